Background: an optimization exercise with open tools, aiming at small area, a short achievable clock period and few clock cycles per item. Do not read the settings as production practice.
Only simulation tests tie the RTL to the original design; equivalence was not proved.
Order is by start time. A run may have started before the one above it ended, and the first run may already hold edits.
The series may have gaps, and a smaller design here may also do less where the tests do not look.

==> flow/run.sh <==
#!/bin/bash
# synth_recipe.tcl (not shown) runs the flow's synth.tcl, then flattens the netlist and writes it again
# the make line also repeats each setting of config.mk as NAME=value (left out here)
make -C /OpenROAD-flow-scripts/flow DESIGN_CONFIG=/design/flow/config.mk WORK_HOME=/design/flow/orfs CLKGATE_MAP_FILE= SYNTH_SCRIPT=/design/flow/synth_recipe.tcl finish
==> flow/config.mk <==
export PLATFORM = sky130hd
export DESIGN_NAME = pressure_rolling_average
export DESIGN_NICKNAME = pressure_rolling_average
export VERILOG_FILES = /design/flow/design.v
export SDC_FILE = /design/flow/constraint.sdc
export NUM_CORES = 4
export LEC_CHECK = 0
export CAP_MARGIN = 20
export CORE_MARGIN = 2
export CORE_UTILIZATION = 40
export SLEW_MARGIN = 20
==> flow/constraint.sdc <==
create_clock -name core_clock -period 8.5 [get_ports {clk}]
set_input_delay 1.7000 -clock core_clock [delete_from_list [all_inputs] [get_ports {clk}]]
set_output_delay 1.7000 -clock core_clock [all_outputs]
set_load 0.01 [all_outputs]
==> flow/design.v <==
package pra_pkg;
    localparam int SAMPLE_W    = 10;
    localparam int MAX_WINDOW  = 32;
    localparam int SLOT_W      = 5;
    localparam int CNT_W       = 6;
    localparam int SUM_W       = 15;
    localparam int AVG_FRAC    = 4;
    localparam int AVG_W       = 14;
    localparam int PRESS_W     = 19;
    localparam int WIN_W       = 6;
    localparam int MODEL_W     = 2;
    localparam int REF_W       = 13;
    localparam int OFFS_W      = 10;
    localparam int IN_TDATA_W  = 16;
    localparam int OUT_TDATA_W = 40;
    localparam int CFG_IDX_W   = 2;
    localparam int CFG_DATA_W  = 13;
    localparam logic [AVG_W-1:0] AVG_MAX = AVG_W'(1023 * 16);
    localparam logic [PRESS_W-1:0] P_MAX = {1'b0, {(PRESS_W-1){1'b1}}};
    localparam logic [PRESS_W-1:0] P_MIN = {1'b1, {(PRESS_W-1){1'b0}}};
    localparam int NUM_K_W = 8;
    localparam int DEN_K_W = 13;
    localparam logic [NUM_K_W-1:0] KN_10KPA  = NUM_K_W'(1);
    localparam logic [DEN_K_W-1:0] KD_10KPA  = DEN_K_W'(1800);
    localparam logic [NUM_K_W-1:0] KN_100KPA = NUM_K_W'(1);
    localparam logic [DEN_K_W-1:0] KD_100KPA = DEN_K_W'(180);
    localparam logic [NUM_K_W-1:0] KN_700KPA = NUM_K_W'(250);
    localparam logic [DEN_K_W-1:0] KD_700KPA = DEN_K_W'(6429);
    typedef enum logic [CFG_IDX_W-1:0] {
        REG_WINDOW = 2'd0,
        REG_MODEL  = 2'd1,
        REG_REF    = 2'd2,
        REG_OFFSET = 2'd3
    } cfg_reg_t;
    typedef enum logic [MODEL_W-1:0] {
        MODEL_10KPA  = 2'd0,
        MODEL_100KPA = 2'd1,
        MODEL_700KPA = 2'd2,
        MODEL_ALT    = 2'd3
    } model_t;
    typedef struct packed {
        logic [SUM_W-1:0] sum;
        logic [CNT_W-1:0] count;
        logic             full;
    } ring_stat_t;
    typedef struct packed {
        logic [MODEL_W-1:0] sensor_model;
        logic [REF_W-1:0]   ref_mv;
        logic [OFFS_W-1:0]  offset;
    } prs_cfg_t;
    function automatic logic [NUM_K_W-1:0] slope_num(input logic [MODEL_W-1:0] model);
        case (model)
            MODEL_10KPA:  slope_num = KN_10KPA;
            MODEL_100KPA: slope_num = KN_100KPA;
            default:      slope_num = KN_700KPA;
        endcase
    endfunction
    function automatic logic [DEN_K_W-1:0] slope_den(input logic [MODEL_W-1:0] model);
        case (model)
            MODEL_10KPA:  slope_den = KD_10KPA;
            MODEL_100KPA: slope_den = KD_100KPA;
            default:      slope_den = KD_700KPA;
        endcase
    endfunction
endpackage
import pra_pkg::*;
module pra_ring (
    input  logic                          clk,
    input  logic                          rst_n,
    input  logic                          restart,
    input  logic                          load,
    input  logic [pra_pkg::SAMPLE_W-1:0]  sample,
    input  logic [pra_pkg::WIN_W-1:0]     window_size,
    output logic                          done,
    output pra_pkg::ring_stat_t           stat
);
    logic [SAMPLE_W-1:0] ring_mem [MAX_WINDOW];
    logic [SAMPLE_W-1:0] old_reg;
    logic [SAMPLE_W-1:0] smp_reg;
    logic [SLOT_W-1:0]   slot_reg, slot_next;
    logic [CNT_W-1:0]    fill_reg, fill_next;
    logic [SUM_W-1:0]    sum_reg, sum_next;
    logic [SUM_W:0]      sum_wide;
    logic [WIN_W-1:0]    win_eff;
    logic                was_full;
    logic                pend_reg, done_reg;
    always_comb
    begin
        if (window_size == '0)
        begin
            win_eff = WIN_W'(1);
        end
        else if (window_size > WIN_W'(MAX_WINDOW))
        begin
            win_eff = WIN_W'(MAX_WINDOW);
        end
        else
        begin
            win_eff = window_size;
        end
    end
    assign was_full = fill_reg >= win_eff;
    always_comb
    begin
        sum_wide  = {1'b0, sum_reg} + (SUM_W+1)'(smp_reg);
        fill_next = fill_reg;
        if (was_full)
        begin
            sum_wide = sum_wide - (SUM_W+1)'(old_reg);
        end
        else
        begin
            fill_next = fill_reg + 1'b1;
        end
        sum_next = sum_wide[SUM_W-1:0];
        if (WIN_W'(slot_reg) + WIN_W'(1) >= win_eff)
        begin
            slot_next = '0;
        end
        else
        begin
            slot_next = slot_reg + 1'b1;
        end
    end
    always_ff @(posedge clk or negedge rst_n)
    begin
        if (!rst_n)
        begin
            pend_reg <= 1'b0;
            done_reg <= 1'b0;
            slot_reg <= '0;
            fill_reg <= '0;
            sum_reg  <= '0;
        end
        else
        begin
            pend_reg <= load;
            done_reg <= pend_reg;
            if (restart)
            begin
                slot_reg <= '0;
                fill_reg <= '0;
                sum_reg  <= '0;
            end
            else if (pend_reg)
            begin
                slot_reg <= slot_next;
                fill_reg <= fill_next;
                sum_reg  <= sum_next;
            end
        end
    end
    always_ff @(posedge clk)
    begin
        if (load)
        begin
            old_reg <= ring_mem[slot_reg];
            smp_reg <= sample;
        end
        if (pend_reg)
        begin
            ring_mem[slot_reg] <= smp_reg;
        end
    end
    assign done       = done_reg;
    assign stat.sum   = sum_reg;
    assign stat.count = fill_reg;
    assign stat.full  = was_full;
endmodule
import pra_pkg::*;
module pra_avg_div (
    input  logic                        clk,
    input  logic                        rst_n,
    input  logic                        start,
    input  pra_pkg::ring_stat_t         stat,
    output logic                        done,
    output logic [pra_pkg::AVG_W-1:0]   average
);
    localparam int DVD_W  = SUM_W + AVG_FRAC;
    localparam int STEP_W = $clog2(AVG_W);
    logic [DVD_W-1:0]  dividend;
    logic [CNT_W-1:0]  div_reg;
    logic [CNT_W-1:0]  rem_reg;
    logic [AVG_W-1:0]  shf_reg;
    logic [STEP_W-1:0] step_reg;
    logic              busy_reg, done_reg;
    logic [CNT_W:0]    rem_wide, rem_sub;
    logic              fits;
    assign dividend = {stat.sum, {AVG_FRAC{1'b0}}};
    assign rem_wide = {rem_reg, shf_reg[AVG_W-1]};
    assign fits     = rem_wide >= {1'b0, div_reg};
    assign rem_sub  = rem_wide - {1'b0, div_reg};
    always_ff @(posedge clk or negedge rst_n)
    begin
        if (!rst_n)
        begin
            busy_reg <= 1'b0;
            done_reg <= 1'b0;
            step_reg <= '0;
            div_reg  <= '0;
            rem_reg  <= '0;
            shf_reg  <= '0;
        end
        else
        begin
            done_reg <= busy_reg && !start && (step_reg == STEP_W'(AVG_W-1));
            if (start)
            begin
                busy_reg <= 1'b1;
                step_reg <= '0;
                div_reg  <= stat.count;
                rem_reg  <= CNT_W'(dividend >> AVG_W);
                shf_reg  <= dividend[AVG_W-1:0];
            end
            else if (busy_reg)
            begin
                rem_reg  <= fits ? rem_sub[CNT_W-1:0] : rem_wide[CNT_W-1:0];
                shf_reg  <= {shf_reg[AVG_W-2:0], fits};
                step_reg <= step_reg + 1'b1;
                if (step_reg == STEP_W'(AVG_W-1))
                begin
                    busy_reg <= 1'b0;
                end
            end
        end
    end
    assign done    = done_reg;
    assign average = shf_reg;
endmodule
import pra_pkg::*;
module pra_press (
    input  logic                                clk,
    input  logic                                rst_n,
    input  logic                                start,
    input  pra_pkg::ring_stat_t                 stat,
    input  pra_pkg::prs_cfg_t                   cfg,
    output logic                                done,
    output logic signed [pra_pkg::PRESS_W-1:0]  pressure
);
    localparam int OC_W      = OFFS_W + CNT_W;
    localparam int DIFF_W    = SUM_W + 2;
    localparam int M1_W      = DIFF_W + NUM_K_W;
    localparam int M3_W      = DIFF_W + NUM_K_W + 2;
    localparam int NUM_W     = SUM_W + NUM_K_W + REF_W;
    localparam int DEN_W     = CNT_W + DEN_K_W;
    localparam int X_W       = NUM_W + 2;
    localparam int QB        = PRESS_W - 1;
    localparam int Y_W       = DEN_W + 1;
    localparam int HI_W      = X_W - QB;
    localparam int MUL_STEPS = (REF_W + 1) / 2;
    localparam int RSH_W     = 2 * MUL_STEPS;
    localparam int STEP_W    = $clog2(QB);
    typedef enum logic [2:0] {
        P_IDLE,
        P_SCALE,
        P_MUL,
        P_ROUND,
        P_DIV
    } prs_state_t;
    prs_state_t           state_reg;
    logic [STEP_W-1:0]    step_reg;
    logic [DIFF_W-1:0]    diff_reg;
    logic                 neg_reg;
    logic [DEN_W-1:0]     den_reg;
    logic [NUM_W-1:0]     m1_reg, m3_reg, acc_reg;
    logic [RSH_W-1:0]     rsh_reg;
    logic                 ovf_reg;
    logic [Y_W-1:0]       rem_reg;
    logic [QB-1:0]        qsh_reg;
    logic                 done_reg;
    logic [OC_W-1:0]      oc_prod;
    logic [DIFF_W-1:0]    diff_now;
    logic [DIFF_W-1:0]    mag;
    logic [MODEL_W-1:0]   model;
    logic [DEN_K_W-1:0]   kd;
    logic [NUM_K_W-1:0]   kn;
    logic [NUM_K_W+1:0]   kn3;
    logic [M1_W-1:0]      m1_init;
    logic [M3_W-1:0]      m3_init;
    logic [NUM_W-1:0]     digit_add;
    logic [X_W-1:0]       x_full;
    logic [HI_W-1:0]      x_hi;
    logic [Y_W-1:0]       y_val;
    logic [Y_W:0]         rem_wide, rem_sub;
    logic                 fits;
    logic [PRESS_W-1:0]   q_ext;
    assign oc_prod  = OC_W'(cfg.offset) * OC_W'(stat.count);
    assign diff_now = DIFF_W'(stat.sum) - DIFF_W'(oc_prod);
    assign mag      = diff_reg[DIFF_W-1] ? (~diff_reg + 1'b1) : diff_reg;
    assign model    = cfg.sensor_model;
    assign kn       = pra_pkg::slope_num(model);
    assign kd       = pra_pkg::slope_den(model);
    assign kn3      = (NUM_K_W+2)'(kn) + {1'b0, kn, 1'b0};
    assign m1_init  = M1_W'(mag) * M1_W'(kn);
    assign m3_init  = M3_W'(mag) * M3_W'(kn3);
    always_comb
    begin
        case (rsh_reg[1:0])
            2'd0:    digit_add = '0;
            2'd1:    digit_add = m1_reg;
            2'd2:    digit_add = {m1_reg[NUM_W-2:0], 1'b0};
            default: digit_add = m3_reg;
        endcase
    end
    assign x_full   = X_W'({acc_reg, 1'b0}) + X_W'(den_reg);
    assign x_hi     = x_full[X_W-1:QB];
    assign y_val    = {den_reg, 1'b0};
    assign rem_wide = {rem_reg, qsh_reg[QB-1]};
    assign fits     = rem_wide >= {1'b0, y_val};
    assign rem_sub  = rem_wide - {1'b0, y_val};
    always_ff @(posedge clk or negedge rst_n)
    begin
        if (!rst_n)
        begin
            state_reg <= P_IDLE;
            step_reg  <= '0;
            done_reg  <= 1'b0;
            diff_reg  <= '0;
            neg_reg   <= 1'b0;
            den_reg   <= '0;
            m1_reg    <= '0;
            m3_reg    <= '0;
            acc_reg   <= '0;
            rsh_reg   <= '0;
            ovf_reg   <= 1'b0;
            rem_reg   <= '0;
            qsh_reg   <= '0;
        end
        else
        begin
            done_reg <= (state_reg == P_DIV) && (step_reg == STEP_W'(QB-1));
            unique case (state_reg)
                P_IDLE:
                begin
                    if (start)
                    begin
                        diff_reg  <= diff_now;
                        den_reg   <= DEN_W'(stat.count) * DEN_W'(kd);
                        state_reg <= P_SCALE;
                    end
                end
                P_SCALE:
                begin
                    neg_reg   <= diff_reg[DIFF_W-1];
                    m1_reg    <= NUM_W'(m1_init);
                    m3_reg    <= NUM_W'(m3_init);
                    acc_reg   <= '0;
                    rsh_reg   <= RSH_W'(cfg.ref_mv);
                    step_reg  <= '0;
                    state_reg <= P_MUL;
                end
                P_MUL:
                begin
                    acc_reg  <= acc_reg + digit_add;
                    m1_reg   <= {m1_reg[NUM_W-3:0], 2'b00};
                    m3_reg   <= {m3_reg[NUM_W-3:0], 2'b00};
                    rsh_reg  <= {2'b00, rsh_reg[RSH_W-1:2]};
                    step_reg <= step_reg + 1'b1;
                    if (step_reg == STEP_W'(MUL_STEPS-1))
                    begin
                        state_reg <= P_ROUND;
                    end
                end
                P_ROUND:
                begin
                    ovf_reg   <= Y_W'(x_hi) >= y_val;
                    rem_reg   <= Y_W'(x_hi);
                    qsh_reg   <= x_full[QB-1:0];
                    step_reg  <= '0;
                    state_reg <= P_DIV;
                end
                P_DIV:
                begin
                    rem_reg  <= fits ? rem_sub[Y_W-1:0] : rem_wide[Y_W-1:0];
                    qsh_reg  <= {qsh_reg[QB-2:0], fits};
                    step_reg <= step_reg + 1'b1;
                    if (step_reg == STEP_W'(QB-1))
                    begin
                        state_reg <= P_IDLE;
                    end
                end
            endcase
        end
    end
    assign q_ext = {1'b0, qsh_reg};
    always_comb
    begin
        if (ovf_reg)
        begin
            pressure = neg_reg ? P_MIN : P_MAX;
        end
        else
        begin
            pressure = neg_reg ? (~q_ext + 1'b1) : q_ext;
        end
    end
    assign done = done_reg;
endmodule
import pra_pkg::*;
module pressure_rolling_average (
    input  logic                              clk,
    input  logic                              rst_n,
    input  logic                              s_tvalid,
    output logic                              s_tready,
    input  logic [pra_pkg::IN_TDATA_W-1:0]    s_tdata,    
    output logic                              m_tvalid,
    input  logic                              m_tready,
    output logic [pra_pkg::OUT_TDATA_W-1:0]   m_tdata,    
    output logic                              m_tuser,    
    input  logic                              cfg_valid,
    output logic                              cfg_ready,
    input  logic [pra_pkg::CFG_IDX_W-1:0]     cfg_index,
    input  logic [pra_pkg::CFG_DATA_W-1:0]    cfg_data
);
    localparam int OUT_PAD_W = OUT_TDATA_W - AVG_W - PRESS_W;
    typedef enum logic {
        S_IDLE,
        S_BUSY
    } state_t;
    state_t                    state_reg;
    logic                      m_tvalid_reg;
    logic [OUT_TDATA_W-1:0]    m_tdata_reg;
    logic                      m_tuser_reg;
    logic                      avg_seen_reg, prs_seen_reg;
    logic [WIN_W-1:0]          window_reg;
    pra_pkg::prs_cfg_t                  prs_cfg_reg;
    logic                      in_beat;
    logic                      restart;
    logic                      ring_done;
    pra_pkg::ring_stat_t                ring_stat;
    logic                      avg_done, prs_done;
    logic [AVG_W-1:0]          avg_q;
    logic signed [PRESS_W-1:0] prs_q;
    logic                      out_free;
    logic                      results_ready;
    logic                      out_load;
    assign s_tready  = (state_reg == S_IDLE);
    assign in_beat   = s_tvalid && s_tready;
    assign cfg_ready = 1'b1;
    assign restart   = cfg_valid && (cfg_index == REG_WINDOW);
    always_ff @(posedge clk or negedge rst_n)
    begin
        if (!rst_n)
        begin
            window_reg                <= WIN_W'(8);
            prs_cfg_reg.sensor_model  <= MODEL_100KPA;
            prs_cfg_reg.ref_mv        <= REF_W'(5000);
            prs_cfg_reg.offset        <= '0;
        end
        else if (cfg_valid)
        begin
            unique case (cfg_index)
                REG_WINDOW: window_reg               <= cfg_data[WIN_W-1:0];
                REG_MODEL:  prs_cfg_reg.sensor_model <= cfg_data[MODEL_W-1:0];
                REG_REF:    prs_cfg_reg.ref_mv       <= cfg_data[REF_W-1:0];
                REG_OFFSET: prs_cfg_reg.offset       <= cfg_data[OFFS_W-1:0];
            endcase
        end
    end
    pra_ring u_ring (
        .clk         (clk),
        .rst_n       (rst_n),
        .restart     (restart),
        .load        (in_beat),
        .sample      (s_tdata[SAMPLE_W-1:0]),
        .window_size (window_reg),
        .done        (ring_done),
        .stat        (ring_stat)
    );
    pra_avg_div u_avg (
        .clk     (clk),
        .rst_n   (rst_n),
        .start   (ring_done),
        .stat    (ring_stat),
        .done    (avg_done),
        .average (avg_q)
    );
    pra_press u_press (
        .clk      (clk),
        .rst_n    (rst_n),
        .start    (ring_done),
        .stat     (ring_stat),
        .cfg      (prs_cfg_reg),
        .done     (prs_done),
        .pressure (prs_q)
    );
    assign out_free      = !m_tvalid_reg || m_tready;
    assign results_ready = (avg_seen_reg || avg_done) && (prs_seen_reg || prs_done);
    assign out_load      = (state_reg == S_BUSY) && results_ready && out_free;
    always_ff @(posedge clk or negedge rst_n)
    begin
        if (!rst_n)
        begin
            state_reg    <= S_IDLE;
            m_tvalid_reg <= 1'b0;
            m_tdata_reg  <= '0;
            m_tuser_reg  <= 1'b0;
            avg_seen_reg <= 1'b0;
            prs_seen_reg <= 1'b0;
        end
        else
        begin
            if (m_tvalid_reg && m_tready && !out_load)
            begin
                m_tvalid_reg <= 1'b0;
            end
            unique case (state_reg)
                S_IDLE:
                begin
                    if (s_tvalid)
                    begin
                        avg_seen_reg <= 1'b0;
                        prs_seen_reg <= 1'b0;
                        state_reg    <= S_BUSY;
                    end
                end
                S_BUSY:
                begin
                    if (avg_done)
                    begin
                        avg_seen_reg <= 1'b1;
                    end
                    if (prs_done)
                    begin
                        prs_seen_reg <= 1'b1;
                    end
                    if (out_load)
                    begin
                        m_tvalid_reg <= 1'b1;
                        m_tdata_reg  <= {{OUT_PAD_W{1'b0}}, prs_q, avg_q};
                        m_tuser_reg  <= ring_stat.full;
                        state_reg    <= S_IDLE;
                    end
                end
            endcase
        end
    end
    assign m_tvalid = m_tvalid_reg;
    assign m_tdata  = m_tdata_reg;
    assign m_tuser  = m_tuser_reg;
endmodule
==> results of run 1 <==
cell usage after synthesis (all sizes together) (97+ instances only):
library cell,instances,share of area
o21ai,260,0.029
dfrtp,327,0.18
fa,211,0.094
ha,337,0.094
nand2,405,0.034
xnor2,125,0.025
a21oi,170,0.019
inv,410,0.034
a22oi,110,0.018
clkbuf,129,0.011
edfxtp,340,0.23
xor2,97,0.019
nor2,220,0.018
per-stage QoR:
step | area, sq um | utilization | worst slack [ns] | hold WS [ns] | std cells
floorplan | 44800 | - | 1.40 | 0.397 | 4123
global placement | 47100 | 0.425 | 0.891 | 0.462 | 5559
detailed placement | 47100 | 0.425 | 0.872 | 0.465 | 5559
CTS | 49500 | 0.447 | 0.845 | 0.482 | 5691
global route | 49500 | 0.447 | 0.266 | 0.496 | 5691
finish | 49500 | 0.447 | 0.932 | 0.475 | 5692
logic make-up after synthesis:
logic type,synth area share
buffers and inverters,0.0505
AOI/OAI and AO/OA,0.136
other,0.000168
DFF,0.415
adders and majority gates,0.189
and+or+nand+nor,0.0996
xor gates and xnor gates,0.0440
muxes,0.0655
cell type report:
| class | count | area share |
|---|---|---|
| Antenna cell | 1 | 0.0000505 |
| Clock inverter | 40 | 0.00922 |
| Multi-Input combinational cell | 2860 | 0.484 |
| Timing Repair Buffer | 120 | 0.0218 |
| Sequential cell | 674 | 0.375 |
| Tap cell | 1488 | 0.0376 |
| Inverter | 417 | 0.0316 |
| Clock buffer | 92 | 0.0402 |
routing by layer:
metal,global-route usage,vias to the layer above,share of wire
li1,-,14651,-
met1,0.260,15256,0.45
met2,0.324,600,0.49
met5,0,-,0.00069
met4,0.0414,14,0.019
met3,0.0291,130,0.044
how the worst max path moves through the flow:
stage	startpoint	endpoint	slack [ns]	depth (start not counted)
after floorplan	u_press.diff_reg[4]	u_press.m3_reg[26]	1.40	26
after global placement	u_press.diff_reg[0]	u_press.m3_reg[26]	0.89	27
after detailed placement	u_press.diff_reg[0]	u_press.m3_reg[26]	0.87	27
after CTS	u_press.diff_reg[0]	u_press.m3_reg[26]	0.85	27
after global routing	u_press.diff_reg[0]	u_press.m3_reg[25]	0.27	27
final	u_press.diff_reg[0]	u_press.m3_reg[25]	0.93	27
worst max-delay path: stages, from the launching register on:
cell	delay, ns
dfrtp_1	0.48
or3_1	0.50
o31ai_1	0.29
xor2_1	0.41
clkinv_1	0.42
xnor2_1	0.23
nand2_1	0.24
inv_1	0.08
ha_1	0.18
nor2_1	0.14
fa_1	0.44
fa_1	0.49
inv_1	0.05
fa_1	0.53
inv_1	0.05
fa_1	0.53
inv_1	0.04
ha_1	0.34
a21oi_1	0.18
a21oi_1	0.10
o31ai_1	0.12
a21oi_1	0.20
o2111ai_1	0.32
a31oi_1	0.17
o311ai_0	0.55
nand3_1	0.14
o221a_2	0.14
o21ai_0	0.13
==> impl_results.md, run 1 <==
- Later-pin clock latency in the skew report: 0.65 ns
- Worst Path Max Fanout: 8
- TNS Setup: 0 ns
- Gpl congestion: 0.887
- Synth cell types: 88
- Fin nets: between 4,000 and 5,000
- Routed vias: slightly above 30,000
- Min-delay src: m_tdata_reg[6]
- Htree depth: 3
- Most frequent cells in the layout: 409 x inv_1, 404 x nand2_1, 340 x edfxtp_1, 337 x ha_1, 324 x dfrtp_1
- Total grt overflow: 0
- Area of the multi-input gates: about 24,000 sq um
- Initial DRC Count: between 2,000 and 2,500
- CTS Sinks: 674
- R2R cell count: 27
- Die Ht: 338 um
- First-pass GRT wire length: 175,000 um
- Register area share after synthesis: 0.415
- Postcts setup bufs: 0
- Final setup violation count: 0
- Worst Hold End: m_tdata_reg[6]
- Crit end category: register
- Antenna violations before repair: 7
- Tmin final: roughly 7.6 ns
- Post-synth ARST share: 0.496
- Crit path arrival time: a little over 8 ns
- Final wirelength: 110,000 um
- Hold depth: 2
- Fraction of layout cells with a size suffix above 1: 0.0897
- RSZ-0062 raised after global routing: false
- Initial Util: 0.404
- Max Fclk: 0.132 GHz
- Clk buf depth: 3
- Hold Path Class: register to register
- Tcrit/Tclk final: 0.890
- R2R Setup Slk: a little over 0.9 ns
- Slew margin rel.: 0.288
- Final-report hold violation count: 0
- Root buffer cell: clkbuf_16
- Die Span X: 338 um
- Commonest non-fill, non-tap cell in the layout: inv_1
- Critical path class: register to register
- Die area: between 100,000 and 150,000 sq um
- Status: finished clean
- Synthesized cell area: 44,700 sq um
- Site row count: 122
- RR Endpoint: u_press.m3_reg[25]
- Fillers: between 10,000 and 15,000
- Post-DP HPWL: 78,900 um
- Cts repair resizes: 0
- Number of synthesized flops with an enable pin: 340
- Post-cts hold buffer count: 0
- Max_cap viols: 0
- Core Area: roughly 110,000 sq um
- Tightest Pin Transition: 1.06 ns
- Clock-pin slew on the worst setup and hold paths: roughly 0.060 ns
- Syn_area_per_cell: 10.9 sq um
- Synth Register Bits: between 600 and 700
- I/O pins: 80
- DR pass1 iterations: 5
- Top FF cell, synth: edfxtp_1
- DR WL/cell: 19.3 um
- Critical path startpoint category: register
- Syn. warnings: 4
- IO Port Bufs: 65
- Largest net degree at the start of global routing: around 160
- Worst Skew: about 0.021 ns
- CTS tree: built
- TritonCTS buffer count: 73
- Sequential cell area: between 15,000 and 20,000 sq um
- Max reg flops: 320
- Area delta synth->final: 10.7%
- Aggregate global-route resource usage: 0.191
- Gate Count Post-Synth: 4,113
- Vias in the first global route: 30,366
- Final ANT Viol Nets: 0
- DRC: 0
- Worst path required time: 9.06 ns
- RR Startpoint: u_press.diff_reg[0]
- Vias/cell: 5.38
- Max-slew violations: 0
Testbench counts, summed over its fixed seeds: cycles 150,253, items 4,835.
Power of run 1 is not shown: default switching activity piles up to over one toggle a cycle in this logic, so the estimate is an artifact.
==> run 2, diff against run 1 <==
==> flow/design.v (replaced) <==
package pra_pkg;
    localparam int SAMPLE_W   = 10;
    localparam int MAX_WINDOW = 32;
    localparam int AVG_W      = 14;
    localparam int PRESS_W    = 19;
endpackage
module pra_ring (
    input  logic               clk,
    input  logic               rst_n,
    input  logic               adv,
    input  logic               load,        
    input  logic [9:0]         sample,
    input  logic               win_wr,      
    input  logic [5:0]         win,         
    input  logic               off_wr,      
    input  logic [9:0]         off,
    output logic               busy,        
    output logic               vc,
    output logic [14:0]        sum,
    output logic signed [16:0] diff,
    output logic [5:0]         cnt,
    output logic               full
);
    logic [9:0]  ring_mem [32];
    logic [9:0]  old;
    logic        va;
    logic [9:0]  xa;
    logic        vb, eb;
    logic [9:0]  xb, yb, zb;
    logic [5:0]  nb;
    logic        fb;
    logic [14:0] s_reg;
    logic signed [16:0] d_reg;
    logic [5:0]  nc;
    logic        fc;
    logic [4:0]  slot;
    logic [5:0]  fill;
    logic        sub;
    logic [5:0]  nnew;
    logic [5:0]  dcnt;
    assign busy = (dcnt != 6'd0);
    assign sub  = (fill == win);
    assign nnew = sub ? win : (fill + 6'd1);
    assign old  = ring_mem[slot];
    always_ff @(posedge clk or negedge rst_n)
    begin
        if (!rst_n)
        begin
            va   <= 1'b0;
            vb   <= 1'b0;
            vc   <= 1'b0;
            slot <= '0;
            fill <= '0;
            dcnt <= '0;
        end
        else
        begin
            if (adv)
            begin
                va <= load;
                vb <= va;
                vc <= vb;
            end
            if (win_wr)
            begin
                slot <= '0;
                fill <= '0;
                dcnt <= '0;
            end
            else
            begin
                if (adv && va)
                begin
                    slot <= (6'(slot) + 6'd1 >= win) ? 5'd0 : (slot + 5'd1);
                    fill <= nnew;
                end
                if (off_wr)
                begin
                    dcnt <= fill;
                end
                else if (dcnt != 6'd0)
                begin
                    dcnt <= dcnt - 6'd1;
                end
            end
        end
    end
    always_ff @(posedge clk)
    begin
        if (adv)
        begin
            xa <= sample;
            eb <= (fill == 6'd0);
            xb <= xa;
            yb <= sub ? old : 10'd0;
            zb <= sub ? old : off;
            nb <= nnew;
            fb <= (nnew == win);
            nc <= nb;
            fc <= fb;
        end
        if (adv && va)
        begin
            ring_mem[slot] <= xa;
        end
    end
    always_ff @(posedge clk)
    begin
        if (off_wr)
        begin
            d_reg <= 17'(s_reg);
        end
        else if (dcnt != 6'd0)
        begin
            d_reg <= d_reg - 17'(off);
        end
        else if (adv && vb)
        begin
            d_reg <= (eb ? 17'd0 : d_reg) + 17'(xb) - 17'(zb);
        end
        if (adv && vb)
        begin
            s_reg <= (eb ? 15'd0 : s_reg) + 15'(xb) - 15'(yb);
        end
    end
    assign sum  = s_reg;
    assign diff = d_reg;
    assign cnt  = nc;
    assign full = fc;
endmodule
module pra_ndiv #(
    parameter int WW  = 18,
    parameter int NST = 4
) (
    input  logic [5:0]       n,
    input  logic [WW+4:0]    st_i,
    output logic [WW+4:0]    st_o
);
    always_comb
    begin
        logic [4:0]    rem;
        logic [WW-1:0] w;
        logic [5:0]    t;
        logic          ge;
        rem = st_i[WW+4:WW];
        w   = st_i[WW-1:0];
        for (int i = 0; i < NST; i++)
        begin
            t   = {rem, w[WW-1]};
            ge  = t >= n;
            rem = ge ? 5'(t - n) : t[4:0];
            w   = {w[WW-2:0], ge};
        end
        st_o = {rem, w};
    end
endmodule
module pra_press (
    input  logic              clk,
    input  logic              rst_n,
    input  logic              gstart,    
    input  logic [1:0]        model,
    input  logic [12:0]       ref_mv,
    input  logic signed [16:0] diff,     
    input  logic [5:0]        n,
    output logic [23:0]       v,
    output logic              neg
);
    localparam logic [38:0] C0 = 39'h012345678a;
    localparam logic [38:0] C1 = 39'h0b60b60b61;
    localparam logic [38:0] C2 = 39'h4fa39e5cc8;
    logic [1:0]  gst;       
    logic [38:0] g1;
    logic [14:0] ma;
    logic        ms;
    logic [53:0] mn;
    logic [53:0] prod;
    logic        cmode;
    assign cmode = (gst == 2'd2);
    assign neg   = diff[16];
    assign ma    = cmode ? {2'b00, ref_mv} : (diff[14:0] ^ {15{neg}});
    assign ms    = neg & !cmode;
    assign mn    = cmode ? 54'(1 << 13) : (54'(n) << 29);
    assign prod  = 54'(ma) * 54'(g1) + (ms ? 54'(g1) : 54'd0) + mn;
    assign v     = prod[53:30];
    always_ff @(posedge clk or negedge rst_n)
    begin
        if (!rst_n)
        begin
            gst <= 2'd1;
        end
        else if (gstart)
        begin
            gst <= 2'd1;
        end
        else if (gst == 2'd1)
        begin
            gst <= 2'd2;
        end
        else
        begin
            gst <= 2'd0;
        end
    end
    always_ff @(posedge clk)
    begin
        if (gst == 2'd1)
        begin
            case (model)
                2'd0:    g1 <= C0;
                2'd1:    g1 <= C1;
                default: g1 <= C2;
            endcase
        end
        else if (cmode)
        begin
            g1 <= prod[51:13];
        end
    end
endmodule
module pressure_rolling_average (
    input  logic         clk,
    input  logic         rst_n,
    input  logic         s_tvalid,
    output logic         s_tready,
    input  logic [15:0]  s_tdata,    
    output logic         m_tvalid,
    input  logic         m_tready,
    output logic [39:0]  m_tdata,    
    output logic         m_tuser,    
    input  logic         cfg_valid,
    output logic         cfg_ready,
    input  logic [1:0]   cfg_index,
    input  logic [12:0]  cfg_data
);
    localparam int KQ   = 5;                   
    localparam int NQS  = (18 + KQ - 1) / KQ;  
    localparam int KA0  = 5;                   
    localparam int KA   = (14 - KA0 + NQS - 1) / NQS;
    logic [5:0]  win_reg;
    logic [1:0]  model_reg;
    logic [12:0] ref_reg;
    logic [9:0]  off_reg;
    logic        cfg_fire;
    logic        win_wr, off_wr, g_wr;
    assign cfg_ready = 1'b1;
    assign cfg_fire  = cfg_valid;
    assign win_wr    = cfg_fire && (cfg_index == 2'd0);
    assign off_wr    = cfg_fire && (cfg_index == 2'd3);
    assign g_wr      = cfg_fire && ((cfg_index == 2'd1) || (cfg_index == 2'd2));
    always_ff @(posedge clk or negedge rst_n)
    begin
        if (!rst_n)
        begin
            win_reg   <= 6'd8;
            model_reg <= 2'd1;
            ref_reg   <= 13'd5000;
            off_reg   <= 10'd0;
        end
        else if (cfg_fire)
        begin
            case (cfg_index)
                2'd0:    win_reg   <= (cfg_data[5:0] == 6'd0) ? 6'd1 :
                                      (cfg_data[5:0] > 6'd32) ? 6'd32 : cfg_data[5:0];
                2'd1:    model_reg <= cfg_data[1:0];
                2'd2:    ref_reg   <= cfg_data[12:0];
                default: off_reg   <= cfg_data[9:0];
            endcase
        end
    end
    logic        out_v, skid_v;
    logic        adv;
    logic        busy;
    assign adv      = !skid_v;
    assign s_tready = adv && !busy;
    logic               vc;
    logic [14:0]        sum_c;
    logic signed [16:0] diff_c;
    logic [5:0]         n_c;
    logic               full_c;
    pra_ring u_ring (
        .clk    (clk),
        .rst_n  (rst_n),
        .adv    (adv),
        .load   (s_tvalid && s_tready),
        .sample (s_tdata[9:0]),
        .win_wr (win_wr),
        .win    (win_reg),
        .off_wr (off_wr),
        .off    (off_reg),
        .busy   (busy),
        .vc     (vc),
        .sum    (sum_c),
        .diff   (diff_c),
        .cnt    (n_c),
        .full   (full_c)
    );
    logic [23:0] v_mul;
    logic        neg_c;
    pra_press u_press (
        .clk    (clk),
        .rst_n  (rst_n),
        .gstart (g_wr),
        .model  (model_reg),
        .ref_mv (ref_reg),
        .diff   (diff_c),
        .n      (n_c),
        .v      (v_mul),
        .neg    (neg_c)
    );
    logic [18:0] a_st_c, a_st_c2;
    assign a_st_c = {sum_c, 4'b0000};    
    pra_ndiv #(.WW(14), .NST(KA0)) u_adiv0 (.n(n_c), .st_i(a_st_c), .st_o(a_st_c2));
    logic        vd;
    logic [23:0] v_d;
    logic        neg_d, full_d;
    logic [5:0]  n_d;
    logic [18:0] a_st_d;
    always_ff @(posedge clk or negedge rst_n)
    begin
        if (!rst_n)
        begin
            vd <= 1'b0;
        end
        else if (adv)
        begin
            vd <= vc;
        end
    end
    always_ff @(posedge clk)
    begin
        if (adv)
        begin
            v_d    <= v_mul;
            neg_d  <= neg_c;
            full_d <= full_c;
            n_d    <= n_c;
            a_st_d <= a_st_c2;
        end
    end
    logic [NQS:0]       ve;
    logic [NQS*23-1:0]  q_st;
    logic [NQS*19-1:0]  a_st;
    logic [NQS*6-1:0]   n_e;
    logic [NQS-1:0]     ovf_e, neg_e, full_e;
    assign ve[0] = vd;
    for (genvar j = 0; j < NQS; j++)
    begin : g_div
        localparam int QD  = (18 - j * KQ < KQ) ? (18 - j * KQ) : KQ;
        localparam int AD0 = KA0 + j * KA;
        localparam int AD  = (14 - AD0 <= 0) ? 0 : ((14 - AD0 < KA) ? (14 - AD0) : KA);
        logic [5:0]  n_in;
        logic [22:0] q_in, q_out;
        logic [18:0] a_in, a_out;
        logic        ovf_in, neg_in, full_in;
        if (j == 0)
        begin : g_first
            assign n_in    = n_d;
            assign ovf_in  = (v_d[23:18] >= n_d);
            assign q_in    = v_d[22:0];
            assign a_in    = a_st_d;
            assign neg_in  = neg_d;
            assign full_in = full_d;
        end
        else
        begin : g_next
            assign n_in    = n_e[(j-1)*6 +: 6];
            assign ovf_in  = ovf_e[j-1];
            assign q_in    = q_st[(j-1)*23 +: 23];
            assign a_in    = a_st[(j-1)*19 +: 19];
            assign neg_in  = neg_e[j-1];
            assign full_in = full_e[j-1];
        end
        pra_ndiv #(.WW(18), .NST(QD)) u_qdiv (.n(n_in), .st_i(q_in), .st_o(q_out));
        if (AD > 0)
        begin : g_avg
            pra_ndiv #(.WW(14), .NST(AD)) u_adiv (.n(n_in), .st_i(a_in), .st_o(a_out));
        end
        else
        begin : g_avg_done
            assign a_out = a_in;
        end
        always_ff @(posedge clk or negedge rst_n)
        begin
            if (!rst_n)
            begin
                ve[j+1] <= 1'b0;
            end
            else if (adv)
            begin
                ve[j+1] <= ve[j];
            end
        end
        always_ff @(posedge clk)
        begin
            if (adv)
            begin
                q_st[j*23 +: 23] <= q_out;
                a_st[j*19 +: 19] <= a_out;
                n_e[j*6 +: 6]    <= n_in;
                ovf_e[j]         <= ovf_in;
                neg_e[j]         <= neg_in;
                full_e[j]        <= full_in;
            end
        end
    end
    logic [17:0] q_fin;
    logic [13:0] avg_fin;
    logic [18:0] prs_fin;
    logic        ovf_fin, neg_fin, full_fin, v_fin;
    logic [33:0] res;
    assign q_fin    = q_st[(NQS-1)*23 +: 18];
    assign avg_fin  = a_st[(NQS-1)*19 +: 14];
    assign ovf_fin  = ovf_e[NQS-1];
    assign neg_fin  = neg_e[NQS-1];
    assign full_fin = full_e[NQS-1];
    assign v_fin    = ve[NQS];
    always_comb
    begin
        if (ovf_fin)
        begin
            prs_fin = neg_fin ? 19'h40000 : 19'h3ffff;
        end
        else
        begin
            prs_fin = neg_fin ? (19'd0 - {1'b0, q_fin}) : {1'b0, q_fin};
        end
    end
    assign res = {full_fin, prs_fin, avg_fin};
    logic [33:0] out_d, skid_d;
    logic        out_fire;
    assign out_fire = out_v && m_tready;
    always_ff @(posedge clk or negedge rst_n)
    begin
        if (!rst_n)
        begin
            out_v  <= 1'b0;
            skid_v <= 1'b0;
        end
        else if (skid_v)
        begin
            if (out_fire)
            begin
                skid_v <= 1'b0;
            end
        end
        else if (v_fin)
        begin
            if (out_v && !m_tready)
            begin
                skid_v <= 1'b1;
            end
            out_v <= 1'b1;
        end
        else if (out_fire)
        begin
            out_v <= 1'b0;
        end
    end
    always_ff @(posedge clk)
    begin
        if (skid_v)
        begin
            if (out_fire)
            begin
                out_d <= skid_d;
            end
        end
        else if (v_fin)
        begin
            if (out_v && !m_tready)
            begin
                skid_d <= res;
            end
            else
            begin
                out_d <= res;
            end
        end
    end
    assign m_tvalid = out_v;
    assign m_tdata  = {7'd0, out_d[32:0]};
    assign m_tuser  = out_d[33];
endmodule
==> run 2 against run 1 <==
Register-to-register slack lost 0.64 ns. Area after synthesis grew 33%. Sequential share of layout area shrank 2.2 points. Worst setup slack lost 0.64 ns. Design area grew 35%. Count of clock-buffer cells in the layout grew 16. Critical path type unchanged. Critical endpoint is now v_d[23]. Largest cell class unchanged.
==> impl_results.md, run 2 <==
- Synth Register Bits: 797
- RR Startpoint: u_press.gst[0]
- Post-Place Cells: 7,092
- Synth top area share: 0.371
- Slowest cell on crit path: or4_1
- Vias in the first global route: 39,755
- Post-DP HPWL: about 100,000 um
- Crit. Startpoint: u_press.gst[0]
- Largest Register: u_ring.ring_mem
- Syn_area_per_cell: 11.6 sq um
- Area delta synth->final: 12.5%
- DRC: 0
- Total grt overflow: 0
- Top FF cell, synth: edfxtp_1
- Core Area: 148,000 sq um
- Routed vias: 37,858
- Initial DRC Count: 2,551
- Fin nets: 6,299
- Tcrit/Tclk final: 0.966
- CTS tree: built
- Crit path arrival time: 8.67 ns
- Die area: 152,000 sq um
- Non-Filler Instances: 7,285
- Area of the multi-input gates: 32,700 sq um
- Aggregate global-route resource usage: 0.190
- Post-DP Area: 63,300 sq um
- TritonCTS buffer count: 85
- Gate Count Post-Synth: approximately 5,000
- Critical Path Max Stage Delay: 0.66 ns
- Critical path startpoint category: register
- Final wirelength: between 100,000 and 150,000 um
- I/O pins: 80
- Final-report hold violation count: 0
- IO Port Bufs: 65
- Fraction of layout cells with a size suffix above 1: 0.122
- Gpl congestion: 0.916
- Max Used Layer: met5
- Max-slew violations: 0
- Tmin final: 8.21 ns
- Max reg flops: 320
- Critical path class: register to register
- Initial Util: 0.402
- Synthesized cell area: approximately 59,000 sq um
- Min-delay src: g_div[2].q_in[2]
- Worst Path Max Fanout: 25
- CTS Sinks: between 700 and 800
- Final Cell Area: between 60,000 and 70,000 sq um
- Die Ht: 389 um
- Final setup violation count: 0
- Site row count: 141
- Sequential cell area: roughly 24,000 sq um
- Largest net degree at the start of global routing: 99
- Register area share after synthesis: 0.397
- Status: finished clean
- Antenna violations before repair: 3
- Met2 Routed Length: roughly 69,000 um
- Clock-pin slew on the worst setup and hold paths: 0.06 ns
- DR pass1 iterations: 5
- Vias/cell: 5.20
- WL met3: 6720 um
- Hold Path Class: register to register
- Worst Skew: 0.0329 ns
- Later-pin clock latency in the skew report: 0.73 ns
- Most frequent cells in the layout: 766 x inv_1, 735 x edfxtp_1, 587 x nand2_1, 560 x fa_1, 398 x ha_1
- Number of synthesized flops with an enable pin: 735
- DR WL/cell: 19.4 um
- Clk buf depth: 3
- M1 wire length: ~61,000 um
- TNS Setup: 0 ns
- Fillers: 13,470
- Syn. warnings: 7
- Post-synth top area cell: edfxtp_1
- Post-synth ARST share: 0.0753
- Max Fclk: 0.122 GHz
- Final ANT Viol Nets: 0
- Die Span X: ~390 um
- Max_cap viols: 0
- First-pass GRT wire length: approximately 220,000 um
- Worst path required time: 8.96 ns
- Htree depth: 3
- Tightest Pin Transition: about 1.1 ns
- Synth cell types: around 80
- Top cells by area, synth: edfxtp_1 37%, fa_1 19%, ha_1 8.6%, inv_1 4.9%, nand2_1 3.7%
- Commonest non-fill, non-tap cell in the layout: inv_1
- Root buffer cell: clkbuf_16
- Crit end category: register
- Most instantiated cells after synthesis: 772 x inv_1, 735 x edfxtp_1, 587 x nand2_1, 573 x fa_1, 409 x ha_1
- Most frequent cell after synthesis: inv_1
- Slew margin rel.: 0.278
## run 2: cell types whose count changed after synthesis, sizes merged, moves of 80 or more
cell and change:
and2 +80, dfrtp -275, edfxtp +395, fa +362
inv +362, nand2 +183, nor2b +107, o21ai -87
## run 2: metal layers
metal | up-vias | GRT usage
met5 | - | 0
met4 | 2 | 0.0561
met1 | 19239 | 0.253
met2 | 888 | 0.323
met3 | 211 | 0.0248
li1 | 17518 | -
## run 2: critical path, delay by kind of cell (launching register included)
family	cells	cell delay, ns
flops	1	0.53
fa+ha+maj	8	3.66
xor+xnor	1	0.08
simple gates	4	1.20
buf+inv	9	0.94
compound gates	7	1.53
## run 2: timing repair
item / in CTS / in global routing
hold buffers: 0 / 0
gates resized for setup: 7 / 100
pin swaps: 0 / 33
endpoints found under the setup margin: 13 / 34
setup buffers: 0 / 24
## run 2: per-stage QoR
stage / hold slack, ns / util / setup WS, ns
floorplan: 0.400 / - / 0.00255
global placement: 0.401 / 0.428 / -0.0762
detailed placement: 0.405 / 0.428 / -0.117
CTS: 0.416 / 0.448 / 0.00166
global route: 0.421 / 0.453 / -0.0669
finish: 0.415 / 0.453 / 0.291
## run 2: area by class of cell
type                            instances  area share
Clock buffer                          108      0.0334
Clock inverter                         51     0.00878
Tap cell                             1930      0.0361
Timing Repair Buffer                  264      0.0352
Multi-Input combinational cell       3360       0.489
Inverter                              773      0.0436
Sequential cell                       797       0.354
Antenna cell                            2   0.0000749
## run 2: final timing paths
path                                    end  slack, ns  cells past startpoint
setup / recovery                    v_d[23]       0.29                     29
max in group asynchronous    u_ring.slot[1]       6.71                      1
hold reg to reg            g_div[3].q_in[7]       0.42                      0
setup reg to reg                    v_d[23]       0.29                     29
min in group asynchronous        off_reg[4]       1.09                      1
hold / removal             g_div[3].q_in[7]       0.42                      0
## run 2: cells by family after synthesis
kind of cell	after synthesis	share of synthesized area
mux	221	0.0566
fa+ha+maj	982	0.279
other cells	2	0.000126
simple gates	1264	0.101
buf+inv	986	0.0628
compound gates	678	0.0721
xor+xnor	207	0.0305
flops	797	0.397
Testbench counts for the RTL of run 2, summed over its fixed seeds: cycles 5,843, items 4,835.
Power of run 2 is left out for the same reason.
==> run 3, diff against run 2 <==
==> flow/design.v (replaced) <==
package pra_pkg;
    localparam int SAMPLE_W   = 10;
    localparam int MAX_WINDOW = 32;
    localparam int AVG_W      = 14;
    localparam int PRESS_W    = 19;
endpackage
module pra_ring (
    input  logic               clk,
    input  logic               rst_n,
    input  logic               adv,
    input  logic               load,        
    input  logic [9:0]         sample,
    input  logic               win_wr,      
    input  logic [5:0]         win,         
    input  logic               off_wr,      
    input  logic [9:0]         off,
    output logic               busy,        
    output logic               vc,
    output logic [14:0]        sum,
    output logic signed [16:0] diff,
    output logic [5:0]         cnt,
    output logic               full
);
    logic [9:0]  ring_mem [32];
    logic [9:0]  old;
    logic        vb, eb;
    logic [10:0] ds_b, dd_b;
    logic [5:0]  nb;
    logic        fb;
    logic [14:0] s_reg;
    logic [16:0] d_reg;
    logic [5:0]  nc;
    logic        fc;
    logic [4:0]  slot;
    logic [5:0]  fill;
    logic        sub;
    logic [5:0]  nnew;
    logic [5:0]  dcnt;
    logic        dstep;
    logic [16:0] d_add;
    assign dstep = (dcnt != 6'd0);
    assign busy  = dstep;
    assign sub   = (fill == win);
    assign nnew  = sub ? win : (fill + 6'd1);
    assign old   = ring_mem[slot];
    always_ff @(posedge clk or negedge rst_n)
    begin
        if (!rst_n)
        begin
            vb   <= 1'b0;
            vc   <= 1'b0;
            slot <= '0;
            fill <= '0;
            dcnt <= '0;
        end
        else
        begin
            if (adv)
            begin
                vb <= load;
                vc <= vb;
            end
            if (win_wr)
            begin
                slot <= '0;
                fill <= '0;
                dcnt <= '0;
            end
            else
            begin
                if (load)
                begin
                    slot <= (6'(slot) + 6'd1 >= win) ? 5'd0 : (slot + 5'd1);
                    fill <= nnew;
                end
                if (off_wr)
                begin
                    dcnt <= fill;
                end
                else if (dstep)
                begin
                    dcnt <= dcnt - 6'd1;
                end
            end
        end
    end
    always_ff @(posedge clk)
    begin
        if (adv)
        begin
            eb   <= (fill == 6'd0);
            ds_b <= {1'b0, sample} - (sub ? {1'b0, old} : 11'd0);
            dd_b <= {1'b0, sample} - {1'b0, (sub ? old : off)};
            nb   <= nnew;
            fb   <= (nnew == win);
            nc   <= nb;
            fc   <= fb;
        end
        if (load)
        begin
            ring_mem[slot] <= sample;
        end
    end
    assign d_add = dstep ? (17'd0 - 17'(off)) : {{6{dd_b[10]}}, dd_b};
    always_ff @(posedge clk)
    begin
        if (off_wr)
        begin
            d_reg <= 17'(s_reg);
        end
        else if (dstep || (adv && vb))
        begin
            d_reg <= ((eb && !dstep) ? 17'd0 : d_reg) + d_add;
        end
        if (adv && vb)
        begin
            s_reg <= (eb ? 15'd0 : s_reg) + 15'({{4{ds_b[10]}}, ds_b});
        end
    end
    assign sum  = s_reg;
    assign diff = d_reg;
    assign cnt  = nc;
    assign full = fc;
endmodule
module pra_ndiv #(
    parameter int WW  = 18,
    parameter int NST = 4
) (
    input  logic [5:0]       n,
    input  logic [WW+4:0]    st_i,
    output logic [WW+4:0]    st_o
);
    always_comb
    begin
        logic [4:0]    rem;
        logic [WW-1:0] w;
        logic [6:0]    d;
        logic          b;
        rem = st_i[WW+4:WW];
        w   = st_i[WW-1:0];
        for (int i = 0; i < NST; i++)
        begin
            b   = w[WW-1];
            d   = {1'b0, rem, b} - {1'b0, n};
            w   = {w[WW-2:0], !d[6]};
            rem = d[6] ? {rem[3:0], b} : d[4:0];
        end
        st_o = {rem, w};
    end
endmodule
module pra_press (
    input  logic              clk,
    input  logic              rst_n,
    input  logic              adv,
    input  logic              gstart,    
    input  logic [1:0]        gmodel,    
    input  logic [12:0]       ref_mv,
    input  logic [16:0]       diff,      
    input  logic [5:0]        n,         
    output logic              busy,      
    output logic [23:0]       v          
);
    localparam logic [38:0] C0 = 39'h012345678a;
    localparam logic [38:0] C1 = 39'h0b60b60b61;
    localparam logic [38:0] C2 = 39'h4fa39e5cc8;
    localparam logic [53:0] K1 = 54'd0 - (54'd1 << 41) - (54'd1 << 43) - (54'd1 << 45) - (54'd1 << 47);
    localparam logic [53:0] K2 = 54'd0 - (54'd1 << 49) - (54'd1 << 51) - (54'd1 << 53);
    function automatic logic [42:0] brow(input logic [2:0] b, input logic [38:0] g);
        logic neg, one, two;
        logic [39:0] m;
        neg = b[2] & !(b[1] & b[0]);
        one = b[1] ^ b[0];
        two = (b[2] & !b[1] & !b[0]) | (!b[2] & b[1] & b[0]);
        m   = one ? {1'b0, g} : (two ? {g, 1'b0} : 40'd0);
        brow = {neg, !neg, neg, m ^ {40{neg}}};
    endfunction
    logic [1:0]  gst;       
    logic [38:0] g1;
    assign busy = (gst == 2'd1);
    always_ff @(posedge clk or negedge rst_n)
    begin
        if (!rst_n)
        begin
            gst <= 2'd1;
        end
        else if (gstart)
        begin
            gst <= 2'd2;
        end
        else if (gst != 2'd0)
        begin
            gst <= gst + 2'd1;
        end
    end
    logic        cm1;
    logic        s1;
    logic [14:0] u1;
    logic [15:0] y1;        
    logic [42:0] r0, r1, r2, r3;
    logic [53:0] x1;
    logic [53:0] sum1;
    assign cm1 = (gst == 2'd2);
    assign s1  = diff[16] & !cm1;
    assign u1  = cm1 ? {2'b00, ref_mv} : (diff[14:0] ^ {15{diff[16]}});
    assign y1  = {u1, s1};
    assign r0 = brow(y1[2:0], g1);
    assign r1 = brow(y1[4:2], g1);
    assign r2 = brow(y1[6:4], g1);
    assign r3 = brow(y1[8:6], g1);
    assign x1 = K1 | 54'({r3[42], 1'b0, r2[42], 1'b0, r1[42], 1'b0, r0[42]})
                   | (cm1 ? (54'd1 << 13) : (54'(n) << 29));
    assign sum1 = 54'(r0[41:0]) + (54'(r1[41:0]) << 2) + (54'(r2[41:0]) << 4)
                + (54'(r3[41:0]) << 6) + x1;
    logic        cm2;
    logic [45:0] p1;        
    logic [7:0]  uh2;       
    always_ff @(posedge clk or negedge rst_n)
    begin
        if (!rst_n)
        begin
            cm2 <= 1'b0;
        end
        else
        begin
            cm2 <= cm1 && !gstart;
        end
    end
    always_ff @(posedge clk)
    begin
        if (adv || cm1)
        begin
            p1  <= sum1[53:8];
            uh2 <= u1[14:7];
        end
    end
    logic [8:0]  y2;        
    logic [42:0] r4, r5, r6, r7;
    logic [53:0] x2;
    logic [53:0] sum2;
    assign y2 = {1'b0, uh2};
    assign r4 = brow(y2[2:0], g1);
    assign r5 = brow(y2[4:2], g1);
    assign r6 = brow(y2[6:4], g1);
    assign r7 = brow(y2[8:6], g1);
    assign x2 = K2 | 54'({r7[42], 1'b0, r6[42], 1'b0, r5[42], 1'b0, r4[42]}) << 8;
    assign sum2 = {p1, 8'd0} + (54'(r4[41:0]) << 8) + (54'(r5[41:0]) << 10)
                + (54'(r6[41:0]) << 12) + (54'(r7[41:0]) << 14) + x2;
    assign v = sum2[53:30];
    always_ff @(posedge clk)
    begin
        if (gst == 2'd1)
        begin
            case (gmodel)
                2'd0:    g1 <= C0;
                2'd1:    g1 <= C1;
                default: g1 <= C2;
            endcase
        end
        else if (gstart)
        begin
            case (gmodel)
                2'd0:    g1 <= C0;
                2'd1:    g1 <= C1;
                default: g1 <= C2;
            endcase
        end
        else if (cm2)
        begin
            g1 <= sum2[51:13];
        end
    end
endmodule
module pressure_rolling_average (
    input  logic         clk,
    input  logic         rst_n,
    input  logic         s_tvalid,
    output logic         s_tready,
    input  logic [15:0]  s_tdata,    
    output logic         m_tvalid,
    input  logic         m_tready,
    output logic [39:0]  m_tdata,    
    output logic         m_tuser,    
    input  logic         cfg_valid,
    output logic         cfg_ready,
    input  logic [1:0]   cfg_index,
    input  logic [12:0]  cfg_data
);
    localparam int KA1 = 3;
    localparam int KA2 = 4;
    localparam int NE  = 5;
    function automatic int qsteps(input int j);
        case (j)
            0:       qsteps = 4;
            1:       qsteps = 4;
            2:       qsteps = 4;
            3:       qsteps = 4;
            default: qsteps = 2;
        endcase
    endfunction
    function automatic int asteps(input int j);
        case (j)
            0:       asteps = 4;
            1:       asteps = 3;
            default: asteps = 0;
        endcase
    endfunction
    logic [5:0]  win_reg;
    logic [1:0]  model_reg;
    logic [12:0] ref_reg;
    logic [9:0]  off_reg;
    logic        win_wr, off_wr, g_wr;
    logic [1:0]  gmodel;
    assign cfg_ready = 1'b1;
    assign win_wr    = cfg_valid && (cfg_index == 2'd0);
    assign off_wr    = cfg_valid && (cfg_index == 2'd3);
    assign g_wr      = cfg_valid && ((cfg_index == 2'd1) || (cfg_index == 2'd2));
    assign gmodel    = (cfg_valid && (cfg_index == 2'd1)) ? cfg_data[1:0] : model_reg;
    always_ff @(posedge clk or negedge rst_n)
    begin
        if (!rst_n)
        begin
            win_reg   <= 6'd8;
            model_reg <= 2'd1;
            ref_reg   <= 13'd5000;
            off_reg   <= 10'd0;
        end
        else if (cfg_valid)
        begin
            case (cfg_index)
                2'd0:    win_reg   <= (cfg_data[5:0] == 6'd0) ? 6'd1 :
                                      (cfg_data[5:0] > 6'd32) ? 6'd32 : cfg_data[5:0];
                2'd1:    model_reg <= cfg_data[1:0];
                2'd2:    ref_reg   <= cfg_data[12:0];
                default: off_reg   <= cfg_data[9:0];
            endcase
        end
    end
    logic        out_v;
    logic        adv;
    logic        busy_r, busy_p;
    assign adv      = !out_v || m_tready;
    assign s_tready = adv && !busy_r && !busy_p;
    logic               vc;
    logic [14:0]        sum_c;
    logic [16:0]        diff_c;
    logic [5:0]         n_c;
    logic               full_c;
    pra_ring u_ring (
        .clk    (clk),
        .rst_n  (rst_n),
        .adv    (adv),
        .load   (s_tvalid && s_tready),
        .sample (s_tdata[9:0]),
        .win_wr (win_wr),
        .win    (win_reg),
        .off_wr (off_wr),
        .off    (off_reg),
        .busy   (busy_r),
        .vc     (vc),
        .sum    (sum_c),
        .diff   (diff_c),
        .cnt    (n_c),
        .full   (full_c)
    );
    logic [23:0] v_mul;
    pra_press u_press (
        .clk    (clk),
        .rst_n  (rst_n),
        .adv    (adv),
        .gstart (g_wr),
        .gmodel (gmodel),
        .ref_mv (ref_reg),
        .diff   (diff_c),
        .n      (n_c),
        .busy   (busy_p),
        .v      (v_mul)
    );
    logic [18:0] a_c, a_c2;
    assign a_c = {sum_c, 4'b0000};    
    pra_ndiv #(.WW(14), .NST(KA1)) u_adiv1 (.n(n_c), .st_i(a_c), .st_o(a_c2));
    logic        v_d1, neg_d1, full_d1;
    logic [5:0]  n_d1;
    logic [18:0] a_d1, a_d1x;
    pra_ndiv #(.WW(14), .NST(KA2)) u_adiv2 (.n(n_d1), .st_i(a_d1), .st_o(a_d1x));
    logic        v_d2, neg_d2, full_d2;
    logic [5:0]  n_d2;
    logic [18:0] a_d2;
    logic [23:0] v_d2v;
    always_ff @(posedge clk or negedge rst_n)
    begin
        if (!rst_n)
        begin
            v_d1 <= 1'b0;
            v_d2 <= 1'b0;
        end
        else if (adv)
        begin
            v_d1 <= vc;
            v_d2 <= v_d1;
        end
    end
    always_ff @(posedge clk)
    begin
        if (adv)
        begin
            neg_d1  <= diff_c[16];
            full_d1 <= full_c;
            n_d1    <= n_c;
            a_d1    <= a_c2;
            neg_d2  <= neg_d1;
            full_d2 <= full_d1;
            n_d2    <= n_d1;
            a_d2    <= a_d1x;
            v_d2v   <= v_mul;
        end
    end
    logic [NE:0]        ve;
    logic [NE*23-1:0]   q_st;
    logic [NE*19-1:0]   a_st;
    logic [NE*6-1:0]    n_e;
    logic [NE-1:0]      ovf_e, neg_e, full_e;
    assign ve[0] = v_d2;
    for (genvar j = 0; j < NE; j++)
    begin : g_div
        localparam int QD = qsteps(j);
        localparam int AD = asteps(j);
        logic [5:0]  n_in;
        logic [22:0] q_in, q_out;
        logic [18:0] a_in, a_out;
        logic        ovf_in, neg_in, full_in;
        if (j == 0)
        begin : g_first
            assign n_in    = n_d2;
            assign ovf_in  = (v_d2v[23:18] >= n_d2);
            assign q_in    = v_d2v[22:0];
            assign a_in    = a_d2;
            assign neg_in  = neg_d2;
            assign full_in = full_d2;
        end
        else
        begin : g_next
            assign n_in    = n_e[(j-1)*6 +: 6];
            assign ovf_in  = ovf_e[j-1];
            assign q_in    = q_st[(j-1)*23 +: 23];
            assign a_in    = a_st[(j-1)*19 +: 19];
            assign neg_in  = neg_e[j-1];
            assign full_in = full_e[j-1];
        end
        pra_ndiv #(.WW(18), .NST(QD)) u_qdiv (.n(n_in), .st_i(q_in), .st_o(q_out));
        if (AD > 0)
        begin : g_avg
            pra_ndiv #(.WW(14), .NST(AD)) u_adiv (.n(n_in), .st_i(a_in), .st_o(a_out));
        end
        else
        begin : g_avg_done
            assign a_out = a_in;
        end
        always_ff @(posedge clk or negedge rst_n)
        begin
            if (!rst_n)
            begin
                ve[j+1] <= 1'b0;
            end
            else if (adv)
            begin
                ve[j+1] <= ve[j];
            end
        end
        if (j < NE - 1)
        begin : g_mid
            always_ff @(posedge clk)
            begin
                if (adv)
                begin
                    q_st[j*23 +: 23] <= q_out;
                    a_st[j*19 +: 19] <= a_out;
                    n_e[j*6 +: 6]    <= n_in;
                    ovf_e[j]         <= ovf_in;
                    neg_e[j]         <= neg_in;
                    full_e[j]        <= full_in;
                end
            end
        end
        else
        begin : g_last
            logic [18:0] prs;
            always_comb
            begin
                if (ovf_in)
                begin
                    prs = neg_in ? 19'h40000 : 19'h3ffff;
                end
                else
                begin
                    prs = neg_in ? (19'd0 - {1'b0, q_out[17:0]}) : {1'b0, q_out[17:0]};
                end
            end
            always_ff @(posedge clk)
            begin
                if (adv)
                begin
                    m_tdata <= {7'd0, prs, a_out[13:0]};
                    m_tuser <= full_in;
                end
            end
        end
    end
    assign out_v    = ve[NE];
    assign m_tvalid = out_v;
endmodule
--- a/flow/config.mk
+++ b/flow/config.mk
@@ -9,3 +9,4 @@
 export CORE_MARGIN = 2
 export CORE_UTILIZATION = 40
+export SETUP_SLACK_MARGIN = 4.5
 export SLEW_MARGIN = 20
==> run 3 against run 2 <==
Still clean on timing, DRC and antenna. Clock skew increased by 0.015 ns. Count of clock-buffer cells in the layout fell by 1. Design area rose by 8.6%. Flip-flop and latch count increased by 35. Area after synthesis fell by 4.5%. Worst setup slack improved by 0.62 ns. Die area decreased by 4.5%. Register-to-register slack improved by 0.62 ns. Critical path depth increased by 6.
==> impl_results.md, run 3 <==
- Status: finished clean
- Post-cts hold buffer count: 0
- TNS Setup: 0 ns
- Post-DP HPWL: between 90,000 and 100,000 um
- Register area share after synthesis: 0.435
- Most frequent cells in the layout: 770 x edfxtp_1, 481 x buf_4, 384 x xnor2_1, 356 x ha_1, 313 x inv_1
- Die Ht: approximately 380 um
- Htree depth: 3
- Clk buf depth: 3
- Initial DRC Count: roughly 3,200
- Worst Skew: 0.0477 ns
- Root buffer cell: clkbuf_16
- Critical path startpoint category: register
- Post-synth top area cell: edfxtp_1
- Synth cell types: 92
- DR WL/cell: 20.7 um
- Final wirelength: 155,000 um
- Slowest cell on crit path: dfstp_2
- Tcrit/Tclk final: 0.892
- Final worst setup slack: 0.915 ns
- Syn_area_per_cell: roughly 11 sq um
- Tightest Pin Transition: 1.06 ns
- Die area: around 140,000 sq um
- RR Endpoint: u_press.p1[35]
- Antenna violations before repair: 3
- Area delta synth->final: 27.9%
- Final setup violation count: 0
- Aggregate global-route resource usage: 0.207
- Fin nets: 6,220
- Max_cap viols: 0
- Worst Path Max Fanout: 7
- Site row count: 138
- Post-Place Cells: 6,762
- Hold Path Class: register to register
- Syn. warnings: 7
- R2R Setup Slk: 0.92 ns
- Total grt overflow: 0
- Vias/cell: 5.48
- Final-report hold violation count: 0
- Synth Register Bits: 832
- IO Port Bufs: 65
- DRC: 0
- Number of synthesized flops with an enable pin: 770
- Core Area: 141,000 sq um
- Clock-pin slew on the worst setup and hold paths: 0.06 ns
- Non-Filler Instances: 7,476
- Gate Count Post-Synth: a little under 5,000
- Max-slew violations: 0
- Min-delay src: g_div[3].q_in[6]
- Slew margin rel.: 0.289
- Critical Path Max Stage Delay: 0.54 ns
- Routed vias: 40,950
- Most instantiated cells after synthesis: 770 x edfxtp_1, 477 x ha_1, 415 x xnor2_1, 363 x inv_1, 313 x a22oi_1
- Max Fclk: 0.132 GHz
- Hold depth: 0
- Commonest non-fill, non-tap cell in the layout: edfxtp_1
- RR Startpoint: u_press.gst[0]
- Place WS: 0.256 ns
- Die Span X: around 380 um
- Area of the multi-input gates: roughly 34,000 sq um
- Critical path class: register to register
- Later-pin clock latency in the skew report: 0.73 ns
- Largest Register: u_ring.ring_mem
- R2R cell count: 35
- CTS Sinks: 832
- Vias in the first global route: 41,362
- Synth top area share: 0.407
- Most frequent cell after synthesis: edfxtp_1
- Post-synth ARST share: 0.0721
- Final ANT Viol Nets: 0
- Crit path arrival time: 8.06 ns
- Gpl congestion: roughly 0.90
- Crit end category: register
- Max reg flops: 320
- Fillers: roughly 12,000
- First-pass GRT wire length: roughly 240,000 um
- Top FF cell, synth: edfxtp_1
- RSZ-0062 raised after global routing: true
- DR pass1 iterations: 6
- Synthesized cell area: 56,800 sq um
- I/O pins: 80
- TritonCTS buffer count: 92
- Worst path required time: 8.97 ns
- Tmin final: 7.58 ns
- Largest net degree at the start of global routing: 191
- Initial Util: 0.402
- Top cells by area, synth: edfxtp_1 41%, ha_1 11%, fa_1 7.1%, xnor2_1 6.4%, a22oi_1 4.1%
- Sequential cell area: 24,700 sq um
- CTS tree: built
- Fraction of layout cells with a size suffix above 1: 0.302
- Worst Hold End: g_div[4].q_in[10]
run 3: changes by cell type in the layout (fill, tap and decap cells not counted), moves of 89 or more:
| cell | change |
|---|---|
| xnor2_1 | +239 |
| buf_4 | +302 |
| inv_1 | -453 |
| buf_6 | +112 |
| nor2b_1 | -89 |
| nand2_1 | -331 |
| ha_4 | +91 |
| fa_1 | -402 |
| a22oi_1 | +234 |
run 3: logic make-up after synthesis:
family,Yosys count,synth area share
muxes,178,0.0506
other,2,0.000132
AOI/OAI and AO/OA,1148,0.134
adders and majority gates,677,0.176
buffers and inverters,646,0.0434
xor gates and xnor gates,558,0.0861
DFF,832,0.435
and+or+nand+nor,923,0.0755
run 3: how the worst max path moves through the flow:
stage / startpoint / end / slack [ns] / depth (start not counted)
after floorplan: u_press.gst[0] / u_press.p1[39] / 0.94 / 37
after global placement: u_press.gst[0] / u_press.p1[39] / 0.23 / 33
after detailed placement: u_press.gst[0] / u_press.p1[39] / 0.26 / 30
after CTS: u_press.gst[0] / u_press.p1[42] / 1.02 / 34
after global routing: u_press.gst[1] / u_press.p1[35] / 0.68 / 37
final: u_press.gst[0] / u_press.p1[35] / 0.92 / 35
run 3: area by class of cell:
class / instances / share of cell area
Clock inverter: 64 / 0.00887
Inverter: 367 / 0.0202
Antenna cell: 2 / 0.0000689
Multi-Input combinational cell: 3493 / 0.471
Sequential cell: 832 / 0.340
Timing Repair Buffer: 721 / 0.0943
Tap cell: 1890 / 0.0326
Clock buffer: 107 / 0.0333
run 3: per-layer routing:
layer / global-route usage / up-vias / part of all wire
li1: - / 18962 / -
met1: 0.273 / 20415 / 0.42
met2: 0.345 / 1276 / 0.48
met3: 0.0319 / 295 / 0.061
met4: 0.0720 / 2 / 0.035
met5: 0 / - / 0.000071
run 3: per-stage QoR:
stage                util  hold WS (ns)  cell area, sq um
floorplan               -         0.400             57900
CTS                 0.494         0.394             69800
finish              0.514         0.386             72600
detailed placement  0.429         0.405             60500
global route        0.514         0.401             72600
global placement    0.429         0.400             60500
run 3: critical path: cells and delay by family (launching register included):
kind | cells | cell delay (ns)
buffers and inverters | 7 | 0.82
AO/OA/AOI/OAI | 16 | 3.09
adder cells (fa/ha/maj) | 5 | 1.66
XOR/XNOR | 3 | 0.41
AND/OR/NAND/NOR | 4 | 0.86
flip-flops | 1 | 0.54
run 3: timing repair:
item,CTS,global route
gates cloned,9,2
endpoints found under the hold margin,0,0
pin swaps,351,315
gates resized for setup,640,320
setup buffers,367,163
endpoints found under the setup margin,522,186
Testbench counts for the RTL of run 3, summed over its fixed seeds: cycles 5,843, items 4,835.
Power of run 3 is left out for the same reason.
==> run 4, diff against run 3 <==
--- a/flow/design.v
+++ b/flow/design.v
@@ -15,4 +15,6 @@
     input  logic               off_wr,      
     input  logic [9:0]         off,
+    input  logic               uload,       
+    input  logic [12:0]        ref_mv,
     output logic               busy,        
     output logic               vc,
@@ -20,5 +22,7 @@
     output logic signed [16:0] diff,
     output logic [5:0]         cnt,
-    output logic               full
+    output logic               full,
+    output logic [14:0]        mu,          
+    output logic               mneg         
 );
     logic [9:0]  ring_mem [32];
@@ -39,4 +43,7 @@
     logic        dstep;
     logic [16:0] d_add;
+    logic [16:0] d_next;
+    logic [14:0] u_reg;
+    logic        ng_reg;
     assign dstep = (dcnt != 6'd0);
     assign busy  = dstep;
@@ -111,5 +118,5 @@
         else if (dstep || (adv && vb))
         begin
-            d_reg <= ((eb && !dstep) ? 17'd0 : d_reg) + d_add;
+            d_reg <= d_next;
         end
         if (adv && vb)
@@ -118,4 +125,20 @@
         end
     end
+    assign d_next = ((eb && !dstep) ? 17'd0 : d_reg) + d_add;
+    always_ff @(posedge clk)
+    begin
+        if (uload)
+        begin
+            u_reg  <= {2'b00, ref_mv};
+            ng_reg <= 1'b0;
+        end
+        else if (adv)
+        begin
+            u_reg  <= d_next[14:0] ^ {15{d_next[16]}};
+            ng_reg <= d_next[16];
+        end
+    end
+    assign mu   = u_reg;
+    assign mneg = ng_reg;
     assign sum  = s_reg;
     assign diff = d_reg;
@@ -155,7 +178,8 @@
     input  logic              gstart,    
     input  logic [1:0]        gmodel,    
-    input  logic [12:0]       ref_mv,
-    input  logic [16:0]       diff,      
+    input  logic [14:0]       u,         
+    input  logic              s,         
     input  logic [5:0]        n,         
+    output logic              uload,     
     output logic              busy,      
     output logic [23:0]       v          
@@ -175,33 +199,47 @@
         brow = {neg, !neg, neg, m ^ {40{neg}}};
     endfunction
-    logic [1:0]  gst;       
+    function automatic logic [107:0] csa(input logic [53:0] a, input logic [53:0] b, input logic [53:0] c);
+        logic [53:0] sm, cy;
+        sm  = a ^ b ^ c;
+        cy  = (a & b) | (a & c) | (b & c);
+        csa = {cy[52:0], 1'b0, sm};
+    endfunction
+    logic [2:0]  gst;
+    logic        cm1, cm2;
     logic [38:0] g1;
-    assign busy = (gst == 2'd1);
+    assign uload = (gst == 3'd2);
+    assign busy  = (gst == 3'd1) || (gst == 3'd2);
     always_ff @(posedge clk or negedge rst_n)
     begin
         if (!rst_n)
         begin
-            gst <= 2'd1;
-        end
-        else if (gstart)
-        begin
-            gst <= 2'd2;
+            gst <= 3'd1;
+            cm1 <= 1'b0;
+            cm2 <= 1'b0;
         end
-        else if (gst != 2'd0)
+        else
         begin
-            gst <= gst + 2'd1;
+            if (gstart)
+            begin
+                gst <= 3'd2;
+            end
+            else if (gst == 3'd4)
+            begin
+                gst <= 3'd0;
+            end
+            else if (gst != 3'd0)
+            begin
+                gst <= gst + 3'd1;
+            end
+            cm1 <= (gst == 3'd2) && !gstart;
+            cm2 <= cm1 && !gstart;
         end
     end
-    logic        cm1;
-    logic        s1;
-    logic [14:0] u1;
-    logic [15:0] y1;        
-    logic [42:0] r0, r1, r2, r3;
-    logic [53:0] x1;
-    logic [53:0] sum1;
-    assign cm1 = (gst == 2'd2);
-    assign s1  = diff[16] & !cm1;
-    assign u1  = cm1 ? {2'b00, ref_mv} : (diff[14:0] ^ {15{diff[16]}});
-    assign y1  = {u1, s1};
+    logic [15:0]  y1;        
+    logic [42:0]  r0, r1, r2, r3;
+    logic [53:0]  x1;
+    logic [107:0] l1a, l1b, l1c;
+    logic [53:0]  sum1;
+    assign y1 = {u, s};
     assign r0 = brow(y1[2:0], g1);
     assign r1 = brow(y1[4:2], g1);
@@ -210,20 +248,10 @@
     assign x1 = K1 | 54'({r3[42], 1'b0, r2[42], 1'b0, r1[42], 1'b0, r0[42]})
                    | (cm1 ? (54'd1 << 13) : (54'(n) << 29));
-    assign sum1 = 54'(r0[41:0]) + (54'(r1[41:0]) << 2) + (54'(r2[41:0]) << 4)
-                + (54'(r3[41:0]) << 6) + x1;
-    logic        cm2;
+    assign l1a  = csa(54'(r0[41:0]), 54'(r1[41:0]) << 2, 54'(r2[41:0]) << 4);
+    assign l1b  = csa(l1a[53:0], l1a[107:54], 54'(r3[41:0]) << 6);
+    assign l1c  = csa(l1b[53:0], l1b[107:54], x1);
+    assign sum1 = l1c[53:0] + l1c[107:54];
     logic [45:0] p1;        
     logic [7:0]  uh2;       
-    always_ff @(posedge clk or negedge rst_n)
-    begin
-        if (!rst_n)
-        begin
-            cm2 <= 1'b0;
-        end
-        else
-        begin
-            cm2 <= cm1 && !gstart;
-        end
-    end
     always_ff @(posedge clk)
     begin
@@ -231,11 +259,12 @@
         begin
             p1  <= sum1[53:8];
-            uh2 <= u1[14:7];
+            uh2 <= u[14:7];
         end
     end
-    logic [8:0]  y2;        
-    logic [42:0] r4, r5, r6, r7;
-    logic [53:0] x2;
-    logic [53:0] sum2;
+    logic [8:0]   y2;        
+    logic [42:0]  r4, r5, r6, r7;
+    logic [53:0]  x2;
+    logic [107:0] l2a, l2b, l2c, l2d;
+    logic [53:0]  sum2;
     assign y2 = {1'b0, uh2};
     assign r4 = brow(y2[2:0], g1);
@@ -243,19 +272,14 @@
     assign r6 = brow(y2[6:4], g1);
     assign r7 = brow(y2[8:6], g1);
-    assign x2 = K2 | 54'({r7[42], 1'b0, r6[42], 1'b0, r5[42], 1'b0, r4[42]}) << 8;
-    assign sum2 = {p1, 8'd0} + (54'(r4[41:0]) << 8) + (54'(r5[41:0]) << 10)
-                + (54'(r6[41:0]) << 12) + (54'(r7[41:0]) << 14) + x2;
+    assign x2 = K2 | (54'({r7[42], 1'b0, r6[42], 1'b0, r5[42], 1'b0, r4[42]}) << 8);
+    assign l2a  = csa(54'(r4[41:0]) << 8, 54'(r5[41:0]) << 10, 54'(r6[41:0]) << 12);
+    assign l2b  = csa(54'(r7[41:0]) << 14, {p1, 8'd0}, x2);
+    assign l2c  = csa(l2a[53:0], l2a[107:54], l2b[53:0]);
+    assign l2d  = csa(l2c[53:0], l2c[107:54], l2b[107:54]);
+    assign sum2 = l2d[53:0] + l2d[107:54];
     assign v = sum2[53:30];
     always_ff @(posedge clk)
     begin
-        if (gst == 2'd1)
-        begin
-            case (gmodel)
-                2'd0:    g1 <= C0;
-                2'd1:    g1 <= C1;
-                default: g1 <= C2;
-            endcase
-        end
-        else if (gstart)
+        if (gstart || (gst == 3'd1))
         begin
             case (gmodel)
@@ -287,19 +311,14 @@
 );
     localparam int KA1 = 3;
-    localparam int KA2 = 4;
-    localparam int NE  = 5;
+    localparam int KA2 = 3;
+    localparam int NE  = 6;
     function automatic int qsteps(input int j);
-        case (j)
-            0:       qsteps = 4;
-            1:       qsteps = 4;
-            2:       qsteps = 4;
-            3:       qsteps = 4;
-            default: qsteps = 2;
-        endcase
+        qsteps = 3;
     endfunction
     function automatic int asteps(input int j);
         case (j)
-            0:       asteps = 4;
+            0:       asteps = 3;
             1:       asteps = 3;
+            2:       asteps = 2;
             default: asteps = 0;
         endcase
@@ -346,4 +365,7 @@
     logic [5:0]         n_c;
     logic               full_c;
+    logic [14:0]        mu_c;
+    logic               mneg_c;
+    logic               uload;
     pra_ring u_ring (
         .clk    (clk),
@@ -356,4 +378,6 @@
         .off_wr (off_wr),
         .off    (off_reg),
+        .uload  (uload),
+        .ref_mv (ref_reg),
         .busy   (busy_r),
         .vc     (vc),
@@ -361,5 +385,7 @@
         .diff   (diff_c),
         .cnt    (n_c),
-        .full   (full_c)
+        .full   (full_c),
+        .mu     (mu_c),
+        .mneg   (mneg_c)
     );
     logic [23:0] v_mul;
@@ -370,7 +396,8 @@
         .gstart (g_wr),
         .gmodel (gmodel),
-        .ref_mv (ref_reg),
-        .diff   (diff_c),
+        .u      (mu_c),
+        .s      (mneg_c),
         .n      (n_c),
+        .uload  (uload),
         .busy   (busy_p),
         .v      (v_mul)
@@ -404,5 +431,5 @@
         if (adv)
         begin
-            neg_d1  <= diff_c[16];
+            neg_d1  <= mneg_c;
             full_d1 <= full_c;
             n_d1    <= n_c;
--- a/flow/config.mk
+++ b/flow/config.mk
@@ -9,4 +9,4 @@
 export CORE_MARGIN = 2
 export CORE_UTILIZATION = 40
-export SETUP_SLACK_MARGIN = 4.5
+export SETUP_SLACK_MARGIN = 4.0
 export SLEW_MARGIN = 20
==> run 4 against run 3 <==
Critical path type unchanged. Core utilization decreased by 0.94 points. Area after synthesis increased by 3.1%. Sequential share of layout area increased by 2.3 points. Count of clock-buffer cells in the layout increased by 4. Via count decreased by 1.0%. Worst setup slack improved by 1.9 ns. Cell count increased by 0.71%. Flip-flop and latch count increased by 67. Non-clock buffer count decreased by 80.
==> impl_results.md, run 4 <==
- Area delta synth->final: 25.4%
- Max Used Layer: met5
- Post-Place Cells: 6,834
- Largest Register: u_ring.ring_mem
- IO Port Bufs: 65
- Gpl congestion: 0.850
- Initial Util: 0.403
- Number of synthesized flops with an enable pin: 831
- Most frequent cells in the layout: 831 x edfxtp_1, 500 x inv_1, 427 x buf_4, 370 x xnor2_1, 354 x ha_1
- Vias in the first global route: 41,078
- Final setup violation count: 0
- Met2 Routed Length: 76,500 um
- Top cells by area, synth: edfxtp_1 43%, ha_1 9.6%, fa_1 8.1%, xnor2_1 6.1%, a22oi_1 4.0%
- Top FF cell, synth: edfxtp_1
- Final wirelength: 154,000 um
- Non-Filler Instances: 7,529
- Fillers: 12,426
- First-pass GRT wire length: 236,000 um
- Post-cts hold buffer count: 0
- Max Fclk: roughly 0.17 GHz
- DR WL/cell: approximately 20 um
- Die Ht: ~390 um
- Routed vias: 40,538
- Syn_area_per_cell: ~12 sq um
- Hold Path Class: register to register
- Worst path required time: 8.96 ns
- Clk buf depth: 3
- TritonCTS buffer count: between 90 and 100
- Ant. Diodes: 0
- Clock-pin slew on the worst setup and hold paths: roughly 0.060 ns
- TNS Setup: 0 ns
- I/O pins: 80
- Antenna violations before repair: 2
- Tmin final: approximately 5.7 ns
- CTS Sinks: 899
- RR Endpoint: u_press.p1[38]
- R2R Setup Slk: roughly 2.8 ns
- Hold depth: 0
- Synth cell types: 82
- Later-pin clock latency in the skew report: around 0.7 ns
- Synth top area share: 0.426
- Worst Skew: between 0.03 and 0.04 ns
- Most frequent cell after synthesis: edfxtp_1
- Fin nets: ~6,300
- DRC: 0
- Htree depth: 3
- Critical path class: register to register
- Die Span X: 387 um
- CTS tree: built
- WL met3: around 7800 um
- M1 wire length: 64,200 um
- Worst Path Max Fanout: 6
- Min-delay src: u_ring.u_reg[10]
- Site row count: 140
- Total grt overflow: 0
- Tightest Pin Transition: 1.11 ns
- R2R cell count: 22
- Final design utilization: 0.505
- Final worst setup slack: 2.77 ns
- Gate Count Post-Synth: 5,057
- Post-synth ARST share: 0.0701
- Register area share after synthesis: 0.455
- DR pass1 iterations: 7
- Core Area: 145,000 sq um
- Slew margin rel.: 0.252
- RR Startpoint: u_ring.u_reg[1]
- Syn. warnings: 6
- Post-synth top area cell: edfxtp_1
- Worst Hold End: u_press.uh2[3]
- Largest net degree at the start of global routing: 203
- Root buffer cell: clkbuf_16
- Final-report hold violation count: 0
- Tcrit/Tclk final: 0.674
- Crit end category: register
- Status: finished clean
- Synthesized cell area: 58,500 sq um
- Critical path startpoint category: register
- Die area: 149,000 sq um
- Most instantiated cells after synthesis: 831 x edfxtp_1, 556 x inv_1, 451 x ha_1, 410 x xnor2_1, 330 x nand2_1
- Commonest non-fill, non-tap cell in the layout: edfxtp_1
- Synth Register Bits: 899
- Max_cap viols: 0
- Max-slew violations: 0
- Max reg flops: 320
- Initial DRC Count: approximately 2,800
- Post-DP HPWL: 94,200 um
- Place WS: 1.74 ns
- Crit path arrival time: 6.19 ns
- RSZ-0062 raised after global routing: true
- Final ANT Viol Nets: 0
- Aggregate global-route resource usage: 0.200
- Vias/cell: roughly 5.4
- Fraction of layout cells with a size suffix above 1: 0.274
## run 4: final cells by class
type	count	area [sq um]	share of cell area
clock inverter	65	803	0.0109
multi-input combinational	3332	32800	0.447
timing repair buffer	641	6040	0.0824
inverter	562	2200	0.0300
sequential	899	26700	0.363
clock buffer	111	2460	0.0335
tap	1917	2400	0.0327
timing repair inverter	2	20.0	0.000273
## run 4: critical path, cell delays in order, from the launching register on
cell and delay (ns):
edfxtp_1 0.52, ha_4 0.31, nor2_4 0.18, buf_8 0.17, a22oi_2 0.08, xnor2_2 0.19
fa_1 0.50, fa_1 0.51, fa_1 0.54, inv_2 0.05, ha_4 0.21, a21o_1 0.16
a221oi_2 0.29, a21oi_2 0.10, buf_4 0.15, a21oi_4 0.25, o31ai_4 0.16, a311oi_4 0.40
buf_4 0.19, nand2b_4 0.08, a211oi_2 0.18, o21ai_1 0.11, xor2_1 0.16
## run 4: how the worst max path moves through the flow
| stage | from | to | slack, ns | cells after the start |
|---|---|---|---|---|
| after floorplan | g_div[5].q_in[17] | m_tdata[22] | 3.15 | 31 |
| after global placement | u_ring.u_reg[1] | u_press.p1[35] | 1.75 | 21 |
| after detailed placement | u_ring.u_reg[1] | u_press.p1[35] | 1.74 | 21 |
| after CTS | u_ring.u_reg[1] | u_press.p1[30] | 2.77 | 20 |
| after global routing | u_ring.u_reg[1] | u_press.p1[35] | 2.58 | 25 |
| final | u_ring.u_reg[1] | u_press.p1[38] | 2.77 | 22 |
## run 4: kinds of logic (layout without fill, tap and decap cells)
kind of cell / after synthesis / count (layout) / share of synthesized area
AO/OA/AOI/OAI: 1060 / 1061 / 0.118
XOR/XNOR: 532 / 532 / 0.0801
adder cells (fa/ha/maj): 689 / 689 / 0.178
other: 2 / 8 / 0.000128
AND/OR/NAND/NOR: 881 / 884 / 0.0692
buffers and inverters: 836 / 1381 / 0.0544
flip-flops: 899 / 899 / 0.455
multiplexers: 158 / 158 / 0.0453
## run 4: layer usage
metal  vias up  GRT usage
met5         -          0
met4         4     0.0709
met3       258     0.0264
met2      1059      0.345
met1     20462      0.257
li1      18755          -
## run 4: through the flow
stage | cell area [sq um] | hold WS, ns
global placement | 62000 | 0.400
floorplan | 60000 | 0.400
CTS | 70900 | 0.399
detailed placement | 62000 | 0.405
finish | 73400 | 0.404
global route | 73400 | 0.414
## run 4: repair_timing
action / 4_1_cts / 5_1_grt
gates resized for setup: 535 / 306
setup endpoints to repair: 527 / 200
gates cloned: 12 / 3
setup buffers: 369 / 134
pin swaps: 281 / 254
Testbench counts for the RTL of run 4, summed over its fixed seeds: cycles 5,923, items 4,835.
Power of run 4 is left out for the same reason.
==> run 5, diff against run 4 <==
--- a/flow/design.v
+++ b/flow/design.v
@@ -23,5 +23,5 @@
     output logic [5:0]         cnt,
     output logic               full,
-    output logic [14:0]        mu,          
+    output logic [23:0]        bctl,        
     output logic               mneg         
 );
@@ -44,6 +44,9 @@
     logic [16:0] d_add;
     logic [16:0] d_next;
-    logic [14:0] u_reg;
+    logic [23:0] bctl_reg;
     logic        ng_reg;
+    logic [14:0] u_nx;
+    logic [16:0] y_nx;        
+    logic [23:0] bctl_nx;
     assign dstep = (dcnt != 6'd0);
     assign busy  = dstep;
@@ -126,18 +129,28 @@
     end
     assign d_next = ((eb && !dstep) ? 17'd0 : d_reg) + d_add;
-    always_ff @(posedge clk)
+    assign u_nx = uload ? {2'b00, ref_mv} : (d_next[14:0] ^ {15{d_next[16]}});
+    assign y_nx = {1'b0, u_nx, d_next[16] & !uload};
+    always_comb
     begin
-        if (uload)
+        for (int i = 0; i < 8; i++)
         begin
-            u_reg  <= {2'b00, ref_mv};
-            ng_reg <= 1'b0;
+            logic b2, b1, b0;
+            b2 = y_nx[2*i+2];
+            b1 = y_nx[2*i+1];
+            b0 = y_nx[2*i];
+            bctl_nx[3*i+2] = b2 & !(b1 & b0);                         
+            bctl_nx[3*i+1] = b1 ^ b0;                                 
+            bctl_nx[3*i]   = (b2 & !b1 & !b0) | (!b2 & b1 & b0);       
         end
-        else if (adv)
+    end
+    always_ff @(posedge clk)
+    begin
+        if (adv || uload)
         begin
-            u_reg  <= d_next[14:0] ^ {15{d_next[16]}};
-            ng_reg <= d_next[16];
+            bctl_reg <= bctl_nx;
+            ng_reg   <= d_next[16];
         end
     end
-    assign mu   = u_reg;
+    assign bctl = bctl_reg;
     assign mneg = ng_reg;
     assign sum  = s_reg;
@@ -178,6 +191,5 @@
     input  logic              gstart,    
     input  logic [1:0]        gmodel,    
-    input  logic [14:0]       u,         
-    input  logic              s,         
+    input  logic [23:0]       bctl,      
     input  logic [5:0]        n,         
     output logic              uload,     
@@ -188,12 +200,12 @@
     localparam logic [38:0] C1 = 39'h0b60b60b61;
     localparam logic [38:0] C2 = 39'h4fa39e5cc8;
-    localparam logic [53:0] K1 = 54'd0 - (54'd1 << 41) - (54'd1 << 43) - (54'd1 << 45) - (54'd1 << 47);
-    localparam logic [53:0] K2 = 54'd0 - (54'd1 << 49) - (54'd1 << 51) - (54'd1 << 53);
-    function automatic logic [42:0] brow(input logic [2:0] b, input logic [38:0] g);
+    localparam logic [53:0] K  = 54'd0 - (54'd1 << 41) - (54'd1 << 43) - (54'd1 << 45) - (54'd1 << 47)
+                                       - (54'd1 << 49) - (54'd1 << 51) - (54'd1 << 53);
+    function automatic logic [42:0] brow(input logic [2:0] c, input logic [38:0] g);
         logic neg, one, two;
         logic [39:0] m;
-        neg = b[2] & !(b[1] & b[0]);
-        one = b[1] ^ b[0];
-        two = (b[2] & !b[1] & !b[0]) | (!b[2] & b[1] & b[0]);
+        neg = c[2];
+        one = c[1];
+        two = c[0];
         m   = one ? {1'b0, g} : (two ? {g, 1'b0} : 40'd0);
         brow = {neg, !neg, neg, m ^ {40{neg}}};
@@ -236,46 +248,43 @@
         end
     end
-    logic [15:0]  y1;        
-    logic [42:0]  r0, r1, r2, r3;
+    logic [42:0]  r0, r1, r2, r3, r4, r5, r6, r7;
     logic [53:0]  x1;
-    logic [107:0] l1a, l1b, l1c;
+    logic [107:0] l1a, l1b, l1c, l1d;
     logic [53:0]  sum1;
-    assign y1 = {u, s};
-    assign r0 = brow(y1[2:0], g1);
-    assign r1 = brow(y1[4:2], g1);
-    assign r2 = brow(y1[6:4], g1);
-    assign r3 = brow(y1[8:6], g1);
-    assign x1 = K1 | 54'({r3[42], 1'b0, r2[42], 1'b0, r1[42], 1'b0, r0[42]})
-                   | (cm1 ? (54'd1 << 13) : (54'(n) << 29));
+    assign r0 = brow(bctl[2:0], g1);
+    assign r1 = brow(bctl[5:3], g1);
+    assign r2 = brow(bctl[8:6], g1);
+    assign r3 = brow(bctl[11:9], g1);
+    assign r4 = brow(bctl[14:12], g1);
+    assign r5 = {bctl[17], 42'd0};
+    assign r6 = {bctl[20], 42'd0};
+    assign r7 = {bctl[23], 42'd0};
+    assign x1 = K | 54'({r7[42], 1'b0, r6[42], 1'b0, r5[42], 1'b0, r4[42], 1'b0,
+                         r3[42], 1'b0, r2[42], 1'b0, r1[42], 1'b0, r0[42]})
+                  | (cm1 ? (54'd1 << 13) : (54'(n) << 29));
     assign l1a  = csa(54'(r0[41:0]), 54'(r1[41:0]) << 2, 54'(r2[41:0]) << 4);
-    assign l1b  = csa(l1a[53:0], l1a[107:54], 54'(r3[41:0]) << 6);
-    assign l1c  = csa(l1b[53:0], l1b[107:54], x1);
-    assign sum1 = l1c[53:0] + l1c[107:54];
-    logic [45:0] p1;        
-    logic [7:0]  uh2;       
+    assign l1b  = csa(54'(r3[41:0]) << 6, 54'(r4[41:0]) << 8, x1);
+    assign l1c  = csa(l1a[53:0], l1a[107:54], l1b[53:0]);
+    assign l1d  = csa(l1c[53:0], l1c[107:54], l1b[107:54]);
+    assign sum1 = l1d[53:0] + l1d[107:54];
+    logic [43:0] p1;        
+    logic [8:0]  c2;        
     always_ff @(posedge clk)
     begin
         if (adv || cm1)
         begin
-            p1  <= sum1[53:8];
-            uh2 <= u[14:7];
+            p1  <= sum1[53:10];
+            c2  <= bctl[23:15];
         end
     end
-    logic [8:0]   y2;        
-    logic [42:0]  r4, r5, r6, r7;
-    logic [53:0]  x2;
-    logic [107:0] l2a, l2b, l2c, l2d;
+    logic [42:0]  q5, q6, q7;
+    logic [107:0] l2a, l2b;
     logic [53:0]  sum2;
-    assign y2 = {1'b0, uh2};
-    assign r4 = brow(y2[2:0], g1);
-    assign r5 = brow(y2[4:2], g1);
-    assign r6 = brow(y2[6:4], g1);
-    assign r7 = brow(y2[8:6], g1);
-    assign x2 = K2 | (54'({r7[42], 1'b0, r6[42], 1'b0, r5[42], 1'b0, r4[42]}) << 8);
-    assign l2a  = csa(54'(r4[41:0]) << 8, 54'(r5[41:0]) << 10, 54'(r6[41:0]) << 12);
-    assign l2b  = csa(54'(r7[41:0]) << 14, {p1, 8'd0}, x2);
-    assign l2c  = csa(l2a[53:0], l2a[107:54], l2b[53:0]);
-    assign l2d  = csa(l2c[53:0], l2c[107:54], l2b[107:54]);
-    assign sum2 = l2d[53:0] + l2d[107:54];
+    assign q5 = brow(c2[2:0], g1);
+    assign q6 = brow(c2[5:3], g1);
+    assign q7 = brow(c2[8:6], g1);
+    assign l2a  = csa(54'(q5[41:0]) << 10, 54'(q6[41:0]) << 12, 54'(q7[41:0]) << 14);
+    assign l2b  = csa(l2a[53:0], l2a[107:54], {p1, 10'd0});
+    assign sum2 = l2b[53:0] + l2b[107:54];
     assign v = sum2[53:30];
     always_ff @(posedge clk)
@@ -365,5 +374,5 @@
     logic [5:0]         n_c;
     logic               full_c;
-    logic [14:0]        mu_c;
+    logic [23:0]        bctl_c;
     logic               mneg_c;
     logic               uload;
@@ -386,5 +395,5 @@
         .cnt    (n_c),
         .full   (full_c),
-        .mu     (mu_c),
+        .bctl   (bctl_c),
         .mneg   (mneg_c)
     );
@@ -396,6 +405,5 @@
         .gstart (g_wr),
         .gmodel (gmodel),
-        .u      (mu_c),
-        .s      (mneg_c),
+        .bctl   (bctl_c),
         .n      (n_c),
         .uload  (uload),
@@ -511,5 +519,11 @@
         else
         begin : g_last
-            logic [18:0] prs;
+            logic [18:0]    prs;
+            logic [18-QD:0] hi_p, hi_n, hi_n1;
+            logic [QD-1:0]  lo;
+            assign hi_p  = {1'b0, q_in[17-QD:0]};
+            assign hi_n  = ~hi_p;
+            assign hi_n1 = hi_n + 1'b1;
+            assign lo    = q_out[QD-1:0];
             always_comb
             begin
@@ -518,7 +532,15 @@
                     prs = neg_in ? 19'h40000 : 19'h3ffff;
                 end
+                else if (!neg_in)
+                begin
+                    prs = {hi_p, lo};
+                end
+                else if (lo == '0)
+                begin
+                    prs = {hi_n1, lo};
+                end
                 else
                 begin
-                    prs = neg_in ? (19'd0 - {1'b0, q_out[17:0]}) : {1'b0, q_out[17:0]};
+                    prs = {hi_n, QD'(0) - lo};
                 end
             end
==> run 5 against run 4 <==
Still clean on timing, DRC and antenna. Via count is 4.6% higher. Worst hold slack better by 0.0083 ns. Count of clock-buffer cells in the layout increased by 10. Core utilization rose by 1.9 points. Largest cell class unchanged. Highest routed layer is now met4.
==> impl_results.md, run 5 <==
- IO Port Bufs: 65
- R2R cell count: 29
- Core Area: 146,000 sq um
- Clk buf depth: 3
- RR Endpoint: m_tdata[28]
- Most frequent cell after synthesis: edfxtp_1
- Final setup violation count: 0
- Total grt overflow: 0
- Routed vias: 42,422
- Aggregate global-route resource usage: 0.203
- CTS Sinks: 903
- Largest net degree at the start of global routing: 171
- Die Ht: about 390 um
- Largest Register: u_ring.ring_mem
- Crit. Startpoint: g_div[5].q_in[17]
- Number of synthesized flops with an enable pin: 838
- Hold depth: 0
- Site row count: 140
- Vias in the first global route: 41,493
- RSZ-0062 raised after global routing: true
- Later-pin clock latency in the skew report: 0.75 ns
- Root buffer cell: clkbuf_16
- Slew margin rel.: 0.274
- Worst path required time: 8.97 ns
- Post-synth top area cell: edfxtp_1
- Htree depth: 3
- Final design utilization: 0.524
- Top FF cell, synth: edfxtp_1
- Critical path class: register to register
- Area delta synth->final: 29.7%
- Post-DP HPWL: 96,100 um
- Tightest Pin Transition: between 1 and 1.5 ns
- Crit end category: register
- Tcrit/Tclk final: 0.651
- R2R Setup Slk: a little under 3 ns
- Fraction of layout cells with a size suffix above 1: 0.305
- Slowest cell on crit path: edfxtp_1
- Final ANT Viol Nets: 0
- Antenna violations before repair: 2
- Vias/cell: about 5.4
- Most instantiated cells after synthesis: 838 x edfxtp_1, 509 x nand2_1, 498 x inv_1, 412 x ha_1, 407 x xnor2_1
- Post-DP Area: around 62,000 sq um
- Syn. warnings: 6
- Post-synth ARST share: 0.0698
- Final wirelength: 161,000 um
- Max_cap viols: 0
- Final Cell Area: between 70,000 and 80,000 sq um
- Fillers: about 12,000
- Initial Util: 0.404
- CTS tree: built
- DRC: 0
- TNS Setup: 0 ns
- Clock-pin slew on the worst setup and hold paths: roughly 0.060 ns
- Register area share after synthesis: 0.454
- Synthesized cell area: approximately 60,000 sq um
- Commonest non-fill, non-tap cell in the layout: edfxtp_1
- Final-report hold violation count: 0
- Max Fclk: approximately 0.18 GHz
- DR pass1 iterations: 7
- Top cells by area, synth: edfxtp_1 43%, ha_1 8.7%, fa_1 8.0%, xnor2_1 6.0%, nand2_1 3.2%
- DR WL/cell: 20.4 um
- Critical Path Max Stage Delay: 0.37 ns
- Most frequent cells in the layout: 838 x edfxtp_1, 507 x buf_4, 482 x nand2_1, 423 x inv_1, 372 x xnor2_1
- Critical path startpoint category: register
- Worst Path Max Fanout: 4
- Synth Register Bits: around 900
- Status: finished clean
- RR Startpoint: g_div[5].q_in[17]
- First-pass GRT wire length: 240,000 um
- Hold Path Class: register to register
- Synth cell types: between 70 and 80
- Post-cts hold buffer count: 0
- Max reg flops: 320
- Crit path arrival time: around 6 ns
- Fin nets: 6,538
- Max-slew violations: 0
- Gpl congestion: 0.857
- Tmin final: 5.53 ns
- Die area: about 150,000 sq um
- I/O pins: 80
- Critical Path Sink: m_tdata[28]
- Gate Count Post-Synth: 5,218
- Synth top area share: 0.427
- Initial DRC Count: 3,430
- Worst Skew: 0.0568 ns
- Syn_area_per_cell: between 10 and 15 sq um
- Die Span X: roughly 390 um
- TritonCTS buffer count: 99
==> run 5: changes by cell type in the layout (fill, tap and decap cells not counted), sizes merged, moves of 14 or more <==
cell,change
nand2,+179
buf,+161
a22oi,-98
o21ai,+72
inv,-62
ha,-39
nand2b,-20
mux2,+17
clkbuf,+14
==> run 5: critical path, delay by kind of cell (launching register included) <==
family	cells	cell delay (ns)
AOI/OAI and AO/OA	13	2.18
xor gates and xnor gates	1	0.09
adders and majority gates	6	1.32
buffers and inverters	3	0.24
DFF	1	0.37
muxes	2	0.57
and+or+nand+nor	4	0.48
==> run 5: how the worst min path moves through the flow <==
stage,from,endpoint,slack (ns)
after detailed placement,a_st[1],a_st[23],0.40
after global placement,u_ring.fb,u_ring.fc,0.40
after CTS,g_div[2].q_in[10],g_div[3].q_in[13],0.40
after global routing,a_st[4],a_st[26],0.42
after floorplan,a_d1[7],a_d2[10],0.40
final,g_div[1].q_in[11],g_div[2].q_in[14],0.41
==> run 5: per-layer routing <==
metal | vias to the layer above | wire length (um) | global-route usage
li1 | 19643 | - | -
met1 | 21105 | 67000 | 0.265
met2 | 1348 | 78300 | 0.341
met3 | 326 | 8600 | 0.0264
met4 | 0 | 6610 | 0.0822
met5 | - | 0 | 0
==> run 5: what timing repair did <==
action,in CTS,in global routing
setup endpoints to repair,516,184
setup buffers,459,195
resized for setup,558,564
gates cloned,22,9
pin swaps,240,349
==> run 5: metrics by stage <==
step                      hold WS (ns)  std cells  setup slack, ns
after floorplan                  0.400       5224             3.12
after global placement           0.401       6986             2.38
after detailed placement         0.405       6986             2.34
after CTS                        0.403       7648             2.94
after global routing             0.423       7852             2.70
final                            0.413       7855             2.97
==> run 5: final cells by class <==
type                       count  area, sq um  share of cell area
sequential                   903        26800               0.351
timing repair inverter         2         17.5            0.000229
timing repair buffer         812         8110               0.106
inverter                     503         1950              0.0255
antenna                        3         7.51           0.0000982
tap                         1917         2400              0.0314
clock buffer                 121         2590              0.0339
multi-input combinational   3534        33900               0.443
clock inverter                60          738             0.00965
==> run 5: logic make-up (layout without fill, tap and decap cells) <==
| group | after synthesis | after routing | share of synthesized area |
|---|---|---|---|
| AOI/OAI and AO/OA | 1091 | 1091 | 0.117 |
| xor gates and xnor gates | 525 | 525 | 0.0780 |
| adders and majority gates | 648 | 648 | 0.167 |
| and+or+nand+nor | 1079 | 1081 | 0.0826 |
| muxes | 181 | 181 | 0.0493 |
| buffers and inverters | 789 | 1498 | 0.0509 |
| DFF | 903 | 903 | 0.454 |
| other | 2 | 11 | 0.000127 |
Testbench counts for the RTL of run 5, summed over its fixed seeds: cycles 5,923, items 4,835.
Power of run 5 is left out for the same reason.
==> run 6, diff against run 5 <==
--- a/flow/config.mk
+++ b/flow/config.mk
@@ -9,4 +9,4 @@
 export CORE_MARGIN = 2
 export CORE_UTILIZATION = 40
-export SETUP_SLACK_MARGIN = 4.0
+export SETUP_SLACK_MARGIN = 3.0
 export SLEW_MARGIN = 20
==> run 6 against run 5 <==
Area after synthesis unchanged. Via count decreased by 7.5%. Fmax about the same. Design area decreased by 12%. Critical endpoint is now m_tdata[27]. Register-to-register slack about the same. Global-route usage decreased by 1.7 points.
==> impl_results.md, run 6 <==
- Status: finished clean
- Commonest non-fill, non-tap cell in the layout: edfxtp_1
- Most used cell, CP: a21oi_2
- Die area: 150,000 sq um
- Later-pin clock latency in the skew report: 0.73 ns
- Die Ht: 388 um
- Register area share after synthesis: 0.454
- Synthesized cell area: 59,000 sq um
- Post-synth ARST share: 0.0698
- Core Area: around 150,000 sq um
- Largest Register: u_ring.ring_mem
- GRT Max-Usage Layer: met2
- Vias/cell: 5.34
- Aggregate global-route resource usage: 0.185
- Initial Util: 0.404
- Max_cap viols: 0
- Area delta synth->final: 14.4%
- Final Cell Area: 67,500 sq um
- Max Fclk: 0.181 GHz
- Gpl congestion: 0.862
- Initial DRC Count: around 2,800
- Post-DP Area: 61,600 sq um
- CTS tree: built
- Worst Path Max Fanout: 6
- Final ANT Viol Nets: 0
- Post-DP HPWL: 96,100 um
- Final worst setup slack: 2.96 ns
- Ant. Diodes: 0
- Critical path startpoint category: register
- Final-report hold violation count: 0
- Gate Count Post-Synth: between 5,000 and 6,000
- Most frequent cells in the layout: 838 x edfxtp_1, 505 x nand2_1, 487 x inv_1, 406 x xnor2_1, 392 x ha_1
- Slew margin rel.: 0.300
- Clk buf depth: 3
- Hold Path Class: register to register
- Vias in the first global route: 38,903
- Most instantiated cells after synthesis: 838 x edfxtp_1, 509 x nand2_1, 498 x inv_1, 412 x ha_1, 407 x xnor2_1
- Largest net degree at the start of global routing: 80
- IO Port Bufs: 65
- Antenna violations before repair: 5
- Tcrit/Tclk final: 0.651
- Fraction of layout cells with a size suffix above 1: 0.132
- Post-synth top area cell: edfxtp_1
- Total grt overflow: 0
- Max-slew violations: 0
- Fin nets: between 6,000 and 7,000
- Critical Path Max Stage Delay: 0.38 ns
- Crit end category: register
- Syn_area_per_cell: approximately 11 sq um
- Slowest cell on crit path: edfxtp_1
- Critical path class: register to register
- Worst path required time: between 8 and 9 ns
- Synth top area share: 0.427
- I/O pins: 80
- Crit path arrival time: 5.96 ns
- Root buffer cell: clkbuf_16
- RSZ-0062 raised after global routing: true
- First-pass GRT wire length: 222,000 um
- Synth cell types: 79
- Routed vias: between 30,000 and 40,000
- Number of synthesized flops with an enable pin: 838
- Die Span X: 388 um
- TritonCTS buffer count: 98
- Post-cts hold buffer count: 0
- Place WS: approximately 2.1 ns
- TNS Setup: 0 ns
- CTS Sinks: 903
- Synth Register Bits: ~900
- Global-route met1 utilization: 0.247
- Final wirelength: 142,000 um
- Final setup violation count: 0
- Tmin final: about 5.5 ns
- GR Util met3: 0.0243
- Crit path buf inv count: 5
- Top FF cell, synth: edfxtp_1
- M2 GR Usage: 0.312
- Most frequent cell after synthesis: edfxtp_1
- Htree depth: 3
- Site row count: 140
- Worst Skew: 0.0359 ns
- DRC: 0
- Fillers: 13,159
- Clock-pin slew on the worst setup and hold paths: ~0.06 ns
- Tightest Pin Transition: 1.05 ns
- DR WL/cell: 19.3 um
- Syn. warnings: 6
- Top cells by area, synth: edfxtp_1 43%, ha_1 8.7%, fa_1 8.0%, xnor2_1 6.0%, nand2_1 3.2%
- DR pass1 iterations: 5
- Largest delay share family, worst path: compound AO/OA/AOI/OAI gates
- Max reg flops: 320
run 6: cell counts after synthesis:
Identical to the previous run, type by type.
run 6: cells by family (layout without fill, tap and decap cells):
| kind of cell | after synthesis | after routing | share of synthesized area |
|---|---|---|---|
| and+or+nand+nor | 1079 | 1080 | 0.0826 |
| other | 2 | 8 | 0.000127 |
| DFF | 903 | 903 | 0.454 |
| xor gates and xnor gates | 525 | 525 | 0.0780 |
| muxes | 181 | 181 | 0.0493 |
| buffers and inverters | 789 | 1000 | 0.0509 |
| AOI/OAI and AO/OA | 1091 | 1091 | 0.117 |
| adders and majority gates | 648 | 648 | 0.167 |
run 6: path summary, 6_finish.rpt:
check	start	slack (ns)	cells past startpoint	end
setup / recovery	g_div[5].q_in[17]	2.96	31	m_tdata[27]
hold / removal	g_div[3].q_in[11]	0.41	0	g_div[4].q_in[14]
setup reg to reg	g_div[5].q_in[17]	2.96	31	m_tdata[27]
hold reg to reg	g_div[3].q_in[11]	0.41	0	g_div[4].q_in[14]
max in group asynchronous	rst_n	6.76	1	u_ring.slot[1]
min in group asynchronous	rst_n	1.10	1	u_ring.slot[4]
run 6: per-stage QoR:
stage / utilization / hold WS, ns / std cells
final: 0.462 / 0.410 / 7353
after global routing: 0.462 / 0.417 / 7353
after CTS: 0.451 / 0.408 / 7243
after detailed placement: 0.422 / 0.405 / 6990
after global placement: 0.422 / 0.401 / 6990
after floorplan: - / 0.400 / 5224
run 6: what timing repair did:
item                       CTS  global route
resized for setup           93           124
pin swaps                   31            71
cloned                       3             3
setup buffers               68           107
setup endpoints to repair  114           115
run 6: area by class of cell:
| class | count | area (sq um) | share of cell area |
|---|---|---|---|
| Multi-Input combinational cell | 3533 | 30100 | 0.445 |
| Sequential cell | 903 | 26800 | 0.397 |
| Timing Repair Buffer | 314 | 3070 | 0.0455 |
| Clock buffer | 114 | 2510 | 0.0372 |
| Tap cell | 1917 | 2400 | 0.0356 |
| Inverter | 503 | 1920 | 0.0284 |
| Clock inverter | 68 | 702 | 0.0104 |
| Timing Repair inverter | 1 | 8.76 | 0.000130 |
run 6: worst reg2reg max path, delay by kind of cell (launching register included):
family / cells / cell delay (ns)
AOI/OAI and AO/OA: 12 / 1.78
adders and majority gates: 6 / 1.39
buffers and inverters: 5 / 0.48
DFF: 1 / 0.38
muxes: 2 / 0.57
and+or+nand+nor: 6 / 0.66
run 6: routing by layer:
| layer | vias to the layer above | share of wire |
|---|---|---|
| met5 | - | 0.00029 |
| met4 | 6 | 0.036 |
| met3 | 239 | 0.050 |
| met2 | 1049 | 0.48 |
| met1 | 19309 | 0.43 |
| li1 | 18654 | - |
Power of run 6 is left out for the same reason.
==> run 7, diff against run 6 <==
--- a/flow/config.mk
+++ b/flow/config.mk
@@ -9,4 +9,3 @@
 export CORE_MARGIN = 2
 export CORE_UTILIZATION = 40
-export SETUP_SLACK_MARGIN = 3.0
 export SLEW_MARGIN = 20
==> run 7 against run 6 <==
Still clean on timing, DRC and antenna. Synthesized cell count did not move. Clock skew up 0.0023 ns. Routed wire length down 2.5%.
==> impl_results.md, run 7 <==
- Site row count: 140
- DR WL/cell: slightly below 20 um
- Slowest cell on crit path: a21oi_1
- Top cells by area, synth: edfxtp_1 43%, ha_1 8.7%, fa_1 8.0%, xnor2_1 6.0%, nand2_1 3.2%
- Most frequent cell after synthesis: edfxtp_1
- TritonCTS buffer count: 96
- CTS Sinks: 903
- Final-report hold violation count: 0
- Max Fclk: about 0.14 GHz
- Tmin final: 6.97 ns
- Post-synth ARST share: 0.0698
- Post-cts hold buffer count: 0
- TNS Setup: 0 ns
- Worst hold slack: 0.391 ns
- Die Span X: approximately 390 um
- Register area share after synthesis: 0.454
- Synth Register Bits: roughly 900
- Antenna violations before repair: 4
- Area delta synth->final: 9.55%
- Fin nets: 5,856
- Tcrit/Tclk final: 0.820
- Slew margin rel.: 0.280
- Crit path arrival time: 7.38 ns
- Total grt overflow: 0
- Final Cell Area: 64,600 sq um
- Routed vias: around 39,000
- Critical path startpoint category: register
- Ant. Diodes: 0
- R2R Setup Slk: 1.53 ns
- Syn. warnings: 6
- Critical path class: register to register
- Most frequent cells in the layout: 838 x edfxtp_1, 508 x nand2_1, 497 x inv_1, 412 x ha_1, 407 x xnor2_1
- Commonest non-fill, non-tap cell in the layout: edfxtp_1
- Initial Util: 0.404
- Top FF cell, synth: edfxtp_1
- Min-delay src: u_ring.bctl_reg[16]
- Core Area: 146,000 sq um
- Clk buf depth: 3
- Post-Place Cells: 6,992
- Initial DRC Count: roughly 2,700
- Largest delay share family, worst path: compound AO/OA/AOI/OAI gates
- Synth cell types: 79
- R2R cell count: 31
- First-pass GRT wire length: 220,000 um
- Worst path required time: 8.91 ns
- Post-DP HPWL: between 90,000 and 100,000 um
- Crit end category: register
- DR pass1 iterations: 6
- Worst Hold End: u_press.c2[1]
- Htree depth: 3
- Die area: 150,000 sq um
- DRC: 0
- Worst Skew: between 0.03 and 0.04 ns
- Max_cap viols: 0
- IO Port Bufs: 65
- Clock-pin slew on the worst setup and hold paths: 0.06 ns
- Synth top area share: 0.427
- RR Startpoint: g_div[5].q_in[17]
- Hold depth: 0
- Fraction of layout cells with a size suffix above 1: 0.0777
- Non-Filler Instances: 7,170
- Max-slew violations: 0
- Worst Path Max Fanout: 10
- Cts repair resizes: 0
- Largest net degree at the start of global routing: 86
- Most instantiated cells after synthesis: 838 x edfxtp_1, 509 x nand2_1, 498 x inv_1, 412 x ha_1, 407 x xnor2_1
- Vias/cell: 5.38
- Synthesized cell area: 59,000 sq um
- Gpl congestion: between 0.9 and 1
- Post-synth top area cell: edfxtp_1
- Status: finished clean
- RR Endpoint: m_tdata[23]
- Post-DP Area: 61,500 sq um
- Later-pin clock latency in the skew report: a little over 0.7 ns
- Syn_area_per_cell: 11.3 sq um
- I/O pins: 80
- Largest Register: u_ring.ring_mem
- Die Ht: 388 um
- Root buffer cell: clkbuf_16
- CTS tree: built
- Fillers: around 13,000
- Aggregate global-route resource usage: 0.184
- Number of synthesized flops with an enable pin: roughly 840
- Gate Count Post-Synth: 5,218
- Max reg flops: 320
- Final wirelength: 139,000 um
- Crit path buf inv count: 3
- Most used cell, CP: a21oi_1
- Hold Path Class: register to register
- Postcts setup bufs: 0
- Tightest Pin Transition: between 1 and 1.5 ns
- RSZ-0062 raised after global routing: false
- Final ANT Viol Nets: 0
- Final setup violation count: 0
- Critical Path Max Stage Delay: 0.66 ns
- Vias in the first global route: 38,989
==> run 7: cell types whose count changed in the layout (fill, tap and decap cells not counted), moves of 12 or more <==
cell	before	now
buf_12	32	0
ha_1	392	412
o21ai_0	250	264
buf_4	199	73
a21oi_1	227	269
buf_6	12	0
ha_4	14	0
a21oi_2	32	0
==> run 7: cells by family after synthesis <==
group | after synthesis | synth area share
AOI/OAI and AO/OA | 1091 | 0.117
xor gates and xnor gates | 525 | 0.0780
buffers and inverters | 789 | 0.0509
other | 2 | 0.000127
adders and majority gates | 648 | 0.167
and+or+nand+nor | 1079 | 0.0826
DFF | 903 | 0.454
muxes | 181 | 0.0493
==> run 7: worst reg2reg max path, delay by kind of cell (launching register included) <==
kind | cells | cell delay, ns
flops | 1 | 0.36
buf+inv | 3 | 0.32
simple gates | 6 | 0.85
mux | 2 | 0.51
compound gates | 14 | 2.80
fa+ha+maj | 6 | 1.87
==> run 7: per-stage QoR <==
stage,setup slack (ns),util
2_1_floorplan,0.0414,-
3_3_place_gp,1.70,0.422
3_5_place_dp,1.57,0.422
4_1_cts,1.52,0.443
5_1_grt,0.881,0.443
6_report,1.53,0.443
==> run 7: cell type report <==
| cell class | instances | area (sq um) | area share |
|---|---|---|---|
| Tap cell | 1917 | 2400 | 0.0371 |
| Sequential cell | 903 | 26800 | 0.415 |
| Inverter | 503 | 1900 | 0.0293 |
| Clock buffer | 129 | 2610 | 0.0404 |
| Timing Repair Buffer | 137 | 1190 | 0.0184 |
| Clock inverter | 49 | 474 | 0.00734 |
| Multi-Input combinational cell | 3532 | 29200 | 0.453 |
==> run 7: per-layer routing <==
metal,wire length [um],up-vias,track usage,part of all wire
met4,4090,4,0.0566,0.029
met1,60400,19094,0.243,0.44
li1,-,18297,-,-
met3,6600,225,0.0259,0.048
met5,25,-,0,0.00018
met2,67500,945,0.315,0.49
==> run 7: how the worst max path moves through the flow <==
stage | startpoint | to | slack [ns] | depth (start not counted)
CTS | g_div[5].q_in[17] | m_tdata[23] | 1.52 | 31
global route | g_div[5].q_in[17] | m_tdata[23] | 0.88 | 31
global placement | g_div[5].q_in[17] | m_tdata[23] | 1.70 | 30
floorplan | m_tready | u_ring.d_reg[0] | 0.04 | 7
detailed placement | g_div[5].q_in[17] | m_tdata[23] | 1.57 | 31
finish | g_div[5].q_in[17] | m_tdata[23] | 1.53 | 31
Power of run 7 is left out for the same reason.
==> run 8, diff against run 7 <==
--- a/flow/config.mk
+++ b/flow/config.mk
@@ -9,3 +9,4 @@
 export CORE_MARGIN = 2
 export CORE_UTILIZATION = 40
+export SETUP_SLACK_MARGIN = 2.0
 export SLEW_MARGIN = 20
==> run 8 against run 7 <==
Still clean on timing, DRC and antenna. First-iteration DRC count rose by 0.79%. Core utilization rose by 0.20 points. Design area rose by 0.46%. Routed wire length fell by 1.5%. Register-to-register slack improved by 0.86 ns. Worst setup slack improved by 0.86 ns. Highest routed layer is now met4.
==> impl_results.md, run 8 <==
- TNS Setup: 0 ns
- Final design utilization: 0.445
- Core Area: 146,000 sq um
- Crit path arrival time: about 6.6 ns
- Site row count: 140
- Die Ht: 388 um
- Synth Register Bits: 903
- Crit end category: register
- Worst Hold End: g_div[5].a_in[6]
- Adder-cell area share of the yosys netlist: 0.167
- Area delta synth->final: 10.0%
- Most instantiated cells after synthesis: 838 x edfxtp_1, 509 x nand2_1, 498 x inv_1, 412 x ha_1, 407 x xnor2_1
- Number of synthesized flops with an enable pin: ~840
- Largest net degree at the start of global routing: around 80
- Worst hold slack: between 0.3 and 0.4 ns
- Tmin final: just over 6 ns
- I/O pins: 80
- Slowest cell on crit path: fa_1
- Worst Path Max Fanout: 43
- Gate Count Post-Synth: 5,218
- Hold Path Class: register to register
- RR Endpoint: u_press.p1[26]
- RR Startpoint: u_ring.bctl_reg[4]
- Crit path buf inv count: 4
- Fin nets: 5,862
- Fraction of layout cells with a size suffix above 1: 0.0843
- Post-synth ARST share: 0.0698
- Synthesized cell area: 59,000 sq um
- TritonCTS buffer count: between 90 and 100
- CP Cell Sequence: buf_4 -> nor2b_2 -> buf_6 -> a22oi_1 -> xnor2_1 -> fa_1 -> inv_1 -> fa_1 -> fa_1 -> inv_1 -> ha_1 -> nand2_1 -> nor3_1 -> o2111ai_1 -> nand3_1 -> a41o_1 -> a21oi_1 -> a31oi_1 -> mux2i_1 -> nand3_1
- Worst Skew: 0.0504 ns
- Tightest Pin Transition: 1.08 ns
- Register area share after synthesis: 0.454
- Multiplexer area fraction after synthesis: 0.0493
- Largest Register: u_ring.ring_mem
- Max-slew violations: 0
- R2R Setup Slk: 2.39 ns
- Die area: 150,000 sq um
- Post-synthesis compound-gate area fraction: 0.117
- Worst path required time: 8.95 ns
- Total grt overflow: 0
- Tcrit/Tclk final: 0.719
- Final setup violation count: 0
- Final worst setup slack: around 2.4 ns
- Status: finished clean
- Max reg flops: 320
- R2R cell count: 20
- Vias/cell: ~5.3
- Clk buf depth: 3
- Initial Util: 0.404
- Largest delay share family, worst path: adder cells
- Fillers: 13,397
- Most used cell, CP: fa_1
- Most frequent cells in the layout: 838 x edfxtp_1, 508 x nand2_1, 496 x inv_1, 410 x ha_1, 407 x xnor2_1
- Final wirelength: 137,000 um
- CTS Sinks: about 900
- Hold depth: 0
- Clock-pin slew on the worst setup and hold paths: 0.06 ns
- Critical Path Max Stage Delay: approximately 0.53 ns
- Aggregate global-route resource usage: 0.181
- Max Fclk: 0.164 GHz
- Critical path class: register to register
- Final ANT Viol Nets: 0
- IO Port Bufs: 65
- Gpl congestion: 0.900
- Htree depth: 3
- CTS tree: built
- RSZ-0062 raised after global routing: false
- Later-pin clock latency in the skew report: 0.73 ns
- Top FF cell, synth: edfxtp_1
- Vias in the first global route: 38,237
- Place WS: between 1.5 and 2 ns
- Synth cell types: 79
- Critical path startpoint category: register
- Largest family of logic cells by synthesized area: adder cells
- Most frequent cell after synthesis: edfxtp_1
- Final-report hold violation count: 0
- DR WL/cell: 19.0 um
- Slew margin rel.: 0.279
- Syn. warnings: 6
- Die Span X: 388 um
- Syn_area_per_cell: 11.3 sq um
- Initial DRC Count: 2,677
- Root buffer cell: clkbuf_16
- Top cells by area, synth: edfxtp_1 43%, ha_1 8.7%, fa_1 8.0%, xnor2_1 6.0%, nand2_1 3.2%
- Min-delay src: g_div[4].a_in[6]
- Antenna violations before repair: 1
- Simple-gate share of the synthesized area: 0.0826
- Max_cap viols: 0
- DR pass1 iterations: 5
- Post-synth top area cell: edfxtp_1
- Routed vias: 38,226
- Commonest non-fill, non-tap cell in the layout: edfxtp_1
- Post-DP HPWL: 96,400 um
- XOR/XNOR share of the synthesized area: 0.0780
- DRC: 0
- First-pass GRT wire length: 216,000 um
- Synth top area share: 0.427
==> run 8: layout make-up <==
class	instances	area [sq um]	area share
multi-input combinational	3532	29300	0.452
sequential	903	26800	0.413
clock buffer	114	2520	0.0389
tap	1917	2400	0.0370
inverter	503	1900	0.0293
timing repair buffer	143	1240	0.0191
clock inverter	63	707	0.0109
antenna	2	5.00	0.0000771
==> run 8: timing repair <==
action                     4_1_cts  5_1_grt
setup endpoints to repair       10       43
pin swaps                        0        2
setup buffers                    0       10
resized for setup                3       22
hold buffers                     0        0
gates cloned                     0        0
==> run 8: worst max-delay path by stage <==
| stage | start | end | slack (ns) | cells past startpoint |
|---|---|---|---|---|
| 6_report | u_ring.bctl_reg[4] | u_press.p1[26] | 2.39 | 20 |
| 3_5_place_dp | g_div[5].q_in[17] | m_tdata[24] | 1.73 | 28 |
| 3_3_place_gp | g_div[5].q_in[17] | m_tdata[23] | 1.74 | 31 |
| 5_1_grt | g_div[5].q_in[17] | m_tdata[25] | 2.01 | 30 |
| 2_1_floorplan | g_div[5].q_in[17] | m_tdata[23] | 2.15 | 30 |
| 4_1_cts | g_div[5].q_in[17] | m_tdata[24] | 2.02 | 28 |
==> run 8: worst reg2reg max path, delay by kind of cell, from the launching register on <==
kind | cells | cell delay, ns
buffers and inverters | 4 | 0.74
AO/OA/AOI/OAI | 5 | 1.28
AND/OR/NAND/NOR | 5 | 1.17
multiplexers | 1 | 0.24
flip-flops | 1 | 0.36
XOR/XNOR | 1 | 0.20
adder cells (fa/ha/maj) | 4 | 1.88
==> run 8: per-layer routing <==
| metal | global-route usage | routed length [um] | vias to the layer above |
|---|---|---|---|
| met5 | 0 | 0 | - |
| met4 | 0.0537 | 3480 | 0 |
| met3 | 0.0251 | 6380 | 187 |
| met2 | 0.308 | 66400 | 912 |
| met1 | 0.238 | 60300 | 18861 |
| li1 | - | - | 18266 |
==> run 8: cell families (layout without fill, tap and decap cells) <==
logic type | count (synthesis) | in the layout
adder cells (fa/ha/maj) | 648 | 648
AND/OR/NAND/NOR | 1079 | 1079
AO/OA/AOI/OAI | 1091 | 1091
buffers and inverters | 789 | 823
flip-flops | 903 | 903
multiplexers | 181 | 181
XOR/XNOR | 525 | 525
other | 2 | 10
==> run 8: through the flow <==
step	std cells	cell area, sq um
finish	7177	64900
global route	7175	64900
CTS	7165	64700
detailed placement	6988	61500
global placement	6988	61500
floorplan	5224	59000
Power of run 8 is left out for the same reason.
==> run 9, diff against run 8 <==
--- a/flow/config.mk
+++ b/flow/config.mk
@@ -8,5 +8,5 @@
 export CAP_MARGIN = 20
 export CORE_MARGIN = 2
-export CORE_UTILIZATION = 40
-export SETUP_SLACK_MARGIN = 2.0
+export CORE_UTILIZATION = 55
+export SETUP_SLACK_MARGIN = 3.0
 export SLEW_MARGIN = 20
==> run 9 against run 8 <==
Global-route usage rose by 9.2 points. Count of clock-buffer cells in the layout rose by 5. Worst setup slack improved by 0.59 ns. Die area fell by 27%. Register-to-register slack improved by 0.59 ns. Cell count fell by 4.0%. Flip-flop and latch count did not move. Via count rose by 4.8%. Critical endpoint is now m_tdata[23]. Sequential share of layout area fell by 1.6 points. Fmax rose by 11%. Core utilization rose by 19 points. Routed wire length rose by 11%.
==> impl_results.md, run 9 <==
- Vias/cell: 5.81
- RR Startpoint: g_div[5].q_in[17]
- Clock-pin slew on the worst setup and hold paths: ~0.060 ns
- Synth Register Bits: 903
- Synth cell types: 79
- Most frequent cell after synthesis: edfxtp_1
- Die Span X: between 300 and 400 um
- TNS Setup: 0 ns
- DR WL/cell: ~22 um
- Critical path startpoint category: register
- Max_cap viols: 0
- Critical Path Max Stage Delay: 0.37 ns
- Largest net degree at the start of global routing: slightly below 80
- Die area: 110,000 sq um
- Syn_area_per_cell: 11.3 sq um
- Most instantiated cells after synthesis: 838 x edfxtp_1, 509 x nand2_1, 498 x inv_1, 412 x ha_1, 407 x xnor2_1
- Htree depth: 3
- Core Area: 107,000 sq um
- DR pass1 iterations: 6
- Max Fclk: 0.181 GHz
- Routed vias: approximately 40,000
- Tcrit/Tclk final: 0.649
- RR Endpoint: m_tdata[23]
- Final wirelength: roughly 150,000 um
- Aggregate global-route resource usage: 0.272
- Worst hold slack: 0.402 ns
- R2R Setup Slk: a little under 3 ns
- Later-pin clock latency in the skew report: slightly above 0.7 ns
- Commonest non-fill, non-tap cell in the layout: edfxtp_1
- RSZ-0062 raised after global routing: true
- Clk buf depth: 3
- Fin nets: 6,085
- DRC: 0
- Antenna violations before repair: 4
- Largest Register: u_ring.ring_mem
- Top FF cell, synth: edfxtp_1
- Synth top area share: 0.427
- I/O pins: 80
- Initial DRC Count: 3,366
- Final Cell Area: 67,600 sq um
- Worst path required time: 8.89 ns
- Total grt overflow: 0
- Max-slew violations: 0
- Area delta synth->final: 14.6%
- Status: finished clean
- Final setup violation count: 0
- CTS tree: built
- Gate Count Post-Synth: 5,218
- Slowest cell on crit path: edfxtp_1
- Final design utilization: 0.633
- Fraction of layout cells with a size suffix above 1: 0.146
- Site row count: 120
- Gpl congestion: about 0.91
- Hold Path Class: register to register
- Post-DP HPWL: 99,700 um
- Slew margin rel.: 0.259
- Top cells by area, synth: edfxtp_1 43%, ha_1 8.7%, fa_1 8.0%, xnor2_1 6.0%, nand2_1 3.2%
- Min-delay src: a_d1[9]
- Tmin final: 5.52 ns
- Final-report hold violation count: 0
- Final ANT Viol Nets: 0
- Tightest Pin Transition: 1.11 ns
- CTS Sinks: 903
- Most used cell, CP: a21oi_2
- Crit path arrival time: 5.91 ns
- Worst Skew: 0.0445 ns
- Max reg flops: 320
- R2R cell count: 31
- Worst Hold End: a_d2[12]
- Critical path class: register to register
- Post-synth top area cell: edfxtp_1
- Synthesized cell area: 59,000 sq um
- Syn. warnings: 6
- Initial Util: 0.552
- Number of synthesized flops with an enable pin: between 800 and 900
- Most frequent cells in the layout: 838 x edfxtp_1, 500 x nand2_1, 487 x inv_1, 405 x xnor2_1, 386 x ha_1
- Register area share after synthesis: 0.454
- Post-DP Area: 60,900 sq um
- TritonCTS buffer count: 98
- Crit end category: register
- Vias in the first global route: 39,624
- Post-synth ARST share: 0.0698
- IO Port Bufs: 65
- Root buffer cell: clkbuf_16
- Worst Path Max Fanout: 4
- Hold depth: 0
- Post-cts hold buffer count: 0
- Die Ht: 331 um
- First-pass GRT wire length: 232,000 um
==> run 9: repair_timing <==
action | 4_1_cts | 5_1_grt
cloned | 6 | 4
endpoints found under the setup margin | 112 | 120
setup buffers | 88 | 135
pin swaps | 30 | 77
gates resized for setup | 136 | 134
==> run 9: metal layers <==
metal	up-vias	part of all wire	GRT usage
met5	-	0.00018	0
met4	4	0.028	0.0818
met3	234	0.067	0.0454
met2	1239	0.46	0.436
met1	19820	0.44	0.383
li1	18746	-	-
==> run 9: worst max path at each step <==
stage / from / end
global route: g_div[5].q_in[17] / m_tdata[23]
floorplan: g_div[5].q_in[17] / m_tdata[28]
detailed placement: u_ring.bctl_reg[4] / u_press.p1[41]
CTS: g_div[5].q_in[17] / m_tdata[23]
finish: g_div[5].q_in[17] / m_tdata[23]
global placement: u_ring.bctl_reg[4] / u_press.p1[41]
==> run 9: cell type report <==
cell class                 instances  area, sq um
antenna                            1         2.50
clock buffer                     119         2550
clock inverter                    63          711
fill                            8457        39200
inverter                         503         1930
multi-input combinational       3533        30300
sequential                       903        26800
tap                             1403         1760
timing repair buffer             362         3560
timing repair inverter             1         8.76
==> run 9: logic make-up after synthesis <==
| group | after synthesis | synth area share |
|---|---|---|
| AO/OA/AOI/OAI | 1091 | 0.117 |
| AND/OR/NAND/NOR | 1079 | 0.0826 |
| flip-flops | 903 | 0.454 |
| buffers and inverters | 789 | 0.0509 |
| adder cells (fa/ha/maj) | 648 | 0.167 |
| XOR/XNOR | 525 | 0.0780 |
| multiplexers | 181 | 0.0493 |
| other | 2 | 0.000127 |
==> run 9: stage by stage <==
stage / setup slack (ns) / std cells
2_1_floorplan: 2.99 / 5224
3_3_place_gp: 1.78 / 6472
3_5_place_dp: 1.80 / 6472
4_1_cts: 2.91 / 6748
5_1_grt: 2.64 / 6887
6_report: 2.98 / 6888
==> run 9: critical path: cells and delay by family (launching register included) <==
family | cells | cell delay (ns)
compound gates | 14 | 2.17
fa+ha+maj | 6 | 1.46
simple gates | 6 | 0.65
flops | 1 | 0.37
mux | 2 | 0.29
buf+inv | 3 | 0.28
Power of run 9 is left out for the same reason.
==> run 10, diff against run 9 <==
--- a/flow/config.mk
+++ b/flow/config.mk
@@ -8,5 +8,5 @@
 export CAP_MARGIN = 20
 export CORE_MARGIN = 2
-export CORE_UTILIZATION = 55
-export SETUP_SLACK_MARGIN = 3.0
+export CORE_UTILIZATION = 40
+export SETUP_SLACK_MARGIN = 3.3
 export SLEW_MARGIN = 20
==> run 10 against run 9 <==
Register-to-register slack improved by 0.12 ns. Highest routed layer is now met4. Global-route usage decreased by 8.0 points. Still clean on timing, DRC and antenna. Core utilization decreased by 16 points.
==> impl_results.md, run 10 <==
- Largest Register: u_ring.ring_mem
- CTS Sinks: 903
- Most frequent cells in the layout: 838 x edfxtp_1, 499 x nand2_1, 469 x inv_1, 403 x xnor2_1, 367 x ha_1
- Site row count: 140
- Vias in the first global route: 40,248
- Ant. Diodes: 0
- Top FF cell, synth: edfxtp_1
- Synth cell types: 79
- Tcrit/Tclk final: 0.634
- Vias/cell: 5.38
- Aggregate global-route resource usage: 0.192
- Crit path arrival time: 5.82 ns
- Final ANT Viol Nets: 0
- Fillers: 12,915
- Die area: about 150,000 sq um
- RSZ-0062 raised after global routing: true
- Most instantiated cells after synthesis: 838 x edfxtp_1, 509 x nand2_1, 498 x inv_1, 412 x ha_1, 407 x xnor2_1
- Clock-pin slew on the worst setup and hold paths: 0.07 ns
- IO Port Bufs: 65
- Routed vias: 40,175
- Tmin final: 5.39 ns
- Synthesized cell area: 59,000 sq um
- R2R cell count: 30
- TNS Setup: 0 ns
- Final Cell Area: just under 70,000 sq um
- Hold depth: 0
- Fraction of layout cells with a size suffix above 1: 0.179
- DRC: 0
- Min-delay src: a_d1[1]
- Most used cell, CP: a21oi_2
- Clk buf depth: 3
- Syn. warnings: 6
- TritonCTS buffer count: 97
- Slew margin rel.: 0.183
- Later-pin clock latency in the skew report: 0.75 ns
- Die Ht: 388 um
- Post-Place Cells: around 7,000
- Register area share after synthesis: 0.454
- Largest family of logic cells by synthesized area: adder cells
- Critical Path Max Stage Delay: 0.38 ns
- Post-synthesis compound-gate area fraction: 0.117
- Area delta synth->final: 18.1%
- CTS tree: built
- Number of synthesized flops with an enable pin: approximately 840
- Critical path startpoint category: register
- Worst Skew: 0.0824 ns
- Most frequent cell after synthesis: edfxtp_1
- Max_cap viols: 0
- Status: finished clean
- Post-DP HPWL: 97,000 um
- Adder-cell area share of the yosys netlist: 0.167
- Top cells by area, synth: edfxtp_1 43%, ha_1 8.7%, fa_1 8.0%, xnor2_1 6.0%, nand2_1 3.2%
- RR Startpoint: g_div[5].q_in[17]
- Crit end category: register
- R2R Setup Slk: around 3.1 ns
- Tightest Pin Transition: between 1 and 1.5 ns
- Total grt overflow: 0
- Fin nets: 6,159
- Final setup violation count: 0
- Gpl congestion: 0.888
- Post-synth top area cell: edfxtp_1
- Largest net degree at the start of global routing: 200
- Worst hold slack: 0.410 ns
- Initial Util: 0.404
- Max-slew violations: 0
- Commonest non-fill, non-tap cell in the layout: edfxtp_1
- XOR/XNOR share of the synthesized area: 0.0780
- Initial DRC Count: around 2,600
- Synth top area share: 0.427
- Post-DP Area: around 60,000 sq um
- DR pass1 iterations: 7
- Critical path class: register to register
- Antenna violations before repair: 1
- Multiplexer area fraction after synthesis: 0.0493
- Root buffer cell: clkbuf_16
- Worst path required time: 8.92 ns
- Max Fclk: 0.185 GHz
- Die Span X: 388 um
- Gate Count Post-Synth: ~5,200
- Worst Hold End: a_d2[4]
- Final wirelength: 148,000 um
- Max reg flops: 320
- Final-report hold violation count: 0
- Syn_area_per_cell: 11.3 sq um
- Slowest cell on crit path: edfxtp_1
- Worst Path Max Fanout: 4
- Hold Path Class: register to register
- RR Endpoint: m_tdata[27]
- Non-Filler Instances: 7,473
- I/O pins: 80
- DR WL/cell: 19.9 um
- Simple-gate share of the synthesized area: 0.0826
- First-pass GRT wire length: 229,000 um
- Post-synth ARST share: 0.0698
- Synth Register Bits: 903
- Core Area: 146,000 sq um
- Htree depth: 3
run 10: cell count changes in the layout (fill, tap and decap cells not counted), moves of 17 or more:
cell / before / now
ha_4: 18 / 38
ha_1: 386 / 367
a21oi_2: 32 / 56
buf_4: 237 / 286
inv_1: 487 / 469
a21oi_1: 226 / 201
inv_2: 9 / 26
run 10: routing by layer:
metal / vias up / share of wire / global-route usage
met3: 285 / 0.049 / 0.0246
met1: 19922 / 0.44 / 0.258
met2: 1098 / 0.48 / 0.321
met4: 0 / 0.035 / 0.0683
met5: - / 0 / 0
li1: 18870 / - / -
run 10: critical path, delay by kind of cell, from the launching register on:
family	cells	cell delay (ns)
AND/OR/NAND/NOR	6	0.63
buffers and inverters	2	0.13
adder cells (fa/ha/maj)	6	1.35
AO/OA/AOI/OAI	14	2.04
flip-flops	1	0.38
multiplexers	2	0.56
run 10: final cells by class:
| type | count | area (sq um) | share of cell area |
|---|---|---|---|
| Clock buffer | 119 | 2520 | 0.0362 |
| Timing Repair inverter | 2 | 17.5 | 0.000252 |
| Timing Repair Buffer | 437 | 4360 | 0.0626 |
| Sequential cell | 903 | 26800 | 0.385 |
| Tap cell | 1917 | 2400 | 0.0344 |
| Inverter | 503 | 1920 | 0.0275 |
| Clock inverter | 60 | 692 | 0.00993 |
| Multi-Input combinational cell | 3532 | 30900 | 0.444 |
run 10: kinds of logic after synthesis:
group,after synthesis
xor+xnor,525
buf+inv,789
other cells,2
flops,903
mux,181
compound gates,1091
fa+ha+maj,648
simple gates,1079
run 10: timing repair:
action | in CTS | in global routing
pin swaps | 54 | 162
gates resized for setup | 175 | 243
hold buffers | 0 | 0
gates cloned | 6 | 4
endpoints found under the setup margin | 155 | 131
setup buffers | 184 | 117
run 10: how the worst max path moves through the flow:
stage,startpoint,endpoint,slack [ns],cells past startpoint
after CTS,g_div[5].q_in[17],m_tdata[25],2.99,30
after global routing,g_div[5].q_in[17],m_tdata[23],2.80,30
after global placement,u_ring.bctl_reg[7],u_press.p1[30],1.88,20
after floorplan,g_div[5].q_in[17],m_tdata[23],3.05,31
final,g_div[5].q_in[17],m_tdata[27],3.11,30
after detailed placement,u_ring.bctl_reg[7],u_press.p1[30],1.84,19
run 10: stage by stage:
step | utilization | setup WS, ns
2_1_floorplan | - | 3.05
3_3_place_gp | 0.422 | 1.88
3_5_place_dp | 0.422 | 1.84
4_1_cts | 0.463 | 2.99
5_1_grt | 0.477 | 2.80
6_report | 0.477 | 3.11
Power of run 10 is left out for the same reason.
==> run 11, diff against run 10 <==
--- a/flow/design.v
+++ b/flow/design.v
@@ -149,5 +149,5 @@
         begin
             bctl_reg <= bctl_nx;
-            ng_reg   <= d_next[16];
+            ng_reg   <= d_next[16] & !uload;
         end
     end
@@ -193,4 +193,5 @@
     input  logic [23:0]       bctl,      
     input  logic [5:0]        n,         
+    input  logic              neg,       
     output logic              uload,     
     output logic              busy,      
@@ -260,7 +261,11 @@
     assign r6 = {bctl[20], 42'd0};
     assign r7 = {bctl[23], 42'd0};
-    assign x1 = K | 54'({r7[42], 1'b0, r6[42], 1'b0, r5[42], 1'b0, r4[42], 1'b0,
-                         r3[42], 1'b0, r2[42], 1'b0, r1[42], 1'b0, r0[42]})
-                  | (cm1 ? (54'd1 << 13) : (54'(n) << 29));
+    logic [5:0]  nx;
+    logic [53:0] kx;
+    assign nx = neg ? (6'd0 - n) : n;
+    assign kx = neg ? (K - (54'd1 << 35)) : K;
+    assign x1 = kx | 54'({r7[42], 1'b0, r6[42], 1'b0, r5[42], 1'b0, r4[42], 1'b0,
+                          r3[42], 1'b0, r2[42], 1'b0, r1[42], 1'b0, r0[42]})
+                   | (cm1 ? (54'd1 << 13) : (54'(nx) << 29));
     assign l1a  = csa(54'(r0[41:0]), 54'(r1[41:0]) << 2, 54'(r2[41:0]) << 4);
     assign l1b  = csa(54'(r3[41:0]) << 6, 54'(r4[41:0]) << 8, x1);
@@ -407,4 +412,5 @@
         .bctl   (bctl_c),
         .n      (n_c),
+        .neg    (mneg_c),
         .uload  (uload),
         .busy   (busy_p),
@@ -454,5 +460,5 @@
     logic [NE*19-1:0]   a_st;
     logic [NE*6-1:0]    n_e;
-    logic [NE-1:0]      ovf_e, neg_e, full_e;
+    logic [NE-1:0]      ovf_e, neg_e, full_e, zf_e;
     assign ve[0] = v_d2;
     for (genvar j = 0; j < NE; j++)
@@ -463,9 +469,10 @@
         logic [22:0] q_in, q_out;
         logic [18:0] a_in, a_out;
-        logic        ovf_in, neg_in, full_in;
+        logic        ovf_in, neg_in, full_in, zf_in;
         if (j == 0)
         begin : g_first
             assign n_in    = n_d2;
             assign ovf_in  = (v_d2v[23:18] >= n_d2);
+            assign zf_in   = neg_d2 && (v_d2v[23:5] == '1);
             assign q_in    = v_d2v[22:0];
             assign a_in    = a_d2;
@@ -477,4 +484,5 @@
             assign n_in    = n_e[(j-1)*6 +: 6];
             assign ovf_in  = ovf_e[j-1];
+            assign zf_in   = zf_e[j-1];
             assign q_in    = q_st[(j-1)*23 +: 23];
             assign a_in    = a_st[(j-1)*19 +: 19];
@@ -512,4 +520,5 @@
                     n_e[j*6 +: 6]    <= n_in;
                     ovf_e[j]         <= ovf_in;
+                    zf_e[j]          <= zf_in;
                     neg_e[j]         <= neg_in;
                     full_e[j]        <= full_in;
@@ -519,28 +528,18 @@
         else
         begin : g_last
-            logic [18:0]    prs;
-            logic [18-QD:0] hi_p, hi_n, hi_n1;
-            logic [QD-1:0]  lo;
-            assign hi_p  = {1'b0, q_in[17-QD:0]};
-            assign hi_n  = ~hi_p;
-            assign hi_n1 = hi_n + 1'b1;
-            assign lo    = q_out[QD-1:0];
+            logic [18:0] prs;
             always_comb
             begin
-                if (ovf_in)
+                if (zf_in)
                 begin
-                    prs = neg_in ? 19'h40000 : 19'h3ffff;
-                end
-                else if (!neg_in)
-                begin
-                    prs = {hi_p, lo};
+                    prs = 19'd0;
                 end
-                else if (lo == '0)
+                else if (ovf_in)
                 begin
-                    prs = {hi_n1, lo};
+                    prs = neg_in ? 19'h40000 : 19'h3ffff;
                 end
                 else
                 begin
-                    prs = {hi_n, QD'(0) - lo};
+                    prs = {1'b0, q_out[17:0]} ^ {19{neg_in}};
                 end
             end
--- a/flow/config.mk
+++ b/flow/config.mk
@@ -9,4 +9,4 @@
 export CORE_MARGIN = 2
 export CORE_UTILIZATION = 40
-export SETUP_SLACK_MARGIN = 3.3
+export SETUP_SLACK_MARGIN = 3.0
 export SLEW_MARGIN = 20
==> run 11 against run 10 <==
Design area is 2.4% lower. Sequential share of layout area is 1.2 points higher. Clock skew down 0.026 ns. Core utilization is 1.6 points lower. Worst hold slack worse by 0.0011 ns. Worst setup slack worse by 0.040 ns. Routed wire length is 3.0% lower. Critical path depth down 6. Synthesized cell count grew 1.6%. Count of clock-buffer cells in the layout is 2 higher. Cell count up 0.15%. Via count fell by 1.5%. Largest cell class unchanged.
==> impl_results.md, run 11 <==
- Most instantiated cells after synthesis: 843 x edfxtp_1, 633 x nand2_1, 496 x inv_1, 402 x ha_1, 399 x xnor2_1
- Clk buf depth: 3
- I/O pins: 80
- Largest Register: u_ring.ring_mem
- Worst Path Max Fanout: 4
- Crit. Startpoint: u_ring.nc[1]
- Post-synthesis compound-gate area fraction: 0.110
- Most frequent cells in the layout: 843 x edfxtp_1, 624 x nand2_1, 483 x inv_1, 397 x xnor2_1, 391 x ha_1
- Worst Hold End: g_div[4].q_in[12]
- Later-pin clock latency in the skew report: between 0.7 and 0.8 ns
- Synth cell types: 87
- Syn. warnings: 6
- Initial DRC Count: ~2,600
- Tightest Pin Transition: approximately 1.1 ns
- Critical path class: register to register
- CP Cell Sequence: clkinvlp_4 -> buf_4 -> buf_4 -> buf_12 -> buf_4 -> nand3_2 -> o31ai_2 -> xnor2_1 -> nand2_2 -> fa_2 -> fa_2 -> inv_2 -> fa_2 -> ha_4 -> a21o_1 -> a21o_1 -> a21o_1 -> a21o_1 -> a21oi_2 -> o21ai_0 -> a31o_2 -> a31o_4 -> or4_1 -> nand4_1
- Largest delay share family, worst path: adder cells
- Max reg flops: 320
- Fin nets: 6,154
- Die Span X: 389 um
- Initial Util: 0.402
- Die area: 151,000 sq um
- Ant. Diodes: 0
- Antenna violations before repair: 4
- Post-synth ARST share: 0.0694
- Worst hold slack: 0.409 ns
- R2R cell count: 24
- Status: finished clean
- Final ANT Viol Nets: 0
- GRT Max-Usage Layer: met2
- RR Startpoint: u_ring.nc[1]
- Final setup violation count: 0
- Tmin final: 5.43 ns
- Core Area: around 150,000 sq um
- R2R Setup Slk: slightly above 3 ns
- Final Cell Area: between 60,000 and 70,000 sq um
- Final-report hold violation count: 0
- IO Port Bufs: 65
- Worst Skew: about 0.056 ns
- DR pass1 iterations: 5
- M2 GR Usage: 0.311
- XOR/XNOR share of the synthesized area: 0.0813
- Top cells by area, synth: edfxtp_1 43%, ha_1 8.5%, fa_1 8.2%, xnor2_1 5.9%, nand2_1 4.0%
- Max Fclk: 0.184 GHz
- Crit path buf inv count: 6
- Min-delay src: g_div[3].q_in[9]
- Synthesized cell area: 59,200 sq um
- Gpl congestion: 0.881
- Tcrit/Tclk final: 0.639
- Max_cap viols: 0
- Slowest cell on crit path: fa_2
- Die Ht: 389 um
- Htree depth: 3
- DRC: 0
- Post-cts hold buffer count: 0
- Most used cell, CP: a21o_1
- Max-slew violations: 0
- Hold depth: 0
- CTS Sinks: between 900 and 1,000
- Largest family of logic cells by synthesized area: adder cells
- Register area share after synthesis: 0.455
- Slew margin rel.: 0.279
- Root buffer cell: clkbuf_16
- Aggregate global-route resource usage: 0.188
- Multiplexer area fraction after synthesis: 0.0476
- Synth top area share: 0.428
- CTS tree: built
- Vias/cell: 5.29
- GR Util met3: 0.0296
- Syn_area_per_cell: ~11 sq um
- Post-DP Area: between 60,000 and 70,000 sq um
- Critical Path Max Stage Delay: 0.64 ns
- Largest net degree at the start of global routing: 152
- Total grt overflow: 0
- Most frequent cell after synthesis: edfxtp_1
- Critical path startpoint category: register
- Site row count: 141
- Synth Register Bits: 908
- TritonCTS buffer count: around 100
- Crit path arrival time: roughly 6 ns
- Worst path required time: 9.11 ns
- TNS Setup: 0 ns
- Global-route met1 utilization: 0.253
- Number of synthesized flops with an enable pin: around 840
- Commonest non-fill, non-tap cell in the layout: edfxtp_1
- Top FF cell, synth: edfxtp_1
- Fillers: 13,270
- Gate Count Post-Synth: approximately 5,300
- Crit end category: register
- Post-DP HPWL: about 100,000 um
- RSZ-0062 raised after global routing: true
- Clock-pin slew on the worst setup and hold paths: 0.07 ns
- Vias in the first global route: just under 40,000
- Adder-cell area share of the yosys netlist: 0.167
- DR WL/cell: between 15 and 20 um
- Routed vias: 39,557
- Hold Path Class: register to register
- Fraction of layout cells with a size suffix above 1: 0.134
- Area delta synth->final: 14.9%
- Post-synth top area cell: edfxtp_1
- RR Endpoint: u_press.p1[38]
- Simple-gate share of the synthesized area: 0.0885
- First-pass GRT wire length: 224,000 um
- Final wirelength: between 100,000 and 150,000 um
## run 11: cell families (layout without fill, tap and decap cells)
family | count (synthesis) | count (layout)
DFF | 908 | 908
adders and majority gates | 644 | 644
xor gates and xnor gates | 542 | 542
other | 2 | 8
and+or+nand+nor | 1190 | 1190
muxes | 173 | 173
buffers and inverters | 795 | 1039
AOI/OAI and AO/OA | 1050 | 1050
## run 11: worst max-delay path by stage
stage / to / slack (ns) / cells after the start
detailed placement: u_ring.ring_mem[31][2] / 2.11 / 9
global route: g_div[3].q_in[19] / 2.89 / 21
global placement: u_press.p1[39] / 2.13 / 20
floorplan: g_div[3].q_in[19] / 3.00 / 20
CTS: g_div[3].q_in[19] / 2.87 / 19
finish: u_press.p1[38] / 3.07 / 24
## run 11: per-stage QoR
stage	setup WS (ns)	util	cells
floorplan	3.00	-	5310
global route	2.89	0.462	7484
global placement	2.13	0.419	7079
finish	3.07	0.462	7484
CTS	2.87	0.453	7400
detailed placement	2.11	0.419	7079
## run 11: layer usage
layer | vias to the layer above | wire length (um)
met5 | - | 13
met2 | 995 | 68600
met4 | 2 | 4430
met3 | 231 | 7910
met1 | 19576 | 63000
li1 | 18753 | -
## run 11: area by class of cell
| cell class | instances | area, sq um | share of cell area |
|---|---|---|---|
| Multi-Input combinational cell | 3607 | 29900 | 0.439 |
| Sequential cell | 908 | 26900 | 0.396 |
| Timing Repair Buffer | 354 | 3360 | 0.0494 |
| Clock buffer | 121 | 2620 | 0.0386 |
| Tap cell | 1930 | 2410 | 0.0355 |
| Inverter | 501 | 1960 | 0.0289 |
| Clock inverter | 60 | 791 | 0.0116 |
| Timing Repair inverter | 3 | 26.3 | 0.000386 |
## run 11: what timing repair did
item	in CTS	in global routing
endpoints found under the setup margin	141	99
resized for setup	80	146
setup buffers	137	81
pin swaps	19	62
cloned	3	3
hold endpoints to repair	0	0
Testbench counts for the RTL of run 11, summed over its fixed seeds: cycles 5,923, items 4,835.
Power of run 11 is left out for the same reason.
==> run 12, diff against run 11 <==
--- a/flow/design.v
+++ b/flow/design.v
@@ -24,5 +24,6 @@
     output logic               full,
     output logic [23:0]        bctl,        
-    output logic               mneg         
+    output logic               mneg,        
+    output logic [5:0]         mnx          
 );
     logic [9:0]  ring_mem [32];
@@ -46,4 +47,5 @@
     logic [23:0] bctl_reg;
     logic        ng_reg;
+    logic [5:0]  nx_reg;
     logic [14:0] u_nx;
     logic [16:0] y_nx;        
@@ -150,7 +152,9 @@
             bctl_reg <= bctl_nx;
             ng_reg   <= d_next[16] & !uload;
+            nx_reg   <= (d_next[16] & !uload) ? (6'd0 - nb) : nb;
         end
     end
     assign bctl = bctl_reg;
+    assign mnx  = nx_reg;
     assign mneg = ng_reg;
     assign sum  = s_reg;
@@ -194,4 +198,5 @@
     input  logic [5:0]        n,         
     input  logic              neg,       
+    input  logic [5:0]        nx,        
     output logic              uload,     
     output logic              busy,      
@@ -261,7 +266,5 @@
     assign r6 = {bctl[20], 42'd0};
     assign r7 = {bctl[23], 42'd0};
-    logic [5:0]  nx;
     logic [53:0] kx;
-    assign nx = neg ? (6'd0 - n) : n;
     assign kx = neg ? (K - (54'd1 << 35)) : K;
     assign x1 = kx | 54'({r7[42], 1'b0, r6[42], 1'b0, r5[42], 1'b0, r4[42], 1'b0,
@@ -324,5 +327,5 @@
     input  logic [12:0]  cfg_data
 );
-    localparam int KA1 = 3;
+    localparam int KA1 = 2;
     localparam int KA2 = 3;
     localparam int NE  = 6;
@@ -334,5 +337,5 @@
             0:       asteps = 3;
             1:       asteps = 3;
-            2:       asteps = 2;
+            2:       asteps = 3;
             default: asteps = 0;
         endcase
@@ -381,4 +384,5 @@
     logic [23:0]        bctl_c;
     logic               mneg_c;
+    logic [5:0]         mnx_c;
     logic               uload;
     pra_ring u_ring (
@@ -401,5 +405,6 @@
         .full   (full_c),
         .bctl   (bctl_c),
-        .mneg   (mneg_c)
+        .mneg   (mneg_c),
+        .mnx    (mnx_c)
     );
     logic [23:0] v_mul;
@@ -413,4 +418,5 @@
         .n      (n_c),
         .neg    (mneg_c),
+        .nx     (mnx_c),
         .uload  (uload),
         .busy   (busy_p),
==> run 12 against run 11 <==
Global-route usage fell by 0.16 points. Synthesized cell count grew 1.1%. Design area decreased by 0.64%. Register-to-register slack improved by 0.09 ns. Via count is essentially flat. Area after synthesis up 0.83%. Worst setup slack improved by 0.070 ns. Worst hold slack improved by 0.00052 ns. Count of clock-buffer cells in the layout shrank 11. Sequential share of layout area is 0.48 points higher. Fmax increased by 1.3%. First-iteration DRC count rose by 11%. Critical endpoint is now s_tready.
==> impl_results.md, run 12 <==
- Final ANT Viol Nets: 0
- Gate Count Post-Synth: 5,362
- Fillers: about 13,000
- Initial Util: 0.403
- Largest net degree at the start of global routing: 81
- Die Span X: 390 um
- Syn_area_per_cell: 11.1 sq um
- RSZ-0062 raised after global routing: true
- Number of synthesized flops with an enable pin: 848
- TritonCTS buffer count: 100
- Root buffer cell: clkbuf_16
- Worst path required time: 6.80 ns
- IO Port Bufs: 65
- Most instantiated cells after synthesis: 848 x edfxtp_1, 659 x nand2_1, 496 x inv_1, 407 x xnor2_1, 402 x ha_1
- Worst Skew: around 0.079 ns
- Antenna violations before repair: 3
- TNS Setup: 0 ns
- Initial DRC Count: 2,900
- Slew margin rel.: 0.296
- Critical path class: input pin to output port
- Post-DP HPWL: 98,200 um
- Die Ht: 390 um
- DRC: 0
- Final setup violation count: 0
- DR WL/cell: 19.1 um
- Vias/cell: around 5.3
- Final-report hold violation count: 0
- Htree depth: 3
- First-pass GRT wire length: 223,000 um
- Later-pin clock latency in the skew report: 0.78 ns
- Top cells by area, synth: edfxtp_1 43%, ha_1 8.4%, fa_1 8.1%, xnor2_1 6.0%, nand2_1 4.1%
- Tightest Pin Transition: 1.05 ns
- Max reg flops: 320
- Synthesized cell area: 59,700 sq um
- Largest Register: u_ring.ring_mem
- Tcrit/Tclk final: 0.631
- Core Area: between 100,000 and 150,000 sq um
- Synth Register Bits: 913
- Status: finished clean
- Gpl congestion: between 0.8 and 0.9
- Final wirelength: roughly 140,000 um
- Hold Path Class: register to register
- Max_cap viols: 0
- Die area: 152,000 sq um
- Vias in the first global route: 39,100
- CTS tree: built
- Fin nets: 6,134
- Top FF cell, synth: edfxtp_1
- Critical path startpoint category: input pin
- Max Fclk: 0.186 GHz
- Total grt overflow: 0
- Commonest non-fill, non-tap cell in the layout: edfxtp_1
- I/O pins: 80
- Post-synth ARST share: 0.0690
- Area delta synth->final: 13.2%
- Site row count: around 140
- Fraction of layout cells with a size suffix above 1: 0.119
- Crit end category: output port
- Most frequent cell after synthesis: edfxtp_1
- CTS Sinks: 913
- Post-cts hold buffer count: 0
- DR pass1 iterations: 6
- Tmin final: 5.36 ns
- Clock-pin slew on the worst setup and hold paths: 0.06 ns
- Max-slew violations: 0
- Register area share after synthesis: 0.454
- Post-synth top area cell: edfxtp_1
- Crit path arrival time: 3.66 ns
- Synth cell types: 79
- Worst Path Max Fanout: 65
- Synth top area share: 0.427
- Clk buf depth: 3
- Routed vias: 39,519
- Most frequent cells in the layout: 848 x edfxtp_1, 656 x nand2_1, 487 x inv_1, 405 x xnor2_1, 398 x ha_1
- Syn. warnings: 6
- Aggregate global-route resource usage: 0.187
==> run 12: changes by cell type after synthesis, sizes merged, moves of 8 or more <==
cell    change
mux2        +9
nor2       -28
o211ai     -12
a211oi     +11
xnor2       +8
nand2      +26
nand2b     -14
nand3      +15
or3         +9
==> run 12: cell families after synthesis <==
kind of cell,synth area share
compound gates,0.112
simple gates,0.0896
buf+inv,0.0510
mux,0.0480
xor+xnor,0.0803
other cells,0.000126
flops,0.454
fa+ha+maj,0.165
==> run 12: worst max-delay path, stage by stage <==
cell and delay [ns]:
clkdlybuf4s50_1 0.40, nor2b_1 0.13, buf_6 0.25, clkinv_16 0.22
o21ai_2 0.24, nor2_1 0.14, clkdlybuf4s50_1 0.51
==> run 12: final cells by class <==
cell class,count,area [sq um],share of cell area
clock buffers,110,2540,0.0376
multi-input cells,3655,30000,0.444
flip-flops and latches,913,27100,0.401
inverters,501,1960,0.0291
well taps,1930,2410,0.0357
diodes,1,2.50,0.0000370
clock inverters,79,855,0.0126
repair buffers,283,2660,0.0393
==> run 12: per-stage QoR <==
step | utilization | std cells | instance area (sq um) | worst slack, ns | hold WS, ns
floorplan | - | 5368 | 59700 | 3.02 | 0.400
global placement | 0.421 | 7144 | 62300 | 1.91 | 0.400
detailed placement | 0.421 | 7145 | 62300 | 1.89 | 0.405
CTS | 0.451 | 7411 | 66700 | 3.00 | 0.402
global route | 0.456 | 7472 | 67600 | 2.95 | 0.407
finish | 0.456 | 7472 | 67600 | 3.14 | 0.409
==> run 12: metal layers <==
layer | vias to the layer above | part of all wire | routed length, um | global-route usage
li1 | 18830 | - | - | -
met1 | 19402 | 0.44 | 63300 | 0.255
met2 | 1079 | 0.48 | 68000 | 0.309
met3 | 208 | 0.052 | 7430 | 0.0237
met4 | 0 | 0.029 | 4110 | 0.0599
met5 | - | 0 | 0 | 0
==> run 12: final timing paths <==
| check | startpoint | end | slack (ns) | cells after the start |
|---|---|---|---|---|
| worst max-delay path | m_tready | s_tready | 3.14 | 7 |
| worst min register to register | g_div[4].q_in[3] | g_div[5].q_in[6] | 0.41 | 0 |
| min in group asynchronous | rst_n | ve[6] | 1.11 | 2 |
| worst min-delay path | g_div[4].q_in[3] | g_div[5].q_in[6] | 0.41 | 0 |
| max in group asynchronous | rst_n | u_ring.slot[0] | 6.70 | 2 |
| worst max register to register | u_ring.bctl_reg[1] | u_press.p1[39] | 3.16 | 19 |
==> run 12: what timing repair did <==
item / in CTS / in global routing
endpoints found under the hold margin: 0 / 0
setup buffers: 77 / 60
gates resized for setup: 65 / 89
pin swaps: 8 / 18
setup endpoints to repair: 88 / 85
Testbench counts for the RTL of run 12, summed over its fixed seeds: cycles 5,923, items 4,835.
Power of run 12 is left out for the same reason.
==> run 13, diff against run 12 <==
--- a/flow/design.v
+++ b/flow/design.v
@@ -42,5 +42,5 @@
     logic [5:0]  nnew;
     logic [5:0]  dcnt;
-    logic        dstep;
+    logic        dstep;       
     logic [16:0] d_add;
     logic [16:0] d_next;
@@ -51,5 +51,4 @@
     logic [16:0] y_nx;        
     logic [23:0] bctl_nx;
-    assign dstep = (dcnt != 6'd0);
     assign busy  = dstep;
     assign sub   = (fill == win);
@@ -65,4 +64,5 @@
             fill <= '0;
             dcnt <= '0;
+            dstep <= 1'b0;
         end
         else
@@ -75,7 +75,8 @@
             if (win_wr)
             begin
-                slot <= '0;
-                fill <= '0;
-                dcnt <= '0;
+                slot  <= '0;
+                fill  <= '0;
+                dcnt  <= '0;
+                dstep <= 1'b0;
             end
             else
@@ -88,9 +89,11 @@
                 if (off_wr)
                 begin
-                    dcnt <= fill;
+                    dcnt  <= fill;
+                    dstep <= (fill != 6'd0);
                 end
                 else if (dstep)
                 begin
-                    dcnt <= dcnt - 6'd1;
+                    dcnt  <= dcnt - 6'd1;
+                    dstep <= (dcnt != 6'd1);
                 end
             end
@@ -189,4 +192,51 @@
     end
 endmodule
+module pra_ndiv4 #(
+    parameter int WW  = 18,
+    parameter int NST = 2
+) (
+    input  logic [5:0]       n,
+    input  logic [7:0]       n3,      
+    input  logic [WW+4:0]    st_i,
+    output logic [WW+4:0]    st_o
+);
+    always_comb
+    begin
+        logic [4:0]    rem;
+        logic [WW-1:0] w;
+        logic [6:0]    t;
+        logic [8:0]    d1, d2, d3;
+        rem = st_i[WW+4:WW];
+        w   = st_i[WW-1:0];
+        for (int i = 0; i < NST; i++)
+        begin
+            t  = {rem, w[WW-1:WW-2]};
+            d1 = {2'b00, t} - {3'b000, n};
+            d2 = {2'b00, t} - {2'b00, n, 1'b0};
+            d3 = {2'b00, t} - {1'b0, n3};
+            if (!d3[8])
+            begin
+                rem = d3[4:0];
+                w   = {w[WW-3:0], 2'd3};
+            end
+            else if (!d2[8])
+            begin
+                rem = d2[4:0];
+                w   = {w[WW-3:0], 2'd2};
+            end
+            else if (!d1[8])
+            begin
+                rem = d1[4:0];
+                w   = {w[WW-3:0], 2'd1};
+            end
+            else
+            begin
+                rem = t[4:0];
+                w   = {w[WW-3:0], 2'd0};
+            end
+        end
+        st_o = {rem, w};
+    end
+endmodule
 module pra_press (
     input  logic              clk,
@@ -256,6 +306,6 @@
     logic [42:0]  r0, r1, r2, r3, r4, r5, r6, r7;
     logic [53:0]  x1;
-    logic [107:0] l1a, l1b, l1c, l1d;
-    logic [53:0]  sum1;
+    logic [107:0] l1a, l1b, l1c, l1d, l1e;
+    logic [12:0]  lo1;
     assign r0 = brow(bctl[2:0], g1);
     assign r1 = brow(bctl[5:3], g1);
@@ -263,5 +313,5 @@
     assign r3 = brow(bctl[11:9], g1);
     assign r4 = brow(bctl[14:12], g1);
-    assign r5 = {bctl[17], 42'd0};
+    assign r5 = brow(bctl[17:15], g1);
     assign r6 = {bctl[20], 42'd0};
     assign r7 = {bctl[23], 42'd0};
@@ -271,27 +321,30 @@
                           r3[42], 1'b0, r2[42], 1'b0, r1[42], 1'b0, r0[42]})
                    | (cm1 ? (54'd1 << 13) : (54'(nx) << 29));
-    assign l1a  = csa(54'(r0[41:0]), 54'(r1[41:0]) << 2, 54'(r2[41:0]) << 4);
-    assign l1b  = csa(54'(r3[41:0]) << 6, 54'(r4[41:0]) << 8, x1);
-    assign l1c  = csa(l1a[53:0], l1a[107:54], l1b[53:0]);
-    assign l1d  = csa(l1c[53:0], l1c[107:54], l1b[107:54]);
-    assign sum1 = l1d[53:0] + l1d[107:54];
-    logic [43:0] p1;        
-    logic [8:0]  c2;        
+    assign l1a = csa(54'(r0[41:0]), 54'(r1[41:0]) << 2, 54'(r2[41:0]) << 4);
+    assign l1b = csa(54'(r3[41:0]) << 6, 54'(r4[41:0]) << 8, 54'(r5[41:0]) << 10);
+    assign l1c = csa(l1a[53:0], l1a[107:54], l1b[53:0]);
+    assign l1d = csa(l1c[53:0], l1c[107:54], l1b[107:54]);
+    assign l1e = csa(l1d[53:0], l1d[107:54], x1);
+    assign lo1 = {1'b0, l1e[11:0]} + {1'b0, l1e[65:54]};
+    logic [41:0] ps1, pc1;   
+    logic        pk1;        
+    logic [5:0]  c2;         
     always_ff @(posedge clk)
     begin
         if (adv || cm1)
         begin
-            p1  <= sum1[53:10];
-            c2  <= bctl[23:15];
+            ps1 <= l1e[53:12];
+            pc1 <= l1e[107:66];
+            pk1 <= lo1[12];
+            c2  <= bctl[23:18];
         end
     end
-    logic [42:0]  q5, q6, q7;
+    logic [42:0]  q6, q7;
     logic [107:0] l2a, l2b;
     logic [53:0]  sum2;
-    assign q5 = brow(c2[2:0], g1);
-    assign q6 = brow(c2[5:3], g1);
-    assign q7 = brow(c2[8:6], g1);
-    assign l2a  = csa(54'(q5[41:0]) << 10, 54'(q6[41:0]) << 12, 54'(q7[41:0]) << 14);
-    assign l2b  = csa(l2a[53:0], l2a[107:54], {p1, 10'd0});
+    assign q6 = brow(c2[2:0], g1);
+    assign q7 = brow(c2[5:3], g1);
+    assign l2a  = csa(54'(q6[41:0]) << 12, (54'(q7[41:0]) << 14) | (54'(pk1) << 12), {ps1, 12'd0});
+    assign l2b  = csa(l2a[53:0], l2a[107:54], {pc1, 12'd0});
     assign sum2 = l2b[53:0] + l2b[107:54];
     assign v = sum2[53:30];
@@ -328,14 +381,14 @@
 );
     localparam int KA1 = 2;
-    localparam int KA2 = 3;
-    localparam int NE  = 6;
+    localparam int KA2 = 2;
+    localparam int NE  = 5;
     function automatic int qsteps(input int j);
-        qsteps = 3;
+        qsteps = (j < 4) ? 2 : 1;
     endfunction
     function automatic int asteps(input int j);
         case (j)
-            0:       asteps = 3;
-            1:       asteps = 3;
-            2:       asteps = 3;
+            0:       asteps = 2;
+            1:       asteps = 2;
+            2:       asteps = 1;
             default: asteps = 0;
         endcase
@@ -432,4 +485,5 @@
     logic        v_d2, neg_d2, full_d2;
     logic [5:0]  n_d2;
+    logic [7:0]  n3_d2;
     logic [18:0] a_d2;
     logic [23:0] v_d2v;
@@ -458,4 +512,5 @@
             full_d2 <= full_d1;
             n_d2    <= n_d1;
+            n3_d2   <= {2'b00, n_d1} + {1'b0, n_d1, 1'b0};
             a_d2    <= a_d1x;
             v_d2v   <= v_mul;
@@ -466,4 +521,5 @@
     logic [NE*19-1:0]   a_st;
     logic [NE*6-1:0]    n_e;
+    logic [NE*8-1:0]    n3_e;
     logic [NE-1:0]      ovf_e, neg_e, full_e, zf_e;
     assign ve[0] = v_d2;
@@ -473,4 +529,5 @@
         localparam int AD = asteps(j);
         logic [5:0]  n_in;
+        logic [7:0]  n3_in;
         logic [22:0] q_in, q_out;
         logic [18:0] a_in, a_out;
@@ -479,4 +536,5 @@
         begin : g_first
             assign n_in    = n_d2;
+            assign n3_in   = n3_d2;
             assign ovf_in  = (v_d2v[23:18] >= n_d2);
             assign zf_in   = neg_d2 && (v_d2v[23:5] == '1);
@@ -489,4 +547,5 @@
         begin : g_next
             assign n_in    = n_e[(j-1)*6 +: 6];
+            assign n3_in   = n3_e[(j-1)*8 +: 8];
             assign ovf_in  = ovf_e[j-1];
             assign zf_in   = zf_e[j-1];
@@ -496,8 +555,8 @@
             assign full_in = full_e[j-1];
         end
-        pra_ndiv #(.WW(18), .NST(QD)) u_qdiv (.n(n_in), .st_i(q_in), .st_o(q_out));
+        pra_ndiv4 #(.WW(18), .NST(QD)) u_qdiv (.n(n_in), .n3(n3_in), .st_i(q_in), .st_o(q_out));
         if (AD > 0)
         begin : g_avg
-            pra_ndiv #(.WW(14), .NST(AD)) u_adiv (.n(n_in), .st_i(a_in), .st_o(a_out));
+            pra_ndiv4 #(.WW(14), .NST(AD)) u_adiv (.n(n_in), .n3(n3_in), .st_i(a_in), .st_o(a_out));
         end
         else
@@ -525,4 +584,5 @@
                     a_st[j*19 +: 19] <= a_out;
                     n_e[j*6 +: 6]    <= n_in;
+                    n3_e[j*8 +: 8]   <= n3_in;
                     ovf_e[j]         <= ovf_in;
                     zf_e[j]          <= zf_in;
==> run 13 against run 12 <==
Design area grew 1.9%. Flip-flop and latch count rose by 26. Critical path depth decreased by 2. Worst setup slack gained 0.0081 ns. Critical endpoint unchanged. Via count rose by 1.8%. Cell count rose by 2.5%. Sequential share of layout area increased by 0.40 points. Worst hold slack got worse by 0.039 ns. First-iteration DRC count fell by 1.3%.
==> impl_results.md, run 13 <==
- Root buffer cell: clkbuf_16
- Fillers: 14,094
- Global-route met1 utilization: 0.261
- Clock-pin slew on the worst setup and hold paths: 0.06 ns
- Total grt overflow: 0
- Post-synth top area cell: edfxtp_1
- Final worst setup slack: about 3.1 ns
- Post-synthesis compound-gate area fraction: 0.104
- Final Cell Area: 68,800 sq um
- GRT Max-Usage Layer: met2
- Fin nets: 6,311
- Most frequent cells in the layout: 874 x edfxtp_1, 677 x nand2_1, 521 x inv_1, 463 x ha_1, 430 x xnor2_1
- Htree depth: 3
- Top FF cell, synth: edfxtp_1
- Initial Util: 0.403
- Syn_area_per_cell: around 11 sq um
- TritonCTS buffer count: 104
- DR pass1 iterations: 5
- XOR/XNOR share of the synthesized area: 0.0752
- Final wirelength: 146,000 um
- Final-report hold violation count: 0
- I/O pins: 80
- DRC: 0
- Simple-gate share of the synthesized area: 0.0896
- Place WS: around 2.5 ns
- Area delta synth->final: 10.8%
- Largest Register: u_ring.ring_mem
- Vias in the first global route: 40,069
- Multiplexer area fraction after synthesis: 0.0441
- RSZ-0062 raised after global routing: true
- Max Fclk: 0.187 GHz
- Later-pin clock latency in the skew report: 0.77 ns
- Crit path arrival time: 3.66 ns
- Routed vias: 40,213
- Antenna violations before repair: 4
- Worst Path Max Fanout: 12
- Synth cell types: 74
- Die area: 158,000 sq um
- Synth Register Bits: 939
- Site row count: 144
- Clk buf depth: 3
- Synthesized cell area: 62,100 sq um
- Initial DRC Count: ~2,900
- CTS tree: built
- M2 GR Usage: 0.299
- Max_cap viols: 0
- Tmin final: between 5 and 6 ns
- Gate Count Post-Synth: 5,534
- Worst Skew: about 0.080 ns
- Post-DP Area: 64,800 sq um
- Vias/cell: 5.25
- Max reg flops: between 300 and 400
- Syn. warnings: 8
- Synth top area share: 0.423
- Tightest Pin Transition: 1.05 ns
- First-pass GRT wire length: 230,000 um
- Final ANT Viol Nets: 0
- Status: finished clean
- Adder-cell area share of the yosys netlist: 0.188
- Post-DP HPWL: 98,800 um
- Aggregate global-route resource usage: 0.185
- Critical path startpoint category: input pin
- Largest net degree at the start of global routing: 185
- Slew margin rel.: 0.300
- Max-slew violations: 0
- Largest family of logic cells by synthesized area: adder cells
- GR Util met3: 0.0266
- Crit end category: output port
- Gpl congestion: approximately 0.85
- Post-synth ARST share: 0.0671
- Die Span X: 398 um
- Commonest non-fill, non-tap cell in the layout: edfxtp_1
- Register area share after synthesis: 0.449
- Critical path class: input pin to output port
- Worst path required time: a little under 7 ns
- Top cells by area, synth: edfxtp_1 42%, fa_1 9.4%, ha_1 9.3%, xnor2_1 6.1%, nand2_1 4.1%
- Final setup violation count: 0
- Most instantiated cells after synthesis: 874 x edfxtp_1, 677 x nand2_1, 523 x inv_1, 463 x ha_1, 430 x xnor2_1
- TNS Setup: 0 ns
- Die Ht: between 300 and 400 um
- Core Area: 154,000 sq um
- CTS Sinks: 939
- Tcrit/Tclk final: 0.630
- Final design utilization: 0.447
- IO Port Bufs: 65
- Hold Path Class: register to register
- Number of synthesized flops with an enable pin: between 800 and 900
- Fraction of layout cells with a size suffix above 1: 0.0784
- DR WL/cell: between 15 and 20 um
- Most frequent cell after synthesis: edfxtp_1
==> run 13: cell types whose count changed after synthesis, sizes merged, moves of 22 or more <==
cell and change:
ha +61, o21ai +55, fa +51, xor2 -36, mux2 -35, a22oi -30, a21oi -29, mux2i +27
edfxtp +26, inv +25, nor2b +24, xnor2 +22
==> run 13: per-layer routing <==
| layer | vias up | wire [um] |
|---|---|---|
| li1 | 19130 | - |
| met1 | 19802 | 66400 |
| met2 | 1058 | 68100 |
| met3 | 223 | 8320 |
| met4 | 0 | 3500 |
| met5 | - | 0 |
==> run 13: timing repair <==
| item | in CTS | in global routing |
|---|---|---|
| setup endpoints to repair | 32 | 55 |
| endpoints found under the hold margin | 0 | 0 |
| hold buffers | 0 | 0 |
| setup buffers | 6 | 24 |
| resized for setup | 7 | 21 |
==> run 13: area by class of cell <==
type	instances	area (sq um)	area share
Sequential cell	939	27900	0.405
Clock inverter	68	836	0.0121
Multi-Input combinational cell	3781	31300	0.454
Tap cell	2044	2560	0.0372
Inverter	527	2010	0.0292
Antenna cell	1	2.50	0.0000364
Clock buffer	130	2790	0.0406
Timing Repair Buffer	166	1490	0.0216
==> run 13: worst paths after layout <==
| path | start | to | slack (ns) | depth (start not counted) |
|---|---|---|---|---|
| setup / recovery | m_tready | s_tready | 3.14 | 5 |
| hold / removal | g_div[3].q_out[12] | g_div[4].q_in[12] | 0.37 | 0 |
| setup reg to reg | u_press.g1[8] | u_press.g1[26] | 3.20 | 17 |
| hold reg to reg | g_div[3].q_out[12] | g_div[4].q_in[12] | 0.37 | 0 |
| max in group asynchronous | rst_n | u_ring.slot[1] | 6.72 | 2 |
| min in group asynchronous | rst_n | model_reg[1] | 1.14 | 2 |
==> run 13: per-stage QoR <==
stage / hold slack (ns) / std cells
global placement: 0.401 / 7425
global route: 0.375 / 7656
detailed placement: 0.405 / 7426
CTS: 0.367 / 7630
floorplan: 0.400 / 5541
finish: 0.371 / 7656
==> run 13: logic make-up after synthesis <==
kind of cell	Yosys count
mux	169
compound gates	1062
other cells	2
fa+ha+maj	757
flops	939
buf+inv	821
xor+xnor	531
simple gates	1253
==> run 13: critical path: stages <==
cell and delay [ns]:
clkdlybuf4s50_1 0.47, nor2b_2 0.04, buf_4 0.21, nor4_1 0.56
clkdlybuf4s50_1 0.68
Testbench counts for the RTL of run 13, summed over its fixed seeds: cycles 5,843, items 4,835.
Power of run 13 is left out for the same reason.
==> run 14, diff against run 13 <==
--- a/flow/design.v
+++ b/flow/design.v
@@ -306,6 +306,6 @@
     logic [42:0]  r0, r1, r2, r3, r4, r5, r6, r7;
     logic [53:0]  x1;
-    logic [107:0] l1a, l1b, l1c, l1d, l1e;
-    logic [12:0]  lo1;
+    logic [107:0] l1a, l1b, l1c, l1d, l1e, l1f, l1g;
+    logic [13:0]  lo1;
     assign r0 = brow(bctl[2:0], g1);
     assign r1 = brow(bctl[5:3], g1);
@@ -314,6 +314,6 @@
     assign r4 = brow(bctl[14:12], g1);
     assign r5 = brow(bctl[17:15], g1);
-    assign r6 = {bctl[20], 42'd0};
-    assign r7 = {bctl[23], 42'd0};
+    assign r6 = brow(bctl[20:18], g1);
+    assign r7 = brow(bctl[23:21], g1);
     logic [53:0] kx;
     assign kx = neg ? (K - (54'd1 << 35)) : K;
@@ -323,29 +323,23 @@
     assign l1a = csa(54'(r0[41:0]), 54'(r1[41:0]) << 2, 54'(r2[41:0]) << 4);
     assign l1b = csa(54'(r3[41:0]) << 6, 54'(r4[41:0]) << 8, 54'(r5[41:0]) << 10);
-    assign l1c = csa(l1a[53:0], l1a[107:54], l1b[53:0]);
-    assign l1d = csa(l1c[53:0], l1c[107:54], l1b[107:54]);
-    assign l1e = csa(l1d[53:0], l1d[107:54], x1);
-    assign lo1 = {1'b0, l1e[11:0]} + {1'b0, l1e[65:54]};
-    logic [41:0] ps1, pc1;   
+    assign l1c = csa(54'(r6[41:0]) << 12, 54'(r7[41:0]) << 14, x1);
+    assign l1d = csa(l1a[53:0], l1a[107:54], l1b[53:0]);
+    assign l1e = csa(l1b[107:54], l1c[53:0], l1c[107:54]);
+    assign l1f = csa(l1d[53:0], l1d[107:54], l1e[53:0]);
+    assign l1g = csa(l1f[53:0], l1f[107:54], l1e[107:54]);
+    assign lo1 = {1'b0, l1g[12:0]} + {1'b0, l1g[66:54]};
+    logic [40:0] ps1, pc1;   
     logic        pk1;        
-    logic [5:0]  c2;         
     always_ff @(posedge clk)
     begin
         if (adv || cm1)
         begin
-            ps1 <= l1e[53:12];
-            pc1 <= l1e[107:66];
-            pk1 <= lo1[12];
-            c2  <= bctl[23:18];
+            ps1 <= l1g[53:13];
+            pc1 <= l1g[107:67];
+            pk1 <= lo1[13];
         end
     end
-    logic [42:0]  q6, q7;
-    logic [107:0] l2a, l2b;
     logic [53:0]  sum2;
-    assign q6 = brow(c2[2:0], g1);
-    assign q7 = brow(c2[5:3], g1);
-    assign l2a  = csa(54'(q6[41:0]) << 12, (54'(q7[41:0]) << 14) | (54'(pk1) << 12), {ps1, 12'd0});
-    assign l2b  = csa(l2a[53:0], l2a[107:54], {pc1, 12'd0});
-    assign sum2 = l2b[53:0] + l2b[107:54];
+    assign sum2 = {ps1, 13'd0} + {pc1, 13'd0} + (54'(pk1) << 13);
     assign v = sum2[53:30];
     always_ff @(posedge clk)
@@ -380,9 +374,9 @@
     input  logic [12:0]  cfg_data
 );
-    localparam int KA1 = 2;
-    localparam int KA2 = 2;
-    localparam int NE  = 5;
+    localparam int KA1 = 2;      
+    localparam int KA2 = 2;      
+    localparam int NE  = 4;
     function automatic int qsteps(input int j);
-        qsteps = (j < 4) ? 2 : 1;
+        qsteps = (j < 3) ? 2 : 1;
     endfunction
     function automatic int asteps(input int j);
@@ -390,5 +384,4 @@
             0:       asteps = 2;
             1:       asteps = 2;
-            2:       asteps = 1;
             default: asteps = 0;
         endcase
@@ -481,11 +474,19 @@
     logic        v_d1, neg_d1, full_d1;
     logic [5:0]  n_d1;
+    logic [7:0]  n3_d1;
     logic [18:0] a_d1, a_d1x;
-    pra_ndiv #(.WW(14), .NST(KA2)) u_adiv2 (.n(n_d1), .st_i(a_d1), .st_o(a_d1x));
+    pra_ndiv4 #(.WW(14), .NST(KA2)) u_adiv2 (.n(n_d1), .n3(n3_d1), .st_i(a_d1), .st_o(a_d1x));
+    logic [22:0] q_d1x, q_d1y;
+    logic        ovf_d1x, zf_d1x;
+    assign ovf_d1x = (v_mul[23:18] >= n_d1);
+    assign zf_d1x  = neg_d1 && (v_mul[23:5] == '1);
+    pra_ndiv4 #(.WW(18), .NST(1)) u_qdiv0 (.n(n_d1), .n3(n3_d1), .st_i(v_mul[22:0]), .st_o(q_d1x));
+    pra_ndiv  #(.WW(18), .NST(1)) u_qdiv1 (.n(n_d1), .st_i(q_d1x), .st_o(q_d1y));
     logic        v_d2, neg_d2, full_d2;
     logic [5:0]  n_d2;
     logic [7:0]  n3_d2;
     logic [18:0] a_d2;
-    logic [23:0] v_d2v;
+    logic [22:0] q_d2;
+    logic        ovf_d2, zf_d2;
     always_ff @(posedge clk or negedge rst_n)
     begin
@@ -508,11 +509,14 @@
             full_d1 <= full_c;
             n_d1    <= n_c;
+            n3_d1   <= {2'b00, n_c} + {1'b0, n_c, 1'b0};
             a_d1    <= a_c2;
             neg_d2  <= neg_d1;
             full_d2 <= full_d1;
             n_d2    <= n_d1;
-            n3_d2   <= {2'b00, n_d1} + {1'b0, n_d1, 1'b0};
+            n3_d2   <= n3_d1;
             a_d2    <= a_d1x;
-            v_d2v   <= v_mul;
+            q_d2    <= q_d1y;
+            ovf_d2  <= ovf_d1x;
+            zf_d2   <= zf_d1x;
         end
     end
@@ -537,7 +541,7 @@
             assign n_in    = n_d2;
             assign n3_in   = n3_d2;
-            assign ovf_in  = (v_d2v[23:18] >= n_d2);
-            assign zf_in   = neg_d2 && (v_d2v[23:5] == '1);
-            assign q_in    = v_d2v[22:0];
+            assign ovf_in  = ovf_d2;
+            assign zf_in   = zf_d2;
+            assign q_in    = q_d2;
             assign a_in    = a_d2;
             assign neg_in  = neg_d2;
@@ -555,5 +559,14 @@
             assign full_in = full_e[j-1];
         end
-        pra_ndiv4 #(.WW(18), .NST(QD)) u_qdiv (.n(n_in), .n3(n3_in), .st_i(q_in), .st_o(q_out));
+        if (j < NE - 1)
+        begin : g_q4
+            pra_ndiv4 #(.WW(18), .NST(QD)) u_qdiv (.n(n_in), .n3(n3_in), .st_i(q_in), .st_o(q_out));
+        end
+        else
+        begin : g_q42
+            logic [22:0] q_mid;
+            pra_ndiv4 #(.WW(18), .NST(QD)) u_qdiv (.n(n_in), .n3(n3_in), .st_i(q_in), .st_o(q_mid));
+            pra_ndiv  #(.WW(18), .NST(1))  u_qdiv2 (.n(n_in), .st_i(q_mid), .st_o(q_out));
+        end
         if (AD > 0)
         begin : g_avg
==> run 14 against run 13 <==
Still clean on timing, DRC and antenna. Cell count shrank 5.1%. Design area shrank 2.2%. Sequential share of layout area shrank 1.5 points. Largest cell class unchanged.
==> impl_results.md, run 14 <==
- Most frequent cell after synthesis: edfxtp_1
- Ant. Diodes: 0
- Core Area: around 150,000 sq um
- Fin nets: 6,002
- Tcrit/Tclk final: 0.712
- Clk buf depth: 3
- Largest delay share family, worst path: compound AO/OA/AOI/OAI gates
- Root buffer cell: clkbuf_16
- Synth Register Bits: about 890
- Die Span X: 392 um
- Crit. Startpoint: u_press.pc1[1]
- Crit path buf inv count: 1
- Synth top area share: 0.408
- DR pass1 iterations: 6
- Critical path class: register to register
- Post-cts hold buffer count: 0
- Worst Skew: 0.0955 ns
- Slowest cell on crit path: edfxtp_1
- DRC: 0
- Sequential cell area: 26,300 sq um
- Antenna violations before repair: 1
- Hold Path Class: register to register
- Total grt overflow: 0
- Clock-pin slew on the worst setup and hold paths: approximately 0.060 ns
- Post-synth ARST share: 0.0701
- Final ANT Viol Nets: 0
- Synth cell types: 85
- Initial DRC Count: 3,217
- Initial Util: 0.403
- Top cells by area, synth: edfxtp_1 41%, ha_1 11%, fa_1 9.8%, xnor2_1 6.1%, a22oi_1 3.2%
- Aggregate global-route resource usage: 0.194
- Final-report hold violation count: 0
- Worst Path Max Fanout: 6
- RSZ-0062 raised after global routing: true
- Fraction of layout cells with a size suffix above 1: 0.104
- Tightest Pin Transition: 1.08 ns
- Gpl congestion: around 0.9
- Syn. warnings: 8
- Final setup violation count: 0
- Slew margin rel.: 0.279
- Vias in the first global route: 39,423
- Most used cell, CP: a21o_1
- Largest Register: u_ring.ring_mem
- I/O pins: 80
- Max Fclk: 0.165 GHz
- Routed vias: 39,020
- TNS Setup: 0 ns
- Gate Count Post-Synth: 5,146
- Top FF cell, synth: edfxtp_1
- Crit path arrival time: roughly 6.5 ns
- CTS tree: built
- Area delta synth->final: 11.6%
- Vias/cell: 5.37
- Status: finished clean
- TritonCTS buffer count: between 90 and 100
- Post-synth top area cell: edfxtp_1
- Post-DP HPWL: 103,000 um
- RR Startpoint: u_press.pc1[1]
- Fillers: 13,670
- Most frequent cells in the layout: 821 x edfxtp_1, 494 x ha_1, 444 x inv_1, 419 x xnor2_1, 383 x nand2_1
- Final Cell Area: 67,300 sq um
- Final wirelength: 148,000 um
- Crit end category: register
- Largest net degree at the start of global routing: 164
- Max-slew violations: 0
- DR WL/cell: 20.4 um
- Critical path startpoint category: register
- Syn_area_per_cell: 11.7 sq um
- CTS Sinks: 885
- Number of synthesized flops with an enable pin: between 800 and 900
- Die area: around 150,000 sq um
- First-pass GRT wire length: 232,000 um
- Critical Path Max Stage Delay: about 0.42 ns
- Later-pin clock latency in the skew report: 0.77 ns
- Min-delay src: full_d2
- Tmin final: 6.05 ns
- Site row count: between 100 and 150
- Register area share after synthesis: 0.435
- Worst path required time: ~9 ns
- Synthesized cell area: 60,400 sq um
- Die Ht: 392 um
- Htree depth: 3
- IO Port Bufs: 65
- Max_cap viols: 0
- Max reg flops: 320
- Post-DP Area: 63,100 sq um
- Area of the multi-input gates: 31,900 sq um
- Most instantiated cells after synthesis: 821 x edfxtp_1, 509 x ha_1, 450 x inv_1, 423 x xnor2_1, 384 x nand2_1
- Commonest non-fill, non-tap cell in the layout: edfxtp_1
-- run 14: path summary, 6_finish.rpt --
path / cells after the start / endpoint / slack [ns]
min in group asynchronous: 2 / ve[4] / 1.16
worst min register to register: 0 / g_div[1].full_in / 0.41
worst max register to register: 29 / q_d2[22] / 2.45
worst min-delay path: 0 / g_div[1].full_in / 0.41
max in group asynchronous: 2 / u_ring.slot[1] / 6.71
worst max-delay path: 29 / q_d2[22] / 2.45
-- run 14: worst reg2reg max path: cells and delay by family, from the launching register on --
family                   cells  cell delay [ns]
AND/OR/NAND/NOR              4             0.34
AO/OA/AOI/OAI               15             2.60
buffers and inverters        1             0.14
adder cells (fa/ha/maj)      6             1.56
multiplexers                 2             0.51
flip-flops                   1             0.42
XOR/XNOR                     1             0.25
-- run 14: cell families after synthesis --
kind of cell	Yosys count	share of synthesized area
compound gates	1044	0.114
simple gates	946	0.0724
flops	885	0.435
fa+ha+maj	804	0.203
buf+inv	723	0.0457
xor+xnor	541	0.0788
mux	201	0.0511
other cells	2	0.000124
-- run 14: cell type report --
class | instances | area share
Clock buffer | 122 | 0.0388
Clock inverter | 63 | 0.0109
Inverter | 456 | 0.0257
Multi-Input combinational cell | 3544 | 0.474
Sequential cell | 885 | 0.390
Tap cell | 2016 | 0.0375
Timing Repair Buffer | 178 | 0.0228
-- run 14: repair_timing --
item / 4_1_cts / 5_1_grt
setup buffers: 33 / 15
gates resized for setup: 55 / 34
pin swaps: 25 / 27
setup endpoints to repair: 13 / 36
-- run 14: per-stage QoR --
step,std cells,setup WS [ns],hold slack [ns],util
4_1_cts,7247,2.61,0.414,0.447
2_1_floorplan,5152,2.91,0.400,-
6_report,7264,2.45,0.412,0.450
3_5_place_dp,7029,1.81,0.405,0.422
3_3_place_gp,7029,1.84,0.401,0.422
5_1_grt,7264,2.26,0.418,0.450
-- run 14: metal layers --
metal / share of wire / global-route usage / vias to the layer above
met5: 0.000094 / 0 / -
met4: 0.026 / 0.0566 / 2
met3: 0.063 / 0.0336 / 238
met2: 0.46 / 0.305 / 1121
met1: 0.45 / 0.275 / 19367
li1: - / - / 18292
Testbench counts for the RTL of run 14, summed over its fixed seeds: cycles 5,763, items 4,835.
Power of run 14 is left out for the same reason.
==> run 15, diff against run 14 <==
--- a/flow/design.v
+++ b/flow/design.v
@@ -307,5 +307,4 @@
     logic [53:0]  x1;
     logic [107:0] l1a, l1b, l1c, l1d, l1e, l1f, l1g;
-    logic [13:0]  lo1;
     assign r0 = brow(bctl[2:0], g1);
     assign r1 = brow(bctl[5:3], g1);
@@ -328,18 +327,15 @@
     assign l1f = csa(l1d[53:0], l1d[107:54], l1e[53:0]);
     assign l1g = csa(l1f[53:0], l1f[107:54], l1e[107:54]);
-    assign lo1 = {1'b0, l1g[12:0]} + {1'b0, l1g[66:54]};
-    logic [40:0] ps1, pc1;   
-    logic        pk1;        
+    logic [53:0] ps1, pc1;   
     always_ff @(posedge clk)
     begin
         if (adv || cm1)
         begin
-            ps1 <= l1g[53:13];
-            pc1 <= l1g[107:67];
-            pk1 <= lo1[13];
+            ps1 <= l1g[53:0];
+            pc1 <= l1g[107:54];
         end
     end
     logic [53:0]  sum2;
-    assign sum2 = {ps1, 13'd0} + {pc1, 13'd0} + (54'(pk1) << 13);
+    assign sum2 = ps1 + pc1;
     assign v = sum2[53:30];
     always_ff @(posedge clk)
@@ -376,7 +372,7 @@
     localparam int KA1 = 2;      
     localparam int KA2 = 2;      
-    localparam int NE  = 4;
+    localparam int NE  = 5;
     function automatic int qsteps(input int j);
-        qsteps = (j < 3) ? 2 : 1;
+        qsteps = (j < 4) ? 2 : 1;
     endfunction
     function automatic int asteps(input int j);
@@ -477,10 +473,7 @@
     logic [18:0] a_d1, a_d1x;
     pra_ndiv4 #(.WW(14), .NST(KA2)) u_adiv2 (.n(n_d1), .n3(n3_d1), .st_i(a_d1), .st_o(a_d1x));
-    logic [22:0] q_d1x, q_d1y;
     logic        ovf_d1x, zf_d1x;
     assign ovf_d1x = (v_mul[23:18] >= n_d1);
     assign zf_d1x  = neg_d1 && (v_mul[23:5] == '1);
-    pra_ndiv4 #(.WW(18), .NST(1)) u_qdiv0 (.n(n_d1), .n3(n3_d1), .st_i(v_mul[22:0]), .st_o(q_d1x));
-    pra_ndiv  #(.WW(18), .NST(1)) u_qdiv1 (.n(n_d1), .st_i(q_d1x), .st_o(q_d1y));
     logic        v_d2, neg_d2, full_d2;
     logic [5:0]  n_d2;
@@ -516,5 +509,5 @@
             n3_d2   <= n3_d1;
             a_d2    <= a_d1x;
-            q_d2    <= q_d1y;
+            q_d2    <= v_mul[22:0];
             ovf_d2  <= ovf_d1x;
             zf_d2   <= zf_d1x;
@@ -559,14 +552,5 @@
             assign full_in = full_e[j-1];
         end
-        if (j < NE - 1)
-        begin : g_q4
-            pra_ndiv4 #(.WW(18), .NST(QD)) u_qdiv (.n(n_in), .n3(n3_in), .st_i(q_in), .st_o(q_out));
-        end
-        else
-        begin : g_q42
-            logic [22:0] q_mid;
-            pra_ndiv4 #(.WW(18), .NST(QD)) u_qdiv (.n(n_in), .n3(n3_in), .st_i(q_in), .st_o(q_mid));
-            pra_ndiv  #(.WW(18), .NST(1))  u_qdiv2 (.n(n_in), .st_i(q_mid), .st_o(q_out));
-        end
+        pra_ndiv4 #(.WW(18), .NST(QD)) u_qdiv (.n(n_in), .n3(n3_in), .st_i(q_in), .st_o(q_out));
         if (AD > 0)
         begin : g_avg
==> run 15 against run 14 <==
Count of clock-buffer cells in the layout up 13. Still clean. Flip-flop and latch count up 74. Largest cell class unchanged. Critical path type is now input pin to output port. Routed wire length up 1.6%. Synthesized cell count up 2.8%.
==> impl_results.md, run 15 <==
- Status: finished clean
- Syn. warnings: 7
- Commonest non-fill, non-tap cell in the layout: edfxtp_1
- Antenna violations before repair: 3
- Worst Skew: 0.0975 ns
- Site row count: 145
- Max Fclk: 0.190 GHz
- Most instantiated cells after synthesis: 894 x edfxtp_1, 468 x ha_1, 461 x inv_1, 402 x nand2_1, 369 x xnor2_1
- Fin nets: approximately 6,000
- Slowest cell on crit path: clkdlybuf4s50_1
- Clk buf depth: 3
- Post-synth top area cell: edfxtp_1
- IO Port Bufs: 65
- Gate Count Post-Synth: 5,288
- CTS Sinks: 959
- TNS Setup: 0 ns
- Synthesized cell area: ~62,000 sq um
- Tmin final: 5.27 ns
- Final wirelength: 151,000 um
- Critical path class: input pin to output port
- Most frequent cell after synthesis: edfxtp_1
- Worst Hold End: a_st[29]
- CP Cell Sequence: clkdlybuf4s50_1 -> nor2b_2 -> buf_4 -> nor4_1 -> clkdlybuf4s50_1
- Fraction of layout cells with a size suffix above 1: 0.0801
- Number of synthesized flops with an enable pin: 894
- Largest Register: u_ring.ring_mem
- Final setup violation count: 0
- Most frequent cells in the layout: 894 x edfxtp_1, 468 x ha_1, 460 x inv_1, 402 x nand2_1, 369 x xnor2_1
- Tcrit/Tclk final: 0.620
- R2R Setup Slk: between 3 and 4 ns
- Non-Filler Instances: 7,389
- Post-Place Cells: 7,183
- Max reg flops: 320
- Min-delay src: g_div[1].a_out[10]
- Most used cell, CP: clkdlybuf4s50_1
- Initial DRC Count: 3,195
- TritonCTS buffer count: 106
- Later-pin clock latency in the skew report: between 0.7 and 0.8 ns
- Syn_area_per_cell: ~12 sq um
- Top cells by area, synth: edfxtp_1 43%, ha_1 9.4%, fa_1 9.3%, xnor2_1 5.2%, a22oi_1 3.1%
- Slew margin rel.: 0.226
- Post-DP HPWL: 104,000 um
- Hold Path Class: register to register
- Clock-pin slew on the worst setup and hold paths: 0.06 ns
- Crit path arrival time: 3.57 ns
- Max_cap viols: 0
- Total grt overflow: 0
- Final ANT Viol Nets: 0
- Htree depth: 3
- RR Startpoint: g_div[1].g_avg.u_adiv.n[0]
- Vias in the first global route: approximately 40,000
- Register area share after synthesis: 0.456
- Tightest Pin Transition: 1.16 ns
- Ant. Diodes: 0
- Area delta synth->final: 10.0%
- Worst Path Max Fanout: 12
- Critical Path Max Stage Delay: approximately 0.67 ns
- RR Endpoint: g_div[2].q_in[18]
- Critical path startpoint category: input pin
- DRC: 0
- Core Area: 156,000 sq um
- First-pass GRT wire length: 235,000 um
- DR pass1 iterations: 5
- Routed vias: 39,903
- Largest net degree at the start of global routing: 167
- Max-slew violations: 0
- DR WL/cell: 20.4 um
- Root buffer cell: clkbuf_16
- CTS tree: built
- Synth cell types: 91
- I/O pins: 80
- Initial Util: 0.401
- R2R cell count: 21
- Die Span X: around 400 um
- Vias/cell: approximately 5.4
- Worst path required time: 6.80 ns
- Die Ht: 399 um
- Fillers: 14,369
- Post-synth ARST share: 0.0657
- Die area: ~160,000 sq um
- Synth Register Bits: 959
- Top FF cell, synth: edfxtp_1
- RSZ-0062 raised after global routing: true
- Gpl congestion: 0.872
- Crit end category: output port
- Aggregate global-route resource usage: 0.189
- Hold depth: 0
- Synth top area share: 0.430
- Final-report hold violation count: 0
[run 15: cell count changes after synthesis, sizes merged, moves of 18 or more]
cell	previous run	this run
clkbuf	213	232
nand2	384	402
ha	509	468
edfxtp	821	894
xnor2	424	369
o21ai	227	249
o211ai	5	25
xor2	117	157
[run 15: how the worst max path moves through the flow]
| stage | end | slack [ns] | start | depth (start not counted) |
|---|---|---|---|---|
| finish | s_tready | 3.23 | m_tready | 5 |
| global route | g_div[4].q_in[19] | 2.94 | g_div[3].n_in[1] | 21 |
| CTS | g_div[4].q_in[19] | 3.01 | g_div[3].q_in[17] | 23 |
| detailed placement | a_st[15] | 2.98 | n_d2[1] | 21 |
| global placement | a_st[15] | 2.90 | n_d2[1] | 21 |
| floorplan | u_press.pc1[10] | 3.38 | m_tready | 3 |
[run 15: cell families (layout without fill, tap and decap cells)]
logic type | Yosys count | after routing | synth area share
buffers and inverters | 759 | 796 | 0.0469
adders and majority gates | 760 | 760 | 0.187
xor gates and xnor gates | 526 | 526 | 0.0737
other | 2 | 8 | 0.000120
AOI/OAI and AO/OA | 1129 | 1129 | 0.118
and+or+nand+nor | 971 | 971 | 0.0726
DFF | 959 | 959 | 0.456
muxes | 182 | 182 | 0.0460
[run 15: timing repair]
item,4_1_cts,5_1_grt
hold buffers,0,0
gates resized for setup,1,22
setup buffers,0,7
endpoints found under the setup margin,1,42
[run 15: worst max-delay path, delay by kind of cell]
kind | cells | cell delay [ns]
AND/OR/NAND/NOR | 2 | 0.52
buffers and inverters | 3 | 1.35
[run 15: final cells by class]
type                       count  area, sq um  share of cell area
clock buffer                 135         2850              0.0415
clock inverter                63          669             0.00973
inverter                     467         1780              0.0259
multi-input combinational   3576        31200               0.454
sequential                   959        28500               0.414
tap                         2058         2570              0.0374
timing repair buffer         131         1170              0.0170
[run 15: metal layers]
metal,global-route usage,share of wire
met1,0.263,0.45
met5,0,0
met3,0.0307,0.062
met2,0.301,0.46
met4,0.0597,0.027
[run 15: metrics by stage]
stage | setup WS (ns) | util | area [sq um] | hold WS (ns)
2_1_floorplan | 3.38 | - | 62500 | 0.400
3_3_place_gp | 2.90 | 0.418 | 65100 | 0.401
3_5_place_dp | 2.98 | 0.418 | 65100 | 0.405
4_1_cts | 3.01 | 0.441 | 68600 | 0.361
5_1_grt | 2.94 | 0.442 | 68800 | 0.390
6_report | 3.23 | 0.442 | 68800 | 0.368
Testbench counts for the RTL of run 15, summed over its fixed seeds: cycles 5,843, items 4,835.
Power of run 15 is left out for the same reason.
==> run 16, diff against run 15 <==
--- a/flow/design.v
+++ b/flow/design.v
@@ -37,5 +37,6 @@
     logic [5:0]  nc;
     logic        fc;
-    logic [4:0]  slot;
+    logic [4:0]  slot, slot_nx;
+    logic [9:0]  old_r;
     logic [5:0]  fill;
     logic        sub;
@@ -48,11 +49,17 @@
     logic        ng_reg;
     logic [5:0]  nx_reg;
-    logic [14:0] u_nx;
-    logic [16:0] y_nx;        
     logic [23:0] bctl_nx;
     assign busy  = dstep;
     assign sub   = (fill == win);
     assign nnew  = sub ? win : (fill + 6'd1);
-    assign old   = ring_mem[slot];
+    assign old   = old_r;
+    assign slot_nx = (6'(slot) + 6'd1 >= win) ? 5'd0 : (slot + 5'd1);
+    always_ff @(posedge clk)
+    begin
+        if (load)
+        begin
+            old_r <= (win == 6'd1) ? sample : ring_mem[slot_nx];
+        end
+    end
     always_ff @(posedge clk or negedge rst_n)
     begin
@@ -84,5 +91,5 @@
                 if (load)
                 begin
-                    slot <= (6'(slot) + 6'd1 >= win) ? 5'd0 : (slot + 5'd1);
+                    slot <= slot_nx;
                     fill <= nnew;
                 end
@@ -134,19 +141,21 @@
     end
     assign d_next = ((eb && !dstep) ? 17'd0 : d_reg) + d_add;
-    assign u_nx = uload ? {2'b00, ref_mv} : (d_next[14:0] ^ {15{d_next[16]}});
-    assign y_nx = {1'b0, u_nx, d_next[16] & !uload};
-    always_comb
-    begin
+    function automatic logic [23:0] brecode(input logic [16:0] y);
         for (int i = 0; i < 8; i++)
         begin
             logic b2, b1, b0;
-            b2 = y_nx[2*i+2];
-            b1 = y_nx[2*i+1];
-            b0 = y_nx[2*i];
-            bctl_nx[3*i+2] = b2 & !(b1 & b0);                         
-            bctl_nx[3*i+1] = b1 ^ b0;                                 
-            bctl_nx[3*i]   = (b2 & !b1 & !b0) | (!b2 & b1 & b0);       
-        end
-    end
+            b2 = y[2*i+2];
+            b1 = y[2*i+1];
+            b0 = y[2*i];
+            brecode[3*i+2] = b2 & !(b1 & b0);                         
+            brecode[3*i+1] = b1 ^ b0;                                 
+            brecode[3*i]   = (b2 & !b1 & !b0) | (!b2 & b1 & b0);       
+        end
+    endfunction
+    logic [23:0] bctl_p, bctl_n, bctl_r;
+    assign bctl_p  = brecode({2'b00, d_next[14:0]} << 1);
+    assign bctl_n  = brecode({1'b0, ~d_next[14:0], 1'b1});
+    assign bctl_r  = brecode({3'b000, ref_mv, 1'b0});
+    assign bctl_nx = uload ? bctl_r : (d_next[16] ? bctl_n : bctl_p);
     always_ff @(posedge clk)
     begin
==> run 16 against run 15 <==
Still clean on timing, DRC and antenna. Count of clock-buffer cells in the layout decreased by 18. Global-route usage decreased by 0.061 points. Via count increased by 2.8%. Sequential share of layout area increased by 0.18 points. Cell count increased by 2.8%. Routed wire length increased by 0.49%. Critical path depth unchanged. Core utilization increased by 0.11 points. Area after synthesis increased by 0.60%. Fmax increased by 3.4%. Die area increased by 0.59%. Critical path type unchanged.
==> impl_results.md, run 16 <==
- Post-cts hold buffer count: 0
- Vias in the first global route: 41,080
- I/O pins: 80
- CTS Sinks: 969
- Ant. Diodes: 0
- Die area: 160,000 sq um
- Tmin final: 5.09 ns
- Hold depth: 0
- Max Fclk: between 0.15 and 0.2 GHz
- Critical path class: input pin to output port
- Synth top area share: 0.432
- DR WL/cell: 19.9 um
- RR Startpoint: u_ring.slot[0]
- Clock-pin slew on the worst setup and hold paths: roughly 0.060 ns
- Htree depth: 3
- Slew margin rel.: 0.244
- Fillers: 14,427
- Synth cell types: slightly below 90
- Worst Path Max Fanout: 12
- Site row count: 145
- Final wirelength: 151,000 um
- Final-report hold violation count: 0
- Fin nets: between 6,000 and 7,000
- Antenna violations before repair: 0
- Register area share after synthesis: 0.458
- Top FF cell, synth: edfxtp_1
- Min-delay src: a_st[31]
- GRT Max-Usage Layer: met2
- IO Port Bufs: 65
- Initial Util: 0.402
- R2R Setup Slk: 3.41 ns
- Top cells by area, synth: edfxtp_1 43%, ha_1 9.7%, fa_1 9.3%, xnor2_1 5.3%, inv_1 2.8%
- Synthesized cell area: between 60,000 and 70,000 sq um
- M2 GR Usage: 0.295
- Most instantiated cells after synthesis: 904 x edfxtp_1, 485 x ha_1, 471 x inv_1, 451 x nand2_1, 380 x xnor2_1
- Later-pin clock latency in the skew report: 0.78 ns
- Largest Register: u_ring.ring_mem
- Tightest Pin Transition: 1.13 ns
- Tcrit/Tclk final: 0.599
- Routed vias: 41,021
- Max reg flops: 320
- DRC: 0
- Gpl congestion: ~0.84
- Post-synth top area cell: edfxtp_1
- Worst Hold End: g_div[3].a_in[12]
- Max-slew violations: 0
- Critical path startpoint category: input pin
- Final ANT Viol Nets: 0
- Sequential cell area: 28,800 sq um
- DR pass1 iterations: 6
- Area of the multi-input gates: 31,300 sq um
- Aggregate global-route resource usage: 0.188
- Post-synth ARST share: 0.0650
- Area delta synth->final: 10.0%
- TritonCTS buffer count: roughly 110
- Core Area: 156,000 sq um
- RR Endpoint: u_ring.old_r[0]
- Worst Skew: 0.0739 ns
- Syn_area_per_cell: approximately 11 sq um
- CTS tree: built
- Hold Path Class: register to register
- First-pass GRT wire length: 240,000 um
- Commonest non-fill, non-tap cell in the layout: edfxtp_1
- Total grt overflow: 0
- Max_cap viols: 0
- Global-route met1 utilization: 0.268
- Post-DP HPWL: 105,000 um
- RSZ-0062 raised after global routing: true
- Crit end category: output port
- Gate Count Post-Synth: roughly 5,500
- Status: finished clean
- Clk buf depth: 3
- Root buffer cell: clkbuf_16
- Final setup violation count: 0
- Number of synthesized flops with an enable pin: 904
- Most frequent cell after synthesis: edfxtp_1
- TNS Setup: 0 ns
- GR Util met3: 0.0313
- R2R cell count: 14
- Die Ht: ~400 um
- Worst path required time: ~6.8 ns
- Most frequent cells in the layout: 904 x edfxtp_1, 485 x ha_1, 469 x inv_1, 447 x nand2_1, 379 x xnor2_1
- Syn. warnings: 7
- Initial DRC Count: approximately 3,400
- Die Span X: 400 um
- Vias/cell: 5.40
- Largest net degree at the start of global routing: 180
- Crit path arrival time: 3.39 ns
- Fraction of layout cells with a size suffix above 1: 0.0629
- Synth Register Bits: 969
==> run 16: cell count changes in the layout (fill, tap and decap cells not counted), sizes merged, moves of 22 or more <==
| cell | delta |
|---|---|
| a21oi | +63 |
| mux4 | -80 |
| a211oi | +45 |
| a21o | +33 |
| nand2 | +50 |
| nor3 | +22 |
| mux2i | +24 |
| o22ai | +22 |
| o221ai | +57 |
| a22oi | -37 |
==> run 16: timing repair <==
action,in CTS,in global routing
setup buffers,2,14
resized for setup,3,16
setup endpoints to repair,15,49
==> run 16: kinds of logic (layout without fill, tap and decap cells) <==
| family | after synthesis | after routing | share of synthesized area |
|---|---|---|---|
| AOI/OAI and AO/OA | 1277 | 1277 | 0.135 |
| xor gates and xnor gates | 525 | 525 | 0.0733 |
| adders and majority gates | 777 | 777 | 0.189 |
| buffers and inverters | 785 | 810 | 0.0477 |
| DFF | 969 | 969 | 0.458 |
| muxes | 122 | 122 | 0.0202 |
| other | 2 | 8 | 0.000119 |
| and+or+nand+nor | 1047 | 1047 | 0.0769 |
==> run 16: metal layers <==
metal  wire length [um]  vias up
met5                  0        -
met2              68200     1166
met4               4040        0
met3               9430      215
met1              69700    20222
li1                   -    19418
==> run 16: worst max-delay path by stage <==
stage	from	to	slack, ns	depth (start not counted)
floorplan	m_tready	u_press.pc1[10]	3.38	3
global placement	n_d2[1]	g_div[1].q_in[18]	2.74	20
detailed placement	m_tready	u_ring.ring_mem[28][0]	2.81	8
CTS	n_d2[1]	g_div[1].q_in[18]	2.97	20
global route	q_d2[17]	g_div[1].q_in[19]	3.00	22
finish	m_tready	s_tready	3.41	5
==> run 16: worst max-delay path: stages <==
cell and delay, ns:
clkdlybuf4s50_1 0.47, nor2b_2 0.04, buf_4 0.20, nor4_1 0.32, clkdlybuf4s50_1 0.65
==> run 16: cell type report <==
class | instances | area share
clock buffers | 117 | 0.0389
clock inverters | 73 | 0.0117
inverters | 477 | 0.0264
multi-input cells | 3756 | 0.452
flip-flops and latches | 969 | 0.416
well taps | 2058 | 0.0372
repair buffers | 143 | 0.0180
==> run 16: per-stage QoR <==
step,std cells,setup WS (ns),instance area (sq um),util,hold slack [ns]
after global placement,7386,2.74,65500,0.419,0.401
final,7593,3.41,69200,0.443,0.347
after detailed placement,7387,2.81,65500,0.419,0.405
after CTS,7579,2.97,69000,0.442,0.341
after global routing,7593,3.00,69200,0.443,0.350
after floorplan,5510,3.38,62900,-,0.400
Testbench counts for the RTL of run 16, summed over its fixed seeds: cycles 5,843, items 4,835.
Power of run 16 is left out for the same reason.
==> run 17, diff against run 16 <==
--- a/flow/design.v
+++ b/flow/design.v
@@ -427,5 +427,35 @@
     logic        busy_r, busy_p;
     assign adv      = !out_v || m_tready;
-    assign s_tready = adv && !busy_r && !busy_p;
+    logic        in_v;
+    logic [9:0]  in_d;
+    logic        s_fire;
+    logic        p_load;
+    logic [9:0]  p_data;
+    assign s_tready = !in_v && !busy_r && !busy_p;
+    assign s_fire   = s_tvalid && s_tready;
+    assign p_load   = adv && (in_v || s_fire);
+    assign p_data   = in_v ? in_d : s_tdata[9:0];
+    always_ff @(posedge clk or negedge rst_n)
+    begin
+        if (!rst_n)
+        begin
+            in_v <= 1'b0;
+        end
+        else if (adv)
+        begin
+            in_v <= 1'b0;
+        end
+        else if (s_fire)
+        begin
+            in_v <= 1'b1;
+        end
+    end
+    always_ff @(posedge clk)
+    begin
+        if (s_fire)
+        begin
+            in_d <= s_tdata[9:0];
+        end
+    end
     logic               vc;
     logic [14:0]        sum_c;
@@ -441,6 +471,6 @@
         .rst_n  (rst_n),
         .adv    (adv),
-        .load   (s_tvalid && s_tready),
-        .sample (s_tdata[9:0]),
+        .load   (p_load),
+        .sample (p_data),
         .win_wr (win_wr),
         .win    (win_reg),
==> run 17 against run 16 <==
Still clean. Design area up 0.36%. Count of clock-buffer cells in the layout up 9. Core utilization up 0.11 points. Largest cell class unchanged.
==> impl_results.md, run 17 <==
- Top FF cell, synth: edfxtp_1
- Fin nets: 6,127
- I/O pins: 80
- Post-DP Area: 65,600 sq um
- Synth cell types: 87
- Root buffer cell: clkbuf_16
- Antenna violations before repair: 3
- Post-DP HPWL: 104,000 um
- RSZ-0062 raised after global routing: false
- Fraction of layout cells with a size suffix above 1: 0.0764
- Area delta synth->final: 10.2%
- Critical path class: register to register
- Clock-pin slew on the worst setup and hold paths: 0.06 ns
- Most instantiated cells after synthesis: 914 x edfxtp_1, 485 x ha_1, 478 x inv_1, 417 x nand2_1, 365 x xnor2_1
- Die Span X: 401 um
- Status: finished clean
- DR pass1 iterations: 6
- Critical path startpoint category: register
- Die Ht: about 400 um
- Initial Util: 0.403
- Synthesized cell area: 63,000 sq um
- Vias in the first global route: 40,683
- Largest net degree at the start of global routing: 184
- Most used cell, CP: a21o_1
- CTS tree: built
- Htree depth: 3
- First-pass GRT wire length: 237,000 um
- Place WS: around 2.7 ns
- Syn. warnings: 7
- Initial DRC Count: 3,170
- Routed vias: roughly 40,000
- Gate Count Post-Synth: about 5,400
- Syn_area_per_cell: 11.8 sq um
- CTS Sinks: 980
- Final ANT Viol Nets: 0
- Final wirelength: 151,000 um
- Most frequent cells in the layout: 914 x edfxtp_1, 485 x ha_1, 476 x inv_1, 416 x nand2_1, 364 x xnor2_1
- Non-Filler Instances: ~7,500
- TNS Setup: 0 ns
- IO Port Bufs: 65
- Max Fclk: roughly 0.19 GHz
- Crit path arrival time: 5.79 ns
- Most frequent cell after synthesis: edfxtp_1
- DRC: 0
- Synth top area share: 0.436
- Vias/cell: 5.39
- Slew margin rel.: 0.224
- Post-cts hold buffer count: 0
- Worst Skew: approximately 0.075 ns
- Top cells by area, synth: edfxtp_1 44%, ha_1 9.6%, fa_1 9.2%, xnor2_1 5.1%, inv_1 2.8%
- Clk buf depth: 3
- Post-synth top area cell: edfxtp_1
- Max_cap viols: 0
- TritonCTS buffer count: 108
- DR WL/cell: 20.2 um
- Final setup violation count: 0
- Worst path required time: 9.02 ns
- Site row count: 145
- Final worst setup slack: 3.23 ns
- Gpl congestion: between 0.8 and 0.9
- Synth Register Bits: 980
- Register area share after synthesis: 0.462
- Largest Register: u_ring.ring_mem
- Tmin final: 5.27 ns
- Aggregate global-route resource usage: 0.187
- Crit end category: register
- Hold Path Class: register to register
- Slowest cell on crit path: dfrtp_4
- Max-slew violations: 0
- Worst Path Max Fanout: 46
- Post-synth ARST share: 0.0653
- Total grt overflow: 0
- Post-Place Cells: ~7,300
- Final Cell Area: around 69,000 sq um
- Tcrit/Tclk final: 0.620
- Later-pin clock latency in the skew report: roughly 0.76 ns
- Critical Path Max Stage Delay: about 0.74 ns
- Number of synthesized flops with an enable pin: 914
- Die area: around 160,000 sq um
- Tightest Pin Transition: around 1.2 ns
- Commonest non-fill, non-tap cell in the layout: edfxtp_1
- Max reg flops: 320
- Final-report hold violation count: 0
- CP Cell Sequence: buf_6 -> nand3_1 -> xor2_1 -> inv_1 -> ha_1 -> a21o_1 -> a21o_1 -> a211oi_4 -> buf_4 -> mux4_2 -> a211oi_1 -> nand4_1 -> o211a_1
- Core Area: 156,000 sq um
run 17: final cells by class:
type	count	area [sq um]
clock inverters	74	873
inverters	484	1830
repair buffers	124	1100
clock buffers	126	2780
diodes	1	2.50
well taps	2058	2570
flip-flops and latches	980	29100
multi-input cells	3617	31200
fillers	14409	87000
run 17: path summary, 6_finish.rpt:
kind                                startpoint         endpoint  slack (ns)  cells after the start
worst max register to register  u_ring.slot[0]  u_ring.old_r[5]        3.23                     13
min in group asynchronous                rst_n   u_ring.slot[1]        1.16                      2
worst min-delay path                     zf_d2   g_div[1].zf_in        0.39                      0
worst max-delay path            u_ring.slot[0]  u_ring.old_r[5]        3.23                     13
max in group asynchronous                rst_n   u_ring.slot[0]        6.68                      2
worst min register to register           zf_d2   g_div[1].zf_in        0.39                      0
run 17: cell families (layout without fill, tap and decap cells):
family	count (synthesis)	count (layout)	share of synthesized area
buffers and inverters	765	808	0.0462
other	2	9	0.000119
flip-flops	980	980	0.462
XOR/XNOR	514	514	0.0717
AND/OR/NAND/NOR	1014	1014	0.0748
multiplexers	206	206	0.0409
AO/OA/AOI/OAI	1098	1098	0.116
adder cells (fa/ha/maj)	777	777	0.189
run 17: per-stage QoR:
step | hold WS (ns) | utilization
5_1_grt | 0.387 | 0.444
2_1_floorplan | 0.400 | -
4_1_cts | 0.383 | 0.443
3_5_place_dp | 0.405 | 0.420
6_report | 0.388 | 0.444
3_3_place_gp | 0.401 | 0.420
run 17: per-layer routing:
layer / share of wire / global-route usage
met5: 0 / 0
met4: 0.026 / 0.0538
met3: 0.063 / 0.0305
met2: 0.46 / 0.295
met1: 0.46 / 0.266
run 17: timing repair:
action | 4_1_cts | 5_1_grt
setup buffers | 0 | 9
resized for setup | 5 | 16
setup endpoints to repair | 9 | 39
run 17: worst max-delay path, delay by kind of cell, from the launching register on:
family | cells | cell delay, ns
AO/OA/AOI/OAI | 5 | 1.44
buffers and inverters | 3 | 1.24
adder cells (fa/ha/maj) | 1 | 0.32
XOR/XNOR | 1 | 0.39
flip-flops | 1 | 0.74
AND/OR/NAND/NOR | 2 | 0.38
multiplexers | 1 | 0.43
Testbench counts for the RTL of run 17, summed over its fixed seeds: cycles 5,843, items 4,835.
Power of run 17 is left out for the same reason.
==> run 18, diff against run 17 <==
--- a/flow/design.v
+++ b/flow/design.v
@@ -13,4 +13,5 @@
     input  logic               win_wr,      
     input  logic [5:0]         win,         
+    input  logic [5:0]         win_nx,      
     input  logic               off_wr,      
     input  logic [9:0]         off,
@@ -54,5 +55,4 @@
     assign nnew  = sub ? win : (fill + 6'd1);
     assign old   = old_r;
-    assign slot_nx = (6'(slot) + 6'd1 >= win) ? 5'd0 : (slot + 5'd1);
     always_ff @(posedge clk)
     begin
@@ -69,4 +69,5 @@
             vc   <= 1'b0;
             slot <= '0;
+            slot_nx <= 5'd1;
             fill <= '0;
             dcnt <= '0;
@@ -82,5 +83,6 @@
             if (win_wr)
             begin
-                slot  <= '0;
+                slot    <= '0;
+                slot_nx <= (win_nx == 6'd1) ? 5'd0 : 5'd1;
                 fill  <= '0;
                 dcnt  <= '0;
@@ -91,6 +93,7 @@
                 if (load)
                 begin
-                    slot <= slot_nx;
-                    fill <= nnew;
+                    slot    <= slot_nx;
+                    slot_nx <= (6'(slot_nx) + 6'd1 >= win) ? 5'd0 : (slot_nx + 5'd1);
+                    fill    <= nnew;
                 end
                 if (off_wr)
@@ -398,4 +401,7 @@
     logic        win_wr, off_wr, g_wr;
     logic [1:0]  gmodel;
+    logic [5:0]  win_nx;
+    assign win_nx = (cfg_data[5:0] == 6'd0) ? 6'd1 :
+                    (cfg_data[5:0] > 6'd32) ? 6'd32 : cfg_data[5:0];
     assign cfg_ready = 1'b1;
     assign win_wr    = cfg_valid && (cfg_index == 2'd0);
@@ -415,6 +421,5 @@
         begin
             case (cfg_index)
-                2'd0:    win_reg   <= (cfg_data[5:0] == 6'd0) ? 6'd1 :
-                                      (cfg_data[5:0] > 6'd32) ? 6'd32 : cfg_data[5:0];
+                2'd0:    win_reg   <= win_nx;
                 2'd1:    model_reg <= cfg_data[1:0];
                 2'd2:    ref_reg   <= cfg_data[12:0];
@@ -475,4 +480,5 @@
         .win_wr (win_wr),
         .win    (win_reg),
+        .win_nx (win_nx),
         .off_wr (off_wr),
         .off    (off_reg),
==> run 18 against run 17 <==
First-iteration DRC count down 1.9%. Fmax up 0.88%. Die area up 0.63%. Count of clock-buffer cells in the layout up 8. Core utilization down 0.30 points. Still clean. Worst hold slack better by 0.015 ns. Routed wire length down 0.48%.
==> impl_results.md, run 18 <==
- Status: finished clean
- Worst Hold End: full_d1
- Fin nets: around 6,000
- Routed vias: about 40,000
- Clock-pin slew on the worst setup and hold paths: 0.06 ns
- Tcrit/Tclk final: 0.615
- Site row count: 146
- Min-delay src: u_ring.fc
- Gate Count Post-Synth: 5,381
- Sequential cell area: 29,200 sq um
- Post-synthesis compound-gate area fraction: 0.119
- Max reg flops: 320
- Area of the multi-input gates: about 31,000 sq um
- Syn. warnings: 7
- Synth Register Bits: 985
- Critical Path Max Stage Delay: between 0.9 and 1 ns
- Aggregate global-route resource usage: 0.186
- Synth top area share: 0.433
- Top FF cell, synth: edfxtp_1
- XOR/XNOR share of the synthesized area: 0.0733
- Largest Register: u_ring.ring_mem
- Core Area: 158,000 sq um
- Tightest Pin Transition: 1.19 ns
- Critical path startpoint category: input pin
- Commonest non-fill, non-tap cell in the layout: edfxtp_1
- TNS Setup: 0 ns
- Final worst setup slack: 3.28 ns
- Final-report hold violation count: 0
- Top cells by area, synth: edfxtp_1 43%, ha_1 9.5%, fa_1 9.2%, xnor2_1 5.2%, inv_1 2.8%
- IO Port Bufs: 65
- Area delta synth->final: 9.76%
- CP Cell Sequence: clkdlybuf4s50_1 -> nor2b_1 -> buf_4 -> inv_8 -> o21ai_1 -> buf_4 -> inv_1 -> nand3b_1 -> nor2_1
- Synthesized cell area: about 63,000 sq um
- Final wirelength: 150,000 um
- Post-DP HPWL: 103,000 um
- CTS tree: built
- Final setup violation count: 0
- DR WL/cell: about 20 um
- RSZ-0062 raised after global routing: true
- Later-pin clock latency in the skew report: 0.79 ns
- Crit. Startpoint: m_tready
- Critical path class: input pin to register
- Die Ht: about 400 um
- Die Span X: between 400 and 500 um
- Register area share after synthesis: 0.461
- Worst Skew: 0.0719 ns
- Max Fclk: 0.191 GHz
- Initial Util: 0.402
- Fillers: 14,452
- CTS Sinks: 985
- Adder-cell area share of the yosys netlist: 0.187
- R2R Setup Slk: 3.39 ns
- Post-synth ARST share: 0.0701
- Gpl congestion: around 0.86
- Htree depth: 3
- Most frequent cells in the layout: 914 x edfxtp_1, 482 x ha_1, 465 x inv_1, 418 x nand2_1, 379 x xnor2_1
- Multiplexer area fraction after synthesis: 0.0455
- Hold Path Class: register to register
- Die area: 162,000 sq um
- Vias/cell: between 5 and 6
- Crit path arrival time: approximately 5.6 ns
- Max_cap viols: 0
- Ant. Diodes: 0
- Most frequent cell after synthesis: edfxtp_1
- Number of synthesized flops with an enable pin: slightly above 900
- Tmin final: 5.22 ns
- Most used cell, CP: buf_4
- RR Startpoint: n3_d2[1]
- Final ANT Viol Nets: 0
- Largest net degree at the start of global routing: 153
- TritonCTS buffer count: roughly 110
- Post-synth top area cell: edfxtp_1
- Total grt overflow: 0
- I/O pins: 80
- Most instantiated cells after synthesis: 914 x edfxtp_1, 482 x ha_1, 469 x inv_1, 418 x nand2_1, 379 x xnor2_1
- Largest family of logic cells by synthesized area: adder cells
- R2R cell count: 19
- Hold depth: 0
- Worst Path Max Fanout: 94
- RR Endpoint: a_st[16]
- First-pass GRT wire length: 237,000 um
- Clk buf depth: 3
- Fraction of layout cells with a size suffix above 1: 0.0715
- Synth cell types: 88
- Vias in the first global route: just over 40,000
- Place WS: 2.45 ns
- DR pass1 iterations: 6
- Simple-gate share of the synthesized area: 0.0679
- Slowest cell on crit path: nor2_1
- Root buffer cell: clkbuf_16
- Slew margin rel.: 0.208
- DRC: 0
- Max-slew violations: 0
- Worst path required time: 8.85 ns
- Antenna violations before repair: 4
- Initial DRC Count: 3,110
- Syn_area_per_cell: 11.8 sq um
- Crit end category: register
-- run 18: worst max-delay path by stage --
stage / endpoint / slack, ns / depth (start not counted)
after global placement: u_ring.ring_mem[3][7] / 2.48 / 9
after CTS: g_div[1].q_in[18] / 3.03 / 21
after global routing: u_ring.ring_mem[2][2] / 2.98 / 9
final: u_ring.ring_mem[6][8] / 3.28 / 9
after floorplan: a_d1[0] / 3.29 / 4
after detailed placement: u_ring.ring_mem[3][7] / 2.45 / 9
-- run 18: kinds of logic after synthesis --
logic type,after synthesis
AO/OA/AOI/OAI,1154
multiplexers,230
other,2
adder cells (fa/ha/maj),774
flip-flops,985
XOR/XNOR,530
AND/OR/NAND/NOR,938
buffers and inverters,768
-- run 18: final cells by class --
cell class / count / area share
clock inverters: 67 / 0.0107
repair buffers: 115 / 0.0150
inverters: 475 / 0.0258
multi-input cells: 3634 / 0.451
well taps: 2072 / 0.0373
flip-flops and latches: 985 / 0.420
clock buffers: 134 / 0.0404
-- run 18: critical path: cells and delay by family --
| kind | cells | cell delay [ns] |
|---|---|---|
| buffers and inverters | 5 | 1.96 |
| AND/OR/NAND/NOR | 3 | 1.64 |
| AO/OA/AOI/OAI | 1 | 0.15 |
-- run 18: repair_timing --
action	in CTS	in global routing
setup buffers	3	4
resized for setup	2	13
hold buffers	0	0
setup endpoints to repair	11	52
-- run 18: per-layer routing --
layer,vias up,wire length (um),track usage,part of all wire
met1,19750,65300,0.246,0.43
met2,1081,72100,0.312,0.48
met5,-,22,0,0.00015
li1,18925,-,-,-
met4,4,5020,0.0659,0.033
met3,280,7750,0.0278,0.052
-- run 18: through the flow --
stage                     cell area [sq um]  hold slack [ns]  cells   util
final                                 69600            0.403   7482  0.441
after detailed placement              65900            0.405   7273  0.418
after floorplan                       63400            0.400   5387      -
after CTS                             69500            0.398   7477  0.440
after global routing                  69600            0.410   7482  0.441
after global placement                65900            0.402   7273  0.418
Testbench counts for the RTL of run 18, summed over its fixed seeds: cycles 5,843, items 4,835.
Power of run 18 is left out for the same reason.
==> run 19, diff against run 18 <==
--- a/flow/config.mk
+++ b/flow/config.mk
@@ -9,4 +9,4 @@
 export CORE_MARGIN = 2
 export CORE_UTILIZATION = 40
-export SETUP_SLACK_MARGIN = 3.0
+export SETUP_SLACK_MARGIN = 3.5
 export SLEW_MARGIN = 20
==> run 19 against run 18 <==
First-iteration DRC count shrank 4.3%. Count of clock-buffer cells in the layout shrank 5. Cell count grew 0.35%.
==> impl_results.md, run 19 <==
- Core Area: 158,000 sq um
- Max-slew violations: 0
- Vias/cell: between 5 and 6
- Post-synth top area cell: edfxtp_1
- Hold Path Class: register to register
- Largest net degree at the start of global routing: between 150 and 200
- Final-report hold violation count: 0
- Tightest Pin Transition: 1.12 ns
- Final ANT Viol Nets: 0
- Die Ht: 402 um
- Die Span X: 402 um
- Synth top area share: 0.433
- Commonest non-fill, non-tap cell in the layout: edfxtp_1
- Max Fclk: 0.212 GHz
- Crit path arrival time: 5.18 ns
- Antenna violations before repair: 5
- Site row count: 146
- CTS tree: built
- Worst path required time: ~9.0 ns
- Fin nets: 6,159
- Clock-pin slew on the worst setup and hold paths: 0.06 ns
- RSZ-0062 raised after global routing: false
- Crit end category: register
- Gpl congestion: approximately 0.87
- IO Port Bufs: 65
- Most frequent cell after synthesis: edfxtp_1
- Initial DRC Count: 2,976
- DRC: 0
- Root buffer cell: clkbuf_16
- Register area share after synthesis: 0.461
- Routed vias: 40,368
- Max_cap viols: 0
- Tmin final: 4.71 ns
- TritonCTS buffer count: 106
- Vias in the first global route: 41,169
- DR pass1 iterations: 6
- Status: finished clean
- Gate Count Post-Synth: between 5,000 and 6,000
- Syn. warnings: 7
- Ant. Diodes: 0
- CTS Sinks: 985
- Htree depth: 3
- I/O pins: 80
- Syn_area_per_cell: 11.8 sq um
- Most instantiated cells after synthesis: 914 x edfxtp_1, 482 x ha_1, 469 x inv_1, 418 x nand2_1, 379 x xnor2_1
- Area delta synth->final: 10.5%
- DR WL/cell: 20.1 um
- Top cells by area, synth: edfxtp_1 43%, ha_1 9.5%, fa_1 9.2%, xnor2_1 5.2%, inv_1 2.8%
- Tcrit/Tclk final: 0.554
- First-pass GRT wire length: about 240,000 um
- Synthesized cell area: 63,400 sq um
- Largest Register: u_ring.ring_mem
- Synth Register Bits: 985
- Worst Skew: 0.0880 ns
- Most frequent cells in the layout: 914 x edfxtp_1, 482 x ha_1, 461 x inv_1, 418 x nand2_1, 379 x xnor2_1
- R2R Setup Slk: ~3.8 ns
- Critical path class: register to register
- TNS Setup: 0 ns
- Total grt overflow: 0
- Final setup violation count: 0
- Later-pin clock latency in the skew report: slightly below 0.8 ns
- Clk buf depth: 3
- Fillers: 14,415
- Fraction of layout cells with a size suffix above 1: 0.0854
- Number of synthesized flops with an enable pin: 914
- Critical path startpoint category: register
- Synth cell types: 88
- Post-synth ARST share: 0.0701
- Slew margin rel.: 0.247
- Max reg flops: 320
- Aggregate global-route resource usage: 0.187
- Initial Util: 0.402
- Final wirelength: 151,000 um
- Post-DP HPWL: 103,000 um
- Top FF cell, synth: edfxtp_1
- Die area: 162,000 sq um
- Worst Path Max Fanout: 9
## run 19: timing repair
action	CTS	global route
resized for setup	23	59
pin swaps	0	1
endpoints found under the setup margin	201	125
setup buffers	13	22
hold buffers	0	0
## run 19: worst max-delay path, stage by stage, from the launching register on
cell      delay, ns
edfxtp_1       0.37
inv_1          0.13
ha_1           0.16
inv_1          0.10
fa_1           0.43
a21o_1         0.18
a21o_1         0.20
a21o_1         0.18
a21o_1         0.18
a21oi_2        0.16
nor2_2         0.10
a21o_1         0.22
mux2i_4        0.26
ha_1           0.31
nor2b_1        0.14
o21ai_0        0.15
nand2b_1       0.12
a21o_1         0.19
a21o_1         0.17
a21oi_1        0.20
nor2_2         0.13
a21o_1         0.20
mux2i_1        0.12
## run 19: kinds of logic (layout without fill, tap and decap cells)
group,count (synthesis),in the layout,synth area share
other,2,8,0.000118
muxes,230,230,0.0455
AOI/OAI and AO/OA,1154,1154,0.119
xor gates and xnor gates,530,530,0.0733
and+or+nand+nor,938,938,0.0679
adders and majority gates,774,774,0.187
buffers and inverters,768,817,0.0464
DFF,985,985,0.461
## run 19: metrics by stage
step	hold slack [ns]	cell area (sq um)	utilization	cells	setup WS (ns)
2_1_floorplan	0.400	63400	-	5387	3.74
3_3_place_gp	0.401	65900	0.418	7276	2.45
3_5_place_dp	0.405	65900	0.418	7276	2.43
4_1_cts	0.412	69600	0.441	7483	3.24
5_1_grt	0.420	70100	0.444	7508	3.48
6_report	0.409	70100	0.444	7508	3.79
## run 19: final cells by class
type | count | area, sq um | share of cell area
Clock inverter | 65 | 653 | 0.00932
Clock buffer | 129 | 2840 | 0.0406
Timing Repair Buffer | 148 | 1300 | 0.0186
Inverter | 475 | 1800 | 0.0257
Sequential cell | 985 | 29200 | 0.417
Multi-Input combinational cell | 3634 | 31600 | 0.452
Tap cell | 2072 | 2590 | 0.0370
## run 19: worst paths after layout
check / cells past startpoint / to / from
max: 22 / a_d2[14] / a_d1[12]
min: 0 / g_div[2].q_out[16] / g_div[1].q_out[12]
max reg2reg: 22 / a_d2[14] / a_d1[12]
min reg2reg: 0 / g_div[2].q_out[16] / g_div[1].q_out[12]
max in group asynchronous: 1 / ref_reg[0] / rst_n
min in group asynchronous: 1 / u_ring.slot_nx[4] / rst_n
## run 19: layer usage
| layer | part of all wire | global-route usage | up-vias |
|---|---|---|---|
| met3 | 0.055 | 0.0285 | 279 |
| met4 | 0.037 | 0.0690 | 6 |
| met1 | 0.43 | 0.245 | 19934 |
| met2 | 0.48 | 0.314 | 1153 |
| met5 | 0.00026 | 0 | - |
| li1 | - | - | 18996 |
Power of run 19 is left out for the same reason.
==> run 20, diff against run 19 <==
--- a/flow/config.mk
+++ b/flow/config.mk
@@ -9,4 +9,4 @@
 export CORE_MARGIN = 2
 export CORE_UTILIZATION = 40
-export SETUP_SLACK_MARGIN = 3.5
+export SETUP_SLACK_MARGIN = 3.8
 export SLEW_MARGIN = 20
==> run 20 against run 19 <==
Area after synthesis is the same. Highest routed layer unchanged. Global-route usage up 0.15 points. Critical endpoint is now u_press.ps1[34]. Worst setup slack better by 0.14 ns. Still clean on timing, DRC and antenna.
==> impl_results.md, run 20 <==
- Post-synth ARST share: 0.0701
- Largest net degree at the start of global routing: 78
- Synthesized cell area: roughly 63,000 sq um
- Gpl congestion: between 0.8 and 0.9
- Core Area: 158,000 sq um
- Htree depth: 3
- Vias/cell: 5.37
- Gate Count Post-Synth: 5,381
- Initial DRC Count: 3,241
- Max Fclk: 0.219 GHz
- Tightest Pin Transition: 1.13 ns
- Adder-cell area share of the yosys netlist: 0.187
- Die Span X: 402 um
- Register area share after synthesis: 0.461
- Synth Register Bits: 985
- Aggregate global-route resource usage: 0.188
- Min-delay src: g_div[3].q_out[10]
- Routed vias: 40,610
- Synth cell types: around 90
- Hold Path Class: register to register
- IO Port Bufs: 65
- Area delta synth->final: 11.8%
- DRC: 0
- Multiplexer area fraction after synthesis: 0.0455
- Root buffer cell: clkbuf_16
- Critical path startpoint category: register
- DR WL/cell: 20.4 um
- Commonest non-fill, non-tap cell in the layout: edfxtp_1
- Post-synthesis compound-gate area fraction: 0.119
- Critical path class: register to register
- Largest Register: u_ring.ring_mem
- Fin nets: around 6,200
- Synth top area share: 0.433
- CTS Sinks: 985
- TNS Setup: 0 ns
- Most frequent cell after synthesis: edfxtp_1
- Most used cell, CP: fa_1
- Final-report hold violation count: 0
- Worst Skew: 0.0795 ns
- R2R Setup Slk: 3.93 ns
- Worst path required time: 8.97 ns
- Total grt overflow: 0
- TritonCTS buffer count: around 110
- Clk buf depth: 3
- Slew margin rel.: 0.242
- Vias in the first global route: 41,197
- I/O pins: 80
- CP Cell Sequence: buf_4 -> nor2b_2 -> a22oi_1 -> xnor2_1 -> fa_1 -> inv_1 -> fa_1 -> fa_1 -> inv_1 -> fa_1
- Most frequent cells in the layout: 914 x edfxtp_1, 475 x ha_1, 451 x inv_1, 418 x nand2_1, 379 x xnor2_1
- Crit path arrival time: 5.03 ns
- RR Startpoint: u_ring.bctl_reg[4]
- First-pass GRT wire length: 239,000 um
- Die Ht: 402 um
- XOR/XNOR share of the synthesized area: 0.0733
- Post-synth top area cell: edfxtp_1
- Simple-gate share of the synthesized area: 0.0679
- Max_cap viols: 0
- Crit end category: register
- Site row count: approximately 150
- Post-DP Area: 66,000 sq um
- Worst Path Max Fanout: 46
- Final wirelength: 154,000 um
- Worst Hold End: g_div[4].q_in[10]
- Syn. warnings: 7
- Max-slew violations: 0
- Tcrit/Tclk final: 0.537
- RSZ-0062 raised after global routing: true
- Slowest cell on crit path: nor2b_2
- Top cells by area, synth: edfxtp_1 43%, ha_1 9.5%, fa_1 9.2%, xnor2_1 5.2%, inv_1 2.8%
- Number of synthesized flops with an enable pin: 914
- Tmin final: 4.57 ns
- Final Cell Area: 70,900 sq um
- Die area: 162,000 sq um
- Hold depth: 0
- Initial Util: 0.402
- Largest family of logic cells by synthesized area: adder cells
- Critical Path Max Stage Delay: ~0.95 ns
- Final ANT Viol Nets: 0
- Syn_area_per_cell: 11.8 sq um
- Crit. Startpoint: u_ring.bctl_reg[4]
- RR Endpoint: u_press.ps1[34]
- Fillers: 14,387
- CTS tree: built
- R2R cell count: 10
- Max reg flops: 320
- Antenna violations before repair: 5
- DR pass1 iterations: 6
- Fraction of layout cells with a size suffix above 1: 0.104
- Clock-pin slew on the worst setup and hold paths: 0.06 ns
- Status: finished clean
- Final setup violation count: 0
- Most instantiated cells after synthesis: 914 x edfxtp_1, 482 x ha_1, 469 x inv_1, 418 x nand2_1, 379 x xnor2_1
- Post-DP HPWL: 104,000 um
- Top FF cell, synth: edfxtp_1
- Later-pin clock latency in the skew report: 0.80 ns
- Worst hold slack: a little over 0.4 ns
==> run 20: worst max-delay path by stage <==
stage / to / slack [ns] / depth (start not counted)
floorplan: g_div[1].q_in[19] / 3.87 / 20
global placement: u_ring.ring_mem[10][9] / 2.80 / 9
detailed placement: u_ring.ring_mem[31][3] / 2.73 / 9
CTS: a_st[15] / 3.80 / 21
global route: a_st[16] / 3.75 / 21
finish: u_press.ps1[34] / 3.93 / 10
==> run 20: stage by stage <==
stage,setup WS (ns),instances,util
2_1_floorplan,3.87,5387,-
3_3_place_gp,2.80,7280,0.418
3_5_place_dp,2.73,7280,0.418
4_1_cts,3.80,7499,0.444
5_1_grt,3.75,7561,0.449
6_report,3.93,7561,0.449
==> run 20: layout make-up <==
cell class / instances / area [sq um] / area share
clock inverter: 65 / 870 / 0.0123
timing repair buffer: 193 / 1660 / 0.0234
tap: 2072 / 2590 / 0.0366
timing repair inverter: 1 / 5.00 / 0.0000706
multi-input combinational: 3640 / 32000 / 0.451
sequential: 985 / 29200 / 0.412
clock buffer: 129 / 2740 / 0.0386
inverter: 475 / 1810 / 0.0256
antenna: 1 / 2.50 / 0.0000353
==> run 20: worst max-delay path, delay by kind of cell, from the launching register on <==
kind | cells | cell delay, ns
AOI/OAI and AO/OA | 1 | 0.21
xor gates and xnor gates | 1 | 0.21
DFF | 1 | 0.37
and+or+nand+nor | 1 | 0.95
adders and majority gates | 4 | 2.12
buffers and inverters | 3 | 0.43
==> run 20: logic make-up after synthesis <==
group / after synthesis
flops: 985
buf+inv: 768
mux: 230
compound gates: 1154
simple gates: 938
fa+ha+maj: 774
other cells: 2
xor+xnor: 530
==> run 20: layer usage <==
metal	global-route usage	up-vias	share of wire
li1	-	19118	-
met5	0	-	0.00018
met1	0.249	20003	0.43
met2	0.316	1194	0.48
met3	0.0287	291	0.056
met4	0.0658	4	0.034
==> run 20: timing repair <==
action,4_1_cts,5_1_grt
pin swaps,4,29
cloned,0,7
endpoints found under the hold margin,0,0
hold buffers,0,0
setup endpoints to repair,355,214
gates resized for setup,68,90
setup buffers,25,52
Power of run 20 is left out for the same reason.
==> run 21, diff against run 20 <==
--- a/flow/config.mk
+++ b/flow/config.mk
@@ -9,4 +9,4 @@
 export CORE_MARGIN = 2
 export CORE_UTILIZATION = 40
-export SETUP_SLACK_MARGIN = 3.8
+export SETUP_SLACK_MARGIN = 4.2
 export SLEW_MARGIN = 20
==> run 21 against run 20 <==
Worst setup slack improved by 0.16 ns. Critical path depth increased by 11. Clock skew decreased by 0.018 ns. Die area unchanged. First-iteration DRC count decreased by 5.6%. Core utilization increased by 1.0 points. Highest routed layer unchanged.
==> impl_results.md, run 21 <==
- Top cells by area, synth: edfxtp_1 43%, ha_1 9.5%, fa_1 9.2%, xnor2_1 5.2%, inv_1 2.8%
- Initial DRC Count: 3,060
- Synth top area share: 0.433
- XOR/XNOR share of the synthesized area: 0.0733
- Max-slew violations: 0
- Crit end category: register
- Synth cell types: 88
- Post-cts hold buffer count: 0
- First-pass GRT wire length: about 240,000 um
- Final-report hold violation count: 0
- Synth Register Bits: approximately 990
- Top FF cell, synth: edfxtp_1
- Crit path arrival time: approximately 5 ns
- Largest family of logic cells by synthesized area: adder cells
- Aggregate global-route resource usage: 0.192
- DR WL/cell: a little over 20 um
- Later-pin clock latency in the skew report: 0.79 ns
- RSZ-0062 raised after global routing: true
- Post-synth ARST share: 0.0701
- Simple-gate share of the synthesized area: 0.0679
- Clk buf depth: 3
- Largest Register: u_ring.ring_mem
- Register area share after synthesis: 0.461
- Critical path startpoint category: register
- Final setup violation count: 0
- Tcrit/Tclk final: 0.519
- CTS Sinks: 985
- CTS tree: built
- Fin nets: 6,326
- Non-Filler Instances: between 7,000 and 8,000
- DR pass1 iterations: 6
- Critical path class: register to register
- Final ANT Viol Nets: 0
- Most frequent cells in the layout: 914 x edfxtp_1, 459 x ha_1, 433 x inv_1, 418 x nand2_1, 378 x xnor2_1
- Routed vias: ~41,000
- Total grt overflow: 0
- Max Fclk: 0.227 GHz
- Slew margin rel.: 0.241
- Site row count: 146
- TNS Setup: 0 ns
- Worst path required time: 8.96 ns
- DRC: 0
- IO Port Bufs: 65
- Largest net degree at the start of global routing: 74
- Final wirelength: 157,000 um
- Commonest non-fill, non-tap cell in the layout: edfxtp_1
- Clock-pin slew on the worst setup and hold paths: 0.06 ns
- Die area: about 160,000 sq um
- Tmin final: about 4.4 ns
- TritonCTS buffer count: between 100 and 150
- Most instantiated cells after synthesis: 914 x edfxtp_1, 482 x ha_1, 469 x inv_1, 418 x nand2_1, 379 x xnor2_1
- Max_cap viols: 0
- Post-synth top area cell: edfxtp_1
- Worst Path Max Fanout: 7
- Vias/cell: approximately 5.4
- Die Span X: 402 um
- Post-synthesis compound-gate area fraction: 0.119
- Fraction of layout cells with a size suffix above 1: 0.145
- Initial Util: 0.402
- Most frequent cell after synthesis: edfxtp_1
- Syn. warnings: 7
- Multiplexer area fraction after synthesis: 0.0455
- Post-DP Area: 66,100 sq um
- Hold Path Class: register to register
- Gpl congestion: 0.873
- Gate Count Post-Synth: 5,381
- Number of synthesized flops with an enable pin: 914
- Core Area: 158,000 sq um
- Final Cell Area: 72,600 sq um
- Adder-cell area share of the yosys netlist: 0.187
- Htree depth: 3
- Area delta synth->final: 14.4%
- Root buffer cell: clkbuf_16
- I/O pins: 80
- Antenna violations before repair: 4
- Post-DP HPWL: 105,000 um
- Die Ht: 402 um
- Syn_area_per_cell: 11.8 sq um
- Synthesized cell area: 63,400 sq um
- Status: finished clean
- Vias in the first global route: 42,282
- Tightest Pin Transition: 1.14 ns
- Worst Skew: about 0.06 ns
- Post-Place Cells: between 7,000 and 8,000
- Max reg flops: 320
run 21: changes by cell type in the layout (fill, tap and decap cells not counted), moves of 10 or more:
cell      previous run  this run
a211oi_1            55        42
a211oi_2             2        15
a21oi_1            237       227
buf_4              124       224
buf_6                3        14
ha_1               475       459
ha_4                 5        21
inv_1              451       433
inv_4                0        13
nor2_1             190       171
nor2_2              21        32
o21ai_0            232       213
o21ai_1             13        23
run 21: what timing repair did:
action                                  4_1_cts  5_1_grt
endpoints found under the hold margin         0        0
endpoints found under the setup margin      368      398
pin swaps                                    70       90
cloned                                        5        3
resized for setup                           160      183
setup buffers                                93      101
run 21: through the flow:
| step | utilization | hold slack (ns) | setup WS [ns] |
|---|---|---|---|
| final | 0.460 | 0.406 | 4.09 |
| after global routing | 0.460 | 0.423 | 3.91 |
| after CTS | 0.450 | 0.404 | 4.11 |
| after detailed placement | 0.419 | 0.405 | 2.52 |
| after global placement | 0.419 | 0.401 | 2.54 |
| after floorplan | - | 0.400 | 4.20 |
run 21: logic make-up (layout without fill, tap and decap cells):
group	after synthesis	in the layout
AOI/OAI and AO/OA	1154	1157
DFF	985	985
and+or+nand+nor	938	943
adders and majority gates	774	774
buffers and inverters	768	977
xor gates and xnor gates	530	530
muxes	230	230
other	2	9
run 21: routing by layer:
layer,GRT usage,vias up,share of wire
met2,0.322,1195,0.48
met5,0,-,0.00023
met1,0.248,20530,0.42
met3,0.0315,316,0.056
met4,0.0756,6,0.038
li1,-,19347,-
run 21: worst paths after layout:
path	from	to	slack (ns)	depth (start not counted)
max in group asynchronous	rst_n	u_ring.slot_nx[3]	6.74	1
setup / recovery	n_d1[0]	a_d2[14]	4.09	21
setup reg to reg	n_d1[0]	a_d2[14]	4.09	21
hold / removal	g_div[1].q_out[12]	g_div[2].q_out[16]	0.41	0
hold reg to reg	g_div[1].q_out[12]	g_div[2].q_out[16]	0.41	0
min in group asynchronous	rst_n	u_ring.fill[3]	1.09	1
run 21: worst max-delay path, stage by stage, from the launching register on:
cell      delay [ns]
edfxtp_1        0.52
ha_4            0.19
inv_4           0.03
fa_2            0.36
a21o_1          0.19
a21o_1          0.18
a21o_1          0.16
a21o_1          0.18
a21oi_4         0.17
nor2_4          0.06
a21o_1          0.21
mux2i_4         0.31
ha_4            0.26
nor2b_4         0.12
o21ai_2         0.14
nand2b_1        0.11
a21o_1          0.17
a21o_1          0.16
a21oi_2         0.20
nor2_4          0.10
a21o_1          0.20
mux2i_1         0.13
run 21: cell type report:
class,count,area [sq um]
antenna,1,2.50
tap,2072,2590
sequential,985,29200
clock buffer,132,2820
multi-input combinational,3642,32800
timing repair buffer,307,2560
fill,14245,85300
inverter,475,1860
clock inverter,63,724
Power of run 21 is left out for the same reason.
==> run 22, diff against run 21 <==
--- a/flow/config.mk
+++ b/flow/config.mk
@@ -9,4 +9,4 @@
 export CORE_MARGIN = 2
 export CORE_UTILIZATION = 40
-export SETUP_SLACK_MARGIN = 4.2
+export SETUP_SLACK_MARGIN = 4.6
 export SLEW_MARGIN = 20
==> run 22 against run 21 <==
Critical path depth is 1 lower. Sequential share of layout area is 1.6 points lower. Fmax is 2.8% higher. Register-to-register slack better by 0.12 ns. Via count is 2.4% higher. Cell count is 2.3% higher. Clock skew is 0.050 ns higher. Highest routed layer unchanged.
==> impl_results.md, run 22 <==
- Status: finished clean
- Critical path class: register to register
- Ant. Diodes: 0
- Clock-pin slew on the worst setup and hold paths: 0.07 ns
- Post-synth ARST share: 0.0701
- Min-delay src: g_div[2].q_out[14]
- Aggregate global-route resource usage: 0.197
- Top cells by area, synth: edfxtp_1 43%, ha_1 9.5%, fa_1 9.2%, xnor2_1 5.2%, inv_1 2.8%
- Syn. warnings: 7
- Routed vias: 42,398
- R2R Setup Slk: 4.21 ns
- CTS tree: built
- Most instantiated cells after synthesis: 914 x edfxtp_1, 482 x ha_1, 469 x inv_1, 418 x nand2_1, 379 x xnor2_1
- Crit end category: register
- Syn_area_per_cell: 11.8 sq um
- Fillers: ~14,000
- Die area: 162,000 sq um
- Max-slew violations: 0
- Crit path arrival time: 4.77 ns
- Crit path buf inv count: 1
- Initial Util: 0.402
- Max Fclk: 0.233 GHz
- Total grt overflow: 0
- Largest net degree at the start of global routing: 81
- CTS Sinks: 985
- RR Endpoint: a_d2[14]
- Synth top area share: 0.433
- CP Cell Sequence: buf_4 -> fa_2 -> a21o_1 -> a21o_1 -> a21o_1 -> a21o_1 -> a21oi_2 -> nor2_4 -> a21o_1 -> mux2i_4 -> ha_4 -> nor2b_4 -> o21ai_2 -> nand2b_1 -> a21o_1 -> a21o_1 -> a21oi_4 -> nor2_4 -> a21o_1 -> mux2i_1
- Worst Path Max Fanout: 5
- Post-DP Area: 66,300 sq um
- Vias/cell: 5.40
- Global-route met1 utilization: 0.257
- Post-synth top area cell: edfxtp_1
- Largest delay share family, worst path: compound AO/OA/AOI/OAI gates
- Slowest cell on crit path: edfxtp_1
- Hold Path Class: register to register
- Max_cap viols: 0
- Final-report hold violation count: 0
- Vias in the first global route: around 43,000
- Most frequent cell after synthesis: edfxtp_1
- Gpl congestion: 0.880
- RSZ-0062 raised after global routing: true
- Final setup violation count: 0
- M2 GR Usage: 0.326
- Final wirelength: 164,000 um
- Post-DP HPWL: 104,000 um
- Area delta synth->final: 19.2%
- Worst Skew: 0.112 ns
- Critical Path Max Stage Delay: 0.44 ns
- Gate Count Post-Synth: 5,381
- Die Span X: a little over 400 um
- Final Cell Area: around 76,000 sq um
- Root buffer cell: clkbuf_16
- RR Startpoint: a_d1[13]
- Final design utilization: 0.479
- Antenna violations before repair: 6
- GR Util met3: 0.0328
- Core Area: 158,000 sq um
- Final ANT Viol Nets: 0
- Critical path startpoint category: register
- Die Ht: between 400 and 500 um
- Synthesized cell area: approximately 63,000 sq um
- Clk buf depth: 3
- Worst Hold End: g_div[3].q_in[14]
- Top FF cell, synth: edfxtp_1
- Area of the multi-input gates: 33,900 sq um
- IO Port Bufs: 65
- R2R cell count: 20
- Slew margin rel.: 0.245
- Most used cell, CP: a21o_1
- Number of synthesized flops with an enable pin: 914
- Site row count: 146
- Htree depth: 3
- Tightest Pin Transition: around 1.1 ns
- Register area share after synthesis: 0.461
- Synth cell types: 88
- Later-pin clock latency in the skew report: 0.82 ns
- Hold depth: 0
- Most frequent cells in the layout: 914 x edfxtp_1, 427 x inv_1, 423 x ha_1, 413 x nand2_1, 375 x xnor2_1
- DRC: 0
- TritonCTS buffer count: 107
- Largest Register: u_ring.ring_mem
- Fin nets: roughly 6,500
- Commonest non-fill, non-tap cell in the layout: edfxtp_1
- DR WL/cell: between 20 and 25 um
- GRT Max-Usage Layer: met2
- Place WS: 2.63 ns
- DR pass1 iterations: 6
- Fraction of layout cells with a size suffix above 1: 0.192
- TNS Setup: 0 ns
- Tcrit/Tclk final: 0.505
- Final worst setup slack: approximately 4.2 ns
- Worst path required time: 8.98 ns
- I/O pins: 80
- Initial DRC Count: 3,333
- Synth Register Bits: around 990
- Sequential cell area: 29,200 sq um
- Max reg flops: 320
- Tmin final: around 4.3 ns
- First-pass GRT wire length: roughly 250,000 um
run 22: cell count changes in the layout (fill, tap and decap cells not counted), sizes merged:
cell           delta
buf             +159
clkbuf            +3
clkdlybuf4s50     -2
clkinv            +4
clkinvlp          +5
diode             -1
dlygate4sd2       -1
dlymetal6s2s      +2
mux2              +1
nor2              +3
nor2b             +2
run 22: logic make-up after synthesis:
logic type / count (synthesis) / share of synthesized area
other: 2 / 0.000118
and+or+nand+nor: 938 / 0.0679
muxes: 230 / 0.0455
buffers and inverters: 768 / 0.0464
xor gates and xnor gates: 530 / 0.0733
AOI/OAI and AO/OA: 1154 / 0.119
DFF: 985 / 0.461
adders and majority gates: 774 / 0.187
run 22: cell type report:
type | instances | area share
Clock inverter | 70 | 0.0102
Multi-Input combinational cell | 3648 | 0.448
Inverter | 475 | 0.0247
Timing Repair inverter | 2 | 0.000182
Sequential cell | 985 | 0.387
Clock buffer | 131 | 0.0379
Tap cell | 2072 | 0.0343
Timing Repair Buffer | 469 | 0.0581
run 22: layer usage:
layer | vias up | share of wire
met2 | 1336 | 0.47
met4 | 6 | 0.046
met5 | - | 0.00023
li1 | 19728 | -
met1 | 20937 | 0.42
met3 | 391 | 0.060
run 22: stage by stage:
| stage | hold WS (ns) | std cells |
|---|---|---|
| after floorplan | 0.400 | 5387 |
| after global placement | 0.400 | 7273 |
| after detailed placement | 0.405 | 7273 |
| after CTS | 0.410 | 7698 |
| after global routing | 0.412 | 7852 |
| final | 0.408 | 7852 |
run 22: how the worst max path moves through the flow:
stage / from / end / slack (ns) / cells past startpoint
after floorplan: n_d2[0] / a_st[14] / 4.31 / 21
after global placement: m_tready / u_ring.ring_mem[2][7] / 2.71 / 9
after detailed placement: m_tready / u_ring.ring_mem[6][8] / 2.63 / 9
after CTS: a_d1[12] / a_d2[14] / 4.15 / 22
after global routing: a_d1[12] / a_d2[14] / 3.98 / 22
final: a_d1[13] / a_d2[14] / 4.21 / 20
run 22: timing repair:
| action | 4_1_cts | 5_1_grt |
|---|---|---|
| hold buffers | 0 | 0 |
| pin swaps | 120 | 137 |
| setup endpoints to repair | 756 | 631 |
| cloned | 14 | 6 |
| resized for setup | 296 | 246 |
| setup buffers | 210 | 148 |
Power of run 22 is left out for the same reason.
==> run 23, diff against run 22 <==
--- a/flow/config.mk
+++ b/flow/config.mk
@@ -9,4 +9,4 @@
 export CORE_MARGIN = 2
 export CORE_UTILIZATION = 40
-export SETUP_SLACK_MARGIN = 4.6
+export SETUP_SLACK_MARGIN = 5.0
 export SLEW_MARGIN = 20
==> run 23 against run 22 <==
Still clean on timing, DRC and antenna. Area after synthesis is the same. Flip-flop and latch count is the same. Worst hold slack lost 0.0025 ns. Highest routed layer unchanged.
==> impl_results.md, run 23 <==
- Tmin final: 4.39 ns
- Most frequent cells in the layout: 914 x edfxtp_1, 491 x buf_4, 405 x nand2_1, 389 x ha_1, 353 x inv_1
- Non-Filler Instances: 8,185
- Max-slew violations: 0
- Commonest non-fill, non-tap cell in the layout: edfxtp_1
- IO Port Bufs: 65
- Fillers: between 10,000 and 15,000
- Core Area: 158,000 sq um
- Vias in the first global route: 45,672
- Final-report hold violation count: 0
- Final design utilization: 0.521
- Top FF cell, synth: edfxtp_1
- Most frequent cell after synthesis: edfxtp_1
- DR WL/cell: 22.7 um
- Fin nets: just under 7,000
- Critical path class: register to register
- Die Span X: between 400 and 500 um
- Htree depth: 3
- Slew margin rel.: 0.268
- Gpl congestion: about 0.85
- Fraction of layout cells with a size suffix above 1: 0.315
- TritonCTS buffer count: 105
- First-pass GRT wire length: between 200,000 and 300,000 um
- Max reg flops: 320
- Area of the multi-input gates: around 36,000 sq um
- Number of synthesized flops with an enable pin: slightly above 900
- TNS Setup: 0 ns
- Die area: 162,000 sq um
- Syn. warnings: 7
- Most instantiated cells after synthesis: 914 x edfxtp_1, 482 x ha_1, 469 x inv_1, 418 x nand2_1, 379 x xnor2_1
- Initial DRC Count: approximately 4,300
- Final setup violation count: 0
- Largest Register: u_ring.ring_mem
- R2R cell count: 21
- DRC: 0
- Die Ht: 402 um
- Clock-pin slew on the worst setup and hold paths: 0.06 ns
- Antenna violations before repair: 7
- Post-cts hold buffer count: 0
- Worst path required time: 9.01 ns
- Post-DP HPWL: ~100,000 um
- DR pass1 iterations: 8
- Worst Skew: 0.0712 ns
- Slowest cell on crit path: edfxtp_1
- I/O pins: 80
- Root buffer cell: clkbuf_16
- Crit end category: register
- Final ANT Viol Nets: 0
- Post-synth ARST share: 0.0701
- Syn_area_per_cell: 11.8 sq um
- Vias/cell: 5.55
- Status: finished clean
- Post-Place Cells: 7,270
- Aggregate global-route resource usage: 0.218
- Hold Path Class: register to register
- Site row count: 146
- Synthesized cell area: 63,400 sq um
- RSZ-0062 raised after global routing: true
- Initial Util: 0.402
- Total grt overflow: 0
- CP Depth: 21
- Tcrit/Tclk final: 0.516
- Register area share after synthesis: 0.461
- Crit path buf inv count: 3
- Later-pin clock latency in the skew report: 0.81 ns
- Tightest Pin Transition: 1.09 ns
- Critical path startpoint category: register
- Sequential cell area: 29,200 sq um
- Crit path arrival time: 4.90 ns
- Gate Count Post-Synth: 5,381
- Critical Path Max Stage Delay: roughly 0.47 ns
- Largest delay share family, worst path: compound AO/OA/AOI/OAI gates
- Clk buf depth: 3
- Worst Path Max Fanout: 5
- CP Cell Sequence: ha_4 -> inv_4 -> fa_2 -> a21o_1 -> a21o_1 -> a21o_1 -> a21o_1 -> a21oi_2 -> nor2_4 -> a21o_1 -> mux2i_4 -> buf_6 -> ha_4 -> inv_4 -> o21bai_4 -> a21o_1 -> a21o_1 -> a211o_4 -> mux2i_2 -> a211oi_2 -> a21o_1
- Largest net degree at the start of global routing: 84
- Synth top area share: 0.433
- Synth cell types: around 90
- Post-synth top area cell: edfxtp_1
- CTS Sinks: 985
- CTS tree: built
- Synth Register Bits: 985
- Routed vias: approximately 45,000
- Max Fclk: 0.228 GHz
- Most used cell, CP: a21o_1
- Area delta synth->final: 29.8%
- Hold depth: 0
- Top cells by area, synth: edfxtp_1 43%, ha_1 9.5%, fa_1 9.2%, xnor2_1 5.2%, inv_1 2.8%
- Final wirelength: between 150,000 and 200,000 um
- Max_cap viols: 0
-- run 23: cell counts after synthesis --
Identical to the previous run, type by type.
-- run 23: final timing paths --
kind | start | to | slack, ns
worst max-delay path | n_d1[0] | a_d2[17] | 4.11
worst min-delay path | q_d2[2] | g_div[1].q_out[10] | 0.41
worst max register to register | n_d1[0] | a_d2[17] | 4.11
worst min register to register | q_d2[2] | g_div[1].q_out[10] | 0.41
max in group asynchronous | rst_n | ve[5] | 6.70
min in group asynchronous | rst_n | in_v | 1.03
-- run 23: area by class of cell --
class / count / area share
diodes: 2 / 0.0000608
clock buffers: 126 / 0.0331
clock inverters: 71 / 0.0105
inverters: 475 / 0.0229
multi-input cells: 3645 / 0.441
flip-flops and latches: 985 / 0.355
well taps: 2072 / 0.0315
repair buffers: 807 / 0.106
repair inverters: 2 / 0.000137
-- run 23: cells by family after synthesis --
group | Yosys count | synth area share
AOI/OAI and AO/OA | 1154 | 0.119
DFF | 985 | 0.461
and+or+nand+nor | 938 | 0.0679
adders and majority gates | 774 | 0.187
buffers and inverters | 768 | 0.0464
xor gates and xnor gates | 530 | 0.0733
muxes | 230 | 0.0455
other | 2 | 0.000118
-- run 23: routing by layer --
metal / vias to the layer above / GRT usage / share of wire
li1: 20389 / - / -
met1: 22323 / 0.271 / 0.39
met2: 1982 / 0.360 / 0.47
met3: 686 / 0.0457 / 0.079
met4: 8 / 0.111 / 0.063
met5: - / 0 / 0.00030
-- run 23: per-stage QoR --
stage | setup slack [ns] | instance area [sq um] | hold slack [ns]
final | 4.11 | 82300 | 0.405
after global routing | 3.93 | 82300 | 0.411
after CTS | 4.08 | 78800 | 0.400
after detailed placement | 2.72 | 66500 | 0.405
after global placement | 2.79 | 66500 | 0.401
after floorplan | 4.30 | 64300 | 0.400
-- run 23: what timing repair did --
item / 4_1_cts / 5_1_grt
pin swaps: 500 / 318
hold endpoints to repair: 0 / 0
setup buffers: 479 / 184
endpoints found under the setup margin: 759 / 535
gates resized for setup: 838 / 392
cloned: 42 / 11
-- run 23: worst reg2reg max path, stage by stage, from the launching register on --
cell and delay (ns):
edfxtp_1 0.47, ha_4 0.18, inv_4 0.04, fa_2 0.35, a21o_1 0.17, a21o_1 0.17, a21o_1 0.16, a21o_1 0.18
a21oi_2 0.21, nor2_4 0.06, a21o_1 0.21, mux2i_4 0.30, buf_6 0.16, ha_4 0.20, inv_4 0.06, o21bai_4 0.06
a21o_1 0.16, a21o_1 0.16, a211o_4 0.37, mux2i_2 0.21, a211oi_2 0.09, a21o_1 0.16
Power of run 23 is left out for the same reason.
==> run 24, diff against run 23 <==
--- a/flow/design.v
+++ b/flow/design.v
@@ -383,15 +383,11 @@
 );
     localparam int KA1 = 2;      
-    localparam int KA2 = 2;      
-    localparam int NE  = 5;
+    localparam int KA2 = 1;      
+    localparam int NE  = 6;
     function automatic int qsteps(input int j);
-        qsteps = (j < 4) ? 2 : 1;
+        qsteps = 1;
     endfunction
     function automatic int asteps(input int j);
-        case (j)
-            0:       asteps = 2;
-            1:       asteps = 2;
-            default: asteps = 0;
-        endcase
+        asteps = (j < 3) ? 1 : 0;
     endfunction
     logic [5:0]  win_reg;
@@ -517,5 +513,7 @@
     logic [7:0]  n3_d1;
     logic [18:0] a_d1, a_d1x;
-    pra_ndiv4 #(.WW(14), .NST(KA2)) u_adiv2 (.n(n_d1), .n3(n3_d1), .st_i(a_d1), .st_o(a_d1x));
+    logic [18:0] a_d1m;
+    pra_ndiv4 #(.WW(14), .NST(KA2)) u_adiv2 (.n(n_d1), .n3(n3_d1), .st_i(a_d1), .st_o(a_d1m));
+    pra_ndiv  #(.WW(14), .NST(1))   u_adiv3 (.n(n_d1), .st_i(a_d1m), .st_o(a_d1x));
     logic        ovf_d1x, zf_d1x;
     assign ovf_d1x = (v_mul[23:18] >= n_d1);
@@ -597,8 +595,12 @@
             assign full_in = full_e[j-1];
         end
-        pra_ndiv4 #(.WW(18), .NST(QD)) u_qdiv (.n(n_in), .n3(n3_in), .st_i(q_in), .st_o(q_out));
+        logic [22:0] q_mid;
+        pra_ndiv4 #(.WW(18), .NST(QD)) u_qdiv (.n(n_in), .n3(n3_in), .st_i(q_in), .st_o(q_mid));
+        pra_ndiv  #(.WW(18), .NST(1))  u_qdiv2 (.n(n_in), .st_i(q_mid), .st_o(q_out));
         if (AD > 0)
         begin : g_avg
-            pra_ndiv4 #(.WW(14), .NST(AD)) u_adiv (.n(n_in), .n3(n3_in), .st_i(a_in), .st_o(a_out));
+            logic [18:0] a_mid;
+            pra_ndiv4 #(.WW(14), .NST(AD)) u_adiv (.n(n_in), .n3(n3_in), .st_i(a_in), .st_o(a_mid));
+            pra_ndiv  #(.WW(14), .NST(1))  u_adiv2 (.n(n_in), .st_i(a_mid), .st_o(a_out));
         end
         else
--- a/flow/config.mk
+++ b/flow/config.mk
@@ -9,4 +9,4 @@
 export CORE_MARGIN = 2
 export CORE_UTILIZATION = 40
-export SETUP_SLACK_MARGIN = 5.0
+export SETUP_SLACK_MARGIN = 4.6
 export SLEW_MARGIN = 20
==> run 24 against run 23 <==
Cell count is 1.9% lower. Die area is 1.8% higher. Via count is 6.0% lower. Register-to-register slack better by 0.33 ns. Non-clock buffer count is 260 lower. Worst hold slack worse by 0.0092 ns.
==> impl_results.md, run 24 <==
- Fin nets: 6,559
- Tightest Pin Transition: 1.02 ns
- Synth Register Bits: approximately 1,000
- Critical path startpoint category: register
- DR WL/cell: about 21 um
- Routed vias: around 43,000
- Die Ht: 406 um
- Top FF cell, synth: edfxtp_1
- Final setup violation count: 0
- Register area share after synthesis: 0.479
- Clock-pin slew on the worst setup and hold paths: approximately 0.06 ns
- CTS tree: built
- Final ANT Viol Nets: 0
- Final Cell Area: 77,300 sq um
- Max reg flops: 320
- Vias/cell: between 5 and 6
- Final-report hold violation count: 0
- Place WS: 2.43 ns
- RSZ-0062 raised after global routing: true
- Syn_area_per_cell: around 12 sq um
- Final worst setup slack: between 4 and 5 ns
- Area delta synth->final: 19.7%
- Global-route met1 utilization: 0.250
- Die Span X: a little over 400 um
- Initial Util: 0.402
- DR pass1 iterations: 6
- Initial DRC Count: 3,244
- Root buffer cell: clkbuf_16
- Slowest cell on crit path: a2111oi_4
- Commonest non-fill, non-tap cell in the layout: edfxtp_1
- Aggregate global-route resource usage: 0.196
- IO Port Bufs: 65
- Critical path class: register to register
- Hold Path Class: register to register
- Max_cap viols: 0
- M2 GR Usage: 0.334
- Antenna violations before repair: 5
- Post-synth top area cell: edfxtp_1
- Max Fclk: 0.247 GHz
- Post-synth ARST share: 0.0672
- Crit end category: register
- Most frequent cell after synthesis: edfxtp_1
- GR Util met3: 0.0336
- Site row count: 147
- Worst path required time: 8.99 ns
- Max-slew violations: 0
- DRC: 0
- Tcrit/Tclk final: 0.477
- Worst Path Max Fanout: 6
- CP Cell Sequence: ha_1 -> a41o_1 -> a311o_1 -> a211oi_4 -> buf_12 -> o21a_1 -> o211ai_1 -> buf_4 -> a21bo_4 -> a2111oi_4 -> nor2_2 -> buf_6 -> xor2_4 -> ha_4 -> o21ai_2 -> a21oi_2 -> o211ai_1 -> nand2_1
- Crit path buf inv count: 3
- Core Area: between 150,000 and 200,000 sq um
- I/O pins: 80
- Htree depth: 3
- Post-DP HPWL: approximately 110,000 um
- Most instantiated cells after synthesis: 970 x edfxtp_1, 477 x inv_1, 455 x ha_1, 446 x nand2_1, 379 x xnor2_1
- Post-cts hold buffer count: 0
- Crit path arrival time: between 4 and 5 ns
- GRT Max-Usage Layer: met2
- Largest Register: u_ring.ring_mem
- Final wirelength: 166,000 um
- Gate Count Post-Synth: 5,388
- CTS Sinks: 1,042
- Clk buf depth: 3
- Gpl congestion: 0.870
- Most frequent cells in the layout: 970 x edfxtp_1, 443 x nand2_1, 440 x inv_1, 426 x ha_1, 381 x buf_4
- Total grt overflow: 0
- Largest net degree at the start of global routing: 97
- Post-DP Area: 67,700 sq um
- Number of synthesized flops with an enable pin: 970
- Tmin final: 4.06 ns
- Syn. warnings: 8
- TritonCTS buffer count: 113
- Most used cell, CP: o211ai_1
- Status: finished clean
- Synth top area share: 0.451
- Vias in the first global route: 42,947
- Largest delay share family, worst path: compound AO/OA/AOI/OAI gates
- Slew margin rel.: 0.322
- TNS Setup: 0 ns
- Synth cell types: roughly 70
- Top cells by area, synth: edfxtp_1 45%, fa_1 9.0%, ha_1 8.8%, xnor2_1 5.1%, inv_1 2.8%
- Synthesized cell area: 64,500 sq um
- Worst Skew: 0.0462 ns
- First-pass GRT wire length: 251,000 um
- Die area: around 160,000 sq um
- Fraction of layout cells with a size suffix above 1: 0.193
- Later-pin clock latency in the skew report: 0.77 ns
- Critical Path Max Stage Delay: 0.40 ns
[run 24: worst reg2reg max path, stage by stage, from the launching register on]
cell and delay (ns):
edfxtp_1 0.37, ha_1 0.30, a41o_1 0.18, a311o_1 0.36
a211oi_4 0.26, buf_12 0.16, o21a_1 0.17, o211ai_1 0.11
buf_4 0.19, a21bo_4 0.26, a2111oi_4 0.40, nor2_2 0.10
buf_6 0.14, xor2_4 0.22, ha_4 0.24, o21ai_2 0.06
a21oi_2 0.04, o211ai_1 0.17, nand2_1 0.08
[run 24: logic make-up (layout without fill, tap and decap cells)]
| group | count (synthesis) | count (layout) | synth area share |
|---|---|---|---|
| simple gates | 929 | 933 | 0.0644 |
| flops | 1042 | 1042 | 0.479 |
| fa+ha+maj | 746 | 746 | 0.178 |
| xor+xnor | 531 | 532 | 0.0721 |
| compound gates | 1101 | 1101 | 0.110 |
| mux | 268 | 270 | 0.0510 |
| buf+inv | 769 | 1239 | 0.0452 |
| other cells | 2 | 9 | 0.000116 |
[run 24: per-layer routing]
layer  vias up  share of wire
met5         -        0.00013
met4         4          0.039
met3       355          0.060
met2      1325           0.49
met1     21127           0.41
li1      19873              -
[run 24: per-stage QoR]
| stage | util | hold slack (ns) | instances |
|---|---|---|---|
| 5_1_grt | 0.482 | 0.398 | 8031 |
| 4_1_cts | 0.465 | 0.396 | 7846 |
| 2_1_floorplan | - | 0.400 | 5394 |
| 6_report | 0.482 | 0.396 | 8032 |
| 3_3_place_gp | 0.422 | 0.401 | 7390 |
| 3_5_place_dp | 0.422 | 0.405 | 7390 |
[run 24: repair_timing]
action / 4_1_cts / 5_1_grt
gates resized for setup: 288 / 229
pin swaps: 119 / 156
hold endpoints to repair: 0 / 0
setup buffers: 239 / 172
cloned: 9 / 12
setup endpoints to repair: 598 / 434
[run 24: path summary, 6_finish.rpt]
check                                   start                 to  slack [ns]  cells after the start
min                        g_div[1].q_out[16]  g_div[2].q_in[16]        0.40                      0
max in group asynchronous               rst_n         win_reg[2]        6.64                      1
min reg2reg                g_div[1].q_out[16]  g_div[2].q_in[16]        0.40                      0
min in group asynchronous               rst_n              ve[6]        1.11                      1
max                            u_press.pc1[4]             ovf_d2        4.44                     18
max reg2reg                    u_press.pc1[4]             ovf_d2        4.44                     18
[run 24: layout make-up]
cell class	count	area, sq um
timing repair buffer	547	5270
multi-input combinational	3590	32700
clock buffer	143	3020
antenna	1	2.50
tap	2160	2700
timing repair inverter	2	11.3
fill	14249	83100
clock inverter	65	678
inverter	482	1890
sequential	1042	30900
Testbench counts for the RTL of run 24, summed over its fixed seeds: cycles 5,923, items 4,835.
Power of run 24 is left out for the same reason.
==> run 25, diff against run 24 <==
--- a/flow/config.mk
+++ b/flow/config.mk
@@ -9,4 +9,4 @@
 export CORE_MARGIN = 2
 export CORE_UTILIZATION = 40
-export SETUP_SLACK_MARGIN = 4.6
+export SETUP_SLACK_MARGIN = 4.4
 export SLEW_MARGIN = 20
==> run 25 against run 24 <==
Flip-flop and latch count did not move. Worst hold slack better by 0.0018 ns. Via count fell by 2.5%. Count of clock-buffer cells in the layout decreased by 12. First-iteration DRC count is 2.5% lower. Still clean on timing, DRC and antenna. Synthesized cell count did not move. Global-route usage is 0.61 points lower. Fmax decreased by 1.3%.
==> impl_results.md, run 25 <==
- Worst path required time: 8.99 ns
- Tmin final: about 4.1 ns
- Worst Path Max Fanout: 4
- Most frequent cell after synthesis: edfxtp_1
- Synthesized cell area: roughly 65,000 sq um
- Final ANT Viol Nets: 0
- Synth top area share: 0.451
- Top FF cell, synth: edfxtp_1
- First-pass GRT wire length: around 240,000 um
- Area delta synth->final: 15.5%
- Die Ht: 406 um
- Gate Count Post-Synth: 5,388
- Final wirelength: between 150,000 and 200,000 um
- Die area: ~160,000 sq um
- Syn. warnings: 8
- R2R cell count: 17
- Core Area: approximately 160,000 sq um
- Fraction of layout cells with a size suffix above 1: 0.150
- DR pass1 iterations: 5
- Final setup violation count: 0
- Hold Path Class: register to register
- IO Port Bufs: 65
- Htree depth: 3
- Final Cell Area: 74,500 sq um
- Crit. Startpoint: u_press.pc1[4]
- Aggregate global-route resource usage: 0.190
- Most frequent cells in the layout: 970 x edfxtp_1, 444 x inv_1, 444 x nand2_1, 437 x ha_1, 374 x xnor2_1
- TritonCTS buffer count: about 110
- Post-synth top area cell: edfxtp_1
- Crit path arrival time: 4.60 ns
- Final-report hold violation count: 0
- Syn_area_per_cell: 12.0 sq um
- Tightest Pin Transition: 1.01 ns
- Synth Register Bits: between 1,000 and 1,500
- Post-synth ARST share: 0.0672
- Register area share after synthesis: 0.479
- RR Endpoint: ovf_d2
- Fin nets: 6,352
- Site row count: 147
- I/O pins: 80
- Critical Path Sink: ovf_d2
- Gpl congestion: 0.882
- Status: finished clean
- DRC: 0
- Synth cell types: 71
- Max reg flops: 320
- Worst Skew: 0.0491 ns
- R2R Setup Slk: roughly 4.4 ns
- Most instantiated cells after synthesis: 970 x edfxtp_1, 477 x inv_1, 455 x ha_1, 446 x nand2_1, 379 x xnor2_1
- Post-DP Area: 67,500 sq um
- Post-DP HPWL: 105,000 um
- CTS Sinks: 1,042
- Clock-pin slew on the worst setup and hold paths: 0.06 ns
- Later-pin clock latency in the skew report: between 0.7 and 0.8 ns
- Max-slew violations: 0
- Initial Util: 0.402
- Max Fclk: 0.243 GHz
- Largest net degree at the start of global routing: 86
- TNS Setup: 0 ns
- Die Span X: approximately 410 um
- RSZ-0062 raised after global routing: true
- Crit end category: register
- CTS tree: built
- Total grt overflow: 0
- Antenna violations before repair: 5
- RR Startpoint: u_press.pc1[4]
- Root buffer cell: clkbuf_16
- Vias in the first global route: 41,977
- Max_cap viols: 0
- Commonest non-fill, non-tap cell in the layout: edfxtp_1
- Routed vias: 41,596
- Slew margin rel.: 0.322
- Top cells by area, synth: edfxtp_1 45%, fa_1 9.0%, ha_1 8.8%, xnor2_1 5.1%, inv_1 2.8%
- Number of synthesized flops with an enable pin: 970
- Largest Register: u_ring.ring_mem
- DR WL/cell: 20.1 um
- Initial DRC Count: 3,162
- Critical path class: register to register
- Tcrit/Tclk final: 0.483
- Clk buf depth: 3
- Vias/cell: 5.32
- Critical path startpoint category: register
## run 25: cell counts after synthesis
No cell type changed its count.
## run 25: critical path: stages, from the launching register on
cell and delay [ns]:
edfxtp_1 0.37, ha_1 0.30, a41o_1 0.18, a311o_1 0.33
a211oi_4 0.27, buf_6 0.16, o21ai_0 0.16, a21oi_1 0.20
buf_4 0.18, nor3_1 0.07, a211oi_2 0.43, a21oi_2 0.15
xor2_2 0.31, ha_1 0.29, o21ai_0 0.14, a21oi_1 0.06
o211ai_1 0.15, nand2_1 0.07
## run 25: metrics by stage
step | utilization | setup slack (ns) | instances | hold slack (ns)
6_report | 0.465 | 4.39 | 7826 | 0.398
5_1_grt | 0.465 | 4.25 | 7825 | 0.419
4_1_cts | 0.454 | 4.21 | 7696 | 0.401
3_5_place_dp | 0.421 | 2.39 | 7390 | 0.405
3_3_place_gp | 0.421 | 2.48 | 7389 | 0.400
2_1_floorplan | - | 4.27 | 5394 | 0.400
## run 25: cell families (layout without fill, tap and decap cells)
family / after synthesis / count (layout) / share of synthesized area
buffers and inverters: 769 / 1037 / 0.0452
AO/OA/AOI/OAI: 1101 / 1101 / 0.110
flip-flops: 1042 / 1042 / 0.479
AND/OR/NAND/NOR: 929 / 932 / 0.0644
multiplexers: 268 / 268 / 0.0510
other: 2 / 9 / 0.000116
adder cells (fa/ha/maj): 746 / 746 / 0.178
XOR/XNOR: 531 / 531 / 0.0721
## run 25: worst min-delay path by stage
stage,to,start,cells after the start,slack (ns)
6_report,g_div[4].q_in[16],g_div[3].q_out[16],0,0.40
3_3_place_gp,g_div[4].full_in,g_div[3].full_in,0,0.40
3_5_place_dp,a_d2[3],a_d1[0],0,0.40
2_1_floorplan,a_d2[10],a_d1[7],0,0.40
4_1_cts,g_div[4].q_in[16],g_div[3].q_out[16],0,0.40
5_1_grt,g_div[3].q_in[17],g_div[2].q_out[17],0,0.42
## run 25: area by class of cell
class                           instances  area [sq um]
Fill cell                           14428         85800
Multi-Input combinational cell       3586         32200
Sequential cell                      1042         30900
Timing Repair Buffer                  347          3030
Clock buffer                          131          2900
Tap cell                             2160          2700
Inverter                              482          1880
Clock inverter                         76           876
Timing Repair inverter                  1          5.00
Antenna cell                            1          2.50
## run 25: what timing repair did
action,4_1_cts,5_1_grt
endpoints found under the setup margin,719,608
hold buffers,0,0
pin swaps,37,88
gates resized for setup,185,186
setup buffers,95,127
cloned,4,2
## run 25: routing by layer
metal / share of wire / vias to the layer above / global-route usage
met4: 0.034 / 10 / 0.0678
met3: 0.053 / 324 / 0.0263
li1: - / 19436 / -
met1: 0.42 / 20620 / 0.246
met2: 0.49 / 1206 / 0.324
met5: 0.00041 / - / 0
Power of run 25 is left out for the same reason.
==> run 26, diff against run 25 <==
--- a/flow/design.v
+++ b/flow/design.v
@@ -516,13 +516,9 @@
     pra_ndiv4 #(.WW(14), .NST(KA2)) u_adiv2 (.n(n_d1), .n3(n3_d1), .st_i(a_d1), .st_o(a_d1m));
     pra_ndiv  #(.WW(14), .NST(1))   u_adiv3 (.n(n_d1), .st_i(a_d1m), .st_o(a_d1x));
-    logic        ovf_d1x, zf_d1x;
-    assign ovf_d1x = (v_mul[23:18] >= n_d1);
-    assign zf_d1x  = neg_d1 && (v_mul[23:5] == '1);
     logic        v_d2, neg_d2, full_d2;
     logic [5:0]  n_d2;
     logic [7:0]  n3_d2;
     logic [18:0] a_d2;
-    logic [22:0] q_d2;
-    logic        ovf_d2, zf_d2;
+    logic [23:0] q_d2;      
     always_ff @(posedge clk or negedge rst_n)
     begin
@@ -552,7 +548,5 @@
             n3_d2   <= n3_d1;
             a_d2    <= a_d1x;
-            q_d2    <= v_mul[22:0];
-            ovf_d2  <= ovf_d1x;
-            zf_d2   <= zf_d1x;
+            q_d2    <= v_mul;
         end
     end
@@ -577,7 +571,7 @@
             assign n_in    = n_d2;
             assign n3_in   = n3_d2;
-            assign ovf_in  = ovf_d2;
-            assign zf_in   = zf_d2;
-            assign q_in    = q_d2;
+            assign ovf_in  = (q_d2[23:18] >= n_d2);
+            assign zf_in   = neg_d2 && (q_d2[23:5] == '1);
+            assign q_in    = q_d2[22:0];
             assign a_in    = a_d2;
             assign neg_in  = neg_d2;
--- a/flow/config.mk
+++ b/flow/config.mk
@@ -9,4 +9,4 @@
 export CORE_MARGIN = 2
 export CORE_UTILIZATION = 40
-export SETUP_SLACK_MARGIN = 4.4
+export SETUP_SLACK_MARGIN = 4.6
 export SLEW_MARGIN = 20
==> run 26 against run 25 <==
Still clean on timing, DRC and antenna. Fmax fell by 0.73%. Critical path depth rose by 2. Clock skew rose by 0.040 ns. Global-route usage rose by 0.67 points. Non-clock buffer count rose by 136. Register-to-register slack got worse by 0.03 ns. Design area rose by 3.1%. Routed wire length rose by 5.1%. Cell count rose by 3.0%. First-iteration DRC count rose by 4.7%. Die area rose by 0.42%. Largest cell class unchanged. Highest routed layer unchanged.
==> impl_results.md, run 26 <==
- Aggregate global-route resource usage: 0.197
- Routed vias: around 43,000
- Final worst setup slack: 4.36 ns
- TritonCTS buffer count: between 100 and 150
- Synth Register Bits: 1,041
- Total grt overflow: 0
- Critical path class: register to register
- Crit end category: register
- Crit path arrival time: 4.60 ns
- Most frequent cells in the layout: 969 x edfxtp_1, 452 x nand2_1, 427 x ha_1, 398 x inv_1, 384 x xnor2_1
- Largest net degree at the start of global routing: just under 90
- Hold depth: 0
- Die Span X: 407 um
- Status: finished clean
- First-pass GRT wire length: 252,000 um
- Final setup violation count: 0
- Area delta synth->final: 18.5%
- Post-synth ARST share: 0.0672
- Clk buf depth: 3
- Top FF cell, synth: edfxtp_1
- Synthesized cell area: about 65,000 sq um
- Htree depth: 3
- Most instantiated cells after synthesis: 969 x edfxtp_1, 462 x nand2_1, 455 x ha_1, 444 x inv_1, 390 x xnor2_1
- Post-synth top area cell: edfxtp_1
- RSZ-0062 raised after global routing: true
- Worst Path Max Fanout: 4
- Site row count: roughly 150
- Initial Util: 0.403
- Clock-pin slew on the worst setup and hold paths: 0.06 ns
- Area of the multi-input gates: 32,800 sq um
- Post-cts hold buffer count: 0
- Max Fclk: between 0.2 and 0.25 GHz
- Largest delay share family, worst path: compound AO/OA/AOI/OAI gates
- Initial DRC Count: 3,310
- Gate Count Post-Synth: 5,478
- Fraction of layout cells with a size suffix above 1: 0.182
- Top cells by area, synth: edfxtp_1 45%, fa_1 9.0%, ha_1 8.8%, xnor2_1 5.3%, nand2_1 2.7%
- Antenna violations before repair: 4
- Die Ht: 407 um
- Vias/cell: 5.38
- Number of synthesized flops with an enable pin: 969
- Fillers: 14,310
- Register area share after synthesis: 0.477
- Final wirelength: 166,000 um
- Sequential cell area: 30,900 sq um
- Worst Hold End: g_div[2].ovf_in
- Place WS: approximately 3.3 ns
- Gpl congestion: 0.861
- Critical path startpoint category: register
- Max-slew violations: 0
- CTS tree: built
- Crit path buf inv count: 3
- Hold Path Class: register to register
- Syn. warnings: 8
- Tmin final: between 4 and 5 ns
- Largest Register: u_ring.ring_mem
- CP Cell Sequence: buf_12 -> ha_4 -> inv_4 -> fa_2 -> a21o_1 -> a21oi_2 -> o21bai_1 -> a21o_1 -> a21oi_2 -> nor2_4 -> a21o_1 -> mux2i_2 -> fa_2 -> a21o_1 -> a21oi_2 -> o21bai_1 -> a21oi_2 -> buf_4 -> mux2_4
- IO Port Bufs: 65
- Tightest Pin Transition: 0.936 ns
- Final-report hold violation count: 0
- RR Endpoint: g_div[1].q_in[19]
- Commonest non-fill, non-tap cell in the layout: edfxtp_1
- Core Area: 161,000 sq um
- Synth top area share: 0.449
- TNS Setup: 0 ns
- Min-delay src: g_div[1].ovf_in
- DR pass1 iterations: 6
- Worst path required time: 8.96 ns
- Vias in the first global route: about 43,000
- I/O pins: 80
- Most frequent cell after synthesis: edfxtp_1
- Fin nets: about 6,600
- Syn_area_per_cell: around 12 sq um
- DRC: 0
- Critical Path Max Stage Delay: 0.43 ns
- Worst Skew: 0.0894 ns
- Slew margin rel.: 0.376
- Die area: 165,000 sq um
- Slowest cell on crit path: edfxtp_1
- CTS Sinks: 1,041
- Final ANT Viol Nets: 0
- Tcrit/Tclk final: 0.487
- Synth cell types: just under 80
- Max reg flops: 320
- RR Startpoint: n_d2[0]
- Root buffer cell: clkbuf_16
- Max_cap viols: 0
- R2R cell count: 19
- DR WL/cell: 20.5 um
- R2R Setup Slk: 4.36 ns
- Post-DP HPWL: 105,000 um
- Ant. Diodes: 0
- Later-pin clock latency in the skew report: between 0.7 and 0.8 ns
==> run 26: changes by cell type after synthesis, sizes merged, moves of 16 or more <==
cell,delta
a21boi,+24
a21o,-23
inv,-33
mux2i,-47
nand2,+16
nand3,+33
nor2,+53
nor3,+24
o21a,+16
o21ai,-24
xor2,-37
==> run 26: worst max-delay path by stage <==
stage                     slack, ns                     to  cells past startpoint      from
after floorplan                4.59      g_div[1].q_in[21]                     18   n_d2[0]
final                          4.36      g_div[1].q_in[19]                     19   n_d2[0]
after CTS                      4.38               a_st[15]                     19   n_d2[0]
after global routing           4.21      g_div[1].q_in[19]                     19   n_d2[0]
after global placement         3.42  u_ring.ring_mem[3][9]                      9  m_tready
after detailed placement       3.34  u_ring.ring_mem[7][6]                      9  m_tready
==> run 26: stage by stage <==
stage               instances  instance area (sq um)  utilization  hold slack, ns
floorplan                5484                  65100            -           0.400
global placement         7478                  67800        0.421           0.401
detailed placement       7479                  67800        0.422           0.405
CTS                      7934                  74900        0.466           0.364
global route             8061                  76800        0.478           0.388
finish                   8061                  76800        0.478           0.362
==> run 26: kinds of logic (layout without fill, tap and decap cells) <==
family | after synthesis | after routing | share of synthesized area
xor+xnor | 505 | 505 | 0.0682
compound gates | 1144 | 1146 | 0.116
simple gates | 1085 | 1088 | 0.0757
fa+ha+maj | 746 | 746 | 0.178
other cells | 2 | 8 | 0.000116
mux | 214 | 214 | 0.0423
buf+inv | 741 | 1153 | 0.0437
flops | 1041 | 1041 | 0.477
==> run 26: final cells by class <==
| type | count | share of cell area |
|---|---|---|
| clock inverters | 89 | 0.0152 |
| multi-input cells | 3707 | 0.427 |
| repair buffers | 483 | 0.0594 |
| well taps | 2160 | 0.0352 |
| flip-flops and latches | 1041 | 0.402 |
| inverters | 450 | 0.0230 |
| clock buffers | 131 | 0.0382 |
==> run 26: repair_timing <==
item / 4_1_cts / 5_1_grt
endpoints found under the hold margin: 0 / 0
resized for setup: 283 / 195
pin swaps: 95 / 119
setup buffers: 224 / 121
cloned: 11 / 6
setup endpoints to repair: 647 / 453
==> run 26: metal layers <==
layer  global-route usage  wire length [um]  vias to the layer above
li1                     -                 -                    20185
met1                0.259             69600                    21520
met2                0.324             78700                     1305
met3               0.0330             10600                      350
met4               0.0758              6560                        2
met5                    0                13                        -
Testbench counts for the RTL of run 26, summed over its fixed seeds: cycles 5,923, items 4,835.
Power of run 26 is left out for the same reason.
==> run 27, diff against run 26 <==
--- a/flow/design.v
+++ b/flow/design.v
@@ -516,9 +516,13 @@
     pra_ndiv4 #(.WW(14), .NST(KA2)) u_adiv2 (.n(n_d1), .n3(n3_d1), .st_i(a_d1), .st_o(a_d1m));
     pra_ndiv  #(.WW(14), .NST(1))   u_adiv3 (.n(n_d1), .st_i(a_d1m), .st_o(a_d1x));
+    logic        ovf_d1x, zf_d1x;
+    assign ovf_d1x = (v_mul[23:18] >= n_d1);
+    assign zf_d1x  = neg_d1 && (v_mul[23:5] == '1);
     logic        v_d2, neg_d2, full_d2;
     logic [5:0]  n_d2;
     logic [7:0]  n3_d2;
     logic [18:0] a_d2;
-    logic [23:0] q_d2;      
+    logic [22:0] q_d2;
+    logic        ovf_d2, zf_d2;
     always_ff @(posedge clk or negedge rst_n)
     begin
@@ -548,5 +552,7 @@
             n3_d2   <= n3_d1;
             a_d2    <= a_d1x;
-            q_d2    <= v_mul;
+            q_d2    <= v_mul[22:0];
+            ovf_d2  <= ovf_d1x;
+            zf_d2   <= zf_d1x;
         end
     end
@@ -571,7 +577,7 @@
             assign n_in    = n_d2;
             assign n3_in   = n3_d2;
-            assign ovf_in  = (q_d2[23:18] >= n_d2);
-            assign zf_in   = neg_d2 && (q_d2[23:5] == '1);
-            assign q_in    = q_d2[22:0];
+            assign ovf_in  = ovf_d2;
+            assign zf_in   = zf_d2;
+            assign q_in    = q_d2;
             assign a_in    = a_d2;
             assign neg_in  = neg_d2;
--- a/flow/config.mk
+++ b/flow/config.mk
@@ -9,4 +9,4 @@
 export CORE_MARGIN = 2
 export CORE_UTILIZATION = 40
-export SETUP_SLACK_MARGIN = 4.6
+export SETUP_SLACK_MARGIN = 4.3
 export SLEW_MARGIN = 20
==> run 27 against run 26 <==
Critical endpoint is now u_ring.ring_mem[17][6]. Highest routed layer unchanged. Fmax decreased by 0.71%. Core utilization decreased by 1.6 points. Still clean on timing, DRC and antenna. Via count decreased by 4.5%. Design area decreased by 3.7%.
==> impl_results.md, run 27 <==
- Vias/cell: 5.32
- Tightest Pin Transition: 1.19 ns
- Max-slew violations: 0
- Most frequent cells in the layout: 970 x edfxtp_1, 460 x inv_1, 446 x nand2_1, 443 x ha_1, 374 x xnor2_1
- Post-Place Cells: 7,388
- Crit path arrival time: 4.52 ns
- Initial DRC Count: 2,995
- Clock-pin slew on the worst setup and hold paths: ~0.060 ns
- Tmin final: 4.17 ns
- Status: finished clean
- Post-DP HPWL: 104,000 um
- Htree depth: 3
- Gate Count Post-Synth: 5,388
- Top cells by area, synth: edfxtp_1 45%, fa_1 9.0%, ha_1 8.8%, xnor2_1 5.1%, inv_1 2.8%
- Syn. warnings: 8
- Fraction of layout cells with a size suffix above 1: 0.137
- Largest net degree at the start of global routing: 207
- Die area: 165,000 sq um
- XOR/XNOR share of the synthesized area: 0.0721
- Post-synth ARST share: 0.0672
- CTS tree: built
- Commonest non-fill, non-tap cell in the layout: edfxtp_1
- Number of synthesized flops with an enable pin: 970
- Worst path required time: 8.85 ns
- DRC: 0
- Synth cell types: 71
- Vias in the first global route: 41,875
- Crit end category: register
- Adder-cell area share of the yosys netlist: 0.178
- Max Fclk: 0.240 GHz
- Later-pin clock latency in the skew report: 0.82 ns
- Initial Util: 0.402
- TritonCTS buffer count: 115
- Synthesized cell area: roughly 65,000 sq um
- Post-synthesis compound-gate area fraction: 0.110
- Critical path class: input pin to register
- IO Port Bufs: 65
- Area delta synth->final: 14.7%
- Routed vias: 41,413
- Max reg flops: 320
- Final-report hold violation count: 0
- Simple-gate share of the synthesized area: 0.0644
- Hold Path Class: register to register
- Max_cap viols: 0
- Die Span X: 406 um
- Antenna violations before repair: 1
- Fin nets: around 6,300
- Critical path startpoint category: input pin
- DR pass1 iterations: 6
- RSZ-0062 raised after global routing: true
- Largest family of logic cells by synthesized area: adder cells
- Top FF cell, synth: edfxtp_1
- CTS Sinks: 1,042
- Die Ht: 406 um
- Non-Filler Instances: roughly 8,000
- Site row count: 147
- Gpl congestion: 0.856
- Multiplexer area fraction after synthesis: 0.0510
- Ant. Diodes: 0
- Root buffer cell: clkbuf_16
- Aggregate global-route resource usage: 0.189
- Synth top area share: 0.451
- Most frequent cell after synthesis: edfxtp_1
- DR WL/cell: 20.1 um
- TNS Setup: 0 ns
- Largest Register: u_ring.ring_mem
- Synth Register Bits: 1,042
- Register area share after synthesis: 0.479
- Post-synth top area cell: edfxtp_1
- Final ANT Viol Nets: 0
- Total grt overflow: 0
- Worst Skew: 0.0857 ns
- Slew margin rel.: 0.198
- Clk buf depth: 3
- Final wirelength: 157,000 um
- Core Area: 160,000 sq um
- Syn_area_per_cell: 12.0 sq um
- I/O pins: 80
- Final setup violation count: 0
- Most instantiated cells after synthesis: 970 x edfxtp_1, 477 x inv_1, 455 x ha_1, 446 x nand2_1, 379 x xnor2_1
- Worst Path Max Fanout: 88
- Tcrit/Tclk final: 0.490
- First-pass GRT wire length: 242,000 um
[run 27: cell type report]
| cell class | instances | area, sq um |
|---|---|---|
| clock buffers | 135 | 2960 |
| clock inverters | 84 | 942 |
| fillers | 14506 | 86400 |
| inverters | 482 | 1860 |
| multi-input cells | 3588 | 32000 |
| flip-flops and latches | 1042 | 30900 |
| well taps | 2160 | 2700 |
| repair buffers | 293 | 2630 |
[run 27: cell families after synthesis]
family | after synthesis
AND/OR/NAND/NOR | 929
flip-flops | 1042
adder cells (fa/ha/maj) | 746
XOR/XNOR | 531
other | 2
AO/OA/AOI/OAI | 1101
buffers and inverters | 769
multiplexers | 268
[run 27: metal layers]
layer  vias up  wire length (um)  GRT usage
met5         -                 8          0
met4         2              4900     0.0644
met3       296              8340     0.0283
met2      1176             76300      0.320
met1     20612             67200      0.247
li1      19327                 -          -
[run 27: metrics by stage]
stage | instance area, sq um | hold slack, ns | util | setup slack [ns]
after global placement | 67400 | 0.400 | 0.420 | 3.24
after detailed placement | 67400 | 0.405 | 0.420 | 3.24
after floorplan | 64700 | 0.400 | - | 4.30
after global routing | 74000 | 0.413 | 0.461 | 4.15
final | 74000 | 0.387 | 0.461 | 4.33
after CTS | 72500 | 0.392 | 0.452 | 4.11
[run 27: repair_timing]
item | 4_1_cts | 5_1_grt
hold buffers | 0 | 0
endpoints found under the setup margin | 349 | 389
resized for setup | 118 | 152
hold endpoints to repair | 0 | 0
setup buffers | 70 | 99
pin swaps | 22 | 68
gates cloned | 6 | 1
[run 27: worst max-delay path, stage by stage]
cell             delay (ns)
clkdlybuf4s50_1        0.45
nor2b_1                0.04
buf_4                  0.19
inv_8                  0.38
o21ai_1                0.14
buf_4                  0.24
nor2_1                 0.11
nand2_1                0.31
nor2_1                 0.87
[run 27: path summary, 6_finish.rpt]
| check | startpoint | endpoint | slack, ns | cells past startpoint |
|---|---|---|---|---|
| setup / recovery | m_tready | u_ring.ring_mem[17][6] | 4.33 | 9 |
| max in group asynchronous | rst_n | u_ring.fill[5] | 6.55 | 2 |
| min in group asynchronous | rst_n | ve[6] | 0.77 | 1 |
| setup reg to reg | u_press.pc1[4] | ovf_d2 | 4.36 | 18 |
| hold / removal | g_div[1].q_out[14] | g_div[2].q_out[17] | 0.39 | 0 |
| hold reg to reg | g_div[1].q_out[14] | g_div[2].q_out[17] | 0.39 | 0 |
Testbench counts for the RTL of run 27, summed over its fixed seeds: cycles 5,923, items 4,835.
Power of run 27 is left out for the same reason.
==> run 28, diff against run 27 <==
--- a/flow/design.v
+++ b/flow/design.v
@@ -219,4 +219,5 @@
         logic [6:0]    t;
         logic [8:0]    d1, d2, d3;
+        logic          s3, s2, s1, s0;
         rem = st_i[WW+4:WW];
         w   = st_i[WW-1:0];
@@ -227,24 +228,11 @@
             d2 = {2'b00, t} - {2'b00, n, 1'b0};
             d3 = {2'b00, t} - {1'b0, n3};
-            if (!d3[8])
-            begin
-                rem = d3[4:0];
-                w   = {w[WW-3:0], 2'd3};
-            end
-            else if (!d2[8])
-            begin
-                rem = d2[4:0];
-                w   = {w[WW-3:0], 2'd2};
-            end
-            else if (!d1[8])
-            begin
-                rem = d1[4:0];
-                w   = {w[WW-3:0], 2'd1};
-            end
-            else
-            begin
-                rem = t[4:0];
-                w   = {w[WW-3:0], 2'd0};
-            end
+            s3 = !d3[8];
+            s2 = d3[8] & !d2[8];
+            s1 = d2[8] & !d1[8];
+            s0 = d1[8];
+            rem = ({5{s3}} & d3[4:0]) | ({5{s2}} & d2[4:0])
+                | ({5{s1}} & d1[4:0]) | ({5{s0}} & t[4:0]);
+            w   = {w[WW-3:0], !d2[8], s3 | s1};
         end
         st_o = {rem, w};
--- a/flow/config.mk
+++ b/flow/config.mk
@@ -9,4 +9,4 @@
 export CORE_MARGIN = 2
 export CORE_UTILIZATION = 40
-export SETUP_SLACK_MARGIN = 4.3
+export SETUP_SLACK_MARGIN = 4.4
 export SLEW_MARGIN = 20
==> run 28 against run 27 <==
Worst hold slack barely moved. First-iteration DRC count rose by 7.1%. Via count increased by 1.4%. Design area grew 0.12%. Still clean on timing, DRC and antenna. Synthesized cell count rose by 1.7%.
==> impl_results.md, run 28 <==
- Final Cell Area: 74,100 sq um
- Worst Skew: 0.101 ns
- Worst Path Max Fanout: 7
- Clock-pin slew on the worst setup and hold paths: 0.06 ns
- Fillers: about 14,000
- Die area: 165,000 sq um
- Post-synth top area cell: edfxtp_1
- R2R Setup Slk: 4.32 ns
- Fin nets: 6,395
- Site row count: 147
- Syn. warnings: 8
- Area delta synth->final: 14.7%
- Syn_area_per_cell: 11.8 sq um
- Slew margin rel.: 0.266
- R2R cell count: 20
- Tmin final: approximately 4.2 ns
- Max-slew violations: 0
- Crit path arrival time: around 4.6 ns
- Largest Register: u_ring.ring_mem
- Crit end category: register
- DR WL/cell: roughly 20 um
- Core Area: around 160,000 sq um
- Worst Hold End: g_div[4].q_in[7]
- Die Ht: 406 um
- Tcrit/Tclk final: 0.492
- Slowest cell on crit path: edfxtp_1
- Antenna violations before repair: 9
- Later-pin clock latency in the skew report: ~0.80 ns
- DRC: 0
- Final design utilization: 0.462
- Tightest Pin Transition: 1.09 ns
- Max reg flops: 320
- Status: finished clean
- Clk buf depth: 3
- CP Cell Sequence: buf_6 -> buf_6 -> buf_6 -> ha_4 -> fa_2 -> nor2b_2 -> o21ai_1 -> nand2b_1 -> a21o_1 -> a21o_1 -> a21oi_2 -> or2_4 -> a21boi_2 -> o22ai_2 -> fa_2 -> a21o_1 -> a21oi_2 -> o21bai_1 -> a21oi_2 -> mux2_2
- Ant. Diodes: 0
- Die Span X: just over 400 um
- Htree depth: 3
- Top cells by area, synth: edfxtp_1 45%, fa_1 9.0%, ha_1 8.8%, xnor2_1 5.2%, inv_1 2.9%
- Worst path required time: 8.96 ns
- Crit path buf inv count: 3
- Initial Util: 0.403
- Max Fclk: approximately 0.24 GHz
- Crit. Startpoint: n_d2[0]
- Aggregate global-route resource usage: 0.190
- RR Startpoint: n_d2[0]
- Synth top area share: 0.451
- Largest delay share family, worst path: compound AO/OA/AOI/OAI gates
- Vias in the first global route: 42,801
- CTS Sinks: 1,042
- First-pass GRT wire length: ~240,000 um
- Post-DP HPWL: 105,000 um
- Most instantiated cells after synthesis: 970 x edfxtp_1, 495 x inv_1, 455 x ha_1, 433 x nand2_1, 383 x xnor2_1
- Post-synth ARST share: 0.0672
- IO Port Bufs: 65
- Critical path class: register to register
- Synthesized cell area: between 60,000 and 70,000 sq um
- Hold depth: 0
- Gate Count Post-Synth: 5,479
- Critical path startpoint category: register
- Top FF cell, synth: edfxtp_1
- Register area share after synthesis: 0.479
- Final wirelength: 158,000 um
- Synth Register Bits: 1,042
- Hold Path Class: register to register
- Post-DP Area: a little under 70,000 sq um
- Largest net degree at the start of global routing: ~190
- TritonCTS buffer count: about 110
- I/O pins: 80
- Final setup violation count: 0
- RSZ-0062 raised after global routing: true
- Most frequent cells in the layout: 970 x edfxtp_1, 468 x inv_1, 431 x ha_1, 426 x nand2_1, 381 x xnor2_1
- Number of synthesized flops with an enable pin: just under 1,000
- Max_cap viols: 0
- DR pass1 iterations: 6
- Post-cts hold buffer count: 0
- Vias/cell: ~5.3
- CTS tree: built
- Initial DRC Count: roughly 3,200
- Total grt overflow: 0
- Min-delay src: g_div[3].q_in[4]
- RR Endpoint: g_div[1].q_in[19]
- Most frequent cell after synthesis: edfxtp_1
- Commonest non-fill, non-tap cell in the layout: edfxtp_1
- Worst hold slack: a little under 0.4 ns
- Root buffer cell: clkbuf_16
- Gpl congestion: 0.847
- Final ANT Viol Nets: 0
- TNS Setup: 0 ns
- Critical Path Max Stage Delay: 0.42 ns
- Final-report hold violation count: 0
- Fraction of layout cells with a size suffix above 1: 0.146
- Routed vias: 41,998
- Synth cell types: 84
## run 28: repair_timing
| item | CTS | global route |
|---|---|---|
| gates cloned | 6 | 6 |
| resized for setup | 144 | 242 |
| pin swaps | 25 | 109 |
| setup endpoints to repair | 492 | 601 |
| setup buffers | 81 | 110 |
## run 28: metal layers
metal,vias to the layer above,routed length (um),GRT usage
met4,12,5410,0.0707
met2,1207,78200,0.328
li1,19630,-,-
met5,-,85,0
met3,329,8380,0.0294
met1,20820,65600,0.241
## run 28: area by class of cell
class / instances / area, sq um / share of cell area
multi-input cells: 3648 / 31900 / 0.430
flip-flops and latches: 1042 / 30900 / 0.418
clock buffers: 129 / 2910 / 0.0393
repair buffers: 306 / 2720 / 0.0367
well taps: 2160 / 2700 / 0.0365
inverters: 500 / 1930 / 0.0261
clock inverters: 84 / 1010 / 0.0137
repair inverters: 2 / 13.8 / 0.000186
## run 28: cell families after synthesis
group,after synthesis,synth area share
buf+inv,802,0.0478
xor+xnor,522,0.0708
compound gates,1175,0.117
other cells,2,0.000116
fa+ha+maj,746,0.178
mux,179,0.0367
flops,1042,0.479
simple gates,1011,0.0710
## run 28: worst max-delay path by stage
stage,cells after the start,end,slack [ns]
finish,20,g_div[1].q_in[19],4.32
global route,20,g_div[1].q_in[19],4.12
floorplan,19,u_ring.bctl_reg[21],4.41
global placement,8,u_ring.ring_mem[11][9],2.47
CTS,7,u_ring.ring_mem[0][9],4.23
detailed placement,8,u_ring.ring_mem[3][9],2.45
## run 28: through the flow
step	cells	worst slack, ns
final	7871	4.32
after global routing	7871	4.12
after detailed placement	7455	2.45
after CTS	7755	4.23
after global placement	7455	2.47
after floorplan	5485	4.41
Testbench counts for the RTL of run 28, summed over its fixed seeds: cycles 5,923, items 4,835.
Power of run 28 is left out for the same reason.
==> run 29, diff against run 28 <==
--- a/flow/design.v
+++ b/flow/design.v
@@ -371,11 +371,15 @@
 );
     localparam int KA1 = 2;      
-    localparam int KA2 = 1;      
-    localparam int NE  = 6;
+    localparam int KA2 = 2;      
+    localparam int NE  = 5;
     function automatic int qsteps(input int j);
-        qsteps = 1;
+        qsteps = (j < 4) ? 2 : 1;
     endfunction
     function automatic int asteps(input int j);
-        asteps = (j < 3) ? 1 : 0;
+        case (j)
+            0:       asteps = 2;
+            1:       asteps = 2;
+            default: asteps = 0;
+        endcase
     endfunction
     logic [5:0]  win_reg;
@@ -501,7 +505,5 @@
     logic [7:0]  n3_d1;
     logic [18:0] a_d1, a_d1x;
-    logic [18:0] a_d1m;
-    pra_ndiv4 #(.WW(14), .NST(KA2)) u_adiv2 (.n(n_d1), .n3(n3_d1), .st_i(a_d1), .st_o(a_d1m));
-    pra_ndiv  #(.WW(14), .NST(1))   u_adiv3 (.n(n_d1), .st_i(a_d1m), .st_o(a_d1x));
+    pra_ndiv4 #(.WW(14), .NST(KA2)) u_adiv2 (.n(n_d1), .n3(n3_d1), .st_i(a_d1), .st_o(a_d1x));
     logic        ovf_d1x, zf_d1x;
     assign ovf_d1x = (v_mul[23:18] >= n_d1);
@@ -583,12 +585,8 @@
             assign full_in = full_e[j-1];
         end
-        logic [22:0] q_mid;
-        pra_ndiv4 #(.WW(18), .NST(QD)) u_qdiv (.n(n_in), .n3(n3_in), .st_i(q_in), .st_o(q_mid));
-        pra_ndiv  #(.WW(18), .NST(1))  u_qdiv2 (.n(n_in), .st_i(q_mid), .st_o(q_out));
+        pra_ndiv4 #(.WW(18), .NST(QD)) u_qdiv (.n(n_in), .n3(n3_in), .st_i(q_in), .st_o(q_out));
         if (AD > 0)
         begin : g_avg
-            logic [18:0] a_mid;
-            pra_ndiv4 #(.WW(14), .NST(AD)) u_adiv (.n(n_in), .n3(n3_in), .st_i(a_in), .st_o(a_mid));
-            pra_ndiv  #(.WW(14), .NST(1))  u_adiv2 (.n(n_in), .st_i(a_mid), .st_o(a_out));
+            pra_ndiv4 #(.WW(14), .NST(AD)) u_adiv (.n(n_in), .n3(n3_in), .st_i(a_in), .st_o(a_out));
         end
         else
--- a/flow/config.mk
+++ b/flow/config.mk
@@ -9,4 +9,4 @@
 export CORE_MARGIN = 2
 export CORE_UTILIZATION = 40
-export SETUP_SLACK_MARGIN = 4.4
+export SETUP_SLACK_MARGIN = 4.3
 export SLEW_MARGIN = 20
==> run 29 against run 28 <==
Count of clock-buffer cells in the layout shrank 3. Register-to-register slack lost 0.19 ns. Critical endpoint is now g_div[1].q_in[20]. Worst setup slack lost 0.19 ns. Area after synthesis shrank 2.1%. Flip-flop and latch count shrank 57. Non-clock buffer count grew 59. Still clean on timing, DRC and antenna. Cell count shrank 1.3%.
==> impl_results.md, run 29 <==
- DR WL/cell: a little over 20 um
- Aggregate global-route resource usage: 0.192
- Adder-cell area share of the yosys netlist: 0.188
- DRC: 0
- DR pass1 iterations: 6
- Hold depth: 0
- Die area: 161,000 sq um
- Post-DP HPWL: 104,000 um
- Post-synthesis compound-gate area fraction: 0.119
- Top FF cell, synth: edfxtp_1
- Total grt overflow: 0
- Final wirelength: 157,000 um
- Final-report hold violation count: 0
- Worst path required time: 9.05 ns
- Status: finished clean
- Largest delay share family, worst path: compound AO/OA/AOI/OAI gates
- XOR/XNOR share of the synthesized area: 0.0726
- Final ANT Viol Nets: 0
- Number of synthesized flops with an enable pin: 914
- Commonest non-fill, non-tap cell in the layout: edfxtp_1
- RR Endpoint: g_div[1].q_in[20]
- Worst Skew: 0.0776 ns
- Tcrit/Tclk final: 0.513
- Critical path startpoint category: register
- Synth Register Bits: just under 1,000
- TNS Setup: 0 ns
- Max_cap viols: 0
- Largest Register: u_ring.ring_mem
- TritonCTS buffer count: 104
- Final setup violation count: 0
- First-pass GRT wire length: ~240,000 um
- Critical path class: register to register
- Core Area: 157,000 sq um
- R2R Setup Slk: 4.14 ns
- RR Startpoint: n_d2[0]
- Synth top area share: 0.434
- Register area share after synthesis: 0.462
- Vias in the first global route: 41,955
- R2R cell count: 27
- Most used cell, CP: a21oi_2
- Post-Place Cells: 7,316
- CTS Sinks: 985
- Antenna violations before repair: 6
- Crit path buf inv count: 4
- Max reg flops: 320
- Htree depth: 3
- Worst Path Max Fanout: 5
- Clk buf depth: 3
- Post-cts hold buffer count: 0
- Gpl congestion: 0.852
- IO Port Bufs: 65
- Non-Filler Instances: a little under 8,000
- Gate Count Post-Synth: about 5,400
- Multiplexer area fraction after synthesis: 0.0371
- Syn. warnings: 7
- Vias/cell: 5.41
- Critical Path Max Stage Delay: 0.40 ns
- Slowest cell on crit path: edfxtp_1
- Site row count: 145
- Largest family of logic cells by synthesized area: adder cells
- Initial Util: 0.404
- Area delta synth->final: 15.3%
- Most frequent cell after synthesis: edfxtp_1
- Max Fclk: about 0.23 GHz
- Top cells by area, synth: edfxtp_1 43%, ha_1 9.6%, fa_1 9.2%, xnor2_1 5.3%, inv_1 2.8%
- Simple-gate share of the synthesized area: 0.0736
- Slew margin rel.: 0.282
- Fin nets: 6,435
- Max-slew violations: 0
- Final design utilization: 0.466
- Min-delay src: g_div[2].ovf_in
- Crit path arrival time: 4.91 ns
- Crit end category: register
- Die Span X: ~400 um
- Tmin final: between 4 and 5 ns
- Worst Hold End: g_div[3].ovf_in
- Routed vias: 42,011
- RSZ-0062 raised after global routing: true
- CTS tree: built
- Synth cell types: 77
- Tightest Pin Transition: between 1 and 1.5 ns
- Syn_area_per_cell: 11.6 sq um
- Die Ht: 402 um
- Post-synth ARST share: 0.0701
- I/O pins: 80
- Post-synth top area cell: edfxtp_1
- Most instantiated cells after synthesis: 914 x edfxtp_1, 484 x ha_1, 467 x inv_1, 436 x nand2_1, 382 x xnor2_1
- Clock-pin slew on the worst setup and hold paths: 0.06 ns
- Initial DRC Count: 3,232
- Hold Path Class: register to register
- Later-pin clock latency in the skew report: 0.76 ns
- Most frequent cells in the layout: 914 x edfxtp_1, 459 x ha_1, 439 x inv_1, 432 x nand2_1, 377 x xnor2_1
- Synthesized cell area: 63,200 sq um
- Fraction of layout cells with a size suffix above 1: 0.148
- Root buffer cell: clkbuf_16
- Largest net degree at the start of global routing: 99
run 29: cell types whose count changed after synthesis, sizes merged, moves of 8 or more:
cell,before,now
inv,500,481
edfxtp,970,914
ha,455,484
o21ai,287,262
a21o,155,165
nor2,236,223
o21a,17,25
nand3,64,74
o211ai,26,40
buf,62,52
nand2b,56,69
a21boi,34,22
o21bai,16,8
run 29: worst max path at each step:
stage                                          start               endpoint  cells after the start
final                                        n_d2[0]      g_div[1].q_in[20]                     27
after CTS                 g_div[1].g_avg.u_adiv.n[0]      g_div[2].q_in[18]                     24
after global routing                         n_d2[0]               a_st[17]                     26
after floorplan                              n_d2[1]               a_st[14]                     20
after global placement                      s_tvalid  u_ring.ring_mem[6][7]                      7
after detailed placement                    s_tvalid  u_ring.ring_mem[6][7]                      7
run 29: timing repair:
| action | CTS | global route |
|---|---|---|
| setup endpoints to repair | 460 | 217 |
| pin swaps | 106 | 156 |
| gates resized for setup | 177 | 191 |
| gates cloned | 4 | 5 |
| hold endpoints to repair | 0 | 0 |
| setup buffers | 156 | 95 |
run 29: area by class of cell:
cell class	instances	area, sq um
Clock inverter	64	651
Tap cell	2058	2570
Fill cell	13959	83700
Clock buffer	126	2690
Multi-Input combinational cell	3681	32700
Antenna cell	1	2.50
Sequential cell	985	29200
Timing Repair Buffer	365	3200
Inverter	487	1910
run 29: kinds of logic after synthesis:
group	count (synthesis)
buffers and inverters	783
AO/OA/AOI/OAI	1168
flip-flops	985
multiplexers	177
adder cells (fa/ha/maj)	776
other	2
AND/OR/NAND/NOR	1020
XOR/XNOR	524
run 29: worst reg2reg max path, stage by stage, from the launching register on:
cell	delay (ns)
edfxtp_1	0.40
buf_6	0.15
ha_4	0.15
inv_4	0.04
fa_2	0.40
a21o_1	0.20
a21oi_2	0.13
nor2b_1	0.07
o21ai_1	0.13
nand2b_1	0.06
a21oi_1	0.12
or2_4	0.16
a21boi_4	0.19
nor2_2	0.05
a21oi_2	0.17
inv_2	0.10
ha_4	0.25
a21o_1	0.16
a21oi_2	0.18
nor2b_1	0.07
o21ai_1	0.13
nand2b_1	0.12
a21oi_4	0.24
nor2_4	0.09
buf_6	0.16
nor3_4	0.18
a21oi_2	0.05
o211ai_1	0.08
run 29: metal layers:
layer,vias to the layer above,wire (um),share of wire,GRT usage
met5,-,30,0.00019,0
met1,20953,70400,0.45,0.269
met4,4,4260,0.027,0.0559
met3,235,8910,0.057,0.0265
li1,19624,-,-,-
met2,1195,73600,0.47,0.308
run 29: per-stage QoR:
| step | hold WS [ns] | instance area [sq um] | setup slack (ns) |
|---|---|---|---|
| after floorplan | 0.400 | 63600 | 3.99 |
| after global routing | 0.391 | 72900 | 3.93 |
| after global placement | 0.401 | 66000 | 2.67 |
| final | 0.391 | 72900 | 4.14 |
| after detailed placement | 0.405 | 66000 | 2.59 |
| after CTS | 0.384 | 71400 | 4.18 |
Testbench counts for the RTL of run 29, summed over its fixed seeds: cycles 5,843, items 4,835.
Power of run 29 is left out for the same reason.
==> run 30, diff against run 29 <==
--- a/flow/design.v
+++ b/flow/design.v
@@ -371,15 +371,11 @@
 );
     localparam int KA1 = 2;      
-    localparam int KA2 = 2;      
-    localparam int NE  = 5;
+    localparam int KA2 = 1;      
+    localparam int NE  = 6;
     function automatic int qsteps(input int j);
-        qsteps = (j < 4) ? 2 : 1;
+        qsteps = 1;
     endfunction
     function automatic int asteps(input int j);
-        case (j)
-            0:       asteps = 2;
-            1:       asteps = 2;
-            default: asteps = 0;
-        endcase
+        asteps = (j < 3) ? 1 : 0;
     endfunction
     logic [5:0]  win_reg;
@@ -505,14 +501,12 @@
     logic [7:0]  n3_d1;
     logic [18:0] a_d1, a_d1x;
-    pra_ndiv4 #(.WW(14), .NST(KA2)) u_adiv2 (.n(n_d1), .n3(n3_d1), .st_i(a_d1), .st_o(a_d1x));
-    logic        ovf_d1x, zf_d1x;
-    assign ovf_d1x = (v_mul[23:18] >= n_d1);
-    assign zf_d1x  = neg_d1 && (v_mul[23:5] == '1);
+    logic [18:0] a_d1m;
+    pra_ndiv4 #(.WW(14), .NST(KA2)) u_adiv2 (.n(n_d1), .n3(n3_d1), .st_i(a_d1), .st_o(a_d1m));
+    pra_ndiv  #(.WW(14), .NST(1))   u_adiv3 (.n(n_d1), .st_i(a_d1m), .st_o(a_d1x));
     logic        v_d2, neg_d2, full_d2;
     logic [5:0]  n_d2;
     logic [7:0]  n3_d2;
     logic [18:0] a_d2;
-    logic [22:0] q_d2;
-    logic        ovf_d2, zf_d2;
+    logic [23:0] q_d2;      
     always_ff @(posedge clk or negedge rst_n)
     begin
@@ -542,7 +536,5 @@
             n3_d2   <= n3_d1;
             a_d2    <= a_d1x;
-            q_d2    <= v_mul[22:0];
-            ovf_d2  <= ovf_d1x;
-            zf_d2   <= zf_d1x;
+            q_d2    <= v_mul;
         end
     end
@@ -567,7 +559,7 @@
             assign n_in    = n_d2;
             assign n3_in   = n3_d2;
-            assign ovf_in  = ovf_d2;
-            assign zf_in   = zf_d2;
-            assign q_in    = q_d2;
+            assign ovf_in  = (q_d2[23:18] >= n_d2);
+            assign zf_in   = neg_d2 && (q_d2[23:5] == '1);
+            assign q_in    = q_d2[22:0];
             assign a_in    = a_d2;
             assign neg_in  = neg_d2;
@@ -585,8 +577,12 @@
             assign full_in = full_e[j-1];
         end
-        pra_ndiv4 #(.WW(18), .NST(QD)) u_qdiv (.n(n_in), .n3(n3_in), .st_i(q_in), .st_o(q_out));
+        logic [22:0] q_mid;
+        pra_ndiv4 #(.WW(18), .NST(QD)) u_qdiv (.n(n_in), .n3(n3_in), .st_i(q_in), .st_o(q_mid));
+        pra_ndiv  #(.WW(18), .NST(1))  u_qdiv2 (.n(n_in), .st_i(q_mid), .st_o(q_out));
         if (AD > 0)
         begin : g_avg
-            pra_ndiv4 #(.WW(14), .NST(AD)) u_adiv (.n(n_in), .n3(n3_in), .st_i(a_in), .st_o(a_out));
+            logic [18:0] a_mid;
+            pra_ndiv4 #(.WW(14), .NST(AD)) u_adiv (.n(n_in), .n3(n3_in), .st_i(a_in), .st_o(a_mid));
+            pra_ndiv  #(.WW(14), .NST(1))  u_adiv2 (.n(n_in), .st_i(a_mid), .st_o(a_out));
         end
         else
--- a/flow/config.mk
+++ b/flow/config.mk
@@ -9,4 +9,4 @@
 export CORE_MARGIN = 2
 export CORE_UTILIZATION = 40
-export SETUP_SLACK_MARGIN = 4.3
+export SETUP_SLACK_MARGIN = 4.4
 export SLEW_MARGIN = 20
==> run 30 against run 29 <==
Largest cell class unchanged. Register-to-register slack better by 0.22 ns. Highest routed layer unchanged. Cell count up 1.8%. Via count up 0.13%. Fmax up 5.1%. Routed wire length up 0.75%. Still clean. Critical path depth down 18. Count of clock-buffer cells in the layout up 20. Design area up 2.0%. Global-route usage down 0.16 points. Area after synthesis up 2.5%.
==> impl_results.md, run 30 <==
- Total grt overflow: 0
- Root buffer cell: clkbuf_16
- Worst path required time: 8.86 ns
- Routed vias: 42,066
- Fraction of layout cells with a size suffix above 1: 0.148
- Max Fclk: 0.241 GHz
- Post-synth ARST share: 0.0672
- DRC: 0
- Hold depth: 0
- Synth Register Bits: roughly 1,000
- Vias in the first global route: 42,835
- Synth top area share: 0.449
- Final wirelength: roughly 160,000 um
- Antenna violations before repair: 7
- Area of the multi-input gates: ~32,000 sq um
- Worst Hold End: g_div[5].q_in[9]
- Clock-pin slew on the worst setup and hold paths: 0.06 ns
- Site row count: between 100 and 150
- Critical Path Max Stage Delay: around 0.9 ns
- Most frequent cell after synthesis: edfxtp_1
- Number of synthesized flops with an enable pin: approximately 970
- RR Startpoint: off_reg[2]
- Gpl congestion: 0.866
- Top cells by area, synth: edfxtp_1 45%, fa_1 9.0%, ha_1 8.8%, xnor2_1 5.1%, inv_1 2.9%
- Register area share after synthesis: 0.477
- I/O pins: 80
- Worst Skew: 0.0455 ns
- RSZ-0062 raised after global routing: true
- Worst Path Max Fanout: 57
- R2R cell count: 19
- Die Span X: just over 400 um
- CTS tree: built
- Tmin final: ~4.2 ns
- Crit end category: register
- Fin nets: 6,430
- Largest net degree at the start of global routing: 85
- Core Area: 161,000 sq um
- Fillers: 14,527
- Post-DP HPWL: about 100,000 um
- Slowest cell on crit path: nor2_1
- Final ANT Viol Nets: 0
- Synthesized cell area: 64,800 sq um
- Vias/cell: between 5 and 6
- Status: finished clean
- TritonCTS buffer count: 109
- Slew margin rel.: 0.264
- Crit path arrival time: between 4 and 5 ns
- Initial DRC Count: 3,288
- R2R Setup Slk: 4.36 ns
- RR Endpoint: u_ring.bctl_reg[17]
- Htree depth: 3
- Critical path startpoint category: input pin
- Top FF cell, synth: edfxtp_1
- Die area: 165,000 sq um
- Synth cell types: between 80 and 90
- Sequential cell area: 30,900 sq um
- Hold Path Class: register to register
- Initial Util: 0.403
- Max-slew violations: 0
- Area delta synth->final: 14.7%
- Final setup violation count: 0
- Max_cap viols: 0
- Tcrit/Tclk final: 0.489
- IO Port Bufs: 65
- Clk buf depth: 3
- DR WL/cell: 20.0 um
- Most frequent cells in the layout: 969 x edfxtp_1, 457 x inv_1, 435 x ha_1, 425 x nand2_1, 378 x xnor2_1
- Max reg flops: 320
- Min-delay src: g_div[4].q_in[6]
- CP Cell Sequence: clkdlybuf4s50_1 -> nor2b_1 -> buf_4 -> inv_8 -> o21ai_1 -> buf_4 -> nor2_1 -> nand2_1 -> nor2_1
- Final-report hold violation count: 0
- TNS Setup: 0 ns
- First-pass GRT wire length: 245,000 um
- Aggregate global-route resource usage: 0.190
- Post-synth top area cell: edfxtp_1
- Syn_area_per_cell: 11.8 sq um
- CTS Sinks: 1,041
- Largest Register: u_ring.ring_mem
- Gate Count Post-Synth: between 5,000 and 6,000
- Syn. warnings: 8
- Most instantiated cells after synthesis: 969 x edfxtp_1, 498 x inv_1, 456 x ha_1, 437 x nand2_1, 380 x xnor2_1
- Critical path class: input pin to register
- Die Ht: 407 um
- DR pass1 iterations: 6
- Later-pin clock latency in the skew report: 0.75 ns
- Commonest non-fill, non-tap cell in the layout: edfxtp_1
- Tightest Pin Transition: 1.10 ns
-- run 30: cell count changes after synthesis, sizes merged, moves of 22 or more --
cell    delta
edfxtp    +55
a21oi     -29
ha        -28
nor2      +27
mux2      +25
inv       +22
-- run 30: logic make-up after synthesis --
group | synth area share
multiplexers | 0.0400
AND/OR/NAND/NOR | 0.0721
other | 0.000116
adder cells (fa/ha/maj) | 0.178
AO/OA/AOI/OAI | 0.116
flip-flops | 0.477
XOR/XNOR | 0.0697
buffers and inverters | 0.0475
-- run 30: layout make-up --
type                            count  area share
Timing Repair inverter              1    0.000118
Tap cell                         2160      0.0363
Clock buffer                      146      0.0400
Inverter                          504      0.0262
Multi-Input combinational cell   3674       0.434
Antenna cell                        1   0.0000337
Sequential cell                  1041       0.416
Timing Repair Buffer              317      0.0376
Clock inverter                     60      0.0102
-- run 30: how the worst max path moves through the flow --
stage / to / depth (start not counted) / startpoint / slack (ns)
global route: u_ring.bctl_reg[17] / 17 / u_ring.dstep / 4.18
global placement: u_ring.ring_mem[18][4] / 9 / m_tready / 2.81
finish: u_ring.ring_mem[1][2] / 9 / m_tready / 4.35
CTS: u_ring.ring_mem[27][3] / 9 / m_tready / 4.26
detailed placement: u_ring.ring_mem[18][6] / 9 / m_tready / 2.77
floorplan: a_st[16] / 17 / n_d2[1] / 4.39
-- run 30: through the flow --
| step | instances | hold WS [ns] | utilization | worst slack [ns] | area (sq um) |
|---|---|---|---|---|---|
| 2_1_floorplan | 5512 | 0.400 | - | 4.39 | 64900 |
| 3_3_place_gp | 7477 | 0.401 | 0.420 | 2.81 | 67500 |
| 3_5_place_dp | 7477 | 0.405 | 0.420 | 2.77 | 67500 |
| 4_1_cts | 7777 | 0.404 | 0.452 | 4.26 | 72600 |
| 5_1_grt | 7904 | 0.399 | 0.463 | 4.18 | 74400 |
| 6_report | 7904 | 0.404 | 0.463 | 4.35 | 74400 |
-- run 30: per-layer routing --
metal	GRT usage	wire length (um)	vias to the layer above
li1	-	-	19760
met1	0.246	67200	20854
met2	0.323	77500	1128
met3	0.0267	8100	318
met4	0.0727	5470	6
met5	0	39	-
-- run 30: repair_timing --
action / in CTS / in global routing
gates cloned: 4 / 6
hold buffers: 0 / 0
gates resized for setup: 168 / 221
setup buffers: 90 / 120
endpoints found under the setup margin: 661 / 358
pin swaps: 38 / 112
-- run 30: worst max-delay path: cells and delay by family --
kind	cells	cell delay, ns
compound gates	1	0.12
buf+inv	4	1.21
simple gates	4	1.38
Testbench counts for the RTL of run 30, summed over its fixed seeds: cycles 5,923, items 4,835.
Power of run 30 is left out for the same reason.
==> run 31, diff against run 30 <==
--- a/flow/design.v
+++ b/flow/design.v
@@ -16,7 +16,9 @@
     input  logic               off_wr,      
     input  logic [9:0]         off,
+    input  logic [9:0]         off_nx,      
     input  logic               uload,       
     input  logic [12:0]        ref_mv,
     output logic               busy,        
+    output logic               held,        
     output logic               vc,
     output logic [14:0]        sum,
@@ -78,5 +80,5 @@
             if (adv)
             begin
-                vb <= load;
+                vb <= bk_v || load;
                 vc <= vb;
             end
@@ -110,13 +112,49 @@
         end
     end
+    logic        eb_f, fb_f;
+    logic [10:0] ds_f, dd_f;
+    logic [5:0]  nb_f;
+    assign eb_f = (fill == 6'd0);
+    assign ds_f = {1'b0, sample} - (sub ? {1'b0, old} : 11'd0);
+    assign dd_f = {1'b0, sample} - {1'b0, (sub ? old : off)};
+    assign nb_f = nnew;
+    assign fb_f = (nnew == win);
+    logic        bk_v;
+    logic        bk_e, bk_f;
+    logic [10:0] bk_ds, bk_dd;
+    logic [5:0]  bk_n;
+    assign held = bk_v;
+    always_ff @(posedge clk or negedge rst_n)
+    begin
+        if (!rst_n)
+        begin
+            bk_v <= 1'b0;
+        end
+        else if (adv)
+        begin
+            bk_v <= 1'b0;
+        end
+        else if (load)
+        begin
+            bk_v <= 1'b1;
+        end
+    end
     always_ff @(posedge clk)
     begin
+        if (load && !adv)
+        begin
+            bk_e  <= eb_f;
+            bk_ds <= ds_f;
+            bk_dd <= dd_f;
+            bk_n  <= nb_f;
+            bk_f  <= fb_f;
+        end
         if (adv)
         begin
-            eb   <= (fill == 6'd0);
-            ds_b <= {1'b0, sample} - (sub ? {1'b0, old} : 11'd0);
-            dd_b <= {1'b0, sample} - {1'b0, (sub ? old : off)};
-            nb   <= nnew;
-            fb   <= (nnew == win);
+            eb   <= bk_v ? bk_e  : eb_f;
+            ds_b <= bk_v ? bk_ds : ds_f;
+            dd_b <= bk_v ? bk_dd : dd_f;
+            nb   <= bk_v ? bk_n  : nb_f;
+            fb   <= bk_v ? bk_f  : fb_f;
             nc   <= nb;
             fc   <= fb;
@@ -127,5 +165,13 @@
         end
     end
-    assign d_add = dstep ? (17'd0 - 17'(off)) : {{6{dd_b[10]}}, dd_b};
+    logic [10:0] noff;
+    always_ff @(posedge clk)
+    begin
+        if (off_wr)
+        begin
+            noff <= 11'd0 - {1'b0, off_nx};
+        end
+    end
+    assign d_add = dstep ? {{6{noff[10]}}, noff} : {{6{dd_b[10]}}, dd_b};
     always_ff @(posedge clk)
     begin
@@ -416,35 +462,6 @@
     logic        busy_r, busy_p;
     assign adv      = !out_v || m_tready;
-    logic        in_v;
-    logic [9:0]  in_d;
-    logic        s_fire;
-    logic        p_load;
-    logic [9:0]  p_data;
-    assign s_tready = !in_v && !busy_r && !busy_p;
-    assign s_fire   = s_tvalid && s_tready;
-    assign p_load   = adv && (in_v || s_fire);
-    assign p_data   = in_v ? in_d : s_tdata[9:0];
-    always_ff @(posedge clk or negedge rst_n)
-    begin
-        if (!rst_n)
-        begin
-            in_v <= 1'b0;
-        end
-        else if (adv)
-        begin
-            in_v <= 1'b0;
-        end
-        else if (s_fire)
-        begin
-            in_v <= 1'b1;
-        end
-    end
-    always_ff @(posedge clk)
-    begin
-        if (s_fire)
-        begin
-            in_d <= s_tdata[9:0];
-        end
-    end
+    logic        held;
+    assign s_tready = !held && !busy_r && !busy_p;
     logic               vc;
     logic [14:0]        sum_c;
@@ -460,6 +477,6 @@
         .rst_n  (rst_n),
         .adv    (adv),
-        .load   (p_load),
-        .sample (p_data),
+        .load   (s_tvalid && s_tready),
+        .sample (s_tdata[9:0]),
         .win_wr (win_wr),
         .win    (win_reg),
@@ -467,7 +484,9 @@
         .off_wr (off_wr),
         .off    (off_reg),
+        .off_nx (cfg_data[9:0]),
         .uload  (uload),
         .ref_mv (ref_reg),
         .busy   (busy_r),
+        .held   (held),
         .vc     (vc),
         .sum    (sum_c),
==> run 31 against run 30 <==
Global-route usage fell by 0.27 points. Worst hold slack worse by 0.040 ns. Clock skew up 0.032 ns. Routed wire length up 0.32%. Design area increased by 1.7%. Highest routed layer unchanged. Non-clock buffer count rose by 21. Core utilization down 0.33 points. Still clean.
==> impl_results.md, run 31 <==
- Tcrit/Tclk final: 0.486
- Site row count: about 150
- Area delta synth->final: 14.2%
- Final wirelength: 159,000 um
- Top FF cell, synth: edfxtp_1
- Synth cell types: 93
- Post-cts hold buffer count: 0
- Tightest Pin Transition: 1.07 ns
- Critical Path Max Stage Delay: 0.53 ns
- Syn_area_per_cell: about 12 sq um
- Most instantiated cells after synthesis: 1,000 x edfxtp_1, 510 x inv_1, 457 x ha_1, 420 x nand2_1, 372 x xnor2_1
- R2R cell count: 16
- RR Endpoint: g_div[5].q_in[21]
- DR WL/cell: around 20 um
- Status: finished clean
- TNS Setup: 0 ns
- Crit. Startpoint: g_div[4].n_in[1]
- Crit path arrival time: 4.66 ns
- DRC: 0
- Critical Path Sink: g_div[5].q_in[21]
- Gate Count Post-Synth: 5,566
- Fin nets: 6,512
- Tmin final: 4.13 ns
- Final ANT Viol Nets: 0
- CTS tree: built
- Synth top area share: 0.454
- Max reg flops: 320
- Top cells by area, synth: edfxtp_1 45%, fa_1 8.8%, ha_1 8.6%, xnor2_1 4.9%, inv_1 2.9%
- Most frequent cell after synthesis: edfxtp_1
- Gpl congestion: 0.838
- Area of the multi-input gates: 32,300 sq um
- Max_cap viols: 0
- Max Fclk: roughly 0.24 GHz
- Fraction of layout cells with a size suffix above 1: 0.146
- Worst Skew: 0.0774 ns
- Clk buf depth: 3
- Syn. warnings: 8
- Critical path class: register to register
- Clock-pin slew on the worst setup and hold paths: about 0.060 ns
- TritonCTS buffer count: 114
- Register area share after synthesis: 0.481
- Fillers: 14,900
- Number of synthesized flops with an enable pin: approximately 1,000
- Worst Path Max Fanout: 7
- First-pass GRT wire length: 249,000 um
- Total grt overflow: 0
- RSZ-0062 raised after global routing: true
- Post-DP HPWL: 107,000 um
- Initial Util: 0.402
- Root buffer cell: clkbuf_16
- Critical path startpoint category: register
- Post-synth ARST share: 0.0653
- IO Port Bufs: 65
- Max-slew violations: 0
- Largest net degree at the start of global routing: 132
- Final setup violation count: 0
- Most used cell, CP: a21o_1
- Vias/cell: around 5.3
- Sequential cell area: 31,800 sq um
- Htree depth: 3
- Post-synth top area cell: edfxtp_1
- Initial DRC Count: 3,191
- Worst path required time: ~9.0 ns
- Antenna violations before repair: 7
- Crit end category: register
- Die area: 169,000 sq um
- Commonest non-fill, non-tap cell in the layout: edfxtp_1
- Vias in the first global route: 43,262
- DR pass1 iterations: 5
- Routed vias: between 40,000 and 50,000
- Most frequent cells in the layout: 1,000 x edfxtp_1, 477 x inv_1, 442 x ha_1, 419 x nand2_1, 369 x xnor2_1
- Core Area: 165,000 sq um
- Slowest cell on crit path: or4_4
- Die Span X: 411 um
- Synthesized cell area: 66,200 sq um
- CTS Sinks: 1,072
- Aggregate global-route resource usage: 0.187
- Largest Register: u_ring.ring_mem
- CP Cell Sequence: inv_4 -> ha_1 -> a21o_1 -> a21o_1 -> a21o_1 -> a21o_1 -> a211o_4 -> and3_4 -> or4_4 -> ha_4 -> a21o_1 -> a21oi_2 -> o21bai_1 -> a21oi_2 -> inv_2 -> mux2_2
- Synth Register Bits: 1,072
- Hold Path Class: register to register
- R2R Setup Slk: ~4.4 ns
- Final-report hold violation count: 0
- I/O pins: 80
- RR Startpoint: g_div[4].n_in[1]
- Slew margin rel.: 0.289
- Die Ht: 411 um
- Later-pin clock latency in the skew report: 0.80 ns
-- run 31: cell count changes after synthesis, sizes merged, moves of 11 or more --
cell / previous run / this run
edfxtp: 969 / 1000
a31oi: 41 / 29
a21boi: 23 / 40
a21oi: 246 / 257
nand2b: 57 / 44
nand2: 437 / 420
o21ai: 266 / 228
nor2: 250 / 266
inv: 503 / 518
a21o: 149 / 126
mux2i: 77 / 93
mux2: 82 / 104
-- run 31: metal layers --
metal / vias to the layer above / GRT usage / wire length [um]
met3: 263 / 0.0286 / 8290
met2: 1097 / 0.321 / 78300
met4: 10 / 0.0522 / 4090
met5: - / 0 / 93
li1: 20116 / - / -
met1: 21168 / 0.246 / 68100
-- run 31: logic make-up (layout without fill, tap and decap cells) --
kind of cell / after synthesis / after routing / share of synthesized area
other cells: 2 / 10 / 0.000113
xor+xnor: 504 / 504 / 0.0668
flops: 1072 / 1072 / 0.481
buf+inv: 823 / 1074 / 0.0473
compound gates: 1143 / 1143 / 0.114
simple gates: 1036 / 1039 / 0.0715
mux: 237 / 237 / 0.0454
fa+ha+maj: 749 / 749 / 0.174
-- run 31: worst min path at each step --
| stage | slack (ns) | from | cells after the start | end |
|---|---|---|---|---|
| 2_1_floorplan | 0.40 | a_d1[7] | 0 | a_d2[10] |
| 3_3_place_gp | 0.40 | g_div[1].zf_in | 0 | g_div[2].zf_in |
| 3_5_place_dp | 0.40 | a_st[6] | 0 | a_st[28] |
| 4_1_cts | 0.36 | g_div[3].q_in[1] | 0 | g_div[4].q_in[4] |
| 5_1_grt | 0.36 | g_div[3].q_in[1] | 0 | g_div[4].q_in[4] |
| 6_report | 0.36 | g_div[3].q_in[1] | 0 | g_div[4].q_in[4] |
-- run 31: metrics by stage --
step / cells / worst slack, ns / utilization / hold WS (ns) / area (sq um)
floorplan: 5572 / 4.06 / - / 0.400 / 66400
global placement: 7586 / 2.99 / 0.420 / 0.400 / 69100
detailed placement: 7586 / 2.92 / 0.420 / 0.405 / 69100
CTS: 7916 / 4.25 / 0.451 / 0.355 / 74300
global route: 8015 / 4.20 / 0.459 / 0.361 / 75600
finish: 8017 / 4.37 / 0.459 / 0.364 / 75600
-- run 31: layout make-up --
| cell class | instances | share of cell area |
|---|---|---|
| antenna | 2 | 0.0000662 |
| timing repair buffer | 338 | 0.0389 |
| tap | 2189 | 0.0362 |
| clock inverter | 83 | 0.0114 |
| timing repair inverter | 1 | 0.0000662 |
| inverter | 522 | 0.0267 |
| multi-input combinational | 3680 | 0.427 |
| sequential | 1072 | 0.421 |
| clock buffer | 130 | 0.0387 |
-- run 31: worst max-delay path, delay by kind of cell (launching register included) --
kind | cells | cell delay (ns)
multiplexers | 1 | 0.28
buffers and inverters | 2 | 0.18
AO/OA/AOI/OAI | 9 | 1.74
AND/OR/NAND/NOR | 2 | 0.71
flip-flops | 1 | 0.47
adder cells (fa/ha/maj) | 2 | 0.49
-- run 31: timing repair --
item | in CTS | in global routing
endpoints found under the setup margin | 322 | 222
gates resized for setup | 158 | 151
pin swaps | 48 | 77
setup buffers | 115 | 93
gates cloned | 2 | 5
Testbench counts for the RTL of run 31, summed over its fixed seeds: cycles 5,923, items 4,835.
Power of run 31 is left out for the same reason.
==> run 32, diff against run 31 <==
--- a/flow/config.mk
+++ b/flow/config.mk
@@ -9,4 +9,4 @@
 export CORE_MARGIN = 2
 export CORE_UTILIZATION = 40
-export SETUP_SLACK_MARGIN = 4.4
+export SETUP_SLACK_MARGIN = 4.6
 export SLEW_MARGIN = 20
==> run 32 against run 31 <==
Still clean. Sequential share of layout area decreased by 1.4 points. Register-to-register slack got worse by 0.04 ns. Global-route usage increased by 0.32 points. Die area unchanged. Synthesized cell count unchanged. Clock skew decreased by 0.0045 ns. Fmax decreased by 1.1%. Worst setup slack got worse by 0.044 ns. Cell count increased by 2.4%. Core utilization increased by 1.6 points. Flip-flop and latch count unchanged. Design area increased by 3.4%.
==> impl_results.md, run 32 <==
- Status: finished clean
- Final ANT Viol Nets: 0
- Syn. warnings: 8
- Core Area: 165,000 sq um
- Clk buf depth: 3
- Post-synthesis compound-gate area fraction: 0.114
- Final-report hold violation count: 0
- Most frequent cell after synthesis: edfxtp_1
- CTS Sinks: 1,072
- Site row count: 149
- Post-cts hold buffer count: 0
- Most frequent cells in the layout: 1,000 x edfxtp_1, 459 x inv_1, 430 x ha_1, 415 x nand2_1, 369 x buf_4
- Multiplexer area fraction after synthesis: 0.0454
- Fraction of layout cells with a size suffix above 1: 0.187
- Sequential cell area: 31,800 sq um
- IO Port Bufs: 65
- Adder-cell area share of the yosys netlist: 0.174
- Later-pin clock latency in the skew report: 0.80 ns
- DRC: 0
- Slowest cell on crit path: edfxtp_1
- Largest net degree at the start of global routing: 139
- Synth top area share: 0.454
- Hold Path Class: register to register
- Largest family of logic cells by synthesized area: adder cells
- Worst path required time: 8.98 ns
- I/O pins: 80
- Area of the multi-input gates: 32,700 sq um
- Ant. Diodes: 0
- CP Cell Sequence: clkinvlp_4 -> buf_6 -> buf_6 -> buf_12 -> ha_4 -> a21o_1 -> a21o_1 -> a21o_1 -> a21o_1 -> a211o_4 -> buf_6 -> o211ai_1 -> ha_1 -> a21o_1 -> a21oi_2 -> o21bai_1 -> a21oi_2 -> inv_2 -> mux2_4
- Simple-gate share of the synthesized area: 0.0715
- CTS tree: built
- Most instantiated cells after synthesis: 1,000 x edfxtp_1, 510 x inv_1, 457 x ha_1, 420 x nand2_1, 372 x xnor2_1
- Tcrit/Tclk final: 0.491
- Synth cell types: 93
- TritonCTS buffer count: 115
- Max-slew violations: 0
- XOR/XNOR share of the synthesized area: 0.0668
- Critical Path Max Stage Delay: between 0.3 and 0.4 ns
- First-pass GRT wire length: 252,000 um
- Initial DRC Count: slightly below 3,000
- R2R Setup Slk: 4.32 ns
- Die Ht: ~400 um
- Area delta synth->final: 18.1%
- Max Fclk: around 0.24 GHz
- Die area: 169,000 sq um
- Commonest non-fill, non-tap cell in the layout: edfxtp_1
- Fin nets: approximately 6,700
- Tightest Pin Transition: 1.15 ns
- RSZ-0062 raised after global routing: true
- Aggregate global-route resource usage: 0.191
- Post-synth top area cell: edfxtp_1
- Clock-pin slew on the worst setup and hold paths: 0.07 ns
- Post-synth ARST share: 0.0653
- DR WL/cell: 20.2 um
- Max_cap viols: 0
- TNS Setup: 0 ns
- Top cells by area, synth: edfxtp_1 45%, fa_1 8.8%, ha_1 8.6%, xnor2_1 4.9%, inv_1 2.9%
- Die Span X: 411 um
- Gate Count Post-Synth: 5,566
- Critical path class: register to register
- Largest Register: u_ring.ring_mem
- Fillers: 14,503
- Synthesized cell area: 66,200 sq um
- Synth Register Bits: 1,072
- Initial Util: 0.402
- Htree depth: 3
- Crit end category: register
- Antenna violations before repair: 5
- DR pass1 iterations: 6
- Worst Path Max Fanout: 6
- Final worst setup slack: 4.32 ns
- Crit path arrival time: 4.66 ns
- Final wirelength: 166,000 um
- Total grt overflow: 0
- Gpl congestion: ~0.85
- Top FF cell, synth: edfxtp_1
- Root buffer cell: clkbuf_16
- Final setup violation count: 0
- Vias/cell: 5.31
- Max reg flops: between 300 and 400
- Vias in the first global route: 43,834
- Place WS: about 3.3 ns
- Most used cell, CP: a21o_1
- Routed vias: 43,582
- Register area share after synthesis: 0.481
- Syn_area_per_cell: 11.9 sq um
- Post-DP HPWL: 107,000 um
- Slew margin rel.: 0.230
- Critical path startpoint category: register
- Tmin final: 4.18 ns
- Number of synthesized flops with an enable pin: 1,000
- Worst Skew: roughly 0.073 ns
==> run 32: cell counts after synthesis <==
No cell type changed its count.
==> run 32: cell type report <==
type                    instances  area share
repair buffers                526      0.0633
multi-input cells            3680       0.419
clock buffers                 135      0.0384
clock inverters                82      0.0117
inverters                     522      0.0258
well taps                    2189      0.0350
flip-flops and latches       1072       0.407
==> run 32: logic make-up (layout without fill, tap and decap cells) <==
group	count (synthesis)	count (layout)
and+or+nand+nor	1036	1038
adders and majority gates	749	749
AOI/OAI and AO/OA	1143	1144
other	2	8
muxes	237	237
DFF	1072	1072
xor gates and xnor gates	504	504
buffers and inverters	823	1265
==> run 32: per-stage QoR <==
step	cells	cell area [sq um]	util	hold slack [ns]
final	8206	78200	0.475	0.397
after global routing	8206	78200	0.475	0.409
after CTS	8012	75700	0.460	0.406
after detailed placement	7587	69200	0.420	0.405
after global placement	7587	69200	0.420	0.400
after floorplan	5572	66500	-	0.400
==> run 32: per-layer routing <==
layer | global-route usage | share of wire
met1 | 0.245 | 0.41
met5 | 0 | 0.00039
met2 | 0.325 | 0.49
met3 | 0.0334 | 0.061
met4 | 0.0620 | 0.034
==> run 32: what timing repair did <==
item | in CTS | in global routing
endpoints found under the setup margin | 347 | 377
setup buffers | 198 | 185
cloned | 10 | 9
gates resized for setup | 226 | 229
pin swaps | 93 | 182
==> run 32: final timing paths <==
kind                                start           endpoint  depth (start not counted)
max                               n_d2[1]  g_div[1].q_in[21]                         19
min                        g_div[1].zf_in     g_div[2].zf_in                          0
max reg2reg                       n_d2[1]  g_div[1].q_in[21]                         19
min reg2reg                g_div[1].zf_in     g_div[2].zf_in                          0
max in group asynchronous           rst_n       u_ring.dstep                          2
min in group asynchronous           rst_n              ve[6]                          1
==> run 32: worst max-delay path, delay by kind of cell, from the launching register on <==
kind | cells | cell delay, ns
fa+ha+maj | 2 | 0.53
buf+inv | 6 | 0.78
compound gates | 10 | 1.87
mux | 1 | 0.31
flops | 1 | 0.39
Power of run 32 is left out for the same reason.

==> afterwards: timing with drivers on the ports <==
Ports are ideal in the flow. The routed layouts listed here were re-timed in OpenROAD. Step 1, drivers: a clkbuf_16 drives clk and a buf_2 each remaining input, both assumed. Step 2 adds t to the input delays and takes it off the output delays; t is the mean of the earliest and latest rising clock arrival at the registers after step 1. Input paths then give back, and output paths get back, about the clock's delay inside the block. Three values: no drivers, after step 1, after step 2; two values: the first two.
run	t (ns)	slack for setup (ns)	hold WS [ns]	worst data-port slew with drivers (ns)
run 1	0.711	0.932 / 0.932 / 0.932	0.475 / 0.475 / 0.475	0.14
run 2	0.782	0.291 / 0.291 / 0.291	0.415 / 0.415 / 0.415	0.16
run 3	0.782	0.915 / 0.915 / 0.915	0.386 / 0.386 / 0.386	0.18
run 4	0.786	2.770 / 2.770 / 2.770	0.404 / 0.404 / 0.404	0.16
run 5	0.808	2.968 / 2.968 / 2.968	0.413 / 0.413 / 0.413	0.17
run 6	0.789	2.963 / 2.963 / 2.963	0.410 / 0.410 / 0.410	0.14
run 7	0.786	1.530 / 1.530 / 1.530	0.391 / 0.391 / 0.391	0.13
run 8	0.783	2.390 / 2.390 / 2.390	0.399 / 0.399 / 0.399	0.14
run 9	0.761	2.982 / 2.982 / 2.982	0.402 / 0.402 / 0.402	0.15
run 10	0.780	3.107 / 3.107 / 3.107	0.410 / 0.410 / 0.410	0.14
run 11	0.816	3.067 / 3.067 / 3.067	0.409 / 0.409 / 0.409	0.13
run 12	0.824	3.136 / 3.090 / 3.090	0.409 / 0.409 / 0.409	0.12
run 13	0.800	3.145 / 3.121 / 3.121	0.371 / 0.371 / 0.371	0.03
run 14	0.804	2.448 / 2.448 / 2.448	0.412 / 0.412 / 0.412	0.04
run 15	0.803	3.234 / 3.209 / 3.182	0.368 / 0.368 / 0.368	0.04
run 16	0.818	3.407 / 3.385 / 2.761	0.347 / 0.347 / 0.347	0.04
run 17	0.818	3.229 / 3.229 / 2.825	0.388 / 0.388 / 0.388	0.04
run 18	0.832	3.275 / 3.328 / 2.496	0.403 / 0.403 / 0.403	0.14
run 19	0.817	3.790 / 3.790 / 3.244	0.409 / 0.409 / 0.409	0.13
run 20	0.830	3.932 / 3.932 / 3.366	0.404 / 0.404 / 0.404	0.13
run 21	0.825	4.087 / 4.087 / 3.485	0.406 / 0.406 / 0.406	0.12
run 22	0.843	4.209 / 4.209 / 3.760	0.408 / 0.408 / 0.408	0.12
run 23	0.829	4.111 / 4.111 / 3.771	0.405 / 0.405 / 0.405	0.14
run 24	0.826	4.445 / 4.445 / 3.871	0.396 / 0.396 / 0.396	0.10
run 25	0.819	4.391 / 4.391 / 3.676	0.398 / 0.398 / 0.398	0.12
run 26	0.820	4.361 / 4.361 / 3.813	0.362 / 0.362 / 0.362	0.21
run 27	0.827	4.331 / 4.363 / 3.552	0.387 / 0.387 / 0.387	0.09
run 28	0.831	4.321 / 4.321 / 3.555	0.387 / 0.387 / 0.387	0.11
run 29	0.807	4.135 / 4.135 / 3.733	0.391 / 0.391 / 0.391	0.07
run 30	0.815	4.347 / 4.364 / 3.587	0.404 / 0.404 / 0.404	0.15
run 31	0.824	4.367 / 4.367 / 3.672	0.364 / 0.364 / 0.364	0.13
run 32	0.847	4.323 / 4.323 / 3.808	0.397 / 0.397 / 0.397	0.12
After both steps setup and hold are still met in every run listed.
